From an optimization exercise on the open Yosys and OpenROAD flow, aimed at small area, a short achievable clock period and few clock cycles; shortcuts taken in it are not production practice.
RTL that was checked went through simulation tests only; none was proved equivalent to the original.
Order is by start time. A run may have started before the one above it ended, and the first run may already hold edits.
Some runs may be left out. An edit can pass the tests and still lose a function that they never use.
For runs 2, 3, 7, 9 to 12, 16 to 18, 22, 27 to 29 and 35, only the layout was checked, not whether the RTL still works.
Power is estimated from default activity; no workload was simulated.

==> flow/design.v <==
package flexka_pkg;
  typedef logic [16-1:0] word_t;
  typedef logic [$clog2(8):0] in_addr_t;
  typedef logic [$clog2(16)-1:0] out_addr_t;
  typedef logic [31:0] cycle_t;
  typedef enum logic [2:0] {
    NONE    = 3'd0,
    SIZE_A  = 3'd1,
    SIZE_B  = 3'd2,
    DATA_A  = 3'd3,
    DATA_B  = 3'd4,
    OUTADDR = 3'd5,
    START   = 3'd6
  } command_e;
  typedef enum logic [1:0] {
    IDLE, CLEAR, MULTIPLY, FLUSH
  } state_e;
endpackage
`timescale 1ns/100ps
module flexka_control (
  input  logic                 clk,
  input  logic                 rstn,
  input  logic                 cmd_valid,
  input  flexka_pkg::command_e cmd,
  input  flexka_pkg::word_t    cmd_data,
  output flexka_pkg::state_e   state,
  output flexka_pkg::word_t    cmd_word,
  output logic                 load_a,
  output logic                 load_b,
  output logic                 size_a_set,
  output logic                 size_b_set,
  output logic                 out_addr_set,
  output logic                 mac_clear_en,
  output logic                 mac_mac_en,
  output logic                 mac_flush_en,
  input  logic                 mac_row_done,
  input  logic                 mac_last_row,
  input  flexka_pkg::out_addr_t mac_clear_addr
);
  flexka_pkg::command_e cmd_q;
  flexka_pkg::state_e   state_next;
  logic     busy;
  always_ff @(posedge clk) begin
    if (!rstn) begin
      cmd_q <= flexka_pkg::NONE;
      state <= flexka_pkg::IDLE;
    end else begin
      cmd_q <= cmd_valid ? cmd : flexka_pkg::NONE;
      state <= state_next;
    end
  end
  always_ff @(posedge clk) begin
    if (cmd_valid) begin
      cmd_word <= cmd_data;
    end
  end
  assign busy = (state != flexka_pkg::IDLE);
  assign size_a_set   = (cmd_q == flexka_pkg::SIZE_A) && !busy;
  assign size_b_set   = (cmd_q == flexka_pkg::SIZE_B) && !busy;
  assign load_a       = (cmd_q == flexka_pkg::DATA_A) && !busy;
  assign load_b       = (cmd_q == flexka_pkg::DATA_B) && !busy;
  assign out_addr_set = (cmd_q == flexka_pkg::OUTADDR);  
  assign mac_clear_en = (state == flexka_pkg::CLEAR);
  assign mac_mac_en   = (state == flexka_pkg::MULTIPLY);
  assign mac_flush_en = (state == flexka_pkg::FLUSH);
  always_comb begin
    state_next = state;
    case (state)
      flexka_pkg::IDLE: begin
        if (cmd_q == flexka_pkg::START) begin
          state_next = flexka_pkg::CLEAR;
        end
      end
      flexka_pkg::CLEAR: begin
        if (mac_clear_addr == flexka_pkg::out_addr_t'(16 - 1)) begin
          state_next = flexka_pkg::MULTIPLY;
        end
      end
      flexka_pkg::MULTIPLY: begin
        if (mac_row_done) begin
          state_next = flexka_pkg::FLUSH;
        end
      end
      flexka_pkg::FLUSH: state_next = mac_last_row ? flexka_pkg::IDLE : flexka_pkg::MULTIPLY;  
      default: state_next = flexka_pkg::IDLE;
    endcase
  end
endmodule
`timescale 1ns/100ps
module flexka_loop_counter (
  input  logic                clk,
  input  logic                rstn,
  input  flexka_pkg::state_e  state,
  input  flexka_pkg::in_addr_t size_a,
  input  flexka_pkg::in_addr_t size_b,
  output flexka_pkg::cycle_t  elapsed_cycles,
  output flexka_pkg::in_addr_t  mac_i,
  output flexka_pkg::in_addr_t  mac_j,
  output flexka_pkg::out_addr_t mac_clear_addr,
  output logic                 mac_wr_phase,
  output logic                 mac_row_done,
  output logic                 mac_last_row
);
  assign mac_row_done = (state == flexka_pkg::MULTIPLY) && mac_wr_phase &&
                        (flexka_pkg::in_addr_t'(mac_j + 1'b1) == size_b);
  assign mac_last_row = (flexka_pkg::in_addr_t'(mac_i + 1'b1) == size_a);
  always_ff @(posedge clk) begin
    if (!rstn) begin
      mac_i          <= '0;
      mac_j          <= '0;
      mac_wr_phase   <= 1'b0;
      mac_clear_addr <= '0;
    end else begin
      mac_clear_addr <= (state == flexka_pkg::CLEAR) ? mac_clear_addr + 1'b1 : '0;
      case (state)
        flexka_pkg::MULTIPLY: begin
          mac_wr_phase <= ~mac_wr_phase;
          if (mac_wr_phase) begin
            mac_j <= mac_row_done ? '0 : mac_j + 1'b1;
          end
        end
        flexka_pkg::FLUSH: begin
          mac_i        <= mac_i + 1'b1;
          mac_wr_phase <= 1'b0;
        end
        default: begin
          mac_i        <= '0;
          mac_j        <= '0;
          mac_wr_phase <= 1'b0;
        end
      endcase
    end
  end
  always_ff @(posedge clk) begin
    if (!rstn) begin
      elapsed_cycles <= '0;
    end else if (state == flexka_pkg::CLEAR && mac_clear_addr == '0) begin
      elapsed_cycles <= 32'd1;
    end else if (state != flexka_pkg::IDLE) begin
      elapsed_cycles <= elapsed_cycles + 1'b1;
    end
  end
endmodule
`timescale 1ns/100ps
module flexka_operand_buffers (
  input  logic                 clk,
  input  logic                 rstn,
  input  logic                 load_a,
  input  logic                 load_b,
  input  logic                 size_a_set,
  input  logic                 size_b_set,
  input  flexka_pkg::word_t    cmd_data,
  output flexka_pkg::in_addr_t size_a,
  output flexka_pkg::in_addr_t size_b,
  output flexka_pkg::word_t    a_word,
  output flexka_pkg::word_t    b_word,
  input  flexka_pkg::in_addr_t  mac_i,
  input  flexka_pkg::in_addr_t  mac_j,
  input  flexka_pkg::out_addr_t mac_clear_addr,
  input  logic                 mac_wr_phase,
  input  logic                 mac_clear_en,
  input  logic                 mac_mac_en,
  input  logic                 mac_flush_en
);
  localparam int IN_AW = $clog2(8);
  flexka_pkg::word_t            mem [2][8];
  logic [IN_AW-1:0] load_addr [2];
  flexka_pkg::in_addr_t         size [2];
  logic [1:0]       load;
  logic [1:0]       set;
  assign load   = {load_b, load_a};
  assign set    = {size_b_set, size_a_set};
  assign size_a = size[0];
  assign size_b = size[1];
  always_ff @(posedge clk) begin
    for (int k = 0; k < 2; k++) begin
      if (!rstn) begin
        size[k]      <= '0;
        load_addr[k] <= '0;
      end else if (set[k]) begin
        size[k]      <= flexka_pkg::in_addr_t'(cmd_data);
        load_addr[k] <= '0;  
      end else if (load[k]) begin
        load_addr[k] <= load_addr[k] + 1'b1;
      end
    end
  end
  always_ff @(posedge clk) begin
    for (int k = 0; k < 2; k++) begin
      if (load[k]) begin
        mem[k][load_addr[k]] <= cmd_data;
      end
    end
    a_word <= mem[0][mac_i[IN_AW-1:0]];
    b_word <= mem[1][mac_j[IN_AW-1:0]];
  end
endmodule
`timescale 1ns/100ps
module flexka_product_accumulator (
  input  logic                 clk,
  input  logic                 rstn,
  input  logic                 out_addr_set,
  input  flexka_pkg::word_t    cmd_data,
  input  flexka_pkg::word_t    a_word,
  input  flexka_pkg::word_t    b_word,
  input  flexka_pkg::in_addr_t size_b,
  output flexka_pkg::word_t    out_data,
  input  flexka_pkg::in_addr_t  mac_i,
  input  flexka_pkg::in_addr_t  mac_j,
  input  flexka_pkg::out_addr_t mac_clear_addr,
  input  logic                 mac_wr_phase,
  input  logic                 mac_clear_en,
  input  logic                 mac_mac_en,
  input  logic                 mac_flush_en
);
  localparam int W = 16;
  flexka_pkg::word_t            mem_c [16];
  flexka_pkg::out_addr_t        out_addr;    
  flexka_pkg::out_addr_t        mac_addr;
  flexka_pkg::out_addr_t        flush_addr;
  flexka_pkg::out_addr_t        rd_addr;
  flexka_pkg::word_t            c_rd;
  flexka_pkg::word_t            carry;
  logic [2*W-1:0]   sum;
  logic             mac_wr;
  assign mac_addr   = flexka_pkg::out_addr_t'(mac_i + mac_j);
  assign flush_addr = flexka_pkg::out_addr_t'(mac_i + size_b);
  assign mac_wr     = mac_mac_en && mac_wr_phase;
  assign rd_addr = mac_mac_en ? mac_addr : out_addr;
  assign sum = a_word * b_word + c_rd + carry;
  assign out_data = c_rd;
  always_ff @(posedge clk) begin
    if (!rstn) begin
      out_addr <= '0;
    end else if (out_addr_set) begin
      out_addr <= flexka_pkg::out_addr_t'(cmd_data);
    end
  end
  always_ff @(posedge clk) begin
    if (mac_clear_en) begin
      mem_c[mac_clear_addr] <= '0;
    end else if (mac_wr) begin
      mem_c[mac_addr] <= sum[W-1:0];
    end else if (mac_flush_en) begin
      mem_c[flush_addr] <= carry;  
    end
    c_rd <= mem_c[rd_addr];
  end
  always_ff @(posedge clk) begin
    if (mac_clear_en || mac_flush_en) begin
      carry <= '0;
    end else if (mac_wr) begin
      carry <= sum[2*W-1:W];
    end
  end
endmodule
`timescale 1ns/100ps
module flexka (
  input  logic                 clk,
  input  logic                 rstn,
  input  logic                 cmd_valid,
  input  flexka_pkg::command_e cmd,
  input  flexka_pkg::word_t    cmd_data,
  output flexka_pkg::state_e   flexka_state,
  output flexka_pkg::word_t    out_data,
  output flexka_pkg::cycle_t   elapsed_cycles
);
  flexka_pkg::word_t    cmd_word;
  logic     load_a;
  logic     load_b;
  logic     size_a_set;
  logic     size_b_set;
  logic     out_addr_set;
  flexka_pkg::in_addr_t size_a;
  flexka_pkg::in_addr_t size_b;
  flexka_pkg::word_t    a_word;
  flexka_pkg::word_t    b_word;
  flexka_pkg::in_addr_t  mac_i;
  flexka_pkg::in_addr_t  mac_j;
  flexka_pkg::out_addr_t mac_clear_addr;
  logic      mac_wr_phase;
  logic      mac_clear_en;
  logic      mac_mac_en;
  logic      mac_flush_en;
  logic      mac_row_done;
  logic      mac_last_row;
  flexka_control u_control (
    .clk          (clk),
    .rstn         (rstn),
    .cmd_valid    (cmd_valid),
    .cmd          (cmd),
    .cmd_data     (cmd_data),
    .state        (flexka_state),
    .cmd_word     (cmd_word),
    .load_a       (load_a),
    .load_b       (load_b),
    .size_a_set   (size_a_set),
    .size_b_set   (size_b_set),
    .out_addr_set (out_addr_set),
    .mac_clear_en   (mac_clear_en),
    .mac_mac_en     (mac_mac_en),
    .mac_flush_en   (mac_flush_en),
    .mac_row_done   (mac_row_done),
    .mac_last_row   (mac_last_row),
    .mac_clear_addr (mac_clear_addr)
  );
  flexka_loop_counter u_counter (
    .clk            (clk),
    .rstn           (rstn),
    .state          (flexka_state),
    .size_a         (size_a),
    .size_b         (size_b),
    .elapsed_cycles (elapsed_cycles),
    .mac_i          (mac_i),
    .mac_j          (mac_j),
    .mac_clear_addr (mac_clear_addr),
    .mac_wr_phase   (mac_wr_phase),
    .mac_row_done   (mac_row_done),
    .mac_last_row   (mac_last_row)
  );
  flexka_operand_buffers u_operands (
    .clk        (clk),
    .rstn       (rstn),
    .load_a     (load_a),
    .load_b     (load_b),
    .size_a_set (size_a_set),
    .size_b_set (size_b_set),
    .cmd_data   (cmd_word),
    .size_a     (size_a),
    .size_b     (size_b),
    .a_word     (a_word),
    .b_word     (b_word),
    .mac_i          (mac_i),
    .mac_j          (mac_j),
    .mac_clear_addr (mac_clear_addr),
    .mac_wr_phase   (mac_wr_phase),
    .mac_clear_en   (mac_clear_en),
    .mac_mac_en     (mac_mac_en),
    .mac_flush_en   (mac_flush_en)
  );
  flexka_product_accumulator u_product (
    .clk          (clk),
    .rstn         (rstn),
    .out_addr_set (out_addr_set),
    .cmd_data     (cmd_word),
    .a_word       (a_word),
    .b_word       (b_word),
    .size_b       (size_b),
    .out_data     (out_data),
    .mac_i          (mac_i),
    .mac_j          (mac_j),
    .mac_clear_addr (mac_clear_addr),
    .mac_wr_phase   (mac_wr_phase),
    .mac_clear_en   (mac_clear_en),
    .mac_mac_en     (mac_mac_en),
    .mac_flush_en   (mac_flush_en)
  );
endmodule
==> flow/run.sh <==
#!/bin/bash
# synth_recipe.tcl (not shown) runs the flow's synth.tcl, then flattens the netlist and writes it again
# the make line also repeats each setting of config.mk as NAME=value (left out here)
make -C /OpenROAD-flow-scripts/flow DESIGN_CONFIG=/design/flow/config.mk WORK_HOME=/design/flow/orfs CLKGATE_MAP_FILE= SYNTH_SCRIPT=/design/flow/synth_recipe.tcl finish
==> flow/config.mk <==
export PLATFORM = sky130hd
export DESIGN_NAME = flexka
export DESIGN_NICKNAME = flexka
export VERILOG_FILES = /design/flow/design.v
export SDC_FILE = /design/flow/constraint.sdc
export NUM_CORES = 4
export LEC_CHECK = 0
export CAP_MARGIN = 20
export CORE_MARGIN = 2
export CORE_UTILIZATION = 40
export SLEW_MARGIN = 20
==> flow/constraint.sdc <==
create_clock -name core_clock -period 8.0 [get_ports {clk}]
set_input_delay 1.6000 -clock core_clock [delete_from_list [all_inputs] [get_ports {clk}]]
set_output_delay 1.6000 -clock core_clock [all_outputs]
set_load 0.01 [all_outputs]
==> impl.org, run 1 <==
** Logic synthesis
- Among all flip-flop cells after synthesis, the most frequent one is edfxtp_1.
- The cell area that synthesis handed to floorplanning was 35,100 um2.
- After synthesis, the netlist uses 65 different library cells.
- Arithmetic-cell share of the synthesized area counting full adders, half adders and majority gates :: 0.172
- Of all cell types, the one taking the most synthesized area is edfxtp_1.
- Of the total synthesized cell area, the portion taken by AND, OR, NAND and NOR gates is 0.107.
- Synth area leaders :: edfxtp_1 (45%), fa_1 (13%), dfxtp_1 (7.5%)
- Flip-flop and latch count after synthesis :: 660
- Synthesized area divided by synthesized cell count :: about 13 um2
- The fraction of the mapped netlist area in compound gates came to 0.0653.
- After technology mapping, the gate count stands at 2,777.
- Of all flip-flops after synthesis, the portion carrying an async set or reset was 0.
- After synthesis, the largest family of logic cells by area is adder cells.
- Yosys printed 6 warnings.
- The portion of synthesized area spent on multiplexers is 0.0553.
- Fraction of the yosys area taken by sequential cells :: 0.527
- Fraction of post-synthesis cell area in the top cell type by area :: 0.452
- Counting flops with a built-in enable in the synthesized netlist gives between 500 and 600.
- Xor/xnor share of the synthesized area :: 0.0192

** Detailed routing
- Summed over all layers, the routed wires come to slightly above 80 mm.
- Antenna-violating nets left :: 0
- The first routing iteration left approximately 1,400 violations.
- Number of iterations in the first detailed-routing pass :: 5
- For this run, design rule violations remaining after detail routing come to 0.
- Via count :: about 21,000
- Via count normalized by instance count :: between 5 and 6
- Routed wirelength normalized by instance count :: about 20 um

** Floorplanning
- 72 I/O pins were placed.
- Measured along the x axis, the die boundary spans ~300 um.
- Count of standard-cell rows :: between 100 and 150
- Area inside the core boundary :: between 80,000 and 90,000 um2
- Overall die height :: around 300 um
- For this configuration, the core starts out at a cell density of 0.404.
- The floorplan step defined a die boundary enclosing around 90,000 um2.

** Timing
- Post-layout minimum cycle time :: ~6400 ps
- The tightest hold path in the finished design has a slack of between 400 and 500 ps.
- The final count of pins violating max slew came to 0.
- Based on the critical path, the design can be clocked at up to 0.156 GHz.
- Tightest Pin Transition :: roughly 1000 ps
- Setup total negative slack on the finished layout was measured at 0 ps.
- Share of the cycle needed by the critical path after routing :: 0.801
- The total count of hold-check failures in the final report came to 0.
- Setup slack closes at 1590 ps.
- Between clock sinks in the finished design, the worst skew comes to approximately 36 ps.
- Count of final setup violators :: 0
- Setup repair after global routing left no endpoint under its margin.
- Worst slew slack as a fraction of its limit :: 0.304

** Placed design
- The count of buffers added on input and output ports is 71.
- Routability-driven placement finished with a final weighted congestion of roughly 0.90.
- Total half-perimeter wirelength after legalization and detailed placement :: approximately 56 mm
- Post-Place Worst Slack :: 1340 ps

** Hold path
- In this run the worst hold path is classified as reg2reg.
- The startpoint identified for the worst hold timing path is u_counter.mac_clear_addr[0].

** CTS
- Number of H-tree levels :: 3
- The number of clock buffers added by TritonCTS is 73.
- Clock tree synthesis selected as its root buffer the cell clkbuf_16.
- In this run the post-CTS setup repair buffer count came out at 0.
- After clock tree synthesis, the flow added hold-fix buffers numbering 0.
- Clock tree from TritonCTS :: built
- Max Root-Sink Buffers :: 3
- Clock tree synthesis found a total of 660 sinks.
- Source-to-sink clock delay at the later pin of the worst-skew pair :: between 600 and 700 ps
- Number of gates given a new drive strength after cts :: 0
- After clock tree synthesis, the clock-pin slew on the worst setup and hold paths is 60 ps.

** Power and ir drop
- IR analysis of the VDD net gives a maximum drop of approximately 0.15 mV.
- Power comes to between 8 and 9 mW.
- Power spread over the standard cell area amounts to 224 nW/um2.
- In this run the static leakage power is between 10 and 15 nW.

** Final layout
- The library cells used most frequently in the layout, excluding fill and tap cells, are edfxtp_1 (528), inv_1 (335), nand2_1 (312), fa_1 (228), and2_1 (208).
- Synthesis-to-layout area growth :: 12.8%
- The library cell used most frequently in the layout, excluding fill and tap cells, is edfxtp_1.
- Fillers :: about 7,700
- Area of combinational cells with multiple inputs :: around 15,000 um2
- Summing all flip-flop and latch instances after layout gives about 19,000 um2.
- Fraction of final layout cells sized beyond drive strength 1 :: 0.105
- Measured on the finished design, the core utilization comes to 0.456.
- Post-layout nets :: 3,204

** Global route
- Global routing usage summed across all routing layers :: 0.186
- Total global routing overflow :: 0
- First-pass GRT wire length :: approximately 130 mm
- The via count of the first global-routing pass is approximately 22,000.
- Entering global routing, the biggest net connects a little under 90 pins.
- Antenna violations before repair :: 4

** Job
- Number of max-cap violations :: 0

** Worst setup path
- In this run the critical register-to-register path is launched from u_operands.a_word[5].
- Crit Path Category :: reg2reg
- Cell with the largest stage delay on the worst path :: dfxtp_1
- Cell type group with the largest total delay on the critical path :: adder cells
- STA puts the critical path data arrival time at between 6000 and 7000 ps.
- Along the worst path, the maximum fanout reaches 16.
- Start point of the critical path :: u_operands.a_word[5]
- Cell repeated most along the worst path :: fa_1
- The number of buffers and inverters on the critical path is 4.
- The critical path goes through and2_1 -> fa_1 -> inv_1 -> fa_1 -> fa_1 -> fa_1 -> inv_1 -> fa_1 -> inv_1 -> fa_1 -> inv_1 -> ha_1 -> nand4_1 -> a31oi_1 -> nor2_1 -> xor2_1 -> o22ai_1.
- The worst setup path is launched from a register.
- Delay of the slowest critical-path stage :: roughly 780 ps
- Data on the critical path is required at its endpoint by 8280 ps.
- Nature of the critical path endpoint :: register

** Run status
- Run status :: finished clean
[logic make-up after synthesis]
group                      after synthesis
and+or+nand+nor                        770
DFF                                    660
buffers and inverters                  476
adders and majority gates              346
AOI/OAI and AO/OA                      338
muxes                                  110
xor gates and xnor gates                77
[routing by layer]
metal | share of wire | global-route usage | vias up
li1 | - | - | 9716
met1 | 0.45 | 0.260 | 11000
met2 | 0.48 | 0.305 | 524
met3 | 0.050 | 0.0275 | 104
met4 | 0.023 | 0.0515 | 0
met5 | 0 | 0 | -
[synth_stat cells, drive strengths merged (2+ instances only)]
cell,count
nor2b,10
o21ai,35
a21o,14
o311ai,3
a21oi,71
xor2,37
a311oi,33
edfxtp,528
mux4,64
mux2i,13
nor4,5
nand2b,8
a22o,5
and2,213
and3,16
o2111ai,4
and4,5
a21boi,9
o21a,5
o221ai,2
a211oi,83
o31ai,4
inv,335
nor2,104
a211o,3
o21bai,2
clkbuf,87
or2,6
nand3b,3
nor3b,6
o22ai,11
dfxtp,132
ha,118
or3,3
nand4,20
nand2,312
nand3,43
a31oi,43
nor3,14
o211ai,4
xnor2,40
fa,228
buf,53
mux2,33
[worst paths after layout]
path / slack (ps) / endpoint / cells after the start
setup / recovery: 1590 / u_product.mem_c[3][12] / 17
hold reg to reg: 480 / u_counter.mac_clear_addr[0] / 1
setup reg to reg: 1590 / u_product.mem_c[3][12] / 17
hold / removal: 480 / u_counter.mac_clear_addr[0] / 1
[through the flow]
step / cells / instance area [um2]
floorplan: 2777 / 35100
global placement: 3916 / 37200
detailed placement: 3916 / 37200
CTS: 4050 / 39600
global route: 4050 / 39600
finish: 4051 / 39600
[where the power goes]
part	internal [mW]	switching [mW]
clock network	1.92	1.41
registers	3.71	0.0555
logic	0.689	1.08
total	6.33	2.55
[sequential cells by signal, indices dropped and copies added, names as in the netlist]
name                      flops
u_operands.b_word            16
u_counter.mac_wr_phase        1
u_product.out_addr            4
u_product.mem_c             256
u_counter.elapsed_cycles     32
u_operands.a_word            16
u_counter.mac_clear_addr      4
u_operands.mem              256
u_control.cmd_q               3
u_control.cmd_word           16
u_product.c_rd               16
u_control.state               2
u_operands.load_addr          6
u_counter.mac_j               4
u_product.carry              16
u_operands.size               8
u_counter.mac_i               4
[area by class of cell]
class,instances,area share
multi-input combinational,1641,0.376
clock buffer,86,0.0481
antenna,1,0.0000632
inverter,336,0.0318
clock inverter,48,0.0125
timing repair buffer,124,0.0280
tap,1155,0.0365
sequential,660,0.467
Testbench counts, summed over its fixed seeds: cycles 26,740.
==> run 2, diff against run 1 <==
==> flow/design.v (replaced) <==
package flexka_pkg;
  typedef logic [16-1:0] word_t;
  typedef logic [$clog2(8):0] in_addr_t;
  typedef logic [$clog2(16)-1:0] out_addr_t;
  typedef logic [31:0] cycle_t;
  typedef enum logic [2:0] {
    NONE    = 3'd0,
    SIZE_A  = 3'd1,
    SIZE_B  = 3'd2,
    DATA_A  = 3'd3,
    DATA_B  = 3'd4,
    OUTADDR = 3'd5,
    START   = 3'd6
  } command_e;
  typedef enum logic [1:0] {
    IDLE, CLEAR, MULTIPLY, FLUSH
  } state_e;
endpackage
`timescale 1ns/100ps
module flexka (
  input  logic        clk,
  input  logic        rstn,
  input  logic        cmd_valid,
  input  logic [2:0]  cmd,
  input  logic [15:0] cmd_data,
  output logic [1:0]  flexka_state,
  output logic [15:0] out_data,
  output logic [31:0] elapsed_cycles
);
  localparam logic [2:0] C_SIZE_A = 3'd1, C_SIZE_B = 3'd2, C_DATA_A = 3'd3,
                         C_DATA_B = 3'd4, C_OUTADDR = 3'd5, C_START = 3'd6;
  logic [15:0] mem_a [8];
  logic [15:0] mem_b [8];
  logic [2:0]  ptr_a, ptr_b;
  logic [3:0]  size_a, size_b;
  logic        busy;
  logic        act;
  logic [2:0]  ci, cj, ci0, cj0;
  logic [15:0] opa, opb;
  logic        f_v, f_ce, f_last;
  logic [23:0] p_lo, p_hi;
  logic [35:0] acc;
  logic [3:0]  wk;
  logic [15:0] mem_p [15];
  logic [6:0]  cnt;
  logic [3:0]  ra0, ra1;
  logic [15:0] out_q;
  logic start;
  assign start = cmd_valid && cmd == C_START && !busy;
  always_ff @(posedge clk) begin
    if (!rstn) begin
      ptr_a <= '0;
      ptr_b <= '0;
    end else if (cmd_valid) begin
      case (cmd)
        C_SIZE_A: ptr_a <= '0;
        C_SIZE_B: ptr_b <= '0;
        C_DATA_A: ptr_a <= ptr_a + 3'd1;
        C_DATA_B: ptr_b <= ptr_b + 3'd1;
        default: ;
      endcase
    end
  end
  always_ff @(posedge clk) begin
    if (cmd_valid && cmd == C_SIZE_A) size_a <= cmd_data[3:0];
    if (cmd_valid && cmd == C_SIZE_B) size_b <= cmd_data[3:0];
    for (int k = 0; k < 8; k++) begin
      if (cmd_valid && cmd == C_DATA_A && ptr_a == 3'(k)) mem_a[k] <= cmd_data;
      if (cmd_valid && cmd == C_DATA_B && ptr_b == 3'(k)) mem_b[k] <= cmd_data;
    end
  end
  logic [2:0] na1, nb1;
  logic       ce, last;
  logic [2:0] ni, nj, ni0, nj0;
  assign na1  = size_a[2:0] - 3'd1;
  assign nb1  = size_b[2:0] - 3'd1;
  assign ce   = (ci == na1) || (cj == 3'd0);
  assign last = ce && (ci0 == na1) && (cj0 == nb1);
  always_comb begin
    ni = '0; nj = '0; ni0 = '0; nj0 = '0;
    if (act && !last) begin
      if (!ce) begin
        ni = ci + 3'd1; nj = cj - 3'd1; ni0 = ci0; nj0 = cj0;
      end else if (cj0 != nb1) begin
        ni = ci0; nj = cj0 + 3'd1; ni0 = ci0; nj0 = cj0 + 3'd1;
      end else begin
        ni = ci0 + 3'd1; nj = cj0; ni0 = ci0 + 3'd1; nj0 = cj0;
      end
    end
  end
  always_ff @(posedge clk) begin
    if (!rstn) begin
      act <= 1'b0;
      f_v <= 1'b0;
    end else begin
      if (start) act <= 1'b1;
      else if (last) act <= 1'b0;
      f_v <= act;
    end
    ci  <= ni;
    cj  <= nj;
    ci0 <= ni0;
    cj0 <= nj0;
    opa <= mem_a[ni];
    opb <= mem_b[nj];
    f_ce   <= ce;
    f_last <= last;
    p_lo <= opa * opb[7:0];
    p_hi <= opa * opb[15:8];
  end
  logic [35:0] sum;
  assign sum = acc + 36'(p_lo) + {4'b0, p_hi, 8'b0};
  always_ff @(posedge clk) begin
    if (start) begin
      acc <= '0;
      wk  <= '0;
    end else if (f_v) begin
      if (f_ce) begin
        acc <= {16'b0, sum[35:16]};
        wk  <= wk + 4'd1;
      end else begin
        acc <= sum;
      end
    end
    for (int k = 0; k < 15; k++)
      if (f_v && f_ce && wk == 4'(k)) mem_p[k] <= sum[15:0];
  end
  always_ff @(posedge clk) begin
    if (!rstn) begin
      busy <= 1'b0;
      cnt  <= '0;
    end else begin
      if (start) busy <= 1'b1;
      else if (f_v && f_last) busy <= 1'b0;
      if (start) cnt <= '0;
      else if (busy) cnt <= cnt + 7'd1;
    end
  end
  always_ff @(posedge clk) begin
    if (!rstn) begin
      ra0 <= '0;
      ra1 <= '0;
    end else begin
      if (cmd_valid && cmd == C_OUTADDR) ra0 <= cmd_data[3:0];
      ra1 <= ra0;
    end
    if (ra1 == wk) out_q <= acc[15:0];
    else if (ra1 < wk) out_q <= mem_p[ra1];
    else out_q <= '0;
  end
  assign flexka_state   = {1'b0, busy};
  assign out_data       = out_q;
  assign elapsed_cycles = {25'b0, cnt};
endmodule
==> impl.org, run 2 <==
** Worst setup path
- The kind of end point of the critical path is a register (unchanged).
- The end of the worst register-to-register path is p_lo[22] (was u_product.mem_c[3][12]).
- The path depth of the worst reg2reg path is 17 (unchanged).
- The top fanout value on the critical path is 16 (unchanged).
- Worst Path Buf+Inv :: 2 (was 4)
- The maximum cell stage delay along the critical path was 780 ps (about the same).
- The kind of launch point of the worst setup path was a register (unchanged).
- Cell with the largest stage delay on the worst path :: dfxtp_1 (unchanged)
- Cell type group with the largest total delay on the critical path :: adder cells (unchanged)
- CP Data Arrival Time :: 6070 ps (was 6700 ps)
- Worst endpoint required time :: 8570 ps (was 8280 ps)
- The minimum setup slack among reg-to-reg paths is 2500 ps (was 1590 ps).
- The start-to-end type of the worst setup path was reg2reg (unchanged).
- Cell repeated most along the worst path :: fa_1 (unchanged)
- Critical path cell sequence: and2_1 -> fa_1 -> fa_1 -> fa_1 -> inv_1 -> fa_1 -> inv_1 -> ha_1 -> o21a_1 -> o21a_1 -> o21a_1 -> a2111oi_0 -> nor3_1 -> a211o_1 -> a21o_1 -> a21oi_1 -> xnor2_1 (was and2_1 -> fa_1 -> inv_1 -> fa_1 -> fa_1 -> fa_1 -> inv_1 -> fa_1 -> inv_1 -> fa_1 -> inv_1 -> ha_1 -> nand4_1 -> a31oi_1 -> nor2_1 -> xor2_1 -> o22ai_1).
- The origin of the critical flop-to-flop path was opa[6] (was u_operands.a_word[5]).

** Logic synthesis
- Commonest cells post-synth: edfxtp_1 (502), and2_1 (231), inv_1 (231), fa_1 (185) (was edfxtp_1 (528), inv_1 (335), nand2_1 (312), fa_1 (228), and2_1 (208)).
- The proportion of register bits with asynchronous set or reset after synthesis came to 0 (unchanged).
- Synth area leaders: edfxtp_1 (43%), fa_1 (11%), dfxtp_1 (10%) (was edfxtp_1 (45%), fa_1 (13%), dfxtp_1 (7.5%)).
- The number of synthesis warnings is 4 (was 6).
- Summed instance area of the synthesized netlist :: 35,000 um2 (was 35,100 um2)
- Biggest area consumer among synthesized cells :: edfxtp_1 (unchanged)
- The portion of the post-synthesis area used by sequential elements was 0.531 (was 0.527).
- Number of distinct library cells after synthesis :: 80 (was 65)
- Ys flop type :: edfxtp_1 (unchanged)
- Flip-flop and latch count after synthesis :: 676 (was 660)
- The number of enable flip-flop cells after synthesis was 502 (was 528).
- Count leader, synth :: edfxtp_1 (unchanged)
- The post-synthesis instance total came to 2,860 (was 2,777).
- The area share of the leading cell type in the synthesized netlist was 0.431 (was 0.452).
- The average cell area after synthesis was 12.2 um2 (was 12.6 um2).

** Hold path
- HP Class :: reg2reg (unchanged)
- The cell depth of the worst hold path is 1 (unchanged).
- Critical hold path startpoint :: ra0[1] (was u_counter.mac_clear_addr[0])
- Endpoint, Worst Hold :: ra1[1] (was u_counter.mac_clear_addr[0])

** Final layout
- The share of final-layout standard cells stronger than drive strength 1 was 0.0702 (was 0.105).
- Final cell count without fillers :: 4,132 (was 4,051)
- Most common cell after layout, fill and taps aside :: edfxtp_1 (unchanged)
- The area growth from synthesis to final layout is 12.6% (was 12.8%).
- More flip-flops sit in one register than any other, and that register is mem_p.
- The register with the most flip-flops in the layout has 240 of them.
- Most frequent cells in the layout: edfxtp_1 (502), inv_1 (231), and2_1 (231), fa_1 (185), nand2_1 (183) (was edfxtp_1 (528), inv_1 (335), nand2_1 (312), fa_1 (228), and2_1 (208)).
- The count of nets after finishing was 3,286 (was 3,204).
- The finished layout cell area was 39,400 um2 (was 39,600 um2).
- The number of antenna diodes came to 0 (was 1).
- The total of fill cells in the finished design came to 7,795 (was 7,729).
- Finished Core Util :: 0.454 (was 0.456)

** Detailed routing
- The average wire per standard cell came to 22.0 um (was 20.5 um).
- The highest routed metal layer is met4 (unchanged).
- The vias per cell is 5.43 (was 5.26).
- The detailed-routed wire length on met3 came to 5.25 mm (was 4.13 mm).
- The antenna violation net count after detailed routing came to 0 (unchanged).
- The via count was 22,500 (was 21,300).
- Total Routed Length :: 90.8 mm (was 83.0 mm)
- The number of DRC markers in iteration 0 came to 1,988 (was 1,396).
- Number of remaining DRC errors :: 0 (unchanged)
- The number of iterations in the first detailed-routing pass is 8 (was 5).
- Met2 wirelength from detailed routing :: 43.6 mm (was 39.9 mm)
- Detailed-routing wirelength on met1 :: 39.3 mm (was 37.1 mm)

** Timing
- The max-slew headroom at the worst pin was 0.234 (was 0.304).
- The total of endpoints with negative setup slack in the final report is 0 (unchanged).
- The least setup slack across all paths after layout came to 2500 ps (was 1590 ps).
- Summed negative setup slack over all endpoints :: 0 ps (unchanged)
- Maximum clock frequency :: 0.182 GHz (was 0.156 GHz)
- Final Hold Slack :: 447 ps (was 481 ps)
- The final count of pins violating max slew is 0 (unchanged).
- Unrepaired setup endpoints after global routing :: false (unchanged)
- The post-layout minimum cycle time came to 5500 ps (was 6410 ps).
- Final Hold Fails :: 0 (unchanged)
- The clock tree skew after final layout was 28.9 ps (was 36.5 ps).
- Tightest Pin Transition :: 1150 ps (was 1040 ps)
- The fraction of the cycle the final worst path needs is 0.688 (was 0.801).

** Run status
- Run status: finished clean (unchanged).

** CTS
- The count of instances resized after the clock tree is built came to 0 (unchanged).
- Max Root-Sink Buffers :: 3 (unchanged)
- The number of buffers inserted by post-CTS setup repair is 0 (unchanged).
- The number of buffers created by CTS is 74 (was 73).
- Number of H-tree levels :: 3 (unchanged)
- Hold-fix buffers, CTS :: 0 (unchanged)
- The number of sinks handled by clock tree synthesis came to 676 (was 660).
- The clock tree from TritonCTS was built (unchanged).
- The root cell of the clock tree is clkbuf_16 (unchanged).
- Source-to-sink clock delay at the later pin of the worst-skew pair :: 650 ps (was 630 ps)
- The clock slew seen by the registers of the worst setup and hold paths is 60 ps (about the same).

** Power and ir drop
- The total power came to 13.8 mW (was 8.87 mW).
- Cell leakage power :: 15.0 nW (was 14.2 nW)
- Maximum vdd drop :: 0.353 mV (was 0.149 mV)
- The cell area power density is 351 nW/um2 (was 224 nW/um2).

** Floorplanning
- The area enclosed by the die boundary was 89,800 um2 (was 90,200 um2).
- Count of standard-cell rows :: 108 (unchanged)
- The number of top-level pins was 72 (unchanged).
- Overall die height :: 300 um (about the same)
- The core outline area was 86,800 um2 (was 86,900 um2).
- Starting density of the core :: 0.403 (was 0.404)
- The die width is 300 um (about the same).

** Placed design
- The total placed instance area was 36,900 um2 (was 37,200 um2).
- # port buffers :: 45 (was 71)
- The final weighted congestion in routability-driven placement is 0.863 (was 0.903).
- Total half-perimeter wirelength after legalization and detailed placement :: 60.7 mm (was 56.0 mm)
- Post-Place Worst Slack :: 2520 ps (was 1340 ps)
- Dpl cells :: 3,992 (was 3,916)

** Global route
- The maximum number of pins on one net before global-route repair is 45 (was 89).
- The via count of the first global-routing pass is 22,900 (was 22,100).
- Antenna violations before repair :: 1 (was 4)
- Total global routing overflow :: 0 (unchanged)
- First-pass GRT wire length :: 138 mm (was 129 mm)
- The global-route usage over all layers was 0.202 (was 0.186).

** Job
- The max-cap violation count was 0 (unchanged).
run 2: cell types whose count changed after synthesis, sizes merged, moves of 52 or more:
cell	before	now
a221oi	0	52
nand2	312	183
mux4	64	0
a22oi	0	76
nor2	104	183
inv	335	231
a211oi	83	27
run 2: final cells by class:
class	instances	area (um2)	area share
Sequential cell	676	18600	0.471
Clock inverter	38	520	0.0132
Inverter	232	871	0.0221
Tap cell	1155	1450	0.0367
Timing Repair Buffer	98	863	0.0219
Multi-Input combinational cell	1833	15100	0.385
Clock buffer	100	1980	0.0503
run 2: worst max-delay path by stage:
| stage | start | to | cells past startpoint |
|---|---|---|---|
| finish | opa[6] | p_lo[22] | 17 |
| detailed placement | opa[12] | p_lo[23] | 18 |
| global route | opa[4] | p_lo[22] | 18 |
| floorplan | opb[2] | p_lo[23] | 19 |
| CTS | opa[4] | p_lo[22] | 18 |
| global placement | opa[10] | p_lo[23] | 18 |
run 2: worst register-to-register path, stage by stage (launching register included):
cell and delay [ps]:
dfxtp_1 780, and2_1 250, fa_1 430, fa_1 520
fa_1 500, inv_1 50, fa_1 480, inv_1 50
ha_1 320, o21a_1 230, o21a_1 210, o21a_1 130
a2111oi_0 450, nor3_1 220, a211o_1 330, a21o_1 190
a21oi_1 160, xnor2_1 130
run 2: where the power goes:
part           leakage, nW  internal [mW]  switching (mW)  total (mW)
sequential            5.96           4.85           0.212        5.06
clock                 1.21           2.06            1.44        3.49
combinational         7.84           1.87            3.40        5.27
total                 15.0           8.78            5.05        13.8
run 2: logic make-up (layout without fill, tap and decap cells):
logic type | Yosys count | count (layout) | synth area share
flip-flops | 676 | 676 | 0.531
XOR/XNOR | 89 | 89 | 0.0231
other | 1 | 26 | 0.000107
multiplexers | 51 | 51 | 0.0148
adder cells (fa/ha/maj) | 349 | 349 | 0.165
AND/OR/NAND/NOR | 788 | 788 | 0.113
AO/OA/AOI/OAI | 530 | 530 | 0.109
buffers and inverters | 376 | 468 | 0.0440
run 2: layer usage:
| metal | GRT usage | vias up |
|---|---|---|
| met1 | 0.271 | 11300 |
| met5 | 0 | - |
| met4 | 0.0633 | 0 |
| met2 | 0.341 | 734 |
| li1 | - | 10300 |
| met3 | 0.0276 | 142 |
==> run 3, diff against run 2 <==
--- a/flow/config.mk
+++ b/flow/config.mk
@@ -5,7 +5,9 @@
 export SDC_FILE = /design/flow/constraint.sdc
 export NUM_CORES = 4
 export LEC_CHECK = 0
+export ABC_CLOCK_PERIOD_IN_PS = 2800
 export CAP_MARGIN = 20
 export CORE_MARGIN = 2
 export CORE_UTILIZATION = 40
+export SETUP_SLACK_MARGIN = 5
 export SLEW_MARGIN = 20
==> impl.org, run 3 <==
** Timing
- Unrepaired setup endpoints after global routing: true (was false).
- The final count of pins violating max slew was 0 (unchanged).
- Final Hold Fails :: 0 (unchanged)
- Share of the cycle needed by the critical path after routing :: 0.584 (was 0.688)
- Summed negative setup slack over all endpoints :: 0 ps (unchanged)
- Tightest Pin Transition :: 1150 ps (about the same)
- The worst slack on hold paths was 472 ps (was 447 ps).
- The timing-limited maximum frequency came to 0.214 GHz (was 0.182 GHz).
- Count of final setup violators :: 0 (unchanged)
- The post-layout minimum cycle time was 4670 ps (was 5500 ps).
- The clock tree skew after final layout is 50.6 ps (was 28.9 ps).
- Worst slew slack as a fraction of its limit :: 0.228 (was 0.234)

** Final layout
- Antenna Cells :: 0 (unchanged)
- Synthesis-to-layout area growth :: 25.5% (was 12.6%)
- Fillers :: 7,271 (was 7,795)
- Post-layout nets :: 3,487 (was 3,286)
- Register ranked first by flip-flop count :: mem_p (unchanged)
- The share of final-layout standard cells stronger than drive strength 1 is 0.257 (was 0.0702).
- Area of combinational cells with multiple inputs :: 17,600 um2 (was 15,100 um2)
- The footprint of the flip-flops and latches is 18,700 um2 (was 18,600 um2).
- The most common library cell in the layout ignoring fill and taps is edfxtp_1 (unchanged).
- Finished Core Util :: 0.506 (was 0.454)
- The finished layout cell area was 43,900 um2 (was 39,400 um2).
- The flip-flop count of the largest register after layout is 240 (unchanged).
- Most frequent cells in the layout: edfxtp_1 (502), inv_1 (218), and2_1 (212), fa_1 (170), nand2_1 (167) (was edfxtp_1 (502), inv_1 (231), and2_1 (231), fa_1 (185), nand2_1 (183)).

** Detailed routing
- The number of iterations in the first detailed-routing pass is 6 (was 8).
- Routed wirelength normalized by instance count :: 22.4 um (was 22.0 um)
- The number of DRC markers in iteration 0 was 2,228 (was 1,988).
- Via count :: 24,000 (was 22,500)
- The post-detailed-route DRC marker count was 0 (unchanged).
- The vias per cell was 5.53 (was 5.43).
- Total Routed Length :: 97.1 mm (was 90.8 mm)
- The antenna violation net count after detailed routing came to 0 (unchanged).

** Worst setup path
- The top fanout value on the critical path came to 5 (was 16).
- The start-to-end type of the worst setup path was reg2reg (unchanged).
- Depth of the worst register-to-register path :: 16 (was 17)
- Nature of the critical path endpoint :: register (unchanged)
- The maximum cell stage delay along the critical path was 570 ps (was 780 ps).
- Cell with the largest stage delay on the worst path :: fa_1 (was dfxtp_1)
- Startpoint class of the critical path :: register (unchanged)
- The end of the worst register-to-register path was p_lo[22] (unchanged).
- CP Data Arrival Time :: 5200 ps (was 6070 ps)
- Cell repeated most along the worst path :: fa_1 (unchanged)
- Worst endpoint required time :: 8530 ps (was 8570 ps)
- Crit Reg-Reg Startpoint :: opb[7] (was opa[6])
- The minimum setup slack among reg-to-reg paths was 3330 ps (was 2500 ps).
- Critical path cell sequence :: and2_1 -> fa_1 -> fa_2 -> fa_1 -> inv_1 -> fa_1 -> inv_2 -> ha_4 -> or3_4 -> o21a_1 -> a2111oi_4 -> nor3_2 -> a211o_1 -> a21o_1 -> a21oi_2 -> xnor2_1 (was and2_1 -> fa_1 -> fa_1 -> fa_1 -> inv_1 -> fa_1 -> inv_1 -> ha_1 -> o21a_1 -> o21a_1 -> o21a_1 -> a2111oi_0 -> nor3_1 -> a211o_1 -> a21o_1 -> a21oi_1 -> xnor2_1)

** Global route
- The via count of the first global-routing pass came to 24,500 (was 22,900).
- The maximum number of pins on one net before global-route repair is 46 (was 45).
- First-pass GRT wire length :: 143 mm (was 138 mm)
- Global routing usage summed across all routing layers :: 0.205 (was 0.202)
- Antenna violations before repair :: 2 (was 1)
- The total global routing overflow was 0 (unchanged).

** CTS
- The clock tree from TritonCTS is built (unchanged).
- Number of buffers added by the clock tree synthesis step :: 75 (was 74)
- Root buffer cell :: clkbuf_16 (unchanged)
- The number of sinks handled by clock tree synthesis is 676 (unchanged).
- Source-to-sink clock delay at the later pin of the worst-skew pair :: 640 ps (was 650 ps)
- The deepest level of the CTS H-tree is 3 (unchanged).
- Hold-fix buffers, CTS :: 0 (unchanged)
- The maximum clock insertion buffer count was 3 (unchanged).
- The clock slew seen by the registers of the worst setup and hold paths came to 60 ps (about the same).

** Logic synthesis
- The proportion of register bits with asynchronous set or reset after synthesis came to 0 (unchanged).
- Synthesized area divided by synthesized cell count :: 12.2 um2 (unchanged)
- The cell with the most instances after synthesis was edfxtp_1 (unchanged).
- Biggest area consumer among synthesized cells :: edfxtp_1 (unchanged)
- The most common flop cell mapped by yosys is edfxtp_1 (unchanged).
- The synthesis-stage register bit count came to 676 (unchanged).
- Synthesized netlist cell count :: 2,860 (unchanged)
- Synth area leaders: edfxtp_1 (43%), fa_1 (11%), dfxtp_1 (10%) (unchanged).
- Fraction of post-synthesis cell area in the top cell type by area :: 0.431 (unchanged)
- The number of enable flip-flop cells after synthesis was 502 (unchanged).
- Number of distinct library cells after synthesis :: 80 (unchanged)
- Synthesis Warnings :: 4 (unchanged)
- Fraction of the yosys area taken by sequential cells :: 0.531 (unchanged)
- Commonest cells post-synth :: edfxtp_1 (502), and2_1 (231), inv_1 (231), fa_1 (185) (unchanged)
- Summed instance area of the synthesized netlist :: 35,000 um2 (unchanged)

** Floorplanning
- The area enclosed by the die boundary came to 89,800 um2 (unchanged).
- Area inside the core boundary :: 86,800 um2 (unchanged)
- The number of placement rows is 108 (unchanged).
- Overall die height :: 300 um (unchanged)
- The number of top-level pins is 72 (unchanged).
- Starting density of the core :: 0.403 (unchanged)
- The die width is 300 um (unchanged).

** Placed design
- # port buffers :: 45 (unchanged)
- Total half-perimeter wirelength after legalization and detailed placement :: 58.9 mm (was 60.7 mm)
- GP Congestion :: 0.869 (was 0.863)
- Placed instance area :: 37,200 um2 (was 36,900 um2)

** Hold path
- The cell depth of the worst hold path is 2 (was 1).
- The type of the most critical hold path was reg2reg (unchanged).
- The startpoint of the tightest hold check path is acc[31] (was ra0[1]).
- The worst min-delay path endpoint is acc[31] (was ra1[1]).

** Power and ir drop
- Total power of the final layout :: 16.2 mW (was 13.8 mW)
- The cell area power density is 368 nW/um2 (was 351 nW/um2).
- The worst ir drop on vdd was 0.352 mV (was 0.353 mV).
- The static leakage is 16.7 nW (was 15.0 nW).

** Run status
- Run status :: finished clean (unchanged)

** Job
- Number of max-cap violations :: 0 (unchanged)
[run 3: cell counts after synthesis]
No cell type changed its count.
[run 3: per-layer routing]
layer,vias up,global-route usage,part of all wire
li1,10700,-,-
met1,12300,0.269,0.42
met3,166,0.0256,0.061
met4,0,0.0739,0.030
met5,-,0,0
met2,813,0.350,0.49
[run 3: timing repair]
action                                  CTS  global route
endpoints found under the setup margin  668           298
pin swaps                               106           136
setup buffers                           116            74
resized for setup                       347           226
gates cloned                              5            15
[run 3: cells by family after synthesis]
family	share of synthesized area
xor+xnor	0.0231
other cells	0.000107
simple gates	0.113
flops	0.531
mux	0.0148
buf+inv	0.0440
compound gates	0.109
fa+ha+maj	0.165
[run 3: through the flow]
| stage | setup WS, ps | cells |
|---|---|---|
| finish | 3330 | 4332 |
| global route | 3150 | 4332 |
| CTS | 3320 | 4242 |
| detailed placement | 2850 | 3983 |
| global placement | 2990 | 3983 |
| floorplan | 3460 | 2885 |
[run 3: worst max path at each step]
stage               slack, ps  cells after the start        to  startpoint
detailed placement       2850                     17  p_lo[22]      opa[6]
global route             3150                     17  p_lo[16]      opa[3]
finish                   3330                     16  p_lo[22]      opb[7]
CTS                      3320                     16  p_lo[22]      opa[3]
global placement         2990                     17  p_lo[22]      opa[6]
floorplan                3460                     19  p_lo[22]      opa[3]
[run 3: layout make-up]
cell class,count,share of cell area
Timing Repair Buffer,287,0.0638
Multi-Input combinational cell,1843,0.401
Sequential cell,676,0.426
Timing Repair inverter,1,0.000114
Tap cell,1155,0.0329
Clock buffer,97,0.0463
Inverter,232,0.0200
Clock inverter,41,0.0102
[run 3: where the power goes]
part | leakage (nW) | switching (mW) | internal, mW
clock | 1.21 | 1.47 | 1.96
combinational | 9.50 | 4.40 | 3.24
sequential | 5.97 | 0.211 | 4.86
total | 16.7 | 6.08 | 10.1
[run 3: critical path: cells and delay by family, from the launching register on]
kind | cells | cell delay, ps
adder cells (fa/ha/maj) | 5 | 2160
AO/OA/AOI/OAI | 5 | 1160
AND/OR/NAND/NOR | 3 | 650
flip-flops | 1 | 370
XOR/XNOR | 1 | 120
buffers and inverters | 2 | 100
==> run 4, diff against run 3 <==
--- a/flow/design.v
+++ b/flow/design.v
@@ -29,24 +29,19 @@
 );
   localparam logic [2:0] C_SIZE_A = 3'd1, C_SIZE_B = 3'd2, C_DATA_A = 3'd3,
                          C_DATA_B = 3'd4, C_OUTADDR = 3'd5, C_START = 3'd6;
+  localparam int AW = 37;
+  function automatic logic [63:0] csa32(input logic [31:0] x, y, z);
+    csa32 = {((x & y) | (x & z) | (y & z)) << 1, x ^ y ^ z};
+  endfunction
+  function automatic logic [2*AW-1:0] csaw(input logic [AW-1:0] x, y, z);
+    csaw = {((x & y) | (x & z) | (y & z)) << 1, x ^ y ^ z};
+  endfunction
   logic [15:0] mem_a [8];
   logic [15:0] mem_b [8];
   logic [2:0]  ptr_a, ptr_b;
   logic [3:0]  size_a, size_b;
-  logic        busy;
-  logic        act;
-  logic [2:0]  ci, cj, ci0, cj0;
-  logic [15:0] opa, opb;
-  logic        f_v, f_ce, f_last;
-  logic [23:0] p_lo, p_hi;
-  logic [35:0] acc;
-  logic [3:0]  wk;
-  logic [15:0] mem_p [15];
-  logic [6:0]  cnt;
-  logic [3:0]  ra0, ra1;
-  logic [15:0] out_q;
   logic start;
-  assign start = cmd_valid && cmd == C_START && !busy;
+  assign start = cmd_valid && cmd == C_START && !flexka_state[0];
   always_ff @(posedge clk) begin
     if (!rstn) begin
       ptr_a <= '0;
@@ -69,9 +64,12 @@
       if (cmd_valid && cmd == C_DATA_B && ptr_b == 3'(k)) mem_b[k] <= cmd_data;
     end
   end
-  logic [2:0] na1, nb1;
-  logic       ce, last;
-  logic [2:0] ni, nj, ni0, nj0;
+  logic        act, a_first;
+  logic [2:0]  ci, cj, ci0, cj0;
+  logic [15:0] opa, opb;
+  logic [2:0]  na1, nb1;
+  logic        ce, last;
+  logic [2:0]  ni, nj, ni0, nj0;
   assign na1  = size_a[2:0] - 3'd1;
   assign nb1  = size_b[2:0] - 3'd1;
   assign ce   = (ci == na1) || (cj == 3'd0);
@@ -89,53 +87,104 @@
     end
   end
   always_ff @(posedge clk) begin
-    if (!rstn) begin
-      act <= 1'b0;
-      f_v <= 1'b0;
-    end else begin
-      if (start) act <= 1'b1;
-      else if (last) act <= 1'b0;
-      f_v <= act;
-    end
+    if (!rstn) act <= 1'b0;
+    else if (start) act <= 1'b1;
+    else if (last) act <= 1'b0;
+    a_first <= start;
     ci  <= ni;
     cj  <= nj;
     ci0 <= ni0;
     cj0 <= nj0;
     opa <= mem_a[ni];
     opb <= mem_b[nj];
-    f_ce   <= ce;
-    f_last <= last;
-    p_lo <= opa * opb[7:0];
-    p_hi <= opa * opb[15:8];
-  end
-  logic [35:0] sum;
-  assign sum = acc + 36'(p_lo) + {4'b0, p_hi, 8'b0};
+  end
+  logic [31:0] pp [16];
+  logic [31:0] l1 [11];
+  logic [31:0] l2 [8];
+  logic [31:0] l3 [6];
+  logic [31:0] l4 [4];
+  always_comb begin
+    for (int k = 0; k < 16; k++) pp[k] = opb[k] ? (32'(opa) << k) : 32'd0;
+    for (int g = 0; g < 5; g++) {l1[2*g+1], l1[2*g]} = csa32(pp[3*g], pp[3*g+1], pp[3*g+2]);
+    l1[10] = pp[15];
+    for (int g = 0; g < 3; g++) {l2[2*g+1], l2[2*g]} = csa32(l1[3*g], l1[3*g+1], l1[3*g+2]);
+    l2[6] = l1[9];
+    l2[7] = l1[10];
+    for (int g = 0; g < 2; g++) {l3[2*g+1], l3[2*g]} = csa32(l2[3*g], l2[3*g+1], l2[3*g+2]);
+    l3[4] = l2[6];
+    l3[5] = l2[7];
+    for (int g = 0; g < 2; g++) {l4[2*g+1], l4[2*g]} = csa32(l3[3*g], l3[3*g+1], l3[3*g+2]);
+  end
+  logic [31:0]   br [4];
+  logic          b_v, b_first, b_ce, b_last;
+  logic [AW-1:0] acc_s, acc_c;
+  always_ff @(posedge clk) begin
+    if (!rstn) b_v <= 1'b0;
+    else b_v <= act;
+    b_first <= a_first;
+    b_ce    <= ce;
+    b_last  <= last;
+    for (int k = 0; k < 4; k++) br[k] <= l4[k];
+  end
+  logic [AW-1:0] x_s, x_c, t1s, t1c, t2s, t2c, t3s, t3c, t4s, t4c;
+  always_comb begin
+    x_s = b_first ? '0 : acc_s;
+    x_c = b_first ? '0 : acc_c;
+    {t1c, t1s} = csaw(AW'(br[0]), AW'(br[1]), AW'(br[2]));
+    {t2c, t2s} = csaw(AW'(br[3]), x_s, x_c);
+    {t3c, t3s} = csaw(t1s, t1c, t2s);
+    {t4c, t4s} = csaw(t2c, t3s, t3c);
+  end
+  logic        c_v, c_last;
+  logic [15:0] e_s, e_c;
+  always_ff @(posedge clk) begin
+    if (!rstn) c_v <= 1'b0;
+    else c_v <= b_v && b_ce;
+    c_last <= b_last;
+    e_s <= t4s[15:0];
+    e_c <= t4c[15:0];
+    if (b_v) begin
+      if (b_ce) begin
+        acc_s <= AW'(t4s[AW-1:16]);
+        acc_c <= AW'(t4c[AW-1:16]);
+      end else begin
+        acc_s <= t4s;
+        acc_c <= t4c;
+      end
+    end
+  end
+  logic [3:0]  wk;
+  logic        cout_r;
+  logic [15:0] mem_p [15];
+  logic [16:0] wsum;
+  assign wsum = 17'(e_s) + 17'(e_c) + 17'(cout_r);
   always_ff @(posedge clk) begin
     if (start) begin
-      acc <= '0;
-      wk  <= '0;
-    end else if (f_v) begin
-      if (f_ce) begin
-        acc <= {16'b0, sum[35:16]};
-        wk  <= wk + 4'd1;
-      end else begin
-        acc <= sum;
-      end
+      wk     <= '0;
+      cout_r <= 1'b0;
+    end else if (c_v) begin
+      wk     <= wk + 4'd1;
+      cout_r <= wsum[16];
     end
     for (int k = 0; k < 15; k++)
-      if (f_v && f_ce && wk == 4'(k)) mem_p[k] <= sum[15:0];
-  end
+      if (c_v && wk == 4'(k)) mem_p[k] <= wsum[15:0];
+  end
+  logic       busy;
+  logic [6:0] cnt;
   always_ff @(posedge clk) begin
     if (!rstn) begin
       busy <= 1'b0;
       cnt  <= '0;
     end else begin
       if (start) busy <= 1'b1;
-      else if (f_v && f_last) busy <= 1'b0;
+      else if (c_v && c_last) busy <= 1'b0;
       if (start) cnt <= '0;
       else if (busy) cnt <= cnt + 7'd1;
     end
   end
+  logic [3:0]  ra0, ra1;
+  logic [15:0] out_q, top;
+  assign top = acc_s[15:0] + acc_c[15:0] + 16'(cout_r);
   always_ff @(posedge clk) begin
     if (!rstn) begin
       ra0 <= '0;
@@ -144,7 +193,7 @@
       if (cmd_valid && cmd == C_OUTADDR) ra0 <= cmd_data[3:0];
       ra1 <= ra0;
     end
-    if (ra1 == wk) out_q <= acc[15:0];
+    if (ra1 == wk) out_q <= top;
     else if (ra1 < wk) out_q <= mem_p[ra1];
     else out_q <= '0;
   end
==> flow/config.mk (replaced) <==
export PLATFORM = sky130hd
export DESIGN_NAME = flexka
export DESIGN_NICKNAME = flexka
export VERILOG_FILES = /design/flow/design.v
export SDC_FILE = /design/flow/constraint.sdc
export NUM_CORES = 4
export LEC_CHECK = 0
export CAP_MARGIN = 20
export CORE_MARGIN = 2
export CORE_UTILIZATION = 40
export SLEW_MARGIN = 20
==> impl.org, run 4 <==
** Placed design
- # port buffers :: 45 (unchanged)
- Total half-perimeter wirelength after legalization and detailed placement :: 61.8 mm (was 58.9 mm)
- GP Congestion :: 0.819 (was 0.869)
- The worst slack after detailed placement is 3800 ps (was 2850 ps).

** Logic synthesis
- The combinational family with the most area after synthesis was adder cells (unchanged).
- The cell with the most instances after synthesis was edfxtp_1 (unchanged).
- The fraction of the mapped netlist area in compound gates was 0.0663 (was 0.109).
- Synthesized netlist cell count :: 2,887 (was 2,860)
- The unique cell type count in the Yosys netlist came to 75 (was 80).
- Synth area leaders :: edfxtp_1 (45%), fa_1 (14%), dfxtp_1 (11%) (was edfxtp_1 (43%), fa_1 (11%), dfxtp_1 (10%))
- The synthesis-stage register bit count is 788 (was 676).
- Commonest cells post-synth :: edfxtp_1 (576), inv_1 (360), nand2_1 (273), fa_1 (258), dfxtp_1 (212) (was edfxtp_1 (502), and2_1 (231), inv_1 (231), fa_1 (185))
- Count of flip-flops with a built-in enable after synthesis :: 576 (was 502)
- Async set-or-reset flop fraction in the synthesized netlist :: 0 (unchanged)
- The post-synthesis share of cell area spent on xor and xnor gates came to 0.0144 (was 0.0231).
- The arithmetic-cell share of the synthesized area counting full adders, half adders and majority gates came to 0.179 (was 0.165).
- Biggest area consumer among synthesized cells :: edfxtp_1 (unchanged)
- Synthesis Warnings :: 10 (was 4)
- Share of cell area taken by muxes after synthesis :: 0.0247 (was 0.0148)
- The average cell area after synthesis is 13.2 um2 (was 12.2 um2).
- Fraction of post-synthesis cell area in the top cell type by area :: 0.455 (was 0.431)
- The most common flop cell mapped by yosys is edfxtp_1 (unchanged).
- The portion of the post-synthesis area used by sequential elements is 0.567 (was 0.531).
- The area share of and/or/nand/nor cells after synthesis came to 0.0954 (was 0.113).
- Summed instance area of the synthesized netlist :: 38,000 um2 (was 35,000 um2)

** Floorplanning
- Count of standard-cell rows :: 113 (was 108)
- Starting density of the core :: 0.402 (was 0.403)
- Die X :: 312 um (was 300 um)
- The area enclosed by the die boundary was 97,500 um2 (was 89,800 um2).
- Area inside the core boundary :: 94,600 um2 (was 86,800 um2)
- I/O Pins :: 72 (unchanged)
- Overall die height :: 312 um (was 300 um)

** Global route
- Number of global-route vias before repair :: 22,200 (was 24,500)
- Total global routing overflow :: 0 (unchanged)
- The first-pass GRT wire length was 140 mm (was 143 mm).
- Maximum number of pins on one net before global-route repair :: 76 (was 46)
- Antenna violations before repair :: 1 (was 2)
- The global-route usage over all layers was 0.192 (was 0.205).

** Worst setup path
- Delay of the slowest critical-path stage :: 690 ps (was 570 ps)
- The critical-path cell with the highest stage delay was a41o_1 (was fa_1).
- The most prevalent standard cell on the critical path is a21oi_1 (was fa_1).
- The origin of the critical flop-to-flop path was size_a[0] (was opb[7]).
- Worst endpoint required time :: 8460 ps (was 8530 ps)
- The path depth of the worst reg2reg path was 10 (was 16).
- Crit Path Category :: reg2reg (unchanged)
- The top fanout value on the critical path was 25 (was 5).
- The start point of the critical path is size_a[0] (was opb[7]).
- Startpoint class of the critical path :: register (unchanged)
- Nature of the critical path endpoint :: register (unchanged)
- The endpoint arrival time on the critical path came to 4400 ps (was 5200 ps).
- Critical path cell sequence :: inv_1 -> ha_1 -> xnor3_1 -> a31oi_2 -> and3_1 -> a41o_1 -> nand2b_1 -> a21oi_1 -> a221oi_1 -> a21oi_1 (was and2_1 -> fa_1 -> fa_2 -> fa_1 -> inv_1 -> fa_1 -> inv_2 -> ha_4 -> or3_4 -> o21a_1 -> a2111oi_4 -> nor3_2 -> a211o_1 -> a21o_1 -> a21oi_2 -> xnor2_1)

** Power and ir drop
- The cell area power density came to 292 nW/um2 (was 368 nW/um2).
- The sequential share of power was 0.435 (was 0.314).
- Power dissipated by switching net loads :: 3.83 mW (was 6.08 mW)
- The static leakage came to 16.3 nW (was 16.7 nW).
- Maximum vdd drop :: 0.194 mV (was 0.352 mV)
- The internal portion of total power came to 8.63 mW (was 10.1 mW).
- Switching power share of the total :: 0.307 (was 0.377)
- The portion of total power attributed to the clock network is 0.309 (was 0.212).
- Gate power share :: 0.256 (was 0.473)

** Timing
- Unrepaired setup endpoints after global routing :: false (was true)
- The final count of pins violating max slew came to 0 (unchanged).
- The fraction of the cycle the final worst path needs was 0.493 (was 0.584).
- Final Hold Fails :: 0 (unchanged)
- Count of final setup violators :: 0 (unchanged)
- The max-slew headroom at the worst pin was 0.247 (was 0.228).
- Summed negative setup slack over all endpoints :: 0 ps (unchanged)
- The least setup slack across all paths after layout came to 4060 ps (was 3330 ps).
- The post-layout minimum cycle time is 3940 ps (was 4670 ps).
- The clock tree skew after final layout came to 46.0 ps (was 50.6 ps).
- The slew at the pin closest to its max-slew limit came to 1130 ps (was 1150 ps).
- The timing-limited maximum frequency came to 0.254 GHz (was 0.214 GHz).

** Final layout
- The flip-flop count of the largest register after layout was 240 (unchanged).
- Fillers :: 8,477 (was 7,271)
- The most common library cell in the layout ignoring fill and taps was edfxtp_1 (unchanged).
- The register bank with the most flops was mem_p (unchanged).
- The count of nets after finishing was 3,349 (was 3,487).
- The share of final-layout standard cells stronger than drive strength 1 was 0.0829 (was 0.257).
- The area growth from synthesis to final layout came to 12.2% (was 25.5%).
- Most frequent cells in the layout: edfxtp_1 (576), inv_1 (360), nand2_1 (273), fa_1 (258), dfxtp_1 (209) (was edfxtp_1 (502), inv_1 (218), and2_1 (212), fa_1 (170), nand2_1 (167)).
- Antenna Cells :: 0 (unchanged)

** CTS
- Clock tree from TritonCTS :: built (unchanged)
- Max Root-Sink Buffers :: 3 (unchanged)
- The root cell of the clock tree is clkbuf_16 (unchanged).
- The clock slew seen by the registers of the worst setup and hold paths came to 60 ps (about the same).
- Buffers inserted during post-CTS setup optimization :: 0 (was 116)
- Clock sink count :: 788 (was 676)
- Number of gates given a new drive strength after cts :: 0 (was 347)
- The number of buffers created by CTS is 82 (was 75).
- Source-to-sink clock delay at the later pin of the worst-skew pair :: 660 ps (was 640 ps)
- The hold-fix buffer count after cts is 0 (unchanged).
- Number of H-tree levels :: 3 (unchanged)

** Job
- Number of max-cap violations :: 0 (unchanged)

** Detailed routing
- Antenna-violating nets left :: 0 (unchanged)
- The vias per cell is 5.13 (was 5.53).
- The post-detailed-routing wire length was 92.9 mm (was 97.1 mm).
- The number of DRC markers in iteration 0 came to 2,418 (was 2,228).
- The number of iterations in the first detailed-routing pass came to 9 (was 6).
- The average wire per standard cell is 21.8 um (was 22.4 um).
- The post-detailed-route DRC marker count was 0 (unchanged).
- Via count :: 21,900 (was 24,000)

** Hold path
- The cell depth of the worst hold path was 0 (was 2).
- HP Class :: reg2reg (unchanged)
- Critical hold path startpoint :: b_last (was acc[31])

** Run status
- Run status :: finished clean (unchanged)
==> run 4: layout make-up <==
cell class / count / area, um2 / share of cell area
multi-input combinational: 1626 / 14700 / 0.345
clock buffer: 99 / 2170 / 0.0508
clock inverter: 52 / 561 / 0.0131
sequential: 788 / 21500 / 0.505
inverter: 361 / 1360 / 0.0318
tap: 1265 / 1580 / 0.0371
timing repair buffer: 78 / 712 / 0.0167
==> run 4: kinds of logic after synthesis <==
logic type               after synthesis
buffers and inverters                498
multiplexers                          88
XOR/XNOR                              56
AO/OA/AOI/OAI                        340
other                                  1
flip-flops                           788
AND/OR/NAND/NOR                      726
adder cells (fa/ha/maj)              390
==> run 4: worst max-delay path: cells and delay by family, from the launching register on <==
family	cells	cell delay (ps)
compound gates	5	1720
simple gates	2	890
xor+xnor	1	450
flops	1	430
fa+ha+maj	1	190
buf+inv	1	80
==> run 4: stage by stage <==
step / hold WS (ps) / std cells / area [um2] / utilization / power [mW]
CTS: 330 / 4269 / 42600 / 0.450 / 12.5
finish: 328 / 4269 / 42600 / 0.451 / 12.5
global placement: 313 / 4116 / 39800 / 0.421 / 8.64
detailed placement: 314 / 4118 / 39900 / 0.421 / 8.70
global route: 336 / 4269 / 42600 / 0.451 / 13.1
floorplan: 310 / 2912 / 38100 / - / 7.41
==> run 4: path summary, 6_finish.rpt <==
kind                                end  slack, ps
worst min-delay path             c_last        330
worst min register to register   c_last        330
worst max-delay path            opa[10]       4060
worst max register to register  opa[10]       4060
==> run 4: routing by layer <==
layer | up-vias | global-route usage | share of wire
li1 | 9980 | - | -
met1 | 11000 | 0.271 | 0.44
met2 | 750 | 0.296 | 0.46
met3 | 177 | 0.0332 | 0.064
met4 | 0 | 0.0714 | 0.037
met5 | - | 0 | 0
==> run 4: power by group through the flow <==
stage,logic (mW),clock network [mW],registers [mW]
2_1_floorplan,1.95,0,5.46
3_3_place_gp,3.13,0,5.51
3_5_place_dp,3.19,0,5.52
4_1_cts,3.20,3.91,5.43
5_1_grt,3.60,4.07,5.45
6_report,3.19,3.85,5.42
Testbench counts for the RTL of run 4, summed over its fixed seeds: cycles 14,268.
==> run 5, diff against run 4 <==
--- a/flow/config.mk
+++ b/flow/config.mk
@@ -8,4 +8,6 @@
 export CAP_MARGIN = 20
 export CORE_MARGIN = 2
 export CORE_UTILIZATION = 40
+export CTS_BUF_LIST = sky130_fd_sc_hd__clkbuf_4 sky130_fd_sc_hd__clkbuf_8
+export SETUP_SLACK_MARGIN = 5
 export SLEW_MARGIN = 20
==> impl.org, run 5 <==
** Worst setup path
- The critical path depth in cells came to 3 (was 10).
- Depth of the worst register-to-register path :: 17 (was 10)
- The kind of launch point of the worst setup path is a primary input (was register).
- Cell type group with the largest total delay on the critical path :: buffers and inverters (was compound AO/OA/AOI/OAI gates)
- Delay of the slowest critical-path stage :: 930 ps (was 690 ps)
- Critical path cell sequence: clkdlybuf4s50_1 -> and2_1 -> and3_2 (was inv_1 -> ha_1 -> xnor3_1 -> a31oi_2 -> and3_1 -> a41o_1 -> nand2b_1 -> a21oi_1 -> a221oi_1 -> a21oi_1).
- Worst Path Buf+Inv :: 1 (unchanged)
- Setup slack on the worst flop-to-flop path :: 5010 ps (was 4060 ps)
- Crit Path Category :: in2reg (was reg2reg)
- Worst endpoint required time :: 8420 ps (was 8460 ps)
- Start point of the critical path :: cmd[1] (was size_a[0])
- CP Capture Point :: mem_a[1][0] (was opa[10])
- Crit Reg-Reg Startpoint :: size_b[0] (was size_a[0])
- The critical-path cell with the highest stage delay was clkdlybuf4s50_1 (was a41o_1).
- R2r endpoint :: opa[12] (was opa[10])
- Critical path peak fanout :: 16 (was 25)
- The endpoint arrival time on the critical path was 3420 ps (was 4400 ps).
- The kind of end point of the critical path is a register (unchanged).

** Detailed routing
- Routed wirelength normalized by instance count :: 21.7 um (was 21.8 um)
- The antenna violation net count after detailed routing was 0 (unchanged).
- The number of iterations in the first detailed-routing pass is 8 (was 9).
- The via count was 22,900 (was 21,900).
- Number of remaining DRC errors :: 0 (unchanged)
- Total Routed Length :: 96.9 mm (was 92.9 mm)
- The number of DRC markers in iteration 0 was 2,096 (was 2,418).
- The vias per cell is 5.13 (about the same).

** Logic synthesis
- Count of flip-flops with a built-in enable after synthesis :: 576 (unchanged)
- Synthesized netlist cell count :: 2,887 (unchanged)
- Fraction of post-synthesis cell area in the top cell type by area :: 0.455 (unchanged)
- Ys flop type :: edfxtp_1 (unchanged)
- The summed instance area of the synthesized netlist was 38,000 um2 (unchanged).
- Flip-flop and latch count after synthesis :: 788 (unchanged)
- Synth area leaders: edfxtp_1 (45%), fa_1 (14%), dfxtp_1 (11%) (unchanged).
- Commonest cells post-synth :: edfxtp_1 (576), inv_1 (360), nand2_1 (273), fa_1 (258), dfxtp_1 (212) (unchanged)
- The leading area contributor after synthesis was edfxtp_1 (unchanged).
- Synthesis Warnings :: 10 (unchanged)
- Fraction of the yosys area taken by sequential cells :: 0.567 (unchanged)
- The proportion of register bits with asynchronous set or reset after synthesis is 0 (unchanged).
- Count leader, synth :: edfxtp_1 (unchanged)
- The unique cell type count in the Yosys netlist is 75 (unchanged).
- Synthesized area divided by synthesized cell count :: 13.2 um2 (unchanged)

** Power and ir drop
- The cell area power density was 281 nW/um2 (was 292 nW/um2).
- Cell leakage power :: 17.3 nW (was 16.3 nW)
- Maximum vdd drop :: 0.195 mV (was 0.194 mV)
- The total power is 12.6 mW (was 12.5 mW).

** Timing
- Count of final setup violators :: 0 (unchanged)
- The timing-limited maximum frequency is 0.334 GHz (was 0.254 GHz).
- Share of the cycle needed by the critical path after routing :: 0.375 (was 0.493)
- The clock tree skew after final layout was 30.9 ps (was 46.0 ps).
- The total count of hold-check failures in the final report is 0 (unchanged).
- Number of max-slew violations in the final report :: 0 (unchanged)
- Unrepaired setup endpoints after global routing :: true (was false)
- Tightest Pin Transition :: 1190 ps (was 1130 ps)
- The setup TNS was 0 ps (unchanged).
- Worst slew slack as a fraction of its limit :: 0.206 (was 0.247)
- Post-layout minimum cycle time :: 3000 ps (was 3940 ps)

** Global route
- Antenna violations before repair :: 1 (unchanged)
- Total global routing overflow :: 0 (unchanged)
- The via count of the first global-routing pass came to 23,400 (was 22,200).
- Global routing usage summed across all routing layers :: 0.197 (was 0.192)
- The maximum number of pins on one net before global-route repair came to 69 (was 76).
- First-pass GRT wire length :: 145 mm (was 140 mm)

** Floorplanning
- Die footprint :: 97,500 um2 (unchanged)
- The chip height is 312 um (unchanged).
- Starting density of the core :: 0.402 (unchanged)
- The core outline area came to 94,600 um2 (unchanged).
- Count of standard-cell rows :: 113 (unchanged)
- Die X :: 312 um (unchanged)
- I/O Pins :: 72 (unchanged)

** Final layout
- Register ranked first by flip-flop count :: mem_p (unchanged)
- Flip-flop count of the largest register, all copies and words added :: 240 (unchanged)
- The count of nets after finishing came to 3,502 (was 3,349).
- Most frequent cells in the layout :: edfxtp_1 (576), inv_1 (357), nand2_1 (269), fa_1 (252), dfxtp_1 (171) (was edfxtp_1 (576), inv_1 (360), nand2_1 (273), fa_1 (258), dfxtp_1 (209))
- Synthesis-to-layout area growth :: 17.5% (was 12.2%)
- Fraction of final layout cells sized beyond drive strength 1 :: 0.193 (was 0.0829)
- Finished Core Util :: 0.472 (was 0.451)
- Most common cell after layout, fill and taps aside :: edfxtp_1 (unchanged)

** Placed design
- # port buffers :: 45 (unchanged)
- GP Congestion :: 0.848 (was 0.819)
- The total half-perimeter wirelength after legalization and detailed placement was 61.8 mm (about the same).

** Job
- Number of max-cap violations :: 0 (unchanged)

** CTS
- Root buffer cell :: clkbuf_8 (was clkbuf_16)
- Max Root-Sink Buffers :: 3 (unchanged)
- The deepest level of the CTS H-tree was 4 (was 3).
- The clock tree from TritonCTS is built (unchanged).
- CTS clk-pin slew, worst paths :: 60 ps (about the same)
- The clock network latency to the later pin of the worst-skew pair came to 800 ps (was 660 ps).
- Clock sink count :: 788 (unchanged)
- The number of buffers created by CTS came to 135 (was 82).
- The hold-fix buffer count after cts was 0 (unchanged).

** Hold path
- The type of the most critical hold path is reg2reg (unchanged).

** Run status
- Run status: finished clean (unchanged).
==> run 5: repair_timing <==
item                                   4_1_cts  5_1_grt
setup buffers                               35       54
gates resized for setup                    247      126
gates cloned                                 8        3
pin swaps                                   30       56
endpoints found under the hold margin        0        0
setup endpoints to repair                  411      276
==> run 5: logic make-up (layout without fill, tap and decap cells) <==
kind of cell | after synthesis | in the layout | synth area share
compound gates | 340 | 342 | 0.0663
xor+xnor | 56 | 56 | 0.0144
fa+ha+maj | 390 | 390 | 0.179
buf+inv | 498 | 774 | 0.0534
flops | 788 | 788 | 0.567
mux | 88 | 88 | 0.0247
other cells | 1 | 31 | 0.0000986
simple gates | 726 | 729 | 0.0954
==> run 5: final cells by class <==
| type | instances | area, um2 |
|---|---|---|
| flip-flops and latches | 788 | 21700 |
| repair buffers | 173 | 1800 |
| diodes | 5 | 12.5 |
| well taps | 1265 | 1580 |
| fillers | 8308 | 49900 |
| multi-input cells | 1631 | 15400 |
| clock buffers | 194 | 2390 |
| inverters | 361 | 1360 |
| clock inverters | 46 | 417 |
==> run 5: power by group <==
group | total, mW | internal [mW] | leakage, nW | switching [mW]
sequential | 5.40 | 5.25 | 6.97 | 0.151
clock | 3.77 | 2.06 | 1.49 | 1.71
combinational | 3.39 | 1.31 | 8.79 | 2.08
==> run 5: layer usage <==
| layer | vias up | share of wire | global-route usage |
|---|---|---|---|
| met1 | 11600 | 0.43 | 0.267 |
| met4 | 0 | 0.027 | 0.0660 |
| li1 | 10300 | - | - |
| met5 | - | 0 | 0 |
| met2 | 767 | 0.48 | 0.320 |
| met3 | 155 | 0.060 | 0.0365 |
==> run 5: worst min path at each step <==
stage	from	to	cells after the start
floorplan	a_first	b_first	0
global placement	a_first	b_first	0
detailed placement	a_first	b_first	0
CTS	a_first	b_first	0
global route	a_first	b_first	0
finish	a_first	b_first	0
==> run 5: per-stage QoR <==
step | setup slack [ps] | hold WS (ps) | cells | instance area (um2)
after detailed placement | 4020 | 315 | 4117 | 39900
final | 5000 | 327 | 4463 | 44700
after floorplan | 5000 | 310 | 2912 | 38100
after global routing | 4940 | 334 | 4463 | 44700
after global placement | 3990 | 311 | 4115 | 39800
after CTS | 4890 | 326 | 4400 | 43600
==> run 6, diff against run 5 <==
--- a/flow/config.mk
+++ b/flow/config.mk
@@ -5,6 +5,7 @@
 export SDC_FILE = /design/flow/constraint.sdc
 export NUM_CORES = 4
 export LEC_CHECK = 0
+export ABC_CLOCK_PERIOD_IN_PS = 2800
 export CAP_MARGIN = 20
 export CORE_MARGIN = 2
 export CORE_UTILIZATION = 40
==> impl.org, run 6 <==
** Run status
- Run status: finished clean (unchanged).

** Detailed routing
- The number of DRC markers in iteration 0 came to 2,096 (unchanged).
- Total Routed Length :: 96.9 mm (unchanged)
- Via count :: 22,900 (unchanged)
- The antenna violation net count after detailed routing came to 0 (unchanged).
- Routed wirelength normalized by instance count :: 21.7 um (unchanged)
- Number of remaining DRC errors :: 0 (unchanged)
- Number of iterations in the first detailed-routing pass :: 8 (unchanged)
- Via count normalized by instance count :: 5.13 (unchanged)

** Timing
- Summed negative setup slack over all endpoints :: 0 ps (unchanged)
- Maximum clock frequency :: 0.334 GHz (unchanged)
- Tightest Pin Transition :: 1190 ps (unchanged)
- The total of endpoints with negative setup slack in the final report is 0 (unchanged).
- Unrepaired setup endpoints after global routing :: true (unchanged)
- The total count of hold-check failures in the final report was 0 (unchanged).
- Number of max-slew violations in the final report :: 0 (unchanged)
- The max-slew headroom at the worst pin came to 0.206 (unchanged).
- The post-layout minimum cycle time is 3000 ps (unchanged).
- The clock tree skew after final layout came to 30.9 ps (unchanged).
- Share of the cycle needed by the critical path after routing :: 0.375 (unchanged)

** CTS
- Clock sink count :: 788 (unchanged)
- Hold-fix buffers, CTS :: 0 (unchanged)
- The clock tree from TritonCTS was built (unchanged).
- The root cell of the clock tree is clkbuf_8 (unchanged).
- The deepest level of the CTS H-tree was 4 (unchanged).
- The clock slew seen by the registers of the worst setup and hold paths came to 60 ps (about the same).
- The number of buffers created by CTS came to 135 (unchanged).
- The maximum clock insertion buffer count was 3 (unchanged).
- The clock network latency to the later pin of the worst-skew pair is 800 ps (about the same).

** Global route
- First-pass GRT wire length :: 145 mm (unchanged)
- The initial antenna violation count was 1 (unchanged).
- Global routing usage summed across all routing layers :: 0.197 (unchanged)
- Total global routing overflow :: 0 (unchanged)
- Number of global-route vias before repair :: 23,400 (unchanged)
- The maximum number of pins on one net before global-route repair was 69 (unchanged).

** Hold path
- Critical hold path startpoint :: a_first (unchanged)
- The type of the most critical hold path is reg2reg (unchanged).
- Endpoint, Worst Hold :: b_first (unchanged)
- The cell depth of the worst hold path was 0 (unchanged).

** Floorplanning
- The core outline area came to 94,600 um2 (unchanged).
- The die width is 312 um (unchanged).
- The number of placement rows was 113 (unchanged).
- I/O Pins :: 72 (unchanged)
- The chip height was 312 um (unchanged).
- The area enclosed by the die boundary is 97,500 um2 (unchanged).
- The initial cell density of the core is 0.402 (unchanged).

** Power and ir drop
- The switching part of the total power came to 0.314 (unchanged).
- The portion of total power attributed to the clock network is 0.300 (about the same).
- The internal portion of total power was 8.62 mW (unchanged).
- Total power of the final layout :: 12.6 mW (unchanged)
- Gate power share :: 0.270 (about the same)
- The cell area power density came to 281 nW/um2 (unchanged).
- The switching power total came to 3.94 mW (unchanged).
- Sequential fraction of design power :: 0.430 (about the same)
- Maximum vdd drop :: 0.195 mV (unchanged)
- The static leakage is 17.3 nW (unchanged).

** Final layout
- The area growth from synthesis to final layout came to 17.5% (unchanged).
- The flip-flop count of the largest register after layout is 240 (unchanged).
- The count of nets after finishing is 3,502 (unchanged).
- The area of the multi-input gates was 15,400 um2 (unchanged).
- The share of final-layout standard cells stronger than drive strength 1 is 0.193 (unchanged).
- Register ranked first by flip-flop count :: mem_p (unchanged)
- The total of fill cells in the finished design came to 8,308 (unchanged).
- The footprint of the flip-flops and latches was 21,700 um2 (unchanged).
- Most common cell after layout, fill and taps aside :: edfxtp_1 (unchanged)
- Most frequent cells in the layout :: edfxtp_1 (576), inv_1 (357), nand2_1 (269), fa_1 (252), dfxtp_1 (171) (unchanged)

** Worst setup path
- The origin of the critical flop-to-flop path is size_b[0] (unchanged).
- The minimum setup slack among reg-to-reg paths was 5010 ps (about the same).
- Worst endpoint required time :: 8420 ps (about the same)
- The kind of launch point of the worst setup path is a primary input (unchanged).
- R2r endpoint :: opa[12] (unchanged)
- CP Data Arrival Time :: 3420 ps (about the same)
- The start-to-end type of the worst setup path is in2reg (unchanged).
- The path depth of the worst reg2reg path was 17 (unchanged).
- Nature of the critical path endpoint :: register (unchanged)
- The start point of the critical path is cmd[1] (unchanged).
- Critical path peak fanout :: 16 (unchanged)

** Placed design
- The number of buffers added on ports is 45 (unchanged).
- Total half-perimeter wirelength after legalization and detailed placement :: 61.8 mm (unchanged)
- The final weighted congestion in routability-driven placement is 0.848 (unchanged).

** Logic synthesis
- The number of enable flip-flop cells after synthesis was 576 (unchanged).
- The area share of the leading cell type in the synthesized netlist came to 0.455 (unchanged).
- The most common flop cell mapped by yosys is edfxtp_1 (unchanged).
- The post-synthesis instance total is 2,887 (unchanged).
- Summed instance area of the synthesized netlist :: 38,000 um2 (unchanged)
- Commonest cells post-synth :: edfxtp_1 (576), inv_1 (360), nand2_1 (273), fa_1 (258), dfxtp_1 (212) (unchanged)
- The synthesis-stage register bit count came to 788 (unchanged).
- Number of distinct library cells after synthesis :: 75 (unchanged)
- Fraction of the yosys area taken by sequential cells :: 0.567 (unchanged)
- The proportion of register bits with asynchronous set or reset after synthesis came to 0 (unchanged).
- Synth area leaders :: edfxtp_1 (45%), fa_1 (14%), dfxtp_1 (11%) (unchanged)
- The cell with the most instances after synthesis was edfxtp_1 (unchanged).
- The leading area contributor after synthesis is edfxtp_1 (unchanged).
- The number of synthesis warnings came to 10 (unchanged).
- The average cell area after synthesis came to 13.2 um2 (unchanged).

** Job
- Number of max-cap violations :: 0 (unchanged)
run 6: cell counts after synthesis:
Identical to the previous run, type by type.
run 6: final cells by class:
| type | count | share of cell area |
|---|---|---|
| Antenna cell | 5 | 0.000280 |
| Clock buffer | 194 | 0.0536 |
| Clock inverter | 46 | 0.00933 |
| Inverter | 361 | 0.0305 |
| Multi-Input combinational cell | 1631 | 0.345 |
| Sequential cell | 788 | 0.485 |
| Tap cell | 1265 | 0.0354 |
| Timing Repair Buffer | 173 | 0.0403 |
run 6: power by group through the flow:
stage	logic, mW	registers, mW	clock network, mW
3_3_place_gp	3.15	5.51	0
3_5_place_dp	3.18	5.52	0
4_1_cts	3.31	5.42	3.85
5_1_grt	3.81	5.43	4.03
2_1_floorplan	1.95	5.46	0
6_report	3.39	5.40	3.77
run 6: repair_timing:
item / 4_1_cts / 5_1_grt
gates cloned: 8 / 3
endpoints found under the setup margin: 411 / 276
pin swaps: 30 / 56
setup buffers: 35 / 54
resized for setup: 247 / 126
run 6: worst max-delay path by stage:
stage	end
final	mem_a[1][0]
after global routing	opa[12]
after CTS	flexka_state[0]
after floorplan	br[0][21]
after global placement	opa[8]
after detailed placement	mem_b[7][0]
run 6: metal layers:
metal / GRT usage / up-vias / share of wire
met2: 0.320 / 767 / 0.48
met5: 0 / - / 0
met4: 0.0660 / 0 / 0.027
li1: - / 10300 / -
met3: 0.0365 / 155 / 0.060
met1: 0.267 / 11600 / 0.43
run 6: critical path: stages:
cell	delay, ps
clkdlybuf4s50_1	930
and2_1	360
and3_2	510
run 6: cells by family (layout without fill, tap and decap cells):
group,Yosys count,after routing,share of synthesized area
other,1,31,0.0000986
adders and majority gates,390,390,0.179
muxes,88,88,0.0247
and+or+nand+nor,726,729,0.0954
xor gates and xnor gates,56,56,0.0144
AOI/OAI and AO/OA,340,342,0.0663
buffers and inverters,498,774,0.0534
DFF,788,788,0.567
run 6: stage by stage:
step	hold slack (ps)	util	instances	worst slack, ps	instance area [um2]
global route	334	0.472	4463	4940	44700
detailed placement	315	0.421	4117	4020	39900
CTS	326	0.461	4400	4890	43600
finish	327	0.472	4463	5000	44700
floorplan	310	-	2912	5000	38100
global placement	311	0.421	4115	3990	39800
==> run 7, diff against run 6 <==
--- a/flow/design.v
+++ b/flow/design.v
@@ -29,9 +29,9 @@
 );
   localparam logic [2:0] C_SIZE_A = 3'd1, C_SIZE_B = 3'd2, C_DATA_A = 3'd3,
                          C_DATA_B = 3'd4, C_OUTADDR = 3'd5, C_START = 3'd6;
-  localparam int AW = 37;
-  function automatic logic [63:0] csa32(input logic [31:0] x, y, z);
-    csa32 = {((x & y) | (x & z) | (y & z)) << 1, x ^ y ^ z};
+  localparam int AW = 51;
+  function automatic logic [95:0] csa48(input logic [47:0] x, y, z);
+    csa48 = {((x & y) | (x & z) | (y & z)) << 1, x ^ y ^ z};
   endfunction
   function automatic logic [2*AW-1:0] csaw(input logic [AW-1:0] x, y, z);
     csaw = {((x & y) | (x & z) | (y & z)) << 1, x ^ y ^ z};
@@ -65,24 +65,34 @@
     end
   end
   logic        act, a_first;
-  logic [2:0]  ci, cj, ci0, cj0;
-  logic [15:0] opa, opb;
-  logic [2:0]  na1, nb1;
+  logic [3:0]  ck;
+  logic [2:0]  ci;
+  logic [1:0]  cc;
+  logic [15:0] opa;
+  logic [31:0] opb;
+  logic [2:0]  na1, nb1, nae1;
+  logic [1:0]  nbc1;
+  logic [3:0]  klast;
   logic        ce, last;
-  logic [2:0]  ni, nj, ni0, nj0;
-  assign na1  = size_a[2:0] - 3'd1;
-  assign nb1  = size_b[2:0] - 3'd1;
-  assign ce   = (ci == na1) || (cj == 3'd0);
-  assign last = ce && (ci0 == na1) && (cj0 == nb1);
+  logic [3:0]  nk, k1;
+  logic [2:0]  ni;
+  logic [1:0]  nc, c0;
+  assign na1   = size_a[2:0] - 3'd1;
+  assign nb1   = size_b[2:0] - 3'd1;
+  assign nae1  = (na1 == 3'd0) ? 3'd1 : na1;
+  assign nbc1  = nb1[2:1];
+  assign klast = 4'(nae1) + {1'b0, nbc1, 1'b0};
+  assign ce    = (cc == 2'd0) || ({1'b0, ci} + 4'd2 > {1'b0, nae1});
+  assign last  = ce && (ck == klast);
+  assign k1    = ck + 4'd1;
+  assign c0    = (k1[3:1] > {1'b0, nbc1}) ? nbc1 : k1[2:1];
   always_comb begin
-    ni = '0; nj = '0; ni0 = '0; nj0 = '0;
+    nk = '0; ni = '0; nc = '0;
     if (act && !last) begin
       if (!ce) begin
-        ni = ci + 3'd1; nj = cj - 3'd1; ni0 = ci0; nj0 = cj0;
-      end else if (cj0 != nb1) begin
-        ni = ci0; nj = cj0 + 3'd1; ni0 = ci0; nj0 = cj0 + 3'd1;
+        nk = ck; ni = ci + 3'd2; nc = cc - 2'd1;
       end else begin
-        ni = ci0 + 3'd1; nj = cj0; ni0 = ci0 + 3'd1; nj0 = cj0;
+        nk = k1; nc = c0; ni = 3'(k1 - {1'b0, c0, 1'b0});
       end
     end
   end
@@ -91,31 +101,30 @@
     else if (start) act <= 1'b1;
     else if (last) act <= 1'b0;
     a_first <= start;
-    ci  <= ni;
-    cj  <= nj;
-    ci0 <= ni0;
-    cj0 <= nj0;
-    opa <= mem_a[ni];
-    opb <= mem_b[nj];
-  end
-  logic [31:0] pp [16];
-  logic [31:0] l1 [11];
-  logic [31:0] l2 [8];
-  logic [31:0] l3 [6];
-  logic [31:0] l4 [4];
+    ck <= nk;
+    ci <= ni;
+    cc <= nc;
+    opa <= (ni <= na1) ? mem_a[ni] : 16'd0;
+    opb <= {({nc, 1'b1} <= nb1) ? mem_b[{nc, 1'b1}] : 16'd0, mem_b[{nc, 1'b0}]};
+  end
+  logic [47:0] pp [16];
+  logic [47:0] l1 [11];
+  logic [47:0] l2 [8];
+  logic [47:0] l3 [6];
+  logic [47:0] l4 [4];
   always_comb begin
-    for (int k = 0; k < 16; k++) pp[k] = opb[k] ? (32'(opa) << k) : 32'd0;
-    for (int g = 0; g < 5; g++) {l1[2*g+1], l1[2*g]} = csa32(pp[3*g], pp[3*g+1], pp[3*g+2]);
+    for (int k = 0; k < 16; k++) pp[k] = opa[k] ? (48'(opb) << k) : 48'd0;
+    for (int g = 0; g < 5; g++) {l1[2*g+1], l1[2*g]} = csa48(pp[3*g], pp[3*g+1], pp[3*g+2]);
     l1[10] = pp[15];
-    for (int g = 0; g < 3; g++) {l2[2*g+1], l2[2*g]} = csa32(l1[3*g], l1[3*g+1], l1[3*g+2]);
+    for (int g = 0; g < 3; g++) {l2[2*g+1], l2[2*g]} = csa48(l1[3*g], l1[3*g+1], l1[3*g+2]);
     l2[6] = l1[9];
     l2[7] = l1[10];
-    for (int g = 0; g < 2; g++) {l3[2*g+1], l3[2*g]} = csa32(l2[3*g], l2[3*g+1], l2[3*g+2]);
+    for (int g = 0; g < 2; g++) {l3[2*g+1], l3[2*g]} = csa48(l2[3*g], l2[3*g+1], l2[3*g+2]);
     l3[4] = l2[6];
     l3[5] = l2[7];
-    for (int g = 0; g < 2; g++) {l4[2*g+1], l4[2*g]} = csa32(l3[3*g], l3[3*g+1], l3[3*g+2]);
-  end
-  logic [31:0]   br [4];
+    for (int g = 0; g < 2; g++) {l4[2*g+1], l4[2*g]} = csa48(l3[3*g], l3[3*g+1], l3[3*g+2]);
+  end
+  logic [47:0]   br [4];
   logic          b_v, b_first, b_ce, b_last;
   logic [AW-1:0] acc_s, acc_c;
   always_ff @(posedge clk) begin
@@ -155,7 +164,7 @@
   end
   logic [3:0]  wk;
   logic        cout_r;
-  logic [15:0] mem_p [15];
+  logic [15:0] mem_p [14];
   logic [16:0] wsum;
   assign wsum = 17'(e_s) + 17'(e_c) + 17'(cout_r);
   always_ff @(posedge clk) begin
@@ -166,7 +175,7 @@
       wk     <= wk + 4'd1;
       cout_r <= wsum[16];
     end
-    for (int k = 0; k < 15; k++)
+    for (int k = 0; k < 14; k++)
       if (c_v && wk == 4'(k)) mem_p[k] <= wsum[15:0];
   end
   logic       busy;
@@ -183,8 +192,9 @@
     end
   end
   logic [3:0]  ra0, ra1;
-  logic [15:0] out_q, top;
-  assign top = acc_s[15:0] + acc_c[15:0] + 16'(cout_r);
+  logic [15:0] out_q;
+  logic [31:0] top;
+  assign top = acc_s[31:0] + acc_c[31:0] + 32'(cout_r);
   always_ff @(posedge clk) begin
     if (!rstn) begin
       ra0 <= '0;
@@ -193,7 +203,8 @@
       if (cmd_valid && cmd == C_OUTADDR) ra0 <= cmd_data[3:0];
       ra1 <= ra0;
     end
-    if (ra1 == wk) out_q <= top;
+    if (ra1 == wk) out_q <= top[15:0];
+    else if (ra1 == wk + 4'd1) out_q <= top[31:16];
     else if (ra1 < wk) out_q <= mem_p[ra1];
     else out_q <= '0;
   end
==> flow/config.mk (replaced) <==
export PLATFORM = sky130hd
export DESIGN_NAME = flexka
export DESIGN_NICKNAME = flexka
export VERILOG_FILES = /design/flow/design.v
export SDC_FILE = /design/flow/constraint.sdc
export NUM_CORES = 4
export LEC_CHECK = 0
export CAP_MARGIN = 20
export CORE_MARGIN = 2
export CORE_UTILIZATION = 40
export SETUP_SLACK_MARGIN = 5
export SLEW_MARGIN = 20
==> impl.org, run 7 <==
** Run status
- Run status :: finished clean (unchanged)

** Logic synthesis
- The summed instance area of the synthesized netlist is 49,300 um2 (was 38,000 um2).
- Count leader, synth :: edfxtp_1 (unchanged)
- The most common flop cell mapped by yosys is edfxtp_1 (unchanged).
- Fraction of post-synthesis cell area in the top cell type by area :: 0.358 (was 0.455)
- Async set-or-reset flop fraction in the synthesized netlist :: 0 (unchanged)
- Synth area leaders :: edfxtp_1 (36%), fa_1 (21%), dfxtp_1 (12%) (was edfxtp_1 (45%), fa_1 (14%), dfxtp_1 (11%))
- Biggest area consumer among synthesized cells :: edfxtp_1 (unchanged)
- Count of flip-flops with a built-in enable after synthesis :: 588 (was 576)
- The portion of the post-synthesis area used by sequential elements is 0.476 (was 0.567).
- The unique cell type count in the Yosys netlist is 75 (unchanged).
- Synthesized netlist cell count :: 3,978 (was 2,887)
- Commonest cells post-synth :: edfxtp_1 (588), inv_1 (528), fa_1 (516), and2_1 (451), dfxtp_1 (289) (was edfxtp_1 (576), inv_1 (360), nand2_1 (273), fa_1 (258), dfxtp_1 (212))
- Flip-flop and latch count after synthesis :: 877 (was 788)
- The number of synthesis warnings came to 10 (unchanged).
- Synthesized area divided by synthesized cell count :: 12.4 um2 (was 13.2 um2)

** Placed design
- GP Congestion :: 0.871 (was 0.848)
- Total half-perimeter wirelength after legalization and detailed placement :: 88.1 mm (was 61.8 mm)
- Placed instance area :: 51,600 um2 (was 39,900 um2)
- # port buffers :: 45 (unchanged)

** Power and ir drop
- The worst ir drop on vdd was 0.220 mV (was 0.195 mV).
- The switching power total is 6.38 mW (was 3.94 mW).
- The portion of total power attributed to the clock network is 0.255 (was 0.300).
- Sequential fraction of design power :: 0.349 (was 0.430)
- Cell leakage power :: 23.4 nW (was 17.3 nW)
- The cell area power density was 307 nW/um2 (was 281 nW/um2).
- Switching power share of the total :: 0.354 (was 0.314)
- The internal portion of total power was 11.6 mW (was 8.62 mW).
- The relative contribution of combinational cells to total power was 0.395 (was 0.270).

** Detailed routing
- The antenna violation net count after detailed routing came to 0 (unchanged).
- The post-detailed-routing wire length came to 142 mm (was 96.9 mm).
- Via count :: 31,000 (was 22,900)
- The average wire per standard cell was 24.2 um (was 21.7 um).
- The number of iterations in the first detailed-routing pass was 5 (was 8).
- Number of violations reported at the end of detailed-routing iteration 0 :: 3,196 (was 2,096)
- Number of remaining DRC errors :: 0 (unchanged)
- The vias per cell came to 5.29 (was 5.13).

** Job
- The max-cap violation count came to 0 (unchanged).

** Timing
- Maximum clock frequency :: 0.260 GHz (was 0.334 GHz)
- Unrepaired setup endpoints after global routing: true (unchanged).
- The post-layout minimum cycle time was 3850 ps (was 3000 ps).
- The slew at the pin closest to its max-slew limit is 1130 ps (was 1190 ps).
- Summed negative setup slack over all endpoints :: 0 ps (unchanged)
- Worst slew slack as a fraction of its limit :: 0.245 (was 0.206)
- Share of the cycle needed by the critical path after routing :: 0.481 (was 0.375)
- Number of max-slew violations in the final report :: 0 (unchanged)
- The total of endpoints with negative setup slack in the final report was 0 (unchanged).
- Maximum clock skew at final layout :: 59.5 ps (was 30.9 ps)
- The total count of hold-check failures in the final report is 0 (unchanged).
- The worst slack on hold paths came to 327 ps (about the same).

** Final layout
- The area of the multi-input gates is 24,400 um2 (was 15,400 um2).
- The footprint of the flip-flops and latches was 23,600 um2 (was 21,700 um2).
- The share of final-layout standard cells stronger than drive strength 1 is 0.181 (was 0.193).
- The total of fill cells in the finished design came to 10,600 (was 8,308).
- Flip-flop count of the largest register, all copies and words added :: 224 (was 240)
- Post-layout nets :: 4,849 (was 3,502)
- Most frequent cells in the layout :: edfxtp_1 (588), fa_1 (491), inv_1 (487), and2_1 (405), dfxtp_1 (235) (was edfxtp_1 (576), inv_1 (357), nand2_1 (269), fa_1 (252), dfxtp_1 (171))
- Final design instance area without fill :: 58,600 um2 (was 44,700 um2)
- The area growth from synthesis to final layout is 18.8% (was 17.5%).
- The most common library cell in the layout ignoring fill and taps is edfxtp_1 (unchanged).
- Register ranked first by flip-flop count :: mem_p (unchanged)

** Worst setup path
- The endpoint arrival time on the critical path was 4440 ps (was 3420 ps).
- The top fanout value on the critical path was 8 (was 16).
- The kind of end point of the critical path is a register (unchanged).
- The kind of launch point of the worst setup path was a register (was primary input).
- The critical path data required time is 8590 ps (was 8420 ps).
- The start-to-end type of the worst setup path was reg2reg (was in2reg).

** Global route
- First-pass GRT wire length :: 203 mm (was 145 mm)
- The global-route usage over all layers was 0.216 (was 0.197).
- The maximum number of pins on one net before global-route repair is 79 (was 69).
- Number of global-route vias before repair :: 31,400 (was 23,400)
- The initial antenna violation count came to 8 (was 1).
- The total global routing overflow was 0 (unchanged).

** Floorplanning
- Count of standard-cell rows :: 128 (was 113)
- Die footprint :: 126,000 um2 (was 97,500 um2)
- The die width came to 355 um (was 312 um).
- The number of top-level pins is 72 (unchanged).
- The initial cell density of the core was 0.404 (was 0.402).
- Overall die height :: 355 um (was 312 um)
- The core outline area came to 122,000 um2 (was 94,600 um2).

** CTS
- Source-to-sink clock delay at the later pin of the worst-skew pair :: 720 ps (was 800 ps)
- Number of buffers added by the clock tree synthesis step :: 92 (was 135)
- The number of sinks handled by clock tree synthesis was 877 (was 788).
- The clock slew seen by the registers of the worst setup and hold paths came to 60 ps (about the same).
- Root buffer cell :: clkbuf_16 (was clkbuf_8)
- Max Root-Sink Buffers :: 3 (unchanged)
- The deepest level of the CTS H-tree was 3 (was 4).
- The clock tree from TritonCTS was built (unchanged).
- Hold-fix buffers, CTS :: 0 (unchanged)

** Hold path
- HP Class :: reg2reg (unchanged)
==> run 7: cell types whose count changed after synthesis, moves of 27 or more <==
cell      before  now
a21oi_1       56  117
and2_1       122  451
clkbuf_1      84  125
dfxtp_1      212  289
fa_1         258  516
inv_1        360  528
mux2_2        42   90
nand2_1      273  198
nand2b_1      42   78
nor2_1        81  108
o21ai_0       47   92
o22ai_1        0   38
==> run 7: kinds of logic (layout without fill, tap and decap cells) <==
logic type / count (synthesis) / after routing / synth area share
fa+ha+maj: 670 / 670 / 0.249
simple gates: 1043 / 1043 / 0.116
xor+xnor: 64 / 66 / 0.0117
buf+inv: 729 / 957 / 0.0581
flops: 877 / 877 / 0.476
mux: 122 / 123 / 0.0271
compound gates: 472 / 473 / 0.0632
other cells: 1 / 28 / 0.0000761
==> run 7: worst paths after layout <==
check	to	start	depth (start not counted)	slack [ps]
worst max-delay path	opa[12]	size_a[0]	21	4150
worst min-delay path	b_first	a_first	0	330
worst max register to register	opa[12]	size_a[0]	21	4150
worst min register to register	b_first	a_first	0	330
==> run 7: cell type report <==
type,count,area share
tap,1625,0.0347
sequential,877,0.403
clock inverter,49,0.0111
clock buffer,123,0.0446
inverter,531,0.0348
timing repair buffer,254,0.0551
antenna,2,0.0000854
multi-input combinational,2401,0.417
==> run 7: power by group through the flow <==
stage	Sequential (mW)	Combinational [mW]	Clock (mW)
2_1_floorplan	6.28	3.89	0
3_3_place_gp	6.42	6.22	0
3_5_place_dp	6.42	6.31	0
4_1_cts	6.30	6.73	4.65
5_1_grt	6.32	7.83	4.83
6_report	6.28	7.12	4.60
==> run 7: what timing repair did <==
| action | CTS | global route |
|---|---|---|
| pin swaps | 39 | 163 |
| setup buffers | 81 | 68 |
| gates resized for setup | 224 | 241 |
| setup endpoints to repair | 530 | 347 |
| gates cloned | 12 | 10 |
==> run 7: worst max-delay path, cell delays in order (launching register included) <==
cell and delay [ps]:
edfxtp_1 420, inv_2 100, ha_4 160, xnor2_4 130, inv_1 110, fa_1 490
nor2_1 130, nand3_1 120, a31oi_4 250, buf_4 170, mux2i_4 280, buf_12 160
nand2_8 60, inv_4 60, ha_4 200, nor2b_4 130, o21ai_2 130, inv_2 60
o21ai_4 190, buf_12 150, o21ai_2 50, a311oi_1 220
==> run 7: metrics by stage <==
stage / power (mW) / instances / utilization / setup WS (ps)
after floorplan: 10.2 / 4003 / - / 4270
after detailed placement: 12.7 / 5516 / 0.423 / 3220
after CTS: 17.7 / 5781 / 0.466 / 4270
after global placement: 12.6 / 5515 / 0.423 / 3350
final: 18.0 / 5862 / 0.480 / 4150
after global routing: 19.0 / 5860 / 0.480 / 4030
==> run 7: layer usage <==
layer	vias to the layer above	GRT usage	routed length (um)
met1	16000	0.303	59800
met5	-	0	0
met3	267	0.0335	10700
met4	0	0.0668	5240
li1	13500	-	-
met2	1282	0.346	66300
==> run 8, diff against run 7 <==
==> flow/design.v: back to that of run 4 <==
--- a/flow/config.mk
+++ b/flow/config.mk
@@ -5,6 +5,7 @@
 export SDC_FILE = /design/flow/constraint.sdc
 export NUM_CORES = 4
 export LEC_CHECK = 0
+export ABC_CLOCK_PERIOD_IN_PS = 2800
 export CAP_MARGIN = 20
 export CORE_MARGIN = 2
 export CORE_UTILIZATION = 40
==> impl.org, run 8 <==
** Timing
- Final Hold Fails :: 0 (unchanged)
- Share of the cycle needed by the critical path after routing :: 0.373 (was 0.481)
- Summed negative setup slack over all endpoints :: 0 ps (unchanged)
- Tightest Pin Transition :: 1130 ps (about the same)
- Number of max-slew violations in the final report :: 0 (unchanged)
- Count of final setup violators :: 0 (unchanged)
- Maximum clock skew at final layout :: 60.6 ps (was 59.5 ps)
- Post-layout minimum cycle time :: 2990 ps (was 3850 ps)
- Worst slew slack as a fraction of its limit :: 0.246 (was 0.245)
- The worst slack on hold paths was 327 ps (about the same).
- Unrepaired setup endpoints after global routing :: true (unchanged)
- The timing-limited maximum frequency is 0.335 GHz (was 0.260 GHz).

** Final layout
- Synthesis-to-layout area growth :: 17.3% (was 18.8%)
- Finished Core Util :: 0.471 (was 0.480)
- The total of fill cells in the finished design is 8,269 (was 10,600).
- The share of final-layout standard cells stronger than drive strength 1 came to 0.149 (was 0.181).
- Flip-flop and latch area :: 21,700 um2 (was 23,600 um2)
- Register ranked first by flip-flop count :: mem_p (unchanged)
- Most frequent cells in the layout: edfxtp_1 (576), inv_1 (355), nand2_1 (270), fa_1 (254), dfxtp_1 (176) (was edfxtp_1 (588), fa_1 (491), inv_1 (487), and2_1 (405), dfxtp_1 (235)).
- The number of antenna diodes is 0 (was 2).
- The flip-flop count of the largest register after layout is 240 (was 224).
- Area of combinational cells with multiple inputs :: 15,300 um2 (was 24,400 um2)
- The most common library cell in the layout ignoring fill and taps is edfxtp_1 (unchanged).
- Post-layout nets :: 3,457 (was 4,849)

** Floorplanning
- The number of placement rows came to 113 (was 128).
- The area enclosed by the die boundary is 97,500 um2 (was 126,000 um2).
- I/O Pins :: 72 (unchanged)
- The chip height was 312 um (was 355 um).
- The die width came to 312 um (was 355 um).
- The core outline area is 94,600 um2 (was 122,000 um2).
- The initial cell density of the core came to 0.402 (was 0.404).

** Logic synthesis
- Fraction of post-synthesis cell area in the top cell type by area :: 0.455 (was 0.358)
- Biggest area consumer among synthesized cells :: edfxtp_1 (unchanged)
- Synth area leaders: edfxtp_1 (45%), fa_1 (14%), dfxtp_1 (11%) (was edfxtp_1 (36%), fa_1 (21%), dfxtp_1 (12%)).
- Synthesis Warnings :: 10 (unchanged)
- The average cell area after synthesis was 13.2 um2 (was 12.4 um2).
- The summed instance area of the synthesized netlist was 38,000 um2 (was 49,300 um2).
- Flip-flop and latch count after synthesis :: 788 (was 877)
- Synthesized netlist cell count :: 2,887 (was 3,978)
- The most common flop cell mapped by yosys is edfxtp_1 (unchanged).
- Commonest cells post-synth :: edfxtp_1 (576), inv_1 (360), nand2_1 (273), fa_1 (258), dfxtp_1 (212) (was edfxtp_1 (588), inv_1 (528), fa_1 (516), and2_1 (451), dfxtp_1 (289))
- The proportion of register bits with asynchronous set or reset after synthesis came to 0 (unchanged).
- The number of enable flip-flop cells after synthesis was 576 (was 588).
- The unique cell type count in the Yosys netlist came to 75 (unchanged).
- The cell with the most instances after synthesis is edfxtp_1 (unchanged).
- Fraction of the yosys area taken by sequential cells :: 0.567 (was 0.476)

** Global route
- Antenna violations before repair :: 0 (was 8)
- Global routing usage summed across all routing layers :: 0.195 (was 0.216)
- Number of global-route vias before repair :: 23,000 (was 31,400)
- Total global routing overflow :: 0 (unchanged)
- The first-pass GRT wire length came to 143 mm (was 203 mm).
- The maximum number of pins on one net before global-route repair came to 69 (was 79).

** Worst setup path
- Critical path cell sequence: clkdlybuf4s50_1 -> nor2_4 -> and2_1 -> and3_2 (was inv_2 -> ha_4 -> xnor2_4 -> inv_1 -> fa_1 -> nor2_1 -> nand3_1 -> a31oi_4 -> buf_4 -> mux2i_4 -> buf_12 -> nand2_8 -> inv_4 -> ha_4 -> nor2b_4 -> o21ai_2 -> inv_2 -> o21ai_4 -> buf_12 -> o21ai_2 -> a311oi_1).
- Worst endpoint required time :: 8310 ps (was 8590 ps)
- Startpoint class of the critical path :: primary input (was register)
- The endpoint arrival time on the critical path was 3300 ps (was 4440 ps).
- The start-to-end type of the worst setup path is in2reg (was reg2reg).
- The top fanout value on the critical path came to 16 (was 8).
- The kind of end point of the critical path is a register (unchanged).
- Cell with the largest stage delay on the worst path :: clkdlybuf4s50_1 (was fa_1)
- The maximum cell stage delay along the critical path was 560 ps (was 490 ps).

** Power and ir drop
- The static leakage was 17.2 nW (was 23.4 nW).
- The worst ir drop on vdd is 0.250 mV (was 0.220 mV).
- The cell area power density came to 284 nW/um2 (was 307 nW/um2).

** Detailed routing
- The average wire per standard cell is 22.2 um (was 24.2 um).
- The vias per cell came to 5.18 (was 5.29).
- Via count :: 22,700 (was 31,000)
- The number of iterations in the first detailed-routing pass was 7 (was 5).
- Number of remaining DRC errors :: 0 (unchanged)
- The post-detailed-routing wire length came to 97.4 mm (was 142 mm).
- Antenna-violating nets left :: 0 (unchanged)
- Number of violations reported at the end of detailed-routing iteration 0 :: 2,023 (was 3,196)

** CTS
- Hold-fix buffers, CTS :: 0 (unchanged)
- The number of sinks handled by clock tree synthesis was 788 (was 877).
- Number of H-tree levels :: 3 (unchanged)
- Source-to-sink clock delay at the later pin of the worst-skew pair :: 680 ps (was 720 ps)
- The root cell of the clock tree is clkbuf_16 (unchanged).
- The clock tree from TritonCTS is built (unchanged).
- Number of buffers added by the clock tree synthesis step :: 84 (was 92)
- CTS clk-pin slew, worst paths :: 60 ps (about the same)
- The maximum clock insertion buffer count was 3 (unchanged).

** Placed design
- The final weighted congestion in routability-driven placement came to 0.848 (was 0.871).
- The number of buffers added on ports is 45 (unchanged).
- The total half-perimeter wirelength after legalization and detailed placement was 61.8 mm (was 88.1 mm).

** Hold path
- HP Class :: reg2reg (unchanged)

** Run status
- Run status :: finished clean (unchanged)

** Job
- The max-cap violation count was 0 (unchanged).
run 8: cell count changes after synthesis, moves of 27 or more:
cell | before | now
and2_1 | 451 | 122
fa_1 | 516 | 258
inv_1 | 528 | 360
dfxtp_1 | 289 | 212
nand2_1 | 198 | 273
a21oi_1 | 117 | 56
mux2_2 | 90 | 42
o21ai_0 | 92 | 47
clkbuf_1 | 125 | 84
o22ai_1 | 38 | 0
nand2b_1 | 78 | 42
nor2_1 | 108 | 81
run 8: critical path: cells and delay by family:
family / cells / cell delay [ps]
simple gates: 3 / 1120
buf+inv: 1 / 560
run 8: layout make-up:
cell class	count	area share
tap	1265	0.0355
multi-input combinational	1631	0.344
clock buffer	127	0.0537
sequential	788	0.486
clock inverter	30	0.00842
timing repair buffer	179	0.0419
inverter	361	0.0305
run 8: timing repair:
action,in CTS,in global routing
endpoints found under the setup margin,507,329
pin swaps,18,52
setup buffers,36,59
resized for setup,177,88
cloned,6,4
run 8: power by group:
| group | switching (mW) | total [mW] | internal [mW] |
|---|---|---|---|
| combinational | 2.09 | 3.40 | 1.31 |
| sequential | 0.146 | 5.40 | 5.25 |
| clock | 1.66 | 3.89 | 2.23 |
run 8: routing by layer:
layer | vias up | GRT usage | routed length [um]
met5 | - | 0 | 0
met4 | 0 | 0.0545 | 3180
met3 | 158 | 0.0352 | 6240
met2 | 767 | 0.318 | 46600
met1 | 11500 | 0.268 | 41400
li1 | 10200 | - | -
run 8: metrics by stage:
stage / instance area (um2) / setup slack, ps / std cells / power (mW)
floorplan: 38100 / 5000 / 2912 / 7.41
global placement: 39800 / 3990 / 4115 / 8.66
detailed placement: 39900 / 4020 / 4117 / 8.69
CTS: 43600 / 4990 / 4316 / 12.7
global route: 44600 / 4890 / 4381 / 13.3
finish: 44600 / 5010 / 4381 / 12.7
run 8: worst paths after layout:
kind	startpoint	slack, ps	end	cells past startpoint
max	cmd[2]	5010	mem_a[6][12]	4
min	a_first	330	b_first	0
max reg2reg	opb[13]	5050	br[0][15]	9
min reg2reg	a_first	330	b_first	0
run 8: logic make-up after synthesis:
kind of cell               share of synthesized area
buffers and inverters                         0.0534
adders and majority gates                      0.179
xor gates and xnor gates                      0.0144
and+or+nand+nor                               0.0954
muxes                                         0.0247
AOI/OAI and AO/OA                             0.0663
DFF                                            0.567
other                                      0.0000986
Testbench counts for the RTL of run 8, summed over its fixed seeds: cycles 14,268.
==> run 9, diff against run 8 <==
--- a/flow/design.v
+++ b/flow/design.v
@@ -29,9 +29,9 @@
 );
   localparam logic [2:0] C_SIZE_A = 3'd1, C_SIZE_B = 3'd2, C_DATA_A = 3'd3,
                          C_DATA_B = 3'd4, C_OUTADDR = 3'd5, C_START = 3'd6;
-  localparam int AW = 37;
-  function automatic logic [63:0] csa32(input logic [31:0] x, y, z);
-    csa32 = {((x & y) | (x & z) | (y & z)) << 1, x ^ y ^ z};
+  localparam int AW = 51;
+  function automatic logic [95:0] csa48(input logic [47:0] x, y, z);
+    csa48 = {((x & y) | (x & z) | (y & z)) << 1, x ^ y ^ z};
   endfunction
   function automatic logic [2*AW-1:0] csaw(input logic [AW-1:0] x, y, z);
     csaw = {((x & y) | (x & z) | (y & z)) << 1, x ^ y ^ z};
@@ -65,24 +65,37 @@
     end
   end
   logic        act, a_first;
-  logic [2:0]  ci, cj, ci0, cj0;
-  logic [15:0] opa, opb;
-  logic [2:0]  na1, nb1;
-  logic        ce, last;
-  logic [2:0]  ni, nj, ni0, nj0;
-  assign na1  = size_a[2:0] - 3'd1;
-  assign nb1  = size_b[2:0] - 3'd1;
-  assign ce   = (ci == na1) || (cj == 3'd0);
-  assign last = ce && (ci0 == na1) && (cj0 == nb1);
+  logic [3:0]  ck;
+  logic [2:0]  ci, si;
+  logic [1:0]  cc, sc;
+  logic [15:0] opa;
+  logic [31:0] opb;
+  logic [2:0]  na1, nb1, nae1, nae2;
+  logic [1:0]  nbc1;
+  logic [3:0]  klast, k2;
+  logic        ce, last, adv;
+  logic [3:0]  nk;
+  logic [2:0]  ni, nsi;
+  logic [1:0]  nc, nsc;
+  assign na1   = size_a[2:0] - 3'd1;
+  assign nb1   = size_b[2:0] - 3'd1;
+  assign nae1  = (na1 == 3'd0) ? 3'd1 : na1;
+  assign nae2  = nae1 - 3'd1;
+  assign nbc1  = nb1[2:1];
+  assign klast = 4'(nae1) + {1'b0, nbc1, 1'b0};
+  assign ce    = (cc == 2'd0) || (ci >= nae2);
+  assign last  = ce && (ck == klast);
+  assign adv   = act && !last;
+  assign k2  = ck + 4'd2;
+  assign nsc = (k2[3:1] > {1'b0, nbc1}) ? nbc1 : k2[2:1];
+  assign nsi = 3'(k2 - {1'b0, nsc, 1'b0});
   always_comb begin
-    ni = '0; nj = '0; ni0 = '0; nj0 = '0;
-    if (act && !last) begin
+    nk = '0; ni = '0; nc = '0;
+    if (adv) begin
       if (!ce) begin
-        ni = ci + 3'd1; nj = cj - 3'd1; ni0 = ci0; nj0 = cj0;
-      end else if (cj0 != nb1) begin
-        ni = ci0; nj = cj0 + 3'd1; ni0 = ci0; nj0 = cj0 + 3'd1;
+        nk = ck; ni = ci + 3'd2; nc = cc - 2'd1;
       end else begin
-        ni = ci0 + 3'd1; nj = cj0; ni0 = ci0 + 3'd1; nj0 = cj0;
+        nk = ck + 4'd1; ni = si; nc = sc;
       end
     end
   end
@@ -91,31 +104,37 @@
     else if (start) act <= 1'b1;
     else if (last) act <= 1'b0;
     a_first <= start;
-    ci  <= ni;
-    cj  <= nj;
-    ci0 <= ni0;
-    cj0 <= nj0;
-    opa <= mem_a[ni];
-    opb <= mem_b[nj];
-  end
-  logic [31:0] pp [16];
-  logic [31:0] l1 [11];
-  logic [31:0] l2 [8];
-  logic [31:0] l3 [6];
-  logic [31:0] l4 [4];
+    ck <= nk;
+    ci <= ni;
+    cc <= nc;
+    if (!adv) begin
+      si <= 3'd1;
+      sc <= 2'd0;
+    end else if (ce) begin
+      si <= nsi;
+      sc <= nsc;
+    end
+    opa <= (na1 == 3'd0 && ni[0]) ? 16'd0 : mem_a[ni];
+    opb <= {(nc == nbc1 && !nb1[0]) ? 16'd0 : mem_b[{nc, 1'b1}], mem_b[{nc, 1'b0}]};
+  end
+  logic [47:0] pp [16];
+  logic [47:0] l1 [11];
+  logic [47:0] l2 [8];
+  logic [47:0] l3 [6];
+  logic [47:0] l4 [4];
   always_comb begin
-    for (int k = 0; k < 16; k++) pp[k] = opb[k] ? (32'(opa) << k) : 32'd0;
-    for (int g = 0; g < 5; g++) {l1[2*g+1], l1[2*g]} = csa32(pp[3*g], pp[3*g+1], pp[3*g+2]);
+    for (int k = 0; k < 16; k++) pp[k] = opa[k] ? (48'(opb) << k) : 48'd0;
+    for (int g = 0; g < 5; g++) {l1[2*g+1], l1[2*g]} = csa48(pp[3*g], pp[3*g+1], pp[3*g+2]);
     l1[10] = pp[15];
-    for (int g = 0; g < 3; g++) {l2[2*g+1], l2[2*g]} = csa32(l1[3*g], l1[3*g+1], l1[3*g+2]);
+    for (int g = 0; g < 3; g++) {l2[2*g+1], l2[2*g]} = csa48(l1[3*g], l1[3*g+1], l1[3*g+2]);
     l2[6] = l1[9];
     l2[7] = l1[10];
-    for (int g = 0; g < 2; g++) {l3[2*g+1], l3[2*g]} = csa32(l2[3*g], l2[3*g+1], l2[3*g+2]);
+    for (int g = 0; g < 2; g++) {l3[2*g+1], l3[2*g]} = csa48(l2[3*g], l2[3*g+1], l2[3*g+2]);
     l3[4] = l2[6];
     l3[5] = l2[7];
-    for (int g = 0; g < 2; g++) {l4[2*g+1], l4[2*g]} = csa32(l3[3*g], l3[3*g+1], l3[3*g+2]);
-  end
-  logic [31:0]   br [4];
+    for (int g = 0; g < 2; g++) {l4[2*g+1], l4[2*g]} = csa48(l3[3*g], l3[3*g+1], l3[3*g+2]);
+  end
+  logic [47:0]   br [4];
   logic          b_v, b_first, b_ce, b_last;
   logic [AW-1:0] acc_s, acc_c;
   always_ff @(posedge clk) begin
@@ -155,7 +174,7 @@
   end
   logic [3:0]  wk;
   logic        cout_r;
-  logic [15:0] mem_p [15];
+  logic [15:0] mem_p [14];
   logic [16:0] wsum;
   assign wsum = 17'(e_s) + 17'(e_c) + 17'(cout_r);
   always_ff @(posedge clk) begin
@@ -166,7 +185,7 @@
       wk     <= wk + 4'd1;
       cout_r <= wsum[16];
     end
-    for (int k = 0; k < 15; k++)
+    for (int k = 0; k < 14; k++)
       if (c_v && wk == 4'(k)) mem_p[k] <= wsum[15:0];
   end
   logic       busy;
@@ -183,8 +202,9 @@
     end
   end
   logic [3:0]  ra0, ra1;
-  logic [15:0] out_q, top;
-  assign top = acc_s[15:0] + acc_c[15:0] + 16'(cout_r);
+  logic [15:0] out_q;
+  logic [31:0] top;
+  assign top = acc_s[31:0] + acc_c[31:0] + 32'(cout_r);
   always_ff @(posedge clk) begin
     if (!rstn) begin
       ra0 <= '0;
@@ -193,7 +213,8 @@
       if (cmd_valid && cmd == C_OUTADDR) ra0 <= cmd_data[3:0];
       ra1 <= ra0;
     end
-    if (ra1 == wk) out_q <= top;
+    if (ra1 == wk) out_q <= top[15:0];
+    else if (ra1 == wk + 4'd1) out_q <= top[31:16];
     else if (ra1 < wk) out_q <= mem_p[ra1];
     else out_q <= '0;
   end
--- a/flow/config.mk
+++ b/flow/config.mk
@@ -5,7 +5,6 @@
 export SDC_FILE = /design/flow/constraint.sdc
 export NUM_CORES = 4
 export LEC_CHECK = 0
-export ABC_CLOCK_PERIOD_IN_PS = 2800
 export CAP_MARGIN = 20
 export CORE_MARGIN = 2
 export CORE_UTILIZATION = 40
==> impl.org, run 9 <==
** Run status
- Run status :: finished clean (unchanged)

** Floorplanning
- Die X :: 355 um (was 312 um)
- I/O Pins :: 72 (unchanged)
- The initial cell density of the core was 0.404 (was 0.402).
- The number of placement rows was 128 (was 113).
- The area enclosed by the die boundary was 126,000 um2 (was 97,500 um2).
- Overall die height :: 355 um (was 312 um)
- The core outline area is 122,000 um2 (was 94,600 um2).

** CTS
- Root buffer cell :: clkbuf_16 (unchanged)
- The number of buffers created by CTS came to 93 (was 84).
- The hold-fix buffer count after cts is 0 (unchanged).
- The maximum clock insertion buffer count is 3 (unchanged).
- The deepest level of the CTS H-tree came to 3 (unchanged).
- Clock tree from TritonCTS :: built (unchanged)
- The clock slew seen by the registers of the worst setup and hold paths was 60 ps (about the same).
- The clock network latency to the later pin of the worst-skew pair came to 700 ps (was 680 ps).
- Clock sink count :: 882 (was 788)

** Global route
- The global-route usage over all layers is 0.211 (was 0.195).
- Number of global-route vias before repair :: 31,000 (was 23,000)
- The maximum number of pins on one net before global-route repair is 73 (was 69).
- The first-pass GRT wire length came to 198 mm (was 143 mm).
- The initial antenna violation count came to 13 (was 0).
- Total global routing overflow :: 0 (unchanged)

** Worst setup path
- The end of the worst register-to-register path is opa[4] (was br[0][15]).
- The kind of launch point of the worst setup path is a register (was primary input).
- The start-to-end type of the worst setup path was reg2reg (was in2reg).
- Critical path peak fanout :: 16 (unchanged)
- CP Data Arrival Time :: 4060 ps (was 3300 ps)
- Nature of the critical path endpoint :: register (unchanged)
- The path depth of the worst reg2reg path came to 16 (was 9).
- Crit Reg-Reg Startpoint :: size_a[0] (was opb[13])
- Setup slack on the worst flop-to-flop path :: 4530 ps (was 5050 ps)
- Worst endpoint required time :: 8590 ps (was 8310 ps)

** Logic synthesis
- Share of cell area taken by muxes after synthesis :: 0.0247 (about the same)
- The area share of and/or/nand/nor cells after synthesis was 0.116 (was 0.0954).
- Number of distinct library cells after synthesis :: 68 (was 75)
- Count of flip-flops with a built-in enable after synthesis :: 588 (was 576)
- Fraction of the yosys area taken by sequential cells :: 0.478 (was 0.567)
- Synth area leaders :: edfxtp_1 (36%), fa_1 (21%), dfxtp_1 (12%) (was edfxtp_1 (45%), fa_1 (14%), dfxtp_1 (11%))
- The post-synthesis instance total is 3,908 (was 2,887).
- Fraction of post-synthesis cell area in the top cell type by area :: 0.359 (was 0.455)
- Flip-flop and latch count after synthesis :: 882 (was 788)
- The fraction of the mapped netlist area in compound gates is 0.0630 (was 0.0663).
- The summed instance area of the synthesized netlist came to 49,200 um2 (was 38,000 um2).
- Ys flop type :: edfxtp_1 (unchanged)
- Async set-or-reset flop fraction in the synthesized netlist :: 0 (unchanged)
- Biggest area consumer among synthesized cells :: edfxtp_1 (unchanged)
- Synthesis Warnings :: 10 (unchanged)
- Commonest cells post-synth :: edfxtp_1 (588), inv_1 (519), fa_1 (515), and2_1 (447), dfxtp_1 (294) (was edfxtp_1 (576), inv_1 (360), nand2_1 (273), fa_1 (258), dfxtp_1 (212))
- The cell with the most instances after synthesis was edfxtp_1 (unchanged).
- The post-synthesis share of cell area spent on xor and xnor gates was 0.0121 (was 0.0144).
- Main combinational cell family by area after synthesis :: adder cells (unchanged)
- The arithmetic-cell share of the synthesized area counting full adders, half adders and majority gates was 0.248 (was 0.179).
- The average cell area after synthesis was 12.6 um2 (was 13.2 um2).

** Final layout
- Synthesis-to-layout area growth :: 18.5% (was 17.3%)
- Most frequent cells in the layout :: edfxtp_1 (588), inv_1 (486), fa_1 (479), and2_1 (406), dfxtp_1 (232) (was edfxtp_1 (576), inv_1 (355), nand2_1 (270), fa_1 (254), dfxtp_1 (176))
- The count of nets after finishing is 4,765 (was 3,457).
- The share of the core filled with cells in the final layout is 0.478 (was 0.471).
- The flip-flop count of the largest register after layout was 224 (was 240).
- The finished layout cell area was 58,300 um2 (was 44,600 um2).
- The total of fill cells in the finished design came to 10,700 (was 8,269).
- The register bank with the most flops was mem_p (unchanged).
- The share of final-layout standard cells stronger than drive strength 1 is 0.187 (was 0.149).
- Most common cell after layout, fill and taps aside :: edfxtp_1 (unchanged)

** Hold path
- The startpoint of the tightest hold check path is a_first (unchanged).
- The type of the most critical hold path was reg2reg (unchanged).
- Endpoint, Worst Hold :: b_first (unchanged)
- Cells on Worst Hold Path :: 0 (unchanged)

** Detailed routing
- Number of violations reported at the end of detailed-routing iteration 0 :: 2,685 (was 2,023)
- Number of remaining DRC errors :: 0 (unchanged)
- The post-detailed-routing wire length was 140 mm (was 97.4 mm).
- Via count normalized by instance count :: 5.26 (was 5.18)
- Via count :: 30,500 (was 22,700)
- Number of iterations in the first detailed-routing pass :: 6 (was 7)
- The antenna violation net count after detailed routing is 0 (unchanged).
- The detailed-routed wire length on met3 is 10.6 mm (was 6.24 mm).
- The highest routed metal layer is met5 (was met4).
- Met2 wirelength from detailed routing :: 66.4 mm (was 46.6 mm)
- Detailed-routing wirelength on met1 :: 57.8 mm (was 41.4 mm)
- Routed wirelength normalized by instance count :: 24.2 um (was 22.2 um)

** Timing
- The max-slew headroom at the worst pin came to 0.231 (was 0.246).
- Post-layout minimum cycle time :: 3470 ps (was 2990 ps)
- The timing-limited maximum frequency is 0.288 GHz (was 0.335 GHz).
- The final count of pins violating max slew is 0 (unchanged).
- Worst setup slack after layout :: 4530 ps (was 5010 ps)
- Tightest Pin Transition :: 1150 ps (was 1130 ps)
- The setup TNS was 0 ps (unchanged).
- The fraction of the cycle the final worst path needs came to 0.434 (was 0.373).
- Unrepaired setup endpoints after global routing: true (unchanged).
- The clock tree skew after final layout came to 38.6 ps (was 60.6 ps).
- Final Hold Fails :: 0 (unchanged)
- Count of final setup violators :: 0 (unchanged)

** Job
- Number of max-cap violations :: 0 (unchanged)

** Placed design
- Placed instance area :: 51,600 um2 (was 39,900 um2)
- The number of buffers added on ports is 45 (unchanged).
- Post-Place Worst Slack :: 3470 ps (was 4020 ps)
- The final weighted congestion in routability-driven placement is 0.857 (was 0.848).
- Total half-perimeter wirelength after legalization and detailed placement :: 87.0 mm (was 61.8 mm)

** Power and ir drop
- The total power came to 16.4 mW (was 12.7 mW).
- The cell area power density was 282 nW/um2 (was 284 nW/um2).
- The worst ir drop on vdd came to 0.211 mV (was 0.250 mV).
- The static leakage is 23.2 nW (was 17.2 nW).
[run 9: cell count changes in the layout (fill, tap and decap cells not counted), sizes merged, moves of 35 or more]
cell,before,now
mux2,43,90
dfxtp,212,294
buf,132,191
nand2,273,153
nand2b,42,80
fa,258,515
and2,123,447
o22ai,0,35
inv,363,525
[run 9: kinds of logic after synthesis]
kind of cell    after synthesis
compound gates              440
mux                         110
buf+inv                     726
other cells                   1
fa+ha+maj                   666
flops                       882
simple gates               1015
xor+xnor                     68
[run 9: worst max path at each step]
| stage | from | end | slack [ps] | cells past startpoint |
|---|---|---|---|---|
| floorplan | size_a[0] | opa[11] | 4510 | 15 |
| global placement | size_a[0] | opb[21] | 3580 | 15 |
| detailed placement | size_a[0] | opb[30] | 3470 | 15 |
| CTS | size_a[0] | opb[6] | 4600 | 16 |
| global route | size_a[0] | opa[4] | 4360 | 16 |
| finish | size_a[0] | opa[4] | 4530 | 16 |
[run 9: final cells by class]
type / instances / area [um2] / share of cell area
diodes: 5 / 12.5 / 0.000215
repair buffers: 254 / 3310 / 0.0569
inverters: 521 / 1960 / 0.0337
flip-flops and latches: 882 / 23700 / 0.407
clock buffers: 117 / 2450 / 0.0420
multi-input cells: 2325 / 24200 / 0.415
clock inverters: 59 / 634 / 0.0109
well taps: 1625 / 2030 / 0.0349
[run 9: stage by stage]
stage	hold WS, ps	std cells
finish	329	5788
global route	338	5786
CTS	328	5699
detailed placement	317	5449
global placement	311	5447
floorplan	310	3933
[run 9: power breakdown]
group / internal [mW] / switching, mW / total [mW]
logic: 2.34 / 3.55 / 5.89
clock network: 2.43 / 1.93 / 4.36
registers: 5.93 / 0.233 / 6.16
total: 10.7 / 5.71 / 16.4
[run 9: worst max-delay path: stages, from the launching register on]
cell and delay [ps]:
edfxtp_1 400, inv_2 100, ha_4 150, xnor2_4 120, a21oi_2 80, ha_1 300, ha_1 270, a21o_1 210
a211oi_4 260, buf_12 190, inv_4 100, mux2_4 350, nor3_4 250, buf_12 190, a22o_1 170, a221oi_2 40
a31oi_1 190
[run 9: metal layers]
metal	track usage	vias to the layer above
met3	0.0375	242
met1	0.287	15700
met5	0	-
li1	-	13300
met4	0.0686	2
met2	0.342	1176
[run 9: timing repair]
item                                    4_1_cts  5_1_grt
pin swaps                                    35      162
setup buffers                                66       62
endpoints found under the setup margin      476      453
resized for setup                           156      266
gates cloned                                  8       22
==> run 10, diff against run 9 <==
==> flow/design.v (replaced) <==
package flexka_pkg;
  typedef logic [16-1:0] word_t;
  typedef logic [$clog2(8):0] in_addr_t;
  typedef logic [$clog2(16)-1:0] out_addr_t;
  typedef logic [31:0] cycle_t;
  typedef enum logic [2:0] {
    NONE    = 3'd0,
    SIZE_A  = 3'd1,
    SIZE_B  = 3'd2,
    DATA_A  = 3'd3,
    DATA_B  = 3'd4,
    OUTADDR = 3'd5,
    START   = 3'd6
  } command_e;
  typedef enum logic [1:0] {
    IDLE, CLEAR, MULTIPLY, FLUSH
  } state_e;
endpackage
`timescale 1ns/100ps
module flexka (
  input  logic        clk,
  input  logic        rstn,
  input  logic        cmd_valid,
  input  logic [2:0]  cmd,
  input  logic [15:0] cmd_data,
  output logic [1:0]  flexka_state,
  output logic [15:0] out_data,
  output logic [31:0] elapsed_cycles
);
  localparam logic [2:0] C_SIZE_A = 3'd1, C_SIZE_B = 3'd2, C_DATA_A = 3'd3,
                         C_DATA_B = 3'd4, C_OUTADDR = 3'd5, C_START = 3'd6;
  localparam int AW = 37;
  function automatic logic [63:0] csa32(input logic [31:0] x, y, z);
    csa32 = {((x & y) | (x & z) | (y & z)) << 1, x ^ y ^ z};
  endfunction
  function automatic logic [2*AW-1:0] csaw(input logic [AW-1:0] x, y, z);
    csaw = {((x & y) | (x & z) | (y & z)) << 1, x ^ y ^ z};
  endfunction
  logic [15:0] mem_a [8];
  logic [15:0] mem_b [8];
  logic [2:0]  ptr_a, ptr_b;
  logic [3:0]  size_a, size_b;
  logic start;
  assign start = cmd_valid && cmd == C_START && !flexka_state[0];
  always_ff @(posedge clk) begin
    if (!rstn) begin
      ptr_a <= '0;
      ptr_b <= '0;
    end else if (cmd_valid) begin
      case (cmd)
        C_SIZE_A: ptr_a <= '0;
        C_SIZE_B: ptr_b <= '0;
        C_DATA_A: ptr_a <= ptr_a + 3'd1;
        C_DATA_B: ptr_b <= ptr_b + 3'd1;
        default: ;
      endcase
    end
  end
  always_ff @(posedge clk) begin
    if (cmd_valid && cmd == C_SIZE_A) size_a <= cmd_data[3:0];
    if (cmd_valid && cmd == C_SIZE_B) size_b <= cmd_data[3:0];
    for (int k = 0; k < 8; k++) begin
      if (cmd_valid && cmd == C_DATA_A && ptr_a == 3'(k)) mem_a[k] <= cmd_data;
      if (cmd_valid && cmd == C_DATA_B && ptr_b == 3'(k)) mem_b[k] <= cmd_data;
    end
  end
  logic        act, a_first;
  logic [2:0]  ci, cj, ci0, cj0;
  logic [15:0] opa, opb;
  logic [2:0]  na1, nb1;
  logic        ce, last;
  logic [2:0]  ni, nj, ni0, nj0;
  assign na1  = size_a[2:0] - 3'd1;
  assign nb1  = size_b[2:0] - 3'd1;
  assign ce   = (ci == na1) || (cj == 3'd0);
  assign last = ce && (ci0 == na1) && (cj0 == nb1);
  always_comb begin
    ni = '0; nj = '0; ni0 = '0; nj0 = '0;
    if (act && !last) begin
      if (!ce) begin
        ni = ci + 3'd1; nj = cj - 3'd1; ni0 = ci0; nj0 = cj0;
      end else if (cj0 != nb1) begin
        ni = ci0; nj = cj0 + 3'd1; ni0 = ci0; nj0 = cj0 + 3'd1;
      end else begin
        ni = ci0 + 3'd1; nj = cj0; ni0 = ci0 + 3'd1; nj0 = cj0;
      end
    end
  end
  always_ff @(posedge clk) begin
    if (!rstn) act <= 1'b0;
    else if (start) act <= 1'b1;
    else if (last) act <= 1'b0;
    a_first <= start;
    ci  <= ni;
    cj  <= nj;
    ci0 <= ni0;
    cj0 <= nj0;
    opa <= mem_a[ni];
    opb <= mem_b[nj];
  end
  logic [31:0] pp [16];
  logic [31:0] l1 [11];
  logic [31:0] l2 [8];
  logic [31:0] l3 [6];
  logic [31:0] l4 [4];
  always_comb begin
    for (int k = 0; k < 16; k++) pp[k] = opb[k] ? (32'(opa) << k) : 32'd0;
    for (int g = 0; g < 5; g++) {l1[2*g+1], l1[2*g]} = csa32(pp[3*g], pp[3*g+1], pp[3*g+2]);
    l1[10] = pp[15];
    for (int g = 0; g < 3; g++) {l2[2*g+1], l2[2*g]} = csa32(l1[3*g], l1[3*g+1], l1[3*g+2]);
    l2[6] = l1[9];
    l2[7] = l1[10];
    for (int g = 0; g < 2; g++) {l3[2*g+1], l3[2*g]} = csa32(l2[3*g], l2[3*g+1], l2[3*g+2]);
    l3[4] = l2[6];
    l3[5] = l2[7];
    for (int g = 0; g < 2; g++) {l4[2*g+1], l4[2*g]} = csa32(l3[3*g], l3[3*g+1], l3[3*g+2]);
  end
  logic [31:0]   br [4];
  logic          b_v, b_first, b_ce, b_last;
  logic [AW-1:0] acc_s, acc_c;
  always_ff @(posedge clk) begin
    if (!rstn) b_v <= 1'b0;
    else b_v <= act;
    b_first <= a_first;
    b_ce    <= ce;
    b_last  <= last;
    for (int k = 0; k < 4; k++) br[k] <= l4[k];
  end
  logic [AW-1:0] x_s, x_c, t1s, t1c, t2s, t2c, t3s, t3c, t4s, t4c;
  always_comb begin
    x_s = b_first ? '0 : acc_s;
    x_c = b_first ? '0 : acc_c;
    {t1c, t1s} = csaw(AW'(br[0]), AW'(br[1]), AW'(br[2]));
    {t2c, t2s} = csaw(AW'(br[3]), x_s, x_c);
    {t3c, t3s} = csaw(t1s, t1c, t2s);
    {t4c, t4s} = csaw(t2c, t3s, t3c);
  end
  logic [3:0]  wk;
  logic        cout_r;
  logic [15:0] mem_p [15];
  logic [16:0] wsum;
  assign wsum = 17'(t4s[15:0]) + 17'(t4c[15:0]) + 17'(cout_r);
  always_ff @(posedge clk) begin
    if (b_v) begin
      if (b_ce) begin
        acc_s <= AW'(t4s[AW-1:16]);
        acc_c <= AW'(t4c[AW-1:16]);
      end else begin
        acc_s <= t4s;
        acc_c <= t4c;
      end
    end
    if (start) begin
      wk     <= '0;
      cout_r <= 1'b0;
    end else if (b_v && b_ce) begin
      wk     <= wk + 4'd1;
      cout_r <= wsum[16];
    end
    for (int k = 0; k < 15; k++)
      if (b_v && b_ce && wk == 4'(k)) mem_p[k] <= wsum[15:0];
  end
  logic       busy;
  logic [6:0] cnt;
  always_ff @(posedge clk) begin
    if (!rstn) begin
      busy <= 1'b0;
      cnt  <= '0;
    end else begin
      if (start) busy <= 1'b1;
      else if (b_v && b_last) busy <= 1'b0;
      if (start) cnt <= '0;
      else if (busy) cnt <= cnt + 7'd1;
    end
  end
  logic [3:0]  ra0, ra1;
  logic [15:0] out_q, top;
  assign top = acc_s[15:0] + acc_c[15:0] + 16'(cout_r);
  always_ff @(posedge clk) begin
    if (!rstn) begin
      ra0 <= '0;
      ra1 <= '0;
    end else begin
      if (cmd_valid && cmd == C_OUTADDR) ra0 <= cmd_data[3:0];
      ra1 <= ra0;
    end
    if (ra1 == wk) out_q <= top;
    else if (ra1 < wk) out_q <= mem_p[ra1];
    else out_q <= '0;
  end
  assign flexka_state   = {1'b0, busy};
  assign out_data       = out_q;
  assign elapsed_cycles = {25'b0, cnt};
endmodule
--- a/flow/config.mk
+++ b/flow/config.mk
@@ -5,6 +5,7 @@
 export SDC_FILE = /design/flow/constraint.sdc
 export NUM_CORES = 4
 export LEC_CHECK = 0
+export ABC_CLOCK_PERIOD_IN_PS = 2800
 export CAP_MARGIN = 20
 export CORE_MARGIN = 2
 export CORE_UTILIZATION = 40
==> impl.org, run 10 <==
** Final layout
- Final cell count without fillers :: 4,374 (was 5,788)
- The share of final-layout standard cells stronger than drive strength 1 is 0.186 (was 0.187).
- Register ranked first by flip-flop count :: mem_p (unchanged)
- Final design instance area without fill :: 45,300 um2 (was 58,300 um2)
- Post-layout nets :: 3,464 (was 4,765)
- The number of antenna diodes came to 0 (was 5).
- Synthesis-to-layout area growth :: 20.5% (was 18.5%)
- Most frequent cells in the layout: edfxtp_1 (576), inv_1 (355), fa_1 (247), and2_1 (197), nand2_1 (165) (was edfxtp_1 (588), inv_1 (486), fa_1 (479), and2_1 (406), dfxtp_1 (232)).
- The most common library cell in the layout ignoring fill and taps was edfxtp_1 (unchanged).
- The flip-flop count of the largest register after layout was 240 (was 224).

** CTS
- Hold-fix buffers, CTS :: 0 (unchanged)
- The clock slew seen by the registers of the worst setup and hold paths was 60 ps (about the same).
- The root cell of the clock tree was clkbuf_16 (unchanged).
- Max Root-Sink Buffers :: 3 (unchanged)
- The deepest level of the CTS H-tree came to 3 (unchanged).
- Clock tree from TritonCTS :: built (unchanged)
- The number of sinks handled by clock tree synthesis is 756 (was 882).
- The number of buffers created by CTS is 82 (was 93).
- Source-to-sink clock delay at the later pin of the worst-skew pair :: 660 ps (was 700 ps)

** Power and ir drop
- The static leakage came to 17.2 nW (was 23.2 nW).
- The total power was 17.4 mW (was 16.4 mW).
- Gate power share :: 0.438 (was 0.359)
- The cell area power density came to 383 nW/um2 (was 282 nW/um2).
- Maximum vdd drop :: 0.674 mV (was 0.211 mV)
- Cell-internal power :: 11.4 mW (was 10.7 mW)
- The portion of total power attributed to the clock network came to 0.216 (was 0.266).
- The switching power total was 5.94 mW (was 5.71 mW).
- The switching part of the total power was 0.342 (was 0.348).
- The sequential share of power is 0.346 (was 0.375).

** Floorplanning
- The die width was 311 um (was 355 um).
- Starting density of the core :: 0.404 (about the same)
- Overall die height :: 311 um (was 355 um)
- Count of standard-cell rows :: 112 (was 128)
- Area inside the core boundary :: 93,200 um2 (was 122,000 um2)
- The area enclosed by the die boundary is 96,500 um2 (was 126,000 um2).
- The number of top-level pins came to 72 (unchanged).

** Placed design
- Placed instance area :: 39,700 um2 (was 51,600 um2)
- The instance count after placement with tap cells included came to 4,072 (was 5,449).
- Total half-perimeter wirelength after legalization and detailed placement :: 61.9 mm (was 87.0 mm)
- The number of buffers added on ports came to 45 (unchanged).
- GP Congestion :: 0.830 (was 0.857)

** Worst setup path
- The kind of launch point of the worst setup path was a register (unchanged).
- The top fanout value on the critical path is 10 (was 16).
- Nature of the critical path endpoint :: register (unchanged)
- CP Data Arrival Time :: 4370 ps (was 4060 ps)
- The start-to-end type of the worst setup path is reg2reg (unchanged).
- Worst endpoint required time :: 8380 ps (was 8590 ps)

** Detailed routing
- Number of iterations in the first detailed-routing pass :: 6 (unchanged)
- Via count normalized by instance count :: 5.27 (was 5.26)
- The post-detailed-routing wire length is 99.6 mm (was 140 mm).
- Via count :: 23,100 (was 30,500)
- The antenna violation net count after detailed routing came to 0 (unchanged).
- Routed wirelength normalized by instance count :: 22.8 um (was 24.2 um)
- Number of remaining DRC errors :: 0 (unchanged)
- Number of violations reported at the end of detailed-routing iteration 0 :: 1,997 (was 2,685)

** Logic synthesis
- Synth area leaders :: edfxtp_1 (46%), fa_1 (14%), dfxtp_1 (9.6%) (was edfxtp_1 (36%), fa_1 (21%), dfxtp_1 (12%))
- The most common flop cell mapped by yosys is edfxtp_1 (unchanged).
- The number of synthesis warnings was 10 (unchanged).
- The leading area contributor after synthesis is edfxtp_1 (unchanged).
- The summed instance area of the synthesized netlist was 37,600 um2 (was 49,200 um2).
- Number of distinct library cells after synthesis :: 85 (was 68)
- The average cell area after synthesis was 13.2 um2 (was 12.6 um2).
- The area share of the leading cell type in the synthesized netlist was 0.460 (was 0.359).
- Basic-gate share of the synthesized area counting and, or, nand and nor cells :: 0.101 (was 0.116)
- The post-synthesis share of cell area spent on xor and xnor gates is 0.0160 (was 0.0121).
- Async set-or-reset flop fraction in the synthesized netlist :: 0 (unchanged)
- The arithmetic-cell share of the synthesized area counting full adders, half adders and majority gates is 0.181 (was 0.248).
- Share of cell area taken by muxes after synthesis :: 0.0213 (was 0.0247)
- The cell with the most instances after synthesis is edfxtp_1 (unchanged).
- Count of flip-flops with a built-in enable after synthesis :: 576 (was 588)
- The combinational family with the most area after synthesis was adder cells (unchanged).
- The portion of the post-synthesis area used by sequential elements came to 0.556 (was 0.478).
- The synthesis-stage register bit count is 756 (was 882).
- Commonest cells post-synth :: edfxtp_1 (576), inv_1 (374), fa_1 (258), and2_1 (200), dfxtp_1 (180) (was edfxtp_1 (588), inv_1 (519), fa_1 (515), and2_1 (447), dfxtp_1 (294))
- The fraction of the mapped netlist area in compound gates came to 0.0698 (was 0.0630).
- The post-synthesis instance total came to 2,849 (was 3,908).

** Global route
- Total global routing overflow :: 0 (unchanged)
- Global routing usage summed across all routing layers :: 0.201 (was 0.211)
- Number of global-route vias before repair :: 24,000 (was 31,000)
- The initial antenna violation count is 1 (was 13).
- The maximum number of pins on one net before global-route repair came to 56 (was 73).
- First-pass GRT wire length :: 148 mm (was 198 mm)

** Timing
- The slew at the pin closest to its max-slew limit was 1190 ps (was 1150 ps).
- The total count of hold-check failures in the final report was 0 (unchanged).
- The max-slew headroom at the worst pin is 0.206 (was 0.231).
- The final count of pins violating max slew came to 0 (unchanged).
- Share of the cycle needed by the critical path after routing :: 0.499 (was 0.434)
- Post-layout minimum cycle time :: 3990 ps (was 3470 ps)
- The timing-limited maximum frequency was 0.251 GHz (was 0.288 GHz).
- The clock tree skew after final layout was 37.4 ps (was 38.6 ps).
- The setup TNS came to 0 ps (unchanged).
- Final Hold Slack :: 338 ps (was 329 ps)
- Count of final setup violators :: 0 (unchanged)
- Unrepaired setup endpoints after global routing: true (unchanged).

** Job
- The max-cap violation count came to 0 (unchanged).

** Hold path
- HP Class :: reg2reg (unchanged)

** Run status
- Run status :: finished clean (unchanged)
## run 10: final cells by class
cell class,instances,area (um2)
inverter,376,1420
multi-input combinational,1622,16300
sequential,756,21000
fill,7972,47900
tap,1254,1570
clock buffer,120,2310
clock inverter,31,367
timing repair buffer,215,2320
## run 10: kinds of logic after synthesis
kind of cell             Yosys count
XOR/XNOR                          62
multiplexers                      75
flip-flops                       756
AND/OR/NAND/NOR                  714
AO/OA/AOI/OAI                    344
other                              1
adder cells (fa/ha/maj)          389
buffers and inverters            508
## run 10: per-stage QoR
step	setup WS, ps	util
3_5_place_dp	3350	0.426
2_1_floorplan	4250	-
3_3_place_gp	3470	0.426
5_1_grt	3880	0.486
4_1_cts	4060	0.474
6_report	4010	0.486
## run 10: metal layers
layer / track usage / up-vias / routed length (um)
met1: 0.272 / 11800 / 41700
met5: 0 / - / 0
met3: 0.0295 / 199 / 6650
met4: 0.0630 / 0 / 2840
li1: - / 10200 / -
met2: 0.333 / 890 / 48400
## run 10: worst paths after layout
check,start,endpoint,slack [ps],cells past startpoint
setup / recovery,b_first,mem_p[5][13],4010,18
hold / removal,a_first,b_first,340,0
setup reg to reg,b_first,mem_p[5][13],4010,18
hold reg to reg,a_first,b_first,340,0
## run 10: power by group through the flow
stage | Clock (mW) | Combinational (mW) | Sequential, mW
5_1_grt | 3.96 | 8.20 | 6.03
3_5_place_dp | 0 | 5.15 | 6.13
4_1_cts | 3.81 | 7.04 | 6.01
2_1_floorplan | 0 | 3.38 | 6.06
6_report | 3.75 | 7.60 | 6.01
3_3_place_gp | 0 | 4.92 | 6.11
## run 10: what timing repair did
action | 4_1_cts | 5_1_grt
resized for setup | 213 | 140
setup endpoints to repair | 553 | 445
setup buffers | 75 | 55
gates cloned | 10 | 11
pin swaps | 68 | 99
## run 10: critical path: stages (launching register included)
cell and delay (ps):
dfxtp_4 390, buf_12 150, nor2b_1 50, ha_1 290, ha_1 280, inv_1 40
fa_1 520, inv_2 60, ha_4 230, and3b_1 190, o21ai_1 130, nand2b_1 130
a211oi_4 320, o31ai_4 150, buf_4 170, a21o_1 210, a21oi_4 160, buf_6 140
xnor2_4 100
==> run 11, diff against run 10 <==
==> flow/design.v (replaced) <==
package flexka_pkg;
  typedef logic [16-1:0] word_t;
  typedef logic [$clog2(8):0] in_addr_t;
  typedef logic [$clog2(16)-1:0] out_addr_t;
  typedef logic [31:0] cycle_t;
  typedef enum logic [2:0] {
    NONE    = 3'd0,
    SIZE_A  = 3'd1,
    SIZE_B  = 3'd2,
    DATA_A  = 3'd3,
    DATA_B  = 3'd4,
    OUTADDR = 3'd5,
    START   = 3'd6
  } command_e;
  typedef enum logic [1:0] {
    IDLE, CLEAR, MULTIPLY, FLUSH
  } state_e;
endpackage
`timescale 1ns/100ps
module flexka (
  input  logic        clk,
  input  logic        rstn,
  input  logic        cmd_valid,
  input  logic [2:0]  cmd,
  input  logic [15:0] cmd_data,
  output logic [1:0]  flexka_state,
  output logic [15:0] out_data,
  output logic [31:0] elapsed_cycles
);
  localparam logic [2:0] C_SIZE_A = 3'd1, C_SIZE_B = 3'd2, C_DATA_A = 3'd3,
                         C_DATA_B = 3'd4, C_OUTADDR = 3'd5, C_START = 3'd6;
  localparam int AW = 51;
  function automatic logic [95:0] csa48(input logic [47:0] x, y, z);
    csa48 = {((x & y) | (x & z) | (y & z)) << 1, x ^ y ^ z};
  endfunction
  function automatic logic [2*AW-1:0] csaw(input logic [AW-1:0] x, y, z);
    csaw = {((x & y) | (x & z) | (y & z)) << 1, x ^ y ^ z};
  endfunction
  logic [15:0] mem_a [8];
  logic [15:0] mem_b [8];
  logic [2:0]  ptr_a, ptr_b;
  logic start;
  assign start = cmd_valid && cmd == C_START && !flexka_state[0];
  always_ff @(posedge clk) begin
    if (!rstn) begin
      ptr_a <= '0;
      ptr_b <= '0;
    end else if (cmd_valid) begin
      case (cmd)
        C_SIZE_A: ptr_a <= '0;
        C_SIZE_B: ptr_b <= '0;
        C_DATA_A: ptr_a <= ptr_a + 3'd1;
        C_DATA_B: ptr_b <= ptr_b + 3'd1;
        default: ;
      endcase
    end
  end
  always_ff @(posedge clk) begin
    for (int k = 0; k < 8; k++) begin
      if (cmd_valid && cmd == C_DATA_A && ptr_a == 3'(k)) mem_a[k] <= cmd_data;
      if (cmd_valid && cmd == C_DATA_B && ptr_b == 3'(k)) mem_b[k] <= cmd_data;
    end
  end
  logic        act, a_first;
  logic [3:0]  ck;
  logic [2:0]  ci, si;
  logic [1:0]  cc, sc;
  logic [15:0] opa;
  logic [31:0] opb;
  logic [2:0]  nae1, nae2;
  logic [1:0]  nbc1;
  logic [3:0]  klast, k2;
  logic        ce, last, adv;
  logic [3:0]  nk;
  logic [2:0]  ni, nsi;
  logic [1:0]  nc, nsc;
  logic        na1z, nbh;
  logic [2:0]  d_na1, d_nb1;
  assign d_na1 = cmd_data[2:0] - 3'd1;
  assign d_nb1 = cmd_data[2:0] - 3'd1;
  always_ff @(posedge clk) begin
    if (cmd_valid && cmd == C_SIZE_A) begin
      nae1 <= (d_na1 == 3'd0) ? 3'd1 : d_na1;
      nae2 <= (d_na1 == 3'd0) ? 3'd0 : d_na1 - 3'd1;
      na1z <= d_na1 == 3'd0;
    end
    if (cmd_valid && cmd == C_SIZE_B) begin
      nbc1 <= d_nb1[2:1];
      nbh  <= !d_nb1[0];
    end
  end
  assign klast = 4'(nae1) + {1'b0, nbc1, 1'b0};
  assign ce    = (cc == 2'd0) || (ci >= nae2);
  assign last  = ce && (ck == klast);
  assign adv   = act && !last;
  assign k2  = ck + 4'd2;
  assign nsc = (k2[3:1] > {1'b0, nbc1}) ? nbc1 : k2[2:1];
  assign nsi = 3'(k2 - {1'b0, nsc, 1'b0});
  always_comb begin
    nk = '0; ni = '0; nc = '0;
    if (adv) begin
      if (!ce) begin
        nk = ck; ni = ci + 3'd2; nc = cc - 2'd1;
      end else begin
        nk = ck + 4'd1; ni = si; nc = sc;
      end
    end
  end
  always_ff @(posedge clk) begin
    if (!rstn) act <= 1'b0;
    else if (start) act <= 1'b1;
    else if (last) act <= 1'b0;
    a_first <= start;
    ck <= nk;
    ci <= ni;
    cc <= nc;
    if (!adv) begin
      si <= 3'd1;
      sc <= 2'd0;
    end else if (ce) begin
      si <= nsi;
      sc <= nsc;
    end
    opa <= (na1z && ni[0]) ? 16'd0 : mem_a[ni];
    opb <= {(nc == nbc1 && nbh) ? 16'd0 : mem_b[{nc, 1'b1}], mem_b[{nc, 1'b0}]};
  end
  logic [47:0] pp [16];
  logic [47:0] l1 [11];
  logic [47:0] l2 [8];
  logic [47:0] l3 [6];
  logic [47:0] l4 [4];
  always_comb begin
    for (int k = 0; k < 16; k++) pp[k] = opa[k] ? (48'(opb) << k) : 48'd0;
    for (int g = 0; g < 5; g++) {l1[2*g+1], l1[2*g]} = csa48(pp[3*g], pp[3*g+1], pp[3*g+2]);
    l1[10] = pp[15];
    for (int g = 0; g < 3; g++) {l2[2*g+1], l2[2*g]} = csa48(l1[3*g], l1[3*g+1], l1[3*g+2]);
    l2[6] = l1[9];
    l2[7] = l1[10];
    for (int g = 0; g < 2; g++) {l3[2*g+1], l3[2*g]} = csa48(l2[3*g], l2[3*g+1], l2[3*g+2]);
    l3[4] = l2[6];
    l3[5] = l2[7];
    for (int g = 0; g < 2; g++) {l4[2*g+1], l4[2*g]} = csa48(l3[3*g], l3[3*g+1], l3[3*g+2]);
  end
  logic [47:0]   br [4];
  logic          b_v, b_first, b_ce, b_last;
  logic [AW-1:0] acc_s, acc_c;
  always_ff @(posedge clk) begin
    if (!rstn) b_v <= 1'b0;
    else b_v <= act;
    b_first <= a_first;
    b_ce    <= ce;
    b_last  <= last;
    for (int k = 0; k < 4; k++) br[k] <= l4[k];
  end
  logic [AW-1:0] x_s, x_c, t1s, t1c, t2s, t2c, t3s, t3c, t4s, t4c;
  always_comb begin
    x_s = b_first ? '0 : acc_s;
    x_c = b_first ? '0 : acc_c;
    {t1c, t1s} = csaw(AW'(br[0]), AW'(br[1]), AW'(br[2]));
    {t2c, t2s} = csaw(AW'(br[3]), x_s, x_c);
    {t3c, t3s} = csaw(t1s, t1c, t2s);
    {t4c, t4s} = csaw(t2c, t3s, t3c);
  end
  logic        c_v, c_last;
  logic [15:0] e_s, e_c;
  always_ff @(posedge clk) begin
    if (!rstn) c_v <= 1'b0;
    else c_v <= b_v && b_ce;
    c_last <= b_last;
    e_s <= t4s[15:0];
    e_c <= t4c[15:0];
    if (b_v) begin
      if (b_ce) begin
        acc_s <= AW'(t4s[AW-1:16]);
        acc_c <= AW'(t4c[AW-1:16]);
      end else begin
        acc_s <= t4s;
        acc_c <= t4c;
      end
    end
  end
  logic [3:0]  wk;
  logic        cout_r;
  logic [15:0] mem_p [14];
  logic [16:0] wsum;
  assign wsum = 17'(e_s) + 17'(e_c) + 17'(cout_r);
  always_ff @(posedge clk) begin
    if (start) begin
      wk     <= '0;
      cout_r <= 1'b0;
    end else if (c_v) begin
      wk     <= wk + 4'd1;
      cout_r <= wsum[16];
    end
    for (int k = 0; k < 14; k++)
      if (c_v && wk == 4'(k)) mem_p[k] <= wsum[15:0];
  end
  logic       busy;
  logic [6:0] cnt;
  always_ff @(posedge clk) begin
    if (!rstn) begin
      busy <= 1'b0;
      cnt  <= '0;
    end else begin
      if (start) busy <= 1'b1;
      else if (c_v && c_last) busy <= 1'b0;
      if (start) cnt <= '0;
      else if (busy) cnt <= cnt + 7'd1;
    end
  end
  logic [3:0]  ra0, ra1;
  logic [15:0] out_q;
  logic [31:0] top;
  assign top = acc_s[31:0] + acc_c[31:0] + 32'(cout_r);
  always_ff @(posedge clk) begin
    if (!rstn) begin
      ra0 <= '0;
      ra1 <= '0;
    end else begin
      if (cmd_valid && cmd == C_OUTADDR) ra0 <= cmd_data[3:0];
      ra1 <= ra0;
    end
    if (ra1 == wk) out_q <= top[15:0];
    else if (ra1 == wk + 4'd1) out_q <= top[31:16];
    else if (ra1 < wk) out_q <= mem_p[ra1];
    else out_q <= '0;
  end
  assign flexka_state   = {1'b0, busy};
  assign out_data       = out_q;
  assign elapsed_cycles = {25'b0, cnt};
endmodule
--- a/flow/config.mk
+++ b/flow/config.mk
@@ -5,7 +5,6 @@
 export SDC_FILE = /design/flow/constraint.sdc
 export NUM_CORES = 4
 export LEC_CHECK = 0
-export ABC_CLOCK_PERIOD_IN_PS = 2800
 export CAP_MARGIN = 20
 export CORE_MARGIN = 2
 export CORE_UTILIZATION = 40
==> impl.org, run 11 <==
** Power and ir drop
- The total power is 16.9 mW (was 17.4 mW).
- Sequential fraction of design power :: 0.366 (was 0.346)
- Switching power share of the total :: 0.341 (was 0.342)
- Portion of total power attributed to the clock network :: 0.274 (was 0.216)
- Power dissipated by switching net loads :: 5.74 mW (was 5.94 mW)
- Cell-internal power :: 11.1 mW (was 11.4 mW)
- Cell leakage power :: 23.9 nW (was 17.2 nW)
- The worst ir drop on vdd was 0.188 mV (was 0.674 mV).
- Gate power share :: 0.359 (was 0.438)
- The cell area power density came to 284 nW/um2 (was 383 nW/um2).

** Logic synthesis
- The post-synthesis instance total came to 4,022 (was 2,849).
- Synthesized area divided by synthesized cell count :: 12.2 um2 (was 13.2 um2)
- The most common flop cell mapped by yosys is edfxtp_1 (unchanged).
- The summed instance area of the synthesized netlist was 49,000 um2 (was 37,600 um2).
- Commonest cells post-synth :: inv_1 (657), edfxtp_1 (592), fa_1 (515), nand2_1 (432), dfxtp_1 (294) (was edfxtp_1 (576), inv_1 (374), fa_1 (258), and2_1 (200), dfxtp_1 (180))
- Number of distinct library cells after synthesis :: 83 (was 85)
- The area share of the leading cell type in the synthesized netlist was 0.363 (was 0.460).
- Flip-flop and latch count after synthesis :: 886 (was 756)
- The number of synthesis warnings was 10 (unchanged).
- The leading area contributor after synthesis is edfxtp_1 (unchanged).
- The portion of the post-synthesis area used by sequential elements was 0.483 (was 0.556).
- Synth area leaders :: edfxtp_1 (36%), fa_1 (21%), dfxtp_1 (12%) (was edfxtp_1 (46%), fa_1 (14%), dfxtp_1 (9.6%))
- The proportion of register bits with asynchronous set or reset after synthesis was 0 (unchanged).
- The cell with the most instances after synthesis was inv_1 (was edfxtp_1).
- Count of flip-flops with a built-in enable after synthesis :: 592 (was 576)

** Hold path
- The worst min-delay path endpoint is b_first (unchanged).
- HP Class :: reg2reg (unchanged)
- The cell depth of the worst hold path is 0 (unchanged).
- Critical hold path startpoint :: a_first (unchanged)

** Timing
- The post-layout minimum cycle time is 3260 ps (was 3990 ps).
- Unrepaired setup endpoints after global routing: true (unchanged).
- The clock tree skew after final layout is 32.1 ps (was 37.4 ps).
- The total count of hold-check failures in the final report came to 0 (unchanged).
- The final count of pins violating max slew was 0 (unchanged).
- Tightest Pin Transition :: 1140 ps (was 1190 ps)
- Maximum clock frequency :: 0.306 GHz (was 0.251 GHz)
- The max-slew headroom at the worst pin was 0.243 (was 0.206).
- The worst slack on hold paths was 321 ps (was 338 ps).
- Count of final setup violators :: 0 (unchanged)
- Share of the cycle needed by the critical path after routing :: 0.408 (was 0.499)
- The setup TNS was 0 ps (unchanged).

** Worst setup path
- R2r endpoint :: br[0][26] (was mem_p[5][13])
- CP Data Arrival Time :: 3890 ps (was 4370 ps)
- Critical path peak fanout :: 7 (was 10)
- Worst endpoint required time :: 8630 ps (was 8380 ps)
- Depth of the worst register-to-register path :: 11 (was 18)
- The kind of end point of the critical path is a register (unchanged).
- Setup slack on the worst flop-to-flop path :: 4740 ps (was 4010 ps)
- Critical path cell sequence: buf_6 -> buf_16 -> buf_12 -> nand2_4 -> fa_1 -> inv_2 -> fa_1 -> inv_1 -> fa_2 -> inv_2 -> fa_2 (was buf_12 -> nor2b_1 -> ha_1 -> ha_1 -> inv_1 -> fa_1 -> inv_2 -> ha_4 -> and3b_1 -> o21ai_1 -> nand2b_1 -> a211oi_4 -> o31ai_4 -> buf_4 -> a21o_1 -> a21oi_4 -> buf_6 -> xnor2_4).
- Crit Path Category :: reg2reg (unchanged)
- Cell with the largest stage delay on the worst path :: fa_1 (unchanged)
- Startpoint class of the critical path :: register (unchanged)
- The origin of the critical flop-to-flop path is opa[11] (was b_first).
- Delay of the slowest critical-path stage :: 540 ps (was 520 ps)

** Floorplanning
- Area inside the core boundary :: 122,000 um2 (was 93,200 um2)
- The die width came to 354 um (was 311 um).
- The number of placement rows came to 128 (was 112).
- The area enclosed by the die boundary came to 125,000 um2 (was 96,500 um2).
- The initial cell density of the core came to 0.403 (was 0.404).
- I/O Pins :: 72 (unchanged)
- The chip height came to 354 um (was 311 um).

** Global route
- The first-pass GRT wire length is 208 mm (was 148 mm).
- Total global routing overflow :: 0 (unchanged)
- The global-route usage over all layers is 0.224 (was 0.201).
- Maximum number of pins on one net before global-route repair :: 80 (was 56)
- Number of global-route vias before repair :: 32,200 (was 24,000)
- Antenna violations before repair :: 3 (was 1)

** CTS
- Clock sink count :: 886 (was 756)
- The clock slew seen by the registers of the worst setup and hold paths came to 60 ps (about the same).
- The hold-fix buffer count after cts is 0 (unchanged).
- The root cell of the clock tree is clkbuf_16 (unchanged).
- Source-to-sink clock delay at the later pin of the worst-skew pair :: 690 ps (was 660 ps)
- Max Root-Sink Buffers :: 3 (unchanged)
- Clock tree from TritonCTS :: built (unchanged)
- The number of buffers created by CTS was 94 (was 82).
- Number of H-tree levels :: 3 (unchanged)

** Detailed routing
- Antenna-violating nets left :: 0 (unchanged)
- The post-detailed-route DRC marker count was 0 (unchanged).
- The average wire per standard cell is 23.9 um (was 22.8 um).
- Via count normalized by instance count :: 5.25 (was 5.27)
- Via count :: 31,300 (was 23,100)
- The post-detailed-routing wire length was 143 mm (was 99.6 mm).
- Number of iterations in the first detailed-routing pass :: 5 (was 6)
- Number of violations reported at the end of detailed-routing iteration 0 :: 2,964 (was 1,997)

** Final layout
- Synthesis-to-layout area growth :: 21.1% (was 20.5%)
- The count of nets after finishing was 4,952 (was 3,464).
- The share of final-layout standard cells stronger than drive strength 1 is 0.216 (was 0.186).
- Antenna Cells :: 0 (unchanged)
- Register ranked first by flip-flop count :: mem_p (unchanged)
- The most common library cell in the layout ignoring fill and taps is edfxtp_1 (unchanged).
- The total of fill cells in the finished design came to 10,600 (was 7,972).
- Most frequent cells in the layout :: edfxtp_1 (592), inv_1 (573), fa_1 (436), nand2_1 (365), dfxtp_1 (239) (was edfxtp_1 (576), inv_1 (355), fa_1 (247), and2_1 (197), nand2_1 (165))
- Flip-flop count of the largest register, all copies and words added :: 224 (was 240)
- The final standard cell count with taps included and fillers excluded was 5,970 (was 4,374).

** Job
- Number of max-cap violations :: 0 (unchanged)

** Placed design
- GP Congestion :: 0.851 (was 0.830)
- Dpl cells :: 5,560 (was 4,072)
- # port buffers :: 45 (unchanged)
- The total half-perimeter wirelength after legalization and detailed placement is 86.1 mm (was 61.9 mm).

** Run status
- Run status: finished clean (unchanged).
## run 11: layout make-up
cell class	count	area (um2)	area share
clock buffers	123	2600	0.0439
clock inverters	53	676	0.0114
inverters	660	2480	0.0418
multi-input cells	2308	23600	0.397
flip-flops and latches	886	23800	0.402
well taps	1625	2030	0.0343
repair buffers	315	4110	0.0693
## run 11: critical path: cells and delay by family, from the launching register on
kind,cells,cell delay (ps)
adder cells (fa/ha/maj),4,2110
AND/OR/NAND/NOR,1,40
buffers and inverters,6,590
flip-flops,1,440
## run 11: power groups by stage
stage | logic, mW | registers (mW) | clock network (mW)
floorplan | 3.24 | 6.23 | 0
global placement | 5.27 | 6.33 | 0
CTS | 5.78 | 6.19 | 4.68
global route | 6.66 | 6.22 | 4.84
finish | 6.06 | 6.18 | 4.62
detailed placement | 5.38 | 6.34 | 0
## run 11: timing repair
| item | 4_1_cts | 5_1_grt |
|---|---|---|
| gates resized for setup | 417 | 216 |
| pin swaps | 214 | 131 |
| cloned | 17 | 9 |
| endpoints found under the hold margin | 0 | 0 |
| setup buffers | 149 | 58 |
| endpoints found under the setup margin | 532 | 427 |
## run 11: worst max path at each step
| stage | start | endpoint | slack (ps) | cells after the start |
|---|---|---|---|---|
| global placement | ci[0] | opa[13] | 3990 | 10 |
| finish | opa[11] | br[0][26] | 4740 | 11 |
| global route | opa[11] | br[0][26] | 4700 | 11 |
| floorplan | opb[24] | br[0][37] | 5000 | 9 |
| detailed placement | ci[0] | opa[5] | 3940 | 10 |
| CTS | opa[9] | br[0][29] | 4810 | 9 |
## run 11: cells by family after synthesis
kind of cell               after synthesis  share of synthesized area
AOI/OAI and AO/OA                      441                     0.0647
xor gates and xnor gates                68                     0.0122
adders and majority gates              665                      0.249
buffers and inverters                  856                     0.0686
DFF                                    886                      0.483
muxes                                  107                     0.0238
other                                    1                  0.0000765
and+or+nand+nor                        998                     0.0990
## run 11: per-stage QoR
stage	setup slack, ps	area (um2)	utilization
finish	4740	59300	0.487
global route	4700	59300	0.487
CTS	4810	57900	0.475
detailed placement	3940	51200	0.420
global placement	3990	51200	0.420
floorplan	5000	49100	-
## run 11: routing by layer
metal	GRT usage	wire, um	vias up
met5	0	27	-
met1	0.296	57900	16100
met2	0.368	67900	1261
met3	0.0412	10700	311
li1	-	-	13700
met4	0.0831	6030	4
==> run 12, diff against run 11 <==
==> flow/design.v (replaced) <==
package flexka_pkg;
  typedef logic [16-1:0] word_t;
  typedef logic [$clog2(8):0] in_addr_t;
  typedef logic [$clog2(16)-1:0] out_addr_t;
  typedef logic [31:0] cycle_t;
  typedef enum logic [2:0] {
    NONE    = 3'd0,
    SIZE_A  = 3'd1,
    SIZE_B  = 3'd2,
    DATA_A  = 3'd3,
    DATA_B  = 3'd4,
    OUTADDR = 3'd5,
    START   = 3'd6
  } command_e;
  typedef enum logic [1:0] {
    IDLE, CLEAR, MULTIPLY, FLUSH
  } state_e;
endpackage
`timescale 1ns/100ps
module flexka (
  input  logic        clk,
  input  logic        rstn,
  input  logic        cmd_valid,
  input  logic [2:0]  cmd,
  input  logic [15:0] cmd_data,
  output logic [1:0]  flexka_state,
  output logic [15:0] out_data,
  output logic [31:0] elapsed_cycles
);
  localparam logic [2:0] C_SIZE_A = 3'd1, C_SIZE_B = 3'd2, C_DATA_A = 3'd3,
                         C_DATA_B = 3'd4, C_OUTADDR = 3'd5, C_START = 3'd6;
  localparam int AW = 37;
  localparam int NP = 3;
  function automatic logic [63:0] csa32(input logic [31:0] x, y, z);
    csa32 = {((x & y) | (x & z) | (y & z)) << 1, x ^ y ^ z};
  endfunction
  function automatic logic [2*AW-1:0] csaw(input logic [AW-1:0] x, y, z);
    csaw = {((x & y) | (x & z) | (y & z)) << 1, x ^ y ^ z};
  endfunction
  logic is_sa, is_sb, is_da, is_db, is_oa, is_st;
  assign is_sa = cmd_valid && cmd == C_SIZE_A;
  assign is_sb = cmd_valid && cmd == C_SIZE_B;
  assign is_da = cmd_valid && cmd == C_DATA_A;
  assign is_db = cmd_valid && cmd == C_DATA_B;
  assign is_oa = cmd_valid && cmd == C_OUTADDR;
  assign is_st = cmd_valid && cmd == C_START;
  logic busy;       
  logic running;    
  logic [15:0] mem_a [8];
  logic [15:0] mem_b [8];
  logic [2:0]  ptr_a, ptr_b;
  logic [2:0]  na1, nb1;   
  logic [3:0]  wcnt;       
  always_ff @(posedge clk) begin
    if (!rstn) begin
      ptr_a <= '0;
      ptr_b <= '0;
    end else begin
      if (is_sa) ptr_a <= '0;
      else if (is_da) ptr_a <= ptr_a + 3'd1;
      if (is_sb) ptr_b <= '0;
      else if (is_db) ptr_b <= ptr_b + 3'd1;
    end
    if (is_sb) wcnt <= '0;
    else if (is_db && !wcnt[3]) wcnt <= wcnt + 4'd1;
    if (is_sa) na1 <= cmd_data[2:0] - 3'd1;
    if (is_sb) nb1 <= cmd_data[2:0] - 3'd1;
    for (int k = 0; k < 8; k++) begin
      if (is_da && ptr_a == 3'(k)) mem_a[k] <= cmd_data;
      if (is_db && ptr_b == 3'(k)) mem_b[k] <= cmd_data;
    end
  end
  logic start, spec_ok, restart, kill;
  assign start = is_st && !busy;
  always_ff @(posedge clk) begin
    if (!rstn) spec_ok <= 1'b0;
    else if (is_sb && !busy) spec_ok <= 1'b1;
    else if (start || is_sa || is_da || (is_db && wcnt[3])) spec_ok <= 1'b0;
  end
  assign restart = !busy && (is_sb || (start && !spec_ok));
  assign kill    = !rstn || (!busy && (is_sa || is_da || (is_db && wcnt[3])));
  logic        eng, first_p;
  logic [2:0]  ci, cj, ci0, cj0;
  logic [1:0]  nce;          
  logic        ce, last, issue;
  logic [15:0] opa, opb;
  logic        a_v, a_first, a_ce, a_last;
  assign ce    = (ci == na1) || (cj == 3'd0);
  assign last  = ce && (ci0 == na1) && (cj0 == nb1);
  assign issue = eng && (running || ({1'b0, cj} < wcnt)) &&
                 (running || !ce || nce != 2'(NP));
  always_ff @(posedge clk) begin
    if (kill || restart) begin
      eng     <= restart && rstn;
      first_p <= 1'b1;
      nce     <= '0;
      ci <= '0; cj <= '0; ci0 <= '0; cj0 <= '0;
      a_v <= 1'b0;
    end else begin
      a_v <= issue;
      if (issue) begin
        first_p <= 1'b0;
        if (last) eng <= 1'b0;
        if (ce && !running) nce <= nce + 2'd1;
        if (!ce) begin
          ci <= ci + 3'd1; cj <= cj - 3'd1;
        end else if (cj0 != nb1) begin
          ci <= ci0; cj <= cj0 + 3'd1; cj0 <= cj0 + 3'd1;
        end else begin
          ci <= ci0 + 3'd1; cj <= cj0; ci0 <= ci0 + 3'd1;
        end
      end
    end
    a_first <= first_p;
    a_ce    <= ce;
    a_last  <= last;
    opa <= mem_a[ci];
    opb <= mem_b[cj];
  end
  logic [31:0] pp [16];
  logic [31:0] l1 [11];
  logic [31:0] l2 [8];
  logic [31:0] l3 [6];
  logic [31:0] l4 [4];
  always_comb begin
    for (int k = 0; k < 16; k++) pp[k] = opb[k] ? (32'(opa) << k) : 32'd0;
    for (int g = 0; g < 5; g++) {l1[2*g+1], l1[2*g]} = csa32(pp[3*g], pp[3*g+1], pp[3*g+2]);
    l1[10] = pp[15];
    for (int g = 0; g < 3; g++) {l2[2*g+1], l2[2*g]} = csa32(l1[3*g], l1[3*g+1], l1[3*g+2]);
    l2[6] = l1[9];
    l2[7] = l1[10];
    for (int g = 0; g < 2; g++) {l3[2*g+1], l3[2*g]} = csa32(l2[3*g], l2[3*g+1], l2[3*g+2]);
    l3[4] = l2[6];
    l3[5] = l2[7];
    for (int g = 0; g < 2; g++) {l4[2*g+1], l4[2*g]} = csa32(l3[3*g], l3[3*g+1], l3[3*g+2]);
  end
  logic [31:0]   br [4];
  logic          b_v, b_first, b_ce, b_last;
  logic [AW-1:0] acc_s, acc_c;
  always_ff @(posedge clk) begin
    if (kill || restart) b_v <= 1'b0;
    else b_v <= a_v;
    b_first <= a_first;
    b_ce    <= a_ce;
    b_last  <= a_last;
    for (int k = 0; k < 4; k++) br[k] <= l4[k];
  end
  logic [AW-1:0] x_s, x_c, t1s, t1c, t2s, t2c, t3s, t3c, t4s, t4c;
  always_comb begin
    x_s = b_first ? '0 : acc_s;
    x_c = b_first ? '0 : acc_c;
    {t1c, t1s} = csaw(AW'(br[0]), AW'(br[1]), AW'(br[2]));
    {t2c, t2s} = csaw(AW'(br[3]), x_s, x_c);
    {t3c, t3s} = csaw(t1s, t1c, t2s);
    {t4c, t4s} = csaw(t2c, t3s, t3c);
  end
  logic        c_v, c_last;
  logic [15:0] e_s, e_c;
  always_ff @(posedge clk) begin
    if (kill || restart) c_v <= 1'b0;
    else c_v <= b_v && b_ce;
    c_last <= b_last;
    e_s <= t4s[15:0];
    e_c <= t4c[15:0];
    if (b_v) begin
      if (b_ce) begin
        acc_s <= AW'(t4s[AW-1:16]);
        acc_c <= AW'(t4c[AW-1:16]);
      end else begin
        acc_s <= t4s;
        acc_c <= t4c;
      end
    end
  end
  logic [3:0]  wk;
  logic        cout_r, fin, copy;
  logic [15:0] mem_p [15];
  logic [15:0] pw [NP];
  logic [16:0] wsum;
  assign wsum = 17'(e_s) + 17'(e_c) + 17'(cout_r);
  always_ff @(posedge clk) begin
    if (kill || restart) begin
      wk     <= '0;
      cout_r <= 1'b0;
      fin    <= 1'b0;
    end else if (c_v) begin
      wk     <= wk + 4'd1;
      cout_r <= wsum[16];
      if (c_last) fin <= 1'b1;
    end
    for (int k = 0; k < NP; k++)
      if (c_v && !running && wk == 4'(k)) pw[k] <= wsum[15:0];
    for (int k = 0; k < 15; k++) begin
      if (c_v && running && wk == 4'(k)) mem_p[k] <= wsum[15:0];
      else if (k < NP && copy && 4'(k) < wk) mem_p[k] <= pw[k];
    end
  end
  logic [6:0] cnt;
  logic [3:0] plen;     
  always_ff @(posedge clk) begin
    if (!rstn) begin
      busy    <= 1'b0;
      running <= 1'b0;
      copy    <= 1'b0;
      cnt     <= '0;
    end else begin
      copy <= start;
      if (start) begin
        busy    <= 1'b1;
        running <= 1'b1;
      end else if (busy && !copy && (fin || (c_v && c_last))) begin
        busy    <= 1'b0;
        running <= 1'b0;
      end
      if (start) cnt <= '0;
      else if (busy) cnt <= cnt + 7'd1;
    end
    if (start) plen <= 4'(na1) + 4'(nb1) + 4'd1;
  end
  logic        frozen;
  logic [3:0]  ra0, ra1;
  logic [15:0] out_q, top, top_r;
  assign top = acc_s[15:0] + acc_c[15:0] + 16'(cout_r);
  always_ff @(posedge clk) begin
    if (!rstn || start) frozen <= 1'b0;
    else if (kill || restart) frozen <= 1'b1;
    if (!frozen) top_r <= top;
  end
  always_ff @(posedge clk) begin
    if (!rstn) begin
      ra0 <= '0;
      ra1 <= '0;
    end else begin
      if (is_oa) ra0 <= cmd_data[3:0];
      ra1 <= ra0;
    end
    if (ra1 == plen) out_q <= frozen ? top_r : top;
    else if (ra1 < plen) out_q <= mem_p[ra1];
    else out_q <= '0;
  end
  assign flexka_state   = {1'b0, busy};
  assign out_data       = out_q;
  assign elapsed_cycles = {25'b0, cnt};
endmodule
--- a/flow/config.mk
+++ b/flow/config.mk
@@ -5,6 +5,7 @@
 export SDC_FILE = /design/flow/constraint.sdc
 export NUM_CORES = 4
 export LEC_CHECK = 0
+export ABC_CLOCK_PERIOD_IN_PS = 2800
 export CAP_MARGIN = 20
 export CORE_MARGIN = 2
 export CORE_UTILIZATION = 40
==> impl.org, run 12 <==
** CTS
- The clock network latency to the later pin of the worst-skew pair was 690 ps (about the same).
- Clock sink count :: 870 (was 886)
- The maximum clock insertion buffer count came to 3 (unchanged).
- The clock slew seen by the registers of the worst setup and hold paths is 50 ps (was 60 ps).
- The number of buffers created by CTS was 93 (was 94).
- Number of H-tree levels :: 3 (unchanged)
- Clock tree from TritonCTS :: built (unchanged)
- Root buffer cell :: clkbuf_16 (unchanged)

** Final layout
- The flip-flop count of the largest register after layout was 240 (was 224).
- The count of nets after finishing came to 3,776 (was 4,952).
- Register ranked first by flip-flop count :: mem_p (unchanged)
- Fraction of final layout cells sized beyond drive strength 1 :: 0.111 (was 0.216)
- Most frequent cells in the layout :: edfxtp_1 (629), inv_1 (372), nand2_1 (288), fa_1 (259), dfxtp_1 (201) (was edfxtp_1 (592), inv_1 (573), fa_1 (436), nand2_1 (365), dfxtp_1 (239))
- Finished Core Util :: 0.452 (was 0.487)
- Final design instance area without fill :: 47,500 um2 (was 59,300 um2)
- Most common cell after layout, fill and taps aside :: edfxtp_1 (unchanged)
- Fillers :: 9,594 (was 10,600)
- Synthesis-to-layout area growth :: 12.4% (was 21.1%)

** Global route
- Met2 track demand over resource in global routing :: 0.319 (was 0.368)
- Total global routing overflow :: 0 (unchanged)
- Antenna violations before repair :: 1 (was 3)
- Global Route met3 Usage :: 0.0303 (was 0.0412)
- GR met1 Demand/Resource :: 0.261 (was 0.296)
- Number of global-route vias before repair :: 25,500 (was 32,200)
- Peak-usage layer in the global routing report :: met2 (unchanged)
- Global routing usage summed across all routing layers :: 0.195 (was 0.224)
- The maximum number of pins on one net before global-route repair is 80 (unchanged).
- First-pass GRT wire length :: 158 mm (was 208 mm)

** Detailed routing
- The post-detailed-route DRC marker count was 0 (unchanged).
- Routed wirelength normalized by instance count :: 21.9 um (was 23.9 um)
- The number of iterations in the first detailed-routing pass is 5 (unchanged).
- The number of DRC markers in iteration 0 was 2,210 (was 2,964).
- Via count normalized by instance count :: 5.21 (was 5.25)
- The antenna violation net count after detailed routing came to 0 (unchanged).
- Total Routed Length :: 106 mm (was 143 mm)
- Via count :: 25,100 (was 31,300)

** Worst setup path
- Startpoint class of the critical path :: primary input (was register)
- The critical path data required time was 8310 ps (was 8630 ps).
- The endpoint arrival time on the critical path was 3350 ps (was 3890 ps).
- Depth of the worst register-to-register path :: 7 (was 11)
- Start point of the critical path :: cmd[2] (was opa[11])
- Critical path peak fanout :: 16 (was 7)
- The kind of end point of the critical path was a register (unchanged).
- The origin of the critical flop-to-flop path is ra1[0] (was opa[11]).
- Crit Path Category :: in2reg (was reg2reg)

** Power and ir drop
- The cell area power density is 421 nW/um2 (was 284 nW/um2).
- Cell leakage power :: 18.2 nW (was 23.9 nW)
- The total power was 20.0 mW (was 16.9 mW).
- The worst ir drop on vdd came to 0.238 mV (was 0.188 mV).

** Timing
- The total of endpoints with negative setup slack in the final report was 0 (unchanged).
- The timing-limited maximum frequency came to 0.328 GHz (was 0.306 GHz).
- The final count of pins violating max slew is 0 (unchanged).
- The fraction of the cycle the final worst path needs came to 0.381 (was 0.408).
- The clock tree skew after final layout was 37.7 ps (was 32.1 ps).
- The slew at the pin closest to its max-slew limit was 1170 ps (was 1140 ps).
- The post-layout minimum cycle time came to 3050 ps (was 3260 ps).
- Final Hold Fails :: 0 (unchanged)
- Unrepaired setup endpoints after global routing :: true (unchanged)
- Summed negative setup slack over all endpoints :: 0 ps (unchanged)
- The max-slew headroom at the worst pin was 0.222 (was 0.243).

** Placed design
- Placed instance area :: 44,100 um2 (was 51,200 um2)
- # port buffers :: 45 (unchanged)
- The final weighted congestion in routability-driven placement is 0.846 (was 0.851).
- The total half-perimeter wirelength after legalization and detailed placement was 69.9 mm (was 86.1 mm).

** Logic synthesis
- The most common flop cell mapped by yosys was edfxtp_1 (unchanged).
- Fraction of the yosys area taken by sequential cells :: 0.561 (was 0.483)
- The synthesis-stage register bit count is 870 (was 886).
- Number of distinct library cells after synthesis :: 85 (was 83)
- The number of synthesis warnings came to 11 (was 10).
- The post-synthesis instance total came to 3,306 (was 4,022).
- Fraction of post-synthesis cell area in the top cell type by area :: 0.447 (was 0.363)
- Async set-or-reset flop fraction in the synthesized netlist :: 0 (unchanged)
- Synth area leaders :: edfxtp_1 (45%), fa_1 (12%), dfxtp_1 (11%) (was edfxtp_1 (36%), fa_1 (21%), dfxtp_1 (12%))
- Summed instance area of the synthesized netlist :: 42,300 um2 (was 49,000 um2)
- Count of flip-flops with a built-in enable after synthesis :: 629 (was 592)
- The average cell area after synthesis came to 12.8 um2 (was 12.2 um2).
- Commonest cells post-synth :: edfxtp_1 (629), inv_1 (376), nand2_1 (291), fa_1 (259), dfxtp_1 (241) (was inv_1 (657), edfxtp_1 (592), fa_1 (515), nand2_1 (432), dfxtp_1 (294))
- The cell with the most instances after synthesis is edfxtp_1 (was inv_1).
- The leading area contributor after synthesis was edfxtp_1 (unchanged).

** Run status
- Run status :: finished clean (unchanged)

** Floorplanning
- The area enclosed by the die boundary came to 108,000 um2 (was 125,000 um2).
- Overall die height :: 329 um (was 354 um)
- The initial cell density of the core was 0.402 (was 0.403).
- Die X :: 329 um (was 354 um)
- The core outline area was 105,000 um2 (was 122,000 um2).
- Count of standard-cell rows :: 119 (was 128)
- The number of top-level pins came to 72 (unchanged).

** Hold path
- Critical hold path startpoint :: b_last (was a_first)
- The cell depth of the worst hold path was 0 (unchanged).
- HP Class :: reg2reg (unchanged)

** Job
- Number of max-cap violations :: 0 (unchanged)
-- run 12: cell types whose count changed in the layout (fill, tap and decap cells not counted), sizes merged, moves of 34 or more --
| cell | delta |
|---|---|
| inv | -289 |
| nand2b | -35 |
| mux2 | +34 |
| o21ai | +62 |
| and2 | -36 |
| a22oi | -71 |
| nand2 | -141 |
| dfxtp | -53 |
| buf | -212 |
| edfxtp | +37 |
| fa | -256 |
-- run 12: power breakdown --
group          switching (mW)  leakage, nW  internal, mW
Sequential              0.647         7.69          5.98
Combinational            5.33         9.03          3.71
Clock                    1.84         1.49          2.52
Total                    7.82         18.2          12.2
-- run 12: timing repair --
item / CTS / global route
gates cloned: 0 / 2
setup buffers: 5 / 8
hold buffers: 0 / 0
pin swaps: 0 / 1
setup endpoints to repair: 219 / 330
gates resized for setup: 78 / 39
-- run 12: cell type report --
class,instances,area [um2],share of cell area
flip-flops and latches,870,23800,0.501
clock buffers,134,2600,0.0548
well taps,1391,1740,0.0366
inverters,378,1430,0.0301
repair inverters,1,7.51,0.000158
repair buffers,96,857,0.0180
clock inverters,41,504,0.0106
multi-input cells,1909,16600,0.348
diodes,1,2.50,0.0000527
-- run 12: final timing paths --
check	to	slack (ps)
worst max register to register	out_q[2]	5040
worst min-delay path	c_last	320
worst min register to register	c_last	320
worst max-delay path	mem_b[2][15]	4950
-- run 12: logic make-up after synthesis --
kind of cell | share of synthesized area
compound gates | 0.0749
xor+xnor | 0.0114
fa+ha+maj | 0.166
buf+inv | 0.0525
flops | 0.561
mux | 0.0401
other cells | 0.0000887
simple gates | 0.0944
-- run 12: critical path, stage by stage --
cell and delay (ps):
clkdlybuf4s50_1 670, and4bb_2 540, and3_2 520
-- run 12: stage by stage --
step	hold WS, ps	instances	setup slack (ps)
2_1_floorplan	310	3331	4960
4_1_cts	317	4810	4750
3_3_place_gp	311	4630	4160
5_1_grt	331	4820	4870
6_report	316	4821	4950
3_5_place_dp	312	4630	4130
-- run 12: metal layers --
layer / part of all wire / vias to the layer above
li1: - / 11500
met1: 0.43 / 12600
met2: 0.48 / 835
met3: 0.059 / 211
met4: 0.038 / 0
met5: 0 / -
==> run 13, diff against run 12 <==
==> flow/design.v (replaced) <==
package flexka_pkg;
  typedef logic [16-1:0] word_t;
  typedef logic [$clog2(8):0] in_addr_t;
  typedef logic [$clog2(16)-1:0] out_addr_t;
  typedef logic [31:0] cycle_t;
  typedef enum logic [2:0] {
    NONE    = 3'd0,
    SIZE_A  = 3'd1,
    SIZE_B  = 3'd2,
    DATA_A  = 3'd3,
    DATA_B  = 3'd4,
    OUTADDR = 3'd5,
    START   = 3'd6
  } command_e;
  typedef enum logic [1:0] {
    IDLE, CLEAR, MULTIPLY, FLUSH
  } state_e;
endpackage
`timescale 1ns/100ps
module flexka (
  input  logic        clk,
  input  logic        rstn,
  input  logic        cmd_valid,
  input  logic [2:0]  cmd,
  input  logic [15:0] cmd_data,
  output logic [1:0]  flexka_state,
  output logic [15:0] out_data,
  output logic [31:0] elapsed_cycles
);
  localparam logic [2:0] C_SIZE_A = 3'd1, C_SIZE_B = 3'd2, C_DATA_A = 3'd3,
                         C_DATA_B = 3'd4, C_OUTADDR = 3'd5, C_START = 3'd6;
  localparam int AW = 37;
  function automatic logic [63:0] csa32(input logic [31:0] x, y, z);
    csa32 = {((x & y) | (x & z) | (y & z)) << 1, x ^ y ^ z};
  endfunction
  function automatic logic [2*AW-1:0] csaw(input logic [AW-1:0] x, y, z);
    csaw = {((x & y) | (x & z) | (y & z)) << 1, x ^ y ^ z};
  endfunction
  logic [15:0] mem_a [8];
  logic [15:0] mem_b [8];
  logic [2:0]  ptr_a, ptr_b;
  logic [2:0]  na1, nb1;   
  logic start;
  assign start = cmd_valid && cmd == C_START && !flexka_state[0];
  always_ff @(posedge clk) begin
    if (!rstn) begin
      ptr_a <= '0;
      ptr_b <= '0;
    end else if (cmd_valid) begin
      case (cmd)
        C_SIZE_A: ptr_a <= '0;
        C_SIZE_B: ptr_b <= '0;
        C_DATA_A: ptr_a <= ptr_a + 3'd1;
        C_DATA_B: ptr_b <= ptr_b + 3'd1;
        default: ;
      endcase
    end
  end
  always_ff @(posedge clk) begin
    if (cmd_valid && cmd == C_SIZE_A) na1 <= cmd_data[2:0] - 3'd1;
    if (cmd_valid && cmd == C_SIZE_B) nb1 <= cmd_data[2:0] - 3'd1;
    for (int k = 0; k < 8; k++) begin
      if (cmd_valid && cmd == C_DATA_A && ptr_a == 3'(k)) mem_a[k] <= cmd_data;
      if (cmd_valid && cmd == C_DATA_B && ptr_b == 3'(k)) mem_b[k] <= cmd_data;
    end
  end
  logic        act, a_first;
  logic [2:0]  ci, cj, ci0, cj0;
  logic [15:0] opa, opb;
  logic        ce, last;
  logic [2:0]  ni, nj, ni0, nj0;
  assign ce   = (ci == na1) || (cj == 3'd0);
  assign last = ce && (ci0 == na1) && (cj0 == nb1);
  always_comb begin
    ni = '0; nj = '0; ni0 = '0; nj0 = '0;
    if (act && !last) begin
      if (!ce) begin
        ni = ci + 3'd1; nj = cj - 3'd1; ni0 = ci0; nj0 = cj0;
      end else if (cj0 != nb1) begin
        ni = ci0; nj = cj0 + 3'd1; ni0 = ci0; nj0 = cj0 + 3'd1;
      end else begin
        ni = ci0 + 3'd1; nj = cj0; ni0 = ci0 + 3'd1; nj0 = cj0;
      end
    end
  end
  always_ff @(posedge clk) begin
    if (!rstn) act <= 1'b0;
    else if (start) act <= 1'b1;
    else if (last) act <= 1'b0;
    a_first <= start;
    ci  <= ni;
    cj  <= nj;
    ci0 <= ni0;
    cj0 <= nj0;
    opa <= mem_a[ni];
    opb <= mem_b[nj];
  end
  logic [31:0] pp [16];
  logic [31:0] l1 [11];
  logic [31:0] l2 [8];
  logic [31:0] l3 [6];
  logic [31:0] l4 [4];
  always_comb begin
    for (int k = 0; k < 16; k++) pp[k] = opb[k] ? (32'(opa) << k) : 32'd0;
    for (int g = 0; g < 5; g++) {l1[2*g+1], l1[2*g]} = csa32(pp[3*g], pp[3*g+1], pp[3*g+2]);
    l1[10] = pp[15];
    for (int g = 0; g < 3; g++) {l2[2*g+1], l2[2*g]} = csa32(l1[3*g], l1[3*g+1], l1[3*g+2]);
    l2[6] = l1[9];
    l2[7] = l1[10];
    for (int g = 0; g < 2; g++) {l3[2*g+1], l3[2*g]} = csa32(l2[3*g], l2[3*g+1], l2[3*g+2]);
    l3[4] = l2[6];
    l3[5] = l2[7];
    for (int g = 0; g < 2; g++) {l4[2*g+1], l4[2*g]} = csa32(l3[3*g], l3[3*g+1], l3[3*g+2]);
  end
  logic [31:0]   br [4];
  logic          b_v, b_first, b_ce, b_last;
  logic [AW-1:0] acc_s, acc_c;
  always_ff @(posedge clk) begin
    if (!rstn) b_v <= 1'b0;
    else b_v <= act;
    b_first <= a_first;
    b_ce    <= ce;
    b_last  <= last;
    for (int k = 0; k < 4; k++) br[k] <= l4[k];
  end
  logic [AW-1:0] x_s, x_c, t1s, t1c, t2s, t2c, t3s, t3c, t4s, t4c;
  always_comb begin
    x_s = b_first ? '0 : acc_s;
    x_c = b_first ? '0 : acc_c;
    {t1c, t1s} = csaw(AW'(br[0]), AW'(br[1]), AW'(br[2]));
    {t2c, t2s} = csaw(AW'(br[3]), x_s, x_c);
    {t3c, t3s} = csaw(t1s, t1c, t2s);
    {t4c, t4s} = csaw(t2c, t3s, t3c);
  end
  logic        c_v, c_last;
  logic [15:0] e_s, e_c;
  always_ff @(posedge clk) begin
    if (!rstn) c_v <= 1'b0;
    else c_v <= b_v && b_ce;
    c_last <= b_last;
    e_s <= t4s[15:0];
    e_c <= t4c[15:0];
    if (b_v) begin
      if (b_ce) begin
        acc_s <= AW'(t4s[AW-1:16]);
        acc_c <= AW'(t4c[AW-1:16]);
      end else begin
        acc_s <= t4s;
        acc_c <= t4c;
      end
    end
  end
  logic [3:0]  wk;
  logic        cout_r;
  logic [15:0] mem_p [15];
  logic [16:0] wsum;
  assign wsum = 17'(e_s) + 17'(e_c) + 17'(cout_r);
  always_ff @(posedge clk) begin
    if (start) begin
      wk     <= '0;
      cout_r <= 1'b0;
    end else if (c_v) begin
      wk     <= wk + 4'd1;
      cout_r <= wsum[16];
    end
    for (int k = 0; k < 15; k++)
      if (c_v && wk == 4'(k)) mem_p[k] <= wsum[15:0];
  end
  logic       busy;
  logic [6:0] cnt;
  always_ff @(posedge clk) begin
    if (!rstn) begin
      busy <= 1'b0;
      cnt  <= '0;
    end else begin
      if (start) busy <= 1'b1;
      else if (c_v && c_last) busy <= 1'b0;
      if (start) cnt <= '0;
      else if (busy) cnt <= cnt + 7'd1;
    end
  end
  logic [3:0]  ra0, ra1;
  logic [15:0] out_q, top;
  assign top = acc_s[15:0] + acc_c[15:0] + 16'(cout_r);
  always_ff @(posedge clk) begin
    if (!rstn) begin
      ra0 <= '0;
      ra1 <= '0;
    end else begin
      if (cmd_valid && cmd == C_OUTADDR) ra0 <= cmd_data[3:0];
      ra1 <= ra0;
    end
    if (ra1 == wk) out_q <= top;
    else if (ra1 < wk) out_q <= mem_p[ra1];
    else out_q <= '0;
  end
  assign flexka_state   = {1'b0, busy};
  assign out_data       = out_q;
  assign elapsed_cycles = {25'b0, cnt};
endmodule
==> impl.org, run 13 <==
** Floorplanning
- The number of placement rows was 112 (was 119).
- Die X :: 310 um (was 329 um)
- Overall die height :: 310 um (was 329 um)
- The number of top-level pins came to 72 (unchanged).
- The initial cell density of the core came to 0.403 (was 0.402).
- Die footprint :: 96,400 um2 (was 108,000 um2)
- Area inside the core boundary :: 93,200 um2 (was 105,000 um2)

** Placed design
- The total placed instance area was 39,300 um2 (was 44,100 um2).
- The total half-perimeter wirelength after legalization and detailed placement is 62.1 mm (was 69.9 mm).
- The worst slack after detailed placement came to 3840 ps (was 4130 ps).
- Dpl cells :: 4,033 (was 4,630)
- GP Congestion :: 0.873 (was 0.846)
- The number of buffers added on ports came to 45 (unchanged).

** Timing
- Summed negative setup slack over all endpoints :: 0 ps (unchanged)
- The fraction of the cycle the final worst path needs came to 0.373 (was 0.381).
- The total of endpoints with negative setup slack in the final report was 0 (unchanged).
- The max-slew headroom at the worst pin was 0.241 (was 0.222).
- The final count of pins violating max slew came to 0 (unchanged).
- Maximum clock skew at final layout :: 37.4 ps (was 37.7 ps)
- Tightest Pin Transition :: 1140 ps (was 1170 ps)
- The post-layout minimum cycle time is 2990 ps (was 3050 ps).
- Unrepaired setup endpoints after global routing: true (unchanged).
- The least setup slack across all paths after layout is 5010 ps (was 4950 ps).
- Final Hold Fails :: 0 (unchanged)
- The timing-limited maximum frequency was 0.335 GHz (was 0.328 GHz).

** Global route
- First-pass GRT wire length :: 140 mm (was 158 mm)
- Maximum number of pins on one net before global-route repair :: 80 (unchanged)
- Total global routing overflow :: 0 (unchanged)
- Global routing usage summed across all routing layers :: 0.194 (was 0.195)
- The initial antenna violation count was 2 (was 1).
- Number of global-route vias before repair :: 23,100 (was 25,500)

** Worst setup path
- Critical path peak fanout :: 16 (unchanged)
- The critical path data required time is 8310 ps (about the same).
- Critical path cell sequence :: clkdlybuf4s50_1 -> nand2_1 -> nor2_1 -> and2_1 -> and3_2 (was clkdlybuf4s50_1 -> and4bb_2 -> and3_2)
- Delay of the slowest critical-path stage :: 520 ps (was 670 ps)
- CP Data Arrival Time :: 3300 ps (was 3350 ps)
- Nature of the critical path endpoint :: register (unchanged)
- The critical-path cell with the highest stage delay was clkdlybuf4s50_1 (unchanged).
- The start-to-end type of the worst setup path is in2reg (unchanged).
- The kind of launch point of the worst setup path is a primary input (unchanged).

** CTS
- The clock slew seen by the registers of the worst setup and hold paths is 60 ps (was 50 ps).
- The number of buffers created by CTS is 82 (was 93).
- Root buffer cell :: clkbuf_16 (unchanged)
- The maximum clock insertion buffer count came to 3 (unchanged).
- The deepest level of the CTS H-tree came to 3 (unchanged).
- The hold-fix buffer count after cts was 0 (unchanged).
- Clock sink count :: 788 (was 870)
- The clock tree from TritonCTS was built (unchanged).
- Source-to-sink clock delay at the later pin of the worst-skew pair :: 670 ps (was 690 ps)

** Final layout
- Most common cell after layout, fill and taps aside :: edfxtp_1 (unchanged)
- Fraction of final layout cells sized beyond drive strength 1 :: 0.126 (was 0.111)
- Most frequent cells in the layout: edfxtp_1 (576), inv_1 (355), fa_1 (254), nand2_1 (253), dfxtp_1 (176) (was edfxtp_1 (629), inv_1 (372), nand2_1 (288), fa_1 (259), dfxtp_1 (201)).
- Final cell count without fillers :: 4,240 (was 4,821)
- Fillers :: 8,141 (was 9,594)
- The count of nets after finishing was 3,327 (was 3,776).
- Synthesis-to-layout area growth :: 14.9% (was 12.4%)
- Flip-flop count of the largest register, all copies and words added :: 240 (unchanged)
- The register bank with the most flops was mem_p (unchanged).
- Final design instance area without fill :: 43,200 um2 (was 47,500 um2)

** Power and ir drop
- The portion of total power attributed to the clock network was 0.292 (was 0.218).
- The total power is 12.7 mW (was 20.0 mW).
- The cell area power density came to 295 nW/um2 (was 421 nW/um2).
- The worst ir drop on vdd came to 0.185 mV (was 0.238 mV).
- Gate power share :: 0.280 (was 0.451)
- The static leakage came to 16.4 nW (was 18.2 nW).
- Switching power share of the total :: 0.314 (was 0.391)
- The sequential share of power is 0.428 (was 0.331).
- Cell-internal power :: 8.74 mW (was 12.2 mW)
- Power dissipated by switching net loads :: 4.01 mW (was 7.82 mW)

** Detailed routing
- The average wire per standard cell is 22.0 um (was 21.9 um).
- Number of iterations in the first detailed-routing pass :: 7 (was 5)
- Via count normalized by instance count :: 5.25 (was 5.21)
- Number of remaining DRC errors :: 0 (unchanged)
- Via count :: 22,300 (was 25,100)
- The antenna violation net count after detailed routing was 0 (unchanged).
- The number of DRC markers in iteration 0 is 1,941 (was 2,210).
- The post-detailed-routing wire length came to 93.2 mm (was 106 mm).

** Logic synthesis
- Commonest cells post-synth: edfxtp_1 (576), inv_1 (355), fa_1 (258), nand2_1 (255), dfxtp_1 (212) (was edfxtp_1 (629), inv_1 (376), nand2_1 (291), fa_1 (259), dfxtp_1 (241)).
- Synth area leaders :: edfxtp_1 (46%), fa_1 (14%), dfxtp_1 (11%) (was edfxtp_1 (45%), fa_1 (12%), dfxtp_1 (11%))
- Async set-or-reset flop fraction in the synthesized netlist :: 0 (unchanged)
- Synthesized area divided by synthesized cell count :: 13.3 um2 (was 12.8 um2)
- Count leader, synth :: edfxtp_1 (unchanged)
- The number of enable flip-flop cells after synthesis came to 576 (was 629).
- Synthesis Warnings :: 10 (was 11)
- The leading area contributor after synthesis is edfxtp_1 (unchanged).
- The synthesis-stage register bit count came to 788 (was 870).
- The summed instance area of the synthesized netlist was 37,600 um2 (was 42,300 um2).
- The unique cell type count in the Yosys netlist was 68 (was 85).
- The portion of the post-synthesis area used by sequential elements was 0.573 (was 0.561).
- Fraction of post-synthesis cell area in the top cell type by area :: 0.460 (was 0.447)
- The most common flop cell mapped by yosys was edfxtp_1 (unchanged).
- The post-synthesis instance total was 2,821 (was 3,306).

** Run status
- Run status :: finished clean (unchanged)

** Job
- The max-cap violation count is 0 (unchanged).

** Hold path
- HP Class :: reg2reg (unchanged)
## run 13: changes by cell type after synthesis, moves of 21 or more
cell      change
mux2_2       -72
nand2_1      -36
o21ai_0      -63
edfxtp_1     -53
mux2i_1      -32
clkbuf_1     -30
a21oi_1      -43
nor2b_1      -21
a22oi_1      +41
dfxtp_1      -29
a221oi_1     +26
inv_1        -21
nor2_1       -74
## run 13: critical path: cells and delay by family
| kind | cells | cell delay, ps |
|---|---|---|
| AND/OR/NAND/NOR | 4 | 1160 |
| buffers and inverters | 1 | 520 |
## run 13: metal layers
layer	global-route usage	part of all wire	up-vias
met2	0.316	0.48	844
met1	0.259	0.42	11300
met4	0.0808	0.039	0
met5	0	0	-
li1	-	-	9954
met3	0.0334	0.062	208
## run 13: kinds of logic (layout without fill, tap and decap cells)
family                     count (synthesis)  after routing  synth area share
AOI/OAI and AO/OA                        364            365            0.0729
and+or+nand+nor                          691            692            0.0933
adders and majority gates                389            389             0.181
muxes                                     50             50            0.0148
xor gates and xnor gates                  52             52            0.0123
buffers and inverters                    486            623            0.0523
other                                      1             27         0.0000998
DFF                                      788            788             0.573
## run 13: path summary, 6_finish.rpt
path / cells past startpoint / slack [ps] / from / endpoint
worst min-delay path: 0 / 330 / b_last / c_last
worst min register to register: 0 / 330 / b_last / c_last
worst max-delay path: 5 / 5010 / cmd[0] / mem_a[2][5]
worst max register to register: 7 / 5030 / b_first / acc_s[10]
## run 13: final cells by class
class | instances | area (um2) | area share
tap | 1254 | 1570 | 0.0363
timing repair buffer | 114 | 1150 | 0.0267
clock buffer | 116 | 2280 | 0.0529
multi-input combinational | 1574 | 14800 | 0.343
antenna | 1 | 2.50 | 0.0000580
inverter | 356 | 1340 | 0.0310
clock inverter | 37 | 355 | 0.00823
sequential | 788 | 21700 | 0.502
## run 13: timing repair
item,4_1_cts,5_1_grt
setup buffers,14,33
cloned,2,2
endpoints found under the setup margin,413,342
resized for setup,142,43
pin swaps,12,18
## run 13: metrics by stage
| stage | hold slack, ps | utilization |
|---|---|---|
| after floorplan | 310 | - |
| after global placement | 320 | 0.422 |
| after global routing | 336 | 0.463 |
| after detailed placement | 317 | 0.422 |
| final | 326 | 0.463 |
| after CTS | 327 | 0.457 |
## run 13: power groups by stage
stage / sequential [mW] / combinational, mW / clock (mW)
after floorplan: 5.50 / 2.07 / 0
after global placement: 5.56 / 3.21 / 0
after detailed placement: 5.57 / 3.32 / 0
after CTS: 5.48 / 3.50 / 3.79
after global routing: 5.49 / 3.98 / 3.94
final: 5.46 / 3.56 / 3.72
Testbench counts for the RTL of run 13, summed over its fixed seeds: cycles 14,268.
==> run 14, diff against run 13 <==
--- a/flow/config.mk
+++ b/flow/config.mk
@@ -5,9 +5,10 @@
 export SDC_FILE = /design/flow/constraint.sdc
 export NUM_CORES = 4
 export LEC_CHECK = 0
-export ABC_CLOCK_PERIOD_IN_PS = 2800
 export CAP_MARGIN = 20
 export CORE_MARGIN = 2
 export CORE_UTILIZATION = 40
+export CTS_CLUSTER_DIAMETER = 90
+export CTS_CLUSTER_SIZE = 24
 export SETUP_SLACK_MARGIN = 5
 export SLEW_MARGIN = 20
==> impl.org, run 14 <==
** CTS
- Clock sink count :: 788 (unchanged)
- The number of buffers created by CTS came to 43 (was 82).
- The maximum clock insertion buffer count came to 3 (unchanged).
- The clock slew seen by the registers of the worst setup and hold paths is 90 ps (was 60 ps).
- The hold-fix buffer count after cts was 0 (unchanged).
- Source-to-sink clock delay at the later pin of the worst-skew pair :: 620 ps (was 670 ps)
- The deepest level of the CTS H-tree is 2 (was 3).
- The root cell of the clock tree is clkbuf_16 (unchanged).
- The clock tree from TritonCTS was built (unchanged).

** Worst setup path
- The kind of end point of the critical path was a register (unchanged).
- The kind of launch point of the worst setup path was a register (was primary input).
- The start-to-end type of the worst setup path is reg2reg (was in2reg).
- The top fanout value on the critical path came to 8 (was 16).
- The critical path data required time was 8480 ps (was 8310 ps).
- The endpoint arrival time on the critical path is 3480 ps (was 3300 ps).

** Power and ir drop
- The cell area power density is 272 nW/um2 (was 295 nW/um2).
- The total power is 11.5 mW (was 12.7 mW).
- Maximum vdd drop :: 0.171 mV (was 0.185 mV)
- The sequential share of power came to 0.476 (was 0.428).
- The internal portion of total power is 7.74 mW (was 8.74 mW).
- The relative contribution of combinational cells to total power was 0.310 (was 0.280).
- The static leakage came to 15.8 nW (was 16.4 nW).
- Switching power share of the total :: 0.324 (was 0.314)
- The switching power total came to 3.72 mW (was 4.01 mW).
- Portion of total power attributed to the clock network :: 0.214 (was 0.292)

** Final layout
- Fillers :: 8,234 (was 8,141)
- Most frequent cells in the layout: edfxtp_1 (576), inv_1 (354), nand2_1 (254), fa_1 (254), dfxtp_1 (174) (was edfxtp_1 (576), inv_1 (355), fa_1 (254), nand2_1 (253), dfxtp_1 (176)).
- Flip-flop and latch area :: 21,700 um2 (about the same)
- The most common library cell in the layout ignoring fill and taps was edfxtp_1 (unchanged).
- The area growth from synthesis to final layout is 11.9% (was 14.9%).
- The share of the core filled with cells in the final layout was 0.451 (was 0.463).
- Antenna Cells :: 0 (was 1)
- The final standard cell count with taps included and fillers excluded is 4,176 (was 4,240).
- Final design instance area without fill :: 42,100 um2 (was 43,200 um2)
- The area of the multi-input gates came to 14,800 um2 (about the same).
- Post-layout nets :: 3,298 (was 3,327)
- Register ranked first by flip-flop count :: mem_p (unchanged)
- The flip-flop count of the largest register after layout was 240 (unchanged).
- The share of final-layout standard cells stronger than drive strength 1 came to 0.112 (was 0.126).

** Hold path
- The type of the most critical hold path is reg2reg (unchanged).

** Timing
- The post-layout minimum cycle time was 3000 ps (was 2990 ps).
- The slew at the pin closest to its max-slew limit is 1120 ps (was 1140 ps).
- Count of final setup violators :: 0 (unchanged)
- Final Hold Slack :: 331 ps (was 326 ps)
- Unrepaired setup endpoints after global routing :: true (unchanged)
- The total count of hold-check failures in the final report was 0 (unchanged).
- The final count of pins violating max slew was 0 (unchanged).
- The max-slew headroom at the worst pin is 0.252 (was 0.241).
- The timing-limited maximum frequency came to 0.333 GHz (was 0.335 GHz).
- Share of the cycle needed by the critical path after routing :: 0.375 (was 0.373)
- Maximum clock skew at final layout :: 28.5 ps (was 37.4 ps)
- Summed negative setup slack over all endpoints :: 0 ps (unchanged)
- The least setup slack across all paths after layout came to 5000 ps (was 5010 ps).

** Logic synthesis
- Commonest cells post-synth: edfxtp_1 (576), inv_1 (355), fa_1 (258), nand2_1 (255), dfxtp_1 (212) (unchanged).
- Async set-or-reset flop fraction in the synthesized netlist :: 0 (unchanged)
- The portion of the post-synthesis area used by sequential elements is 0.573 (unchanged).
- The leading area contributor after synthesis is edfxtp_1 (unchanged).
- Synthesized netlist cell count :: 2,821 (unchanged)
- Number of distinct library cells after synthesis :: 68 (unchanged)
- The area share of the leading cell type in the synthesized netlist was 0.460 (unchanged).
- The synthesis-stage register bit count came to 788 (unchanged).
- The most common flop cell mapped by yosys was edfxtp_1 (unchanged).
- The cell with the most instances after synthesis is edfxtp_1 (unchanged).
- The summed instance area of the synthesized netlist came to 37,600 um2 (unchanged).
- The number of enable flip-flop cells after synthesis came to 576 (unchanged).
- The number of synthesis warnings was 10 (unchanged).
- The average cell area after synthesis was 13.3 um2 (unchanged).
- Synth area leaders :: edfxtp_1 (46%), fa_1 (14%), dfxtp_1 (11%) (unchanged)

** Global route
- The initial antenna violation count is 2 (unchanged).
- First-pass GRT wire length :: 138 mm (was 140 mm)
- The via count of the first global-routing pass is 22,500 (was 23,100).
- The global-route usage over all layers came to 0.190 (was 0.194).
- Total global routing overflow :: 0 (unchanged)
- The maximum number of pins on one net before global-route repair is 80 (unchanged).

** Floorplanning
- The number of placement rows was 112 (unchanged).
- Overall die height :: 310 um (unchanged)
- The area enclosed by the die boundary came to 96,400 um2 (unchanged).
- The number of top-level pins was 72 (unchanged).
- Starting density of the core :: 0.403 (unchanged)
- Die X :: 310 um (unchanged)
- The core outline area was 93,200 um2 (unchanged).

** Placed design
- GP Congestion :: 0.873 (unchanged)
- Placed instance area :: 39,300 um2 (unchanged)
- The instance count after placement with tap cells included was 4,033 (unchanged).
- The worst slack after detailed placement was 3840 ps (unchanged).
- The total half-perimeter wirelength after legalization and detailed placement is 62.1 mm (unchanged).
- # port buffers :: 45 (unchanged)

** Job
- The max-cap violation count is 0 (unchanged).

** Detailed routing
- The vias per cell is 5.27 (was 5.25).
- The antenna violation net count after detailed routing is 0 (unchanged).
- The via count is 22,000 (was 22,300).
- Routed wirelength normalized by instance count :: 22.0 um (about the same)
- Total Routed Length :: 92.0 mm (was 93.2 mm)
- The number of DRC markers in iteration 0 is 2,100 (was 1,941).
- The post-detailed-route DRC marker count is 0 (unchanged).
- Number of iterations in the first detailed-routing pass :: 7 (unchanged)

** Run status
- Run status :: finished clean (unchanged)
[run 14: cell counts after synthesis]
Identical to the previous run, type by type.
[run 14: power by group through the flow]
stage / logic, mW / registers (mW) / clock network, mW
final: 3.56 / 5.45 / 2.45
after global routing: 3.97 / 5.49 / 2.63
after CTS: 3.48 / 5.47 / 2.50
after detailed placement: 3.32 / 5.57 / 0
after global placement: 3.21 / 5.56 / 0
after floorplan: 2.07 / 5.50 / 0
[run 14: final cells by class]
type                            count  area share
Sequential cell                   788       0.515
Multi-Input combinational cell   1573       0.352
Tap cell                         1254      0.0373
Inverter                          356      0.0318
Timing Repair Buffer              125      0.0309
Clock buffer                       65      0.0281
Clock inverter                     15     0.00437
[run 14: worst max-delay path, stage by stage (launching register included)]
cell	delay, ps
dfxtp_4	460
buf_4	230
nand2_1	100
fa_1	590
fa_1	460
fa_1	550
inv_1	50
fa_1	430
[run 14: cell families (layout without fill, tap and decap cells)]
group,Yosys count,in the layout,share of synthesized area
and+or+nand+nor,691,691,0.0933
DFF,788,788,0.573
AOI/OAI and AO/OA,364,365,0.0729
other,1,26,0.0000998
buffers and inverters,486,561,0.0523
xor gates and xnor gates,52,52,0.0123
muxes,50,50,0.0148
adders and majority gates,389,389,0.181
[run 14: routing by layer]
metal  up-vias  GRT usage  wire [um]
met5         -          0          0
met4         0     0.0570       2790
met3       144     0.0225       5510
met2       766      0.316      44400
met1     11300      0.261      39300
li1       9845          -          -
[run 14: repair_timing]
item                                    CTS  global route
endpoints found under the setup margin  432           316
cloned                                    1             2
pin swaps                                11            23
setup buffers                            19            39
resized for setup                       136            58
[run 14: final timing paths]
path         slack, ps   endpoint  cells past startpoint    start
max               5000  br[0][15]                      7   opa[7]
min                330    b_first                      0  a_first
max reg2reg       5000  br[0][15]                      7   opa[7]
min reg2reg        330    b_first                      0  a_first
==> run 15, diff against run 14 <==
--- a/flow/config.mk
+++ b/flow/config.mk
@@ -8,7 +8,7 @@
 export CAP_MARGIN = 20
 export CORE_MARGIN = 2
 export CORE_UTILIZATION = 40
-export CTS_CLUSTER_DIAMETER = 90
-export CTS_CLUSTER_SIZE = 24
+export CTS_CLUSTER_DIAMETER = 60
+export CTS_CLUSTER_SIZE = 20
 export SETUP_SLACK_MARGIN = 5
 export SLEW_MARGIN = 20
==> impl.org, run 15 <==
** Worst setup path
- The kind of end point of the critical path is a register (unchanged).
- The kind of launch point of the worst setup path is a primary input (was register).
- The start-to-end type of the worst setup path is in2reg (was reg2reg).
- The critical path data required time was 8280 ps (was 8480 ps).
- Critical path peak fanout :: 16 (was 8)
- CP Data Arrival Time :: 3300 ps (was 3480 ps)

** Detailed routing
- Antenna-violating nets left :: 0 (unchanged)
- Number of iterations in the first detailed-routing pass :: 8 (was 7)
- The post-detailed-routing wire length came to 92.3 mm (was 92.0 mm).
- Number of violations reported at the end of detailed-routing iteration 0 :: 2,020 (was 2,100)
- The average wire per standard cell came to 21.9 um (was 22.0 um).
- The vias per cell was 5.28 (was 5.27).
- Number of remaining DRC errors :: 0 (unchanged)
- Via count :: 22,200 (was 22,000)

** Hold path
- The type of the most critical hold path is reg2reg (unchanged).

** Global route
- Number of global-route vias before repair :: 22,900 (was 22,500)
- The peak-usage layer in the global routing report is met2 (unchanged).
- Maximum number of pins on one net before global-route repair :: 80 (unchanged)
- The met2 routing resource usage after global routing came to 0.316 (about the same).
- The first-pass GRT wire length was 139 mm (was 138 mm).
- Total global routing overflow :: 0 (unchanged)
- Antenna violations before repair :: 4 (was 2)
- The global routing usage on met1 is 0.261 (about the same).
- Global Route met3 Usage :: 0.0279 (was 0.0225)
- Global routing usage summed across all routing layers :: 0.192 (was 0.190)

** Run status
- Run status: finished clean (unchanged).

** Placed design
- Total half-perimeter wirelength after legalization and detailed placement :: 62.1 mm (unchanged)
- The number of buffers added on ports came to 45 (unchanged).
- The total placed instance area was 39,300 um2 (unchanged).
- The final weighted congestion in routability-driven placement was 0.873 (unchanged).

** Floorplanning
- Overall die height :: 310 um (unchanged)
- The core outline area was 93,200 um2 (unchanged).
- Die footprint :: 96,400 um2 (unchanged)
- Starting density of the core :: 0.403 (unchanged)
- The die width was 310 um (unchanged).
- The number of top-level pins is 72 (unchanged).
- The number of placement rows is 112 (unchanged).

** Timing
- Final Hold Fails :: 0 (unchanged)
- The timing-limited maximum frequency was 0.331 GHz (was 0.333 GHz).
- The max-slew headroom at the worst pin is 0.228 (was 0.252).
- The slew at the pin closest to its max-slew limit was 1160 ps (was 1120 ps).
- Count of final setup violators :: 0 (unchanged)
- The clock tree skew after final layout is 38.9 ps (was 28.5 ps).
- The setup TNS is 0 ps (unchanged).
- The post-layout minimum cycle time is 3020 ps (was 3000 ps).
- The fraction of the cycle the final worst path needs was 0.377 (was 0.375).
- The final count of pins violating max slew was 0 (unchanged).
- Unrepaired setup endpoints after global routing :: true (unchanged)

** CTS
- The maximum clock insertion buffer count is 3 (unchanged).
- Clock sink count :: 788 (unchanged)
- The number of buffers created by CTS was 68 (was 43).
- The clock network latency to the later pin of the worst-skew pair was 630 ps (was 620 ps).
- The root cell of the clock tree was clkbuf_16 (unchanged).
- CTS clk-pin slew, worst paths :: 70 ps (was 90 ps)
- The hold-fix buffer count after cts is 0 (unchanged).
- Number of H-tree levels :: 3 (was 2)
- Clock tree from TritonCTS :: built (unchanged)

** Logic synthesis
- The number of enable flip-flop cells after synthesis is 576 (unchanged).
- Count leader, synth :: edfxtp_1 (unchanged)
- Fraction of post-synthesis cell area in the top cell type by area :: 0.460 (unchanged)
- Synthesis Warnings :: 10 (unchanged)
- Number of distinct library cells after synthesis :: 68 (unchanged)
- Synthesized area divided by synthesized cell count :: 13.3 um2 (unchanged)
- Ys flop type :: edfxtp_1 (unchanged)
- Commonest cells post-synth :: edfxtp_1 (576), inv_1 (355), fa_1 (258), nand2_1 (255), dfxtp_1 (212) (unchanged)
- Async set-or-reset flop fraction in the synthesized netlist :: 0 (unchanged)
- The summed instance area of the synthesized netlist is 37,600 um2 (unchanged).
- Flip-flop and latch count after synthesis :: 788 (unchanged)
- The portion of the post-synthesis area used by sequential elements was 0.573 (unchanged).
- Synth area leaders :: edfxtp_1 (46%), fa_1 (14%), dfxtp_1 (11%) (unchanged)
- Synthesized netlist cell count :: 2,821 (unchanged)
- The leading area contributor after synthesis was edfxtp_1 (unchanged).

** Power and ir drop
- The static leakage is 16.2 nW (was 15.8 nW).
- The total power was 12.4 mW (was 11.5 mW).
- Power per Cell Area :: 290 nW/um2 (was 272 nW/um2)
- The worst ir drop on vdd came to 0.178 mV (was 0.171 mV).

** Job
- Number of max-cap violations :: 0 (unchanged)

** Final layout
- The most common library cell in the layout ignoring fill and taps was edfxtp_1 (unchanged).
- The area growth from synthesis to final layout is 13.9% (was 11.9%).
- The finished layout cell area was 42,800 um2 (was 42,100 um2).
- Fraction of final layout cells sized beyond drive strength 1 :: 0.122 (was 0.112)
- The number of antenna diodes was 0 (unchanged).
- The count of nets after finishing is 3,311 (was 3,298).
- Most frequent cells in the layout :: edfxtp_1 (576), inv_1 (355), nand2_1 (254), fa_1 (254), dfxtp_1 (175) (was edfxtp_1 (576), inv_1 (354), nand2_1 (254), fa_1 (254), dfxtp_1 (174))
- The register bank with the most flops was mem_p (unchanged).
- Flip-flop count of the largest register, all copies and words added :: 240 (unchanged)
run 15: final timing paths:
path / startpoint / to / slack, ps / depth (start not counted)
max: cmd_valid / mem_b[2][5] / 4980 / 5
min: a_first / b_first / 330 / 0
max reg2reg: opb[13] / br[1][19] / 5020 / 8
min reg2reg: a_first / b_first / 330 / 0
run 15: cells by family (layout without fill, tap and decap cells):
| group | after synthesis | after routing | share of synthesized area |
|---|---|---|---|
| other | 1 | 26 | 0.0000998 |
| buffers and inverters | 486 | 593 | 0.0523 |
| flip-flops | 788 | 788 | 0.573 |
| AO/OA/AOI/OAI | 364 | 364 | 0.0729 |
| AND/OR/NAND/NOR | 691 | 692 | 0.0933 |
| multiplexers | 50 | 50 | 0.0148 |
| XOR/XNOR | 52 | 52 | 0.0123 |
| adder cells (fa/ha/maj) | 389 | 389 | 0.181 |
run 15: routing by layer:
| layer | vias to the layer above | wire length [um] |
|---|---|---|
| li1 | 9911 | - |
| met2 | 832 | 44400 |
| met1 | 11300 | 39500 |
| met5 | - | 0 |
| met3 | 177 | 5310 |
| met4 | 0 | 3100 |
run 15: repair_timing:
action                                  in CTS  in global routing
setup buffers                               19                 28
endpoints found under the setup margin     435                326
gates cloned                                 1                  2
pin swaps                                   10                 14
gates resized for setup                    134                 45
run 15: power breakdown:
group | internal [mW] | switching [mW]
Combinational | 1.38 | 2.16
Clock | 1.84 | 1.58
Sequential | 5.28 | 0.173
run 15: layout make-up:
type	count	area, um2
Sequential cell	788	21700
Clock buffer	87	1870
Inverter	356	1340
Timing Repair Buffer	113	1170
Tap cell	1254	1570
Fill cell	8152	50400
Clock inverter	37	438
Multi-Input combinational cell	1573	14800
run 15: worst max-delay path, stage by stage:
cell,delay [ps]
clkdlybuf4s50_1,490
nor2b_2,270
nand2_1,150
nor2_4,280
and3_2,480
run 15: through the flow:
step                      worst slack [ps]  hold slack (ps)  std cells   util
final                                 4980              329       4208  0.459
after global routing                  4890              349       4208  0.459
after CTS                             4940              331       4177  0.453
after detailed placement              3840              317       4033  0.422
after global placement                3840              320       4033  0.422
after floorplan                       5000              310       2846      -
==> run 16, diff against run 15 <==
--- a/flow/design.v
+++ b/flow/design.v
@@ -83,16 +83,17 @@
       end
     end
   end
+  logic run_next;
+  assign run_next = start || (act && !last);
   always_ff @(posedge clk) begin
     if (!rstn) act <= 1'b0;
-    else if (start) act <= 1'b1;
-    else if (last) act <= 1'b0;
+    else act <= run_next;
     a_first <= start;
     ci  <= ni;
     cj  <= nj;
     ci0 <= ni0;
     cj0 <= nj0;
-    opa <= mem_a[ni];
+    opa <= run_next ? mem_a[ni] : 16'd0;
     opb <= mem_b[nj];
   end
   logic [31:0] pp [16];
@@ -113,49 +114,42 @@
     for (int g = 0; g < 2; g++) {l4[2*g+1], l4[2*g]} = csa32(l3[3*g], l3[3*g+1], l3[3*g+2]);
   end
   logic [31:0]   br [4];
-  logic          b_v, b_first, b_ce, b_last;
+  logic          b_first, b_ce, b_last, pend;
   logic [AW-1:0] acc_s, acc_c;
   always_ff @(posedge clk) begin
-    if (!rstn) b_v <= 1'b0;
-    else b_v <= act;
+    if (!rstn) begin
+      b_ce   <= 1'b0;
+      b_last <= 1'b0;
+    end else begin
+      b_ce   <= act && ce;
+      b_last <= act && last;
+    end
     b_first <= a_first;
-    b_ce    <= ce;
-    b_last  <= last;
     for (int k = 0; k < 4; k++) br[k] <= l4[k];
   end
   logic [AW-1:0] x_s, x_c, t1s, t1c, t2s, t2c, t3s, t3c, t4s, t4c;
   always_comb begin
-    x_s = b_first ? '0 : acc_s;
-    x_c = b_first ? '0 : acc_c;
+    x_s = b_first ? '0 : pend ? AW'(acc_s[AW-1:16]) : acc_s;
+    x_c = b_first ? '0 : pend ? AW'(acc_c[AW-1:16]) : acc_c;
     {t1c, t1s} = csaw(AW'(br[0]), AW'(br[1]), AW'(br[2]));
     {t2c, t2s} = csaw(AW'(br[3]), x_s, x_c);
     {t3c, t3s} = csaw(t1s, t1c, t2s);
     {t4c, t4s} = csaw(t2c, t3s, t3c);
   end
+  always_ff @(posedge clk) begin
+    acc_s <= t4s;
+    acc_c <= t4c;
+    pend  <= b_ce;
+  end
   logic        c_v, c_last;
-  logic [15:0] e_s, e_c;
-  always_ff @(posedge clk) begin
-    if (!rstn) c_v <= 1'b0;
-    else c_v <= b_v && b_ce;
-    c_last <= b_last;
-    e_s <= t4s[15:0];
-    e_c <= t4c[15:0];
-    if (b_v) begin
-      if (b_ce) begin
-        acc_s <= AW'(t4s[AW-1:16]);
-        acc_c <= AW'(t4c[AW-1:16]);
-      end else begin
-        acc_s <= t4s;
-        acc_c <= t4c;
-      end
-    end
-  end
   logic [3:0]  wk;
   logic        cout_r;
   logic [15:0] mem_p [15];
   logic [16:0] wsum;
-  assign wsum = 17'(e_s) + 17'(e_c) + 17'(cout_r);
+  assign c_v    = pend;
+  assign wsum = 17'(acc_s[15:0]) + 17'(acc_c[15:0]) + 17'(cout_r);
   always_ff @(posedge clk) begin
+    c_last <= b_last;
     if (start) begin
       wk     <= '0;
       cout_r <= 1'b0;
==> flow/config.mk (replaced) <==
export PLATFORM = sky130hd
export DESIGN_NAME = flexka
export DESIGN_NICKNAME = flexka
export VERILOG_FILES = /design/flow/design.v
export SDC_FILE = /design/flow/constraint.sdc
export NUM_CORES = 4
export LEC_CHECK = 0
export ABC_CLOCK_PERIOD_IN_PS = 2800
export CAP_MARGIN = 20
export CORE_MARGIN = 2
export CORE_UTILIZATION = 40
export SETUP_SLACK_MARGIN = 5
export SLEW_MARGIN = 20
==> impl.org, run 16 <==
** Worst setup path
- Critical path cell sequence: buf_4 -> buf_4 -> and2_1 -> fa_1 -> inv_1 -> fa_1 -> fa_1 -> inv_1 -> fa_1 (was clkdlybuf4s50_1 -> nor2b_2 -> nand2_1 -> nor2_4 -> and3_2).
- The start-to-end type of the worst setup path is reg2reg (was in2reg).
- Crit Reg-Reg Startpoint :: opa[4] (was opb[13])
- The kind of launch point of the worst setup path is a register (was primary input).
- Cell with the largest stage delay on the worst path :: fa_1 (was clkdlybuf4s50_1)
- Cell repeated most along the worst path :: fa_1
- Depth of the worst register-to-register path :: 9 (was 8)
- The endpoint arrival time on the critical path is 3560 ps (was 3300 ps).
- The end of the worst register-to-register path was br[0][9] (was br[1][19]).
- The maximum cell stage delay along the critical path is 540 ps (was 490 ps).
- The critical path data required time was 8520 ps (was 8280 ps).
- The minimum setup slack among reg-to-reg paths is 4970 ps (was 5020 ps).
- Nature of the critical path endpoint :: register (unchanged)
- The top fanout value on the critical path is 5 (was 16).

** Final layout
- The share of final-layout standard cells stronger than drive strength 1 was 0.123 (was 0.122).
- Synthesis-to-layout area growth :: 14.7% (was 13.9%)
- Register ranked first by flip-flop count :: mem_p (unchanged)
- Post-layout nets :: 3,358 (was 3,311)
- The final standard cell count with taps included and fillers excluded was 4,209 (was 4,208).
- Flip-flop count of the largest register, all copies and words added :: 240 (unchanged)
- The most common library cell in the layout ignoring fill and taps was edfxtp_1 (unchanged).
- Fillers :: 7,890 (was 8,152)
- Most frequent cells in the layout: edfxtp_1 (502), inv_1 (311), nand2_1 (260), fa_1 (255), dfxtp_1 (212) (was edfxtp_1 (576), inv_1 (355), nand2_1 (254), fa_1 (254), dfxtp_1 (175)).

** Hold path
- Endpoint, Worst Hold :: pend (was b_first)
- HP Class :: reg2reg (unchanged)
- The cell depth of the worst hold path came to 0 (unchanged).
- Critical hold path startpoint :: b_ce (was a_first)

** Timing
- Worst slew slack as a fraction of its limit :: 0.227 (was 0.228)
- Unrepaired setup endpoints after global routing: true (unchanged).
- The slew at the pin closest to its max-slew limit was 1160 ps (about the same).
- Maximum clock frequency :: 0.330 GHz (was 0.331 GHz)
- Number of max-slew violations in the final report :: 0 (unchanged)
- The fraction of the cycle the final worst path needs was 0.379 (was 0.377).
- The total count of hold-check failures in the final report is 0 (unchanged).
- The clock tree skew after final layout was 37.8 ps (was 38.9 ps).
- The setup TNS came to 0 ps (unchanged).
- The post-layout minimum cycle time is 3030 ps (was 3020 ps).
- The total of endpoints with negative setup slack in the final report is 0 (unchanged).
- Worst setup slack after layout :: 4970 ps (was 4980 ps)

** Placed design
- The number of buffers added on ports came to 45 (unchanged).
- Total half-perimeter wirelength after legalization and detailed placement :: 63.2 mm (was 62.1 mm)
- The instance count after placement with tap cells included was 4,004 (was 4,033).
- The worst slack after detailed placement was 3800 ps (was 3840 ps).
- GP Congestion :: 0.845 (was 0.873)

** Floorplanning
- The die width was 307 um (was 310 um).
- The number of top-level pins came to 72 (unchanged).
- Die footprint :: 94,000 um2 (was 96,400 um2)
- The initial cell density of the core was 0.405 (was 0.403).
- The number of placement rows was 110 (was 112).
- The chip height came to 307 um (was 310 um).
- The core outline area was 90,400 um2 (was 93,200 um2).

** Logic synthesis
- Summed instance area of the synthesized netlist :: 36,600 um2 (was 37,600 um2)
- Commonest cells post-synth: edfxtp_1 (502), inv_1 (313), nand2_1 (266), fa_1 (256), dfxtp_1 (253) (was edfxtp_1 (576), inv_1 (355), fa_1 (258), nand2_1 (255), dfxtp_1 (212)).
- Async set-or-reset flop fraction in the synthesized netlist :: 0 (unchanged)
- Ys flop type :: edfxtp_1 (unchanged)
- Count of flip-flops with a built-in enable after synthesis :: 502 (was 576)
- Synth area leaders: edfxtp_1 (41%), fa_1 (14%), dfxtp_1 (14%) (was edfxtp_1 (46%), fa_1 (14%), dfxtp_1 (11%)).
- The area share of the leading cell type in the synthesized netlist is 0.412 (was 0.460).
- The cell with the most instances after synthesis is edfxtp_1 (unchanged).
- The unique cell type count in the Yosys netlist is 83 (was 68).
- Synthesis Warnings :: 10 (unchanged)
- The leading area contributor after synthesis is edfxtp_1 (unchanged).
- Flip-flop and latch count after synthesis :: 755 (was 788)
- Synthesized netlist cell count :: 2,869 (was 2,821)
- Fraction of the yosys area taken by sequential cells :: 0.550 (was 0.573)
- The average cell area after synthesis was 12.8 um2 (was 13.3 um2).

** CTS
- Number of H-tree levels :: 3 (unchanged)
- The number of buffers created by CTS is 82 (was 68).
- CTS clk-pin slew, worst paths :: 60 ps (was 70 ps)
- The maximum clock insertion buffer count was 3 (unchanged).
- The number of sinks handled by clock tree synthesis is 755 (was 788).
- Source-to-sink clock delay at the later pin of the worst-skew pair :: 670 ps (was 630 ps)
- The clock tree from TritonCTS is built (unchanged).
- The root cell of the clock tree is clkbuf_16 (unchanged).

** Detailed routing
- The vias per cell is 5.38 (was 5.28).
- The post-detailed-route DRC marker count is 0 (unchanged).
- The via count was 22,600 (was 22,200).
- Routed wirelength normalized by instance count :: 22.8 um (was 21.9 um)
- Number of violations reported at the end of detailed-routing iteration 0 :: 1,963 (was 2,020)
- Antenna-violating nets left :: 0 (unchanged)
- Total Routed Length :: 95.8 mm (was 92.3 mm)
- Number of iterations in the first detailed-routing pass :: 5 (was 8)

** Global route
- Total global routing overflow :: 0 (unchanged)
- The first-pass GRT wire length was 144 mm (was 139 mm).
- The global-route usage over all layers is 0.203 (was 0.192).
- The maximum number of pins on one net before global-route repair is 57 (was 80).
- The via count of the first global-routing pass came to 23,900 (was 22,900).
- Antenna violations before repair :: 1 (was 4)

** Power and ir drop
- The cell area power density came to 263 nW/um2 (was 290 nW/um2).
- The static leakage was 15.9 nW (was 16.2 nW).
- Maximum vdd drop :: 0.163 mV (was 0.178 mV)

** Job
- The max-cap violation count is 0 (unchanged).

** Run status
- Run status: finished clean (unchanged).
-- run 16: cell types whose count changed in the layout (fill, tap and decap cells not counted), moves of 35 or more --
cell      change
a21oi_1      +61
a221oi_1     -44
a22oi_1      -61
dfxtp_1      +37
edfxtp_1     -74
inv_1        -44
mux2i_1      +97
nor2_1       +72
nor2b_1      -60
o21ai_0      +35
-- run 16: how the worst max path moves through the flow --
stage | slack, ps | cells past startpoint | start | to
final | 4970 | 9 | opa[4] | br[0][9]
after CTS | 4810 | 5 | cmd_valid | mem_b[2][2]
after global routing | 4880 | 7 | cmd_valid | cnt[2]
after detailed placement | 3800 | 7 | cmd_valid | opa[1]
after floorplan | 5000 | 9 | opa[8] | br[0][21]
after global placement | 3890 | 7 | cmd_valid | opa[11]
-- run 16: critical path: cells and delay by family, from the launching register on --
family | cells | cell delay [ps]
buffers and inverters | 4 | 430
flip-flops | 1 | 340
AND/OR/NAND/NOR | 1 | 160
adder cells (fa/ha/maj) | 4 | 1980
-- run 16: cell type report --
type,count,area [um2],share of cell area
antenna,1,2.50,0.0000596
clock buffer,117,2340,0.0557
clock inverter,36,447,0.0106
inverter,314,1190,0.0282
multi-input combinational,1677,15000,0.358
sequential,755,20300,0.482
tap,1176,1470,0.0350
timing repair buffer,133,1260,0.0300
-- run 16: cells by family after synthesis --
logic type	count (synthesis)	synth area share
AOI/OAI and AO/OA	411	0.0792
xor gates and xnor gates	44	0.0109
adders and majority gates	373	0.180
buffers and inverters	465	0.0523
DFF	755	0.550
muxes	128	0.0364
other	1	0.000102
and+or+nand+nor	692	0.0913
-- run 16: timing repair --
item	4_1_cts	5_1_grt
endpoints found under the setup margin	392	328
hold buffers	0	0
hold endpoints to repair	0	0
pin swaps	5	10
cloned	1	2
gates resized for setup	123	63
setup buffers	12	36
-- run 16: routing by layer --
layer	part of all wire	wire length, um	track usage
met5	0	0	0
met4	0.034	3220	0.0708
met3	0.060	5730	0.0289
met2	0.50	48000	0.358
met1	0.41	38800	0.254
-- run 16: where the power goes --
part           internal (mW)  switching (mW)
logic                  0.807            1.41
clock network           2.21            1.64
registers               4.77           0.208
-- run 16: through the flow --
stage,cell area (um2),utilization,hold WS [ps],power (mW)
finish,42000,0.465,329,11.0
global route,42000,0.465,343,11.6
CTS,41500,0.458,333,11.1
detailed placement,38300,0.424,316,7.21
global placement,38200,0.423,321,7.11
floorplan,36800,-,310,6.30
==> run 17, diff against run 16 <==
--- a/flow/design.v
+++ b/flow/design.v
@@ -141,7 +141,7 @@
     acc_c <= t4c;
     pend  <= b_ce;
   end
-  logic        c_v, c_last;
+  logic        c_v;
   logic [3:0]  wk;
   logic        cout_r;
   logic [15:0] mem_p [15];
@@ -149,7 +149,6 @@
   assign c_v    = pend;
   assign wsum = 17'(acc_s[15:0]) + 17'(acc_c[15:0]) + 17'(cout_r);
   always_ff @(posedge clk) begin
-    c_last <= b_last;
     if (start) begin
       wk     <= '0;
       cout_r <= 1'b0;
@@ -168,14 +167,15 @@
       cnt  <= '0;
     end else begin
       if (start) busy <= 1'b1;
-      else if (c_v && c_last) busy <= 1'b0;
+      else if (b_last) busy <= 1'b0;
       if (start) cnt <= '0;
       else if (busy) cnt <= cnt + 7'd1;
     end
   end
   logic [3:0]  ra0, ra1;
-  logic [15:0] out_q, top;
-  assign top = acc_s[15:0] + acc_c[15:0] + 16'(cout_r);
+  logic [15:0] out_q;
+  logic [31:0] top;
+  assign top = acc_s[31:0] + acc_c[31:0] + 32'(cout_r);
   always_ff @(posedge clk) begin
     if (!rstn) begin
       ra0 <= '0;
@@ -184,7 +184,8 @@
       if (cmd_valid && cmd == C_OUTADDR) ra0 <= cmd_data[3:0];
       ra1 <= ra0;
     end
-    if (ra1 == wk) out_q <= top;
+    if (ra1 == wk) out_q <= top[15:0];
+    else if (5'(ra1) == 5'(wk) + 5'd1) out_q <= top[31:16];
     else if (ra1 < wk) out_q <= mem_p[ra1];
     else out_q <= '0;
   end
--- a/flow/config.mk
+++ b/flow/config.mk
@@ -5,9 +5,10 @@
 export SDC_FILE = /design/flow/constraint.sdc
 export NUM_CORES = 4
 export LEC_CHECK = 0
-export ABC_CLOCK_PERIOD_IN_PS = 2800
 export CAP_MARGIN = 20
 export CORE_MARGIN = 2
 export CORE_UTILIZATION = 40
+export CTS_CLUSTER_DIAMETER = 90
+export CTS_CLUSTER_SIZE = 24
 export SETUP_SLACK_MARGIN = 5
 export SLEW_MARGIN = 20
==> impl.org, run 17 <==
** Worst setup path
- Worst endpoint required time :: 8540 ps (was 8520 ps)
- Cell repeated most along the worst path :: fa_1 (unchanged)
- The top fanout value on the critical path is 6 (was 5).
- Nature of the critical path endpoint :: register (unchanged)
- Delay of the slowest critical-path stage :: 540 ps (about the same)
- The kind of launch point of the worst setup path was a register (unchanged).
- Critical path cell sequence: buf_12 -> nand2_1 -> fa_1 -> inv_1 -> fa_1 -> inv_1 -> fa_1 -> inv_1 -> fa_1 (was buf_4 -> buf_4 -> and2_1 -> fa_1 -> inv_1 -> fa_1 -> fa_1 -> inv_1 -> fa_1).
- CP Data Arrival Time :: 3500 ps (was 3560 ps)
- The critical-path cell with the highest stage delay is fa_1 (unchanged).
- Crit Path Category :: reg2reg (unchanged)

** Floorplanning
- The chip height is 306 um (was 307 um).
- Starting density of the core :: 0.405 (about the same)
- The number of top-level pins came to 72 (unchanged).
- Die X :: 306 um (was 307 um)
- The area enclosed by the die boundary is 93,800 um2 (was 94,000 um2).
- The core outline area is 90,300 um2 (was 90,400 um2).
- The number of placement rows came to 110 (unchanged).

** Logic synthesis
- Synthesis Warnings :: 10 (unchanged)
- The average cell area after synthesis came to 13.0 um2 (was 12.8 um2).
- Commonest cells post-synth :: edfxtp_1 (502), inv_1 (317), nand2_1 (266), fa_1 (256), dfxtp_1 (252) (was edfxtp_1 (502), inv_1 (313), nand2_1 (266), fa_1 (256), dfxtp_1 (253))
- Biggest area consumer among synthesized cells :: edfxtp_1 (unchanged)
- The summed instance area of the synthesized netlist came to 36,500 um2 (was 36,600 um2).
- Fraction of post-synthesis cell area in the top cell type by area :: 0.413 (was 0.412)
- Count leader, synth :: edfxtp_1 (unchanged)
- The proportion of register bits with asynchronous set or reset after synthesis was 0 (unchanged).
- Ys flop type :: edfxtp_1 (unchanged)
- Synth area leaders: edfxtp_1 (41%), fa_1 (14%), dfxtp_1 (14%) (unchanged).
- The synthesis-stage register bit count was 754 (was 755).
- The number of enable flip-flop cells after synthesis is 502 (unchanged).
- The unique cell type count in the Yosys netlist came to 87 (was 83).
- Synthesized netlist cell count :: 2,805 (was 2,869)
- Fraction of the yosys area taken by sequential cells :: 0.551 (was 0.550)

** Power and ir drop
- Maximum vdd drop :: 0.147 mV (was 0.163 mV)
- The static leakage came to 15.8 nW (was 15.9 nW).
- The cell area power density came to 237 nW/um2 (was 263 nW/um2).
- Total power of the final layout :: 9.68 mW (was 11.0 mW)

** CTS
- The number of sinks handled by clock tree synthesis was 754 (was 755).
- The hold-fix buffer count after cts was 0 (unchanged).
- Max Root-Sink Buffers :: 3 (unchanged)
- The root cell of the clock tree is clkbuf_16 (unchanged).
- The number of buffers created by CTS is 41 (was 82).
- The clock tree from TritonCTS is built (unchanged).
- Number of H-tree levels :: 2 (was 3)
- The clock slew seen by the registers of the worst setup and hold paths is 100 ps (was 60 ps).
- The clock network latency to the later pin of the worst-skew pair was 610 ps (was 670 ps).

** Final layout
- Antenna Cells :: 0 (was 1)
- The share of final-layout standard cells stronger than drive strength 1 was 0.122 (was 0.123).
- Synthesis-to-layout area growth :: 12.0% (was 14.7%)
- Flip-flop count of the largest register, all copies and words added :: 240 (unchanged)
- The most common library cell in the layout ignoring fill and taps was edfxtp_1 (unchanged).
- Most frequent cells in the layout :: edfxtp_1 (502), inv_1 (313), nand2_1 (260), fa_1 (253), dfxtp_1 (213) (was edfxtp_1 (502), inv_1 (311), nand2_1 (260), fa_1 (255), dfxtp_1 (212))
- Register ranked first by flip-flop count :: mem_p (unchanged)
- The count of nets after finishing came to 3,324 (was 3,358).
- The final standard cell count with taps included and fillers excluded came to 4,121 (was 4,209).
- The total of fill cells in the finished design was 8,097 (was 7,890).

** Global route
- The total global routing overflow is 0 (unchanged).
- Maximum number of pins on one net before global-route repair :: 43 (was 57)
- First-pass GRT wire length :: 133 mm (was 144 mm)
- Global routing usage summed across all routing layers :: 0.185 (was 0.203)
- Number of global-route vias before repair :: 22,200 (was 23,900)
- Antenna violations before repair :: 0 (was 1)

** Detailed routing
- Number of iterations in the first detailed-routing pass :: 8 (was 5)
- The via count was 21,700 (was 22,600).
- Number of remaining DRC errors :: 0 (unchanged)
- Via count normalized by instance count :: 5.26 (was 5.38)
- The antenna violation net count after detailed routing came to 0 (unchanged).
- Routed wirelength normalized by instance count :: 21.3 um (was 22.8 um)
- The number of DRC markers in iteration 0 came to 1,578 (was 1,963).
- The post-detailed-routing wire length was 87.9 mm (was 95.8 mm).

** Hold path
- HP Class :: reg2reg (unchanged)

** Timing
- The least setup slack across all paths after layout came to 5040 ps (was 4970 ps).
- The final count of pins violating max slew is 0 (unchanged).
- Worst slew slack as a fraction of its limit :: 0.203 (was 0.227)
- The fraction of the cycle the final worst path needs is 0.370 (was 0.379).
- Unrepaired setup endpoints after global routing :: true (unchanged)
- Count of final setup violators :: 0 (unchanged)
- The post-layout minimum cycle time came to 2960 ps (was 3030 ps).
- The total count of hold-check failures in the final report was 0 (unchanged).
- Maximum clock skew at final layout :: 36.5 ps (was 37.8 ps)
- The slew at the pin closest to its max-slew limit came to 1200 ps (was 1160 ps).
- Maximum clock frequency :: 0.338 GHz (was 0.330 GHz)
- The setup TNS was 0 ps (unchanged).

** Placed design
- The final weighted congestion in routability-driven placement came to 0.816 (was 0.845).
- The number of buffers added on ports was 45 (unchanged).
- Post-Place Worst Slack :: 3660 ps (was 3800 ps)
- Dpl cells :: 3,947 (was 4,004)
- The total half-perimeter wirelength after legalization and detailed placement was 57.9 mm (was 63.2 mm).

** Run status
- Run status :: finished clean (unchanged)

** Job
- Number of max-cap violations :: 0 (unchanged)
==> run 17: metal layers <==
layer,global-route usage,part of all wire,up-vias
li1,-,-,9804
met1,0.260,0.45,11100
met2,0.301,0.47,670
met3,0.0292,0.062,103
met4,0.0453,0.021,0
met5,0,0,-
==> run 17: worst max-delay path: cells and delay by family, from the launching register on <==
kind                     cells  cell delay [ps]
adder cells (fa/ha/maj)      4             2100
AND/OR/NAND/NOR              1               70
flip-flops                   1              430
buffers and inverters        4              290
==> run 17: logic make-up after synthesis <==
group | count (synthesis) | synth area share
fa+ha+maj | 388 | 0.185
xor+xnor | 58 | 0.0143
simple gates | 697 | 0.0920
flops | 754 | 0.551
buf+inv | 448 | 0.0511
other cells | 1 | 0.000103
mux | 112 | 0.0346
compound gates | 347 | 0.0716
==> run 17: where the power goes <==
group / internal (mW) / switching, mW
Combinational: 0.869 / 1.55
Sequential: 4.72 / 0.222
Clock: 1.01 / 1.30
==> run 17: path summary, 6_finish.rpt <==
path	startpoint	end	slack (ps)	cells past startpoint
setup / recovery	opa[7]	br[0][21]	5040	9
hold / removal	a_first	b_first	340	0
setup reg to reg	opa[7]	br[0][21]	5040	9
hold reg to reg	a_first	b_first	340	0
==> run 17: repair_timing <==
| action | 4_1_cts | 5_1_grt |
|---|---|---|
| pin swaps | 12 | 15 |
| setup endpoints to repair | 430 | 375 |
| gates cloned | 0 | 2 |
| resized for setup | 121 | 68 |
| setup buffers | 42 | 54 |
==> run 17: layout make-up <==
cell class | count | area [um2] | share of cell area
clock inverters | 12 | 151 | 0.00370
inverters | 318 | 1200 | 0.0292
repair buffers | 170 | 1620 | 0.0395
multi-input cells | 1629 | 15100 | 0.370
flip-flops and latches | 754 | 20200 | 0.495
clock buffers | 62 | 1100 | 0.0270
well taps | 1176 | 1470 | 0.0360
==> run 17: stage by stage <==
| stage | area, um2 | utilization | hold slack, ps |
|---|---|---|---|
| 3_5_place_dp | 38200 | 0.424 | 317 |
| 2_1_floorplan | 36700 | - | 310 |
| 4_1_cts | 40000 | 0.444 | 340 |
| 6_report | 40900 | 0.453 | 339 |
| 3_3_place_gp | 38200 | 0.423 | 311 |
| 5_1_grt | 40900 | 0.453 | 346 |
==> run 18, diff against run 17 <==
--- a/flow/config.mk
+++ b/flow/config.mk
@@ -8,7 +8,7 @@
 export CAP_MARGIN = 20
 export CORE_MARGIN = 2
 export CORE_UTILIZATION = 40
-export CTS_CLUSTER_DIAMETER = 90
-export CTS_CLUSTER_SIZE = 24
+export CTS_CLUSTER_DIAMETER = 100
+export CTS_CLUSTER_SIZE = 28
 export SETUP_SLACK_MARGIN = 5
 export SLEW_MARGIN = 20
==> impl.org, run 18 <==
** Detailed routing
- The post-detailed-routing wire length is 88.6 mm (was 87.9 mm).
- Number of iterations in the first detailed-routing pass :: 6 (was 8)
- Via count :: 21,700 (about the same)
- Via count normalized by instance count :: 5.26 (about the same)
- Number of remaining DRC errors :: 0 (unchanged)
- Routed wirelength normalized by instance count :: 21.5 um (was 21.3 um)
- The antenna violation net count after detailed routing came to 0 (unchanged).
- Number of violations reported at the end of detailed-routing iteration 0 :: 1,671 (was 1,578)

** Worst setup path
- The most prevalent standard cell on the critical path is fa_1 (unchanged).
- The start-to-end type of the worst setup path is reg2reg (unchanged).
- Worst Path Buf+Inv :: 4 (unchanged)
- The kind of launch point of the worst setup path is a register (unchanged).
- Critical path cell sequence: buf_8 -> nand2_1 -> fa_1 -> inv_1 -> fa_1 -> inv_1 -> fa_1 -> inv_1 -> fa_1 (was buf_12 -> nand2_1 -> fa_1 -> inv_1 -> fa_1 -> inv_1 -> fa_1 -> inv_1 -> fa_1).
- The origin of the critical flop-to-flop path was opb[11] (was opa[7]).
- Depth of the worst register-to-register path :: 9 (unchanged)
- CP Data Arrival Time :: 3540 ps (was 3500 ps)
- The maximum cell stage delay along the critical path came to 550 ps (was 540 ps).
- The top fanout value on the critical path was 7 (was 6).
- Setup slack on the worst flop-to-flop path :: 5020 ps (was 5040 ps)
- Cell with the largest stage delay on the worst path :: fa_1 (unchanged)
- The critical path depth in cells is 9 (unchanged).
- The critical path's top delay family was adder cells (unchanged).
- The critical path data required time is 8560 ps (was 8540 ps).
- R2r endpoint :: br[0][15] (was br[0][21])
- Nature of the critical path endpoint :: register (unchanged)

** Floorplanning
- The core outline area is 90,300 um2 (unchanged).
- Overall die height :: 306 um (unchanged)
- Starting density of the core :: 0.405 (unchanged)
- The number of placement rows was 110 (unchanged).
- The area enclosed by the die boundary was 93,800 um2 (unchanged).
- I/O Pins :: 72 (unchanged)
- Die X :: 306 um (unchanged)

** Final layout
- The finished layout cell area was 41,000 um2 (was 40,900 um2).
- The flip-flop count of the largest register after layout is 240 (unchanged).
- Synthesis-to-layout area growth :: 12.1% (was 12.0%)
- The final standard cell count with taps included and fillers excluded came to 4,127 (was 4,121).
- Finished Core Util :: 0.454 (was 0.453)
- Flip-flop and latch area :: 20,200 um2 (about the same)
- The register bank with the most flops was mem_p (unchanged).
- Most frequent cells in the layout: edfxtp_1 (502), inv_1 (314), nand2_1 (261), fa_1 (251), dfxtp_1 (213) (was edfxtp_1 (502), inv_1 (313), nand2_1 (260), fa_1 (253), dfxtp_1 (213)).
- The most common library cell in the layout ignoring fill and taps is edfxtp_1 (unchanged).
- Antenna Cells :: 0 (unchanged)
- Fraction of final layout cells sized beyond drive strength 1 :: 0.124 (was 0.122)
- The count of nets after finishing came to 3,334 (was 3,324).
- Area of combinational cells with multiple inputs :: 15,100 um2 (about the same)
- The total of fill cells in the finished design came to 8,069 (was 8,097).

** CTS
- The root cell of the clock tree was clkbuf_16 (unchanged).
- Clock sink count :: 754 (unchanged)
- The number of buffers created by CTS came to 36 (was 41).
- Clock tree from TritonCTS :: built (unchanged)
- The deepest level of the CTS H-tree came to 2 (unchanged).
- Max Root-Sink Buffers :: 3 (unchanged)
- Hold-fix buffers, CTS :: 0 (unchanged)
- The clock network latency to the later pin of the worst-skew pair is 610 ps (about the same).
- The clock slew seen by the registers of the worst setup and hold paths came to 110 ps (was 100 ps).

** Run status
- Run status: finished clean (unchanged).

** Timing
- The total of endpoints with negative setup slack in the final report is 0 (unchanged).
- The setup TNS is 0 ps (unchanged).
- The fraction of the cycle the final worst path needs was 0.373 (was 0.370).
- Post-layout minimum cycle time :: 2980 ps (was 2960 ps)
- Worst slew slack as a fraction of its limit :: 0.270 (was 0.203)
- Maximum clock skew at final layout :: 49.9 ps (was 36.5 ps)
- Unrepaired setup endpoints after global routing :: true (unchanged)
- Maximum clock frequency :: 0.335 GHz (was 0.338 GHz)
- The slew at the pin closest to its max-slew limit came to 1100 ps (was 1200 ps).
- Number of max-slew violations in the final report :: 0 (unchanged)
- The worst slack on hold paths was 342 ps (was 339 ps).
- Final Hold Fails :: 0 (unchanged)

** Global route
- The global-route usage over all layers was 0.185 (about the same).
- First-pass GRT wire length :: 133 mm (about the same)
- Maximum number of pins on one net before global-route repair :: 43 (unchanged)
- Antenna violations before repair :: 0 (unchanged)
- The via count of the first global-routing pass came to 22,100 (was 22,200).
- The total global routing overflow came to 0 (unchanged).

** Logic synthesis
- Flip-flop and latch count after synthesis :: 754 (unchanged)
- The average cell area after synthesis was 13.0 um2 (unchanged).
- The proportion of register bits with asynchronous set or reset after synthesis came to 0 (unchanged).
- Commonest cells post-synth :: edfxtp_1 (502), inv_1 (317), nand2_1 (266), fa_1 (256), dfxtp_1 (252) (unchanged)
- The number of synthesis warnings was 10 (unchanged).
- The portion of the post-synthesis area used by sequential elements came to 0.551 (unchanged).
- Synthesized netlist cell count :: 2,805 (unchanged)
- Biggest area consumer among synthesized cells :: edfxtp_1 (unchanged)
- Summed instance area of the synthesized netlist :: 36,500 um2 (unchanged)
- The number of enable flip-flop cells after synthesis was 502 (unchanged).
- Synth area leaders :: edfxtp_1 (41%), fa_1 (14%), dfxtp_1 (14%) (unchanged)
- Ys flop type :: edfxtp_1 (unchanged)
- The cell with the most instances after synthesis was edfxtp_1 (unchanged).
- The area share of the leading cell type in the synthesized netlist was 0.413 (unchanged).
- Number of distinct library cells after synthesis :: 87 (unchanged)

** Placed design
- Dpl cells :: 3,947 (unchanged)
- Total half-perimeter wirelength after legalization and detailed placement :: 57.9 mm (unchanged)
- The final weighted congestion in routability-driven placement is 0.816 (unchanged).
- The number of buffers added on ports is 45 (unchanged).
- The total placed instance area is 38,200 um2 (unchanged).

** Hold path
- Cells on Worst Hold Path :: 0 (unchanged)
- The type of the most critical hold path is reg2reg (unchanged).
- The worst min-delay path endpoint is b_first (unchanged).
- Critical hold path startpoint :: a_first (unchanged)

** Power and ir drop
- Power dissipated by switching net loads :: 3.04 mW (was 3.08 mW)
- The sequential share of power came to 0.517 (was 0.511).
- The static leakage came to 15.9 nW (was 15.8 nW).
- Gate power share :: 0.252 (was 0.250)
- Portion of total power attributed to the clock network :: 0.231 (was 0.239)
- The worst ir drop on vdd was 0.162 mV (was 0.147 mV).
- The internal portion of total power is 6.53 mW (was 6.60 mW).
- Power per Cell Area :: 234 nW/um2 (was 237 nW/um2)
- Switching power share of the total :: 0.318 (about the same)

** Job
- Number of max-cap violations :: 0 (unchanged)
-- run 18: cell counts after synthesis --
No cell type changed its count.
-- run 18: routing by layer --
| metal | global-route usage | share of wire | vias up |
|---|---|---|---|
| met3 | 0.0288 | 0.062 | 116 |
| met1 | 0.259 | 0.44 | 11100 |
| met2 | 0.301 | 0.47 | 691 |
| met5 | 0 | 0 | - |
| met4 | 0.0473 | 0.024 | 0 |
| li1 | - | - | 9796 |
-- run 18: final cells by class --
cell class | count | area share
clock buffers | 55 | 0.0240
multi-input cells | 1629 | 0.370
flip-flops and latches | 754 | 0.494
clock inverters | 10 | 0.00437
repair buffers | 185 | 0.0428
well taps | 1176 | 0.0359
inverters | 318 | 0.0292
-- run 18: how the worst max path moves through the flow --
stage               slack, ps          end      start
finish                   5020    br[0][15]    opb[11]
global route             4930    out_q[12]  acc_s[17]
CTS                      4990  mem_a[0][5]     cmd[2]
detailed placement       3660      opa[14]     cmd[1]
global placement         3830      opa[14]  cmd_valid
floorplan                5000    br[0][21]     opa[8]
-- run 18: logic make-up (layout without fill, tap and decap cells) --
kind of cell | after synthesis | in the layout | share of synthesized area
flops | 754 | 754 | 0.551
compound gates | 347 | 347 | 0.0716
fa+ha+maj | 388 | 388 | 0.185
other cells | 1 | 26 | 0.000103
xor+xnor | 58 | 58 | 0.0143
simple gates | 697 | 698 | 0.0920
mux | 112 | 112 | 0.0346
buf+inv | 448 | 568 | 0.0511
-- run 18: power by group through the flow --
stage          combinational, mW  clock [mW]  sequential, mW
5_1_grt                     2.73        2.40            4.97
6_report                    2.41        2.21            4.95
3_5_place_dp                2.33           0            5.06
3_3_place_gp                2.24           0            5.06
2_1_floorplan               1.56           0            4.94
4_1_cts                     2.33        2.28            4.97
-- run 18: through the flow --
stage | total power, mW | worst slack [ps]
2_1_floorplan | 6.50 | 5000
3_3_place_gp | 7.30 | 3830
3_5_place_dp | 7.39 | 3660
4_1_cts | 9.58 | 4990
5_1_grt | 10.1 | 4930
6_report | 9.57 | 5020
-- run 18: what timing repair did --
action / in CTS / in global routing
setup endpoints to repair: 430 / 374
setup buffers: 42 / 69
cloned: 0 / 2
pin swaps: 12 / 21
resized for setup: 123 / 85
==> run 19, diff against run 18 <==
--- a/flow/design.v
+++ b/flow/design.v
@@ -29,7 +29,7 @@
 );
   localparam logic [2:0] C_SIZE_A = 3'd1, C_SIZE_B = 3'd2, C_DATA_A = 3'd3,
                          C_DATA_B = 3'd4, C_OUTADDR = 3'd5, C_START = 3'd6;
-  localparam int AW = 37;
+  localparam int AW = 36;
   function automatic logic [63:0] csa32(input logic [31:0] x, y, z);
     csa32 = {((x & y) | (x & z) | (y & z)) << 1, x ^ y ^ z};
   endfunction
@@ -121,7 +121,7 @@
       b_ce   <= 1'b0;
       b_last <= 1'b0;
     end else begin
-      b_ce   <= act && ce;
+      b_ce   <= act && ce && !last;
       b_last <= act && last;
     end
     b_first <= a_first;
@@ -144,7 +144,7 @@
   logic        c_v;
   logic [3:0]  wk;
   logic        cout_r;
-  logic [15:0] mem_p [15];
+  logic [15:0] mem_p [14];
   logic [16:0] wsum;
   assign c_v    = pend;
   assign wsum = 17'(acc_s[15:0]) + 17'(acc_c[15:0]) + 17'(cout_r);
@@ -156,7 +156,7 @@
       wk     <= wk + 4'd1;
       cout_r <= wsum[16];
     end
-    for (int k = 0; k < 15; k++)
+    for (int k = 0; k < 14; k++)
       if (c_v && wk == 4'(k)) mem_p[k] <= wsum[15:0];
   end
   logic       busy;
--- a/flow/config.mk
+++ b/flow/config.mk
@@ -7,8 +7,8 @@
 export LEC_CHECK = 0
 export CAP_MARGIN = 20
 export CORE_MARGIN = 2
-export CORE_UTILIZATION = 40
-export CTS_CLUSTER_DIAMETER = 100
-export CTS_CLUSTER_SIZE = 28
+export CORE_UTILIZATION = 55
+export CTS_CLUSTER_DIAMETER = 90
+export CTS_CLUSTER_SIZE = 24
 export SETUP_SLACK_MARGIN = 5
 export SLEW_MARGIN = 20
==> impl.org, run 19 <==
** Run status
- Run status :: finished clean (unchanged)

** Detailed routing
- Antenna-violating nets left :: 0 (unchanged)
- The average wire per standard cell is 23.6 um (was 21.5 um).
- The vias per cell came to 5.73 (was 5.26).
- Via count :: 21,700 (about the same)
- Number of violations reported at the end of detailed-routing iteration 0 :: 2,099 (was 1,671)
- Total Routed Length :: 89.4 mm (was 88.6 mm)
- Number of iterations in the first detailed-routing pass :: 8 (was 6)
- Number of remaining DRC errors :: 0 (unchanged)

** Final layout
- Fraction of final layout cells sized beyond drive strength 1 :: 0.104 (was 0.124)
- Most frequent cells in the layout :: edfxtp_1 (486), inv_1 (315), nand2_1 (269), fa_1 (255), dfxtp_1 (212) (was edfxtp_1 (502), inv_1 (314), nand2_1 (261), fa_1 (251), dfxtp_1 (213))
- The count of nets after finishing was 3,306 (was 3,334).
- The finished layout cell area was 39,600 um2 (was 41,000 um2).
- Most common cell after layout, fill and taps aside :: edfxtp_1 (unchanged)
- Synthesis-to-layout area growth :: 10.7% (was 12.1%)
- Register ranked first by flip-flop count :: mem_p (unchanged)
- The number of antenna diodes was 0 (unchanged).
- The flip-flop count of the largest register after layout was 224 (was 240).
- The total of fill cells in the finished design is 5,098 (was 8,069).

** Timing
- Unrepaired setup endpoints after global routing: true (unchanged).
- Maximum clock frequency :: 0.325 GHz (was 0.335 GHz)
- Summed negative setup slack over all endpoints :: 0 ps (unchanged)
- Post-layout minimum cycle time :: 3080 ps (was 2980 ps)
- The final count of pins violating max slew came to 0 (unchanged).
- Tightest Pin Transition :: 1150 ps (was 1100 ps)
- Final Hold Fails :: 0 (unchanged)
- The least setup slack across all paths after layout was 4920 ps (was 5020 ps).
- The fraction of the cycle the final worst path needs is 0.385 (was 0.373).
- Worst slew slack as a fraction of its limit :: 0.232 (was 0.270)
- The total of endpoints with negative setup slack in the final report is 0 (unchanged).
- Maximum clock skew at final layout :: 33.3 ps (was 49.9 ps)

** Placed design
- The final weighted congestion in routability-driven placement came to 0.845 (was 0.816).
- Post-Place Worst Slack :: 3700 ps (was 3660 ps)
- The total placed instance area is 37,100 um2 (was 38,200 um2).
- Total half-perimeter wirelength after legalization and detailed placement :: 60.1 mm (was 57.9 mm)
- # port buffers :: 45 (unchanged)

** Power and ir drop
- Power dissipated by switching net loads :: 2.97 mW (was 3.04 mW)
- Total power of the final layout :: 9.38 mW (was 9.57 mW)
- Cell-internal power :: 6.41 mW (was 6.53 mW)
- Cell leakage power :: 15.2 nW (was 15.9 nW)
- Gate power share :: 0.251 (was 0.252)
- The portion of total power attributed to the clock network came to 0.238 (was 0.231).
- The cell area power density is 237 nW/um2 (was 234 nW/um2).
- Sequential fraction of design power :: 0.511 (was 0.517)
- The switching part of the total power was 0.317 (was 0.318).
- Maximum vdd drop :: 0.230 mV (was 0.162 mV)

** Worst setup path
- Depth of the worst register-to-register path :: 10 (was 9)
- Critical path peak fanout :: 3 (was 7)
- Crit Path Category :: reg2reg (unchanged)
- The critical path data required time came to 8420 ps (was 8560 ps).
- The end of the worst register-to-register path is out_q[0] (was br[0][15]).
- Setup slack on the worst flop-to-flop path :: 4920 ps (was 5020 ps)
- The kind of end point of the critical path is a register (unchanged).
- The endpoint arrival time on the critical path came to 3500 ps (was 3540 ps).
- Crit Reg-Reg Startpoint :: acc_s[0] (was opb[11])
- Startpoint class of the critical path :: register (unchanged)

** CTS
- Clock tree from TritonCTS :: built (unchanged)
- Max Root-Sink Buffers :: 3 (unchanged)
- Number of buffers added by the clock tree synthesis step :: 39 (was 36)
- Number of H-tree levels :: 2 (unchanged)
- Root buffer cell :: clkbuf_16 (unchanged)
- CTS clk-pin slew, worst paths :: 90 ps (was 110 ps)
- Hold-fix buffers, CTS :: 0 (unchanged)
- The number of sinks handled by clock tree synthesis is 736 (was 754).
- Source-to-sink clock delay at the later pin of the worst-skew pair :: 610 ps (about the same)

** Floorplanning
- The area enclosed by the die boundary came to 67,100 um2 (was 93,800 um2).
- Area inside the core boundary :: 64,300 um2 (was 90,300 um2)
- Die X :: 259 um (was 306 um)
- The number of top-level pins came to 72 (unchanged).
- Count of standard-cell rows :: 93 (was 110)
- The initial cell density of the core is 0.556 (was 0.405).
- The chip height came to 259 um (was 306 um).

** Logic synthesis
- Commonest cells post-synth :: edfxtp_1 (486), inv_1 (319), nand2_1 (274), fa_1 (256), dfxtp_1 (250) (was edfxtp_1 (502), inv_1 (317), nand2_1 (266), fa_1 (256), dfxtp_1 (252))
- Biggest area consumer among synthesized cells :: edfxtp_1 (unchanged)
- The proportion of register bits with asynchronous set or reset after synthesis came to 0 (unchanged).
- The cell with the most instances after synthesis is edfxtp_1 (unchanged).
- Ys flop type :: edfxtp_1 (unchanged)
- The number of synthesis warnings was 10 (unchanged).
- Number of distinct library cells after synthesis :: 78 (was 87)
- The number of enable flip-flop cells after synthesis was 486 (was 502).
- The synthesis-stage register bit count was 736 (was 754).
- Synth area leaders :: edfxtp_1 (41%), fa_1 (14%), dfxtp_1 (14%) (unchanged)
- Fraction of post-synthesis cell area in the top cell type by area :: 0.408 (was 0.413)
- The post-synthesis instance total is 2,814 (was 2,805).
- The summed instance area of the synthesized netlist is 35,800 um2 (was 36,500 um2).
- The portion of the post-synthesis area used by sequential elements is 0.548 (was 0.551).
- Synthesized area divided by synthesized cell count :: 12.7 um2 (was 13.0 um2)

** Global route
- The initial antenna violation count came to 2 (was 0).
- GR met1 Demand/Resource :: 0.376 (was 0.259)
- The met2 routing resource usage after global routing came to 0.432 (was 0.301).
- The peak-usage layer in the global routing report is met2 (unchanged).
- First-pass GRT wire length :: 132 mm (was 133 mm)
- The met3 usage was 0.0286 (was 0.0288).
- The global-route usage over all layers is 0.262 (was 0.185).
- Number of global-route vias before repair :: 21,600 (was 22,100)
- The total global routing overflow was 0 (unchanged).
- The maximum number of pins on one net before global-route repair was 50 (was 43).

** Hold path
- Cells on Worst Hold Path :: 0 (unchanged)
- The worst min-delay path endpoint is pend (was b_first).
- The type of the most critical hold path is reg2reg (unchanged).
- The startpoint of the tightest hold check path was b_ce (was a_first).

** Job
- Number of max-cap violations :: 0 (unchanged)
-- run 19: cell count changes after synthesis, moves of 11 or more --
cell      before  now
mux2i_1       96   81
clkbuf_1      70   88
and3_1        13   24
a21oi_1       49  120
nor2_1       140   95
o211ai_1       3   20
a22o_1        22    5
a22oi_1       66   87
nand4_1       23   11
nand3_1       26   39
edfxtp_1     502  486
-- run 19: power groups by stage --
stage | Clock (mW) | Combinational, mW | Sequential, mW
global placement | 0 | 2.22 | 4.91
floorplan | 0 | 1.52 | 4.79
detailed placement | 0 | 2.28 | 4.91
global route | 2.41 | 2.66 | 4.82
finish | 2.23 | 2.35 | 4.80
CTS | 2.28 | 2.30 | 4.82
-- run 19: how the worst max path moves through the flow --
| stage | slack, ps | start | endpoint | cells after the start |
|---|---|---|---|---|
| 2_1_floorplan | 4990 | cmd_valid | mem_b[3][0] | 4 |
| 3_3_place_gp | 3680 | cmd_valid | mem_b[7][11] | 5 |
| 3_5_place_dp | 3700 | cmd_valid | mem_b[7][7] | 5 |
| 4_1_cts | 4910 | acc_s[0] | out_q[0] | 10 |
| 5_1_grt | 4760 | acc_s[0] | out_q[0] | 10 |
| 6_report | 4920 | acc_s[0] | out_q[0] | 10 |
-- run 19: worst max-delay path: stages (launching register included) --
cell and delay, ps:
dfxtp_1 330, ha_1 220, ha_1 240, a211oi_1 350, o21ai_0 250, and2_1 270, a21oi_1 240, o21bai_1 170
a31oi_2 440, xor2_1 190, o221ai_1 200
-- run 19: final cells by class --
cell class	instances	area, um2	share of cell area
clock buffer	58	1070	0.0270
clock inverter	9	125	0.00316
inverter	319	1200	0.0303
multi-input combinational	1647	14900	0.376
sequential	736	19700	0.498
tap	855	1070	0.0270
timing repair buffer	155	1520	0.0384
-- run 19: cell families (layout without fill, tap and decap cells) --
logic type	Yosys count	count (layout)	synth area share
and+or+nand+nor	661	663	0.0891
AOI/OAI and AO/OA	425	425	0.0825
xor gates and xnor gates	62	62	0.0152
adders and majority gates	386	386	0.189
other	1	26	0.000105
buffers and inverters	458	541	0.0522
muxes	85	85	0.0242
DFF	736	736	0.548
-- run 19: through the flow --
step / cells / util / hold slack (ps)
floorplan: 2839 / - / 310
global placement: 3629 / 0.576 / 311
detailed placement: 3631 / 0.577 / 312
CTS: 3716 / 0.602 / 330
global route: 3779 / 0.615 / 343
finish: 3779 / 0.615 / 331
-- run 19: what timing repair did --
action	CTS	global route
endpoints found under the hold margin	0	0
endpoints found under the setup margin	322	336
cloned	1	1
resized for setup	120	62
pin swaps	6	16
setup buffers	17	62
-- run 19: metal layers --
metal,wire [um],share of wire
met2,43400,0.49
met3,5240,0.059
met5,0,0
met4,2010,0.022
met1,38800,0.43
Testbench counts for the RTL of run 19, summed over its fixed seeds: cycles 14,076.
==> run 20, diff against run 19 <==
--- a/flow/config.mk
+++ b/flow/config.mk
@@ -7,7 +7,7 @@
 export LEC_CHECK = 0
 export CAP_MARGIN = 20
 export CORE_MARGIN = 2
-export CORE_UTILIZATION = 55
+export CORE_UTILIZATION = 40
 export CTS_CLUSTER_DIAMETER = 90
 export CTS_CLUSTER_SIZE = 24
 export SETUP_SLACK_MARGIN = 5
==> impl.org, run 20 <==
** Run status
- Run status :: finished clean (unchanged)

** Worst setup path
- The start-to-end type of the worst setup path is reg2reg (unchanged).
- The top fanout value on the critical path is 16 (was 3).
- CP Data Arrival Time :: 3500 ps (about the same)
- Crit Reg-Reg Startpoint :: opa[4] (was acc_s[0])
- The path depth of the worst reg2reg path came to 8 (was 10).
- The minimum setup slack among reg-to-reg paths is 5050 ps (was 4920 ps).
- Startpoint class of the critical path :: register (unchanged)
- The kind of end point of the critical path is a register (unchanged).
- R2r endpoint :: br[0][18] (was out_q[0])
- Worst endpoint required time :: 8540 ps (was 8420 ps)
- Start point of the critical path :: opa[4] (was acc_s[0])

** Timing
- The max-slew headroom at the worst pin is 0.228 (was 0.232).
- The slew at the pin closest to its max-slew limit was 1160 ps (was 1150 ps).
- Share of the cycle needed by the critical path after routing :: 0.369 (was 0.385)
- Number of max-slew violations in the final report :: 0 (unchanged)
- Post-layout minimum cycle time :: 2950 ps (was 3080 ps)
- Maximum clock skew at final layout :: 55.6 ps (was 33.3 ps)
- Unrepaired setup endpoints after global routing :: true (unchanged)
- The worst slack on hold paths was 336 ps (was 331 ps).
- The timing-limited maximum frequency came to 0.338 GHz (was 0.325 GHz).
- Worst setup slack after layout :: 5050 ps (was 4920 ps)
- Count of final setup violators :: 0 (unchanged)
- Final Hold Fails :: 0 (unchanged)
- The setup TNS came to 0 ps (unchanged).

** Logic synthesis
- Fraction of post-synthesis cell area in the top cell type by area :: 0.408 (unchanged)
- Number of distinct library cells after synthesis :: 78 (unchanged)
- The leading area contributor after synthesis is edfxtp_1 (unchanged).
- Ys flop type :: edfxtp_1 (unchanged)
- Count of flip-flops with a built-in enable after synthesis :: 486 (unchanged)
- The synthesis-stage register bit count came to 736 (unchanged).
- The summed instance area of the synthesized netlist was 35,800 um2 (unchanged).
- The average cell area after synthesis was 12.7 um2 (unchanged).
- Async set-or-reset flop fraction in the synthesized netlist :: 0 (unchanged)
- The number of synthesis warnings is 10 (unchanged).
- Synthesized netlist cell count :: 2,814 (unchanged)
- Synth area leaders :: edfxtp_1 (41%), fa_1 (14%), dfxtp_1 (14%) (unchanged)
- Fraction of the yosys area taken by sequential cells :: 0.548 (unchanged)
- The cell with the most instances after synthesis is edfxtp_1 (unchanged).
- Commonest cells post-synth :: edfxtp_1 (486), inv_1 (319), nand2_1 (274), fa_1 (256), dfxtp_1 (250) (unchanged)

** CTS
- The clock tree from TritonCTS was built (unchanged).
- Max Root-Sink Buffers :: 3 (unchanged)
- The number of buffers created by CTS is 39 (unchanged).
- The clock network latency to the later pin of the worst-skew pair was 620 ps (was 610 ps).
- Root buffer cell :: clkbuf_16 (unchanged)
- The number of sinks handled by clock tree synthesis came to 736 (unchanged).
- The hold-fix buffer count after cts is 0 (unchanged).
- The clock slew seen by the registers of the worst setup and hold paths was 90 ps (about the same).
- The deepest level of the CTS H-tree came to 2 (unchanged).

** Floorplanning
- Overall die height :: 303 um (was 259 um)
- The die width was 303 um (was 259 um).
- I/O Pins :: 72 (unchanged)
- The number of placement rows was 109 (was 93).
- The initial cell density of the core is 0.404 (was 0.556).
- Area inside the core boundary :: 88,500 um2 (was 64,300 um2)
- The area enclosed by the die boundary came to 91,800 um2 (was 67,100 um2).

** Detailed routing
- Number of remaining DRC errors :: 0 (unchanged)
- The antenna violation net count after detailed routing came to 0 (unchanged).
- Routed wirelength normalized by instance count :: 22.1 um (was 23.6 um)
- The number of iterations in the first detailed-routing pass is 8 (unchanged).
- Via count :: 21,800 (was 21,700)
- The vias per cell is 5.34 (was 5.73).
- Total Routed Length :: 90.0 mm (was 89.4 mm)
- Number of violations reported at the end of detailed-routing iteration 0 :: 2,081 (was 2,099)

** Power and ir drop
- The worst ir drop on vdd came to 0.193 mV (was 0.230 mV).
- The static leakage is 15.2 nW (about the same).
- Power per Cell Area :: 238 nW/um2 (was 237 nW/um2)

** Placed design
- Post-Place Worst Slack :: 3800 ps (was 3700 ps)
- The final weighted congestion in routability-driven placement was 0.820 (was 0.845).
- Total half-perimeter wirelength after legalization and detailed placement :: 60.0 mm (was 60.1 mm)
- # port buffers :: 45 (unchanged)
- Dpl cells :: 3,936 (was 3,631)

** Hold path
- The startpoint of the tightest hold check path is a_first (was b_ce).
- The worst min-delay path endpoint is b_first (was pend).
- Cells on Worst Hold Path :: 0 (unchanged)
- HP Class :: reg2reg (unchanged)

** Global route
- The first-pass GRT wire length was 135 mm (was 132 mm).
- The initial antenna violation count is 1 (was 2).
- The total global routing overflow is 0 (unchanged).
- Maximum number of pins on one net before global-route repair :: 42 (was 50)
- Global routing usage summed across all routing layers :: 0.194 (was 0.262)
- The via count of the first global-routing pass was 22,000 (was 21,600).

** Final layout
- Register ranked first by flip-flop count :: mem_p (unchanged)
- The share of final-layout standard cells stronger than drive strength 1 came to 0.0977 (was 0.104).
- Flip-flop and latch area :: 19,700 um2 (about the same)
- The area of the multi-input gates was 14,900 um2 (about the same).
- Final cell count without fillers :: 4,071 (was 3,779)
- Flip-flop count of the largest register, all copies and words added :: 224 (unchanged)
- Synthesis-to-layout area growth :: 11.5% (was 10.7%)
- The count of nets after finishing came to 3,284 (was 3,306).
- The most common library cell in the layout ignoring fill and taps was edfxtp_1 (unchanged).
- The number of antenna diodes is 0 (unchanged).
- Fillers :: 7,856 (was 5,098)
- Most frequent cells in the layout: edfxtp_1 (486), inv_1 (319), nand2_1 (273), fa_1 (253), dfxtp_1 (209) (was edfxtp_1 (486), inv_1 (315), nand2_1 (269), fa_1 (255), dfxtp_1 (212)).

** Job
- The max-cap violation count came to 0 (unchanged).
-- run 20: cell counts after synthesis --
No cell type changed its count.
-- run 20: per-layer routing --
| metal | share of wire | global-route usage | up-vias |
|---|---|---|---|
| li1 | - | - | 9751 |
| met1 | 0.44 | 0.277 | 11200 |
| met2 | 0.47 | 0.314 | 729 |
| met3 | 0.068 | 0.0262 | 117 |
| met4 | 0.022 | 0.0464 | 2 |
| met5 | 0.00013 | 0 | - |
-- run 20: critical path, cell delays in order (launching register included) --
cell     delay [ps]
dfxtp_4         500
nand2_1         120
fa_1            550
inv_1            60
fa_1            540
inv_1            60
fa_1            500
inv_1            60
fa_1            520
-- run 20: worst max path at each step --
stage | end | slack [ps] | cells after the start
6_report | br[0][18] | 5050 | 8
5_1_grt | br[0][18] | 4950 | 8
4_1_cts | mem_a[5][0] | 4980 | 4
3_5_place_dp | mem_b[7][6] | 3800 | 5
3_3_place_gp | mem_b[7][6] | 3840 | 5
2_1_floorplan | mem_b[3][0] | 4990 | 4
-- run 20: metrics by stage --
| stage | area (um2) | util | total power [mW] |
|---|---|---|---|
| floorplan | 35900 | - | 6.31 |
| global route | 39900 | 0.451 | 10.0 |
| CTS | 39200 | 0.443 | 9.49 |
| finish | 39900 | 0.451 | 9.50 |
| global placement | 37400 | 0.423 | 7.14 |
| detailed placement | 37500 | 0.423 | 7.22 |
-- run 20: logic make-up (layout without fill, tap and decap cells) --
family,count (synthesis),count (layout),share of synthesized area
buf+inv,458,523,0.0522
other cells,1,26,0.000105
compound gates,425,425,0.0825
flops,736,736,0.548
xor+xnor,62,62,0.0152
fa+ha+maj,386,386,0.189
mux,85,85,0.0242
simple gates,661,663,0.0891
-- run 20: report_power, final --
group / internal (mW) / switching, mW / total, mW
clock network: 1.04 / 1.25 / 2.28
registers: 4.58 / 0.227 / 4.80
logic: 0.871 / 1.55 / 2.42
total: 6.48 / 3.02 / 9.50
-- run 20: layout make-up --
| cell class | count | area share |
|---|---|---|
| tap | 1165 | 0.0365 |
| clock inverter | 10 | 0.00433 |
| timing repair buffer | 133 | 0.0337 |
| multi-input combinational | 1647 | 0.374 |
| clock buffer | 61 | 0.0271 |
| sequential | 736 | 0.495 |
| inverter | 319 | 0.0300 |
-- run 20: timing repair --
action,CTS,global route
cloned,1,3
setup buffers,19,40
pin swaps,6,11
resized for setup,129,50
setup endpoints to repair,396,388
==> run 21, diff against run 20 <==
--- a/flow/config.mk
+++ b/flow/config.mk
@@ -5,6 +5,7 @@
 export SDC_FILE = /design/flow/constraint.sdc
 export NUM_CORES = 4
 export LEC_CHECK = 0
+export ABC_AREA = 1
 export CAP_MARGIN = 20
 export CORE_MARGIN = 2
 export CORE_UTILIZATION = 40
==> impl.org, run 21 <==
** Floorplanning
- Area inside the core boundary :: 93,000 um2 (was 88,500 um2)
- Overall die height :: 310 um (was 303 um)
- Starting density of the core :: 0.402 (was 0.404)
- Die X :: 310 um (was 303 um)
- Die footprint :: 96,000 um2 (was 91,800 um2)
- The number of top-level pins came to 72 (unchanged).
- Count of standard-cell rows :: 112 (was 109)

** Power and ir drop
- Power dissipated by switching net loads :: 3.21 mW (was 3.02 mW)
- The worst ir drop on vdd is 0.174 mV (was 0.193 mV).
- Switching power share of the total :: 0.335 (was 0.318)
- Gate power share :: 0.261 (was 0.254)
- Total power of the final layout :: 9.59 mW (was 9.50 mW)
- The cell area power density came to 232 nW/um2 (was 238 nW/um2).
- Sequential fraction of design power :: 0.497 (was 0.505)
- Portion of total power attributed to the clock network :: 0.242 (was 0.240)
- The static leakage came to 17.3 nW (was 15.2 nW).
- Cell-internal power :: 6.38 mW (was 6.48 mW)

** Logic synthesis
- Summed instance area of the synthesized netlist :: 37,400 um2 (was 35,800 um2)
- The leading area contributor after synthesis was edfxtp_1 (unchanged).
- Share of cell area taken by muxes after synthesis :: 0.000268 (was 0.0242)
- Arithmetic-cell share of the synthesized area counting full adders, half adders and majority gates :: 0.180 (was 0.189)
- The average cell area after synthesis was 10.4 um2 (was 12.7 um2).
- Main combinational cell family by area after synthesis :: adder cells (unchanged)
- The number of enable flip-flop cells after synthesis is 486 (unchanged).
- The synthesis-stage register bit count came to 736 (unchanged).
- Number of distinct library cells after synthesis :: 52 (was 78)
- Synth area leaders :: edfxtp_1 (39%), fa_1 (14%), dfxtp_1 (13%) (was edfxtp_1 (41%), fa_1 (14%), dfxtp_1 (14%))
- Count leader, synth :: nand2_1 (was edfxtp_1)
- The number of synthesis warnings was 10 (unchanged).
- Complex-gate fraction of the synthesized area :: 0.0411 (was 0.0825)
- The portion of the post-synthesis area used by sequential elements is 0.524 (was 0.548).
- The area share of the leading cell type in the synthesized netlist was 0.390 (was 0.408).
- Synthesized netlist cell count :: 3,588 (was 2,814)
- Commonest cells post-synth: nand2_1 (755), inv_1 (574), edfxtp_1 (486), fa_1 (256), nor2_1 (253) (was edfxtp_1 (486), inv_1 (319), nand2_1 (274), fa_1 (256), dfxtp_1 (250)).
- Xor/xnor share of the synthesized area :: 0.00986 (was 0.0152)
- The proportion of register bits with asynchronous set or reset after synthesis was 0 (unchanged).
- Basic-gate share of the synthesized area counting and, or, nand and nor cells :: 0.162 (was 0.0891)
- Ys flop type :: edfxtp_1 (unchanged)

** Final layout
- The number of antenna diodes was 0 (unchanged).
- Final cell count without fillers :: 4,900 (was 4,071)
- Most frequent cells in the layout: nand2_1 (753), inv_1 (563), edfxtp_1 (486), fa_1 (256), nor2_1 (237) (was edfxtp_1 (486), inv_1 (319), nand2_1 (273), fa_1 (253), dfxtp_1 (209)).
- Synthesis-to-layout area growth :: 10.4% (was 11.5%)
- Most common cell after layout, fill and taps aside :: nand2_1 (was edfxtp_1)
- Flip-flop count of the largest register, all copies and words added :: 224 (unchanged)
- Finished Core Util :: 0.444 (was 0.451)
- The count of nets after finishing is 4,022 (was 3,284).
- The share of final-layout standard cells stronger than drive strength 1 is 0.0749 (was 0.0977).
- Register ranked first by flip-flop count :: mem_p (unchanged)

** Global route
- The total global routing overflow is 0 (unchanged).
- The met3 usage was 0.0230 (was 0.0262).
- The global-route usage over all layers was 0.202 (was 0.194).
- First-pass GRT wire length :: 146 mm (was 135 mm)
- The maximum number of pins on one net before global-route repair was 62 (was 42).
- The global routing usage on met1 was 0.282 (was 0.277).
- The via count of the first global-routing pass was 24,300 (was 22,000).
- The peak-usage layer in the global routing report was met2 (unchanged).
- The met2 routing resource usage after global routing is 0.333 (was 0.314).
- Antenna violations before repair :: 2 (was 1)

** Worst setup path
- Worst endpoint required time :: 8330 ps (was 8540 ps)
- The endpoint arrival time on the critical path was 3300 ps (was 3500 ps).
- The minimum setup slack among reg-to-reg paths is 5030 ps (was 5050 ps).
- The kind of end point of the critical path is a register (unchanged).
- Crit Path Category :: in2reg (was reg2reg)
- The kind of launch point of the worst setup path is a primary input (was register).
- The critical-path cell with the highest stage delay is clkdlybuf4s50_1 (was fa_1).
- Critical path cell sequence :: clkdlybuf4s50_1 -> inv_1 -> ha_1 -> xor2_1 (was nand2_1 -> fa_1 -> inv_1 -> fa_1 -> inv_1 -> fa_1 -> inv_1 -> fa_1)
- The maximum cell stage delay along the critical path was 1170 ps (was 550 ps).
- Critical path peak fanout :: 17 (was 16)

** CTS
- Source-to-sink clock delay at the later pin of the worst-skew pair :: 620 ps (about the same)
- Number of buffers added by the clock tree synthesis step :: 41 (was 39)
- The root cell of the clock tree was clkbuf_16 (unchanged).
- Max Root-Sink Buffers :: 3 (unchanged)
- The clock tree from TritonCTS is built (unchanged).
- The deepest level of the CTS H-tree was 2 (unchanged).
- Hold-fix buffers, CTS :: 0 (unchanged)
- CTS clk-pin slew, worst paths :: 90 ps (about the same)
- The number of sinks handled by clock tree synthesis was 736 (unchanged).

** Run status
- Run status: finished clean (unchanged).

** Timing
- The max-slew headroom at the worst pin is 0.245 (was 0.228).
- The post-layout minimum cycle time came to 2970 ps (was 2950 ps).
- The final count of pins violating max slew was 0 (unchanged).
- The slew at the pin closest to its max-slew limit was 1130 ps (was 1160 ps).
- Unrepaired setup endpoints after global routing: true (unchanged).
- Final Hold Slack :: 329 ps (was 336 ps)
- The total of endpoints with negative setup slack in the final report came to 0 (unchanged).
- The fraction of the cycle the final worst path needs was 0.371 (was 0.369).
- Maximum clock frequency :: 0.337 GHz (was 0.338 GHz)
- Summed negative setup slack over all endpoints :: 0 ps (unchanged)
- Maximum clock skew at final layout :: 35.0 ps (was 55.6 ps)
- The total count of hold-check failures in the final report came to 0 (unchanged).

** Detailed routing
- Antenna-violating nets left :: 0 (unchanged)
- The via count came to 24,700 (was 21,800).
- The number of iterations in the first detailed-routing pass was 6 (was 8).
- Number of violations reported at the end of detailed-routing iteration 0 :: 2,171 (was 2,081)
- Routed wirelength normalized by instance count :: 19.9 um (was 22.1 um)
- Via count normalized by instance count :: 5.04 (was 5.34)
- Number of remaining DRC errors :: 0 (unchanged)
- The post-detailed-routing wire length came to 97.4 mm (was 90.0 mm).

** Placed design
- The instance count after placement with tap cells included came to 4,770 (was 3,936).
- GP Congestion :: 0.895 (was 0.820)
- # port buffers :: 45 (unchanged)
- Total half-perimeter wirelength after legalization and detailed placement :: 66.5 mm (was 60.0 mm)

** Hold path
- HP Class :: reg2reg (unchanged)

** Job
- Number of max-cap violations :: 0 (unchanged)
-- run 21: power groups by stage --
stage	clock, mW	combinational, mW	sequential, mW
global route	2.50	2.83	4.79
detailed placement	0	2.49	4.86
CTS	2.38	2.48	4.77
floorplan	0	1.59	4.78
finish	2.32	2.50	4.76
global placement	0	2.43	4.87
-- run 21: routing by layer --
metal	vias to the layer above	part of all wire
li1	11600	-
met1	12200	0.44
met2	775	0.47
met3	152	0.055
met4	0	0.027
met5	-	0
-- run 21: what timing repair did --
action                     in CTS  in global routing
pin swaps                      15                  5
setup buffers                  19                 30
gates resized for setup        82                 41
setup endpoints to repair     370                227
cloned                          1                  4
-- run 21: logic make-up (layout without fill, tap and decap cells) --
group / Yosys count / in the layout
other: 1 / 26
buffers and inverters: 764 / 793
XOR/XNOR: 40 / 40
AND/OR/NAND/NOR: 1389 / 1393
multiplexers: 1 / 1
flip-flops: 736 / 736
adder cells (fa/ha/maj): 386 / 386
AO/OA/AOI/OAI: 271 / 271
-- run 21: area by class of cell --
cell class              count  area (um2)
inverters                 582        2240
flip-flops and latches    736       19700
repair inverters            1        7.51
repair buffers            135        1310
fillers                  8808       51700
clock buffers              60        1110
clock inverters            15         168
multi-input cells        2117       15200
well taps                1254        1570
-- run 21: critical path: cells and delay by family --
family                   cells  cell delay [ps]
buffers and inverters        2             1310
XOR/XNOR                     1              150
adder cells (fa/ha/maj)      1              240
-- run 21: worst paths after layout --
check | start | to | cells after the start
min | b_ce | pend | 0
min reg2reg | b_ce | pend | 0
max reg2reg | opa[2] | br[0][7] | 9
max | cmd_data[1] | nb1[2] | 4
-- run 21: through the flow --
step	setup WS, ps	instance area (um2)
after detailed placement	4060	39200
after floorplan	4930	37800
final	5030	41300
after global placement	4040	39200
after CTS	4810	40800
after global routing	4910	41300
==> run 22, diff against run 21 <==
==> flow/design.v (replaced) <==
package flexka_pkg;
  typedef logic [16-1:0] word_t;
  typedef logic [$clog2(8):0] in_addr_t;
  typedef logic [$clog2(16)-1:0] out_addr_t;
  typedef logic [31:0] cycle_t;
  typedef enum logic [2:0] {
    NONE    = 3'd0,
    SIZE_A  = 3'd1,
    SIZE_B  = 3'd2,
    DATA_A  = 3'd3,
    DATA_B  = 3'd4,
    OUTADDR = 3'd5,
    START   = 3'd6
  } command_e;
  typedef enum logic [1:0] {
    IDLE, CLEAR, MULTIPLY, FLUSH
  } state_e;
endpackage
`timescale 1ns/100ps
module flexka (
  input  logic        clk,
  input  logic        rstn,
  input  logic        cmd_valid,
  input  logic [2:0]  cmd,
  input  logic [15:0] cmd_data,
  output logic [1:0]  flexka_state,
  output logic [15:0] out_data,
  output logic [31:0] elapsed_cycles
);
  localparam logic [2:0] C_SIZE_A = 3'd1, C_SIZE_B = 3'd2, C_DATA_A = 3'd3,
                         C_DATA_B = 3'd4, C_OUTADDR = 3'd5, C_START = 3'd6;
  localparam int AW = 51;
  function automatic logic [95:0] csa48(input logic [47:0] x, y, z);
    csa48 = {((x & y) | (x & z) | (y & z)) << 1, x ^ y ^ z};
  endfunction
  function automatic logic [2*AW-1:0] csaw(input logic [AW-1:0] x, y, z);
    csaw = {((x & y) | (x & z) | (y & z)) << 1, x ^ y ^ z};
  endfunction
  logic [15:0] mem_a [8];
  logic [15:0] mem_b [8];
  logic [2:0]  ptr_a, ptr_b;
  logic start;
  assign start = cmd_valid && cmd == C_START && !flexka_state[0];
  always_ff @(posedge clk) begin
    if (!rstn) begin
      ptr_a <= '0;
      ptr_b <= '0;
    end else if (cmd_valid) begin
      case (cmd)
        C_SIZE_A: ptr_a <= '0;
        C_SIZE_B: ptr_b <= '0;
        C_DATA_A: ptr_a <= ptr_a + 3'd1;
        C_DATA_B: ptr_b <= ptr_b + 3'd1;
        default: ;
      endcase
    end
  end
  always_ff @(posedge clk) begin
    for (int k = 0; k < 8; k++) begin
      if (cmd_valid && cmd == C_DATA_A && ptr_a == 3'(k)) mem_a[k] <= cmd_data;
      if (cmd_valid && cmd == C_DATA_B && ptr_b == 3'(k)) mem_b[k] <= cmd_data;
    end
  end
  logic [2:0] nae1, nae2, d_n1;
  logic [1:0] nbc1;
  logic       na1z, nbh;
  assign d_n1 = cmd_data[2:0] - 3'd1;
  always_ff @(posedge clk) begin
    if (cmd_valid && cmd == C_SIZE_A) begin
      nae1 <= (d_n1 == 3'd0) ? 3'd1 : d_n1;
      nae2 <= (d_n1 == 3'd0) ? 3'd0 : d_n1 - 3'd1;
      na1z <= d_n1 == 3'd0;
    end
    if (cmd_valid && cmd == C_SIZE_B) begin
      nbc1 <= d_n1[2:1];
      nbh  <= !d_n1[0];    
    end
  end
  logic        act, a_first;
  logic [3:0]  ck, klast, k2;
  logic [2:0]  ci, si, ni, nsi;
  logic [1:0]  cc, sc, nc, nsc;
  logic [3:0]  nk;
  logic [15:0] opa0, opa1;   
  logic [31:0] opb;
  logic        ce, last, adv, run_next;
  assign klast = 4'(nae1) + {1'b0, nbc1, 1'b0};
  assign ce    = (cc == 2'd0) || (ci >= nae2);
  assign last  = ce && (ck == klast);
  assign adv   = act && !last;
  assign run_next = start || adv;
  assign k2  = ck + 4'd2;
  assign nsc = (k2[3:1] > {1'b0, nbc1}) ? nbc1 : k2[2:1];
  assign nsi = 3'(k2 - {1'b0, nsc, 1'b0});
  always_comb begin
    nk = '0; ni = '0; nc = '0;
    if (adv) begin
      if (!ce) begin
        nk = ck; ni = ci + 3'd2; nc = cc - 2'd1;
      end else begin
        nk = ck + 4'd1; ni = si; nc = sc;
      end
    end
  end
  always_ff @(posedge clk) begin
    if (!rstn) act <= 1'b0;
    else act <= run_next;
    a_first <= start;
    ck <= nk;
    ci <= ni;
    cc <= nc;
    if (!adv) begin
      si <= 3'd1;
      sc <= 2'd0;
    end else if (ce) begin
      si <= nsi;
      sc <= nsc;
    end
    opa0 <= (!run_next || (na1z && ni[0])) ? 16'd0 : mem_a[ni];
    opa1 <= (!run_next || (na1z && ni[0])) ? 16'd0 : mem_a[ni];
    opb  <= {(nc == nbc1 && nbh) ? 16'd0 : mem_b[{nc, 1'b1}], mem_b[{nc, 1'b0}]};
  end
  logic [47:0] pp [16];
  logic [47:0] l1 [11];
  logic [47:0] l2 [8];
  logic [47:0] l3 [6];
  logic [47:0] l4 [4];
  always_comb begin
    for (int k = 0; k < 16; k++)
      pp[k] = {16'd0, (opa1[k] ? opb[31:16] : 16'd0), (opa0[k] ? opb[15:0] : 16'd0)} << k;
    for (int g = 0; g < 5; g++) {l1[2*g+1], l1[2*g]} = csa48(pp[3*g], pp[3*g+1], pp[3*g+2]);
    l1[10] = pp[15];
    for (int g = 0; g < 3; g++) {l2[2*g+1], l2[2*g]} = csa48(l1[3*g], l1[3*g+1], l1[3*g+2]);
    l2[6] = l1[9];
    l2[7] = l1[10];
    for (int g = 0; g < 2; g++) {l3[2*g+1], l3[2*g]} = csa48(l2[3*g], l2[3*g+1], l2[3*g+2]);
    l3[4] = l2[6];
    l3[5] = l2[7];
    for (int g = 0; g < 2; g++) {l4[2*g+1], l4[2*g]} = csa48(l3[3*g], l3[3*g+1], l3[3*g+2]);
  end
  logic [47:0]   br [4];
  logic          b_first, b_ce, b_last, pend;
  logic [AW-1:0] acc_s, acc_c;
  always_ff @(posedge clk) begin
    if (!rstn) begin
      b_ce   <= 1'b0;
      b_last <= 1'b0;
    end else begin
      b_ce   <= act && ce && !last;
      b_last <= act && last;
    end
    b_first <= a_first;
    for (int k = 0; k < 4; k++) br[k] <= l4[k];
  end
  logic [AW-1:0] x_s, x_c, t1s, t1c, t2s, t2c, t3s, t3c, t4s, t4c;
  always_comb begin
    x_s = b_first ? '0 : pend ? AW'(acc_s[AW-1:16]) : acc_s;
    x_c = b_first ? '0 : pend ? AW'(acc_c[AW-1:16]) : acc_c;
    {t1c, t1s} = csaw(AW'(br[0]), AW'(br[1]), AW'(br[2]));
    {t2c, t2s} = csaw(AW'(br[3]), x_s, x_c);
    {t3c, t3s} = csaw(t1s, t1c, t2s);
    {t4c, t4s} = csaw(t2c, t3s, t3c);
  end
  always_ff @(posedge clk) begin
    acc_s <= t4s;
    acc_c <= t4c;
    pend  <= b_ce;
  end
  logic        c_v;
  logic [3:0]  wk;
  logic        cout_r;
  logic [15:0] mem_p [13];
  logic [16:0] wsum;
  assign c_v  = pend;
  assign wsum = 17'(acc_s[15:0]) + 17'(acc_c[15:0]) + 17'(cout_r);
  always_ff @(posedge clk) begin
    if (start) begin
      wk     <= '0;
      cout_r <= 1'b0;
    end else if (c_v) begin
      wk     <= wk + 4'd1;
      cout_r <= wsum[16];
    end
    for (int k = 0; k < 13; k++)
      if (c_v && wk == 4'(k)) mem_p[k] <= wsum[15:0];
  end
  logic       busy;
  logic [5:0] cnt;
  always_ff @(posedge clk) begin
    if (!rstn) begin
      busy <= 1'b0;
      cnt  <= '0;
    end else begin
      if (start) busy <= 1'b1;
      else if (b_last) busy <= 1'b0;
      if (start) cnt <= '0;
      else if (busy) cnt <= cnt + 6'd1;
    end
  end
  logic [3:0]  ra0, ra1;
  logic [4:0]  rd;
  logic [15:0] out_q;
  logic [47:0] top;
  assign top = acc_s[47:0] + acc_c[47:0] + 48'(cout_r);
  assign rd  = 5'(ra1) - 5'(wk);
  always_ff @(posedge clk) begin
    if (!rstn) begin
      ra0 <= '0;
      ra1 <= '0;
    end else begin
      if (cmd_valid && cmd == C_OUTADDR) ra0 <= cmd_data[3:0];
      ra1 <= ra0;
    end
    if (rd[4]) out_q <= mem_p[ra1];
    else if (rd == 5'd0) out_q <= top[15:0];
    else if (rd == 5'd1) out_q <= top[31:16];
    else if (rd == 5'd2) out_q <= top[47:32];
    else out_q <= '0;
  end
  assign flexka_state   = {1'b0, busy};
  assign out_data       = out_q;
  assign elapsed_cycles = {26'b0, cnt};
endmodule
--- a/flow/config.mk
+++ b/flow/config.mk
@@ -5,7 +5,6 @@
 export SDC_FILE = /design/flow/constraint.sdc
 export NUM_CORES = 4
 export LEC_CHECK = 0
-export ABC_AREA = 1
 export CAP_MARGIN = 20
 export CORE_MARGIN = 2
 export CORE_UTILIZATION = 40
==> impl.org, run 22 <==
** Logic synthesis
- Flip-flop and latch count after synthesis :: 835 (was 736)
- Basic-gate share of the synthesized area counting and, or, nand and nor cells :: 0.122 (was 0.162)
- The post-synthesis instance total was 4,073 (was 3,588).
- Biggest area consumer among synthesized cells :: edfxtp_1 (unchanged)
- Async set-or-reset flop fraction in the synthesized netlist :: 0 (unchanged)
- Synth area leaders: edfxtp_1 (30%), fa_1 (22%), dfxtp_1 (15%) (was edfxtp_1 (39%), fa_1 (14%), dfxtp_1 (13%)).
- Synthesis Warnings :: 10 (unchanged)
- Number of distinct library cells after synthesis :: 78 (was 52)
- The post-synthesis share of cell area spent on xor and xnor gates came to 0.0111 (was 0.00986).
- The number of enable flip-flop cells after synthesis came to 474 (was 486).
- The average cell area after synthesis was 11.6 um2 (was 10.4 um2).
- The mux contribution to synthesized area was 0.0194 (was 0.000268).
- Ys flop type :: edfxtp_1 (unchanged)
- The combinational family with the most area after synthesis is adder cells (unchanged).
- Fraction of the yosys area taken by sequential cells :: 0.455 (was 0.524)
- Fraction of post-synthesis cell area in the top cell type by area :: 0.302 (was 0.390)
- The fraction of the mapped netlist area in compound gates came to 0.0688 (was 0.0411).
- Commonest cells post-synth: inv_1 (566), fa_1 (514), edfxtp_1 (474), nand2_1 (423), and2_1 (383) (was nand2_1 (755), inv_1 (574), edfxtp_1 (486), fa_1 (256), nor2_1 (253)).
- The arithmetic-cell share of the synthesized area counting full adders, half adders and majority gates is 0.258 (was 0.180).
- Summed instance area of the synthesized netlist :: 47,200 um2 (was 37,400 um2)
- Count leader, synth :: inv_1 (was nand2_1)

** Job
- Number of max-cap violations :: 0 (unchanged)

** Floorplanning
- The initial cell density of the core was 0.405 (was 0.402).
- The chip height came to 347 um (was 310 um).
- The area enclosed by the die boundary came to 121,000 um2 (was 96,000 um2).
- The number of top-level pins came to 72 (unchanged).
- The die width is 347 um (was 310 um).
- The core outline area came to 117,000 um2 (was 93,000 um2).
- The number of placement rows is 125 (was 112).

** CTS
- Clock sink count :: 835 (was 736)
- CTS clk-pin slew, worst paths :: 100 ps (was 90 ps)
- The number of buffers created by CTS came to 49 (was 41).
- The hold-fix buffer count after cts was 0 (unchanged).
- The clock tree from TritonCTS is built (unchanged).
- Source-to-sink clock delay at the later pin of the worst-skew pair :: 700 ps (was 620 ps)
- Number of H-tree levels :: 2 (unchanged)
- Max Root-Sink Buffers :: 3 (unchanged)
- Root buffer cell :: clkbuf_16 (unchanged)

** Timing
- The worst slack on hold paths came to 332 ps (was 329 ps).
- The timing-limited maximum frequency is 0.321 GHz (was 0.337 GHz).
- Unrepaired setup endpoints after global routing :: true (unchanged)
- The post-layout minimum cycle time was 3110 ps (was 2970 ps).
- Final Hold Fails :: 0 (unchanged)
- Count of final setup violators :: 0 (unchanged)
- Number of max-slew violations in the final report :: 0 (unchanged)
- Worst setup slack after layout :: 4890 ps (was 5030 ps)
- Summed negative setup slack over all endpoints :: 0 ps (unchanged)
- Share of the cycle needed by the critical path after routing :: 0.389 (was 0.371)
- The max-slew headroom at the worst pin was 0.245 (about the same).
- The slew at the pin closest to its max-slew limit was 1130 ps (about the same).
- The clock tree skew after final layout was 45.9 ps (was 35.0 ps).

** Run status
- Run status :: finished clean (unchanged)

** Worst setup path
- The critical path data required time is 8530 ps (was 8330 ps).
- CP Data Arrival Time :: 3650 ps (was 3300 ps)
- Critical path cell sequence: ha_2 -> inv_2 -> fa_2 -> xnor2_2 -> nor4_2 -> inv_1 -> o21ai_4 -> buf_12 -> nor3_4 -> buf_12 -> a222oi_1 -> a31oi_1 (was clkdlybuf4s50_1 -> inv_1 -> ha_1 -> xor2_1).
- The maximum cell stage delay along the critical path was 610 ps (was 1170 ps).
- The start-to-end type of the worst setup path was reg2reg (was in2reg).
- Critical path peak fanout :: 8 (was 17)
- Startpoint class of the critical path :: register (was primary input)
- Nature of the critical path endpoint :: register (unchanged)
- The critical-path cell with the highest stage delay is a222oi_1 (was clkdlybuf4s50_1).
- Cell repeated most along the worst path :: buf_12

** Detailed routing
- Number of violations reported at the end of detailed-routing iteration 0 :: 2,574 (was 2,171)
- The via count is 29,500 (was 24,700).
- Number of iterations in the first detailed-routing pass :: 6 (unchanged)
- The vias per cell came to 5.17 (was 5.04).
- Total Routed Length :: 127 mm (was 97.4 mm)
- The antenna violation net count after detailed routing was 0 (unchanged).
- The post-detailed-route DRC marker count came to 0 (unchanged).
- The average wire per standard cell came to 22.2 um (was 19.9 um).

** Global route
- Number of global-route vias before repair :: 30,100 (was 24,300)
- The total global routing overflow came to 0 (unchanged).
- The initial antenna violation count was 6 (was 2).
- The global-route usage over all layers is 0.201 (was 0.202).
- First-pass GRT wire length :: 186 mm (was 146 mm)
- Maximum number of pins on one net before global-route repair :: 72 (was 62)

** Power and ir drop
- Cell leakage power :: 21.1 nW (was 17.3 nW)
- Maximum vdd drop :: 0.196 mV (was 0.174 mV)
- Power per Cell Area :: 230 nW/um2 (was 232 nW/um2)

** Final layout
- Fillers :: 10,400 (was 8,808)
- Final design instance area without fill :: 53,500 um2 (was 41,300 um2)
- Most frequent cells in the layout: inv_1 (555), fa_1 (495), edfxtp_1 (474), nand2_1 (421), and2_1 (315) (was nand2_1 (753), inv_1 (563), edfxtp_1 (486), fa_1 (256), nor2_1 (237)).
- The area growth from synthesis to final layout came to 13.5% (was 10.4%).
- Register ranked first by flip-flop count :: mem_p (unchanged)
- The flip-flop count of the largest register after layout is 208 (was 224).
- The count of nets after finishing came to 4,825 (was 4,022).
- The share of final-layout standard cells stronger than drive strength 1 was 0.129 (was 0.0749).
- Antenna Cells :: 0 (unchanged)
- Most common cell after layout, fill and taps aside :: inv_1 (was nand2_1)

** Hold path
- HP Class :: reg2reg (unchanged)

** Placed design
- Placed instance area :: 49,200 um2 (was 39,200 um2)
- The number of buffers added on ports is 44 (was 45).
- Post-Place Worst Slack :: 3640 ps (was 4060 ps)
- The final weighted congestion in routability-driven placement is 0.890 (was 0.895).
- Total half-perimeter wirelength after legalization and detailed placement :: 82.9 mm (was 66.5 mm)
-- run 22: changes by cell type after synthesis, moves of 61 or more --
cell / change
dfxtp_1: +111
nand4_1: -132
nor2_1: -66
nand3_1: -108
clkbuf_1: +61
a22oi_1: +77
nand2_1: -332
fa_1: +258
mux2i_1: +82
and2_1: +381
-- run 22: path summary, 6_finish.rpt --
check,startpoint,endpoint,slack [ps],cells past startpoint
worst max-delay path,nbc1[0],opa0[7],4890,12
worst min-delay path,b_ce,pend,330,0
worst max register to register,nbc1[0],opa0[7],4890,12
worst min register to register,b_ce,pend,330,0
-- run 22: repair_timing --
action                                  in CTS  in global routing
setup buffers                               39                 47
endpoints found under the setup margin     437                334
gates cloned                                 2                 19
pin swaps                                   24                 88
endpoints found under the hold margin        0                  0
gates resized for setup                    163                275
-- run 22: kinds of logic (layout without fill, tap and decap cells) --
kind of cell,Yosys count,in the layout
compound gates,475,475
xor+xnor,60,60
fa+ha+maj,665,665
buf+inv,781,856
flops,835,835
mux,90,90
other cells,1,27
simple gates,1166,1168
-- run 22: through the flow --
stage                     cells   util  power (mW)
after global routing       5700  0.459        13.1
after floorplan            4099      -        7.86
after CTS                  5632  0.444        12.1
final                      5700  0.459        12.3
after global placement     5501  0.422        9.12
after detailed placement   5502  0.422        9.19
-- run 22: metal layers --
metal	part of all wire	track usage	vias up
met3	0.061	0.0271	179
met2	0.47	0.326	996
met1	0.44	0.283	14900
li1	-	-	13400
met5	0	0	-
met4	0.029	0.0539	0
-- run 22: cell type report --
type | instances | area [um2] | area share
multi-input combinational | 2485 | 23800 | 0.445
sequential | 835 | 21600 | 0.404
timing repair buffer | 200 | 2430 | 0.0454
inverter | 567 | 2130 | 0.0398
tap | 1524 | 1910 | 0.0356
clock buffer | 67 | 1300 | 0.0244
clock inverter | 22 | 307 | 0.00573
-- run 22: power by group --
group	internal (mW)	switching, mW
Sequential	5.15	0.429
Clock	1.23	1.59
Combinational	1.50	2.42
Total	7.87	4.44
-- run 22: worst max-delay path: cells and delay by family, from the launching register on --
kind	cells	cell delay (ps)
AO/OA/AOI/OAI	3	960
XOR/XNOR	1	150
adder cells (fa/ha/maj)	2	620
buffers and inverters	4	540
flip-flops	1	410
AND/OR/NAND/NOR	2	310
==> run 23, diff against run 22 <==
==> flow/design.v: back to that of run 19 <==
--- a/flow/config.mk
+++ b/flow/config.mk
@@ -8,6 +8,7 @@
 export CAP_MARGIN = 20
 export CORE_MARGIN = 2
 export CORE_UTILIZATION = 40
+export CTS_BUF_LIST = sky130_fd_sc_hd__clkbuf_8 sky130_fd_sc_hd__clkbuf_16
 export CTS_CLUSTER_DIAMETER = 90
 export CTS_CLUSTER_SIZE = 24
 export SETUP_SLACK_MARGIN = 5
==> impl.org, run 23 <==
** Logic synthesis
- The post-synthesis instance total was 2,814 (was 4,073).
- Synthesized area divided by synthesized cell count :: 12.7 um2 (was 11.6 um2)
- Flip-flop and latch count after synthesis :: 736 (was 835)
- Commonest cells post-synth: edfxtp_1 (486), inv_1 (319), nand2_1 (274), fa_1 (256), dfxtp_1 (250) (was inv_1 (566), fa_1 (514), edfxtp_1 (474), nand2_1 (423), and2_1 (383)).
- Number of distinct library cells after synthesis :: 78 (unchanged)
- The most common flop cell mapped by yosys is edfxtp_1 (unchanged).
- The portion of the post-synthesis area used by sequential elements is 0.548 (was 0.455).
- Biggest area consumer among synthesized cells :: edfxtp_1 (unchanged)
- Synth area leaders: edfxtp_1 (41%), fa_1 (14%), dfxtp_1 (14%) (was edfxtp_1 (30%), fa_1 (22%), dfxtp_1 (15%)).
- Async set-or-reset flop fraction in the synthesized netlist :: 0 (unchanged)
- The cell with the most instances after synthesis is edfxtp_1 (was inv_1).
- Fraction of post-synthesis cell area in the top cell type by area :: 0.408 (was 0.302)
- The number of synthesis warnings came to 10 (unchanged).
- The summed instance area of the synthesized netlist is 35,800 um2 (was 47,200 um2).
- The number of enable flip-flop cells after synthesis came to 486 (was 474).

** Power and ir drop
- The cell area power density was 238 nW/um2 (was 230 nW/um2).
- The worst ir drop on vdd is 0.190 mV (was 0.196 mV).
- The static leakage is 15.3 nW (was 21.1 nW).

** Final layout
- Post-layout nets :: 3,284 (was 4,825)
- Area of combinational cells with multiple inputs :: 14,900 um2 (was 23,800 um2)
- The footprint of the flip-flops and latches was 19,700 um2 (was 21,600 um2).
- The most common library cell in the layout ignoring fill and taps was edfxtp_1 (was inv_1).
- The total of fill cells in the finished design was 7,856 (was 10,400).
- Finished Core Util :: 0.451 (was 0.459)
- The number of antenna diodes is 0 (unchanged).
- Most frequent cells in the layout: edfxtp_1 (486), inv_1 (340), nand2_1 (273), fa_1 (253), dfxtp_1 (209) (was inv_1 (555), fa_1 (495), edfxtp_1 (474), nand2_1 (421), and2_1 (315)).
- The flip-flop count of the largest register after layout came to 224 (was 208).
- Final design instance area without fill :: 39,900 um2 (was 53,500 um2)
- The share of final-layout standard cells stronger than drive strength 1 came to 0.0977 (was 0.129).
- The area growth from synthesis to final layout was 11.5% (was 13.5%).
- The register bank with the most flops was mem_p (unchanged).

** CTS
- Max Root-Sink Buffers :: 3 (unchanged)
- Number of buffers added by the clock tree synthesis step :: 39 (was 49)
- The root cell of the clock tree is clkbuf_16 (unchanged).
- Clock sink count :: 736 (was 835)
- CTS clk-pin slew, worst paths :: 100 ps (about the same)
- Number of H-tree levels :: 2 (unchanged)
- Clock tree from TritonCTS :: built (unchanged)
- The clock network latency to the later pin of the worst-skew pair is 610 ps (was 700 ps).

** Floorplanning
- The initial cell density of the core is 0.404 (was 0.405).
- Die X :: 303 um (was 347 um)
- The area enclosed by the die boundary came to 91,800 um2 (was 121,000 um2).
- The chip height is 303 um (was 347 um).
- The number of placement rows came to 109 (was 125).
- The core outline area came to 88,500 um2 (was 117,000 um2).
- I/O Pins :: 72 (unchanged)

** Run status
- Run status :: finished clean (unchanged)

** Global route
- Global routing usage summed across all routing layers :: 0.194 (was 0.201)
- Antenna violations before repair :: 1 (was 6)
- The first-pass GRT wire length was 135 mm (was 186 mm).
- The via count of the first global-routing pass is 22,000 (was 30,100).
- The maximum number of pins on one net before global-route repair was 42 (was 72).
- Total global routing overflow :: 0 (unchanged)

** Timing
- Unrepaired setup endpoints after global routing: true (unchanged).
- Worst slew slack as a fraction of its limit :: 0.244 (was 0.245)
- The final count of pins violating max slew came to 0 (unchanged).
- Summed negative setup slack over all endpoints :: 0 ps (unchanged)
- The clock tree skew after final layout was 49.7 ps (was 45.9 ps).
- Share of the cycle needed by the critical path after routing :: 0.369 (was 0.389)
- Count of final setup violators :: 0 (unchanged)
- Worst setup slack after layout :: 5050 ps (was 4890 ps)
- Final Hold Slack :: 336 ps (was 332 ps)
- The slew at the pin closest to its max-slew limit was 1130 ps (about the same).
- Final Hold Fails :: 0 (unchanged)
- The timing-limited maximum frequency came to 0.339 GHz (was 0.321 GHz).
- The post-layout minimum cycle time came to 2950 ps (was 3110 ps).

** Worst setup path
- Depth of the worst register-to-register path :: 9 (was 12)
- The top fanout value on the critical path came to 6 (was 8).
- The endpoint arrival time on the critical path came to 3380 ps (was 3650 ps).
- The origin of the critical flop-to-flop path is acc_s[7] (was nbc1[0]).
- The kind of end point of the critical path is a register (unchanged).
- R2r endpoint :: out_q[0] (was opa0[7])
- Startpoint class of the critical path :: register (unchanged)
- The minimum setup slack among reg-to-reg paths was 5050 ps (was 4890 ps).
- The start-to-end type of the worst setup path was reg2reg (unchanged).
- The critical path data required time was 8430 ps (was 8530 ps).

** Job
- The max-cap violation count came to 0 (unchanged).

** Placed design
- The number of buffers added on ports is 45 (was 44).
- The total placed instance area was 37,500 um2 (was 49,200 um2).
- Total half-perimeter wirelength after legalization and detailed placement :: 60.0 mm (was 82.9 mm)
- Post-Place Worst Slack :: 3800 ps (was 3640 ps)
- The final weighted congestion in routability-driven placement was 0.820 (was 0.890).

** Hold path
- Cells on Worst Hold Path :: 0 (unchanged)
- The startpoint of the tightest hold check path is a_first (was b_ce).
- The type of the most critical hold path is reg2reg (unchanged).
- Endpoint, Worst Hold :: b_first (was pend)

** Detailed routing
- The post-detailed-routing wire length is 90.0 mm (was 127 mm).
- Via count :: 21,800 (was 29,500)
- The average wire per standard cell is 22.1 um (was 22.2 um).
- The number of DRC markers in iteration 0 is 2,042 (was 2,574).
- Antenna-violating nets left :: 0 (unchanged)
- The vias per cell came to 5.35 (was 5.17).
- The number of iterations in the first detailed-routing pass is 7 (was 6).
- The post-detailed-route DRC marker count was 0 (unchanged).
run 23: cell types whose count changed in the layout (fill, tap and decap cells not counted), sizes merged, moves of 21 or more:
cell | before | now
o21ai | 72 | 40
nand2 | 423 | 275
fa | 514 | 256
buf | 144 | 86
dfxtp | 361 | 250
and2 | 383 | 146
ha | 151 | 130
nor2 | 188 | 97
inv | 580 | 344
clkbuf | 78 | 41
run 23: final cells by class:
| type | count | area share |
|---|---|---|
| Sequential cell | 736 | 0.495 |
| Multi-Input combinational cell | 1647 | 0.374 |
| Tap cell | 1165 | 0.0365 |
| Timing Repair Buffer | 133 | 0.0337 |
| Inverter | 319 | 0.0300 |
| Clock buffer | 40 | 0.0251 |
| Clock inverter | 31 | 0.00631 |
run 23: critical path: stages (launching register included):
cell and delay [ps]:
dfxtp_1 330, ha_1 410, a2111oi_0 370, o21ai_1 190
and2_1 250, a21oi_1 320, o21bai_2 200, a31oi_4 330
xor2_1 180, o221ai_1 210
run 23: stage by stage:
stage | instances | power [mW]
final | 4071 | 9.48
after global routing | 4071 | 9.99
after CTS | 4027 | 9.47
after detailed placement | 3936 | 7.22
after global placement | 3935 | 7.14
after floorplan | 2839 | 6.31
run 23: what timing repair did:
item	in CTS	in global routing
setup buffers	19	40
cloned	1	3
hold buffers	0	0
endpoints found under the setup margin	396	387
resized for setup	129	50
pin swaps	6	11
run 23: cell families after synthesis:
logic type / synth area share
muxes: 0.0242
adders and majority gates: 0.189
DFF: 0.548
xor gates and xnor gates: 0.0152
and+or+nand+nor: 0.0891
buffers and inverters: 0.0522
other: 0.000105
AOI/OAI and AO/OA: 0.0825
run 23: worst max path at each step:
stage | start | endpoint | cells after the start
2_1_floorplan | cmd_valid | mem_b[3][0] | 4
3_3_place_gp | cmd_valid | mem_b[7][6] | 5
3_5_place_dp | cmd_valid | mem_b[7][6] | 5
4_1_cts | cmd[2] | mem_a[5][0] | 4
5_1_grt | opa[4] | br[0][18] | 8
6_report | acc_s[7] | out_q[0] | 9
run 23: where the power goes:
part / total, mW / internal (mW) / switching, mW
clock: 2.26 / 1.01 / 1.25
sequential: 4.80 / 4.58 / 0.227
combinational: 2.42 / 0.871 / 1.55
run 23: metal layers:
| metal | wire, um | share of wire | global-route usage |
|---|---|---|---|
| met1 | 39600 | 0.44 | 0.277 |
| met2 | 42700 | 0.47 | 0.314 |
| met3 | 5900 | 0.065 | 0.0262 |
| met4 | 1880 | 0.021 | 0.0464 |
| met5 | 12 | 0.00013 | 0 |
Testbench counts for the RTL of run 23, summed over its fixed seeds: cycles 14,076.
==> run 24, diff against run 23 <==
==> flow/design.v (replaced) <==
package flexka_pkg;
  typedef logic [16-1:0] word_t;
  typedef logic [$clog2(8):0] in_addr_t;
  typedef logic [$clog2(16)-1:0] out_addr_t;
  typedef logic [31:0] cycle_t;
  typedef enum logic [2:0] {
    NONE    = 3'd0,
    SIZE_A  = 3'd1,
    SIZE_B  = 3'd2,
    DATA_A  = 3'd3,
    DATA_B  = 3'd4,
    OUTADDR = 3'd5,
    START   = 3'd6
  } command_e;
  typedef enum logic [1:0] {
    IDLE, CLEAR, MULTIPLY, FLUSH
  } state_e;
endpackage
`timescale 1ns/100ps
module flexka (
  input  logic        clk,
  input  logic        rstn,
  input  logic        cmd_valid,
  input  logic [2:0]  cmd,
  input  logic [15:0] cmd_data,
  output logic [1:0]  flexka_state,
  output logic [15:0] out_data,
  output logic [31:0] elapsed_cycles
);
  localparam logic [2:0] C_SIZE_A = 3'd1, C_SIZE_B = 3'd2, C_DATA_A = 3'd3,
                         C_DATA_B = 3'd4, C_OUTADDR = 3'd5, C_START = 3'd6;
  localparam int AW = 51;
  function automatic logic [95:0] csa48(input logic [47:0] x, y, z);
    csa48 = {((x & y) | (x & z) | (y & z)) << 1, x ^ y ^ z};
  endfunction
  function automatic logic [2*AW-1:0] csaw(input logic [AW-1:0] x, y, z);
    csaw = {((x & y) | (x & z) | (y & z)) << 1, x ^ y ^ z};
  endfunction
  logic [15:0] mem_a [8];
  logic [15:0] mem_b [8];
  logic [2:0]  ptr_a, ptr_b;
  logic start;
  assign start = cmd_valid && cmd == C_START && !flexka_state[0];
  always_ff @(posedge clk) begin
    if (!rstn) begin
      ptr_a <= '0;
      ptr_b <= '0;
    end else if (cmd_valid) begin
      case (cmd)
        C_SIZE_A: ptr_a <= '0;
        C_SIZE_B: ptr_b <= '0;
        C_DATA_A: ptr_a <= ptr_a + 3'd1;
        C_DATA_B: ptr_b <= ptr_b + 3'd1;
        default: ;
      endcase
    end
  end
  always_ff @(posedge clk) begin
    for (int k = 0; k < 8; k++) begin
      if (cmd_valid && cmd == C_DATA_A && ptr_a == 3'(k)) mem_a[k] <= cmd_data;
      if (cmd_valid && cmd == C_DATA_B && ptr_b == 3'(k)) mem_b[k] <= cmd_data;
    end
  end
  logic [2:0] nae1, nae2, d_n1;
  logic [1:0] nbc1;
  logic       na1z, nbh;
  assign d_n1 = cmd_data[2:0] - 3'd1;
  always_ff @(posedge clk) begin
    if (cmd_valid && cmd == C_SIZE_A) begin
      nae1 <= (d_n1 == 3'd0) ? 3'd1 : d_n1;
      nae2 <= (d_n1 == 3'd0) ? 3'd0 : d_n1 - 3'd1;
      na1z <= d_n1 == 3'd0;
    end
    if (cmd_valid && cmd == C_SIZE_B) begin
      nbc1 <= d_n1[2:1];
      nbh  <= !d_n1[0];    
    end
  end
  logic        act, a_first;
  logic [3:0]  ck, klast, k2;
  logic [2:0]  ci, si, ni, nsi;
  logic [1:0]  cc, sc, nc, nsc;
  logic [3:0]  nk;
  logic [15:0] opa0, opa1;   
  logic [31:0] opb;
  logic        ce, last, adv, run_next, lastcol;
  assign klast = 4'(nae1) + {1'b0, nbc1, 1'b0};
  assign ce    = (cc == 2'd0) || (ci >= nae2);
  assign last  = ce && lastcol;    
  assign adv   = act && !last;
  assign run_next = start || adv;
  assign k2  = ck + 4'd2;
  assign nsc = (k2[3:1] > {1'b0, nbc1}) ? nbc1 : k2[2:1];
  assign nsi = 3'(k2 - {1'b0, nsc, 1'b0});
  always_comb begin
    nk = '0; ni = '0; nc = '0;
    if (adv) begin
      if (!ce) begin
        nk = ck; ni = ci + 3'd2; nc = cc - 2'd1;
      end else begin
        nk = ck + 4'd1; ni = si; nc = sc;
      end
    end
  end
  always_ff @(posedge clk) begin
    if (!rstn) act <= 1'b0;
    else act <= run_next;
    a_first <= start;
    ck <= nk;
    ci <= ni;
    cc <= nc;
    if (!adv) begin
      si <= 3'd1;
      sc <= 2'd0;
      lastcol <= 1'b0;
    end else if (ce) begin
      si <= nsi;
      sc <= nsc;
      lastcol <= ck + 4'd1 == klast;
    end
    opa0 <= (!run_next || (na1z && ni[0])) ? 16'd0 : mem_a[ni];
    opa1 <= (!run_next || (na1z && ni[0])) ? 16'd0 : mem_a[ni];
    opb  <= {(nc == nbc1 && nbh) ? 16'd0 : mem_b[{nc, 1'b1}], mem_b[{nc, 1'b0}]};
  end
  logic [47:0] pp [16];
  logic [47:0] l1 [11];
  logic [47:0] l2 [8];
  logic [47:0] l3 [6];
  logic [47:0] l4 [4];
  always_comb begin
    for (int k = 0; k < 16; k++)
      pp[k] = {16'd0, (opa1[k] ? opb[31:16] : 16'd0), (opa0[k] ? opb[15:0] : 16'd0)} << k;
    for (int g = 0; g < 5; g++) {l1[2*g+1], l1[2*g]} = csa48(pp[3*g], pp[3*g+1], pp[3*g+2]);
    l1[10] = pp[15];
    for (int g = 0; g < 3; g++) {l2[2*g+1], l2[2*g]} = csa48(l1[3*g], l1[3*g+1], l1[3*g+2]);
    l2[6] = l1[9];
    l2[7] = l1[10];
    for (int g = 0; g < 2; g++) {l3[2*g+1], l3[2*g]} = csa48(l2[3*g], l2[3*g+1], l2[3*g+2]);
    l3[4] = l2[6];
    l3[5] = l2[7];
    for (int g = 0; g < 2; g++) {l4[2*g+1], l4[2*g]} = csa48(l3[3*g], l3[3*g+1], l3[3*g+2]);
  end
  logic [47:0]   br [4];
  logic          b_first, b_ce, b_last, pend;
  logic [AW-1:0] acc_s, acc_c;
  always_ff @(posedge clk) begin
    if (!rstn) begin
      b_ce   <= 1'b0;
      b_last <= 1'b0;
    end else begin
      b_ce   <= act && ce && !last;
      b_last <= act && last;
    end
    b_first <= a_first;
    for (int k = 0; k < 4; k++) br[k] <= l4[k];
  end
  logic [AW-1:0] x_s, x_c, t1s, t1c, t2s, t2c, t3s, t3c, t4s, t4c;
  always_comb begin
    x_s = b_first ? '0 : pend ? AW'(acc_s[AW-1:16]) : acc_s;
    x_c = b_first ? '0 : pend ? AW'(acc_c[AW-1:16]) : acc_c;
    {t1c, t1s} = csaw(AW'(br[0]), AW'(br[1]), AW'(br[2]));
    {t2c, t2s} = csaw(AW'(br[3]), x_s, x_c);
    {t3c, t3s} = csaw(t1s, t1c, t2s);
    {t4c, t4s} = csaw(t2c, t3s, t3c);
  end
  always_ff @(posedge clk) begin
    acc_s <= t4s;
    acc_c <= t4c;
    pend  <= b_ce;
  end
  logic        c_v;
  logic [3:0]  wk;
  logic        cout_r;
  logic [15:0] mem_p [13];
  logic [16:0] wsum;
  assign c_v  = pend;
  assign wsum = 17'(acc_s[15:0]) + 17'(acc_c[15:0]) + 17'(cout_r);
  always_ff @(posedge clk) begin
    if (start) begin
      wk     <= '0;
      cout_r <= 1'b0;
    end else if (c_v) begin
      wk     <= wk + 4'd1;
      cout_r <= wsum[16];
    end
    for (int k = 0; k < 13; k++)
      if (c_v && wk == 4'(k)) mem_p[k] <= wsum[15:0];
  end
  logic       busy;
  logic [5:0] cnt;
  always_ff @(posedge clk) begin
    if (!rstn) begin
      busy <= 1'b0;
      cnt  <= '0;
    end else begin
      if (start) busy <= 1'b1;
      else if (b_last) busy <= 1'b0;
      if (start) cnt <= '0;
      else if (busy) cnt <= cnt + 6'd1;
    end
  end
  logic [3:0]  ra0, ra1;
  logic [4:0]  rd;
  logic [15:0] out_q;
  logic [47:0] top;
  assign top = acc_s[47:0] + acc_c[47:0] + 48'(cout_r);
  assign rd  = 5'(ra1) - 5'(wk);
  always_ff @(posedge clk) begin
    if (!rstn) begin
      ra0 <= '0;
      ra1 <= '0;
    end else begin
      if (cmd_valid && cmd == C_OUTADDR) ra0 <= cmd_data[3:0];
      ra1 <= ra0;
    end
    if (rd[4]) out_q <= mem_p[ra1];
    else if (rd == 5'd0) out_q <= top[15:0];
    else if (rd == 5'd1) out_q <= top[31:16];
    else if (rd == 5'd2) out_q <= top[47:32];
    else out_q <= '0;
  end
  assign flexka_state   = {1'b0, busy};
  assign out_data       = out_q;
  assign elapsed_cycles = {26'b0, cnt};
endmodule
--- a/flow/config.mk
+++ b/flow/config.mk
@@ -8,7 +8,6 @@
 export CAP_MARGIN = 20
 export CORE_MARGIN = 2
 export CORE_UTILIZATION = 40
-export CTS_BUF_LIST = sky130_fd_sc_hd__clkbuf_8 sky130_fd_sc_hd__clkbuf_16
 export CTS_CLUSTER_DIAMETER = 90
 export CTS_CLUSTER_SIZE = 24
 export SETUP_SLACK_MARGIN = 5
==> impl.org, run 24 <==
** Run status
- Run status: finished clean (unchanged).

** Logic synthesis
- The number of enable flip-flop cells after synthesis came to 474 (was 486).
- Synthesized area divided by synthesized cell count :: 11.7 um2 (was 12.7 um2)
- The arithmetic-cell share of the synthesized area counting full adders, half adders and majority gates came to 0.259 (was 0.189).
- Main combinational cell family by area after synthesis :: adder cells (unchanged)
- Flip-flop and latch count after synthesis :: 836 (was 736)
- The mux contribution to synthesized area came to 0.0205 (was 0.0242).
- Basic-gate share of the synthesized area counting and, or, nand and nor cells :: 0.116 (was 0.0891)
- Xor/xnor share of the synthesized area :: 0.0127 (was 0.0152)
- Ys flop type :: edfxtp_1 (unchanged)
- The area share of the leading cell type in the synthesized netlist came to 0.303 (was 0.408).
- Synthesis Warnings :: 10 (unchanged)
- Synth area leaders :: edfxtp_1 (30%), fa_1 (22%), dfxtp_1 (15%) (was edfxtp_1 (41%), fa_1 (14%), dfxtp_1 (14%))
- The post-synthesis instance total is 4,001 (was 2,814).
- Count leader, synth :: inv_1 (was edfxtp_1)
- The proportion of register bits with asynchronous set or reset after synthesis came to 0 (unchanged).
- Summed instance area of the synthesized netlist :: 47,000 um2 (was 35,800 um2)
- Biggest area consumer among synthesized cells :: edfxtp_1 (unchanged)
- The fraction of the mapped netlist area in compound gates is 0.0699 (was 0.0825).
- Number of distinct library cells after synthesis :: 78 (unchanged)
- Fraction of the yosys area taken by sequential cells :: 0.457 (was 0.548)
- Commonest cells post-synth :: inv_1 (558), fa_1 (514), edfxtp_1 (474), and2_1 (384), dfxtp_1 (362) (was edfxtp_1 (486), inv_1 (319), nand2_1 (274), fa_1 (256), dfxtp_1 (250))

** Power and ir drop
- Power per Cell Area :: 227 nW/um2 (was 238 nW/um2)
- The switching power total came to 4.31 mW (was 3.02 mW).
- Cell-internal power :: 7.79 mW (was 6.46 mW)
- The total power was 12.1 mW (was 9.48 mW).
- Sequential fraction of design power :: 0.460 (was 0.507)
- The relative contribution of combinational cells to total power came to 0.309 (was 0.255).
- Switching power share of the total :: 0.356 (was 0.319)
- The portion of total power attributed to the clock network was 0.230 (was 0.238).
- Maximum vdd drop :: 0.179 mV (was 0.190 mV)
- The static leakage is 21.1 nW (was 15.3 nW).

** Floorplanning
- The area enclosed by the die boundary came to 120,000 um2 (was 91,800 um2).
- The number of top-level pins is 72 (unchanged).
- Starting density of the core :: 0.404 (about the same)
- Die X :: 347 um (was 303 um)
- Area inside the core boundary :: 116,000 um2 (was 88,500 um2)
- Overall die height :: 347 um (was 303 um)
- The number of placement rows came to 125 (was 109).

** Final layout
- The most common library cell in the layout ignoring fill and taps is inv_1 (was edfxtp_1).
- Post-layout nets :: 4,759 (was 3,284)
- Flip-flop count of the largest register, all copies and words added :: 208 (was 224)
- Final cell count without fillers :: 5,636 (was 4,071)
- The area growth from synthesis to final layout is 13.2% (was 11.5%).
- Register ranked first by flip-flop count :: mem_p (unchanged)
- Fraction of final layout cells sized beyond drive strength 1 :: 0.122 (was 0.0977)
- Most frequent cells in the layout: inv_1 (542), fa_1 (495), edfxtp_1 (474), nand2_1 (344), and2_1 (332) (was edfxtp_1 (486), inv_1 (340), nand2_1 (273), fa_1 (253), dfxtp_1 (209)).
- Fillers :: 10,600 (was 7,856)

** Worst setup path
- Worst endpoint required time :: 8620 ps (was 8430 ps)
- Cell repeated most along the worst path :: fa_1
- Nature of the critical path endpoint :: register (unchanged)
- The origin of the critical flop-to-flop path was opa0[9] (was acc_s[7]).
- Critical path cell sequence :: clkbuf_16 -> buf_12 -> and2_1 -> fa_1 -> fa_1 -> inv_1 -> fa_1 -> inv_1 -> fa_2 (was ha_1 -> a2111oi_0 -> o21ai_1 -> and2_1 -> a21oi_1 -> o21bai_2 -> a31oi_4 -> xor2_1 -> o221ai_1)
- Startpoint class of the critical path :: register (unchanged)
- Worst Path Buf+Inv :: 4 (was 0)
- Start point of the critical path :: opa0[9] (was acc_s[7])
- Critical path peak fanout :: 8 (was 6)
- The critical path's top delay family was adder cells (was compound AO/OA/AOI/OAI gates).
- The start-to-end type of the worst setup path was reg2reg (unchanged).
- Setup slack on the worst flop-to-flop path :: 4950 ps (was 5050 ps)
- The endpoint arrival time on the critical path is 3670 ps (was 3380 ps).
- Cell with the largest stage delay on the worst path :: fa_2 (was ha_1)
- Delay of the slowest critical-path stage :: 550 ps (was 410 ps)

** Placed design
- Total half-perimeter wirelength after legalization and detailed placement :: 81.6 mm (was 60.0 mm)
- Post-Place Worst Slack :: 3890 ps (was 3800 ps)
- GP Congestion :: 0.878 (was 0.820)
- The number of buffers added on ports was 44 (was 45).
- Dpl cells :: 5,423 (was 3,936)

** Timing
- Share of the cycle needed by the critical path after routing :: 0.381 (was 0.369)
- Worst setup slack after layout :: 4950 ps (was 5050 ps)
- Unrepaired setup endpoints after global routing: true (unchanged).
- Number of max-slew violations in the final report :: 0 (unchanged)
- The worst slack on hold paths is 358 ps (was 336 ps).
- Count of final setup violators :: 0 (unchanged)
- The post-layout minimum cycle time was 3050 ps (was 2950 ps).
- The max-slew headroom at the worst pin is 0.218 (was 0.244).
- Final Hold Fails :: 0 (unchanged)
- Maximum clock skew at final layout :: 44.7 ps (was 49.7 ps)
- Tightest Pin Transition :: 1170 ps (was 1130 ps)
- The timing-limited maximum frequency came to 0.328 GHz (was 0.339 GHz).
- Summed negative setup slack over all endpoints :: 0 ps (unchanged)

** CTS
- The number of buffers created by CTS came to 48 (was 39).
- Hold-fix buffers, CTS :: 0 (unchanged)
- Max Root-Sink Buffers :: 3 (unchanged)
- Root buffer cell :: clkbuf_16 (unchanged)
- The deepest level of the CTS H-tree was 2 (unchanged).
- The clock slew seen by the registers of the worst setup and hold paths was 100 ps (about the same).
- Source-to-sink clock delay at the later pin of the worst-skew pair :: 680 ps (was 610 ps)
- Clock tree from TritonCTS :: built (unchanged)
- Clock sink count :: 836 (was 736)

** Global route
- The global-route usage over all layers is 0.200 (was 0.194).
- Maximum number of pins on one net before global-route repair :: 71 (was 42)
- The initial antenna violation count is 8 (was 1).
- Number of global-route vias before repair :: 30,100 (was 22,000)
- First-pass GRT wire length :: 185 mm (was 135 mm)
- Total global routing overflow :: 0 (unchanged)

** Hold path
- HP Class :: reg2reg (unchanged)
- The startpoint of the tightest hold check path is a_first (unchanged).

** Detailed routing
- The antenna violation net count after detailed routing came to 0 (unchanged).
- Via count normalized by instance count :: 5.18 (was 5.35)
- The number of iterations in the first detailed-routing pass came to 8 (was 7).
- The post-detailed-routing wire length was 125 mm (was 90.0 mm).
- The average wire per standard cell came to 22.3 um (was 22.1 um).
- Via count :: 29,200 (was 21,800)
- Number of violations reported at the end of detailed-routing iteration 0 :: 2,818 (was 2,042)
- The post-detailed-route DRC marker count is 0 (unchanged).

** Job
- The max-cap violation count came to 0 (unchanged).
==> run 24: cell count changes after synthesis, sizes merged, moves of 36 or more <==
cell	before	now
a22oi	87	51
nand2	275	353
nor2	97	196
clkbuf	89	157
dfxtp	250	362
fa	256	514
and2	146	385
inv	319	558
o21ai	40	96
==> run 24: path summary, 6_finish.rpt <==
path,to,cells past startpoint
worst max-delay path,br[0][13],9
worst max register to register,br[0][13],9
worst min-delay path,b_first,0
worst min register to register,b_first,0
==> run 24: cell families after synthesis <==
| family | count (synthesis) |
|---|---|
| simple gates | 1090 |
| mux | 96 |
| fa+ha+maj | 665 |
| buf+inv | 764 |
| compound gates | 481 |
| other cells | 1 |
| xor+xnor | 68 |
| flops | 836 |
==> run 24: routing by layer <==
layer | up-vias | global-route usage | share of wire
met5 | - | 0 | 0
met4 | 0 | 0.0590 | 0.037
met3 | 189 | 0.0233 | 0.061
met2 | 1006 | 0.336 | 0.48
met1 | 14800 | 0.274 | 0.43
li1 | 13200 | - | -
==> run 24: repair_timing <==
item / in CTS / in global routing
pin swaps: 16 / 118
gates cloned: 3 / 18
gates resized for setup: 152 / 197
setup buffers: 59 / 42
endpoints found under the setup margin: 543 / 399
==> run 24: layout make-up <==
class / instances / area [um2] / share of cell area
sequential: 836 / 21700 / 0.407
clock inverter: 17 / 273 / 0.00513
multi-input combinational: 2432 / 23500 / 0.442
timing repair buffer: 196 / 2430 / 0.0457
clock buffer: 71 / 1320 / 0.0248
inverter: 558 / 2090 / 0.0394
antenna: 2 / 5.00 / 0.0000941
tap: 1524 / 1910 / 0.0358
==> run 24: metrics by stage <==
stage / utilization / area (um2)
6_report: 0.457 / 53200
5_1_grt: 0.457 / 53200
4_1_cts: 0.445 / 51800
3_5_place_dp: 0.421 / 48900
3_3_place_gp: 0.420 / 48900
2_1_floorplan: - / 47100
==> run 24: worst register-to-register path, stage by stage, from the launching register on <==
cell and delay (ps):
dfxtp_4 410, clkbuf_16 200, buf_12 130, and2_1 140
fa_1 440, fa_1 490, inv_1 70, fa_1 510
inv_1 60, fa_2 550
==> run 24: power groups by stage <==
stage	clock network [mW]	logic, mW	registers, mW
finish	2.79	3.74	5.57
global placement	0	3.40	5.68
detailed placement	0	3.49	5.68
global route	3.00	4.22	5.60
floorplan	0	2.43	5.44
CTS	2.86	3.57	5.56
Testbench counts for the RTL of run 24, summed over its fixed seeds: cycles 10,014.
==> run 25, diff against run 24 <==
--- a/flow/config.mk
+++ b/flow/config.mk
@@ -8,7 +8,7 @@
 export CAP_MARGIN = 20
 export CORE_MARGIN = 2
 export CORE_UTILIZATION = 40
-export CTS_CLUSTER_DIAMETER = 90
-export CTS_CLUSTER_SIZE = 24
+export CTS_CLUSTER_DIAMETER = 80
+export CTS_CLUSTER_SIZE = 20
 export SETUP_SLACK_MARGIN = 5
 export SLEW_MARGIN = 20
==> impl.org, run 25 <==
** Run status
- Run status :: finished clean (unchanged)

** Floorplanning
- The number of top-level pins was 72 (unchanged).
- The core outline area came to 116,000 um2 (unchanged).
- Starting density of the core :: 0.404 (unchanged)
- The chip height came to 347 um (unchanged).
- Die footprint :: 120,000 um2 (unchanged)
- Die X :: 347 um (unchanged)
- The number of placement rows is 125 (unchanged).

** Final layout
- Fraction of final layout cells sized beyond drive strength 1 :: 0.144 (was 0.122)
- Most frequent cells in the layout: inv_1 (510), edfxtp_1 (474), fa_1 (465), nand2_1 (343), and2_1 (320) (was inv_1 (542), fa_1 (495), edfxtp_1 (474), nand2_1 (344), and2_1 (332)).
- Synthesis-to-layout area growth :: 14.5% (was 13.2%)
- The register bank with the most flops was mem_p (unchanged).
- The count of nets after finishing was 4,782 (was 4,759).
- The flip-flop count of the largest register after layout was 208 (unchanged).
- Most common cell after layout, fill and taps aside :: inv_1 (unchanged)
- Fillers :: 10,500 (was 10,600)

** Timing
- The setup TNS came to 0 ps (unchanged).
- The least setup slack across all paths after layout was 4910 ps (was 4950 ps).
- Final Hold Fails :: 0 (unchanged)
- Count of final setup violators :: 0 (unchanged)
- Worst slew slack as a fraction of its limit :: 0.230 (was 0.218)
- Maximum clock frequency :: 0.324 GHz (was 0.328 GHz)
- Tightest Pin Transition :: 1160 ps (was 1170 ps)
- The fraction of the cycle the final worst path needs came to 0.386 (was 0.381).
- Unrepaired setup endpoints after global routing: true (unchanged).
- Number of max-slew violations in the final report :: 0 (unchanged)
- The clock tree skew after final layout was 55.2 ps (was 44.7 ps).
- The post-layout minimum cycle time is 3090 ps (was 3050 ps).

** Worst setup path
- The kind of end point of the critical path was a register (unchanged).
- The count of buffering cells on the critical path with inverters included was 4 (unchanged).
- Crit Path Category :: reg2reg (unchanged)
- Critical path cell sequence: buf_12 -> buf_16 -> and2_4 -> fa_1 -> fa_1 -> inv_2 -> fa_2 -> inv_1 -> fa_2 (was clkbuf_16 -> buf_12 -> and2_1 -> fa_1 -> fa_1 -> inv_1 -> fa_1 -> inv_1 -> fa_2).
- The top fanout value on the critical path came to 8 (unchanged).
- Startpoint class of the critical path :: register (unchanged)
- Worst endpoint required time :: 8640 ps (was 8620 ps)
- Cell with the largest stage delay on the worst path :: fa_1 (was fa_2)
- Cell type group with the largest total delay on the critical path :: adder cells (unchanged)
- The maximum cell stage delay along the critical path was 560 ps (was 550 ps).
- CP Data Arrival Time :: 3730 ps (was 3670 ps)

** Global route
- Maximum number of pins on one net before global-route repair :: 71 (unchanged)
- The first-pass GRT wire length is 189 mm (was 185 mm).
- Number of global-route vias before repair :: 30,400 (was 30,100)
- The initial antenna violation count came to 3 (was 8).
- Global routing usage summed across all routing layers :: 0.206 (was 0.200)
- Total global routing overflow :: 0 (unchanged)

** Logic synthesis
- Fraction of post-synthesis cell area in the top cell type by area :: 0.303 (unchanged)
- Main combinational cell family by area after synthesis :: adder cells (unchanged)
- The summed instance area of the synthesized netlist is 47,000 um2 (unchanged).
- The portion of the post-synthesis area used by sequential elements is 0.457 (unchanged).
- The leading area contributor after synthesis is edfxtp_1 (unchanged).
- Count of flip-flops with a built-in enable after synthesis :: 474 (unchanged)
- Synthesized area divided by synthesized cell count :: 11.7 um2 (unchanged)
- The mux contribution to synthesized area came to 0.0205 (unchanged).
- The synthesis-stage register bit count came to 836 (unchanged).
- Synthesized netlist cell count :: 4,001 (unchanged)
- Basic-gate share of the synthesized area counting and, or, nand and nor cells :: 0.116 (unchanged)
- The fraction of the mapped netlist area in compound gates is 0.0699 (unchanged).
- Arithmetic-cell share of the synthesized area counting full adders, half adders and majority gates :: 0.259 (unchanged)
- Ys flop type :: edfxtp_1 (unchanged)
- Synth area leaders :: edfxtp_1 (30%), fa_1 (22%), dfxtp_1 (15%) (unchanged)
- The unique cell type count in the Yosys netlist is 78 (unchanged).
- Commonest cells post-synth: inv_1 (558), fa_1 (514), edfxtp_1 (474), and2_1 (384), dfxtp_1 (362) (unchanged).
- The proportion of register bits with asynchronous set or reset after synthesis is 0 (unchanged).
- Xor/xnor share of the synthesized area :: 0.0127 (unchanged)
- The cell with the most instances after synthesis is inv_1 (unchanged).
- The number of synthesis warnings was 10 (unchanged).

** Detailed routing
- Routed wirelength normalized by instance count :: 22.4 um (was 22.3 um)
- The number of iterations in the first detailed-routing pass was 6 (was 8).
- The number of DRC markers in iteration 0 came to 2,609 (was 2,818).
- Total Routed Length :: 127 mm (was 125 mm)
- Via count normalized by instance count :: 5.22 (was 5.18)
- The post-detailed-route DRC marker count is 0 (unchanged).
- The antenna violation net count after detailed routing is 0 (unchanged).
- Via count :: 29,600 (was 29,200)

** CTS
- The deepest level of the CTS H-tree came to 2 (unchanged).
- CTS clk-pin slew, worst paths :: 90 ps (was 100 ps)
- Max Root-Sink Buffers :: 3 (unchanged)
- Root buffer cell :: clkbuf_16 (unchanged)
- The clock tree from TritonCTS was built (unchanged).
- The clock network latency to the later pin of the worst-skew pair is 700 ps (was 680 ps).
- Hold-fix buffers, CTS :: 0 (unchanged)
- Number of buffers added by the clock tree synthesis step :: 54 (was 48)
- Clock sink count :: 836 (unchanged)

** Placed design
- The number of buffers added on ports is 44 (unchanged).
- The worst slack after detailed placement was 3890 ps (unchanged).
- GP Congestion :: 0.878 (unchanged)
- The total half-perimeter wirelength after legalization and detailed placement came to 81.6 mm (unchanged).

** Power and ir drop
- Power per Cell Area :: 228 nW/um2 (was 227 nW/um2)
- The worst ir drop on vdd is 0.179 mV (about the same).
- The total power was 12.3 mW (was 12.1 mW).
- The static leakage came to 21.3 nW (was 21.1 nW).

** Hold path
- HP Class :: reg2reg (unchanged)

** Job
- The max-cap violation count is 0 (unchanged).
==> run 25: cell counts after synthesis <==
No cell type changed its count.
==> run 25: timing repair <==
item / 4_1_cts / 5_1_grt
endpoints found under the setup margin: 539 / 363
setup buffers: 83 / 29
cloned: 12 / 13
pin swaps: 84 / 149
resized for setup: 206 / 232
==> run 25: worst paths after layout <==
check	start	endpoint	slack, ps	cells after the start
min reg2reg	a_first	b_first	340	0
min	a_first	b_first	340	0
max	opa0[11]	br[0][17]	4910	9
max reg2reg	opa0[11]	br[0][17]	4910	9
==> run 25: area by class of cell <==
class,count,area [um2],area share
clock inverter,17,258,0.00479
multi-input combinational,2434,23700,0.440
clock buffer,83,1510,0.0281
tap,1524,1910,0.0354
timing repair buffer,211,2740,0.0508
inverter,558,2090,0.0389
sequential,836,21600,0.402
antenna,4,10.0,0.000186
==> run 25: per-layer routing <==
layer  part of all wire  track usage  up-vias
li1                   -            -    13300
met1               0.42        0.276    14900
met2               0.47        0.342     1109
met3              0.061       0.0277      270
met4              0.048       0.0758        0
met5                  0            0        -
==> run 25: logic make-up (layout without fill, tap and decap cells) <==
logic type	after synthesis	in the layout
AOI/OAI and AO/OA	481	486
xor gates and xnor gates	68	68
adders and majority gates	665	665
buffers and inverters	764	869
DFF	836	836
muxes	96	96
other	1	31
and+or+nand+nor	1090	1092
==> run 25: report_power, final <==
part	internal [mW]	switching (mW)	leakage [nW]
registers	5.16	0.405	7.26
logic	1.41	2.35	13.2
clock network	1.39	1.57	0.841
total	7.97	4.32	21.3
==> run 25: metrics by stage <==
stage / util / std cells / hold slack, ps / instance area [um2]
after global routing: 0.462 / 5663 / 353 / 53800
after detailed placement: 0.421 / 5423 / 316 / 48900
after CTS: 0.452 / 5618 / 347 / 52600
final: 0.462 / 5667 / 343 / 53800
after floorplan: - / 4027 / 310 / 47100
after global placement: 0.420 / 5423 / 311 / 48900
==> run 26, diff against run 25 <==
--- a/flow/config.mk
+++ b/flow/config.mk
@@ -8,7 +8,7 @@
 export CAP_MARGIN = 20
 export CORE_MARGIN = 2
 export CORE_UTILIZATION = 40
-export CTS_CLUSTER_DIAMETER = 80
-export CTS_CLUSTER_SIZE = 20
+export CTS_CLUSTER_DIAMETER = 110
+export CTS_CLUSTER_SIZE = 30
 export SETUP_SLACK_MARGIN = 5
 export SLEW_MARGIN = 20
==> impl.org, run 26 <==
** Timing
- Final Hold Fails :: 0 (unchanged)
- Share of the cycle needed by the critical path after routing :: 0.384 (was 0.386)
- Post-layout minimum cycle time :: 3070 ps (was 3090 ps)
- Maximum clock frequency :: 0.326 GHz (was 0.324 GHz)
- The clock tree skew after final layout is 61.0 ps (was 55.2 ps).
- Unrepaired setup endpoints after global routing :: true (unchanged)
- Count of final setup violators :: 0 (unchanged)
- Worst slew slack as a fraction of its limit :: 0.207 (was 0.230)
- Number of max-slew violations in the final report :: 0 (unchanged)
- The setup TNS is 0 ps (unchanged).
- The slew at the pin closest to its max-slew limit came to 1190 ps (was 1160 ps).

** Global route
- The first-pass GRT wire length was 187 mm (was 189 mm).
- Maximum number of pins on one net before global-route repair :: 71 (unchanged)
- The total global routing overflow is 0 (unchanged).
- The initial antenna violation count came to 3 (unchanged).
- Global routing usage summed across all routing layers :: 0.204 (was 0.206)
- The via count of the first global-routing pass is 30,200 (was 30,400).

** CTS
- The deepest level of the CTS H-tree was 2 (unchanged).
- The hold-fix buffer count after cts came to 0 (unchanged).
- The maximum clock insertion buffer count was 3 (unchanged).
- The clock network latency to the later pin of the worst-skew pair came to 690 ps (was 700 ps).
- The clock tree from TritonCTS is built (unchanged).
- Clock sink count :: 836 (unchanged)
- Root buffer cell :: clkbuf_16 (unchanged)
- Number of buffers added by the clock tree synthesis step :: 40 (was 54)
- CTS clk-pin slew, worst paths :: 120 ps (was 90 ps)

** Job
- The max-cap violation count is 0 (unchanged).

** Hold path
- Cells on Worst Hold Path :: 0 (unchanged)
- The startpoint of the tightest hold check path was a_first (unchanged).
- HP Class :: reg2reg (unchanged)
- The worst min-delay path endpoint is b_first (unchanged).

** Floorplanning
- Die X :: 347 um (unchanged)
- Area inside the core boundary :: 116,000 um2 (unchanged)
- The number of top-level pins came to 72 (unchanged).
- Die footprint :: 120,000 um2 (unchanged)
- Overall die height :: 347 um (unchanged)
- The initial cell density of the core was 0.404 (unchanged).
- The number of placement rows is 125 (unchanged).

** Logic synthesis
- Count of flip-flops with a built-in enable after synthesis :: 474 (unchanged)
- The leading area contributor after synthesis is edfxtp_1 (unchanged).
- The proportion of register bits with asynchronous set or reset after synthesis came to 0 (unchanged).
- Fraction of the yosys area taken by sequential cells :: 0.457 (unchanged)
- The post-synthesis instance total came to 4,001 (unchanged).
- The unique cell type count in the Yosys netlist came to 78 (unchanged).
- Synth area leaders :: edfxtp_1 (30%), fa_1 (22%), dfxtp_1 (15%) (unchanged)
- Synthesis Warnings :: 10 (unchanged)
- The area share of the leading cell type in the synthesized netlist is 0.303 (unchanged).
- Commonest cells post-synth: inv_1 (558), fa_1 (514), edfxtp_1 (474), and2_1 (384), dfxtp_1 (362) (unchanged).
- Ys flop type :: edfxtp_1 (unchanged)
- The synthesis-stage register bit count came to 836 (unchanged).
- The cell with the most instances after synthesis was inv_1 (unchanged).
- Synthesized area divided by synthesized cell count :: 11.7 um2 (unchanged)
- The summed instance area of the synthesized netlist came to 47,000 um2 (unchanged).

** Detailed routing
- The number of DRC markers in iteration 0 came to 2,616 (was 2,609).
- The vias per cell was 5.19 (was 5.22).
- Number of remaining DRC errors :: 0 (unchanged)
- The average wire per standard cell is 22.5 um (was 22.4 um).
- Via count :: 29,400 (was 29,600)
- The number of iterations in the first detailed-routing pass came to 7 (was 6).
- Total Routed Length :: 127 mm (about the same)
- Antenna-violating nets left :: 0 (unchanged)

** Power and ir drop
- The static leakage was 21.3 nW (about the same).
- Power per Cell Area :: 221 nW/um2 (was 228 nW/um2)
- Maximum vdd drop :: 0.173 mV (was 0.179 mV)

** Final layout
- The area growth from synthesis to final layout is 14.3% (was 14.5%).
- The area of the multi-input gates came to 23,700 um2 (about the same).
- The flip-flop count of the largest register after layout came to 208 (unchanged).
- Fraction of final layout cells sized beyond drive strength 1 :: 0.146 (was 0.144)
- Post-layout nets :: 4,795 (was 4,782)
- Fillers :: 10,600 (was 10,500)
- Final cell count without fillers :: 5,663 (was 5,667)
- The share of the core filled with cells in the final layout came to 0.462 (about the same).
- The most common library cell in the layout ignoring fill and taps is inv_1 (unchanged).
- The register bank with the most flops was mem_p (unchanged).
- Flip-flop and latch area :: 21,700 um2 (was 21,600 um2)
- Most frequent cells in the layout: inv_1 (515), fa_1 (484), edfxtp_1 (474), nand2_1 (342), and2_1 (309) (was inv_1 (510), edfxtp_1 (474), fa_1 (465), nand2_1 (343), and2_1 (320)).

** Worst setup path
- Depth of the worst register-to-register path :: 9 (unchanged)
- The origin of the critical flop-to-flop path is opa0[2] (was opa0[11]).
- The endpoint arrival time on the critical path was 3700 ps (was 3730 ps).
- Nature of the critical path endpoint :: register (unchanged)
- Startpoint class of the critical path :: register (unchanged)
- The critical path data required time came to 8630 ps (was 8640 ps).
- Crit Path Category :: reg2reg (unchanged)
- The end of the worst register-to-register path is br[0][16] (was br[0][17]).
- The top fanout value on the critical path was 6 (was 8).
- The minimum setup slack among reg-to-reg paths was 4930 ps (was 4910 ps).

** Placed design
- The total half-perimeter wirelength after legalization and detailed placement came to 81.6 mm (unchanged).
- The number of buffers added on ports was 44 (unchanged).
- GP Congestion :: 0.878 (unchanged)
- Dpl cells :: 5,423 (unchanged)

** Run status
- Run status: finished clean (unchanged).
run 26: per-stage QoR:
step	hold slack, ps	setup WS, ps	area, um2	power (mW)
6_report	360	4930	53700	11.9
5_1_grt	363	4850	53700	12.6
4_1_cts	360	4910	51800	11.7
3_5_place_dp	316	3890	48900	9.17
3_3_place_gp	311	3900	48900	9.08
2_1_floorplan	310	4990	47100	7.86
run 26: layout make-up:
type                       instances  share of cell area
antenna                            1           0.0000466
clock buffer                      55              0.0197
clock inverter                    17             0.00547
inverter                         558              0.0390
multi-input combinational       2435               0.441
sequential                       836               0.403
tap                             1524              0.0355
timing repair buffer             237              0.0561
run 26: worst max-delay path: stages, from the launching register on:
cell	delay [ps]
dfxtp_4	380
buf_12	140
buf_12	140
and2_1	170
fa_1	550
inv_1	60
fa_1	460
fa_1	510
inv_1	70
fa_2	560
run 26: cells by family (layout without fill, tap and decap cells):
group | after synthesis | after routing | share of synthesized area
AO/OA/AOI/OAI | 481 | 484 | 0.0699
XOR/XNOR | 68 | 68 | 0.0127
adder cells (fa/ha/maj) | 665 | 665 | 0.259
buffers and inverters | 764 | 867 | 0.0640
flip-flops | 836 | 836 | 0.457
multiplexers | 96 | 96 | 0.0205
other | 1 | 28 | 0.0000798
AND/OR/NAND/NOR | 1090 | 1095 | 0.116
run 26: where the power goes:
part / internal, mW / switching, mW / leakage (nW)
Combinational: 1.41 / 2.35 / 13.4
Clock: 1.02 / 1.52 / 0.639
Sequential: 5.16 / 0.403 / 7.26
Total: 7.59 / 4.27 / 21.3
run 26: worst max-delay path by stage:
stage,from,end,slack [ps],depth (start not counted)
2_1_floorplan,cmd_valid,mem_b[0][0],4990,4
3_5_place_dp,nae2[0],opa0[6],3890,10
6_report,opa0[2],br[0][16],4930,9
3_3_place_gp,nae2[0],opa0[5],3900,10
5_1_grt,cmd[2],mem_a[4][11],4850,4
4_1_cts,opa0[12],br[0][21],4910,8
run 26: routing by layer:
metal / routed length (um) / global-route usage / vias to the layer above
met1: 53900 / 0.274 / 14900
met2: 60300 / 0.336 / 980
li1: - / - / 13300
met5: 0 / 0 / -
met4: 5550 / 0.0744 / 0
met3: 7600 / 0.0305 / 214
run 26: repair_timing:
| action | in CTS | in global routing |
|---|---|---|
| gates resized for setup | 185 | 276 |
| setup buffers | 71 | 65 |
| cloned | 8 | 21 |
| pin swaps | 48 | 168 |
| setup endpoints to repair | 542 | 396 |
==> run 27, diff against run 26 <==
--- a/flow/design.v
+++ b/flow/design.v
@@ -76,71 +76,79 @@
       nbh  <= !d_n1[0];    
     end
   end
-  logic        act, a_first;
-  logic [3:0]  ck, klast, k2;
-  logic [2:0]  ci, si, ni, nsi;
-  logic [1:0]  cc, sc, nc, nsc;
-  logic [3:0]  nk;
-  logic [15:0] opa0, opa1;   
-  logic [31:0] opb;
-  logic        ce, last, adv, run_next, lastcol;
-  assign klast = 4'(nae1) + {1'b0, nbc1, 1'b0};
-  assign ce    = (cc == 2'd0) || (ci >= nae2);
-  assign last  = ce && lastcol;    
-  assign adv   = act && !last;
-  assign run_next = start || adv;
-  assign k2  = ck + 4'd2;
+  logic        eng, lastcol, load, l_ce, l_last;
+  logic [3:0]  lk, klast, k2;
+  logic [2:0]  li, si, nsi;
+  logic [1:0]  lc, sc, nsc;
+  logic [15:0] a_w;
+  logic [31:0] b_w;
+  assign klast  = 4'(nae1) + {1'b0, nbc1, 1'b0};
+  assign load   = start || eng;
+  assign l_ce   = (lc == 2'd0) || (li >= nae2);
+  assign l_last = l_ce && lastcol;    
+  assign k2  = lk + 4'd2;
   assign nsc = (k2[3:1] > {1'b0, nbc1}) ? nbc1 : k2[2:1];
   assign nsi = 3'(k2 - {1'b0, nsc, 1'b0});
-  always_comb begin
-    nk = '0; ni = '0; nc = '0;
-    if (adv) begin
-      if (!ce) begin
-        nk = ck; ni = ci + 3'd2; nc = cc - 2'd1;
+  always_ff @(posedge clk) begin
+    if (!rstn) eng <= 1'b0;
+    else eng <= load && !l_last;
+    if (load && !l_last) begin
+      if (!l_ce) begin
+        li <= li + 3'd2;
+        lc <= lc - 2'd1;
       end else begin
-        nk = ck + 4'd1; ni = si; nc = sc;
+        lk <= lk + 4'd1;
+        li <= si;
+        lc <= sc;
+        si <= nsi;
+        sc <= nsc;
+        lastcol <= lk + 4'd1 == klast;
       end
-    end
-  end
-  always_ff @(posedge clk) begin
-    if (!rstn) act <= 1'b0;
-    else act <= run_next;
-    a_first <= start;
-    ck <= nk;
-    ci <= ni;
-    cc <= nc;
-    if (!adv) begin
+    end else begin
+      lk <= '0;
+      li <= '0;
+      lc <= '0;
       si <= 3'd1;
       sc <= 2'd0;
       lastcol <= 1'b0;
-    end else if (ce) begin
-      si <= nsi;
-      sc <= nsc;
-      lastcol <= ck + 4'd1 == klast;
-    end
-    opa0 <= (!run_next || (na1z && ni[0])) ? 16'd0 : mem_a[ni];
-    opa1 <= (!run_next || (na1z && ni[0])) ? 16'd0 : mem_a[ni];
-    opb  <= {(nc == nbc1 && nbh) ? 16'd0 : mem_b[{nc, 1'b1}], mem_b[{nc, 1'b0}]};
-  end
-  logic [47:0] pp [16];
-  logic [47:0] l1 [11];
-  logic [47:0] l2 [8];
-  logic [47:0] l3 [6];
-  logic [47:0] l4 [4];
+    end
+  end
+  assign a_w = (na1z && li[0]) ? 16'd0 : mem_a[li];
+  assign b_w = {(lc == nbc1 && nbh) ? 16'd0 : mem_b[{lc, 1'b1}], mem_b[{lc, 1'b0}]};
+  logic        a_v, a_first, a_ce, a_last;
+  logic [7:0]  s1, s2, s3;    
+  logic [31:0] opb;
+  logic [33:0] opb3;
+  always_ff @(posedge clk) begin
+    if (!rstn) a_v <= 1'b0;
+    else a_v <= load;
+    a_first <= start;
+    a_ce    <= l_ce;
+    a_last  <= l_last;
+    for (int k = 0; k < 8; k++) begin
+      s1[k] <= load && a_w[2*k+1 -: 2] == 2'd1;
+      s2[k] <= load && a_w[2*k+1 -: 2] == 2'd2;
+      s3[k] <= load && a_w[2*k+1 -: 2] == 2'd3;
+    end
+    opb  <= b_w;
+    opb3 <= 34'(b_w) + {1'b0, b_w, 1'b0};
+  end
+  logic [47:0] pp [8];
+  logic [47:0] l1 [6];
+  logic [47:0] l2 [4];
+  logic [47:0] l3 [3];
   always_comb begin
-    for (int k = 0; k < 16; k++)
-      pp[k] = {16'd0, (opa1[k] ? opb[31:16] : 16'd0), (opa0[k] ? opb[15:0] : 16'd0)} << k;
-    for (int g = 0; g < 5; g++) {l1[2*g+1], l1[2*g]} = csa48(pp[3*g], pp[3*g+1], pp[3*g+2]);
-    l1[10] = pp[15];
-    for (int g = 0; g < 3; g++) {l2[2*g+1], l2[2*g]} = csa48(l1[3*g], l1[3*g+1], l1[3*g+2]);
-    l2[6] = l1[9];
-    l2[7] = l1[10];
-    for (int g = 0; g < 2; g++) {l3[2*g+1], l3[2*g]} = csa48(l2[3*g], l2[3*g+1], l2[3*g+2]);
-    l3[4] = l2[6];
-    l3[5] = l2[7];
-    for (int g = 0; g < 2; g++) {l4[2*g+1], l4[2*g]} = csa48(l3[3*g], l3[3*g+1], l3[3*g+2]);
-  end
-  logic [47:0]   br [4];
+    for (int k = 0; k < 8; k++)
+      pp[k] = ((s1[k] ? 48'(opb) : 48'd0) | (s2[k] ? 48'({opb, 1'b0}) : 48'd0) |
+               (s3[k] ? 48'(opb3) : 48'd0)) << (2 * k);
+    for (int g = 0; g < 2; g++) {l1[2*g+1], l1[2*g]} = csa48(pp[3*g], pp[3*g+1], pp[3*g+2]);
+    l1[4] = pp[6];
+    l1[5] = pp[7];
+    for (int g = 0; g < 2; g++) {l2[2*g+1], l2[2*g]} = csa48(l1[3*g], l1[3*g+1], l1[3*g+2]);
+    {l3[1], l3[0]} = csa48(l2[0], l2[1], l2[2]);
+    l3[2] = l2[3];
+  end
+  logic [47:0]   br [3];
   logic          b_first, b_ce, b_last, pend;
   logic [AW-1:0] acc_s, acc_c;
   always_ff @(posedge clk) begin
@@ -148,24 +156,23 @@
       b_ce   <= 1'b0;
       b_last <= 1'b0;
     end else begin
-      b_ce   <= act && ce && !last;
-      b_last <= act && last;
+      b_ce   <= a_v && a_ce && !a_last;
+      b_last <= a_v && a_last;
     end
     b_first <= a_first;
-    for (int k = 0; k < 4; k++) br[k] <= l4[k];
-  end
-  logic [AW-1:0] x_s, x_c, t1s, t1c, t2s, t2c, t3s, t3c, t4s, t4c;
+    for (int k = 0; k < 3; k++) br[k] <= l3[k];
+  end
+  logic [AW-1:0] x_s, x_c, t1s, t1c, t2s, t2c, t3s, t3c;
   always_comb begin
     x_s = b_first ? '0 : pend ? AW'(acc_s[AW-1:16]) : acc_s;
     x_c = b_first ? '0 : pend ? AW'(acc_c[AW-1:16]) : acc_c;
     {t1c, t1s} = csaw(AW'(br[0]), AW'(br[1]), AW'(br[2]));
-    {t2c, t2s} = csaw(AW'(br[3]), x_s, x_c);
-    {t3c, t3s} = csaw(t1s, t1c, t2s);
-    {t4c, t4s} = csaw(t2c, t3s, t3c);
-  end
-  always_ff @(posedge clk) begin
-    acc_s <= t4s;
-    acc_c <= t4c;
+    {t2c, t2s} = csaw(t1s, t1c, x_s);
+    {t3c, t3s} = csaw(t2s, t2c, x_c);
+  end
+  always_ff @(posedge clk) begin
+    acc_s <= t3s;
+    acc_c <= t3c;
     pend  <= b_ce;
   end
   logic        c_v;
--- a/flow/config.mk
+++ b/flow/config.mk
@@ -8,7 +8,7 @@
 export CAP_MARGIN = 20
 export CORE_MARGIN = 2
 export CORE_UTILIZATION = 40
-export CTS_CLUSTER_DIAMETER = 110
-export CTS_CLUSTER_SIZE = 30
+export CTS_CLUSTER_DIAMETER = 90
+export CTS_CLUSTER_SIZE = 24
 export SETUP_SLACK_MARGIN = 5
 export SLEW_MARGIN = 20
==> impl.org, run 27 <==
** Run status
- Run status: finished clean (unchanged).

** Floorplanning
- The number of top-level pins was 72 (unchanged).
- Area inside the core boundary :: 109,000 um2 (was 116,000 um2)
- The die width was 335 um (was 347 um).
- The initial cell density of the core was 0.403 (was 0.404).
- The area enclosed by the die boundary was 112,000 um2 (was 120,000 um2).
- The number of placement rows is 121 (was 125).
- Overall die height :: 335 um (was 347 um)

** Logic synthesis
- The average cell area after synthesis is 11.9 um2 (was 11.7 um2).
- Fraction of the yosys area taken by sequential cells :: 0.498 (was 0.457)
- Synth area leaders :: edfxtp_1 (33%), dfxtp_1 (17%), fa_1 (13%) (was edfxtp_1 (30%), fa_1 (22%), dfxtp_1 (15%))
- Count leader, synth :: edfxtp_1 (was inv_1)
- The summed instance area of the synthesized netlist came to 43,800 um2 (was 47,000 um2).
- The number of synthesis warnings came to 9 (was 10).
- Async set-or-reset flop fraction in the synthesized netlist :: 0 (unchanged)
- Fraction of post-synthesis cell area in the top cell type by area :: 0.325 (was 0.303)
- Commonest cells post-synth :: edfxtp_1 (474), dfxtp_1 (378), inv_1 (372), fa_1 (276), a222oi_1 (268) (was inv_1 (558), fa_1 (514), edfxtp_1 (474), and2_1 (384), dfxtp_1 (362))
- The leading area contributor after synthesis is edfxtp_1 (unchanged).
- The unique cell type count in the Yosys netlist was 83 (was 78).
- Count of flip-flops with a built-in enable after synthesis :: 474 (unchanged)
- The synthesis-stage register bit count came to 852 (was 836).
- The post-synthesis instance total is 3,662 (was 4,001).
- Ys flop type :: edfxtp_1 (unchanged)

** Timing
- Maximum clock frequency :: 0.260 GHz (was 0.326 GHz)
- Worst slew slack as a fraction of its limit :: 0.272 (was 0.207)
- The slew at the pin closest to its max-slew limit was 1090 ps (was 1190 ps).
- The fraction of the cycle the final worst path needs is 0.481 (was 0.384).
- The final count of pins violating max slew was 0 (unchanged).
- The clock tree skew after final layout was 54.6 ps (was 61.0 ps).
- Unrepaired setup endpoints after global routing: true (unchanged).
- The post-layout minimum cycle time is 3850 ps (was 3070 ps).
- The setup TNS came to 0 ps (unchanged).
- Final Hold Fails :: 0 (unchanged)
- The total of endpoints with negative setup slack in the final report came to 0 (unchanged).

** Final layout
- The count of nets after finishing is 4,129 (was 4,795).
- Fillers :: 9,752 (was 10,600)
- Synthesis-to-layout area growth :: 13.8% (was 14.3%)
- The share of final-layout standard cells stronger than drive strength 1 is 0.162 (was 0.146).
- The register bank with the most flops is mem_p (unchanged).
- Antenna Cells :: 0 (was 1)
- Final design instance area without fill :: 49,800 um2 (was 53,700 um2)
- Most common cell after layout, fill and taps aside :: edfxtp_1 (was inv_1)
- Flip-flop count of the largest register, all copies and words added :: 208 (unchanged)
- Most frequent cells in the layout: edfxtp_1 (474), inv_1 (367), dfxtp_1 (335), fa_1 (274), a222oi_1 (268) (was inv_1 (515), fa_1 (484), edfxtp_1 (474), nand2_1 (342), and2_1 (309)).

** Global route
- Maximum number of pins on one net before global-route repair :: 73 (was 71)
- The global-route usage over all layers came to 0.214 (was 0.204).
- Antenna violations before repair :: 3 (unchanged)
- The via count of the first global-routing pass came to 29,400 (was 30,200).
- The total global routing overflow was 0 (unchanged).
- The first-pass GRT wire length came to 186 mm (was 187 mm).

** CTS
- Clock sink count :: 852 (was 836)
- The clock network latency to the later pin of the worst-skew pair came to 700 ps (was 690 ps).
- The clock tree from TritonCTS is built (unchanged).
- The maximum clock insertion buffer count is 3 (unchanged).
- CTS clk-pin slew, worst paths :: 100 ps (was 120 ps)
- Root buffer cell :: clkbuf_16 (unchanged)
- Number of buffers added by the clock tree synthesis step :: 49 (was 40)
- Number of H-tree levels :: 2 (unchanged)

** Worst setup path
- Startpoint class of the critical path :: register (unchanged)
- Crit Path Category :: reg2reg (unchanged)
- Worst endpoint required time :: 8540 ps (was 8630 ps)
- Cell with the largest stage delay on the worst path :: a222oi_1 (was fa_2)
- Depth of the worst register-to-register path :: 18 (was 9)
- Delay of the slowest critical-path stage :: 520 ps (was 560 ps)
- Critical path cell sequence: inv_4 -> ha_4 -> buf_6 -> buf_6 -> a222oi_1 -> a21oi_2 -> ha_4 -> buf_6 -> o21ai_2 -> o21bai_1 -> a21oi_2 -> a21oi_2 -> o221a_2 -> a41o_1 -> o22ai_2 -> nand2_2 -> a2111oi_4 -> a211oi_2 (was buf_12 -> buf_12 -> and2_1 -> fa_1 -> inv_1 -> fa_1 -> fa_1 -> inv_1 -> fa_2).
- CP Data Arrival Time :: 4380 ps (was 3700 ps)
- The top fanout value on the critical path came to 5 (was 6).
- Nature of the critical path endpoint :: register (unchanged)

** Placed design
- The final weighted congestion in routability-driven placement is 0.895 (was 0.878).
- Placed instance area :: 45,400 um2 (was 48,900 um2)
- Total half-perimeter wirelength after legalization and detailed placement :: 81.7 mm (was 81.6 mm)
- The number of buffers added on ports is 44 (unchanged).

** Power and ir drop
- Power dissipated by switching net loads :: 4.53 mW (was 4.27 mW)
- The switching part of the total power came to 0.356 (was 0.360).
- Cell-internal power :: 8.20 mW (was 7.59 mW)
- Power per Cell Area :: 256 nW/um2 (was 221 nW/um2)
- Cell leakage power :: 19.4 nW (was 21.3 nW)
- Sequential fraction of design power :: 0.455 (was 0.469)
- Maximum vdd drop :: 0.178 mV (was 0.173 mV)
- Gate power share :: 0.317 (about the same)
- The portion of total power attributed to the clock network is 0.228 (was 0.214).

** Detailed routing
- Routed wirelength normalized by instance count :: 23.9 um (was 22.5 um)
- Via count :: 29,900 (was 29,400)
- The number of DRC markers in iteration 0 was 5,588 (was 2,616).
- The post-detailed-route DRC marker count is 0 (unchanged).
- Antenna-violating nets left :: 0 (unchanged)
- The number of iterations in the first detailed-routing pass was 19 (was 7).
- The vias per cell came to 5.84 (was 5.19).
- The post-detailed-routing wire length is 122 mm (was 127 mm).

** Job
- Number of max-cap violations :: 0 (unchanged)

** Hold path
- HP Class :: reg2reg (unchanged)
- Cells on Worst Hold Path :: 0 (unchanged)
==> run 27: changes by cell type after synthesis, sizes merged, moves of 16 or more <==
cell	delta
fa	-238
or2	+29
and2	-330
dfxtp	+16
a22oi	+28
nor3	+29
a21o	+23
clkbuf	+82
nand2	-195
a21oi	+25
o21a	+17
inv	-186
a222oi	+241
==> run 27: cell families after synthesis <==
| kind of cell | Yosys count | synth area share |
|---|---|---|
| AO/OA/AOI/OAI | 885 | 0.157 |
| flip-flops | 852 | 0.498 |
| buffers and inverters | 659 | 0.0591 |
| AND/OR/NAND/NOR | 633 | 0.0706 |
| adder cells (fa/ha/maj) | 436 | 0.172 |
| multiplexers | 111 | 0.0262 |
| XOR/XNOR | 85 | 0.0170 |
| other | 1 | 0.0000857 |
==> run 27: final timing paths <==
kind,start,endpoint,slack (ps)
setup reg to reg,lc[0],opb3[31],4150
hold / removal,b_ce,pend,320
hold reg to reg,b_ce,pend,320
setup / recovery,lc[0],opb3[31],4150
==> run 27: worst max-delay path: cells and delay by family (launching register included) <==
kind | cells | cell delay [ps]
DFF | 1 | 380
adders and majority gates | 2 | 490
buffers and inverters | 4 | 410
AOI/OAI and AO/OA | 11 | 2280
and+or+nand+nor | 1 | 140
==> run 27: power by group through the flow <==
stage               registers, mW  logic (mW)  clock network [mW]
finish                       5.80        4.03                2.90
global route                 5.83        4.42                3.11
CTS                          5.76        3.69                2.98
detailed placement           5.85        3.39                   0
global placement             5.85        3.32                   0
floorplan                    5.56        2.37                   0
==> run 27: repair_timing <==
action	in CTS	in global routing
gates resized for setup	268	139
gates cloned	1	0
pin swaps	109	50
setup buffers	93	31
setup endpoints to repair	438	195
hold buffers	0	0
==> run 27: cell type report <==
class                      count  area, um2  share of cell area
clock inverter                20        360             0.00724
timing repair inverter         1       7.51            0.000151
multi-input combinational   2177      21200               0.425
sequential                   852      21900               0.439
inverter                     373       1420              0.0284
timing repair buffer         218       1870              0.0375
tap                         1414       1770              0.0355
clock buffer                  70       1330              0.0266
==> run 27: layer usage <==
metal  part of all wire  GRT usage  up-vias
li1                   -          -    13400
met1               0.44      0.306    14800
met2               0.45      0.339     1502
met3              0.075     0.0310      234
met4              0.030     0.0575        6
met5            0.00031          0        -
==> run 27: through the flow <==
stage / utilization / setup slack [ps] / hold WS, ps / total power, mW / cells
floorplan: - / 4150 / 310 / 7.93 / 3688
global placement: 0.418 / 3500 / 310 / 9.17 / 4909
detailed placement: 0.418 / 3350 / 312 / 9.24 / 4910
CTS: 0.450 / 4250 / 320 / 12.4 / 5094
global route: 0.458 / 3950 / 324 / 13.4 / 5125
finish: 0.458 / 4150 / 322 / 12.7 / 5125
==> run 28, diff against run 27 <==
==> flow/design.v (replaced) <==
package flexka_pkg;
  typedef logic [16-1:0] word_t;
  typedef logic [$clog2(8):0] in_addr_t;
  typedef logic [$clog2(16)-1:0] out_addr_t;
  typedef logic [31:0] cycle_t;
  typedef enum logic [2:0] {
    NONE    = 3'd0,
    SIZE_A  = 3'd1,
    SIZE_B  = 3'd2,
    DATA_A  = 3'd3,
    DATA_B  = 3'd4,
    OUTADDR = 3'd5,
    START   = 3'd6
  } command_e;
  typedef enum logic [1:0] {
    IDLE, CLEAR, MULTIPLY, FLUSH
  } state_e;
endpackage
`timescale 1ns/100ps
module flexka (
  input  logic        clk,
  input  logic        rstn,
  input  logic        cmd_valid,
  input  logic [2:0]  cmd,
  input  logic [15:0] cmd_data,
  output logic [1:0]  flexka_state,
  output logic [15:0] out_data,
  output logic [31:0] elapsed_cycles
);
  localparam logic [2:0] C_SIZE_A = 3'd1, C_SIZE_B = 3'd2, C_DATA_A = 3'd3,
                         C_DATA_B = 3'd4, C_OUTADDR = 3'd5, C_START = 3'd6;
  localparam int AW = 36;
  function automatic logic [63:0] csa32(input logic [31:0] x, y, z);
    csa32 = {((x & y) | (x & z) | (y & z)) << 1, x ^ y ^ z};
  endfunction
  function automatic logic [2*AW-1:0] csaw(input logic [AW-1:0] x, y, z);
    csaw = {((x & y) | (x & z) | (y & z)) << 1, x ^ y ^ z};
  endfunction
  logic [15:0] mem_a [8];
  logic [15:0] mem_b [8];
  logic [2:0]  ptr_a, ptr_b;
  logic [2:0]  na1, nb1;   
  logic start;
  assign start = cmd_valid && cmd == C_START && !flexka_state[0];
  always_ff @(posedge clk) begin
    if (!rstn) begin
      ptr_a <= '0;
      ptr_b <= '0;
    end else if (cmd_valid) begin
      case (cmd)
        C_SIZE_A: ptr_a <= '0;
        C_SIZE_B: ptr_b <= '0;
        C_DATA_A: ptr_a <= ptr_a + 3'd1;
        C_DATA_B: ptr_b <= ptr_b + 3'd1;
        default: ;
      endcase
    end
  end
  always_ff @(posedge clk) begin
    if (cmd_valid && cmd == C_SIZE_A) na1 <= cmd_data[2:0] - 3'd1;
    if (cmd_valid && cmd == C_SIZE_B) nb1 <= cmd_data[2:0] - 3'd1;
    for (int k = 0; k < 8; k++) begin
      if (cmd_valid && cmd == C_DATA_A && ptr_a == 3'(k)) mem_a[k] <= cmd_data;
      if (cmd_valid && cmd == C_DATA_B && ptr_b == 3'(k)) mem_b[k] <= cmd_data;
    end
  end
  logic        eng, load, l_ce, l_last;
  logic [2:0]  li, lj, li0, lj0;
  assign load   = start || eng;
  assign l_ce   = (li == na1) || (lj == 3'd0);
  assign l_last = l_ce && (li0 == na1) && (lj0 == nb1);
  always_ff @(posedge clk) begin
    if (!rstn) eng <= 1'b0;
    else eng <= load && !l_last;
    if (load && !l_last) begin
      if (!l_ce) begin
        li <= li + 3'd1; lj <= lj - 3'd1;
      end else if (lj0 != nb1) begin
        li <= li0; lj <= lj0 + 3'd1; lj0 <= lj0 + 3'd1;
      end else begin
        li <= li0 + 3'd1; lj <= lj0; li0 <= li0 + 3'd1;
      end
    end else begin
      li <= '0; lj <= '0; li0 <= '0; lj0 <= '0;
    end
  end
  logic [15:0] a_w, b_w;
  assign a_w = mem_a[li];
  assign b_w = mem_b[lj];
  logic        a_v, a_first, a_ce, a_last;
  logic [7:0]  s1, s2, s3;    
  logic [15:0] opb;
  logic [17:0] opb3;
  always_ff @(posedge clk) begin
    if (!rstn) a_v <= 1'b0;
    else a_v <= load;
    a_first <= start;
    a_ce    <= l_ce;
    a_last  <= l_last;
    for (int k = 0; k < 8; k++) begin
      s1[k] <= load && a_w[2*k+1 -: 2] == 2'd1;
      s2[k] <= load && a_w[2*k+1 -: 2] == 2'd2;
      s3[k] <= load && a_w[2*k+1 -: 2] == 2'd3;
    end
    opb  <= b_w;
    opb3 <= 18'(b_w) + {1'b0, b_w, 1'b0};
  end
  logic [31:0] pp [8];
  logic [31:0] l1 [6];
  logic [31:0] l2 [4];
  logic [31:0] l3 [3];
  always_comb begin
    for (int k = 0; k < 8; k++)
      pp[k] = ((s1[k] ? 32'(opb) : 32'd0) | (s2[k] ? 32'({opb, 1'b0}) : 32'd0) |
               (s3[k] ? 32'(opb3) : 32'd0)) << (2 * k);
    for (int g = 0; g < 2; g++) {l1[2*g+1], l1[2*g]} = csa32(pp[3*g], pp[3*g+1], pp[3*g+2]);
    l1[4] = pp[6];
    l1[5] = pp[7];
    for (int g = 0; g < 2; g++) {l2[2*g+1], l2[2*g]} = csa32(l1[3*g], l1[3*g+1], l1[3*g+2]);
    {l3[1], l3[0]} = csa32(l2[0], l2[1], l2[2]);
    l3[2] = l2[3];
  end
  logic [31:0]   br [3];
  logic          b_first, b_ce, b_last, pend;
  logic [AW-1:0] acc_s, acc_c;
  always_ff @(posedge clk) begin
    if (!rstn) begin
      b_ce   <= 1'b0;
      b_last <= 1'b0;
    end else begin
      b_ce   <= a_v && a_ce && !a_last;
      b_last <= a_v && a_last;
    end
    b_first <= a_first;
    for (int k = 0; k < 3; k++) br[k] <= l3[k];
  end
  logic [AW-1:0] x_s, x_c, t1s, t1c, t2s, t2c, t3s, t3c;
  always_comb begin
    x_s = b_first ? '0 : pend ? AW'(acc_s[AW-1:16]) : acc_s;
    x_c = b_first ? '0 : pend ? AW'(acc_c[AW-1:16]) : acc_c;
    {t1c, t1s} = csaw(AW'(br[0]), AW'(br[1]), AW'(br[2]));
    {t2c, t2s} = csaw(t1s, t1c, x_s);
    {t3c, t3s} = csaw(t2s, t2c, x_c);
  end
  always_ff @(posedge clk) begin
    acc_s <= t3s;
    acc_c <= t3c;
    pend  <= b_ce;
  end
  logic        c_v;
  logic [3:0]  wk;
  logic        cout_r;
  logic [15:0] mem_p [14];
  logic [16:0] wsum;
  assign c_v    = pend;
  assign wsum = 17'(acc_s[15:0]) + 17'(acc_c[15:0]) + 17'(cout_r);
  always_ff @(posedge clk) begin
    if (start) begin
      wk     <= '0;
      cout_r <= 1'b0;
    end else if (c_v) begin
      wk     <= wk + 4'd1;
      cout_r <= wsum[16];
    end
    for (int k = 0; k < 14; k++)
      if (c_v && wk == 4'(k)) mem_p[k] <= wsum[15:0];
  end
  logic       busy;
  logic [6:0] cnt;
  always_ff @(posedge clk) begin
    if (!rstn) begin
      busy <= 1'b0;
      cnt  <= '0;
    end else begin
      if (start) busy <= 1'b1;
      else if (b_last) busy <= 1'b0;
      if (start) cnt <= '0;
      else if (busy) cnt <= cnt + 7'd1;
    end
  end
  logic [3:0]  ra0, ra1;
  logic [15:0] out_q;
  logic [31:0] top;
  assign top = acc_s[31:0] + acc_c[31:0] + 32'(cout_r);
  always_ff @(posedge clk) begin
    if (!rstn) begin
      ra0 <= '0;
      ra1 <= '0;
    end else begin
      if (cmd_valid && cmd == C_OUTADDR) ra0 <= cmd_data[3:0];
      ra1 <= ra0;
    end
    if (ra1 == wk) out_q <= top[15:0];
    else if (5'(ra1) == 5'(wk) + 5'd1) out_q <= top[31:16];
    else if (ra1 < wk) out_q <= mem_p[ra1];
    else out_q <= '0;
  end
  assign flexka_state   = {1'b0, busy};
  assign out_data       = out_q;
  assign elapsed_cycles = {25'b0, cnt};
endmodule
==> impl.org, run 28 <==
** Power and ir drop
- The cell area power density was 254 nW/um2 (was 256 nW/um2).
- Maximum vdd drop :: 0.208 mV (was 0.178 mV)
- The static leakage was 14.8 nW (was 19.4 nW).

** Worst setup path
- The kind of launch point of the worst setup path is a register (unchanged).
- CP Data Arrival Time :: 3650 ps (was 4380 ps)
- The kind of end point of the critical path was a register (unchanged).
- CP Capture Point :: opb3[15] (was opb3[31])
- The start point of the critical path was lj[1] (was lc[0]).
- R2r endpoint :: opb3[15] (was opb3[31])
- Setup slack on the worst flop-to-flop path :: 4830 ps (was 4150 ps)
- The critical path data required time is 8490 ps (was 8540 ps).
- Critical path peak fanout :: 7 (was 5)
- The path depth of the worst reg2reg path is 15 (was 18).
- Crit Reg-Reg Startpoint :: lj[1] (was lc[0])
- The start-to-end type of the worst setup path is reg2reg (unchanged).

** Run status
- Run status: finished clean (unchanged).

** Final layout
- Area of combinational cells with multiple inputs :: 14,200 um2 (was 21,200 um2)
- Flip-flop count of the largest register, all copies and words added :: 224 (was 208)
- The total of fill cells in the finished design came to 7,770 (was 9,752).
- Most frequent cells in the layout :: edfxtp_1 (486), dfxtp_1 (250), inv_1 (207), nand2_1 (153), a222oi_1 (151) (was edfxtp_1 (474), inv_1 (367), dfxtp_1 (335), fa_1 (274), a222oi_1 (268))
- Finished Core Util :: 0.449 (was 0.458)
- Flip-flop and latch area :: 20,000 um2 (was 21,900 um2)
- The register bank with the most flops is mem_p (unchanged).
- The area growth from synthesis to final layout is 11.2% (was 13.8%).
- Antenna Cells :: 0 (unchanged)
- Post-layout nets :: 3,040 (was 4,129)
- The share of final-layout standard cells stronger than drive strength 1 was 0.115 (was 0.162).
- Most common cell after layout, fill and taps aside :: edfxtp_1 (unchanged)

** Logic synthesis
- The proportion of register bits with asynchronous set or reset after synthesis came to 0 (unchanged).
- Count leader, synth :: edfxtp_1 (unchanged)
- Commonest cells post-synth :: edfxtp_1 (486), dfxtp_1 (266), inv_1 (211), nand2_1 (169), nor2_1 (152) (was edfxtp_1 (474), dfxtp_1 (378), inv_1 (372), fa_1 (276), a222oi_1 (268))
- Fraction of post-synthesis cell area in the top cell type by area :: 0.417 (was 0.325)
- Synthesized area divided by synthesized cell count :: 12.7 um2 (was 11.9 um2)
- Number of distinct library cells after synthesis :: 83 (unchanged)
- Xor/xnor share of the synthesized area :: 0.0188 (was 0.0170)
- The number of enable flip-flop cells after synthesis was 486 (was 474).
- Arithmetic-cell share of the synthesized area counting full adders, half adders and majority gates :: 0.130 (was 0.172)
- Synth area leaders :: edfxtp_1 (42%), dfxtp_1 (15%), fa_1 (8.3%) (was edfxtp_1 (33%), dfxtp_1 (17%), fa_1 (13%))
- Biggest area consumer among synthesized cells :: edfxtp_1 (unchanged)
- The number of synthesis warnings was 9 (unchanged).
- Fraction of the yosys area taken by sequential cells :: 0.569 (was 0.498)
- The combinational family with the most area after synthesis is compound AO/OA/AOI/OAI gates (was adder cells).
- The mux contribution to synthesized area is 0.0282 (was 0.0262).
- The fraction of the mapped netlist area in compound gates is 0.131 (was 0.157).
- Basic-gate share of the synthesized area counting and, or, nand and nor cells :: 0.0755 (was 0.0706)
- Flip-flop and latch count after synthesis :: 752 (was 852)
- The summed instance area of the synthesized netlist came to 35,000 um2 (was 43,800 um2).
- Synthesized netlist cell count :: 2,747 (was 3,662)
- Ys flop type :: edfxtp_1 (unchanged)

** Detailed routing
- Number of remaining DRC errors :: 0 (unchanged)
- The number of iterations in the first detailed-routing pass was 17 (was 19).
- The via count is 22,700 (was 29,900).
- The post-detailed-routing wire length was 93.0 mm (was 122 mm).
- The average wire per standard cell is 23.7 um (was 23.9 um).
- Number of violations reported at the end of detailed-routing iteration 0 :: 3,561 (was 5,588)
- Via count normalized by instance count :: 5.78 (was 5.84)
- Antenna-violating nets left :: 0 (unchanged)

** Global route
- The initial antenna violation count was 0 (was 3).
- The maximum number of pins on one net before global-route repair was 52 (was 73).
- Global routing usage summed across all routing layers :: 0.202 (was 0.214)
- Total global routing overflow :: 0 (unchanged)
- Number of global-route vias before repair :: 22,500 (was 29,400)
- First-pass GRT wire length :: 141 mm (was 186 mm)

** CTS
- Source-to-sink clock delay at the later pin of the worst-skew pair :: 620 ps (was 700 ps)
- Clock tree from TritonCTS :: built (unchanged)
- The maximum clock insertion buffer count is 3 (unchanged).
- The root cell of the clock tree is clkbuf_16 (unchanged).
- CTS clk-pin slew, worst paths :: 100 ps (about the same)
- The number of buffers created by CTS is 41 (was 49).
- Clock sink count :: 752 (was 852)
- The deepest level of the CTS H-tree came to 2 (unchanged).

** Timing
- Count of final setup violators :: 0 (unchanged)
- Worst slew slack as a fraction of its limit :: 0.229 (was 0.272)
- The setup TNS was 0 ps (unchanged).
- Share of the cycle needed by the critical path after routing :: 0.396 (was 0.481)
- The post-layout minimum cycle time was 3170 ps (was 3850 ps).
- Maximum clock skew at final layout :: 38.5 ps (was 54.6 ps)
- Tightest Pin Transition :: 1160 ps (was 1090 ps)
- Final Hold Fails :: 0 (unchanged)
- Number of max-slew violations in the final report :: 0 (unchanged)
- Unrepaired setup endpoints after global routing :: true (unchanged)
- The timing-limited maximum frequency is 0.316 GHz (was 0.260 GHz).

** Hold path
- HP Class :: reg2reg (unchanged)
- Critical hold path startpoint :: b_ce (unchanged)

** Floorplanning
- The chip height was 300 um (was 335 um).
- I/O Pins :: 72 (unchanged)
- The core outline area is 86,800 um2 (was 109,000 um2).
- The number of placement rows is 108 (was 121).
- The die width is 300 um (was 335 um).
- Die footprint :: 89,900 um2 (was 112,000 um2)
- Starting density of the core :: 0.404 (was 0.403)

** Job
- Number of max-cap violations :: 0 (unchanged)

** Placed design
- The number of buffers added on ports came to 45 (was 44).
- The final weighted congestion in routability-driven placement was 0.894 (was 0.895).
- The total half-perimeter wirelength after legalization and detailed placement was 61.4 mm (was 81.7 mm).
==> run 28: changes by cell type after synthesis, sizes merged, moves of 20 or more <==
cell	before	now
inv	372	211
fa	276	146
a222oi	268	151
dfxtp	378	266
clkbuf	239	131
a21oi	135	78
a22oi	79	49
ha	159	129
nor2	181	152
mux2i	93	65
o21ai	101	78
a21o	47	26
or2	32	11
buf	47	67
==> run 28: cells by family after synthesis <==
group	Yosys count
flip-flops	752
other	1
buffers and inverters	411
AND/OR/NAND/NOR	559
adder cells (fa/ha/maj)	275
multiplexers	93
AO/OA/AOI/OAI	581
XOR/XNOR	75
==> run 28: worst max-delay path, cell delays in order (launching register included) <==
cell and delay, ps:
dfxtp_4 380, buf_6 120, ha_4 190, a2111o_1 440, o2111ai_1 110, o21a_2 240, inv_1 80, fa_2 360
nor2b_2 130, o21ai_2 80, a21boi_2 170, o21ai_2 80, a21oi_2 160, a41o_1 270, o41ai_4 80, xnor2_1 140
==> run 28: layer usage <==
layer | share of wire | vias to the layer above | track usage
li1 | - | 10100 | -
met1 | 0.43 | 11400 | 0.285
met2 | 0.48 | 1034 | 0.333
met3 | 0.069 | 186 | 0.0243
met4 | 0.027 | 0 | 0.0513
met5 | 0 | - | 0
==> run 28: timing repair <==
item | CTS | global route
gates resized for setup | 93 | 85
pin swaps | 26 | 41
hold endpoints to repair | 0 | 0
gates cloned | 2 | 1
hold buffers | 0 | 0
setup buffers | 29 | 14
endpoints found under the setup margin | 339 | 292
==> run 28: layout make-up <==
type	instances	share of cell area
flip-flops and latches	752	0.512
repair buffers	126	0.0322
inverters	213	0.0207
multi-input cells	1609	0.364
well taps	1155	0.0371
clock inverters	11	0.00370
clock buffers	62	0.0300
==> run 28: worst min path at each step <==
stage	to	depth (start not counted)
finish	pend	0
global route	pend	0
CTS	pend	0
detailed placement	pend	0
global placement	b_first	0
floorplan	b_first	0
==> run 28: through the flow <==
step	setup WS [ps]	power, mW	cells	hold WS (ps)	instance area [um2]
after floorplan	4870	6.51	2772	310	35200
after global placement	4020	7.39	3809	312	36500
after detailed placement	3830	7.46	3809	312	36500
after CTS	4760	9.86	3913	331	38400
after global routing	4700	10.4	3928	334	38900
final	4830	9.89	3928	330	38900
==> run 28: power by group <==
group,total (mW),switching (mW),internal (mW),leakage [nW]
registers,5.02,0.336,4.69,6.57
clock network,2.37,1.30,1.07,0.638
logic,2.50,1.57,0.932,7.57
total,9.89,3.20,6.69,14.8
==> run 29, diff against run 28 <==
--- a/flow/design.v
+++ b/flow/design.v
@@ -36,6 +36,22 @@
   function automatic logic [2*AW-1:0] csaw(input logic [AW-1:0] x, y, z);
     csaw = {((x & y) | (x & z) | (y & z)) << 1, x ^ y ^ z};
   endfunction
+  function automatic logic [17:0] triple(input logic [15:0] b);
+    logic [17:0] x, y, g, p, cg, cp;
+    x = {2'b0, b};
+    y = {1'b0, b, 1'b0};
+    g = x & y;
+    p = x ^ y;
+    cg = g;
+    cp = p;
+    for (int d = 1; d < 18; d = d * 2)
+      for (int i = 17; i >= 0; i--)
+        if ((i & d) != 0) begin
+          cg[i] = cg[i] | (cp[i] & cg[(i & ~(d - 1)) - 1]);
+          cp[i] = cp[i] & cp[(i & ~(d - 1)) - 1];
+        end
+    triple = p ^ {cg[16:0], 1'b0};
+  endfunction
   logic [15:0] mem_a [8];
   logic [15:0] mem_b [8];
   logic [2:0]  ptr_a, ptr_b;
@@ -103,7 +119,7 @@
       s3[k] <= load && a_w[2*k+1 -: 2] == 2'd3;
     end
     opb  <= b_w;
-    opb3 <= 18'(b_w) + {1'b0, b_w, 1'b0};
+    opb3 <= triple(b_w);
   end
   logic [31:0] pp [8];
   logic [31:0] l1 [6];
==> impl.org, run 29 <==
** Timing
- The least setup slack across all paths after layout came to 4470 ps (was 4830 ps).
- The clock tree skew after final layout is 34.1 ps (was 38.5 ps).
- The total of endpoints with negative setup slack in the final report came to 0 (unchanged).
- Final Hold Fails :: 0 (unchanged)
- The fraction of the cycle the final worst path needs came to 0.441 (was 0.396).
- Final Hold Slack :: 332 ps (was 330 ps)
- The final count of pins violating max slew came to 0 (unchanged).
- Unrepaired setup endpoints after global routing :: true (unchanged)
- Maximum clock frequency :: 0.283 GHz (was 0.316 GHz)
- The post-layout minimum cycle time came to 3530 ps (was 3170 ps).
- The slew at the pin closest to its max-slew limit came to 1100 ps (was 1160 ps).
- The setup TNS is 0 ps (unchanged).
- Worst slew slack as a fraction of its limit :: 0.268 (was 0.229)

** CTS
- Clock sink count :: 752 (unchanged)
- Source-to-sink clock delay at the later pin of the worst-skew pair :: 610 ps (was 620 ps)
- Number of buffers added by the clock tree synthesis step :: 42 (was 41)
- The deepest level of the CTS H-tree came to 2 (unchanged).
- Root buffer cell :: clkbuf_16 (unchanged)
- CTS clk-pin slew, worst paths :: 90 ps (was 100 ps)
- The hold-fix buffer count after cts was 0 (unchanged).
- Max Root-Sink Buffers :: 3 (unchanged)
- Clock tree from TritonCTS :: built (unchanged)

** Worst setup path
- The endpoint arrival time on the critical path came to 4080 ps (was 3650 ps).
- Critical path peak fanout :: 6 (was 7)
- The kind of end point of the critical path was a register (unchanged).
- Delay of the slowest critical-path stage :: 470 ps (was 440 ps)
- The critical-path cell with the highest stage delay is a2111o_1 (unchanged).
- Worst endpoint required time :: 8550 ps (was 8490 ps)
- The start-to-end type of the worst setup path was reg2reg (unchanged).
- The kind of launch point of the worst setup path was a register (unchanged).
- Critical path cell sequence :: inv_6 -> ha_4 -> buf_6 -> buf_6 -> a222oi_1 -> nand2_1 -> nand2_1 -> nand2_2 -> ha_1 -> a2111o_1 -> a31oi_4 -> a21oi_4 -> a211oi_2 -> o21bai_1 -> a21o_1 -> ha_4 (was buf_6 -> ha_4 -> a2111o_1 -> o2111ai_1 -> o21a_2 -> inv_1 -> fa_2 -> nor2b_2 -> o21ai_2 -> a21boi_2 -> o21ai_2 -> a21oi_2 -> a41o_1 -> o41ai_4 -> xnor2_1)

** Floorplanning
- The area enclosed by the die boundary is 89,400 um2 (was 89,900 um2).
- The initial cell density of the core came to 0.403 (was 0.404).
- Die X :: 299 um (was 300 um)
- The number of top-level pins is 72 (unchanged).
- Count of standard-cell rows :: 108 (unchanged)
- The chip height came to 299 um (was 300 um).
- The core outline area was 86,500 um2 (was 86,800 um2).

** Global route
- Number of global-route vias before repair :: 22,300 (was 22,500)
- The global-route usage over all layers is 0.201 (was 0.202).
- Antenna violations before repair :: 0 (unchanged)
- Maximum number of pins on one net before global-route repair :: 65 (was 52)
- First-pass GRT wire length :: 139 mm (was 141 mm)
- Total global routing overflow :: 0 (unchanged)

** Logic synthesis
- Count leader, synth :: edfxtp_1 (unchanged)
- The average cell area after synthesis is 12.9 um2 (was 12.7 um2).
- Flip-flop and latch count after synthesis :: 752 (unchanged)
- Summed instance area of the synthesized netlist :: 34,800 um2 (was 35,000 um2)
- Commonest cells post-synth :: edfxtp_1 (486), dfxtp_1 (266), inv_1 (210), a222oi_1 (166), nand2_1 (159) (was edfxtp_1 (486), dfxtp_1 (266), inv_1 (211), nand2_1 (169), nor2_1 (152))
- The area share of the leading cell type in the synthesized netlist came to 0.419 (was 0.417).
- The number of synthesis warnings came to 9 (unchanged).
- Async set-or-reset flop fraction in the synthesized netlist :: 0 (unchanged)
- Fraction of the yosys area taken by sequential cells :: 0.572 (was 0.569)
- Synth area leaders: edfxtp_1 (42%), dfxtp_1 (15%), fa_1 (8.5%) (was edfxtp_1 (42%), dfxtp_1 (15%), fa_1 (8.3%)).
- Biggest area consumer among synthesized cells :: edfxtp_1 (unchanged)
- The unique cell type count in the Yosys netlist is 91 (was 83).
- The number of enable flip-flop cells after synthesis was 486 (unchanged).
- Synthesized netlist cell count :: 2,696 (was 2,747)
- The most common flop cell mapped by yosys is edfxtp_1 (unchanged).

** Final layout
- Antenna Cells :: 0 (unchanged)
- Final cell count without fillers :: 3,895 (was 3,928)
- The area growth from synthesis to final layout came to 10.9% (was 11.2%).
- Fraction of final layout cells sized beyond drive strength 1 :: 0.108 (was 0.115)
- Fillers :: 7,767 (was 7,770)
- The most common library cell in the layout ignoring fill and taps was edfxtp_1 (unchanged).
- Post-layout nets :: 3,007 (was 3,040)
- Flip-flop count of the largest register, all copies and words added :: 224 (unchanged)
- The register bank with the most flops is mem_p (unchanged).
- The share of the core filled with cells in the final layout came to 0.446 (was 0.449).
- Most frequent cells in the layout :: edfxtp_1 (486), dfxtp_1 (249), inv_1 (207), a222oi_1 (166), nand2_1 (150) (was edfxtp_1 (486), dfxtp_1 (250), inv_1 (207), nand2_1 (153), a222oi_1 (151))

** Placed design
- GP Congestion :: 0.879 (was 0.894)
- The total half-perimeter wirelength after legalization and detailed placement came to 60.5 mm (was 61.4 mm).
- # port buffers :: 45 (unchanged)
- The instance count after placement with tap cells included was 3,757 (was 3,809).
- Post-Place Worst Slack :: 3670 ps (was 3830 ps)

** Hold path
- The type of the most critical hold path is reg2reg (unchanged).

** Run status
- Run status: finished clean (unchanged).

** Detailed routing
- Via count normalized by instance count :: 5.74 (was 5.78)
- Via count :: 22,400 (was 22,700)
- The detailed-routed wire length on met3 was 6.55 mm (was 6.39 mm).
- Number of iterations in the first detailed-routing pass :: 17 (unchanged)
- The post-detailed-routing wire length came to 91.9 mm (was 93.0 mm).
- Met2 wirelength from detailed routing :: 44.3 mm (was 44.2 mm)
- The routed metal-1 wire length was 38.7 mm (was 39.9 mm).
- Routed wirelength normalized by instance count :: 23.6 um (was 23.7 um)
- Number of remaining DRC errors :: 0 (unchanged)
- Highest layer used for signal routing :: met4 (unchanged)
- Antenna-violating nets left :: 0 (unchanged)
- The number of DRC markers in iteration 0 was 3,117 (was 3,561).

** Power and ir drop
- The worst ir drop on vdd came to 0.224 mV (was 0.208 mV).
- The cell area power density came to 257 nW/um2 (was 254 nW/um2).
- Cell leakage power :: 14.7 nW (was 14.8 nW)

** Job
- The max-cap violation count is 0 (unchanged).
==> run 29: cell types whose count changed after synthesis, sizes merged, moves of 6 or more <==
cell,before,now
nand3,47,37
o2111ai,8,16
nand2,169,159
a21oi,78,84
a221oi,36,20
mux2,26,14
a222oi,151,166
nor2b,22,28
a41oi,7,0
o21ai,78,61
nor2,152,130
==> run 29: cell type report <==
type | instances | area (um2) | area share
Clock buffer | 63 | 1150 | 0.0298
Clock inverter | 12 | 191 | 0.00496
Inverter | 212 | 806 | 0.0209
Multi-Input combinational cell | 1556 | 13700 | 0.355
Sequential cell | 752 | 19900 | 0.517
Tap cell | 1155 | 1450 | 0.0374
Timing Repair Buffer | 145 | 1370 | 0.0356
==> run 29: routing by layer <==
metal,GRT usage,vias up
li1,-,9982
met1,0.277,11200
met2,0.339,1024
met3,0.0246,168
met4,0.0495,0
met5,0,-
==> run 29: path summary, 6_finish.rpt <==
| check | startpoint | to | slack, ps | depth (start not counted) |
|---|---|---|---|---|
| worst max register to register | lj[0] | opb3[16] | 4470 | 16 |
| worst min register to register | b_ce | pend | 330 | 0 |
| worst max-delay path | lj[0] | opb3[16] | 4470 | 16 |
| worst min-delay path | b_ce | pend | 330 | 0 |
==> run 29: critical path: cells and delay by family, from the launching register on <==
family,cells,cell delay (ps)
compound gates,7,1680
fa+ha+maj,3,760
buf+inv,3,320
flops,1,400
simple gates,3,310
==> run 29: kinds of logic after synthesis <==
kind of cell,count (synthesis),synth area share
AO/OA/AOI/OAI,572,0.131
XOR/XNOR,69,0.0174
adder cells (fa/ha/maj),276,0.131
buffers and inverters,414,0.0494
flip-flops,752,0.572
multiplexers,81,0.0249
other,1,0.000108
AND/OR/NAND/NOR,531,0.0741
==> run 29: through the flow <==
| step | instance area [um2] | power (mW) |
|---|---|---|
| CTS | 38300 | 9.86 |
| finish | 38600 | 9.90 |
| global placement | 36300 | 7.36 |
| global route | 38600 | 10.4 |
| floorplan | 35100 | 6.53 |
| detailed placement | 36300 | 7.44 |
==> run 29: what timing repair did <==
action / CTS / global route
endpoints found under the hold margin: 0 / 0
setup buffers: 46 / 15
pin swaps: 25 / 21
resized for setup: 89 / 53
cloned: 1 / 1
setup endpoints to repair: 258 / 310
==> run 29: power breakdown <==
group          switching [mW]  leakage [nW]  internal (mW)
Clock                    1.33         0.644           1.08
Combinational            1.53          7.50          0.938
Sequential              0.328          6.57           4.69
Total                    3.19          14.7           6.72
==> run 30, diff against run 29 <==
==> flow/design.v (replaced) <==
package flexka_pkg;
  typedef logic [16-1:0] word_t;
  typedef logic [$clog2(8):0] in_addr_t;
  typedef logic [$clog2(16)-1:0] out_addr_t;
  typedef logic [31:0] cycle_t;
  typedef enum logic [2:0] {
    NONE    = 3'd0,
    SIZE_A  = 3'd1,
    SIZE_B  = 3'd2,
    DATA_A  = 3'd3,
    DATA_B  = 3'd4,
    OUTADDR = 3'd5,
    START   = 3'd6
  } command_e;
  typedef enum logic [1:0] {
    IDLE, CLEAR, MULTIPLY, FLUSH
  } state_e;
endpackage
`timescale 1ns/100ps
module flexka (
  input  logic        clk,
  input  logic        rstn,
  input  logic        cmd_valid,
  input  logic [2:0]  cmd,
  input  logic [15:0] cmd_data,
  output logic [1:0]  flexka_state,
  output logic [15:0] out_data,
  output logic [31:0] elapsed_cycles
);
  localparam logic [2:0] C_SIZE_A = 3'd1, C_SIZE_B = 3'd2, C_DATA_A = 3'd3,
                         C_DATA_B = 3'd4, C_OUTADDR = 3'd5, C_START = 3'd6;
  localparam int AW = 51;
  function automatic logic [95:0] csa48(input logic [47:0] x, y, z);
    csa48 = {((x & y) | (x & z) | (y & z)) << 1, x ^ y ^ z};
  endfunction
  function automatic logic [2*AW-1:0] csaw(input logic [AW-1:0] x, y, z);
    csaw = {((x & y) | (x & z) | (y & z)) << 1, x ^ y ^ z};
  endfunction
  function automatic logic [33:0] triple(input logic [31:0] b);
    logic [33:0] x, y, g, p, cg, cp;
    x = {2'b0, b};
    y = {1'b0, b, 1'b0};
    g = x & y;
    p = x ^ y;
    cg = g;
    cp = p;
    for (int d = 1; d < 34; d = d * 2)
      for (int i = 33; i >= 0; i--)
        if ((i & d) != 0) begin
          cg[i] = cg[i] | (cp[i] & cg[(i & ~(d - 1)) - 1]);
          cp[i] = cp[i] & cp[(i & ~(d - 1)) - 1];
        end
    triple = p ^ {cg[32:0], 1'b0};
  endfunction
  logic [15:0] mem_a [8];
  logic [15:0] mem_b [8];
  logic [2:0]  ptr_a, ptr_b;
  logic start;
  assign start = cmd_valid && cmd == C_START && !flexka_state[0];
  always_ff @(posedge clk) begin
    if (!rstn) begin
      ptr_a <= '0;
      ptr_b <= '0;
    end else if (cmd_valid) begin
      case (cmd)
        C_SIZE_A: ptr_a <= '0;
        C_SIZE_B: ptr_b <= '0;
        C_DATA_A: ptr_a <= ptr_a + 3'd1;
        C_DATA_B: ptr_b <= ptr_b + 3'd1;
        default: ;
      endcase
    end
  end
  always_ff @(posedge clk) begin
    for (int k = 0; k < 8; k++) begin
      if (cmd_valid && cmd == C_DATA_A && ptr_a == 3'(k)) mem_a[k] <= cmd_data;
      if (cmd_valid && cmd == C_DATA_B && ptr_b == 3'(k)) mem_b[k] <= cmd_data;
    end
  end
  logic [2:0] nae1, nae2, d_n1;
  logic [1:0] nbc1;
  logic       na1z, nbh;
  assign d_n1 = cmd_data[2:0] - 3'd1;
  always_ff @(posedge clk) begin
    if (cmd_valid && cmd == C_SIZE_A) begin
      nae1 <= (d_n1 == 3'd0) ? 3'd1 : d_n1;
      nae2 <= (d_n1 == 3'd0) ? 3'd0 : d_n1 - 3'd1;
      na1z <= d_n1 == 3'd0;
    end
    if (cmd_valid && cmd == C_SIZE_B) begin
      nbc1 <= d_n1[2:1];
      nbh  <= !d_n1[0];    
    end
  end
  logic        eng, lastcol, load, l_ce, l_last;
  logic [3:0]  lk, klast, k2;
  logic [2:0]  li, si, nsi;
  logic [1:0]  lc, sc, nsc;
  logic [15:0] a_w;
  logic [31:0] b_w;
  assign klast  = 4'(nae1) + {1'b0, nbc1, 1'b0};
  assign load   = start || eng;
  assign l_ce   = (lc == 2'd0) || (li >= nae2);
  assign l_last = l_ce && lastcol;    
  assign k2  = lk + 4'd2;
  assign nsc = (k2[3:1] > {1'b0, nbc1}) ? nbc1 : k2[2:1];
  assign nsi = 3'(k2 - {1'b0, nsc, 1'b0});
  always_ff @(posedge clk) begin
    if (!rstn) eng <= 1'b0;
    else eng <= load && !l_last;
    if (load && !l_last) begin
      if (!l_ce) begin
        li <= li + 3'd2;
        lc <= lc - 2'd1;
      end else begin
        lk <= lk + 4'd1;
        li <= si;
        lc <= sc;
        si <= nsi;
        sc <= nsc;
        lastcol <= lk + 4'd1 == klast;
      end
    end else begin
      lk <= '0;
      li <= '0;
      lc <= '0;
      si <= 3'd1;
      sc <= 2'd0;
      lastcol <= 1'b0;
    end
  end
  assign a_w = (na1z && li[0]) ? 16'd0 : mem_a[li];
  assign b_w = {(lc == nbc1 && nbh) ? 16'd0 : mem_b[{lc, 1'b1}], mem_b[{lc, 1'b0}]};
  logic        p_v, p_first, p_ce, p_last;
  logic [15:0] a_pre;
  logic [31:0] b_pre;
  always_ff @(posedge clk) begin
    if (!rstn) p_v <= 1'b0;
    else p_v <= load;
    p_first <= start;
    p_ce    <= l_ce;
    p_last  <= l_last;
    a_pre   <= a_w;
    b_pre   <= b_w;
  end
  logic        a_v, a_first, a_ce, a_last;
  logic [7:0]  s1, s2, s3;    
  logic [31:0] opb;
  logic [33:0] opb3;
  always_ff @(posedge clk) begin
    if (!rstn) a_v <= 1'b0;
    else a_v <= p_v;
    a_first <= p_first;
    a_ce    <= p_ce;
    a_last  <= p_last;
    for (int k = 0; k < 8; k++) begin
      s1[k] <= p_v && a_pre[2*k+1 -: 2] == 2'd1;
      s2[k] <= p_v && a_pre[2*k+1 -: 2] == 2'd2;
      s3[k] <= p_v && a_pre[2*k+1 -: 2] == 2'd3;
    end
    opb  <= b_pre;
    opb3 <= triple(b_pre);
  end
  logic [47:0] pp [8];
  logic [47:0] l1 [6];
  logic [47:0] l2 [4];
  logic [47:0] l3 [3];
  always_comb begin
    for (int k = 0; k < 8; k++)
      pp[k] = ((s1[k] ? 48'(opb) : 48'd0) | (s2[k] ? 48'({opb, 1'b0}) : 48'd0) |
               (s3[k] ? 48'(opb3) : 48'd0)) << (2 * k);
    for (int g = 0; g < 2; g++) {l1[2*g+1], l1[2*g]} = csa48(pp[3*g], pp[3*g+1], pp[3*g+2]);
    l1[4] = pp[6];
    l1[5] = pp[7];
    for (int g = 0; g < 2; g++) {l2[2*g+1], l2[2*g]} = csa48(l1[3*g], l1[3*g+1], l1[3*g+2]);
    {l3[1], l3[0]} = csa48(l2[0], l2[1], l2[2]);
    l3[2] = l2[3];
  end
  logic [47:0]   br [3];
  logic          b_first, b_ce, b_last, pend;
  logic [AW-1:0] acc_s, acc_c;
  always_ff @(posedge clk) begin
    if (!rstn) begin
      b_ce   <= 1'b0;
      b_last <= 1'b0;
    end else begin
      b_ce   <= a_v && a_ce && !a_last;
      b_last <= a_v && a_last;
    end
    b_first <= a_first;
    for (int k = 0; k < 3; k++) br[k] <= l3[k];
  end
  logic [AW-1:0] x_s, x_c, t1s, t1c, t2s, t2c, t3s, t3c;
  always_comb begin
    x_s = b_first ? '0 : pend ? AW'(acc_s[AW-1:16]) : acc_s;
    x_c = b_first ? '0 : pend ? AW'(acc_c[AW-1:16]) : acc_c;
    {t1c, t1s} = csaw(AW'(br[0]), AW'(br[1]), AW'(br[2]));
    {t2c, t2s} = csaw(t1s, t1c, x_s);
    {t3c, t3s} = csaw(t2s, t2c, x_c);
  end
  always_ff @(posedge clk) begin
    acc_s <= t3s;
    acc_c <= t3c;
    pend  <= b_ce;
  end
  logic        c_v;
  logic [3:0]  wk;
  logic        cout_r;
  logic [15:0] mem_p [13];
  logic [16:0] wsum;
  assign c_v  = pend;
  assign wsum = 17'(acc_s[15:0]) + 17'(acc_c[15:0]) + 17'(cout_r);
  always_ff @(posedge clk) begin
    if (start) begin
      wk     <= '0;
      cout_r <= 1'b0;
    end else if (c_v) begin
      wk     <= wk + 4'd1;
      cout_r <= wsum[16];
    end
    for (int k = 0; k < 13; k++)
      if (c_v && wk == 4'(k)) mem_p[k] <= wsum[15:0];
  end
  logic       busy;
  logic [5:0] cnt;
  always_ff @(posedge clk) begin
    if (!rstn) begin
      busy <= 1'b0;
      cnt  <= '0;
    end else begin
      if (start) busy <= 1'b1;
      else if (b_last) busy <= 1'b0;
      if (start) cnt <= '0;
      else if (busy) cnt <= cnt + 6'd1;
    end
  end
  logic [3:0]  ra0, ra1;
  logic [4:0]  rd;
  logic [15:0] out_q;
  logic [47:0] top;
  assign top = acc_s[47:0] + acc_c[47:0] + 48'(cout_r);
  assign rd  = 5'(ra1) - 5'(wk);
  always_ff @(posedge clk) begin
    if (!rstn) begin
      ra0 <= '0;
      ra1 <= '0;
    end else begin
      if (cmd_valid && cmd == C_OUTADDR) ra0 <= cmd_data[3:0];
      ra1 <= ra0;
    end
    if (rd[4]) out_q <= mem_p[ra1];
    else if (rd == 5'd0) out_q <= top[15:0];
    else if (rd == 5'd1) out_q <= top[31:16];
    else if (rd == 5'd2) out_q <= top[47:32];
    else out_q <= '0;
  end
  assign flexka_state   = {1'b0, busy};
  assign out_data       = out_q;
  assign elapsed_cycles = {26'b0, cnt};
endmodule
--- a/flow/config.mk
+++ b/flow/config.mk
@@ -10,5 +10,6 @@
 export CORE_UTILIZATION = 40
 export CTS_CLUSTER_DIAMETER = 90
 export CTS_CLUSTER_SIZE = 24
+export PLACE_DENSITY = 0.45
 export SETUP_SLACK_MARGIN = 5
 export SLEW_MARGIN = 20
==> impl.org, run 30 <==
** Run status
- Run status: finished clean (unchanged).

** Worst setup path
- The critical-path cell with the highest stage delay was and3_2 (was a2111o_1).
- The endpoint arrival time on the critical path was 3330 ps (was 4080 ps).
- Cell type group with the largest total delay on the critical path :: simple AND/OR/NAND/NOR gates (was compound AO/OA/AOI/OAI gates)
- Critical path cell sequence :: clkdlybuf4s50_1 -> nor2_1 -> and2_1 -> and3_2 (was inv_6 -> ha_4 -> buf_6 -> buf_6 -> a222oi_1 -> nand2_1 -> nand2_1 -> nand2_2 -> ha_1 -> a2111o_1 -> a31oi_4 -> a21oi_4 -> a211oi_2 -> o21bai_1 -> a21o_1 -> ha_4)
- The maximum cell stage delay along the critical path came to 560 ps (was 470 ps).
- Startpoint class of the critical path :: primary input (was register)
- Crit Path Category :: in2reg (was reg2reg)
- Critical path peak fanout :: 16 (was 6)
- The count of buffering cells on the critical path with inverters included is 1 (was 3).
- The critical path data required time was 8310 ps (was 8550 ps).
- Setup slack on the worst flop-to-flop path :: 5070 ps (was 4470 ps)
- The kind of end point of the critical path is a register (unchanged).

** Timing
- The final count of pins violating max slew was 0 (unchanged).
- Maximum clock frequency :: 0.330 GHz (was 0.283 GHz)
- The fraction of the cycle the final worst path needs was 0.378 (was 0.441).
- The max-slew headroom at the worst pin is 0.374 (was 0.268).
- Count of final setup violators :: 0 (unchanged)
- Unrepaired setup endpoints after global routing: true (unchanged).
- The clock tree skew after final layout was 31.7 ps (was 34.1 ps).
- The slew at the pin closest to its max-slew limit is 936 ps (was 1100 ps).
- Post-layout minimum cycle time :: 3030 ps (was 3530 ps)
- Final Hold Slack :: 331 ps (was 332 ps)
- The setup TNS is 0 ps (unchanged).
- Final Hold Fails :: 0 (unchanged)

** Floorplanning
- I/O Pins :: 72 (unchanged)
- The core outline area came to 110,000 um2 (was 86,500 um2).
- Count of standard-cell rows :: 122 (was 108)
- The initial cell density of the core came to 0.402 (was 0.403).
- Die X :: 337 um (was 299 um)
- Overall die height :: 337 um (was 299 um)
- The area enclosed by the die boundary is 114,000 um2 (was 89,400 um2).

** Global route
- Total global routing overflow :: 0 (unchanged)
- The global-route usage over all layers is 0.231 (was 0.201).
- The maximum number of pins on one net before global-route repair was 73 (was 65).
- The initial antenna violation count is 2 (was 0).
- Number of global-route vias before repair :: 29,900 (was 22,300)
- The first-pass GRT wire length is 198 mm (was 139 mm).

** Logic synthesis
- Commonest cells post-synth :: edfxtp_1 (474), dfxtp_1 (430), inv_1 (391), fa_1 (279), a222oi_1 (267) (was edfxtp_1 (486), dfxtp_1 (266), inv_1 (210), a222oi_1 (166), nand2_1 (159))
- Complex-gate fraction of the synthesized area :: 0.146 (was 0.131)
- The portion of the post-synthesis area used by sequential elements came to 0.515 (was 0.572).
- The unique cell type count in the Yosys netlist is 88 (was 91).
- The number of synthesis warnings is 9 (unchanged).
- Basic-gate share of the synthesized area counting and, or, nand and nor cells :: 0.0638 (was 0.0741)
- The synthesis-stage register bit count is 904 (was 752).
- The post-synthesis instance total is 3,606 (was 2,696).
- The most common flop cell mapped by yosys is edfxtp_1 (unchanged).
- Fraction of post-synthesis cell area in the top cell type by area :: 0.321 (was 0.419)
- Biggest area consumer among synthesized cells :: edfxtp_1 (unchanged)
- The proportion of register bits with asynchronous set or reset after synthesis was 0 (unchanged).
- Synthesized area divided by synthesized cell count :: 12.3 um2 (was 12.9 um2)
- Synth area leaders :: edfxtp_1 (32%), dfxtp_1 (19%), fa_1 (13%) (was edfxtp_1 (42%), dfxtp_1 (15%), fa_1 (8.5%))
- The cell with the most instances after synthesis was edfxtp_1 (unchanged).
- The arithmetic-cell share of the synthesized area counting full adders, half adders and majority gates came to 0.171 (was 0.131).
- The number of enable flip-flop cells after synthesis was 474 (was 486).
- The mux contribution to synthesized area is 0.0305 (was 0.0249).
- The combinational family with the most area after synthesis is adder cells (was compound AO/OA/AOI/OAI gates).
- The summed instance area of the synthesized netlist is 44,400 um2 (was 34,800 um2).
- Xor/xnor share of the synthesized area :: 0.0146 (was 0.0174)

** Final layout
- Final cell count without fillers :: 5,061 (was 3,895)
- Most frequent cells in the layout: edfxtp_1 (474), dfxtp_1 (412), inv_1 (389), fa_1 (277), a222oi_1 (267) (was edfxtp_1 (486), dfxtp_1 (249), inv_1 (207), a222oi_1 (166), nand2_1 (150)).
- Most common cell after layout, fill and taps aside :: edfxtp_1 (unchanged)
- Fillers :: 10,100 (was 7,767)
- Finished Core Util :: 0.438 (was 0.446)
- The register bank with the most flops is mem_p (unchanged).
- The footprint of the flip-flops and latches came to 22,900 um2 (was 19,900 um2).
- Post-layout nets :: 4,002 (was 3,007)
- The number of antenna diodes was 0 (unchanged).
- The area of the multi-input gates was 19,500 um2 (was 13,700 um2).
- The area growth from synthesis to final layout is 8.97% (was 10.9%).
- The flip-flop count of the largest register after layout came to 208 (was 224).
- The share of final-layout standard cells stronger than drive strength 1 is 0.0921 (was 0.108).
- The finished layout cell area was 48,400 um2 (was 38,600 um2).

** CTS
- Root buffer cell :: clkbuf_16 (unchanged)
- The number of sinks handled by clock tree synthesis was 904 (was 752).
- The clock tree from TritonCTS was built (unchanged).
- Number of H-tree levels :: 2 (unchanged)
- Hold-fix buffers, CTS :: 0 (unchanged)
- CTS clk-pin slew, worst paths :: 90 ps (about the same)
- Source-to-sink clock delay at the later pin of the worst-skew pair :: 670 ps (was 610 ps)
- The maximum clock insertion buffer count is 3 (unchanged).
- Number of buffers added by the clock tree synthesis step :: 48 (was 42)

** Power and ir drop
- The cell area power density was 235 nW/um2 (was 257 nW/um2).
- Cell leakage power :: 19.2 nW (was 14.7 nW)
- Maximum vdd drop :: 0.152 mV (was 0.224 mV)

** Detailed routing
- Routed wirelength normalized by instance count :: 26.1 um (was 23.6 um)
- Number of iterations in the first detailed-routing pass :: 16 (was 17)
- The post-detailed-route DRC marker count is 0 (unchanged).
- Antenna-violating nets left :: 0 (unchanged)
- Total Routed Length :: 132 mm (was 91.9 mm)
- Number of violations reported at the end of detailed-routing iteration 0 :: 4,433 (was 3,117)
- Via count :: 29,300 (was 22,400)
- Via count normalized by instance count :: 5.79 (was 5.74)

** Placed design
- Dpl cells :: 4,952 (was 3,757)
- The number of buffers added on ports is 44 (was 45).
- The final weighted congestion in routability-driven placement was 0.859 (was 0.879).
- Total half-perimeter wirelength after legalization and detailed placement :: 91.4 mm (was 60.5 mm)
- The total placed instance area is 46,300 um2 (was 36,300 um2).

** Job
- Number of max-cap violations :: 0 (unchanged)

** Hold path
- The type of the most critical hold path is reg2reg (unchanged).
## run 30: cell count changes in the layout (fill, tap and decap cells not counted), moves of 22 or more
cell and delta:
buf_6 -22, mux2i_1 +52, a222oi_1 +101, dfxtp_1 +163, fa_1 +131, nor2_1 +46, inv_1 +182, a22oi_1 +40
ha_1 +36
## run 30: worst paths after layout
| check | start | to | depth (start not counted) |
|---|---|---|---|
| setup / recovery | cmd[2] | mem_a[1][9] | 4 |
| hold / removal | a_first | b_first | 0 |
| setup reg to reg | opb[19] | br[0][30] | 5 |
| hold reg to reg | a_first | b_first | 0 |
## run 30: cells by family (layout without fill, tap and decap cells)
| family | count (synthesis) | in the layout |
|---|---|---|
| buffers and inverters | 669 | 608 |
| XOR/XNOR | 74 | 74 |
| AND/OR/NAND/NOR | 582 | 583 |
| AO/OA/AOI/OAI | 810 | 811 |
| adder cells (fa/ha/maj) | 440 | 440 |
| multiplexers | 126 | 126 |
| other | 1 | 27 |
| flip-flops | 904 | 904 |
## run 30: metrics by stage
stage	setup slack [ps]	total power, mW
after floorplan	5100	7.38
after global placement	3680	8.47
after detailed placement	3570	8.52
after CTS	4990	11.4
after global routing	4890	11.9
final	4970	11.4
## run 30: area by class of cell
class,count,share of cell area
Sequential cell,904,0.473
Tap cell,1488,0.0385
Inverter,391,0.0304
Clock inverter,12,0.00329
Multi-Input combinational cell,2061,0.404
Clock buffer,71,0.0279
Timing Repair Buffer,134,0.0229
## run 30: worst register-to-register path: stages, from the launching register on
cell	delay, ps
dfxtp_1	810
a222oi_1	300
fa_1	540
fa_1	550
inv_1	60
fa_1	520
## run 30: what timing repair did
action | in CTS | in global routing
setup buffers | 8 | 16
endpoints found under the setup margin | 309 | 275
resized for setup | 95 | 37
pin swaps | 10 | 11
gates cloned | 1 | 1
## run 30: routing by layer
layer | vias up | GRT usage | part of all wire
met3 | 155 | 0.0312 | 0.068
met2 | 1232 | 0.373 | 0.46
met1 | 14900 | 0.330 | 0.45
met5 | - | 0 | 0
met4 | 0 | 0.0526 | 0.021
li1 | 13000 | - | -
## run 30: power breakdown
group          total (mW)  internal (mW)  switching (mW)
Clock                2.81           1.23            1.58
Combinational        2.78          0.984            1.80
Sequential           5.76           5.37           0.391
Total                11.4           7.59            3.77
Testbench counts for the RTL of run 30, summed over its fixed seeds: cycles 10,206.
==> run 31, diff against run 30 <==
--- a/flow/config.mk
+++ b/flow/config.mk
@@ -10,6 +10,6 @@
 export CORE_UTILIZATION = 40
 export CTS_CLUSTER_DIAMETER = 90
 export CTS_CLUSTER_SIZE = 24
-export PLACE_DENSITY = 0.45
+export PLACE_DENSITY = 0.52
 export SETUP_SLACK_MARGIN = 5
 export SLEW_MARGIN = 20
==> impl.org, run 31 <==
** Placed design
- The worst slack after detailed placement came to 3800 ps (was 3570 ps).
- The number of buffers added on ports is 44 (unchanged).
- The instance count after placement with tap cells included came to 4,945 (was 4,952).
- The total half-perimeter wirelength after legalization and detailed placement was 84.0 mm (was 91.4 mm).
- The final weighted congestion in routability-driven placement came to 0.876 (was 0.859).

** Logic synthesis
- Fraction of post-synthesis cell area in the top cell type by area :: 0.321 (unchanged)
- The portion of the post-synthesis area used by sequential elements came to 0.515 (unchanged).
- Synthesis Warnings :: 9 (unchanged)
- Biggest area consumer among synthesized cells :: edfxtp_1 (unchanged)
- The most common flop cell mapped by yosys is edfxtp_1 (unchanged).
- Number of distinct library cells after synthesis :: 88 (unchanged)
- The summed instance area of the synthesized netlist came to 44,400 um2 (unchanged).
- The average cell area after synthesis is 12.3 um2 (unchanged).
- The number of enable flip-flop cells after synthesis is 474 (unchanged).
- Commonest cells post-synth :: edfxtp_1 (474), dfxtp_1 (430), inv_1 (391), fa_1 (279), a222oi_1 (267) (unchanged)
- The post-synthesis instance total came to 3,606 (unchanged).
- Synth area leaders: edfxtp_1 (32%), dfxtp_1 (19%), fa_1 (13%) (unchanged).
- Async set-or-reset flop fraction in the synthesized netlist :: 0 (unchanged)
- The cell with the most instances after synthesis was edfxtp_1 (unchanged).
- The synthesis-stage register bit count was 904 (unchanged).

** Worst setup path
- Cell with the largest stage delay on the worst path :: and3_2 (unchanged)
- Crit Path Category :: in2reg (unchanged)
- The kind of launch point of the worst setup path is a primary input (unchanged).
- Critical path cell sequence :: clkdlybuf4s50_1 -> nand2_1 -> nor2_1 -> and2_1 -> and3_2 (was clkdlybuf4s50_1 -> nor2_1 -> and2_1 -> and3_2)
- The endpoint arrival time on the critical path was 3370 ps (was 3330 ps).
- The critical path's top delay family is simple AND/OR/NAND/NOR gates (unchanged).
- Worst Path Buf+Inv :: 1 (unchanged)
- The kind of end point of the critical path is a register (unchanged).
- The top fanout value on the critical path is 16 (unchanged).
- The critical path data required time came to 8320 ps (was 8310 ps).
- The maximum cell stage delay along the critical path was 540 ps (was 560 ps).

** Final layout
- Register ranked first by flip-flop count :: mem_p (unchanged)
- Antenna Cells :: 0 (unchanged)
- The share of final-layout standard cells stronger than drive strength 1 came to 0.0923 (was 0.0921).
- Synthesis-to-layout area growth :: 8.99% (was 8.97%)
- Final cell count without fillers :: 5,053 (was 5,061)
- Most frequent cells in the layout :: edfxtp_1 (474), dfxtp_1 (400), inv_1 (391), fa_1 (277), a222oi_1 (267) (was edfxtp_1 (474), dfxtp_1 (412), inv_1 (389), fa_1 (277), a222oi_1 (267))
- The most common library cell in the layout ignoring fill and taps was edfxtp_1 (unchanged).
- Flip-flop count of the largest register, all copies and words added :: 208 (unchanged)
- The count of nets after finishing came to 3,990 (was 4,002).

** Timing
- Worst setup slack after layout :: 4950 ps (was 4970 ps)
- The final count of pins violating max slew was 0 (unchanged).
- The total of endpoints with negative setup slack in the final report was 0 (unchanged).
- The slew at the pin closest to its max-slew limit is 1170 ps (was 936 ps).
- Summed negative setup slack over all endpoints :: 0 ps (unchanged)
- The worst slack on hold paths is 329 ps (was 331 ps).
- Maximum clock skew at final layout :: 43.9 ps (was 31.7 ps)
- The max-slew headroom at the worst pin was 0.223 (was 0.374).
- Unrepaired setup endpoints after global routing: true (unchanged).
- The post-layout minimum cycle time is 3050 ps (was 3030 ps).
- The fraction of the cycle the final worst path needs is 0.381 (was 0.378).
- The total count of hold-check failures in the final report is 0 (unchanged).
- The timing-limited maximum frequency is 0.328 GHz (was 0.330 GHz).

** Global route
- Maximum number of pins on one net before global-route repair :: 73 (unchanged)
- The first-pass GRT wire length came to 189 mm (was 198 mm).
- Global routing usage summed across all routing layers :: 0.220 (was 0.231)
- Number of global-route vias before repair :: 28,500 (was 29,900)
- The total global routing overflow was 0 (unchanged).
- Antenna violations before repair :: 2 (unchanged)

** CTS
- Source-to-sink clock delay at the later pin of the worst-skew pair :: 680 ps (was 670 ps)
- The hold-fix buffer count after cts was 0 (unchanged).
- The root cell of the clock tree is clkbuf_16 (unchanged).
- Clock sink count :: 904 (unchanged)
- The clock tree from TritonCTS is built (unchanged).
- The deepest level of the CTS H-tree was 2 (unchanged).
- The maximum clock insertion buffer count came to 3 (unchanged).
- CTS clk-pin slew, worst paths :: 80 ps (was 90 ps)
- The number of buffers created by CTS was 50 (was 48).

** Detailed routing
- The number of iterations in the first detailed-routing pass came to 17 (was 16).
- The vias per cell came to 5.73 (was 5.79).
- The number of DRC markers in iteration 0 was 4,880 (was 4,433).
- The post-detailed-route DRC marker count came to 0 (unchanged).
- Routed wirelength normalized by instance count :: 24.9 um (was 26.1 um)
- The post-detailed-routing wire length was 126 mm (was 132 mm).
- The antenna violation net count after detailed routing came to 0 (unchanged).
- Via count :: 28,900 (was 29,300)

** Power and ir drop
- The switching part of the total power is 0.331 (was 0.332).
- Portion of total power attributed to the clock network :: 0.255 (was 0.247)
- The sequential share of power is 0.509 (was 0.508).
- The relative contribution of combinational cells to total power is 0.236 (was 0.245).
- Cell-internal power :: 7.61 mW (was 7.59 mW)
- Total power of the final layout :: 11.4 mW (about the same)
- The switching power total was 3.77 mW (about the same).
- The cell area power density is 235 nW/um2 (about the same).
- Maximum vdd drop :: 0.198 mV (was 0.152 mV)
- The static leakage was 19.2 nW (about the same).

** Job
- Number of max-cap violations :: 0 (unchanged)

** Floorplanning
- The chip height is 337 um (unchanged).
- Starting density of the core :: 0.402 (unchanged)
- Die footprint :: 114,000 um2 (unchanged)
- Area inside the core boundary :: 110,000 um2 (unchanged)
- I/O Pins :: 72 (unchanged)
- The die width came to 337 um (unchanged).
- The number of placement rows was 122 (unchanged).

** Hold path
- The type of the most critical hold path is reg2reg (unchanged).

** Run status
- Run status: finished clean (unchanged).
-- run 31: cell types whose count changed in the layout (fill, tap and decap cells not counted), moves of 3 or more --
cell,change
buf_4,-14
dfxtp_1,-12
dfxtp_2,+9
nor3_2,+5
ha_1,+4
clkbuf_1,+3
dfxtp_4,+3
ha_2,-3
inv_6,+3
nor2_2,-3
nor3_1,-3
-- run 31: per-layer routing --
| metal | up-vias | wire, um | track usage |
|---|---|---|---|
| met5 | - | 36 | 0 |
| met1 | 14400 | 56700 | 0.321 |
| met2 | 1319 | 57000 | 0.344 |
| li1 | 13000 | - | - |
| met3 | 162 | 9410 | 0.0341 |
| met4 | 4 | 2770 | 0.0504 |
-- run 31: cell families (layout without fill, tap and decap cells) --
kind of cell,Yosys count,after routing,share of synthesized area
fa+ha+maj,440,440,0.171
xor+xnor,74,74,0.0146
other cells,1,27,0.0000845
flops,904,904,0.515
simple gates,582,582,0.0638
buf+inv,669,601,0.0592
mux,126,126,0.0305
compound gates,810,811,0.146
-- run 31: timing repair --
item,4_1_cts,5_1_grt
pin swaps,5,28
gates cloned,0,1
resized for setup,80,61
endpoints found under the setup margin,266,329
setup buffers,4,14
-- run 31: cell type report --
class                   count  area [um2]
clock inverters            15         236
flip-flops and latches    904       22900
well taps                1488        1860
repair buffers            121        1010
multi-input cells        2060       19500
clock buffers              74        1370
fillers                 10200       62000
inverters                 391        1470
-- run 31: final timing paths --
path | from | end | slack (ps) | cells past startpoint
max | cmd[0] | mem_a[4][12] | 4950 | 5
min | b_ce | pend | 330 | 0
max reg2reg | s2[3] | br[0][32] | 4970 | 5
min reg2reg | b_ce | pend | 330 | 0
-- run 31: power by group through the flow --
stage	Clock (mW)	Sequential (mW)	Combinational, mW
after detailed placement	0	5.91	2.56
after CTS	3.00	5.80	2.59
after global routing	3.14	5.82	2.98
after global placement	0	5.91	2.52
after floorplan	0	5.64	1.75
final	2.91	5.79	2.68
-- run 31: through the flow --
stage | area, um2 | util
floorplan | 44500 | -
global placement | 46200 | 0.418
detailed placement | 46200 | 0.419
CTS | 48000 | 0.435
global route | 48400 | 0.438
finish | 48400 | 0.438
==> run 32, diff against run 31 <==
--- a/flow/design.v
+++ b/flow/design.v
@@ -129,10 +129,9 @@
       lastcol <= 1'b0;
     end
   end
-  assign a_w = (na1z && li[0]) ? 16'd0 : mem_a[li];
   assign b_w = {(lc == nbc1 && nbh) ? 16'd0 : mem_b[{lc, 1'b1}], mem_b[{lc, 1'b0}]};
   logic        p_v, p_first, p_ce, p_last;
-  logic [15:0] a_pre;
+  logic [2:0]  li_p;
   logic [31:0] b_pre;
   always_ff @(posedge clk) begin
     if (!rstn) p_v <= 1'b0;
@@ -140,9 +139,10 @@
     p_first <= start;
     p_ce    <= l_ce;
     p_last  <= l_last;
-    a_pre   <= a_w;
+    li_p    <= li;
     b_pre   <= b_w;
   end
+  assign a_w = (na1z && li_p[0]) ? 16'd0 : mem_a[li_p];
   logic        a_v, a_first, a_ce, a_last;
   logic [7:0]  s1, s2, s3;    
   logic [31:0] opb;
@@ -154,9 +154,9 @@
     a_ce    <= p_ce;
     a_last  <= p_last;
     for (int k = 0; k < 8; k++) begin
-      s1[k] <= p_v && a_pre[2*k+1 -: 2] == 2'd1;
-      s2[k] <= p_v && a_pre[2*k+1 -: 2] == 2'd2;
-      s3[k] <= p_v && a_pre[2*k+1 -: 2] == 2'd3;
+      s1[k] <= p_v && a_w[2*k+1 -: 2] == 2'd1;
+      s2[k] <= p_v && a_w[2*k+1 -: 2] == 2'd2;
+      s3[k] <= p_v && a_w[2*k+1 -: 2] == 2'd3;
     end
     opb  <= b_pre;
     opb3 <= triple(b_pre);
--- a/flow/config.mk
+++ b/flow/config.mk
@@ -10,6 +10,6 @@
 export CORE_UTILIZATION = 40
 export CTS_CLUSTER_DIAMETER = 90
 export CTS_CLUSTER_SIZE = 24
-export PLACE_DENSITY = 0.52
+export PLACE_DENSITY = 0.45
 export SETUP_SLACK_MARGIN = 5
 export SLEW_MARGIN = 20
==> impl.org, run 32 <==
** CTS
- Max Root-Sink Buffers :: 3 (unchanged)
- Root buffer cell :: clkbuf_16 (unchanged)
- The clock network latency to the later pin of the worst-skew pair came to 670 ps (was 680 ps).
- The clock tree from TritonCTS is built (unchanged).
- The deepest level of the CTS H-tree came to 2 (unchanged).
- Clock sink count :: 891 (was 904)
- CTS clk-pin slew, worst paths :: 100 ps (was 80 ps)
- Number of buffers added by the clock tree synthesis step :: 49 (was 50)
- The hold-fix buffer count after cts was 0 (unchanged).

** Worst setup path
- Nature of the critical path endpoint :: register (unchanged)
- Crit Path Category :: reg2reg (was in2reg)
- CP Data Arrival Time :: 3550 ps (was 3370 ps)
- Critical path cell sequence :: ha_1 -> a21o_1 -> a21o_1 -> a21oi_1 -> nand2_1 -> o211ai_4 -> a31oi_4 -> a41oi_1 -> mux2i_1 -> o211ai_1 (was clkdlybuf4s50_1 -> nand2_1 -> nor2_1 -> and2_1 -> and3_2)
- Crit Reg-Reg Startpoint :: acc_s[22] (was s2[3])
- Worst endpoint required time :: 8530 ps (was 8320 ps)
- Delay of the slowest critical-path stage :: 500 ps (was 540 ps)
- Setup slack on the worst flop-to-flop path :: 4990 ps (was 4970 ps)
- The critical-path cell with the highest stage delay is a41oi_1 (was and3_2).
- The critical path's top delay family is compound AO/OA/AOI/OAI gates (was simple AND/OR/NAND/NOR gates).
- Critical path peak fanout :: 8 (was 16)
- R2r endpoint :: out_q[15] (was br[0][32])
- In this design, the critical path's most frequently occurring cell is a21o_1.
- The path depth of the worst reg2reg path was 10 (was 5).
- Startpoint class of the critical path :: register (was primary input)
- The count of buffering cells on the critical path with inverters included is 0 (was 1).

** Final layout
- Fraction of final layout cells sized beyond drive strength 1 :: 0.0952 (was 0.0923)
- Synthesis-to-layout area growth :: 8.62% (was 8.99%)
- The most common library cell in the layout ignoring fill and taps is edfxtp_1 (unchanged).
- Post-layout nets :: 3,965 (was 3,990)
- Fillers :: 10,000 (was 10,200)
- Register ranked first by flip-flop count :: mem_p (unchanged)
- The final standard cell count with taps included and fillers excluded came to 5,015 (was 5,053).
- The number of antenna diodes was 0 (unchanged).
- Flip-flop count of the largest register, all copies and words added :: 208 (unchanged)
- Most frequent cells in the layout :: edfxtp_1 (474), inv_1 (400), dfxtp_1 (395), fa_1 (278), a222oi_1 (268) (was edfxtp_1 (474), dfxtp_1 (400), inv_1 (391), fa_1 (277), a222oi_1 (267))

** Timing
- Maximum clock skew at final layout :: 50.0 ps (was 43.9 ps)
- The setup TNS is 0 ps (unchanged).
- Worst slew slack as a fraction of its limit :: 0.271 (was 0.223)
- The slew at the pin closest to its max-slew limit is 1090 ps (was 1170 ps).
- Number of max-slew violations in the final report :: 0 (unchanged)
- Final Hold Fails :: 0 (unchanged)
- The fraction of the cycle the final worst path needs came to 0.377 (was 0.381).
- Post-layout minimum cycle time :: 3010 ps (was 3050 ps)
- Unrepaired setup endpoints after global routing: true (unchanged).
- The total of endpoints with negative setup slack in the final report is 0 (unchanged).
- Maximum clock frequency :: 0.332 GHz (was 0.328 GHz)
- The least setup slack across all paths after layout is 4990 ps (was 4950 ps).

** Power and ir drop
- The static leakage was 19.0 nW (was 19.2 nW).
- Power per Cell Area :: 234 nW/um2 (was 235 nW/um2)
- Maximum vdd drop :: 0.144 mV (was 0.198 mV)

** Logic synthesis
- Biggest area consumer among synthesized cells :: edfxtp_1 (unchanged)
- The mux contribution to synthesized area came to 0.0306 (was 0.0305).
- Synthesis Warnings :: 9 (unchanged)
- Count of flip-flops with a built-in enable after synthesis :: 474 (unchanged)
- Commonest cells post-synth :: edfxtp_1 (474), dfxtp_1 (417), inv_1 (401), fa_1 (279), a222oi_1 (268) (was edfxtp_1 (474), dfxtp_1 (430), inv_1 (391), fa_1 (279), a222oi_1 (267))
- Arithmetic-cell share of the synthesized area counting full adders, half adders and majority gates :: 0.172 (was 0.171)
- The cell with the most instances after synthesis was edfxtp_1 (unchanged).
- Main combinational cell family by area after synthesis :: adder cells (unchanged)
- Number of distinct library cells after synthesis :: 97 (was 88)
- The most common flop cell mapped by yosys is edfxtp_1 (unchanged).
- Synth area leaders: edfxtp_1 (32%), dfxtp_1 (19%), fa_1 (13%) (unchanged).
- The fraction of the mapped netlist area in compound gates is 0.143 (was 0.146).
- The area share of and/or/nand/nor cells after synthesis is 0.0641 (was 0.0638).
- The area share of the leading cell type in the synthesized netlist was 0.322 (was 0.321).
- The post-synthesis share of cell area spent on xor and xnor gates is 0.0167 (was 0.0146).
- The average cell area after synthesis came to 12.3 um2 (about the same).
- Summed instance area of the synthesized netlist :: 44,100 um2 (was 44,400 um2)
- The portion of the post-synthesis area used by sequential elements came to 0.511 (was 0.515).
- Synthesized netlist cell count :: 3,583 (was 3,606)
- The proportion of register bits with asynchronous set or reset after synthesis came to 0 (unchanged).
- The synthesis-stage register bit count was 891 (was 904).

** Placed design
- The total half-perimeter wirelength after legalization and detailed placement came to 92.3 mm (was 84.0 mm).
- Post-Place Worst Slack :: 3800 ps (about the same)
- The number of buffers added on ports came to 44 (unchanged).
- The final weighted congestion in routability-driven placement was 0.868 (was 0.876).
- The instance count after placement with tap cells included came to 4,914 (was 4,945).

** Detailed routing
- The via count was 28,900 (about the same).
- The post-detailed-routing wire length was 131 mm (was 126 mm).
- The average wire per standard cell came to 26.2 um (was 24.9 um).
- Number of iterations in the first detailed-routing pass :: 12 (was 17)
- Antenna-violating nets left :: 0 (unchanged)
- The post-detailed-route DRC marker count came to 0 (unchanged).
- The vias per cell was 5.76 (was 5.73).
- Number of violations reported at the end of detailed-routing iteration 0 :: 4,387 (was 4,880)

** Run status
- Run status :: finished clean (unchanged)

** Hold path
- The cell depth of the worst hold path came to 0 (unchanged).
- Endpoint, Worst Hold :: pend (unchanged)
- The type of the most critical hold path was reg2reg (unchanged).
- Critical hold path startpoint :: b_ce (unchanged)

** Floorplanning
- I/O Pins :: 72 (unchanged)
- The chip height was 336 um (was 337 um).
- The die width was 336 um (was 337 um).
- Starting density of the core :: 0.404 (was 0.402)
- Area inside the core boundary :: 109,000 um2 (was 110,000 um2)
- The area enclosed by the die boundary came to 113,000 um2 (was 114,000 um2).
- The number of placement rows is 121 (was 122).

** Global route
- The via count of the first global-routing pass is 29,500 (was 28,500).
- The initial antenna violation count was 1 (was 2).
- The first-pass GRT wire length was 197 mm (was 189 mm).
- The maximum number of pins on one net before global-route repair came to 72 (was 73).
- The global-route usage over all layers is 0.231 (was 0.220).
- The total global routing overflow was 0 (unchanged).

** Job
- Number of max-cap violations :: 0 (unchanged)
## run 32: area by class of cell
class	instances	area [um2]	share of cell area
flip-flops and latches	891	22600	0.472
multi-input cells	2035	19400	0.405
well taps	1476	1850	0.0385
inverters	402	1510	0.0315
clock buffers	70	1310	0.0272
repair buffers	124	1040	0.0218
clock inverters	17	223	0.00464
## run 32: worst max path at each step
stage                 from                end  slack (ps)  depth (start not counted)
4_1_cts             cnt[4]  elapsed_cycles[4]        4910                          1
3_3_place_gp   cmd_data[0]            nae2[0]        3820                          7
3_5_place_dp     cmd_valid       mem_b[5][11]        3800                          5
6_report         acc_s[22]          out_q[15]        4990                         10
2_1_floorplan    cmd_valid            lastcol        5100                          6
5_1_grt          acc_s[17]           out_q[8]        4880                         10
## run 32: per-stage QoR
stage	util	area [um2]	hold slack (ps)	power, mW
after CTS	0.437	47700	332	11.3
after detailed placement	0.421	46000	313	8.44
final	0.439	48000	331	11.2
after global placement	0.421	45900	314	8.40
after global routing	0.439	48000	334	11.8
after floorplan	-	44300	310	7.35
## run 32: cells by family after synthesis
kind of cell    Yosys count
simple gates            570
flops                   891
other cells               1
xor+xnor                 84
buf+inv                 684
fa+ha+maj               440
mux                     126
compound gates          787
## run 32: metal layers
layer	wire (um)	vias up	GRT usage	part of all wire
met2	60900	1170	0.376	0.46
met3	8780	164	0.0286	0.067
met5	0	-	0.000426	0
met4	3160	0	0.0495	0.024
li1	-	12900	-	-
met1	58400	14700	0.332	0.44
## run 32: repair_timing
action	CTS	global route
cloned	0	1
setup endpoints to repair	247	263
resized for setup	98	49
setup buffers	8	5
pin swaps	12	20
## run 32: power by group
part           switching, mW  total [mW]  internal [mW]
clock network           1.59        2.79           1.20
registers              0.380        5.69           5.31
logic                   1.76        2.74          0.983
Testbench counts for the RTL of run 32, summed over its fixed seeds: cycles 10,206.
==> run 33, diff against run 32 <==
--- a/flow/config.mk
+++ b/flow/config.mk
@@ -8,8 +8,8 @@
 export CAP_MARGIN = 20
 export CORE_MARGIN = 2
 export CORE_UTILIZATION = 40
-export CTS_CLUSTER_DIAMETER = 90
-export CTS_CLUSTER_SIZE = 24
+export CTS_CLUSTER_DIAMETER = 100
+export CTS_CLUSTER_SIZE = 28
 export PLACE_DENSITY = 0.45
 export SETUP_SLACK_MARGIN = 5
 export SLEW_MARGIN = 20
==> impl.org, run 33 <==
** Timing
- The total of endpoints with negative setup slack in the final report came to 0 (unchanged).
- Unrepaired setup endpoints after global routing: true (unchanged).
- Tightest Pin Transition :: 1070 ps (was 1090 ps)
- The fraction of the cycle the final worst path needs came to 0.379 (was 0.377).
- The final count of pins violating max slew was 0 (unchanged).
- Post-layout minimum cycle time :: 3030 ps (was 3010 ps)
- The total count of hold-check failures in the final report was 0 (unchanged).
- The timing-limited maximum frequency is 0.330 GHz (was 0.332 GHz).
- Summed negative setup slack over all endpoints :: 0 ps (unchanged)
- Maximum clock skew at final layout :: 44.0 ps (was 50.0 ps)
- Worst slew slack as a fraction of its limit :: 0.284 (was 0.271)

** CTS
- The root cell of the clock tree is clkbuf_16 (unchanged).
- The clock tree from TritonCTS is built (unchanged).
- The hold-fix buffer count after cts was 0 (unchanged).
- The maximum clock insertion buffer count came to 3 (unchanged).
- The clock network latency to the later pin of the worst-skew pair is 660 ps (was 670 ps).
- Number of H-tree levels :: 2 (unchanged)
- CTS clk-pin slew, worst paths :: 110 ps (was 100 ps)
- Number of buffers added by the clock tree synthesis step :: 42 (was 49)
- The number of sinks handled by clock tree synthesis is 891 (unchanged).

** Placed design
- Total half-perimeter wirelength after legalization and detailed placement :: 92.3 mm (unchanged)
- The total placed instance area came to 46,000 um2 (unchanged).
- The final weighted congestion in routability-driven placement came to 0.868 (unchanged).
- The number of buffers added on ports is 44 (unchanged).

** Detailed routing
- The via count is 28,900 (about the same).
- The post-detailed-routing wire length is 131 mm (about the same).
- The number of DRC markers in iteration 0 came to 4,308 (was 4,387).
- The number of iterations in the first detailed-routing pass is 16 (was 12).
- Via count normalized by instance count :: 5.79 (was 5.76)
- Antenna-violating nets left :: 0 (unchanged)
- Number of remaining DRC errors :: 0 (unchanged)
- Routed wirelength normalized by instance count :: 26.3 um (was 26.2 um)

** Worst setup path
- The top fanout value on the critical path came to 3 (was 8).
- Cell type group with the largest total delay on the critical path :: compound AO/OA/AOI/OAI gates (unchanged)
- Startpoint class of the critical path :: register (unchanged)
- The endpoint arrival time on the critical path was 3540 ps (was 3550 ps).
- Delay of the slowest critical-path stage :: 510 ps (was 500 ps)
- Nature of the critical path endpoint :: register (unchanged)
- Worst endpoint required time :: 8510 ps (was 8530 ps)
- Critical path cell sequence: ha_4 -> inv_2 -> fa_2 -> nor2b_2 -> o31a_1 -> buf_6 -> o21ai_4 -> a2111oi_4 -> o21ai_2 -> o21ai_1 -> xor2_1 -> a221oi_2 -> o211ai_1 (was ha_1 -> a21o_1 -> a21o_1 -> a21oi_1 -> nand2_1 -> o211ai_4 -> a31oi_4 -> a41oi_1 -> mux2i_1 -> o211ai_1).
- The start-to-end type of the worst setup path is reg2reg (unchanged).
- Worst Path Buf+Inv :: 2 (was 0)
- The critical-path cell with the highest stage delay is a2111oi_4 (was a41oi_1).

** Final layout
- Most frequent cells in the layout: edfxtp_1 (474), inv_1 (400), dfxtp_1 (390), fa_1 (278), a222oi_1 (268) (was edfxtp_1 (474), inv_1 (400), dfxtp_1 (395), fa_1 (278), a222oi_1 (268)).
- Most common cell after layout, fill and taps aside :: edfxtp_1 (unchanged)
- Finished Core Util :: 0.439 (about the same)
- Register ranked first by flip-flop count :: mem_p (unchanged)
- Final design instance area without fill :: 47,900 um2 (was 48,000 um2)
- Post-layout nets :: 3,957 (was 3,965)
- Antenna Cells :: 0 (unchanged)
- The share of final-layout standard cells stronger than drive strength 1 was 0.0951 (was 0.0952).
- Flip-flop count of the largest register, all copies and words added :: 208 (unchanged)
- The area growth from synthesis to final layout was 8.43% (was 8.62%).

** Logic synthesis
- Count leader, synth :: edfxtp_1 (unchanged)
- Async set-or-reset flop fraction in the synthesized netlist :: 0 (unchanged)
- Commonest cells post-synth :: edfxtp_1 (474), dfxtp_1 (417), inv_1 (401), fa_1 (279), a222oi_1 (268) (unchanged)
- Synthesized area divided by synthesized cell count :: 12.3 um2 (unchanged)
- Synth area leaders: edfxtp_1 (32%), dfxtp_1 (19%), fa_1 (13%) (unchanged).
- The unique cell type count in the Yosys netlist came to 97 (unchanged).
- The number of enable flip-flop cells after synthesis is 474 (unchanged).
- The synthesis-stage register bit count is 891 (unchanged).
- Fraction of the yosys area taken by sequential cells :: 0.511 (unchanged)
- The post-synthesis instance total was 3,583 (unchanged).
- The area share of the leading cell type in the synthesized netlist was 0.322 (unchanged).
- The summed instance area of the synthesized netlist is 44,100 um2 (unchanged).
- Synthesis Warnings :: 9 (unchanged)
- Biggest area consumer among synthesized cells :: edfxtp_1 (unchanged)
- The most common flop cell mapped by yosys was edfxtp_1 (unchanged).

** Global route
- The via count of the first global-routing pass came to 29,500 (about the same).
- The global-route usage over all layers was 0.232 (was 0.231).
- The first-pass GRT wire length was 197 mm (about the same).
- The maximum number of pins on one net before global-route repair is 72 (unchanged).
- Antenna violations before repair :: 1 (unchanged)
- The total global routing overflow was 0 (unchanged).

** Power and ir drop
- The cell area power density was 233 nW/um2 (was 234 nW/um2).
- The static leakage is 18.9 nW (was 19.0 nW).
- The worst ir drop on vdd came to 0.159 mV (was 0.144 mV).
- The total power came to 11.1 mW (was 11.2 mW).

** Floorplanning
- The core outline area came to 109,000 um2 (unchanged).
- Die X :: 336 um (unchanged)
- The chip height came to 336 um (unchanged).
- The number of placement rows came to 121 (unchanged).
- The number of top-level pins came to 72 (unchanged).
- The initial cell density of the core is 0.404 (unchanged).
- Die footprint :: 113,000 um2 (unchanged)

** Hold path
- HP Class :: reg2reg (unchanged)

** Run status
- Run status: finished clean (unchanged).

** Job
- The max-cap violation count is 0 (unchanged).
[run 33: final cells by class]
cell class | count | area (um2)
clock buffer | 62 | 1190
timing repair buffer | 123 | 1030
tap | 1476 | 1850
sequential | 891 | 22600
multi-input combinational | 2035 | 19500
clock inverter | 11 | 195
fill | 10000 | 61300
inverter | 402 | 1510
[run 33: cell families after synthesis]
group / after synthesis / share of synthesized area
buffers and inverters: 684 / 0.0622
other: 1 / 0.0000849
xor gates and xnor gates: 84 / 0.0167
and+or+nand+nor: 570 / 0.0641
adders and majority gates: 440 / 0.172
DFF: 891 / 0.511
muxes: 126 / 0.0306
AOI/OAI and AO/OA: 787 / 0.143
[run 33: path summary, 6_finish.rpt]
kind | start | endpoint | slack [ps] | cells after the start
worst max register to register | cout_r | out_q[14] | 4970 | 13
worst max-delay path | cout_r | out_q[14] | 4970 | 13
worst min register to register | a_first | b_first | 330 | 0
worst min-delay path | a_first | b_first | 330 | 0
[run 33: metal layers]
layer | GRT usage | wire, um | vias to the layer above | part of all wire
li1 | - | - | 12800 | -
met1 | 0.332 | 58900 | 14800 | 0.45
met2 | 0.377 | 61200 | 1195 | 0.47
met3 | 0.0292 | 8660 | 152 | 0.066
met4 | 0.0470 | 2690 | 0 | 0.020
met5 | 0 | 0 | - | 0
[run 33: where the power goes]
group          switching, mW  total, mW  internal [mW]
logic                   1.77       2.76          0.993
registers              0.387       5.70           5.31
clock network           1.55       2.67           1.12
total                   3.71       11.1           7.42
[run 33: worst reg2reg max path: cells and delay by family (launching register included)]
| family | cells | cell delay (ps) |
|---|---|---|
| compound gates | 7 | 1610 |
| fa+ha+maj | 2 | 500 |
| flops | 1 | 380 |
| buf+inv | 2 | 160 |
| simple gates | 1 | 130 |
| xor+xnor | 1 | 110 |
[run 33: through the flow]
step                      setup slack (ps)  hold slack, ps  cells
after CTS                             4920             334   4995
after floorplan                       5100             310   3609
after global routing                  4890             336   5000
after global placement                3820             314   4914
after detailed placement              3800             313   4914
final                                 4970             332   5000
[run 33: timing repair]
action / CTS / global route
setup buffers: 8 / 4
gates resized for setup: 98 / 63
setup endpoints to repair: 255 / 253
gates cloned: 0 / 1
pin swaps: 13 / 27
==> run 34, diff against run 33 <==
--- a/flow/config.mk
+++ b/flow/config.mk
@@ -8,8 +8,8 @@
 export CAP_MARGIN = 20
 export CORE_MARGIN = 2
 export CORE_UTILIZATION = 40
-export CTS_CLUSTER_DIAMETER = 100
-export CTS_CLUSTER_SIZE = 28
-export PLACE_DENSITY = 0.45
+export CTS_CLUSTER_DIAMETER = 90
+export CTS_CLUSTER_SIZE = 24
+export PLACE_DENSITY = 0.4
 export SETUP_SLACK_MARGIN = 5
 export SLEW_MARGIN = 20
==> impl.org, run 34 <==
** Run status
- Run status: finished clean (unchanged).

** CTS
- The clock network latency to the later pin of the worst-skew pair came to 660 ps (about the same).
- Number of buffers added by the clock tree synthesis step :: 48 (was 42)
- The clock slew seen by the registers of the worst setup and hold paths was 90 ps (was 110 ps).
- The deepest level of the CTS H-tree came to 2 (unchanged).
- Clock sink count :: 891 (unchanged)
- Root buffer cell :: clkbuf_16 (unchanged)
- Max Root-Sink Buffers :: 3 (unchanged)
- Clock tree from TritonCTS :: built (unchanged)

** Worst setup path
- The start-to-end type of the worst setup path is in2reg (was reg2reg).
- The critical path data required time was 8280 ps (was 8510 ps).
- Start point of the critical path :: cmd[0] (was cout_r)
- The endpoint arrival time on the critical path is 3300 ps (was 3540 ps).
- The path depth of the worst reg2reg path came to 13 (unchanged).
- The kind of end point of the critical path is a register (unchanged).
- The top fanout value on the critical path came to 16 (was 3).
- Startpoint class of the critical path :: primary input (was register)
- Cell with the largest stage delay on the worst path :: and3_2 (was a2111oi_4)
- The critical path depth in cells came to 5 (was 13).
- Crit Reg-Reg Startpoint :: cout_r (unchanged)
- The count of buffering cells on the critical path with inverters included is 1 (was 2).
- Critical path cell sequence :: clkdlybuf4s50_1 -> nand2_1 -> nor2_1 -> and2_1 -> and3_2 (was ha_4 -> inv_2 -> fa_2 -> nor2b_2 -> o31a_1 -> buf_6 -> o21ai_4 -> a2111oi_4 -> o21ai_2 -> o21ai_1 -> xor2_1 -> a221oi_2 -> o211ai_1)
- Delay of the slowest critical-path stage :: 540 ps (was 510 ps)
- Cell type group with the largest total delay on the critical path :: simple AND/OR/NAND/NOR gates (was compound AO/OA/AOI/OAI gates)

** Global route
- Number of global-route vias before repair :: 29,400 (was 29,500)
- Maximum number of pins on one net before global-route repair :: 65 (was 72)
- Total global routing overflow :: 0 (unchanged)
- First-pass GRT wire length :: 198 mm (was 197 mm)
- The initial antenna violation count is 3 (was 1).
- Global routing usage summed across all routing layers :: 0.233 (was 0.232)

** Power and ir drop
- Cell-internal power :: 7.59 mW (was 7.42 mW)
- The total power came to 11.4 mW (was 11.1 mW).
- The switching part of the total power came to 0.332 (was 0.333).
- The worst ir drop on vdd was 0.149 mV (was 0.159 mV).
- Power dissipated by switching net loads :: 3.76 mW (was 3.71 mW)
- The portion of total power attributed to the clock network was 0.251 (was 0.240).
- The cell area power density was 236 nW/um2 (was 233 nW/um2).
- The relative contribution of combinational cells to total power is 0.248 (about the same).
- The static leakage was 19.1 nW (was 18.9 nW).
- The sequential share of power came to 0.502 (was 0.512).

** Logic synthesis
- The most common flop cell mapped by yosys was edfxtp_1 (unchanged).
- Fraction of the yosys area taken by sequential cells :: 0.511 (unchanged)
- Count leader, synth :: edfxtp_1 (unchanged)
- Commonest cells post-synth :: edfxtp_1 (474), dfxtp_1 (417), inv_1 (401), fa_1 (279), a222oi_1 (268) (unchanged)
- Synth area leaders: edfxtp_1 (32%), dfxtp_1 (19%), fa_1 (13%) (unchanged).
- The area share of the leading cell type in the synthesized netlist was 0.322 (unchanged).
- The unique cell type count in the Yosys netlist came to 97 (unchanged).
- Synthesized area divided by synthesized cell count :: 12.3 um2 (unchanged)
- Count of flip-flops with a built-in enable after synthesis :: 474 (unchanged)
- The summed instance area of the synthesized netlist is 44,100 um2 (unchanged).
- Synthesis Warnings :: 9 (unchanged)
- The synthesis-stage register bit count was 891 (unchanged).
- Biggest area consumer among synthesized cells :: edfxtp_1 (unchanged)
- Synthesized netlist cell count :: 3,583 (unchanged)
- Async set-or-reset flop fraction in the synthesized netlist :: 0 (unchanged)

** Detailed routing
- Routed wirelength normalized by instance count :: 26.3 um (about the same)
- Number of iterations in the first detailed-routing pass :: 15 (was 16)
- Antenna-violating nets left :: 0 (unchanged)
- Number of violations reported at the end of detailed-routing iteration 0 :: 4,551 (was 4,308)
- Via count normalized by instance count :: 5.74 (was 5.79)
- The via count came to 28,800 (was 28,900).
- Total Routed Length :: 132 mm (was 131 mm)
- The post-detailed-route DRC marker count is 0 (unchanged).

** Timing
- The slew at the pin closest to its max-slew limit is 1030 ps (was 1070 ps).
- The timing-limited maximum frequency was 0.331 GHz (was 0.330 GHz).
- Final Hold Fails :: 0 (unchanged)
- The final count of pins violating max slew is 0 (unchanged).
- Summed negative setup slack over all endpoints :: 0 ps (unchanged)
- Count of final setup violators :: 0 (unchanged)
- Worst setup slack after layout :: 4980 ps (was 4970 ps)
- Share of the cycle needed by the critical path after routing :: 0.378 (was 0.379)
- Worst slew slack as a fraction of its limit :: 0.310 (was 0.284)
- The clock tree skew after final layout was 29.8 ps (was 44.0 ps).
- Post-layout minimum cycle time :: 3020 ps (was 3030 ps)
- Unrepaired setup endpoints after global routing :: true (unchanged)

** Final layout
- The register bank with the most flops was mem_p (unchanged).
- The total of fill cells in the finished design is 10,200 (was 10,000).
- Post-layout nets :: 3,971 (was 3,957)
- The share of final-layout standard cells stronger than drive strength 1 is 0.0987 (was 0.0951).
- Most frequent cells in the layout: edfxtp_1 (474), inv_1 (400), dfxtp_1 (397), fa_1 (278), a222oi_1 (268) (was edfxtp_1 (474), inv_1 (400), dfxtp_1 (390), fa_1 (278), a222oi_1 (268)).
- Synthesis-to-layout area growth :: 9.16% (was 8.43%)
- Flip-flop count of the largest register, all copies and words added :: 208 (unchanged)
- Most common cell after layout, fill and taps aside :: edfxtp_1 (unchanged)
- The number of antenna diodes came to 0 (unchanged).

** Hold path
- Critical hold path startpoint :: a_first (unchanged)
- Cells on Worst Hold Path :: 0 (unchanged)
- HP Class :: reg2reg (unchanged)

** Floorplanning
- I/O Pins :: 72 (unchanged)
- The die width was 336 um (unchanged).
- The core outline area is 109,000 um2 (unchanged).
- The chip height is 336 um (unchanged).
- Die footprint :: 113,000 um2 (unchanged)
- Count of standard-cell rows :: 121 (unchanged)
- The initial cell density of the core is 0.404 (unchanged).

** Placed design
- The final weighted congestion in routability-driven placement came to 0.840 (was 0.868).
- # port buffers :: 44 (unchanged)
- The worst slack after detailed placement was 3690 ps (was 3800 ps).
- The total half-perimeter wirelength after legalization and detailed placement was 92.9 mm (was 92.3 mm).

** Job
- Number of max-cap violations :: 0 (unchanged)
## run 34: cell counts after synthesis
No cell type changed its count.
## run 34: timing repair
item / in CTS / in global routing
resized for setup: 81 / 74
setup endpoints to repair: 322 / 295
setup buffers: 12 / 10
hold buffers: 0 / 0
hold endpoints to repair: 0 / 0
pin swaps: 14 / 21
## run 34: final timing paths
| kind | slack, ps | end |
|---|---|---|
| setup / recovery | 4980 | mem_a[2][6] |
| hold / removal | 320 | b_first |
| setup reg to reg | 5020 | out_q[6] |
| hold reg to reg | 320 | b_first |
## run 34: power groups by stage
stage / combinational [mW] / sequential (mW) / clock [mW]
after floorplan: 1.78 / 5.57 / 0
after global placement: 2.62 / 5.80 / 0
after detailed placement: 2.65 / 5.80 / 0
after CTS: 2.70 / 5.69 / 2.94
after global routing: 3.12 / 5.73 / 3.08
final: 2.81 / 5.70 / 2.85
## run 34: layer usage
layer / vias to the layer above / wire length [um] / GRT usage
li1: 12900 / - / -
met1: 14600 / 60200 / 0.338
met2: 1147 / 61100 / 0.375
met3: 154 / 8240 / 0.0296
met4: 4 / 2640 / 0.0490
met5: - / 26 / 0
## run 34: final cells by class
class / count / area (um2) / area share
Sequential cell: 891 / 22600 / 0.469
Clock buffer: 71 / 1330 / 0.0276
Tap cell: 1476 / 1850 / 0.0383
Clock inverter: 15 / 225 / 0.00467
Multi-Input combinational cell: 2034 / 19500 / 0.405
Timing Repair Buffer: 132 / 1140 / 0.0237
Inverter: 402 / 1510 / 0.0313
## run 34: logic make-up after synthesis
group           synth area share
other cells            0.0000849
buf+inv                   0.0622
simple gates              0.0641
compound gates             0.143
mux                       0.0306
fa+ha+maj                  0.172
flops                      0.511
xor+xnor                  0.0167
## run 34: per-stage QoR
stage / area (um2) / util / std cells / hold slack (ps)
final: 48200 / 0.442 / 5021 / 317
after global routing: 48200 / 0.442 / 5021 / 332
after CTS: 47800 / 0.438 / 5011 / 324
after detailed placement: 45900 / 0.421 / 4913 / 312
after global placement: 45900 / 0.421 / 4913 / 312
after floorplan: 44300 / - / 3609 / 310
==> run 35, diff against run 34 <==
--- a/flow/design.v
+++ b/flow/design.v
@@ -238,7 +238,7 @@
   logic [4:0]  rd;
   logic [15:0] out_q;
   logic [47:0] top;
-  assign top = acc_s[47:0] + acc_c[47:0] + 48'(cout_r);
+  assign top = {acc_s[47:16] + acc_c[47:16] + 32'(wsum[16]), wsum[15:0]};
   assign rd  = 5'(ra1) - 5'(wk);
   always_ff @(posedge clk) begin
     if (!rstn) begin
--- a/flow/config.mk
+++ b/flow/config.mk
@@ -10,6 +10,6 @@
 export CORE_UTILIZATION = 40
 export CTS_CLUSTER_DIAMETER = 90
 export CTS_CLUSTER_SIZE = 24
-export PLACE_DENSITY = 0.4
+export PLACE_DENSITY = 0.45
 export SETUP_SLACK_MARGIN = 5
 export SLEW_MARGIN = 20
==> impl.org, run 35 <==
** Timing
- Final Hold Slack :: 330 ps (was 317 ps)
- Count of final setup violators :: 0 (unchanged)
- Worst slew slack as a fraction of its limit :: 0.212 (was 0.310)
- The clock tree skew after final layout is 36.0 ps (was 29.8 ps).
- Share of the cycle needed by the critical path after routing :: 0.519 (was 0.378)
- Unrepaired setup endpoints after global routing :: true (unchanged)
- Final Hold Fails :: 0 (unchanged)
- The timing-limited maximum frequency came to 0.241 GHz (was 0.331 GHz).
- Number of max-slew violations in the final report :: 0 (unchanged)
- The post-layout minimum cycle time came to 4150 ps (was 3020 ps).
- The slew at the pin closest to its max-slew limit came to 1180 ps (was 1030 ps).
- Summed negative setup slack over all endpoints :: 0 ps (unchanged)

** Detailed routing
- Via count normalized by instance count :: 5.77 (was 5.74)
- Antenna-violating nets left :: 0 (unchanged)
- The number of DRC markers in iteration 0 is 4,387 (was 4,551).
- Via count :: 28,100 (was 28,800)
- Number of iterations in the first detailed-routing pass :: 15 (unchanged)
- The average wire per standard cell was 26.1 um (was 26.3 um).
- The post-detailed-route DRC marker count was 0 (unchanged).
- Total Routed Length :: 127 mm (was 132 mm)

** Global route
- First-pass GRT wire length :: 190 mm (was 198 mm)
- The maximum number of pins on one net before global-route repair was 73 (was 65).
- Number of global-route vias before repair :: 28,600 (was 29,400)
- The global-route usage over all layers was 0.225 (was 0.233).
- The total global routing overflow came to 0 (unchanged).
- The initial antenna violation count came to 0 (was 3).

** Logic synthesis
- The summed instance area of the synthesized netlist was 43,600 um2 (was 44,100 um2).
- Basic-gate share of the synthesized area counting and, or, nand and nor cells :: 0.0601 (was 0.0641)
- The post-synthesis instance total was 3,486 (was 3,583).
- The portion of the post-synthesis area used by sequential elements was 0.518 (was 0.511).
- Main combinational cell family by area after synthesis :: adder cells (unchanged)
- The post-synthesis share of cell area spent on xor and xnor gates was 0.0171 (was 0.0167).
- Synth area leaders :: edfxtp_1 (33%), dfxtp_1 (19%), fa_1 (13%) (was edfxtp_1 (32%), dfxtp_1 (19%), fa_1 (13%))
- Share of cell area taken by muxes after synthesis :: 0.0323 (was 0.0306)
- The fraction of the mapped netlist area in compound gates is 0.139 (was 0.143).
- Fraction of post-synthesis cell area in the top cell type by area :: 0.326 (was 0.322)
- Synthesized area divided by synthesized cell count :: 12.5 um2 (was 12.3 um2)
- The unique cell type count in the Yosys netlist was 84 (was 97).
- Async set-or-reset flop fraction in the synthesized netlist :: 0 (unchanged)
- The number of synthesis warnings is 9 (unchanged).
- Arithmetic-cell share of the synthesized area counting full adders, half adders and majority gates :: 0.175 (was 0.172)
- The synthesis-stage register bit count is 891 (unchanged).
- Biggest area consumer among synthesized cells :: edfxtp_1 (unchanged)
- Count of flip-flops with a built-in enable after synthesis :: 474 (unchanged)
- Count leader, synth :: edfxtp_1 (unchanged)
- Ys flop type :: edfxtp_1 (unchanged)
- Commonest cells post-synth: edfxtp_1 (474), dfxtp_1 (417), inv_1 (386), fa_1 (281), a222oi_1 (266) (was edfxtp_1 (474), dfxtp_1 (417), inv_1 (401), fa_1 (279), a222oi_1 (268)).

** Final layout
- Flip-flop count of the largest register, all copies and words added :: 208 (unchanged)
- The number of antenna diodes was 0 (unchanged).
- The total of fill cells in the finished design was 9,976 (was 10,200).
- The count of nets after finishing was 3,888 (was 3,971).
- Register ranked first by flip-flop count :: mem_p (unchanged)
- Most common cell after layout, fill and taps aside :: edfxtp_1 (unchanged)
- Most frequent cells in the layout: edfxtp_1 (474), dfxtp_1 (406), inv_1 (386), fa_1 (278), a222oi_1 (266) (was edfxtp_1 (474), inv_1 (400), dfxtp_1 (397), fa_1 (278), a222oi_1 (268)).
- Synthesis-to-layout area growth :: 8.98% (was 9.16%)
- Final design instance area without fill :: 47,500 um2 (was 48,200 um2)
- Fraction of final layout cells sized beyond drive strength 1 :: 0.0895 (was 0.0987)

** Floorplanning
- Area inside the core boundary :: 109,000 um2 (about the same)
- The number of placement rows is 121 (unchanged).
- The number of top-level pins came to 72 (unchanged).
- Starting density of the core :: 0.402 (was 0.404)
- Die footprint :: 112,000 um2 (was 113,000 um2)
- Overall die height :: 334 um (was 336 um)
- The die width was 334 um (was 336 um).

** CTS
- The clock slew seen by the registers of the worst setup and hold paths is 90 ps (about the same).
- The clock tree from TritonCTS was built (unchanged).
- Number of buffers added by the clock tree synthesis step :: 49 (was 48)
- The clock network latency to the later pin of the worst-skew pair was 670 ps (was 660 ps).
- The maximum clock insertion buffer count came to 3 (unchanged).
- The root cell of the clock tree is clkbuf_16 (unchanged).
- Hold-fix buffers, CTS :: 0 (unchanged)
- Clock sink count :: 891 (unchanged)
- Number of H-tree levels :: 2 (unchanged)

** Power and ir drop
- The sequential share of power is 0.516 (was 0.502).
- Cell leakage power :: 18.9 nW (was 19.1 nW)
- Power per Cell Area :: 233 nW/um2 (was 236 nW/um2)
- Cell-internal power :: 7.52 mW (was 7.59 mW)
- The switching part of the total power is 0.321 (was 0.332).
- Portion of total power attributed to the clock network :: 0.263 (was 0.251)
- Power dissipated by switching net loads :: 3.56 mW (was 3.76 mW)
- The worst ir drop on vdd was 0.196 mV (was 0.149 mV).
- The relative contribution of combinational cells to total power was 0.221 (was 0.248).

** Worst setup path
- Delay of the slowest critical-path stage :: 370 ps (was 540 ps)
- The start-to-end type of the worst setup path is reg2reg (was in2reg).
- Critical path peak fanout :: 3 (was 16)
- CP Data Arrival Time :: 4650 ps (was 3300 ps)
- Cell repeated most along the worst path :: fa_2
- The critical-path cell with the highest stage delay is fa_2 (was and3_2).
- Worst endpoint required time :: 8500 ps (was 8280 ps)
- Critical path cell sequence: ha_4 -> fa_2 -> a211oi_2 -> nor2_2 -> o2111ai_2 -> a31oi_1 -> nor2_1 -> o21a_1 -> o21ai_2 -> fa_2 -> inv_2 -> fa_2 -> nand2b_4 -> a21oi_4 -> o21ai_4 -> buf_4 -> a31oi_1 -> o21ai_1 -> nand2b_1 -> a21oi_2 -> xor2_2 -> o221ai_1 (was clkdlybuf4s50_1 -> nand2_1 -> nor2_1 -> and2_1 -> and3_2).
- Nature of the critical path endpoint :: register (unchanged)
- Startpoint class of the critical path :: register (was primary input)

** Job
- Number of max-cap violations :: 0 (unchanged)

** Run status
- Run status: finished clean (unchanged).

** Placed design
- The final weighted congestion in routability-driven placement came to 0.843 (was 0.840).
- The total placed instance area was 45,500 um2 (was 45,900 um2).
- The number of buffers added on ports came to 44 (unchanged).
- Total half-perimeter wirelength after legalization and detailed placement :: 88.4 mm (was 92.9 mm)

** Hold path
- HP Class :: reg2reg (unchanged)
==> run 35: logic make-up after synthesis <==
logic type      count (synthesis)
mux                           127
simple gates                  541
compound gates                751
buf+inv                       649
xor+xnor                       85
fa+ha+maj                     441
other cells                     1
flops                         891
==> run 35: worst paths after layout <==
check        slack, ps       end  depth (start not counted)     start
min                330      pend                          0      b_ce
max reg2reg       3850  out_q[0]                         22  acc_s[0]
max               3850  out_q[0]                         22  acc_s[0]
min reg2reg        330      pend                          0      b_ce
==> run 35: worst max-delay path: cells and delay by family, from the launching register on <==
kind / cells / cell delay (ps)
buffers and inverters: 2 / 210
xor gates and xnor gates: 1 / 200
adders and majority gates: 4 / 1080
AOI/OAI and AO/OA: 11 / 1660
DFF: 1 / 350
and+or+nand+nor: 4 / 480
==> run 35: area by class of cell <==
type,instances,area [um2],area share
Sequential cell,891,22600,0.476
Multi-Input combinational cell,1972,19000,0.400
Tap cell,1414,1770,0.0372
Inverter,386,1450,0.0305
Clock buffer,73,1430,0.0301
Timing Repair Buffer,125,1040,0.0220
Clock inverter,15,213,0.00448
==> run 35: per-stage QoR <==
step / worst slack, ps / utilization / instances / power (mW)
final: 3850 / 0.438 / 4876 / 11.1
after global routing: 3640 / 0.438 / 4876 / 11.6
after CTS: 3840 / 0.436 / 4865 / 11.1
after detailed placement: 3740 / 0.419 / 4765 / 8.22
after global placement: 3770 / 0.419 / 4765 / 8.19
after floorplan: 4270 / - / 3512 / 7.17
==> run 35: power by group through the flow <==
stage | Sequential (mW) | Combinational (mW) | Clock, mW
CTS | 5.73 | 2.41 | 3.01
detailed placement | 5.84 | 2.38 | 0
finish | 5.72 | 2.45 | 2.91
global placement | 5.84 | 2.35 | 0
floorplan | 5.56 | 1.60 | 0
global route | 5.76 | 2.72 | 3.16
==> run 35: repair_timing <==
action | CTS | global route
setup buffers | 12 | 10
pin swaps | 14 | 22
endpoints found under the setup margin | 282 | 287
resized for setup | 64 | 22
==> run 35: per-layer routing <==
metal  share of wire  wire, um  track usage  up-vias
met5               0         0            0        -
li1                -         -            -    12600
met3           0.067      8480       0.0295      141
met2            0.46     58600        0.359     1151
met1            0.45     57800        0.328    14300
met4           0.019      2450       0.0480        0

## what the ideal ports hide
How much do the figures lean on ideal ports? The routed layouts below were timed once more, with nothing changed but the port constraints. Step 1: set_driving_cell puts a clkbuf_16 on clk and a buf_2 on each other input, an assumption about the parent block. Step 2 moves the port delays by t, midway between the first and last clock arrival at a register: inputs arrive t later, outputs are due t later. That takes back most of the time a late clock gives input paths. Three values: ideal ports, drivers, drivers and shift; two values: the first two.
run | t (ns) | setup WS [ns] | worst hold slack (ns) | worst setup path after step 2 | cell pins on the clock port's net
run 1 | 0.669 | 1.588 / 1.588 / 1.588 | 0.481 / 0.481 / 0.481 | register to register | 1
run 2 | 0.693 | 2.496 / 2.496 / 2.496 | 0.447 / 0.447 / 0.447 | register to register | 1
run 3 | 0.686 | 3.330 / 3.330 / 3.330 | 0.472 / 0.472 / 0.472 | register to register | 1
run 4 | 0.707 | 4.059 / 4.059 / 3.787 | 0.328 / 0.328 / 0.328 | input to register | 1
run 5 | 0.847 | 5.003 / 5.013 / 4.199 | 0.327 / 0.327 / 0.327 | input to register | 1
run 6 | 0.847 | 5.003 / 5.013 / 4.199 | 0.327 / 0.327 / 0.327 | input to register | 1
run 7 | 0.770 | 4.154 / 4.154 / 4.154 | 0.327 / 0.327 / 0.327 | register to register | 1
run 8 | 0.718 | 5.012 / 5.031 / 4.332 | 0.327 / 0.327 / 0.327 | input to register | 1
run 9 | 0.749 | 4.527 / 4.527 / 4.372 | 0.329 / 0.329 / 0.329 | input to register | 1
run 10 | 0.703 | 4.009 / 4.009 / 4.009 | 0.338 / 0.338 / 0.338 | register to register | 1
run 11 | 0.750 | 4.736 / 4.736 / 4.312 | 0.321 / 0.321 / 0.321 | input to register | 1
run 12 | 0.737 | 4.955 / 4.890 / 4.239 | 0.316 / 0.316 / 0.316 | input to register | 1
run 13 | 0.714 | 5.013 / 5.000 / 4.332 | 0.326 / 0.326 / 0.326 | input to register | 1
run 14 | 0.668 | 4.998 / 4.998 / 4.466 | 0.331 / 0.331 / 0.331 | input to register | 1
run 15 | 0.673 | 4.981 / 5.015 / 4.341 | 0.329 / 0.329 / 0.329 | input to register | 1
run 16 | 0.710 | 4.968 / 4.968 / 4.344 | 0.329 / 0.329 / 0.329 | input to register | 1
run 17 | 0.654 | 5.043 / 5.043 / 4.453 | 0.339 / 0.339 / 0.339 | input to register | 1
run 18 | 0.647 | 5.016 / 5.016 / 4.456 | 0.342 / 0.342 / 0.342 | input to register | 1
run 19 | 0.656 | 4.918 / 4.918 / 4.419 | 0.331 / 0.331 / 0.331 | input to register | 1
run 20 | 0.659 | 5.045 / 5.026 / 4.420 | 0.336 / 0.336 / 0.336 | input to register | 1
run 21 | 0.671 | 5.029 / 5.032 / 4.371 | 0.329 / 0.329 / 0.329 | input to register | 1
run 22 | 0.751 | 4.888 / 4.888 / 4.323 | 0.332 / 0.332 / 0.332 | input to register | 1
run 23 | 0.657 | 5.047 / 5.026 / 4.422 | 0.336 / 0.336 / 0.336 | input to register | 1
run 24 | 0.739 | 4.953 / 4.953 / 4.392 | 0.358 / 0.358 / 0.358 | input to register | 1
run 25 | 0.757 | 4.910 / 4.910 / 4.324 | 0.343 / 0.343 / 0.343 | input to register | 1
run 26 | 0.733 | 4.930 / 4.930 / 4.362 | 0.360 / 0.360 / 0.360 | input to register | 1
run 27 | 0.746 | 4.153 / 4.153 / 4.153 | 0.322 / 0.322 / 0.322 | register to register | 1
run 28 | 0.663 | 4.833 / 4.833 / 4.449 | 0.330 / 0.330 / 0.330 | input to register | 1
run 29 | 0.657 | 4.472 / 4.472 / 4.420 | 0.332 / 0.332 / 0.332 | input to register | 1
run 30 | 0.716 | 4.972 / 5.003 / 4.300 | 0.331 / 0.331 / 0.331 | input to register | 1
run 31 | 0.742 | 4.952 / 4.968 / 4.264 | 0.329 / 0.329 / 0.329 | input to register | 1
run 32 | 0.717 | 4.985 / 4.985 / 4.447 | 0.331 / 0.331 / 0.331 | input to register | 1
run 33 | 0.714 | 4.966 / 4.966 / 4.464 | 0.332 / 0.332 / 0.332 | input to register | 1
run 34 | 0.720 | 4.977 / 4.998 / 4.308 | 0.317 / 0.317 / 0.317 | input to register | 1
run 35 | 0.724 | 3.848 / 3.848 / 3.848 | 0.330 / 0.330 / 0.330 | register to register | 1
After both steps every run listed still meets setup and hold.
